Background: an optimization exercise with open tools, aiming at small area, a short achievable clock period and few clock cycles per item. Do not read the settings as production practice. At most, simulation tests tie the RTL to the original design; equivalence was not proved. Order is by start time. A run may have started before the one above it ended, and the first run may already hold edits. Not every run is shown, and edits may drop behaviour that the tests do not exercise. No functional check of the RTL was part of runs 3 to 6, 11, 14 to 16, 18 to 21, 25 to 28 and 32. Power is estimated from default activity; no workload was simulated.

==> flow/config.mk <==
export PLATFORM = sky130hd
export DESIGN_NAME = pipeline_cpu
export DESIGN_NICKNAME = pipeline_cpu
export VERILOG_FILES = /design/flow/design.v
export SDC_FILE = /design/flow/constraint.sdc
export NUM_CORES = 4
export LEC_CHECK = 0
export CAP_MARGIN = 20
export CORE_MARGIN = 2
export CORE_UTILIZATION = 40
export PLACE_DENSITY = 0.6
export SLEW_MARGIN = 20
==> flow/constraint.sdc <==
create_clock -name core_clock -period 8.5 [get_ports {clock}]
set_input_delay 1.7000 -clock core_clock [delete_from_list [all_inputs] [get_ports {clock}]]
set_output_delay 1.7000 -clock core_clock [all_outputs]
set_load 0.01 [all_outputs]
==> flow/design.v <==
`default_nettype none
package cpu_pkg;
    localparam int XLEN = 32;
    typedef logic [XLEN-1:0] word_t;
    typedef logic [4:0]      reg_addr_t;
    localparam reg_addr_t REG_RA = 5'd31;
    localparam word_t NOP_INSTR = '0;
    localparam int OPC_MSB   = 31;
    localparam int OPC_LSB   = 27;
    localparam int RD_MSB    = 26;
    localparam int RD_LSB    = 22;
    localparam int RS_MSB    = 21;
    localparam int RS_LSB    = 17;
    localparam int RT_MSB    = 16;
    localparam int RT_LSB    = 12;
    localparam int SHAMT_MSB = 11;
    localparam int SHAMT_LSB = 7;
    localparam int ALUOP_MSB = 6;
    localparam int ALUOP_LSB = 2;
    localparam int IMM_MSB   = 16;
    localparam int IMM_LSB   = 0;
    localparam int TGT_MSB   = 26;
    localparam int TGT_LSB   = 0;
    typedef enum logic [4:0] {
        OPC_ALU  = 5'd0,
        OPC_J    = 5'd1,
        OPC_BNE  = 5'd2,
        OPC_JAL  = 5'd3,
        OPC_JR   = 5'd4,
        OPC_ADDI = 5'd5,
        OPC_BLT  = 5'd6,
        OPC_SW   = 5'd7,
        OPC_LW   = 5'd8
    } opcode_e;
    typedef enum logic [4:0] {
        ALU_ADD = 5'd0,
        ALU_SUB = 5'd1,
        ALU_AND = 5'd2,
        ALU_OR  = 5'd3,
        ALU_SLL = 5'd4,
        ALU_SRA = 5'd5
    } alu_op_e;
    typedef struct packed {
        word_t pc_plus1;
        word_t ir;
    } fd_t;
    typedef struct packed {
        word_t pc_plus1;
        word_t ir;
        word_t a;
        word_t b;
    } dx_t;
    typedef struct packed {
        word_t ir;
        word_t o;
        word_t b;
    } xm_t;
    typedef struct packed {
        word_t ir;
        word_t o;
        word_t d;
    } mw_t;
    typedef struct packed {
        logic  taken;
        word_t target;
    } redirect_t;
    typedef struct packed {
        logic xm_a;
        logic mw_a;
        logic xm_b;
        logic mw_b;
        logic mw_dm;
    } bypass_t;
    function automatic logic writes_reg(input logic [4:0] op);
        writes_reg = (op == cpu_pkg::OPC_ALU) || (op == cpu_pkg::OPC_ADDI) || (op == cpu_pkg::OPC_LW) || (op == cpu_pkg::OPC_JAL);
    endfunction
    function automatic logic reads_rs(input logic [4:0] op);
        reads_rs = (op == cpu_pkg::OPC_ALU) || (op == cpu_pkg::OPC_BNE) || (op == cpu_pkg::OPC_ADDI) ||
                   (op == cpu_pkg::OPC_BLT) || (op == cpu_pkg::OPC_SW) || (op == cpu_pkg::OPC_LW);
    endfunction
    function automatic logic reads_rd(input logic [4:0] op);
        reads_rd = (op == cpu_pkg::OPC_SW) || (op == cpu_pkg::OPC_BNE) || (op == cpu_pkg::OPC_JR) || (op == cpu_pkg::OPC_BLT);
    endfunction
endpackage
`default_nettype wire
`default_nettype none
`timescale 1ns/1ps
module alu (
    input  cpu_pkg::word_t   operand_a,
    input  cpu_pkg::word_t   operand_b,
    input  logic [4:0] op,
    input  logic [4:0]       shamt,
    output cpu_pkg::word_t   result,
    output logic             not_equal,
    output logic             less_than
);
    cpu_pkg::word_t diff;
    logic  sub_ovf;
    assign diff = operand_a - operand_b;
    assign sub_ovf = (operand_a[cpu_pkg::XLEN-1] != operand_b[cpu_pkg::XLEN-1]) &&
                     (diff[cpu_pkg::XLEN-1] != operand_a[cpu_pkg::XLEN-1]);
    assign not_equal = |diff;
    assign less_than = diff[cpu_pkg::XLEN-1] ^ sub_ovf;
    always_comb begin
        case (op)
            cpu_pkg::ALU_ADD: result = operand_a + operand_b;
            cpu_pkg::ALU_SUB: result = diff;
            cpu_pkg::ALU_AND: result = operand_a & operand_b;
            cpu_pkg::ALU_OR:  result = operand_a | operand_b;
            cpu_pkg::ALU_SLL: result = operand_a << shamt;
            cpu_pkg::ALU_SRA: result = $signed(operand_a) >>> shamt;
            default: result = '0;
        endcase
    end
endmodule
`default_nettype wire
`default_nettype none
`timescale 1ns/1ps
module fetch_stage (
    input  wire                 clock,
    input  wire                 arst_n,
    input  wire                 stall,
    input  cpu_pkg::redirect_t  redirect,
    input  cpu_pkg::word_t      q_imem,
    output cpu_pkg::word_t      address_imem,
    output cpu_pkg::fd_t        fd
);
    cpu_pkg::word_t pc;
    cpu_pkg::word_t pc_plus1;
    assign pc_plus1     = pc + 32'd1;
    assign address_imem = pc;
    always_ff @(posedge clock or negedge arst_n) begin
        if (!arst_n) begin
            pc <= '0;
            fd <= '0;
        end else if (redirect.taken) begin
            pc <= redirect.target;
            fd.pc_plus1 <= pc_plus1;
            fd.ir       <= cpu_pkg::NOP_INSTR;
        end else if (!stall) begin
            pc <= pc_plus1;
            fd.pc_plus1 <= pc_plus1;
            fd.ir       <= q_imem;
        end
    end
endmodule
`default_nettype wire
`default_nettype none
`timescale 1ns/1ps
module decode_stage (
    input  wire                 clock,
    input  wire                 arst_n,
    input  cpu_pkg::fd_t        fd,
    input  wire                 stall,
    input  cpu_pkg::redirect_t  redirect,
    input  cpu_pkg::word_t      data_read_reg_a,
    input  cpu_pkg::word_t      data_read_reg_b,
    output cpu_pkg::reg_addr_t  ctrl_read_reg_a,
    output cpu_pkg::reg_addr_t  ctrl_read_reg_b,
    output cpu_pkg::dx_t        dx
);
    logic [4:0] d_opc;
    logic    bubble;
    assign d_opc = fd.ir[cpu_pkg::OPC_MSB:cpu_pkg::OPC_LSB];
    assign ctrl_read_reg_a = fd.ir[cpu_pkg::RS_MSB:cpu_pkg::RS_LSB];
    assign ctrl_read_reg_b = cpu_pkg::reads_rd(d_opc) ? fd.ir[cpu_pkg::RD_MSB:cpu_pkg::RD_LSB]
                                             : fd.ir[cpu_pkg::RT_MSB:cpu_pkg::RT_LSB];
    assign bubble = stall || redirect.taken;
    always_ff @(posedge clock or negedge arst_n) begin
        if (!arst_n) begin
            dx <= '0;
        end else begin
            dx.pc_plus1 <= fd.pc_plus1;
            dx.ir       <= bubble ? cpu_pkg::NOP_INSTR : fd.ir;
            dx.a        <= data_read_reg_a;
            dx.b        <= data_read_reg_b;
        end
    end
endmodule
`default_nettype wire
`default_nettype none
`timescale 1ns/1ps
module execute_stage (
    input  wire                 clock,
    input  wire                 arst_n,
    input  cpu_pkg::dx_t        dx,
    input  cpu_pkg::bypass_t    bypass,
    input  cpu_pkg::word_t      xm_o,
    input  cpu_pkg::word_t      wb_data,
    output cpu_pkg::redirect_t  redirect,
    output cpu_pkg::xm_t        xm
);
    logic [4:0]   x_opc;
    logic [4:0]   alu_fn;
    cpu_pkg::word_t     opnd_a;
    cpu_pkg::word_t     opnd_b;
    cpu_pkg::word_t     alu_b;
    cpu_pkg::word_t     imm;
    cpu_pkg::word_t     jump_target;
    cpu_pkg::word_t     branch_target;
    cpu_pkg::word_t     alu_result;
    logic      alu_neq;
    logic      alu_lt;
    logic      use_imm;
    cpu_pkg::reg_addr_t dest;
    assign x_opc = dx.ir[cpu_pkg::OPC_MSB:cpu_pkg::OPC_LSB];
    assign imm = {{(cpu_pkg::XLEN-cpu_pkg::IMM_MSB-1){dx.ir[cpu_pkg::IMM_MSB]}}, dx.ir[cpu_pkg::IMM_MSB:cpu_pkg::IMM_LSB]};
    assign jump_target = {{(cpu_pkg::XLEN-cpu_pkg::TGT_MSB-1){1'b0}}, dx.ir[cpu_pkg::TGT_MSB:cpu_pkg::TGT_LSB]};
    assign branch_target = dx.pc_plus1 + imm;
    assign opnd_a = bypass.xm_a ? xm_o :
                    bypass.mw_a ? wb_data : dx.a;
    assign opnd_b = bypass.xm_b ? xm_o :
                    bypass.mw_b ? wb_data : dx.b;
    assign use_imm = (x_opc == cpu_pkg::OPC_ADDI) || (x_opc == cpu_pkg::OPC_LW) || (x_opc == cpu_pkg::OPC_SW);
    assign alu_b   = use_imm ? imm : opnd_b;
    always_comb begin
        case (x_opc)
            cpu_pkg::OPC_ALU:          alu_fn = dx.ir[cpu_pkg::ALUOP_MSB:cpu_pkg::ALUOP_LSB];
            cpu_pkg::OPC_BNE, cpu_pkg::OPC_BLT: alu_fn = cpu_pkg::ALU_SUB;
            default:          alu_fn = cpu_pkg::ALU_ADD;
        endcase
    end
    alu u_alu (
        .operand_a (opnd_a),
        .operand_b (alu_b),
        .op        (alu_fn),
        .shamt     (dx.ir[cpu_pkg::SHAMT_MSB:cpu_pkg::SHAMT_LSB]),
        .result    (alu_result),
        .not_equal (alu_neq),
        .less_than (alu_lt)
    );
    always_comb begin
        redirect.taken  = 1'b0;
        redirect.target = branch_target;
        case (x_opc)
            cpu_pkg::OPC_J, cpu_pkg::OPC_JAL: begin
                redirect.taken  = 1'b1;
                redirect.target = jump_target;
            end
            cpu_pkg::OPC_JR: begin
                redirect.taken  = 1'b1;
                redirect.target = opnd_b;
            end
            cpu_pkg::OPC_BNE: redirect.taken = alu_neq;
            cpu_pkg::OPC_BLT: redirect.taken = alu_neq && !alu_lt;
            default: redirect.taken = 1'b0;
        endcase
    end
    assign dest = (x_opc == cpu_pkg::OPC_JAL) ? cpu_pkg::REG_RA : dx.ir[cpu_pkg::RD_MSB:cpu_pkg::RD_LSB];
    always_ff @(posedge clock or negedge arst_n) begin
        if (!arst_n) begin
            xm <= '0;
        end else begin
            xm.ir <= {dx.ir[cpu_pkg::OPC_MSB:cpu_pkg::OPC_LSB], dest, dx.ir[cpu_pkg::RS_MSB:0]};
            xm.o  <= (x_opc == cpu_pkg::OPC_JAL) ? dx.pc_plus1 : alu_result;
            xm.b  <= opnd_b;
        end
    end
endmodule
`default_nettype wire
`default_nettype none
`timescale 1ns/1ps
module mem_wb_stage (
    input  wire                 clock,
    input  wire                 arst_n,
    input  cpu_pkg::xm_t        xm,
    input  cpu_pkg::bypass_t    bypass,
    input  cpu_pkg::word_t      q_dmem,
    output cpu_pkg::word_t      address_dmem,
    output cpu_pkg::word_t      data,
    output logic                wren,
    output logic                ctrl_write_enable,
    output cpu_pkg::reg_addr_t  ctrl_write_reg,
    output cpu_pkg::word_t      data_write_reg
);
    logic [4:0] m_opc;
    logic [4:0] w_opc;
    cpu_pkg::mw_t     mw;
    assign m_opc = xm.ir[cpu_pkg::OPC_MSB:cpu_pkg::OPC_LSB];
    assign w_opc = mw.ir[cpu_pkg::OPC_MSB:cpu_pkg::OPC_LSB];
    assign address_dmem = xm.o;
    assign wren         = (m_opc == cpu_pkg::OPC_SW);
    assign data         = bypass.mw_dm ? data_write_reg : xm.b;
    always_ff @(posedge clock or negedge arst_n) begin
        if (!arst_n) begin
            mw <= '0;
        end else begin
            mw.ir <= xm.ir;
            mw.o  <= xm.o;
            mw.d  <= q_dmem;
        end
    end
    assign ctrl_write_reg    = mw.ir[cpu_pkg::RD_MSB:cpu_pkg::RD_LSB];
    assign ctrl_write_enable = cpu_pkg::writes_reg(w_opc) && (ctrl_write_reg != '0);
    assign data_write_reg    = (w_opc == cpu_pkg::OPC_LW) ? mw.d : mw.o;
endmodule
`default_nettype wire
`default_nettype none
`timescale 1ns/1ps
module hazard_unit (
    input  cpu_pkg::fd_t        fd,
    input  cpu_pkg::dx_t        dx,
    input  cpu_pkg::xm_t        xm,
    input  wire                 ctrl_write_enable,
    input  cpu_pkg::reg_addr_t  ctrl_write_reg,
    output cpu_pkg::bypass_t    bypass,
    output logic                stall
);
    logic [4:0]   d_opc;
    logic [4:0]   x_opc;
    logic [4:0]   m_opc;
    cpu_pkg::reg_addr_t x_rs;
    cpu_pkg::reg_addr_t x_rd;
    cpu_pkg::reg_addr_t x_src_b;
    cpu_pkg::reg_addr_t m_rd;
    logic      x_reads_a;
    logic      x_reads_b;
    logic      m_writes;
    logic      w_writes;
    logic      d_uses_load;
    assign d_opc = fd.ir[cpu_pkg::OPC_MSB:cpu_pkg::OPC_LSB];
    assign x_opc = dx.ir[cpu_pkg::OPC_MSB:cpu_pkg::OPC_LSB];
    assign m_opc = xm.ir[cpu_pkg::OPC_MSB:cpu_pkg::OPC_LSB];
    assign x_rs      = dx.ir[cpu_pkg::RS_MSB:cpu_pkg::RS_LSB];
    assign x_rd      = dx.ir[cpu_pkg::RD_MSB:cpu_pkg::RD_LSB];
    assign x_reads_a = cpu_pkg::reads_rs(x_opc);
    assign x_src_b   = (x_opc == cpu_pkg::OPC_ALU) ? dx.ir[cpu_pkg::RT_MSB:cpu_pkg::RT_LSB] : x_rd;
    assign x_reads_b = (x_opc == cpu_pkg::OPC_ALU) || cpu_pkg::reads_rd(x_opc);
    assign m_rd     = xm.ir[cpu_pkg::RD_MSB:cpu_pkg::RD_LSB];
    assign m_writes = cpu_pkg::writes_reg(m_opc) && (m_rd != '0);
    assign w_writes = ctrl_write_enable && (ctrl_write_reg != '0);
    assign bypass.xm_a = x_reads_a && m_writes && (m_rd == x_rs);
    assign bypass.mw_a = x_reads_a && w_writes && (ctrl_write_reg == x_rs);
    assign bypass.xm_b = x_reads_b && m_writes && (m_rd == x_src_b);
    assign bypass.mw_b = x_reads_b && w_writes && (ctrl_write_reg == x_src_b);
    assign bypass.mw_dm = (m_opc == cpu_pkg::OPC_SW) && w_writes && (ctrl_write_reg == m_rd);
    always_comb begin
        d_uses_load = 1'b0;
        if (cpu_pkg::reads_rs(d_opc) && (fd.ir[cpu_pkg::RS_MSB:cpu_pkg::RS_LSB] == x_rd))
            d_uses_load = 1'b1;
        if ((d_opc == cpu_pkg::OPC_ALU) && (fd.ir[cpu_pkg::RT_MSB:cpu_pkg::RT_LSB] == x_rd))
            d_uses_load = 1'b1;
        if (cpu_pkg::reads_rd(d_opc) && (d_opc != cpu_pkg::OPC_SW) && (fd.ir[cpu_pkg::RD_MSB:cpu_pkg::RD_LSB] == x_rd))
            d_uses_load = 1'b1;
    end
    assign stall = (x_opc == cpu_pkg::OPC_LW) && (x_rd != '0) && d_uses_load;
endmodule
`default_nettype wire
`default_nettype none
`timescale 1ns/1ps
module pipeline_cpu (
    input  wire                 clock,
    input  wire                 arst_n,
    output cpu_pkg::word_t      address_imem,
    input  cpu_pkg::word_t      q_imem,
    output cpu_pkg::word_t      address_dmem,
    output cpu_pkg::word_t      data,
    output logic                wren,
    input  cpu_pkg::word_t      q_dmem,
    output logic                ctrl_write_enable,
    output cpu_pkg::reg_addr_t  ctrl_write_reg,
    output cpu_pkg::reg_addr_t  ctrl_read_reg_a,
    output cpu_pkg::reg_addr_t  ctrl_read_reg_b,
    output cpu_pkg::word_t      data_write_reg,
    input  cpu_pkg::word_t      data_read_reg_a,
    input  cpu_pkg::word_t      data_read_reg_b
);
    cpu_pkg::fd_t       fd;
    cpu_pkg::dx_t       dx;
    cpu_pkg::xm_t       xm;
    cpu_pkg::redirect_t redirect;
    cpu_pkg::bypass_t   bypass;
    logic      stall;
    fetch_stage u_fetch_stage (
        .clock        (clock),
        .arst_n       (arst_n),
        .stall        (stall),
        .redirect     (redirect),
        .q_imem       (q_imem),
        .address_imem (address_imem),
        .fd           (fd)
    );
    decode_stage u_decode_stage (
        .clock           (clock),
        .arst_n          (arst_n),
        .fd              (fd),
        .stall           (stall),
        .redirect        (redirect),
        .data_read_reg_a (data_read_reg_a),
        .data_read_reg_b (data_read_reg_b),
        .ctrl_read_reg_a (ctrl_read_reg_a),
        .ctrl_read_reg_b (ctrl_read_reg_b),
        .dx              (dx)
    );
    execute_stage u_execute_stage (
        .clock    (clock),
        .arst_n   (arst_n),
        .dx       (dx),
        .bypass   (bypass),
        .xm_o     (xm.o),
        .wb_data  (data_write_reg),
        .redirect (redirect),
        .xm       (xm)
    );
    mem_wb_stage u_mem_wb_stage (
        .clock             (clock),
        .arst_n            (arst_n),
        .xm                (xm),
        .bypass            (bypass),
        .q_dmem            (q_dmem),
        .address_dmem      (address_dmem),
        .data              (data),
        .wren              (wren),
        .ctrl_write_enable (ctrl_write_enable),
        .ctrl_write_reg    (ctrl_write_reg),
        .data_write_reg    (data_write_reg)
    );
    hazard_unit u_hazard_unit (
        .fd                (fd),
        .dx                (dx),
        .xm                (xm),
        .ctrl_write_enable (ctrl_write_enable),
        .ctrl_write_reg    (ctrl_write_reg),
        .bypass            (bypass),
        .stall             (stall)
    );
endmodule
`default_nettype wire
==> flow/run.sh <==
#!/bin/bash
# synth_recipe.tcl (not shown) runs the flow's synth.tcl, then flattens the netlist and writes it again
# the make line also repeats each setting of config.mk as NAME=value (left out here)
make -C /OpenROAD-flow-scripts/flow DESIGN_CONFIG=/design/flow/config.mk WORK_HOME=/design/flow/orfs CLKGATE_MAP_FILE= SYNTH_SCRIPT=/design/flow/synth_recipe.tcl finish
==> impl_metrics.ini, run 1 <==
[die]
die_h_um = 260
coreArea_um2 = 64600
start_util_pct = 40.5
chipWidth_um = 260
die_area_um2 = 67400
rows = 93
boundaryPins = 275

[route]
drc_errors = 0
wl_per_cell_um = 32.2
viasPerCell = 6.33
route.final.wire_length_um = 135000
num_vias = 26403
first_pass_iters = 6
ant_nets = 0
drt-initial-drc-count = 3599

[logic_synthesis]
yosys.area.top_type_share_pct = 35.6
synth_cell_type_count = 95
synthesis.area_um2 = 26100
syn_nets = 3209
yosysWarnings = 6
ys_seq_area_share_pct = 35.6
synth-edff-count = 0
synth_compound_area_share_pct = 23.5
yosys.area.top_type = dfrtp_1
postSynthCellCount = 2948
synthSimpleGateAreaFrac_pct = 14.9
synth-seq-cells = 372
synth_fa_ha_area_share_pct = 6.42
synthFlopType = dfrtp_1
synth_area_leaders = dfrtp_1 36%, ha_1 6.1%, a21oi_1 4.9%
async_reset_ff_share_pct = 100
synth_xor_area_share_pct = 4.79
synth_comb_area_leader = compound AO/OA/AOI/OAI gates
synth_mux_area_share_pct = 8.77
synth_area_per_cell_um2 = 8.87

[final_layout]
largest_reg_flops = 128
stdcell_count = 4173
reg.largest.list = u_decode_stage.dx x128, u_execute_stage.xm x74, u_mem_wb_stage.mw x74
fin_nets = 3550
area_growth_syn_to_layout_pct = 23.9
fill_cells = 6120
max_flop_register = u_decode_stage.dx
final_common_cell = dfrtp_1
final_cell_mix = 369 x dfrtp_1, 288 x nor2_1, 273 x clkdlybuf4s50_1
drive_gt1_share_pct = 15.7

[global_routing]
grt_pass1_vias = 25832
grt_max_degree = 161
grt_use_total_pct = 39.2
antenna_found_initial = 11
grt_pass1_wl_um = 190000
grt.overflow.total = 0

[cts]
clock_latency_ns = 0.60
root_buffer = clkbuf_16
clockBufferDepth = 3
cts_buffers = 40
clkTransAtPathRegs_ns = 0.06
cts_tree = done
htreeDepth = 2
ctsHoldBuffers = 0
cts.sink_count = 372

[worst_hold_path]
worstHoldStart = u_fetch_stage.fd[33]
hold_depth = 0
hold-path-endpoint = u_decode_stage.dx[97]
hp-class = flip-flop to flip-flop

[run_status]
status = complete, no violations

[timing]
fin_crit_ns = 8.16
rsz0062_at_grt = no
setup_viol = 0
slew_violations = 0
hold_violations = 0
tightest_slew_ns = 1.20
timing.fmax_ghz = 0.123
skew_ns = 0.0232
max_slew_margin_pct = 19.3
fin_crit_sh_pct = 96.0

[power]
combinationalPowerShare_pct = 69.3
power_frac_clock_pct = 10.9
intPower_mw = 7.56
p_sw_share_pct = 52.9
pwr-share-seq_pct = 19.8
p_leak_nw = 13.9
p_total_mw = 16.0
power_density_nw_per_um2 = 495
power_switching_mw = 8.48
worst_ir_drop_vdd_uv = 244

[worst_setup_path]
cp_top_family = compound AO/OA/AOI/OAI gates
reg2reg_to = u_fetch_stage.pc[4]
ff2ff_setup_slack_ns = 0.34
critical-path-slowest-cell = mux2i_1
worstPathMaxFanout = 41
end_kind = flip-flop
ff2ff_path_depth = 36
worstPathArrival_ns = 8.68
crit_path_start_kind = flip-flop
cp.buffers_inverters = 3
slowest_delay_ns = 0.56
worstReg2RegStart = u_decode_stage.dx[92]
worst_ep_required_time_ns = 9.02
critical_path_class = flip-flop to flip-flop

[placement]
port_buffers = 274
placed_cells_incl_taps = 4101
dpl.hpwl_um = 107000
gp_congestion = 1.07

[flow_run]
maxCapViolCount = 0
## through the flow
step                      hold WS (ns)  TNS, ns  setup slack (ns)  util (%)  instance area, µm²
after global routing             0.379        0         0.0000808      50.2               32400
after CTS                        0.369        0            0.0275      50.1               32300
final                            0.365        0             0.340      50.2               32400
after detailed placement         0.354   -26.70            -0.324      48.0               31000
after global placement           0.356    -1.15           -0.0430      48.0               31000
after floorplan                  0.349        0             0.782         -               26100
## cells by family (layout without fill, tap and decap cells)
family	after synthesis	after routing
other	0	3
flip-flops	372	372
AND/OR/NAND/NOR	843	843
buffers and inverters	355	722
adder cells (fa/ha/maj)	132	132
XOR/XNOR	143	143
AO/OA/AOI/OAI	898	898
multiplexers	205	205
## power groups by stage
stage | sequential (mW) | clock, mW | combinational [mW]
3_3_place_gp | 3.15 | 0 | 10.6
2_1_floorplan | 2.79 | 0 | 6.19
3_5_place_dp | 3.17 | 0 | 10.6
6_report | 3.18 | 1.74 | 11.1
4_1_cts | 3.14 | 1.77 | 10.7
5_1_grt | 3.22 | 1.84 | 11.6
## final cells by class
class                           instances  area [µm²]  area share [%]
Tap cell                              855        1070            3.30
Clock buffer                           58        1140            3.51
Timing Repair Buffer                  537        4830            14.9
Clock inverter                         10         163           0.502
Multi-Input combinational cell       2221       15400            47.6
Antenna cell                            3        7.51          0.0232
Inverter                              117         439            1.36
Sequential cell                       372        9310            28.7
## worst max path at each step
stage,cells after the start,from,to
after floorplan,38,u_decode_stage.dx[92],u_fetch_stage.pc[23]
after global placement,35,u_decode_stage.dx[92],u_fetch_stage.pc[26]
after detailed placement,35,u_decode_stage.dx[92],u_fetch_stage.pc[28]
after CTS,36,u_decode_stage.dx[92],u_fetch_stage.pc[28]
after global routing,36,u_decode_stage.dx[95],u_fetch_stage.pc[4]
final,36,u_decode_stage.dx[92],u_fetch_stage.pc[4]
## layer usage
metal | GRT usage [%] | share of wire (%) | vias up | routed length (µm)
li1 | - | - | 11344 | -
met1 | 52.6 | 41 | 13078 | 55300
met2 | 59.5 | 43 | 1655 | 58100
met3 | 9.57 | 10 | 318 | 13700
met4 | 18.0 | 5.5 | 8 | 7410
met5 | 0 | 0.039 | - | 53
## cells in the mapped netlist (9+ instances only)
cell	number
dfrtp_1	372
nor2_1	291
a21oi_1	256
nand2_1	221
o21ai_0	154
clkbuf_1	133
ha_1	127
inv_1	112
mux2_2	99
mux2i_1	96
xnor2_1	81
nand3_1	80
nor3_1	70
xor2_1	62
a21o_1	57
buf_4	55
and2_1	41
o22ai_1	37
a22o_1	36
a221o_1	34
a22oi_1	30
buf_2	30
o31ai_1	29
a221oi_1	26
a31oi_1	26
a211oi_1	25
a222oi_1	18
nand2b_1	18
nor2b_1	18
buf_1	17
o211ai_1	17
o221ai_1	17
or2_2	17
and3_1	16
nand4_1	16
o21bai_1	14
nor4_1	13
o31ai_2	13
o21ai_1	11
or3_1	11
mux4_2	9
## repair_timing
action                                 in CTS  in global routing
setup endpoints to repair                  96                 96
setup buffers                               0                  1
endpoints found under the hold margin       0                  0
gates cloned                                0                  0
resized for setup                           5                 14
## worst register-to-register path: cells and delay by family, from the launching register on
kind	cells	cell delay, ns
and+or+nand+nor	14	2.55
buffers and inverters	3	0.56
muxes	2	0.85
AOI/OAI and AO/OA	14	2.61
adders and majority gates	2	0.89
DFF	1	0.41
xor gates and xnor gates	1	0.20
Testbench counts, summed over its fixed seeds: cycles 12,742, instrs 9,364.
==> inputs of run 2 (changes only) <==
==> flow/design.v (replaced) <==
`default_nettype none
package cpu_pkg;
    localparam logic [4:0] OPC_ALU  = 5'd0;
    localparam logic [4:0] OPC_J    = 5'd1;
    localparam logic [4:0] OPC_BNE  = 5'd2;
    localparam logic [4:0] OPC_JAL  = 5'd3;
    localparam logic [4:0] OPC_JR   = 5'd4;
    localparam logic [4:0] OPC_ADDI = 5'd5;
    localparam logic [4:0] OPC_BLT  = 5'd6;
    localparam logic [4:0] OPC_SW   = 5'd7;
    localparam logic [4:0] OPC_LW   = 5'd8;
endpackage
`default_nettype wire
`default_nettype none
module alu (
    input  wire [31:0] a,
    input  wire [31:0] b,
    input  wire [31:0] imm,
    input  wire        use_imm,
    input  wire        sub,
    input  wire [2:0]  sel,      
    input  wire        zero,
    input  wire [4:0]  shamt,
    output logic [31:0] result,
    output logic        neq,
    output logic        lt        
);
    logic [31:0] y;
    logic [31:0] sum;
    assign y   = use_imm ? imm : (sub ? ~b : b);
    assign sum = a + y + {31'd0, sub};
    assign neq = (a != b);
    assign lt  = (a[31] ^ b[31]) ? a[31] : sum[31];
    always_comb begin
        result = sum;
        if (zero) result = '0;
        else case (sel)
            3'd2: result = a & b;
            3'd3: result = a | b;
            3'd4: result = a << shamt;
            3'd5: result = $signed(a) >>> shamt;
            3'd6, 3'd7: result = '0;
            default: result = sum;
        endcase
    end
endmodule
`default_nettype wire
`default_nettype none
module execute_stage (
    input  wire [31:0] pc,
    input  wire [31:0] ir,
    input  wire [31:0] rs_val,
    input  wire [31:0] rb_val,    
    output logic [31:0] npc,
    output logic        we,
    output logic [4:0]  wreg,
    output logic        is_lw,
    output logic        is_sw,
    output logic [31:0] o
);
    logic [4:0]  opc;
    logic [4:0]  fn;
    logic [31:0] imm;
    logic [31:0] pc1;
    logic [31:0] alu_out;
    logic        neq, lt, taken;
    logic        is_alu, is_br;
    assign opc    = ir[31:27];
    assign fn     = ir[6:2];
    assign imm    = {{15{ir[16]}}, ir[16:0]};
    assign pc1    = pc + 32'd1;
    assign is_alu = (opc == cpu_pkg::OPC_ALU);
    assign is_br  = (opc == cpu_pkg::OPC_BNE) || (opc == cpu_pkg::OPC_BLT);
    alu u_alu (
        .a       (rs_val),
        .b       (rb_val),
        .imm     (imm),
        .use_imm (!is_alu && !is_br),
        .sub     (is_br || (is_alu && fn == 5'd1)),
        .sel     (is_alu ? fn[2:0] : 3'd0),
        .zero    (is_alu && fn[4:3] != 2'd0),
        .shamt   (ir[11:7]),
        .result  (alu_out),
        .neq     (neq),
        .lt      (lt)
    );
    assign taken = (opc == cpu_pkg::OPC_BNE) ? neq :
                   (opc == cpu_pkg::OPC_BLT) ? (neq && !lt) : 1'b0;
    always_comb begin
        case (opc)
            cpu_pkg::OPC_J, cpu_pkg::OPC_JAL: npc = {5'd0, ir[26:0]};
            cpu_pkg::OPC_JR:                  npc = rb_val;
            default:                          npc = taken ? pc1 + imm : pc1;
        endcase
    end
    assign we    = is_alu || (opc == cpu_pkg::OPC_ADDI) || (opc == cpu_pkg::OPC_LW) || (opc == cpu_pkg::OPC_JAL);
    assign wreg  = (opc == cpu_pkg::OPC_JAL) ? 5'd31 : ir[26:22];
    assign is_lw = (opc == cpu_pkg::OPC_LW);
    assign is_sw = (opc == cpu_pkg::OPC_SW);
    assign o     = (opc == cpu_pkg::OPC_JAL) ? pc1 : alu_out;
endmodule
`default_nettype wire
`default_nettype none
module mem_wb_stage (
    input  wire         clock,
    input  wire         arst_n,
    input  wire         we_in,
    input  wire [4:0]   wreg_in,
    input  wire         lw_in,
    input  wire         sw_in,
    input  wire [31:0]  o_in,
    input  wire [31:0]  b_in,
    input  wire [31:0]  q_dmem,
    output logic [31:0] address_dmem,
    output logic [31:0] data,
    output logic        wren,
    output logic        ctrl_write_enable,
    output logic [4:0]  ctrl_write_reg,
    output logic [31:0] data_write_reg
);
    logic        m_we, m_lw, m_sw;
    logic [4:0]  m_reg;
    logic [31:0] m_o, m_b;
    always_ff @(posedge clock or negedge arst_n) begin
        if (!arst_n) begin
            m_we <= 1'b0;
            m_lw <= 1'b0;
            m_sw <= 1'b0;
        end else begin
            m_we <= we_in;
            m_lw <= lw_in;
            m_sw <= sw_in;
        end
    end
    always_ff @(posedge clock) begin
        m_reg <= wreg_in;
        m_o   <= o_in;
        m_b   <= b_in;
    end
    assign address_dmem      = m_o;
    assign data              = m_b;
    assign wren              = m_sw;
    assign ctrl_write_enable = m_we;
    assign ctrl_write_reg    = m_reg;
    assign data_write_reg    = m_lw ? q_dmem : m_o;
endmodule
`default_nettype wire
`default_nettype none
`timescale 1ns/1ps
module pipeline_cpu (
    input  wire         clock,
    input  wire         arst_n,
    output logic [31:0] address_imem,
    input  wire  [31:0] q_imem,
    output logic [31:0] address_dmem,
    output logic [31:0] data,
    output logic        wren,
    input  wire  [31:0] q_dmem,
    output logic        ctrl_write_enable,
    output logic [4:0]  ctrl_write_reg,
    output logic [4:0]  ctrl_read_reg_a,
    output logic [4:0]  ctrl_read_reg_b,
    output logic [31:0] data_write_reg,
    input  wire  [31:0] data_read_reg_a,
    input  wire  [31:0] data_read_reg_b
);
    logic [31:0] pc;
    logic [31:0] npc;
    logic        we, is_lw, is_sw;
    logic [4:0]  wreg;
    logic [31:0] o;
    always_ff @(posedge clock or negedge arst_n) begin
        if (!arst_n) pc <= '0;
        else         pc <= npc;
    end
    assign address_imem    = pc;
    assign ctrl_read_reg_a = q_imem[21:17];
    assign ctrl_read_reg_b = (q_imem[29] | q_imem[28]) ? q_imem[26:22] : q_imem[16:12];
    execute_stage u_execute_stage (
        .pc     (pc),
        .ir     (q_imem),
        .rs_val (data_read_reg_a),
        .rb_val (data_read_reg_b),
        .npc    (npc),
        .we     (we),
        .wreg   (wreg),
        .is_lw  (is_lw),
        .is_sw  (is_sw),
        .o      (o)
    );
    mem_wb_stage u_mem_wb_stage (
        .clock             (clock),
        .arst_n            (arst_n),
        .we_in             (we),
        .wreg_in           (wreg),
        .lw_in             (is_lw),
        .sw_in             (is_sw),
        .o_in              (o),
        .b_in              (data_read_reg_b),
        .q_dmem            (q_dmem),
        .address_dmem      (address_dmem),
        .data              (data),
        .wren              (wren),
        .ctrl_write_enable (ctrl_write_enable),
        .ctrl_write_reg    (ctrl_write_reg),
        .data_write_reg    (data_write_reg)
    );
endmodule
`default_nettype wire
==> impl_metrics.ini, run 2 <==
[timing]
hold_violations = 0
skew_ns = 0.0118
fin_crit_ns = 7.19
fin_crit_sh_pct = 84.6
fin_setup_tns_ns = 0
rsz0062_at_grt = no
timing.fmax_ghz = 0.139
max_slew_margin_pct = 31.8
setup_viol = 0
tightest_slew_ns = 1.02
slew_violations = 0

[power]
combinationalPowerShare_pct = 63.4
intPower_mw = 1.71
power_switching_mw = 1.35
power_density_nw_per_um2 = 186
worst_ir_drop_vdd_uv = 95.0
power_frac_clock_pct = 12.9
p_sw_share_pct = 44.2
p_leak_nw = 6.82
pwr-share-seq_pct = 23.7

[die]
die_h_um = 185
chipWidth_um = 185
boundaryPins = 275
coreArea_um2 = 32500
die_area_um2 = 34300
rows = 66
start_util_pct = 40.5

[logic_synthesis]
yosys.area.top_type = ha_1
synthFlopType = dfxtp_1
synth_cell_type_count = 70
synth_fa_ha_area_share_pct = 12.5
yosysWarnings = 4
yosys.area.top_type_share_pct = 12.0
synth_comb_area_leader = compound AO/OA/AOI/OAI gates
synth-edff-count = 0
syn_nets = 1914
synth_xor_area_share_pct = 7.60
synth-seq-cells = 104
async_reset_ff_share_pct = 33.7
ys_seq_area_share_pct = 17.2
postSynthCellCount = 1655
synth_area_leaders = ha_1 12%, dfxtp_1 11%, o21ai_0 7.2%
synthesis.area_um2 = 13100
synth_common_cells = 188 x o21ai_0, 129 x nor2_1, 126 x ha_1, 122 x nand2_1, 116 x a21oi_1
synth_compound_area_share_pct = 25.2
synth_mux_area_share_pct = 17.3
synthSimpleGateAreaFrac_pct = 14.3
synth_area_per_cell_um2 = 7.94
yosysMostFrequentCell = o21ai_0

[worst_setup_path]
worstReg2RegStart = pc[0]
worst_ep_required_time_ns = 8.76
slowest_delay_ns = 0.69
worstPathMaxFanout = 12
cp.buffers_inverters = 1
crit_path_start_kind = primary input
worstPathArrival_ns = 7.45
critical_path_class = primary input to flip-flop
end_kind = flip-flop
cp_common_cell = o21ai_0
ff2ff_path_depth = 16
cp_top_family = compound AO/OA/AOI/OAI gates
reg2reg_to = pc[28]
ff2ff_setup_slack_ns = 3.94
crit_chain = clkdlybuf4s50_1 -> nor2_1 -> a32oi_4 -> xnor2_1 -> o21ai_0 -> fa_1 -> fa_1 -> a21oi_1 -> o21ai_0 -> a2111oi_0 -> nor2_1 -> a221oi_1 -> o21ai_0 -> a211oi_1 -> xor2_1 -> o211ai_1 -> a22o_1
critical-path-slowest-cell = clkdlybuf4s50_1

[flow_run]
maxCapViolCount = 0

[route]
wl_per_cell_um = 24.5
viasPerCell = 6.05
drt-initial-drc-count = 1385
route.final.wire_length_um = 56500
drc_errors = 0
num_vias = 13948
first_pass_iters = 5
ant_nets = 0

[global_routing]
grt_pass1_wl_um = 82500
grt_use_total_pct = 32.2
grt_max_degree = 73
grt_pass1_vias = 13135
grt.overflow.total = 0
antenna_found_initial = 2

[cts]
cts_tree = done
clkTransAtPathRegs_ns = 0.07
post_cts_buffers = 0
htreeDepth = 3
clock_latency_ns = 0.36
ctsHoldBuffers = 0
cts_buffers = 9
cts.sink_count = 104
root_buffer = clkbuf_16
clockBufferDepth = 2
cts_resized = 0

[final_layout]
postLayoutCellArea_um2 = 16500
area_growth_syn_to_layout_pct = 25.3
n_antenna_cell = 0
fin_nets = 2116
final_common_cell = clkdlybuf4s50_1
reg.largest.list = pc x32, u_mem_wb_stage.m_b x32, u_mem_wb_stage.m_o x32
final_cell_mix = 269 x clkdlybuf4s50_1, 187 x o21ai_0, 127 x nor2_1
fin_util_pct = 50.7
stdcell_count = 2304
drive_gt1_share_pct = 7.63

[worst_hold_path]
hold_depth = 1
hold-path-endpoint = u_mem_wb_stage.m_o[0]
worstHoldStart = pc[0]
hp-class = flip-flop to flip-flop

[placement]
gp_congestion = 0.994
dpl-instance-area_um2 = 16200
placed_cells_incl_taps = 2287
dpl.hpwl_um = 45000
port_buffers = 274

[run_status]
status = complete, no violations
run 2: how the worst max path moves through the flow:
| stage | from | slack [ns] | cells past startpoint | end |
|---|---|---|---|---|
| detailed placement | q_imem[4] | 1.0 | 17 | u_mem_wb_stage.m_o[30] |
| floorplan | q_imem[2] | 2.71 | 17 | pc[25] |
| global route | q_imem[4] | 0.84 | 17 | u_mem_wb_stage.m_o[28] |
| CTS | q_imem[4] | 1.37 | 17 | u_mem_wb_stage.m_o[30] |
| global placement | q_imem[4] | 1.11 | 17 | u_mem_wb_stage.m_o[30] |
| finish | q_imem[4] | 1.31 | 17 | u_mem_wb_stage.m_o[30] |
run 2: cell families after synthesis:
group	count (synthesis)
flops	104
simple gates	405
buf+inv	199
compound gates	534
fa+ha+maj	129
xor+xnor	114
mux	170
run 2: metal layers:
metal	track usage [%]	vias up	share of wire, %
li1	-	6471	-
met1	45.2	6720	44
met2	51.7	676	45
met3	3.52	81	7.4
met4	9.71	0	2.8
met5	0	-	0
run 2: area by class of cell:
cell class / instances / area (µm²)
Clock buffer: 12 / 236
Clock inverter: 4 / 28.8
Fill cell: 3115 / 16000
Inverter: 93 / 349
Multi-Input combinational cell: 1352 / 10100
Sequential cell: 104 / 2260
Tap cell: 442 / 553
Timing Repair Buffer: 297 / 2900
run 2: stage by stage:
step                      setup slack [ns]  hold slack [ns]  total power [mW]
after floorplan                       2.71            0.628              1.86
after global placement                1.11            0.690              2.63
after detailed placement             0.997            0.694              2.64
after CTS                             1.37            0.703              3.05
after global routing                 0.838            0.759              3.26
final                                 1.31            0.691              3.06
run 2: power groups by stage:
| stage | Combinational (mW) | Sequential [mW] | Clock [mW] |
|---|---|---|---|
| after floorplan | 1.10 | 0.760 | 0 |
| after global placement | 1.90 | 0.733 | 0 |
| after detailed placement | 1.91 | 0.738 | 0 |
| after CTS | 1.92 | 0.726 | 0.402 |
| after global routing | 2.10 | 0.744 | 0.421 |
| final | 1.94 | 0.726 | 0.394 |
Testbench counts for the RTL of run 2, summed over its fixed seeds: cycles 9,364, instrs 9,364.
==> inputs of run 3 (changes only) <==
--- a/flow/design.v
+++ b/flow/design.v
@@ -14,30 +14,34 @@
 `default_nettype none
 module alu (
-    input  wire [31:0] a,
-    input  wire [31:0] b,
-    input  wire [31:0] imm,
-    input  wire        use_imm,
-    input  wire        sub,
+    input  wire [31:0] x,
+    input  wire [31:0] y,
+    input  wire        cin,
+    input  wire [31:0] a,        
+    input  wire [31:0] b,        
     input  wire [2:0]  sel,      
     input  wire        zero,
     input  wire [4:0]  shamt,
-    output logic [31:0] result,
-    output logic        neq,
-    output logic        lt        
-);
-    logic [31:0] y;
-    logic [31:0] sum;
-    assign y   = use_imm ? imm : (sub ? ~b : b);
-    assign sum = a + y + {31'd0, sub};
-    assign neq = (a != b);
-    assign lt  = (a[31] ^ b[31]) ? a[31] : sum[31];
+    output logic [31:0] sum,
+    output logic [31:0] result
+);
+    logic [31:0] sh_in, sh_out, sh_rev;
+    logic        right, fill;
+    assign sum = x + y + {31'd0, cin};
+    assign right = sel[0];
+    assign fill  = right & a[31];
     always_comb begin
-        result = sum;
+        for (int i = 0; i < 32; i++) begin
+            sh_in[i]  = right ? a[i] : a[31-i];
+            sh_rev[i] = sh_out[31-i];
+        end
+    end
+    assign sh_out = $signed({fill, sh_in}) >>> shamt;
+    always_comb begin
         if (zero) result = '0;
         else case (sel)
             3'd2: result = a & b;
             3'd3: result = a | b;
-            3'd4: result = a << shamt;
-            3'd5: result = $signed(a) >>> shamt;
+            3'd4: result = sh_rev;
+            3'd5: result = sh_out;
             3'd6, 3'd7: result = '0;
             default: result = sum;
@@ -63,7 +67,7 @@
     logic [31:0] imm;
     logic [31:0] pc1;
-    logic [31:0] alu_out;
-    logic        neq, lt, taken;
-    logic        is_alu, is_br;
+    logic [31:0] sum, alu_out;
+    logic        is_alu, is_br, sub, taken;
+    logic        eq, lt;
     assign opc    = ir[31:27];
     assign fn     = ir[6:2];
@@ -72,24 +76,26 @@
     assign is_alu = (opc == cpu_pkg::OPC_ALU);
     assign is_br  = (opc == cpu_pkg::OPC_BNE) || (opc == cpu_pkg::OPC_BLT);
+    assign sub    = is_alu && (fn == 5'd1);
     alu u_alu (
-        .a       (rs_val),
-        .b       (rb_val),
-        .imm     (imm),
-        .use_imm (!is_alu && !is_br),
-        .sub     (is_br || (is_alu && fn == 5'd1)),
-        .sel     (is_alu ? fn[2:0] : 3'd0),
-        .zero    (is_alu && fn[4:3] != 2'd0),
-        .shamt   (ir[11:7]),
-        .result  (alu_out),
-        .neq     (neq),
-        .lt      (lt)
+        .x      (is_br ? pc : rs_val),
+        .y      (is_alu ? (sub ? ~rb_val : rb_val) : imm),
+        .cin    (sub || is_br),
+        .a      (rs_val),
+        .b      (rb_val),
+        .sel    (is_alu ? fn[2:0] : 3'd0),
+        .zero   (is_alu && fn[4:3] != 2'd0),
+        .shamt  (ir[11:7]),
+        .sum    (sum),
+        .result (alu_out)
     );
-    assign taken = (opc == cpu_pkg::OPC_BNE) ? neq :
-                   (opc == cpu_pkg::OPC_BLT) ? (neq && !lt) : 1'b0;
+    assign eq    = (rb_val == rs_val);
+    assign lt    = $signed(rb_val) < $signed(rs_val);
+    assign taken = (opc == cpu_pkg::OPC_BNE) ? !eq :
+                   (opc == cpu_pkg::OPC_BLT) ? lt : 1'b0;
     always_comb begin
         case (opc)
             cpu_pkg::OPC_J, cpu_pkg::OPC_JAL: npc = {5'd0, ir[26:0]};
             cpu_pkg::OPC_JR:                  npc = rb_val;
-            default:                          npc = taken ? pc1 + imm : pc1;
+            default:                          npc = taken ? sum : pc1;
         endcase
     end
--- a/flow/config.mk
+++ b/flow/config.mk
@@ -6,7 +6,9 @@
 export NUM_CORES = 4
 export LEC_CHECK = 0
+export ABC_AREA = 0
 export CAP_MARGIN = 20
 export CORE_MARGIN = 2
 export CORE_UTILIZATION = 40
 export PLACE_DENSITY = 0.6
+export SETUP_SLACK_MARGIN = 4
 export SLEW_MARGIN = 20
==> impl_metrics.ini, run 3 <==
[cts]
clock_latency_ns = 0.37
cts_tree = done
root_buffer = clkbuf_16
cts.sink_count = 104
htreeDepth = 3
cts_buffers = 9
clockBufferDepth = 2
clkTransAtPathRegs_ns = 0.08

[timing]
fin_setup_tns_ns = 0
slew_violations = 0
hold_slack_ns = 0.679
fin_crit_sh_pct = 60.2
tightest_slew_ns = 0.994
skew_ns = 0.0158
max_slew_margin_pct = 33.7
fin_crit_ns = 5.12
rsz0062_at_grt = yes
timing.fmax_ghz = 0.195
hold_violations = 0
setup_viol = 0

[worst_setup_path]
reg2reg_to = u_mem_wb_stage.m_o[30]
worstPathArrival_ns = 5.39
ff2ff_setup_slack_ns = 5.34
worstReg2RegStart = pc[0]
ff2ff_path_depth = 14
crit_path_start_kind = primary input
worst_ep_required_time_ns = 8.78
end_kind = flip-flop
critical_path_class = primary input to flip-flop
critical-path-slowest-cell = or4_4
slowest_delay_ns = 0.58
worstPathMaxFanout = 5
crit_chain = buf_8 -> or4_4 -> nor2_4 -> and3_4 -> buf_6 -> xnor2_2 -> o21ai_2 -> fa_2 -> inv_2 -> fa_2 -> nand2b_4 -> a21oi_4 -> o21ai_2 -> a21oi_2 -> o2111ai_2 -> a21oi_2 -> nor3_2 -> o21a_1 -> o32ai_2

[route]
route.final.wire_length_um = 57600
num_vias = 13497
wl_per_cell_um = 26.7
first_pass_iters = 7
drc_errors = 0
drt-initial-drc-count = 1204
ant_nets = 0
viasPerCell = 6.27

[final_layout]
final_cell_mix = 164 x clkdlybuf4s50_1, 139 x nand2_1, 119 x buf_4
final_common_cell = clkdlybuf4s50_1
drive_gt1_share_pct = 26.1
fin_nets = 2024
n_antenna_cell = 0
postLayoutCellArea_um2 = 17000
area_growth_syn_to_layout_pct = 45.7
fin_util_pct = 59.1
reg.largest.list = pc x32, u_mem_wb_stage.m_b x32, u_mem_wb_stage.m_o x32

[worst_hold_path]
hold-path-endpoint = u_mem_wb_stage.m_o[30]
hold_depth = 2
hp-class = flip-flop to flip-flop
worstHoldStart = pc[30]

[placement]
dpl-instance-area_um2 = 14800
dpl.hpwl_um = 41600
gp_congestion = 1.01
port_buffers = 274

[logic_synthesis]
synth_area_leaders = ha_1 14%, dfxtp_1 12%, mux4_2 8.5%
synth-edff-count = 0
yosys.area.top_type = ha_1
synthesis.area_um2 = 11600
syn_nets = 1687
yosys.area.top_type_share_pct = 13.6
synth_common_cells = 147 x nand2_1, 128 x o21ai_0, 127 x ha_1, 97 x a21oi_1, 84 x inv_1
async_reset_ff_share_pct = 33.7
synth-seq-cells = 104
synth_area_per_cell_um2 = 8.16
yosysWarnings = 4
postSynthCellCount = 1428
synth_cell_type_count = 68
synthFlopType = dfxtp_1
ys_seq_area_share_pct = 19.4
yosysMostFrequentCell = nand2_1

[run_status]
status = complete, no violations

[power]
power_density_nw_per_um2 = 149
worst_ir_drop_vdd_uv = 134
p_total_mw = 2.54
p_leak_nw = 7.28

[global_routing]
grt_pass1_wl_um = 83500
grt_pass1_vias = 12722
grt.overflow.total = 0
antenna_found_initial = 1
grt_use_total_pct = 36.3
grt_max_degree = 67

[flow_run]
maxCapViolCount = 0

[die]
die_h_um = 175
chipWidth_um = 175
die_area_um2 = 30500
start_util_pct = 40.6
coreArea_um2 = 28700
rows = 62
boundaryPins = 275
-- run 3: changes by cell type after synthesis, moves of 19 or more --
cell     before  now
a21oi_1     116   97
mux2i_1      86   29
nand2_1     122  147
nor2_1      129   80
o21ai_0     188  128
xnor2_1      89   45
-- run 3: worst max-delay path: cells and delay by family --
| family | cells | cell delay [ns] |
|---|---|---|
| buffers and inverters | 3 | 0.26 |
| XOR/XNOR | 1 | 0.05 |
| AND/OR/NAND/NOR | 5 | 1.26 |
| adder cells (fa/ha/maj) | 2 | 0.58 |
| AO/OA/AOI/OAI | 8 | 1.52 |
-- run 3: routing by layer --
layer | vias to the layer above | track usage (%) | share of wire [%]
li1 | 5919 | - | -
met1 | 6560 | 47.3 | 40
met2 | 853 | 58.8 | 46
met3 | 163 | 7.55 | 9.8
met4 | 2 | 14.4 | 5.0
met5 | - | 0 | 0.030
-- run 3: final cells by class --
cell class,instances,area (µm²)
Multi-Input combinational cell,1147,9780
Clock buffer,9,225
Timing Repair Buffer,415,3800
Inverter,88,342
Sequential cell,104,2260
Fill cell,2600,11700
Tap cell,384,480
Clock inverter,7,86.3
-- run 3: kinds of logic after synthesis --
group | share of synthesized area (%)
flops | 19.4
xor+xnor | 5.71
mux | 15.1
compound gates | 25.0
buf+inv | 6.07
simple gates | 14.8
fa+ha+maj | 14.0
-- run 3: repair_timing --
action | CTS | global route
resized for setup | 311 | 148
gates cloned | 4 | 0
setup buffers | 83 | 33
pin swaps | 101 | 61
setup endpoints to repair | 101 | 68
hold buffers | 0 | 0
-- run 3: power breakdown --
| group | internal, mW | switching (mW) |
|---|---|---|
| combinational | 0.689 | 0.675 |
| sequential | 0.596 | 0.121 |
| clock | 0.212 | 0.245 |
-- run 3: worst max-delay path by stage --
| stage | from | end | slack, ns | depth (start not counted) |
|---|---|---|---|---|
| CTS | q_imem[31] | u_mem_wb_stage.m_o[31] | 3.40 | 18 |
| finish | q_imem[31] | u_mem_wb_stage.m_o[30] | 3.38 | 19 |
| floorplan | q_imem[31] | pc[30] | 3.16 | 21 |
| global route | q_imem[31] | u_mem_wb_stage.m_o[31] | 3.24 | 17 |
| global placement | q_imem[27] | pc[30] | 1.61 | 18 |
| detailed placement | q_imem[27] | pc[30] | 1.52 | 16 |
-- run 3: stage by stage --
step / cells / setup WS (ns)
2_1_floorplan: 1428 / 3.16
4_1_cts: 2121 / 3.40
5_1_grt: 2154 / 3.24
3_3_place_gp: 2018 / 1.61
3_5_place_dp: 2018 / 1.52
6_report: 2154 / 3.38
==> inputs of run 4 (changes only) <==
--- a/flow/config.mk
+++ b/flow/config.mk
@@ -6,5 +6,5 @@
 export NUM_CORES = 4
 export LEC_CHECK = 0
-export ABC_AREA = 0
+export ABC_AREA = 1
 export CAP_MARGIN = 20
 export CORE_MARGIN = 2
==> impl_metrics.ini, run 4 <==
[timing]
tightest_slew_ns = 1.07
slew_violations = 0
timing.fmax_ghz = 0.223
hold_violations = 0
setup_viol = 0
skew_ns = 0.00788
fin_setup_tns_ns = 0
fin_crit_sh_pct = 52.8
hold_slack_ns = 0.635
max_slew_margin_pct = 28.4
rsz0062_at_grt = yes
fin_crit_ns = 4.48

[die]
boundaryPins = 275
coreArea_um2 = 30800
die_area_um2 = 32900
die_h_um = 181
chipWidth_um = 181
start_util_pct = 40.8
rows = 64

[logic_synthesis]
synthFlopType = dfxtp_1
synth-edff-count = 0
ys_seq_area_share_pct = 17.9
synth_cell_type_count = 56
synth_common_cells = 463 x nand2_1, 460 x nand3_1, 200 x inv_1, 127 x ha_1, 122 x o21ai_0
yosysWarnings = 4
synthesis.area_um2 = 12600
syn_nets = 2274
synth_area_leaders = nand3_1 18%, nand2_1 14%, ha_1 13%
yosys.area.top_type_share_pct = 18.3
synth-seq-cells = 104
postSynthCellCount = 2015
async_reset_ff_share_pct = 33.7
yosysMostFrequentCell = nand2_1
yosys.area.top_type = nand3_1
synth_area_per_cell_um2 = 6.25

[cts]
clkTransAtPathRegs_ns = 0.08
clockBufferDepth = 2
htreeDepth = 3
ctsHoldBuffers = 0
cts_buffers = 9
cts_tree = done
root_buffer = clkbuf_16
clock_latency_ns = 0.38
cts.sink_count = 104

[placement]
dpl.hpwl_um = 49600
dpl-instance-area_um2 = 15600
gp_congestion = 1.03
port_buffers = 274

[final_layout]
final_common_cell = nand3_1
area_growth_syn_to_layout_pct = 38.3
drive_gt1_share_pct = 14.7
reg.largest.list = pc x32, u_mem_wb_stage.m_b x32, u_mem_wb_stage.m_o x32
fin_nets = 2553
final_cell_mix = 454 x nand3_1, 430 x nand2_1, 195 x clkdlybuf4s50_1
postLayoutCellArea_um2 = 17400
fill_cells = 3110

[route]
num_vias = 15973
ant_nets = 0
first_pass_iters = 8
drc_errors = 0
route.final.wire_length_um = 65000
wl_per_cell_um = 24.1
drt-initial-drc-count = 2098
viasPerCell = 5.92

[worst_setup_path]
end_kind = flip-flop
worstPathArrival_ns = 4.75
critical_path_class = primary input to flip-flop
worst_ep_required_time_ns = 8.76
worstPathMaxFanout = 25
crit_path_start_kind = primary input

[power]
p_leak_nw = 8.38
power_density_nw_per_um2 = 152
worst_ir_drop_vdd_uv = 108
p_total_mw = 2.64
power_frac_clock_pct = 16.4
p_sw_share_pct = 44.7
intPower_mw = 1.46
power_switching_mw = 1.18
combinationalPowerShare_pct = 56.3
pwr-share-seq_pct = 27.2

[global_routing]
grt_use_met1_pct = 47.5
top_usage_layer = met2
met3_usage_pct = 9.45
antenna_found_initial = 1
grt_max_degree = 49
grt_pass1_wl_um = 93100
gr-usage-met2_pct = 58.9
grt_use_total_pct = 37.5
grt.overflow.total = 0
grt_pass1_vias = 14775

[run_status]
status = complete, no violations

[worst_hold_path]
hp-class = flip-flop to flip-flop

[flow_run]
maxCapViolCount = 0
[run 4: logic make-up (layout without fill, tap and decap cells)]
family,Yosys count,count (layout),share of synthesized area (%)
compound gates,295,295,12.9
xor+xnor,64,64,4.45
fa+ha+maj,129,129,12.9
buf+inv,320,599,10.0
flops,104,104,17.9
mux,32,32,2.86
other cells,0,1,0
simple gates,1071,1076,39.0
[run 4: power by group through the flow]
stage	registers, mW	logic, mW	clock network [mW]
finish	0.720	1.49	0.435
global route	0.737	1.60	0.454
CTS	0.721	1.41	0.440
detailed placement	0.730	1.36	0
global placement	0.731	1.36	0
floorplan	0.749	0.672	0
[run 4: stage by stage]
stage          setup slack, ns  utilization (%)  std cells
2_1_floorplan             4.04                -       2015
6_report                  4.02             56.5       2696
3_5_place_dp              1.76             50.5       2604
5_1_grt                   3.90             56.5       2695
3_3_place_gp              1.94             50.5       2604
4_1_cts                   4.00             54.2       2667
[run 4: final cells by class]
cell class,instances,area (µm²),area share (%)
clock inverters,5,47.5,0.273
multi-input cells,1596,9880,56.7
diodes,1,2.50,0.0144
well taps,396,495,2.84
flip-flops and latches,104,2260,13.0
inverters,215,827,4.75
repair buffers,368,3670,21.0
clock buffers,11,243,1.39
[run 4: worst paths after layout]
kind	start	to	slack (ns)	cells after the start
max reg2reg	pc[0]	u_mem_wb_stage.m_o[10]	5.65	16
min reg2reg	pc[0]	u_mem_wb_stage.m_o[0]	0.64	1
max in group asynchronous	arst_n	pc[31]	6.45	1
min	pc[0]	u_mem_wb_stage.m_o[0]	0.64	1
max	q_imem[30]	u_mem_wb_stage.m_o[10]	4.02	22
min in group asynchronous	arst_n	pc[1]	1.45	1
[run 4: repair_timing]
| action | CTS | global route |
|---|---|---|
| pin swaps | 46 | 64 |
| endpoints found under the hold margin | 0 | 0 |
| setup endpoints to repair | 101 | 60 |
| setup buffers | 42 | 24 |
| gates cloned | 5 | 4 |
| gates resized for setup | 215 | 154 |
[run 4: metal layers]
metal	up-vias	wire length (µm)
met2	952	28300
met1	7496	25600
li1	7332	-
met5	-	13
met3	191	6950
met4	2	4080
[run 4: critical path, stage by stage]
cell and delay, ns:
buf_2 0.13, nor2_4 0.17, nand4_4 0.14, nor2_4 0.17, buf_4 0.16, inv_6 0.08
nand2_1 0.09, nand3_1 0.07, o21ai_0 0.12, ha_1 0.37, a21oi_4 0.19, o21ai_4 0.09
a21boi_4 0.19, buf_4 0.16, o21ai_4 0.06, a31oi_1 0.19, xor2_1 0.32, nand2_1 0.09
nand2_1 0.09, inv_1 0.04, nand2_1 0.06, o21ai_1 0.06
==> inputs of run 5 (changes only) <==
--- a/flow/design.v
+++ b/flow/design.v
@@ -14,38 +14,20 @@
 `default_nettype none
 module alu (
-    input  wire [31:0] x,
-    input  wire [31:0] y,
-    input  wire        cin,
-    input  wire [31:0] a,        
-    input  wire [31:0] b,        
-    input  wire [2:0]  sel,      
-    input  wire        zero,
-    input  wire [4:0]  shamt,
-    output logic [31:0] sum,
-    output logic [31:0] result
-);
-    logic [31:0] sh_in, sh_out, sh_rev;
-    logic        right, fill;
-    assign sum = x + y + {31'd0, cin};
-    assign right = sel[0];
-    assign fill  = right & a[31];
+    input  wire [31:0]  a,
+    input  wire         right,    
+    input  wire [4:0]   shamt,
+    output logic [31:0] sh_right,
+    output logic [31:0] sh_left
+);
+    logic [31:0] sh_in;
+    logic        fill;
+    assign fill = right & a[31];
     always_comb begin
         for (int i = 0; i < 32; i++) begin
-            sh_in[i]  = right ? a[i] : a[31-i];
-            sh_rev[i] = sh_out[31-i];
+            sh_in[i]   = right ? a[i] : a[31-i];
+            sh_left[i] = sh_right[31-i];
         end
     end
-    assign sh_out = $signed({fill, sh_in}) >>> shamt;
-    always_comb begin
-        if (zero) result = '0;
-        else case (sel)
-            3'd2: result = a & b;
-            3'd3: result = a | b;
-            3'd4: result = sh_rev;
-            3'd5: result = sh_out;
-            3'd6, 3'd7: result = '0;
-            default: result = sum;
-        endcase
-    end
+    assign sh_right = 32'($signed({fill, sh_in}) >>> shamt);
 endmodule
 `default_nettype wire
@@ -67,42 +49,52 @@
     logic [31:0] imm;
     logic [31:0] pc1;
-    logic [31:0] sum, alu_out;
-    logic        is_alu, is_br, sub, taken;
+    logic [31:0] x, y, sum;
+    logic [31:0] sh_right, sh_left;
+    logic        use_reg, use_pc, fn_sub, cin;
+    logic        en_sum, en_and, en_or, en_sll, en_sra, en_jal;
+    logic        is_j, is_jr, is_bne, is_blt, taken;
     logic        eq, lt;
-    assign opc    = ir[31:27];
-    assign fn     = ir[6:2];
-    assign imm    = {{15{ir[16]}}, ir[16:0]};
-    assign pc1    = pc + 32'd1;
-    assign is_alu = (opc == cpu_pkg::OPC_ALU);
-    assign is_br  = (opc == cpu_pkg::OPC_BNE) || (opc == cpu_pkg::OPC_BLT);
-    assign sub    = is_alu && (fn == 5'd1);
+    assign opc = ir[31:27];
+    assign fn  = ir[6:2];
+    assign imm = {{15{ir[16]}}, ir[16:0]};
+    assign pc1 = pc + 32'd1;
+    assign use_reg = !(opc[3] | opc[2] | opc[1]);
+    assign use_pc  = opc[1] & !opc[0];
+    assign fn_sub  = (fn == 5'd1);
+    assign x   = use_pc ? pc : rs_val;
+    assign y   = use_reg ? (rb_val ^ {32{fn_sub}}) : imm;
+    assign cin = use_reg ? fn_sub : use_pc;
+    assign sum = x + y + {31'd0, cin};
     alu u_alu (
-        .x      (is_br ? pc : rs_val),
-        .y      (is_alu ? (sub ? ~rb_val : rb_val) : imm),
-        .cin    (sub || is_br),
-        .a      (rs_val),
-        .b      (rb_val),
-        .sel    (is_alu ? fn[2:0] : 3'd0),
-        .zero   (is_alu && fn[4:3] != 2'd0),
-        .shamt  (ir[11:7]),
-        .sum    (sum),
-        .result (alu_out)
+        .a        (rs_val),
+        .right    (fn[0]),
+        .shamt    (ir[11:7]),
+        .sh_right (sh_right),
+        .sh_left  (sh_left)
     );
+    assign en_jal = opc[1] & opc[0] & !opc[2];
+    assign en_sum = !en_jal & (!use_reg | (fn[4:1] == 4'd0));
+    assign en_and = use_reg & (fn == 5'd2);
+    assign en_or  = use_reg & (fn == 5'd3);
+    assign en_sll = use_reg & (fn == 5'd4);
+    assign en_sra = use_reg & (fn == 5'd5);
+    assign o = ({32{en_sum}} & sum)
+             | ({32{en_and}} & (rs_val & rb_val))
+             | ({32{en_or}}  & (rs_val | rb_val))
+             | ({32{en_sll}} & sh_left)
+             | ({32{en_sra}} & sh_right)
+             | ({32{en_jal}} & pc1);
+    assign is_j   = (opc[4:2] == 3'd0) & opc[0];     
+    assign is_jr  = (opc == cpu_pkg::OPC_JR);
+    assign is_bne = (opc == cpu_pkg::OPC_BNE);
+    assign is_blt = (opc == cpu_pkg::OPC_BLT);
     assign eq    = (rb_val == rs_val);
     assign lt    = $signed(rb_val) < $signed(rs_val);
-    assign taken = (opc == cpu_pkg::OPC_BNE) ? !eq :
-                   (opc == cpu_pkg::OPC_BLT) ? lt : 1'b0;
-    always_comb begin
-        case (opc)
-            cpu_pkg::OPC_J, cpu_pkg::OPC_JAL: npc = {5'd0, ir[26:0]};
-            cpu_pkg::OPC_JR:                  npc = rb_val;
-            default:                          npc = taken ? sum : pc1;
-        endcase
-    end
-    assign we    = is_alu || (opc == cpu_pkg::OPC_ADDI) || (opc == cpu_pkg::OPC_LW) || (opc == cpu_pkg::OPC_JAL);
-    assign wreg  = (opc == cpu_pkg::OPC_JAL) ? 5'd31 : ir[26:22];
+    assign taken = (is_bne & !eq) | (is_blt & lt);
+    assign npc   = taken ? sum : is_jr ? rb_val : is_j ? {5'd0, ir[26:0]} : pc1;
+    assign we    = (opc == cpu_pkg::OPC_ALU) || (opc == cpu_pkg::OPC_ADDI) || (opc == cpu_pkg::OPC_LW) || (opc == cpu_pkg::OPC_JAL);
+    assign wreg  = en_jal ? 5'd31 : ir[26:22];
     assign is_lw = (opc == cpu_pkg::OPC_LW);
     assign is_sw = (opc == cpu_pkg::OPC_SW);
-    assign o     = (opc == cpu_pkg::OPC_JAL) ? pc1 : alu_out;
 endmodule
 `default_nettype wire
--- a/flow/config.mk
+++ b/flow/config.mk
@@ -6,5 +6,4 @@
 export NUM_CORES = 4
 export LEC_CHECK = 0
-export ABC_AREA = 1
 export CAP_MARGIN = 20
 export CORE_MARGIN = 2
==> impl_metrics.ini, run 5 <==
[timing]
timing.fmax_ghz = 0.213
hold_violations = 0
hold_slack_ns = 0.728
setup_viol = 0
fin_setup_tns_ns = 0
max_slew_margin_pct = 31.0
rsz0062_at_grt = yes
fin_crit_sh_pct = 55.2
slew_violations = 0
skew_ns = 0.0118
final.setup.worst_slack_ns = 3.81
tightest_slew_ns = 1.03
fin_crit_ns = 4.69

[final_layout]
fin_util_pct = 55.2
fill_cells = 2817
reg.largest.list = pc x32, u_mem_wb_stage.m_b x32, u_mem_wb_stage.m_o x32
area_growth_syn_to_layout_pct = 36.4
final_common_cell = clkdlybuf4s50_1
final_cell_mix = 175 x clkdlybuf4s50_1, 142 x nor2_1, 134 x a21oi_1
postLayoutCellArea_um2 = 16400
fin_nets = 1997
drive_gt1_share_pct = 18.4
stdcell_count = 2134

[placement]
placed_cells_incl_taps = 2060
pre_cts_ws_ns = 2.14
dpl-instance-area_um2 = 15000
gp_congestion = 1.00
dpl.hpwl_um = 40900
port_buffers = 274

[die]
chipWidth_um = 177
rows = 63
die_area_um2 = 31400
coreArea_um2 = 29600
start_util_pct = 40.5
boundaryPins = 275
die_h_um = 177

[route]
first_pass_iters = 6
num_vias = 12909
ant_nets = 0
wl_per_cell_um = 25.4
drt-initial-drc-count = 1338
viasPerCell = 6.05
route.final.wire_length_um = 54200
drc_errors = 0

[global_routing]
antenna_found_initial = 1
grt.overflow.total = 0
grt_pass1_vias = 12049
grt_use_total_pct = 33.4
grt_max_degree = 52
grt_pass1_wl_um = 77700

[logic_synthesis]
synth_common_cells = 149 x a21oi_1, 144 x nor2_1, 127 x ha_1, 111 x nand2_1, 96 x o21ai_0
async_reset_ff_share_pct = 33.7
synthesis.area_um2 = 12000
syn_nets = 1732
synth-seq-cells = 104
synth_area_per_cell_um2 = 8.15
ys_seq_area_share_pct = 18.8
postSynthCellCount = 1473
yosys.area.top_type_share_pct = 13.2
yosysMostFrequentCell = a21oi_1
yosys.area.top_type = ha_1
synth_cell_type_count = 77
synth_area_leaders = ha_1 13%, dfxtp_1 12%, mux2_2 7.6%
synth-edff-count = 0
yosysWarnings = 3
synthFlopType = dfxtp_1

[power]
power_switching_mw = 1.40
worst_ir_drop_vdd_uv = 129
p_leak_nw = 7.09
power_density_nw_per_um2 = 197
power_frac_clock_pct = 15.7
intPower_mw = 1.82
pwr-share-seq_pct = 25.6
p_total_mw = 3.23
p_sw_share_pct = 43.5
combinationalPowerShare_pct = 58.7

[cts]
cts_tree = done
htreeDepth = 3
root_buffer = clkbuf_16
clkTransAtPathRegs_ns = 0.09
cts_buffers = 9
clockBufferDepth = 2
cts.sink_count = 104
clock_latency_ns = 0.39

[worst_setup_path]
crit_chain = buf_8 -> nor4_4 -> buf_6 -> nand2_8 -> xnor2_2 -> o21ai_2 -> fa_2 -> inv_2 -> fa_2 -> nand2b_4 -> a21o_1 -> a32oi_2 -> a211o_1 -> a21o_1 -> o21ai_4 -> o21bai_1 -> xor2_1 -> a221o_1
worstPathMaxFanout = 3
slowest_delay_ns = 0.37
worstPathArrival_ns = 4.97
critical-path-slowest-cell = fa_2
worst_ep_required_time_ns = 8.78
cp.buffers_inverters = 3
ff2ff_path_depth = 13
crit_path_start_kind = primary input
crit_cells = 18
critical_path_class = primary input to flip-flop
cp_top_family = compound AO/OA/AOI/OAI gates
end_kind = flip-flop

[run_status]
status = complete, no violations

[worst_hold_path]
hp-class = flip-flop to flip-flop
hold_depth = 2

[flow_run]
maxCapViolCount = 0
[run 5: changes by cell type in the layout (fill, tap and decap cells not counted), sizes merged, moves of 20 or more]
cell           delta
nand3           -448
nand2           -354
inv             -120
nor2             +61
mux2i            +59
mux2             +52
a21oi            +49
xnor2            +41
o21ai            -39
mux4             +32
a211oi           +30
a22oi            -27
o22ai            +21
clkdlybuf4s50    -20
[run 5: cells by family after synthesis]
kind of cell / count (synthesis) / synth area share (%)
XOR/XNOR: 94 / 6.86
buffers and inverters: 190 / 6.77
adder cells (fa/ha/maj): 129 / 13.6
multiplexers: 175 / 19.1
flip-flops: 104 / 18.8
AND/OR/NAND/NOR: 374 / 14.2
AO/OA/AOI/OAI: 407 / 20.7
[run 5: layout make-up]
cell class	count	area [µm²]	area share, %
Timing Repair Buffer	351	3450	21.1
Antenna cell	1	2.50	0.0153
Clock inverter	7	114	0.695
Clock buffer	9	225	1.38
Multi-Input combinational cell	1180	9490	58.0
Inverter	92	345	2.11
Tap cell	390	488	2.98
Sequential cell	104	2260	13.8
[run 5: path summary, 6_finish.rpt]
kind                       slack [ns]                      to       from
max reg2reg                      5.19  u_mem_wb_stage.m_o[28]      pc[0]
min                              0.73  u_mem_wb_stage.m_o[30]     pc[30]
min in group asynchronous        1.39                  pc[29]     arst_n
max in group asynchronous        6.62                  pc[12]     arst_n
min reg2reg                      0.73  u_mem_wb_stage.m_o[30]     pc[30]
max                              3.81  u_mem_wb_stage.m_o[28]  q_imem[3]
[run 5: layer usage]
layer / GRT usage (%) / up-vias / part of all wire [%]
met2: 52.8 / 744 / 45
li1: - / 5821 / -
met4: 13.8 / 0 / 4.6
met3: 5.84 / 119 / 9.4
met5: 0 / - / 0
met1: 45.0 / 6225 / 41
[run 5: tightest hold or removal path, stage by stage, from the launching register on]
cell and delay, ns:
dfrtp_1 0.42, xor2_1 0.12, o221ai_2 0.16
[run 5: power groups by stage]
stage               logic (mW)  registers, mW  clock network [mW]
CTS                       1.76          0.819               0.509
global placement          1.73          0.830                   0
detailed placement        1.74          0.826                   0
finish                    1.89          0.827               0.507
global route              2.01          0.841               0.528
floorplan                0.885          0.819                   0
[run 5: timing repair]
| item | CTS | global route |
|---|---|---|
| hold buffers | 0 | 0 |
| setup buffers | 26 | 27 |
| resized for setup | 185 | 108 |
| pin swaps | 25 | 41 |
| gates cloned | 3 | 1 |
| endpoints found under the setup margin | 101 | 57 |
==> inputs of run 6 (changes only) <==
--- a/flow/config.mk
+++ b/flow/config.mk
@@ -6,4 +6,5 @@
 export NUM_CORES = 4
 export LEC_CHECK = 0
+export ABC_AREA = 1
 export CAP_MARGIN = 20
 export CORE_MARGIN = 2
==> impl_metrics.ini, run 6 <==
[run_status]
status = complete, no violations

[final_layout]
n_antenna_cell = 0
final_common_cell = nand2_1
fin_nets = 2702
reg.largest.list = pc x32, u_mem_wb_stage.m_b x32, u_mem_wb_stage.m_o x32
stdcell_count = 2890
drive_gt1_share_pct = 8.95
final_cell_mix = 645 x nand2_1, 385 x nand3_1, 227 x inv_1
area_growth_syn_to_layout_pct = 31.1
postLayoutCellArea_um2 = 17200

[worst_hold_path]
hp-class = flip-flop to flip-flop

[cts]
clock_latency_ns = 0.40
clockBufferDepth = 2
cts.sink_count = 104
clkTransAtPathRegs_ns = 0.09
cts_buffers = 9
htreeDepth = 3
cts_tree = done
root_buffer = clkbuf_16

[logic_synthesis]
yosys.area.top_type = nand2_1
synth_xor_area_share_pct = 1.67
synthSimpleGateAreaFrac_pct = 42.8
synth_compound_area_share_pct = 12.2
synth_comb_area_leader = simple AND/OR/NAND/NOR gates
yosys.area.top_type_share_pct = 18.8
synth_fa_ha_area_share_pct = 12.4
synth_mux_area_share_pct = 2.74
synth-seq-cells = 104
synthFlopType = dfxtp_1
ys_seq_area_share_pct = 17.2
yosysWarnings = 3
synth_area_per_cell_um2 = 5.95
synth-edff-count = 0
yosysMostFrequentCell = nand2_1
synthesis.area_um2 = 13100
synth_area_leaders = nand2_1 19%, nand3_1 15%, ha_1 12%
synth_common_cells = 658 x nand2_1, 401 x nand3_1, 232 x inv_1, 127 x ha_1, 124 x o21ai_0
postSynthCellCount = 2205
async_reset_ff_share_pct = 33.7
synth_cell_type_count = 49
syn_nets = 2464

[route]
ant_nets = 0
route.final.wire_length_um = 70700
drc_errors = 0
first_pass_iters = 8
viasPerCell = 5.87
drt-initial-drc-count = 2288
wl_per_cell_um = 24.5
num_vias = 16968

[placement]
port_buffers = 274
dpl-instance-area_um2 = 16100
gp_congestion = 1.06
dpl.hpwl_um = 54600
placed_cells_incl_taps = 2839

[die]
coreArea_um2 = 32500
start_util_pct = 40.5
boundaryPins = 275
rows = 66
die_area_um2 = 34300
chipWidth_um = 185
die_h_um = 185

[worst_setup_path]
critical_path_class = primary input to flip-flop
cp_common_cell = nand2_1
worstPathMaxFanout = 33
worst_ep_required_time_ns = 8.79
cp_top_family = simple AND/OR/NAND/NOR gates
crit_path_start_kind = primary input
slowest_delay_ns = 0.51
crit_chain = clkdlybuf4s15_1 -> inv_1 -> ha_1 -> nor2_1 -> and2_1 -> and3_1 -> nand2_1 -> nand2_1 -> nand2_1 -> nand2_1 -> nand2_1 -> nand3_2 -> buf_12 -> nand2_4 -> buf_8 -> nand2_1 -> nand2_1
worstPathArrival_ns = 4.82
critical-path-slowest-cell = clkdlybuf4s15_1
cp.buffers_inverters = 4
end_kind = flip-flop

[timing]
hold_violations = 0
slew_violations = 0
skew_ns = 0.0168
tightest_slew_ns = 1.03
rsz0062_at_grt = yes
fin_setup_tns_ns = 0
fin_crit_sh_pct = 53.3
fin_crit_ns = 4.53
timing.fmax_ghz = 0.221
max_slew_margin_pct = 31.4
setup_viol = 0

[power]
p_leak_nw = 8.63
power_density_nw_per_um2 = 171
worst_ir_drop_vdd_uv = 139

[flow_run]
maxCapViolCount = 0

[global_routing]
grt_use_total_pct = 39.9
grt_max_degree = 54
grt.overflow.total = 0
grt_pass1_vias = 15676
antenna_found_initial = 0
grt_pass1_wl_um = 99500
-- run 6: area by class of cell --
| cell class | instances | area [µm²] |
|---|---|---|
| Inverter | 247 | 952 |
| Tap cell | 442 | 553 |
| Fill cell | 3397 | 15200 |
| Clock inverter | 6 | 57.6 |
| Multi-Input combinational cell | 1750 | 9800 |
| Timing Repair Buffer | 331 | 3360 |
| Clock buffer | 10 | 239 |
| Sequential cell | 104 | 2260 |
-- run 6: cell families (layout without fill, tap and decap cells) --
kind of cell	count (synthesis)	after routing
adder cells (fa/ha/maj)	129	129
AO/OA/AOI/OAI	284	284
buffers and inverters	354	594
multiplexers	32	32
AND/OR/NAND/NOR	1277	1280
flip-flops	104	104
XOR/XNOR	25	25
-- run 6: per-stage QoR --
step                setup slack, ns  hold WS, ns  util (%)  power [mW]
floorplan                      4.04        0.694         -        1.56
global placement               2.45        0.759      49.6        2.39
detailed placement             2.36        0.799      49.6        2.40
CTS                            3.87        0.822      51.1        2.84
global route                   3.95        0.874      53.0        3.09
finish                         3.97        0.867      53.0        2.95
-- run 6: worst paths after layout --
path | cells after the start | endpoint | start | slack (ns)
worst max-delay path | 17 | pc[19] | data_read_reg_a[15] | 3.97
worst min-delay path | 4 | u_mem_wb_stage.m_o[31] | pc[31] | 0.87
worst max register to register | 14 | u_mem_wb_stage.m_o[20] | pc[0] | 5.63
worst min register to register | 4 | u_mem_wb_stage.m_o[31] | pc[31] | 0.87
max in group asynchronous | 2 | pc[30] | arst_n | 6.68
min in group asynchronous | 2 | pc[25] | arst_n | 1.39
-- run 6: what timing repair did --
item	in CTS	in global routing
gates cloned	1	6
setup endpoints to repair	102	52
hold buffers	0	0
setup buffers	5	23
gates resized for setup	119	125
pin swaps	8	23
-- run 6: report_power, final --
part | internal [mW] | switching (mW)
registers | 0.604 | 0.172
clock network | 0.215 | 0.245
logic | 0.692 | 1.02
-- run 6: worst reg2reg max path, cell delays in order (launching register included) --
cell and delay (ns):
dfrtp_1 0.48, inv_1 0.13, o21ai_4 0.19, fa_2 0.23, inv_1 0.07, fa_2 0.40
nand3b_1 0.18, nand2_2 0.12, nand3_2 0.12, nand3_4 0.13, nand2_1 0.13, nand2_1 0.10
nand2_1 0.06, nand3_1 0.09, nand4_1 0.23
-- run 6: routing by layer --
metal	global-route usage (%)	vias to the layer above	wire, µm
met3	11.5	230	8840
met1	50.0	7838	27400
met2	61.0	1148	29700
li1	-	7752	-
met4	23.0	0	4770
met5	0	-	0
==> inputs of run 7 (changes only) <==
--- a/flow/design.v
+++ b/flow/design.v
@@ -13,4 +13,32 @@
 `default_nettype wire
 `default_nettype none
+module adder (
+    input  wire [31:0]  x,
+    input  wire [31:0]  y,
+    input  wire         cin,
+    output logic [31:0] sum
+);
+    logic [31:0] g, p, gn, pn;
+    logic [31:0] carry;
+    always_comb begin
+        g = x & y;
+        p = x ^ y;
+        g[0] = g[0] | (p[0] & cin);
+        for (int l = 0; l < 5; l++) begin
+            gn = g;
+            pn = p;
+            for (int i = 0; i < 32; i++) begin
+                if (((i >> l) & 1) == 1) begin
+                    gn[i] = g[i] | (p[i] & g[((i >> l) << l) - 1]);
+                    pn[i] = p[i] & p[((i >> l) << l) - 1];
+                end
+            end
+            g = gn;
+            p = pn;
+        end
+        carry = {g[30:0], cin};
+    end
+    assign sum = x ^ y ^ carry;
+endmodule
 module alu (
     input  wire [31:0]  a,
@@ -61,9 +89,9 @@
     assign use_reg = !(opc[3] | opc[2] | opc[1]);
     assign use_pc  = opc[1] & !opc[0];
-    assign fn_sub  = (fn == 5'd1);
+    assign fn_sub  = fn[0];
     assign x   = use_pc ? pc : rs_val;
     assign y   = use_reg ? (rb_val ^ {32{fn_sub}}) : imm;
     assign cin = use_reg ? fn_sub : use_pc;
-    assign sum = x + y + {31'd0, cin};
+    adder u_adder (.x(x), .y(y), .cin(cin), .sum(sum));
     alu u_alu (
         .a        (rs_val),
--- a/flow/config.mk
+++ b/flow/config.mk
@@ -6,5 +6,4 @@
 export NUM_CORES = 4
 export LEC_CHECK = 0
-export ABC_AREA = 1
 export CAP_MARGIN = 20
 export CORE_MARGIN = 2
==> impl_metrics.ini, run 7 <==
[run_status]
status = complete, no violations

[placement]
gp_congestion = 0.985
dpl.hpwl_um = 38800
dpl-instance-area_um2 = 14600
placed_cells_incl_taps = 1989
pre_cts_ws_ns = 2.23
port_buffers = 274

[logic_synthesis]
synth_fa_ha_area_share_pct = 14.8
synth_area_leaders = ha_1 14%, dfxtp_1 12%, dfrtp_1 7.6%
synthFlopType = dfxtp_1
postSynthCellCount = 1397
synthesis.area_um2 = 11500
synth_common_cells = 141 x nor2_1, 130 x a21oi_1, 126 x ha_1, 103 x nand2_1, 92 x o21ai_0
synth-edff-count = 0
syn_nets = 1659
yosysMostFrequentCell = nor2_1
yosys.area.top_type = ha_1
synth_mux_area_share_pct = 17.6
synth_cell_type_count = 69
async_reset_ff_share_pct = 33.7
synth_comb_area_leader = compound AO/OA/AOI/OAI gates
yosys.area.top_type_share_pct = 13.7
yosysWarnings = 4
synthSimpleGateAreaFrac_pct = 14.1
synth_area_per_cell_um2 = 8.23
synth_compound_area_share_pct = 20.4
synth-seq-cells = 104
synth_xor_area_share_pct = 6.78
ys_seq_area_share_pct = 19.6

[timing]
timing.fmax_ghz = 0.215
skew_ns = 0.0200
setup_viol = 0
fin_crit_ns = 4.65
max_slew_margin_pct = 31.9
final.setup.worst_slack_ns = 3.85
rsz0062_at_grt = yes
slew_violations = 0
tightest_slew_ns = 1.02
fin_crit_sh_pct = 54.7
fin_setup_tns_ns = 0
hold_violations = 0

[worst_hold_path]
hp-class = flip-flop to flip-flop

[die]
die_h_um = 174
boundaryPins = 275
die_area_um2 = 30100
coreArea_um2 = 28500
chipWidth_um = 174
rows = 62
start_util_pct = 40.4

[route]
route.final.wire_length_um = 53400
drt-initial-drc-count = 1363
wl_per_cell_um = 25.9
num_vias = 12525
drc_errors = 0
viasPerCell = 6.07
ant_nets = 0
first_pass_iters = 5

[final_layout]
fin_util_pct = 55.9
stdcell_count = 2063
drive_gt1_share_pct = 16.6
final_cell_mix = 176 x clkdlybuf4s50_1, 136 x nor2_1, 124 x ha_1
final_common_cell = clkdlybuf4s50_1
fin_nets = 1935
postLayoutCellArea_um2 = 15900
reg.largest.list = pc x32, u_mem_wb_stage.m_b x32, u_mem_wb_stage.m_o x32
fill_cells = 2689
area_growth_syn_to_layout_pct = 38.6

[global_routing]
grt_pass1_vias = 11994
antenna_found_initial = 2
grt_pass1_wl_um = 77900
grt.overflow.total = 0
grt_max_degree = 50
grt_use_total_pct = 34.2

[power]
worst_ir_drop_vdd_uv = 137
p_leak_nw = 6.97
power_density_nw_per_um2 = 185

[cts]
clkTransAtPathRegs_ns = 0.08
htreeDepth = 3
clock_latency_ns = 0.38
cts_buffers = 9
cts.sink_count = 104
root_buffer = clkbuf_16
cts_tree = done
clockBufferDepth = 2
ctsHoldBuffers = 0

[worst_setup_path]
critical_path_class = primary input to flip-flop
worstPathMaxFanout = 6
worst_ep_required_time_ns = 8.76
worstPathArrival_ns = 4.91
end_kind = flip-flop
crit_path_start_kind = primary input

[flow_run]
maxCapViolCount = 0
[run 7: worst paths after layout]
kind | startpoint | to | slack (ns) | cells after the start
min | pc[31] | u_mem_wb_stage.m_o[31] | 0.79 | 3
min reg2reg | pc[31] | u_mem_wb_stage.m_o[31] | 0.79 | 3
max | q_imem[29] | u_mem_wb_stage.m_o[30] | 3.85 | 17
max in group asynchronous | arst_n | pc[31] | 6.36 | 1
min in group asynchronous | arst_n | pc[22] | 1.48 | 1
max reg2reg | pc[0] | u_mem_wb_stage.m_o[30] | 5.07 | 14
[run 7: cell families after synthesis]
group / Yosys count
simple gates: 359
xor+xnor: 89
flops: 104
mux: 152
fa+ha+maj: 132
compound gates: 374
buf+inv: 187
[run 7: metal layers]
layer	wire (µm)	global-route usage [%]	share of wire (%)
met2	23800	53.9	45
met4	2410	15.1	4.5
met3	5200	6.58	9.7
met1	21900	45.7	41
met5	18	0	0.034
[run 7: layout make-up]
cell class	instances	area [µm²]	share of cell area [%]
multi-input combinational	1108	8940	56.1
timing repair buffer	357	3580	22.5
sequential	104	2260	14.2
tap	384	480	3.02
inverter	93	354	2.22
clock buffer	9	225	1.41
clock inverter	7	85.1	0.534
antenna	1	2.50	0.0157
[run 7: stage by stage]
stage          hold slack, ns  total power [mW]
6_report                0.791              2.95
5_1_grt                 0.803              3.09
4_1_cts                 0.783              2.87
3_5_place_dp            0.750              2.38
3_3_place_gp            0.747              2.37
2_1_floorplan           0.682              1.59
[run 7: where the power goes]
group / leakage [nW] / switching, mW / internal, mW
combinational: 5.82 / 0.869 / 0.824
sequential: 0.996 / 0.172 / 0.622
clock: 0.147 / 0.253 / 0.212
[run 7: repair_timing]
item,CTS,global route
pin swaps,30,28
setup buffers,33,15
gates resized for setup,173,64
gates cloned,6,3
endpoints found under the setup margin,101,62
[run 7: worst max-delay path, cell delays in order]
cell	delay (ns)
buf_12	0.11
nor3_4	0.23
buf_12	0.15
a21oi_1	0.08
fa_2	0.36
fa_2	0.35
nand2b_4	0.16
a21oi_4	0.17
buf_6	0.12
o211ai_4	0.11
buf_4	0.17
o31a_1	0.24
buf_6	0.14
o21ai_4	0.24
a21oi_2	0.13
xnor2_2	0.15
a221o_1	0.28
Testbench counts for the RTL of run 7, summed over its fixed seeds: cycles 9,364, instrs 9,364.
==> inputs of run 8 (changes only) <==
==> flow/flow/run.sh (new file) <==
#!/bin/bash
# Own layout flow: the standard flow (standard.sh, unchanged synthesis,
# floorplan, power grid, placement, CTS and routing), with one change: the
# buffers that global placement puts on every input and output port are
# sky130_fd_sc_hd__buf_1 cells instead of the default delay-buffer cell.
# The timing repair steps still resize them where timing needs it.
set -euo pipefail
export BUFFER_PORTS_ARGS="-buffer_cell sky130_fd_sc_hd__buf_1"
bash standard.sh > standard.log 2>&1
==> flow/standard.sh (new file) <==
#!/bin/bash
# synth_recipe.tcl (not shown) runs the flow's synth.tcl, then flattens the netlist and writes it again
# the make line also repeats each setting of config.mk as NAME=value (left out here)
make -C /OpenROAD-flow-scripts/flow DESIGN_CONFIG=/design/flow/config.mk WORK_HOME=/design/flow/orfs CLKGATE_MAP_FILE= SYNTH_SCRIPT=/design/flow/synth_recipe.tcl "${@:-finish}"
removed: flow/run.sh
==> impl_metrics.ini, run 8 <==
[run_status]
status = complete, no violations

[placement]
port_buffers = 274
pre_cts_ws_ns = 2.70
dpl-instance-area_um2 = 13000
gp_congestion = 0.995
dpl.hpwl_um = 38200

[route]
wl_per_cell_um = 24.6
drt-initial-drc-count = 1336
highest_layer = met4
viasPerCell = 5.96
wl_met2_um = 22600
route.final.wire_length_um = 50900
first_pass_iters = 6
wl_met1_um = 21200
drc_errors = 0
num_vias = 12332
wl_met3_um = 5170
ant_nets = 0

[logic_synthesis]
yosysWarnings = 4
syn_nets = 1659
synthFlopType = dfxtp_1
synth-seq-cells = 104
synth_cell_type_count = 69
ys_seq_area_share_pct = 19.6
yosysMostFrequentCell = nor2_1
yosys.area.top_type_share_pct = 13.7
postSynthCellCount = 1397
synthesis.area_um2 = 11500
yosys.area.top_type = ha_1
synth_area_per_cell_um2 = 8.23
async_reset_ff_share_pct = 33.7
synth_common_cells = 141 x nor2_1, 130 x a21oi_1, 126 x ha_1, 103 x nand2_1, 92 x o21ai_0
synth-edff-count = 0
synth_area_leaders = ha_1 14%, dfxtp_1 12%, dfrtp_1 7.6%

[worst_setup_path]
worst_ep_required_time_ns = 8.73
worstPathMaxFanout = 5
crit_path_start_kind = primary input
end_kind = flip-flop
worstPathArrival_ns = 4.98
critical_path_class = primary input to flip-flop

[cts]
cts.sink_count = 104
htreeDepth = 3
cts_tree = done
clkTransAtPathRegs_ns = 0.08
clockBufferDepth = 2
cts_buffers = 9
clock_latency_ns = 0.38
root_buffer = clkbuf_16

[final_layout]
fill_cells = 2748
area_growth_syn_to_layout_pct = 24.1
final_cell_mix = 260 x buf_1, 134 x nor2_1, 126 x ha_1
fin_nets = 1940
reg.largest.list = pc x32, u_mem_wb_stage.m_b x32, u_mem_wb_stage.m_o x32
postLayoutCellArea_um2 = 14300
final_common_cell = buf_1
drive_gt1_share_pct = 16.7

[timing]
timing.fmax_ghz = 0.211
skew_ns = 0.0129
setup_viol = 0
fin_crit_sh_pct = 55.9
rsz0062_at_grt = yes
fin_crit_ns = 4.75
hold_violations = 0
max_slew_margin_pct = 22.9
final.setup.worst_slack_ns = 3.75
fin_setup_tns_ns = 0
slew_violations = 0
tightest_slew_ns = 1.15

[global_routing]
antenna_found_initial = 4
grt_max_degree = 50
grt_use_total_pct = 32.8
grt_pass1_vias = 11514
grt_pass1_wl_um = 74300
grt.overflow.total = 0

[worst_hold_path]
hp-class = flip-flop to flip-flop

[power]
worst_ir_drop_vdd_uv = 137
p_leak_nw = 5.99
power_density_nw_per_um2 = 191

[die]
rows = 62
die_h_um = 174
start_util_pct = 40.4
coreArea_um2 = 28500
die_area_um2 = 30100
chipWidth_um = 174
boundaryPins = 275

[flow_run]
maxCapViolCount = 0
[run 8: cell count changes in the layout (fill, tap and decap cells not counted), moves of 3 or more]
cell             before  now
clkbuf_2              1    6
buf_1                 0  260
clkdlybuf4s50_1     176    0
dlygate4sd2_1        65    0
o21ai_1              15   10
buf_4                57   69
buf_6                16   11
o21ai_0              82   88
dlymetal6s2s_1       18    0
clkdlybuf4s15_1       3    0
[run 8: logic make-up (layout without fill, tap and decap cells)]
logic type / after synthesis / after routing / synth area share [%]
buffers and inverters: 187 / 472 / 6.75
AO/OA/AOI/OAI: 374 / 374 / 20.4
multiplexers: 152 / 152 / 17.6
other: 0 / 3 / 0
AND/OR/NAND/NOR: 359 / 360 / 14.1
adder cells (fa/ha/maj): 132 / 132 / 14.8
XOR/XNOR: 89 / 89 / 6.78
flip-flops: 104 / 104 / 19.6
[run 8: path summary, 6_finish.rpt]
check                      depth (start not counted)        from                endpoint  slack, ns
setup / recovery                                  18  q_imem[30]  u_mem_wb_stage.m_o[17]       3.75
setup reg to reg                                  14       pc[0]  u_mem_wb_stage.m_o[30]       5.03
hold / removal                                     2      pc[16]  u_mem_wb_stage.m_o[16]       0.77
max in group asynchronous                          2      arst_n                   pc[6]       6.65
hold reg to reg                                    2      pc[16]  u_mem_wb_stage.m_o[16]       0.77
min in group asynchronous                          2      arst_n                  pc[21]       1.42
[run 8: through the flow]
stage | hold WS [ns] | util, % | instances | total power [mW]
floorplan | 0.682 | - | 1397 | 1.59
global placement | 0.739 | 45.6 | 1997 | 2.10
detailed placement | 0.724 | 45.6 | 1997 | 2.11
CTS | 0.746 | 48.4 | 2041 | 2.64
global route | 0.776 | 50.1 | 2069 | 2.87
finish | 0.772 | 50.1 | 2070 | 2.73
[run 8: power by group]
| group | switching [mW] | total, mW | internal (mW) |
|---|---|---|---|
| Sequential | 0.178 | 0.799 | 0.621 |
| Combinational | 0.861 | 1.46 | 0.596 |
| Clock | 0.236 | 0.474 | 0.238 |
| Total | 1.27 | 2.73 | 1.46 |
[run 8: layer usage]
layer	track usage, %	vias to the layer above
li1	-	5572
met1	44.7	5892
met2	51.6	761
met3	6.86	107
met4	11.1	0
met5	0	-
[run 8: cell type report]
class / count / area, µm² / share of cell area, %
diodes: 3 / 7.51 / 0.0526
clock buffers: 10 / 229 / 1.61
multi-input cells: 1107 / 8910 / 62.5
repair buffers: 363 / 1940 / 13.6
well taps: 384 / 480 / 3.37
inverters: 93 / 353 / 2.47
flip-flops and latches: 104 / 2260 / 15.8
clock inverters: 6 / 86.3 / 0.605
[run 8: critical path: stages]
cell	delay, ns
buf_8	0.10
nor3_4	0.22
buf_6	0.14
buf_12	0.10
buf_12	0.11
buf_4	0.13
a21oi_1	0.09
ha_1	0.21
a21o_1	0.18
or3_4	0.39
o211ai_4	0.25
o31ai_4	0.08
a21o_1	0.20
fa_2	0.41
xnor2_2	0.18
o22ai_2	0.09
a221oi_2	0.25
o211ai_1	0.14
[run 8: timing repair]
item	4_1_cts	5_1_grt
pin swaps	21	26
setup buffers	26	26
hold buffers	0	0
endpoints found under the setup margin	67	65
gates resized for setup	50	53
gates cloned	2	0
==> inputs of run 9 (changes only) <==
==> flow/run.sh (new file) <==
#!/bin/bash
# synth_recipe.tcl (not shown) runs the flow's synth.tcl, then flattens the netlist and writes it again
# the make line also repeats each setting of config.mk as NAME=value (left out here)
make -C /OpenROAD-flow-scripts/flow DESIGN_CONFIG=/design/flow/config.mk WORK_HOME=/design/flow/orfs CLKGATE_MAP_FILE= SYNTH_SCRIPT=/design/flow/synth_recipe.tcl finish
--- a/flow/config.mk
+++ b/flow/config.mk
@@ -10,4 +10,4 @@
 export CORE_UTILIZATION = 40
 export PLACE_DENSITY = 0.6
-export SETUP_SLACK_MARGIN = 4
+export SETUP_SLACK_MARGIN = 5
 export SLEW_MARGIN = 20
removed: flow/flow/run.sh
removed: flow/standard.sh
==> impl_metrics.ini, run 9 <==
[run_status]
status = complete, no violations

[logic_synthesis]
synth-edff-count = 0
synth_xor_area_share_pct = 6.78
async_reset_ff_share_pct = 33.7
synth-seq-cells = 104
yosys.area.top_type_share_pct = 13.7
yosysWarnings = 4
synth_cell_type_count = 69
synth_mux_area_share_pct = 17.6
synth_common_cells = 141 x nor2_1, 130 x a21oi_1, 126 x ha_1, 103 x nand2_1, 92 x o21ai_0
synth_compound_area_share_pct = 20.4
synth_area_per_cell_um2 = 8.23
synth_fa_ha_area_share_pct = 14.8
synthesis.area_um2 = 11500
postSynthCellCount = 1397
yosys.area.top_type = ha_1
synth_comb_area_leader = compound AO/OA/AOI/OAI gates
synthSimpleGateAreaFrac_pct = 14.1
synth_area_leaders = ha_1 14%, dfxtp_1 12%, dfrtp_1 7.6%
synthFlopType = dfxtp_1
ys_seq_area_share_pct = 19.6
syn_nets = 1659
yosysMostFrequentCell = nor2_1

[final_layout]
fin_nets = 2014
final_common_cell = nor2_1
final_cell_mix = 126 x nor2_1, 125 x buf_6, 114 x buf_4
drive_gt1_share_pct = 35.4
reg.largest.list = pc x32, u_mem_wb_stage.m_b x32, u_mem_wb_stage.m_o x32
fin_util_pct = 63.7
area_growth_syn_to_layout_pct = 57.7
n_antenna_cell = 0

[worst_setup_path]
worst_ep_required_time_ns = 8.74
critical_path_class = primary input to flip-flop
worstPathArrival_ns = 5.07
crit_chain = buf_12 -> nor2b_4 -> buf_12 -> nor2_4 -> a21oi_2 -> fa_2 -> fa_2 -> nand2b_4 -> a21oi_4 -> buf_6 -> o211ai_4 -> buf_6 -> o31a_1 -> buf_6 -> o21ai_4 -> a21oi_2 -> a211oi_2 -> o221ai_1
cp_common_cell = buf_6
crit_path_start_kind = primary input
worstPathMaxFanout = 6
critical-path-slowest-cell = fa_2
end_kind = flip-flop
slowest_delay_ns = 0.40

[power]
worst_ir_drop_vdd_uv = 107
p_leak_nw = 7.73
power_density_nw_per_um2 = 183

[route]
ant_nets = 0
num_vias = 13333
wl_met2_um = 25400
viasPerCell = 6.23
drc_errors = 0
wl_met3_um = 6550
wl_met1_um = 22300
highest_layer = met4
route.final.wire_length_um = 57400
first_pass_iters = 7
wl_per_cell_um = 26.8
drt-initial-drc-count = 1768

[die]
boundaryPins = 275
chipWidth_um = 174
die_h_um = 174
die_area_um2 = 30100
coreArea_um2 = 28500
start_util_pct = 40.4
rows = 62

[global_routing]
grt_use_total_pct = 35.9
grt.overflow.total = 0
grt_pass1_wl_um = 81000
antenna_found_initial = 1
grt_pass1_vias = 12529
grt_max_degree = 42

[timing]
slew_violations = 0
hold_violations = 0
max_slew_margin_pct = 20.6
timing.fmax_ghz = 0.207
skew_ns = 0.0123
final.setup.worst_slack_ns = 3.67
fin_crit_sh_pct = 56.8
rsz0062_at_grt = yes
tightest_slew_ns = 1.19
fin_crit_ns = 4.83
setup_viol = 0
fin_setup_tns_ns = 0

[cts]
clkTransAtPathRegs_ns = 0.08
cts_buffers = 9
clockBufferDepth = 2
htreeDepth = 3
cts_tree = done
cts.sink_count = 104
root_buffer = clkbuf_16
clock_latency_ns = 0.39

[placement]
dpl.hpwl_um = 38700
port_buffers = 274
pre_cts_ws_ns = 1.95
gp_congestion = 0.986

[worst_hold_path]
hp-class = flip-flop to flip-flop

[flow_run]
maxCapViolCount = 0
-- run 9: cell types whose count changed in the layout (fill, tap and decap cells not counted), sizes merged, moves of 2 or more --
cell and delta:
buf -65, bufbuf +3, clkbuf -4, clkdlybuf4s15 +11, clkdlybuf4s50 +111, diode -3, dlygate4sd2 +13, nor2b +2
-- run 9: kinds of logic (layout without fill, tap and decap cells) --
logic type,Yosys count,after routing
flops,104,104
buf+inv,187,542
simple gates,359,364
mux,152,152
xor+xnor,89,89
compound gates,374,374
fa+ha+maj,132,132
-- run 9: final timing paths --
kind,startpoint,slack [ns],cells after the start,end
setup / recovery,q_imem[28],3.67,18,u_mem_wb_stage.m_o[31]
hold / removal,pc[31],0.75,3,u_mem_wb_stage.m_o[31]
setup reg to reg,pc[0],4.79,14,u_mem_wb_stage.m_o[31]
hold reg to reg,pc[31],0.75,3,u_mem_wb_stage.m_o[31]
max in group asynchronous,arst_n,6.63,2,u_mem_wb_stage.m_lw
min in group asynchronous,arst_n,1.42,2,pc[14]
-- run 9: per-stage QoR --
stage	total power [mW]	std cells	hold WS (ns)	cell area, µm²
after global placement	2.42	1983	0.691	14800
final	3.32	2141	0.749	18100
after global routing	3.46	2141	0.804	18100
after CTS	3.13	2090	0.738	17300
after floorplan	1.63	1397	0.682	12000
after detailed placement	2.43	1985	0.720	14900
-- run 9: repair_timing --
item                                    in CTS  in global routing
cloned                                      10                  3
resized for setup                          957                103
endpoints found under the setup margin     106                106
setup buffers                               79                 48
pin swaps                                   48                 70
hold buffers                                 0                  0
-- run 9: critical path, delay by kind of cell --
family | cells | cell delay, ns
simple gates | 3 | 0.38
fa+ha+maj | 2 | 0.78
buf+inv | 5 | 0.68
compound gates | 8 | 1.51
-- run 9: layer usage --
layer  GRT usage, %  up-vias
met5              0        -
met3           8.44      211
met2           56.4      977
li1               -     5724
met4           16.2        0
met1           46.9     6421
-- run 9: report_power, final --
group,leakage (nW),switching [mW],internal [mW],total [mW]
clock network,0.142,0.242,0.208,0.450
registers,0.994,0.170,0.622,0.792
logic,6.59,1.01,1.07,2.08
-- run 9: cell type report --
class / count / area, µm²
Fill cell: 2378 / 10300
Clock inverter: 6 / 62.6
Timing Repair Buffer: 433 / 4590
Clock buffer: 10 / 229
Sequential cell: 104 / 2260
Inverter: 93 / 432
Multi-Input combinational cell: 1111 / 10100
Tap cell: 384 / 480
==> inputs of run 10 (changes only) <==
==> flow/flow/run.sh (new file) <==
#!/bin/bash
# Own layout flow: the standard flow (standard.sh, unchanged synthesis,
# floorplan, power grid, placement, CTS and routing), with one change: the
# buffers that global placement puts on every input and output port are
# sky130_fd_sc_hd__buf_1 cells instead of the default delay-buffer cell.
# The timing repair steps still resize them where timing needs it.
set -euo pipefail
export BUFFER_PORTS_ARGS="-buffer_cell sky130_fd_sc_hd__buf_1"
bash standard.sh > standard.log 2>&1
==> flow/standard.sh (new file) <==
#!/bin/bash
# synth_recipe.tcl (not shown) runs the flow's synth.tcl, then flattens the netlist and writes it again
# the make line also repeats each setting of config.mk as NAME=value (left out here)
make -C /OpenROAD-flow-scripts/flow DESIGN_CONFIG=/design/flow/config.mk WORK_HOME=/design/flow/orfs CLKGATE_MAP_FILE= SYNTH_SCRIPT=/design/flow/synth_recipe.tcl "${@:-finish}"
--- a/flow/config.mk
+++ b/flow/config.mk
@@ -8,6 +8,6 @@
 export CAP_MARGIN = 20
 export CORE_MARGIN = 2
-export CORE_UTILIZATION = 40
-export PLACE_DENSITY = 0.6
-export SETUP_SLACK_MARGIN = 5
+export CORE_UTILIZATION = 60
+export PLACE_DENSITY = 0.75
+export SETUP_SLACK_MARGIN = 4
 export SLEW_MARGIN = 20
removed: flow/run.sh
==> impl_metrics.ini, run 10 <==
[worst_hold_path]
hp-class = flip-flop to flip-flop
hold_depth = 3
hold-path-endpoint = u_mem_wb_stage.m_o[31]
worstHoldStart = pc[31]

[final_layout]
stdcell_count = 1912
drive_gt1_share_pct = 17.2
area_growth_syn_to_layout_pct = 23.0
fin_nets = 1934
reg.largest.list = pc x32, u_mem_wb_stage.m_b x32, u_mem_wb_stage.m_o x32
final_cell_mix = 256 x buf_1, 134 x nor2_1, 125 x ha_1
final_common_cell = buf_1

[route]
highest_layer = met4
route.final.wire_length_um = 50800
drt-initial-drc-count = 1970
first_pass_iters = 6
drc_errors = 0
ant_nets = 0
wl_met3_um = 7840
wl_met1_um = 17900
viasPerCell = 6.91
wl_met2_um = 21400
wl_per_cell_um = 26.6
num_vias = 13220

[die]
boundaryPins = 275
coreArea_um2 = 18800
rows = 50
die_h_um = 142
start_util_pct = 61.2
die_area_um2 = 20300
chipWidth_um = 142

[timing]
tightest_slew_ns = 1.24
hold_violations = 0
setup_viol = 0
timing.fmax_ghz = 0.211
fin_crit_sh_pct = 55.8
skew_ns = 0.0122
max_slew_margin_pct = 17.3
fin_crit_ns = 4.74
slew_violations = 0
fin_setup_tns_ns = 0
hold_slack_ns = 0.844
rsz0062_at_grt = yes

[global_routing]
antenna_found_initial = 1
grt_pass1_wl_um = 71400
grt_max_degree = 41
grt_pass1_vias = 11691
grt_use_total_pct = 47.3
grt.overflow.total = 0

[worst_setup_path]
end_kind = flip-flop
slowest_delay_ns = 0.38
crit_chain = buf_12 -> nor3_4 -> buf_4 -> buf_4 -> buf_12 -> nor2_1 -> a21oi_1 -> ha_1 -> nor3_1 -> nor2_2 -> o211ai_4 -> o31ai_4 -> a21o_1 -> fa_2 -> xnor2_2 -> o22ai_2 -> a221oi_2 -> o211ai_1
worst_ep_required_time_ns = 8.72
reg2reg_to = u_mem_wb_stage.m_o[23]
worstReg2RegStart = pc[0]
worstPathMaxFanout = 19
cp_top_family = compound AO/OA/AOI/OAI gates
worstPathArrival_ns = 4.97
startpoint = q_imem[28]
ff2ff_setup_slack_ns = 5.02
crit_path_start_kind = primary input
ff2ff_path_depth = 14
critical-path-slowest-cell = fa_2
critical_path_class = primary input to flip-flop
cp.buffers_inverters = 4

[logic_synthesis]
yosysWarnings = 4
postSynthCellCount = 1397
yosys.area.top_type_share_pct = 13.7
synthFlopType = dfxtp_1
synth_cell_type_count = 69
yosysMostFrequentCell = nor2_1
synth-edff-count = 0
synthesis.area_um2 = 11500
synth-seq-cells = 104
syn_nets = 1659
ys_seq_area_share_pct = 19.6
async_reset_ff_share_pct = 33.7
yosys.area.top_type = ha_1
synth_common_cells = 141 x nor2_1, 130 x a21oi_1, 126 x ha_1, 103 x nand2_1, 92 x o21ai_0
synth_area_leaders = ha_1 14%, dfxtp_1 12%, dfrtp_1 7.6%
synth_area_per_cell_um2 = 8.23

[cts]
htreeDepth = 3
root_buffer = clkbuf_16
clockBufferDepth = 2
cts_buffers = 9
cts.sink_count = 104
ctsHoldBuffers = 0
cts_tree = done
clock_latency_ns = 0.37
clkTransAtPathRegs_ns = 0.09

[placement]
port_buffers = 274
dpl.hpwl_um = 35700
gp_congestion = 1.09
placed_cells_incl_taps = 1837

[power]
power_density_nw_per_um2 = 196
worst_ir_drop_vdd_uv = 152
p_leak_nw = 6.02

[run_status]
status = complete, no violations

[flow_run]
maxCapViolCount = 0
-- run 10: cell counts after synthesis --
Identical to the previous run, type by type.
-- run 10: cell type report --
cell class	count	area [µm²]
Clock buffer	9	225
Multi-Input combinational cell	1108	9000
Sequential cell	104	2260
Antenna cell	1	2.50
Fill cell	1394	4630
Clock inverter	7	88.8
Inverter	93	354
Tap cell	234	293
Timing Repair Buffer	356	1920
-- run 10: how the worst max path moves through the flow --
stage / end / slack [ns] / cells past startpoint
after floorplan: u_mem_wb_stage.m_o[9] / 3.31 / 22
after global placement: u_mem_wb_stage.m_o[30] / 2.78 / 13
after detailed placement: u_mem_wb_stage.m_o[31] / 2.51 / 13
after CTS: u_mem_wb_stage.m_o[9] / 3.87 / 18
after global routing: u_mem_wb_stage.m_o[17] / 3.67 / 18
final: u_mem_wb_stage.m_o[17] / 3.76 / 18
-- run 10: routing by layer --
| layer | vias to the layer above | global-route usage [%] |
|---|---|---|
| met1 | 6072 | 61.0 |
| met3 | 325 | 13.3 |
| met5 | - | 0 |
| met2 | 1248 | 72.0 |
| met4 | 0 | 25.7 |
| li1 | 5575 | - |
-- run 10: cells by family after synthesis --
kind of cell               synth area share [%]
AOI/OAI and AO/OA                          20.4
xor gates and xnor gates                   6.78
adders and majority gates                  14.8
buffers and inverters                      6.75
DFF                                        19.6
muxes                                      17.6
and+or+nand+nor                            14.1
-- run 10: where the power goes --
group          switching, mW  internal, mW  total (mW)
Clock                  0.232         0.236       0.468
Combinational          0.908         0.616        1.52
Sequential             0.163         0.622       0.785
-- run 10: repair_timing --
action	4_1_cts	5_1_grt
setup buffers	31	20
pin swaps	23	41
gates cloned	5	2
resized for setup	73	60
endpoints found under the setup margin	67	60
-- run 10: stage by stage --
step,power (mW),instance area (µm²),setup slack (ns),utilization (%)
floorplan,1.59,11700,3.31,-
global placement,2.06,12700,2.78,67.7
detailed placement,2.07,12700,2.51,67.7
CTS,2.61,13700,3.87,72.9
global route,2.88,14100,3.67,75.3
finish,2.78,14100,3.76,75.3
-- run 10: worst min-delay path: cells and delay by family (launching register included) --
family	cells	cell delay, ns
flops	1	0.47
xor+xnor	1	0.20
compound gates	2	0.15
==> inputs of run 11 (changes only) <==
--- a/flow/design.v
+++ b/flow/design.v
@@ -79,4 +79,5 @@
     logic [31:0] x, y, sum;
     logic [31:0] sh_right, sh_left;
+    logic [31:0] other;
     logic        use_reg, use_pc, fn_sub, cin;
     logic        en_sum, en_and, en_or, en_sll, en_sra, en_jal;
@@ -107,10 +108,10 @@
     assign en_sll = use_reg & (fn == 5'd4);
     assign en_sra = use_reg & (fn == 5'd5);
-    assign o = ({32{en_sum}} & sum)
-             | ({32{en_and}} & (rs_val & rb_val))
-             | ({32{en_or}}  & (rs_val | rb_val))
-             | ({32{en_sll}} & sh_left)
-             | ({32{en_sra}} & sh_right)
-             | ({32{en_jal}} & pc1);
+    assign other = ({32{en_and}} & (rs_val & rb_val))
+                 | ({32{en_or}}  & (rs_val | rb_val))
+                 | ({32{en_sll}} & sh_left)
+                 | ({32{en_sra}} & sh_right)
+                 | ({32{en_jal}} & pc1);
+    assign o = en_sum ? sum : other;
     assign is_j   = (opc[4:2] == 3'd0) & opc[0];     
     assign is_jr  = (opc == cpu_pkg::OPC_JR);
--- a/flow/config.mk
+++ b/flow/config.mk
@@ -8,6 +8,6 @@
 export CAP_MARGIN = 20
 export CORE_MARGIN = 2
-export CORE_UTILIZATION = 60
-export PLACE_DENSITY = 0.75
-export SETUP_SLACK_MARGIN = 4
+export CORE_UTILIZATION = 40
+export PLACE_DENSITY = 0.6
+export SETUP_SLACK_MARGIN = 3.5
 export SLEW_MARGIN = 20
==> impl_metrics.ini, run 11 <==
[placement]
placed_cells_incl_taps = 1998
gp_congestion = 0.948
port_buffers = 274
dpl-instance-area_um2 = 12800
dpl.hpwl_um = 37000

[logic_synthesis]
async_reset_ff_share_pct = 33.7
yosysWarnings = 4
synth_cell_type_count = 75
yosys.area.top_type_share_pct = 13.7
syn_nets = 1671
synth_area_per_cell_um2 = 8.17
yosysMostFrequentCell = a21oi_1
synth_common_cells = 168 x a21oi_1, 152 x nor2_1, 126 x ha_1, 91 x inv_1, 87 x nand2_1
synthFlopType = dfxtp_1
synth-seq-cells = 104
synthesis.area_um2 = 11500
ys_seq_area_share_pct = 19.6
synth_area_leaders = ha_1 14%, dfxtp_1 12%, dfrtp_1 7.6%
yosys.area.top_type = ha_1
synth-edff-count = 0
postSynthCellCount = 1409

[die]
boundaryPins = 275
start_util_pct = 40.3
rows = 62
die_area_um2 = 30200
chipWidth_um = 174
die_h_um = 174
coreArea_um2 = 28500

[final_layout]
stdcell_count = 2029
drive_gt1_share_pct = 11.7
fin_nets = 1902
area_growth_syn_to_layout_pct = 16.1
postLayoutCellArea_um2 = 13400
n_antenna_cell = 0
final_common_cell = buf_1
final_cell_mix = 265 x buf_1, 163 x a21oi_1, 151 x nor2_1
reg.largest.list = pc x32, u_mem_wb_stage.m_b x32, u_mem_wb_stage.m_o x32

[timing]
tightest_slew_ns = 1.08
fin_crit_sh_pct = 57.6
max_slew_margin_pct = 26.0
hold_violations = 0
slew_violations = 0
timing.fmax_ghz = 0.204
setup_viol = 0
fin_crit_ns = 4.90
skew_ns = 0.0191
rsz0062_at_grt = no
fin_setup_tns_ns = 0

[cts]
cts_tree = done
clockBufferDepth = 2
root_buffer = clkbuf_16
htreeDepth = 3
cts.sink_count = 104
clock_latency_ns = 0.38
cts_buffers = 9
clkTransAtPathRegs_ns = 0.08

[route]
ant_nets = 0
drt-initial-drc-count = 1086
first_pass_iters = 6
viasPerCell = 5.89
drc_errors = 0
wl_per_cell_um = 23.7
num_vias = 11959
route.final.wire_length_um = 48100

[power]
p_total_mw = 2.50
p_leak_nw = 5.72
power_switching_mw = 1.14
combinationalPowerShare_pct = 50.1
p_sw_share_pct = 45.5
intPower_mw = 1.36
pwr-share-seq_pct = 30.9
power_density_nw_per_um2 = 187
power_frac_clock_pct = 19.1
worst_ir_drop_vdd_uv = 146

[worst_hold_path]
hp-class = flip-flop to flip-flop

[worst_setup_path]
worstPathMaxFanout = 7
crit_path_start_kind = primary input
critical_path_class = primary input to flip-flop
end_kind = flip-flop
worstPathArrival_ns = 5.14
worst_ep_required_time_ns = 8.74

[global_routing]
grt_pass1_vias = 11235
grt.overflow.total = 0
grt_pass1_wl_um = 71100
grt_use_total_pct = 31.3
grt_max_degree = 57
antenna_found_initial = 0

[run_status]
status = complete, no violations

[flow_run]
maxCapViolCount = 0
-- run 11: per-stage QoR --
step | hold slack [ns] | setup slack [ns] | utilization, %
global placement | 0.761 | 2.58 | 45.0
detailed placement | 0.804 | 2.49 | 45.0
CTS | 0.815 | 3.50 | 46.4
floorplan | 0.762 | 3.24 | -
finish | 0.833 | 3.60 | 46.8
global route | 0.883 | 3.48 | 46.8
-- run 11: logic make-up after synthesis --
| group | count (synthesis) | share of synthesized area, % |
|---|---|---|
| xor+xnor | 90 | 6.85 |
| compound gates | 409 | 22.0 |
| buf+inv | 186 | 7.05 |
| mux | 133 | 15.9 |
| fa+ha+maj | 132 | 14.7 |
| flops | 104 | 19.6 |
| simple gates | 355 | 13.8 |
-- run 11: final timing paths --
path	startpoint	to	slack, ns	cells after the start
setup reg to reg	pc[0]	pc[31]	4.94	13
setup / recovery	q_imem[30]	pc[31]	3.60	15
min in group asynchronous	arst_n	pc[11]	1.42	2
max in group asynchronous	arst_n	u_mem_wb_stage.m_lw	6.62	2
hold / removal	pc[31]	pc[31]	0.83	3
hold reg to reg	pc[31]	pc[31]	0.83	3
-- run 11: layer usage --
metal  routed length (µm)  GRT usage [%]  up-vias
li1                     -              -     5491
met1                20400           41.5     5734
met2                21300           48.6      624
met3                 4500           7.87      110
met4                 1930           13.1        0
met5                    0              0        -
-- run 11: cell type report --
| cell class | instances | area, µm² |
|---|---|---|
| Clock inverter | 5 | 70.1 |
| Clock buffer | 11 | 253 |
| Timing Repair Buffer | 312 | 1350 |
| Sequential cell | 104 | 2260 |
| Multi-Input combinational cell | 1120 | 8590 |
| Fill cell | 2925 | 15200 |
| Inverter | 92 | 353 |
| Tap cell | 384 | 480 |
| Timing Repair inverter | 1 | 5.00 |
-- run 11: power by group through the flow --
stage	Sequential [mW]	Combinational (mW)	Clock (mW)
floorplan	0.787	0.731	0
global placement	0.778	1.19	0
detailed placement	0.776	1.20	0
CTS	0.767	1.22	0.481
global route	0.786	1.35	0.501
finish	0.772	1.25	0.477
-- run 11: worst max-delay path, stage by stage --
cell	delay, ns
buf_2	0.15
or3_4	0.43
nand2_2	0.09
o21ai_2	0.06
fa_2	0.39
fa_2	0.38
a211oi_2	0.21
o211ai_1	0.14
a311o_2	0.43
a21oi_4	0.27
o21ai_4	0.13
a21bo_4	0.26
o31ai_4	0.19
xnor2_1	0.17
mux2i_1	0.11
-- run 11: timing repair --
| action | 4_1_cts | 5_1_grt |
|---|---|---|
| hold buffers | 0 | 0 |
| gates resized for setup | 14 | 11 |
| endpoints found under the hold margin | 0 | 0 |
| cloned | 2 | 0 |
| setup endpoints to repair | 43 | 31 |
| pin swaps | 2 | 7 |
| setup buffers | 3 | 10 |
==> inputs of run 12 (changes only) <==
--- a/flow/design.v
+++ b/flow/design.v
@@ -79,5 +79,4 @@
     logic [31:0] x, y, sum;
     logic [31:0] sh_right, sh_left;
-    logic [31:0] other;
     logic        use_reg, use_pc, fn_sub, cin;
     logic        en_sum, en_and, en_or, en_sll, en_sra, en_jal;
@@ -108,10 +107,10 @@
     assign en_sll = use_reg & (fn == 5'd4);
     assign en_sra = use_reg & (fn == 5'd5);
-    assign other = ({32{en_and}} & (rs_val & rb_val))
-                 | ({32{en_or}}  & (rs_val | rb_val))
-                 | ({32{en_sll}} & sh_left)
-                 | ({32{en_sra}} & sh_right)
-                 | ({32{en_jal}} & pc1);
-    assign o = en_sum ? sum : other;
+    assign o = ({32{en_sum}} & sum)
+             | ({32{en_and}} & (rs_val & rb_val))
+             | ({32{en_or}}  & (rs_val | rb_val))
+             | ({32{en_sll}} & sh_left)
+             | ({32{en_sra}} & sh_right)
+             | ({32{en_jal}} & pc1);
     assign is_j   = (opc[4:2] == 3'd0) & opc[0];     
     assign is_jr  = (opc == cpu_pkg::OPC_JR);
==> impl_metrics.ini, run 12 <==
[timing]
rsz0062_at_grt = yes
skew_ns = 0.0151
slew_violations = 0
hold_violations = 0
max_slew_margin_pct = 28.9
fin_crit_sh_pct = 57.5
fin_crit_ns = 4.89
timing.fmax_ghz = 0.205
setup_viol = 0
fin_setup_tns_ns = 0
final.setup.worst_slack_ns = 3.61
tightest_slew_ns = 1.07

[final_layout]
fill_cells = 2894
drive_gt1_share_pct = 11.7
postLayoutCellArea_um2 = 13400
area_growth_syn_to_layout_pct = 16.9
fin_nets = 1896
reg.largest.list = pc x32, u_mem_wb_stage.m_b x32, u_mem_wb_stage.m_o x32
final_common_cell = buf_1
multi_input_area_um2 = 8610
fin_util_pct = 47.2
final_cell_mix = 268 x buf_1, 138 x nor2_1, 128 x a21oi_1
n_antenna_cell = 0
seqCellArea_um2 = 2260

[logic_synthesis]
synth_cell_type_count = 69
synth_area_per_cell_um2 = 8.23
syn_nets = 1659
postSynthCellCount = 1397
ys_seq_area_share_pct = 19.6
synthesis.area_um2 = 11500
yosys.area.top_type_share_pct = 13.7
synth-seq-cells = 104
synth-edff-count = 0
yosysWarnings = 4
synth_common_cells = 141 x nor2_1, 130 x a21oi_1, 126 x ha_1, 103 x nand2_1, 92 x o21ai_0
yosys.area.top_type = ha_1
async_reset_ff_share_pct = 33.7
synth_area_leaders = ha_1 14%, dfxtp_1 12%, dfrtp_1 7.6%
yosysMostFrequentCell = nor2_1
synthFlopType = dfxtp_1

[route]
drc_errors = 0
wl_per_cell_um = 24.6
num_vias = 11961
drt-initial-drc-count = 1162
viasPerCell = 5.91
first_pass_iters = 5
route.final.wire_length_um = 49800
ant_nets = 0

[global_routing]
antenna_found_initial = 3
grt.overflow.total = 0
grt_pass1_wl_um = 73000
grt_max_degree = 50
grt_use_total_pct = 32.3
grt_pass1_vias = 11253

[placement]
dpl.hpwl_um = 38000
pre_cts_ws_ns = 2.70
dpl-instance-area_um2 = 12900
port_buffers = 274
gp_congestion = 0.960

[power]
p_leak_nw = 5.61
power_frac_clock_pct = 17.5
combinationalPowerShare_pct = 52.0
intPower_mw = 1.35
power_density_nw_per_um2 = 193
power_switching_mw = 1.23
pwr-share-seq_pct = 30.5
p_sw_share_pct = 47.7
p_total_mw = 2.59
worst_ir_drop_vdd_uv = 120

[worst_setup_path]
worstPathMaxFanout = 11
startpoint = q_imem[29]
worstReg2RegStart = pc[5]
critical_path_class = primary input to flip-flop
crit_path_start_kind = primary input
worst_ep_required_time_ns = 8.74
worstPathArrival_ns = 5.13
end_kind = flip-flop

[cts]
cts.sink_count = 104
cts_buffers = 9
root_buffer = clkbuf_16
clock_latency_ns = 0.39
clockBufferDepth = 2
htreeDepth = 3
clkTransAtPathRegs_ns = 0.09
cts_tree = done

[worst_hold_path]
worstHoldStart = pc[31]
hp-class = flip-flop to flip-flop

[die]
chipWidth_um = 174
rows = 62
die_h_um = 174
die_area_um2 = 30100
boundaryPins = 275
coreArea_um2 = 28500
start_util_pct = 40.4

[flow_run]
maxCapViolCount = 0

[run_status]
status = complete, no violations
==> run 12: cell count changes in the layout (fill, tap and decap cells not counted), moves of 8 or more <==
cell,delta
xnor2_1,+9
xor2_1,-11
nor2_1,-13
mux2i_1,+16
nand2_1,+16
o21ai_0,+8
a211oi_1,-9
a21oi_1,-35
==> run 12: per-layer routing <==
layer  part of all wire [%]  vias up  track usage (%)
met4                    4.3        0             13.3
met5                      0        -                0
met1                     42     5701             44.0
met3                    9.8      105             6.36
li1                       -     5482                -
met2                     44      673             50.0
==> run 12: worst paths after layout <==
| check | to | slack, ns | depth (start not counted) |
|---|---|---|---|
| max in group asynchronous | pc[8] | 6.68 | 2 |
| setup / recovery | u_mem_wb_stage.m_o[17] | 3.61 | 16 |
| min in group asynchronous | pc[17] | 1.39 | 2 |
| hold reg to reg | u_mem_wb_stage.m_o[31] | 0.80 | 3 |
| hold / removal | u_mem_wb_stage.m_o[31] | 0.80 | 3 |
| setup reg to reg | u_mem_wb_stage.m_o[17] | 5.01 | 13 |
==> run 12: area by class of cell <==
type                    instances  share of cell area (%)
clock buffers                   9                    1.68
clock inverters                 7                   0.521
inverters                      93                    2.64
multi-input cells            1108                    64.0
flip-flops and latches        104                    16.8
well taps                     384                    3.58
repair buffers                318                    10.7
==> run 12: timing repair <==
action / 4_1_cts / 5_1_grt
setup buffers: 0 / 11
setup endpoints to repair: 36 / 24
gates cloned: 2 / 2
hold buffers: 0 / 0
pin swaps: 1 / 1
gates resized for setup: 8 / 16
==> run 12: critical path, stage by stage <==
cell and delay, ns:
buf_2 0.18, nor3_4 0.26, buf_12 0.17, nor2_1 0.04
a21oi_1 0.12, ha_1 0.28, a21o_1 0.22, or3_1 0.35
o211ai_2 0.34, o31ai_2 0.13, a21o_1 0.19, fa_1 0.43
xnor2_1 0.23, o22ai_1 0.10, a221oi_1 0.26, o211ai_1 0.13
==> run 12: cell families (layout without fill, tap and decap cells) <==
family / after synthesis / count (layout) / synth area share [%]
muxes: 152 / 152 / 17.6
DFF: 104 / 104 / 19.6
AOI/OAI and AO/OA: 374 / 374 / 20.4
adders and majority gates: 132 / 132 / 14.8
xor gates and xnor gates: 89 / 89 / 6.78
and+or+nand+nor: 359 / 361 / 14.1
buffers and inverters: 187 / 427 / 6.75
==> run 12: power groups by stage <==
stage               registers [mW]  logic, mW  clock network, mW
floorplan                    0.795      0.782                  0
global placement             0.800       1.29                  0
detailed placement           0.796       1.30                  0
CTS                          0.786       1.31              0.460
global route                 0.804       1.46              0.477
finish                       0.790       1.34              0.453
==> run 12: through the flow <==
step	instances	hold slack (ns)
after floorplan	1397	0.682
after global placement	1992	0.763
after detailed placement	1992	0.764
after CTS	2010	0.794
after global routing	2023	0.838
final	2023	0.795
Testbench counts for the RTL of run 12, summed over its fixed seeds: cycles 9,364, instrs 9,364.
==> inputs of run 13 (changes only) <==
--- a/flow/config.mk
+++ b/flow/config.mk
@@ -10,4 +10,4 @@
 export CORE_UTILIZATION = 40
 export PLACE_DENSITY = 0.6
-export SETUP_SLACK_MARGIN = 3.5
+export SETUP_SLACK_MARGIN = 3
 export SLEW_MARGIN = 20
==> impl_metrics.ini, run 13 <==
[logic_synthesis]
synth-edff-count = 0
syn_nets = 1659
synth_xor_area_share_pct = 6.78
synthSimpleGateAreaFrac_pct = 14.1
yosysMostFrequentCell = nor2_1
synthFlopType = dfxtp_1
yosysWarnings = 4
synth_area_per_cell_um2 = 8.23
synth_fa_ha_area_share_pct = 14.8
synth_compound_area_share_pct = 20.4
synth-seq-cells = 104
synth_comb_area_leader = compound AO/OA/AOI/OAI gates
yosys.area.top_type = ha_1
ys_seq_area_share_pct = 19.6
synth_cell_type_count = 69
synthesis.area_um2 = 11500
synth_area_leaders = ha_1 14%, dfxtp_1 12%, dfrtp_1 7.6%
synth_mux_area_share_pct = 17.6
yosys.area.top_type_share_pct = 13.7
synth_common_cells = 141 x nor2_1, 130 x a21oi_1, 126 x ha_1, 103 x nand2_1, 92 x o21ai_0
async_reset_ff_share_pct = 33.7
postSynthCellCount = 1397

[timing]
fin_crit_sh_pct = 60.9
skew_ns = 0.0128
max_slew_margin_pct = 31.1
hold_violations = 0
rsz0062_at_grt = no
setup_viol = 0
fin_crit_ns = 5.17
tightest_slew_ns = 1.03
slew_violations = 0
timing.fmax_ghz = 0.193
fin_setup_tns_ns = 0

[final_layout]
final_cell_mix = 270 x buf_1, 139 x nor2_1, 129 x a21oi_1
area_growth_syn_to_layout_pct = 15.3
reg.largest.list = pc x32, u_mem_wb_stage.m_b x32, u_mem_wb_stage.m_o x32
fin_nets = 1885
stdcell_count = 2014
final_common_cell = buf_1
fill_cells = 2909
fin_util_pct = 46.6
drive_gt1_share_pct = 10.0

[route]
route.final.wire_length_um = 48500
ant_nets = 0
wl_per_cell_um = 24.1
num_vias = 11954
drc_errors = 0
first_pass_iters = 5
viasPerCell = 5.94
drt-initial-drc-count = 1163

[global_routing]
grt.overflow.total = 0
grt_max_degree = 56
grt_use_total_pct = 31.5
grt_pass1_vias = 11271
grt_pass1_wl_um = 71300
antenna_found_initial = 2

[die]
die_area_um2 = 30100
start_util_pct = 40.4
boundaryPins = 275
rows = 62
chipWidth_um = 174
coreArea_um2 = 28500
die_h_um = 174

[worst_hold_path]
hp-class = flip-flop to flip-flop

[cts]
htreeDepth = 3
clkTransAtPathRegs_ns = 0.08
cts_tree = done
cts_buffers = 9
root_buffer = clkbuf_16
clock_latency_ns = 0.38
clockBufferDepth = 2
cts.sink_count = 104
ctsHoldBuffers = 0

[placement]
dpl.hpwl_um = 37600
port_buffers = 274
placed_cells_incl_taps = 1994
gp_congestion = 0.986

[worst_setup_path]
crit_path_start_kind = primary input
end_kind = flip-flop
reg2reg_to = u_mem_wb_stage.m_o[9]
critical_path_class = primary input to flip-flop
crit_end = u_mem_wb_stage.m_o[9]
ff2ff_path_depth = 15
worstPathMaxFanout = 53
startpoint = q_imem[29]
ff2ff_setup_slack_ns = 4.97
worstPathArrival_ns = 5.44
worstReg2RegStart = pc[0]
worst_ep_required_time_ns = 8.76

[flow_run]
maxCapViolCount = 0

[power]
p_leak_nw = 5.52
worst_ir_drop_vdd_uv = 110
power_density_nw_per_um2 = 194

[run_status]
status = complete, no violations
-- run 13: cell counts after synthesis --
Identical to the previous run, type by type.
-- run 13: worst max-delay path, cell delays in order --
cell	delay, ns
buf_1	0.22
nor3_4	0.26
buf_12	0.28
a21oi_1	0.15
fa_2	0.41
fa_2	0.37
nand2b_4	0.17
a21oi_4	0.19
nor2_1	0.09
nor2b_1	0.11
nor2_1	0.06
nor2b_1	0.12
nor2_1	0.07
fa_1	0.43
xor2_1	0.18
o22ai_1	0.09
a221o_1	0.29
a221o_1	0.25
-- run 13: logic make-up after synthesis --
family | count (synthesis)
AO/OA/AOI/OAI | 374
AND/OR/NAND/NOR | 359
buffers and inverters | 187
multiplexers | 152
adder cells (fa/ha/maj) | 132
flip-flops | 104
XOR/XNOR | 89
-- run 13: power breakdown --
part / switching [mW] / leakage, nW / total (mW) / internal [mW]
Combinational: 0.805 / 4.37 / 1.32 / 0.513
Clock: 0.229 / 0.154 / 0.467 / 0.238
Sequential: 0.171 / 0.996 / 0.793 / 0.622
Total: 1.20 / 5.52 / 2.58 / 1.37
-- run 13: layout make-up --
type	count	area (µm²)	share of cell area [%]
multi-input cells	1108	8550	64.5
flip-flops and latches	104	2260	17.0
repair buffers	307	1300	9.81
well taps	384	480	3.63
inverters	93	349	2.63
clock buffers	10	229	1.73
clock inverters	6	86.3	0.651
diodes	2	5.00	0.0378
-- run 13: worst min-delay path by stage --
| stage | start | cells past startpoint | slack [ns] | endpoint |
|---|---|---|---|---|
| finish | pc[31] | 3 | 0.81 | u_mem_wb_stage.m_o[31] |
| global route | pc[16] | 2 | 0.80 | u_mem_wb_stage.m_o[16] |
| CTS | pc[16] | 2 | 0.79 | u_mem_wb_stage.m_o[16] |
| detailed placement | pc[16] | 2 | 0.76 | u_mem_wb_stage.m_o[16] |
| global placement | pc[31] | 3 | 0.76 | u_mem_wb_stage.m_o[31] |
| floorplan | pc[31] | 3 | 0.68 | u_mem_wb_stage.m_o[31] |
-- run 13: per-stage QoR --
step / hold slack, ns / cell area [µm²] / setup WS, ns / power (mW)
CTS: 0.788 / 13200 / 3.04 / 2.56
global route: 0.800 / 13200 / 3.06 / 2.73
floorplan: 0.682 / 11500 / 3.03 / 1.57
detailed placement: 0.762 / 12900 / 2.52 / 2.08
finish: 0.809 / 13300 / 3.33 / 2.58
global placement: 0.761 / 12900 / 2.55 / 2.08
-- run 13: timing repair --
item,CTS,global route
setup buffers,0,0
hold endpoints to repair,0,0
pin swaps,0,0
endpoints found under the setup margin,5,14
resized for setup,0,9
gates cloned,1,1
-- run 13: routing by layer --
| metal | share of wire (%) | GRT usage, % | vias up |
|---|---|---|---|
| li1 | - | - | 5453 |
| met1 | 41 | 41.2 | 5734 |
| met2 | 44 | 49.8 | 655 |
| met3 | 10 | 7.02 | 110 |
| met4 | 4.7 | 14.5 | 2 |
| met5 | 0.021 | 0 | - |
==> inputs of run 14 (changes only) <==
--- a/flow/design.v
+++ b/flow/design.v
@@ -41,4 +41,22 @@
     assign sum = x ^ y ^ carry;
 endmodule
+module incrementer (
+    input  wire [31:0]  a,
+    output logic [31:0] sum
+);
+    logic [7:0]  group_ones;
+    logic [7:0]  group_carry;
+    logic [31:0] carry;
+    always_comb begin
+        for (int g = 0; g < 8; g++)
+            group_ones[g] = &a[4*g +: 4];
+        group_carry[0] = 1'b1;
+        for (int g = 1; g < 8; g++)
+            group_carry[g] = group_carry[g-1] & group_ones[g-1];
+        for (int i = 0; i < 32; i++)
+            carry[i] = (i % 4 == 0) ? group_carry[i/4] : (carry[i-1] & a[i-1]);
+    end
+    assign sum = a ^ carry;
+endmodule
 module alu (
     input  wire [31:0]  a,
@@ -48,14 +66,17 @@
     output logic [31:0] sh_left
 );
-    logic [31:0] sh_in;
-    logic        fill;
-    assign fill = right & a[31];
-    always_comb begin
-        for (int i = 0; i < 32; i++) begin
-            sh_in[i]   = right ? a[i] : a[31-i];
-            sh_left[i] = sh_right[31-i];
-        end
-    end
-    assign sh_right = 32'($signed({fill, sh_in}) >>> shamt);
+    logic [4:0]  amt;
+    logic [31:0] r0, r1, r2, r3, r4;
+    logic [31:0] lo, hi;
+    assign amt = right ? (5'd0 - shamt) : shamt;
+    assign r0 = amt[0] ? {a[30:0],  a[31]}       : a;
+    assign r1 = amt[1] ? {r0[29:0], r0[31:30]}   : r0;
+    assign r2 = amt[2] ? {r1[27:0], r1[31:28]}   : r1;
+    assign r3 = amt[3] ? {r2[23:0], r2[31:24]}   : r2;
+    assign r4 = amt[4] ? {r3[15:0], r3[31:16]}   : r3;
+    assign lo = ~(32'hffffffff << shamt);
+    assign hi = ~(32'hffffffff >> shamt);
+    assign sh_left  = r4 & ~lo;
+    assign sh_right = (r4 & ~hi) | ({32{a[31]}} & hi);
 endmodule
 `default_nettype wire
@@ -79,4 +100,5 @@
     logic [31:0] x, y, sum;
     logic [31:0] sh_right, sh_left;
+    logic [31:0] other;
     logic        use_reg, use_pc, fn_sub, cin;
     logic        en_sum, en_and, en_or, en_sll, en_sra, en_jal;
@@ -86,5 +108,5 @@
     assign fn  = ir[6:2];
     assign imm = {{15{ir[16]}}, ir[16:0]};
-    assign pc1 = pc + 32'd1;
+    incrementer u_inc (.a(pc), .sum(pc1));
     assign use_reg = !(opc[3] | opc[2] | opc[1]);
     assign use_pc  = opc[1] & !opc[0];
@@ -107,10 +129,10 @@
     assign en_sll = use_reg & (fn == 5'd4);
     assign en_sra = use_reg & (fn == 5'd5);
-    assign o = ({32{en_sum}} & sum)
-             | ({32{en_and}} & (rs_val & rb_val))
-             | ({32{en_or}}  & (rs_val | rb_val))
-             | ({32{en_sll}} & sh_left)
-             | ({32{en_sra}} & sh_right)
-             | ({32{en_jal}} & pc1);
+    assign other = ({32{en_and}} & (rs_val & rb_val))
+                 | ({32{en_or}}  & (rs_val | rb_val))
+                 | ({32{en_sll}} & sh_left)
+                 | ({32{en_sra}} & sh_right)
+                 | ({32{en_jal}} & pc1);
+    assign o = en_sum ? sum : other;
     assign is_j   = (opc[4:2] == 3'd0) & opc[0];     
     assign is_jr  = (opc == cpu_pkg::OPC_JR);
--- a/flow/config.mk
+++ b/flow/config.mk
@@ -10,4 +10,4 @@
 export CORE_UTILIZATION = 40
 export PLACE_DENSITY = 0.6
-export SETUP_SLACK_MARGIN = 3
+export SETUP_SLACK_MARGIN = 3.5
 export SLEW_MARGIN = 20
==> impl_metrics.ini, run 14 <==
[route]
drt-initial-drc-count = 1430
first_pass_iters = 6
wl_per_cell_um = 24.4
ant_nets = 0
num_vias = 12400
viasPerCell = 6.00
drc_errors = 0
route.final.wire_length_um = 50400

[logic_synthesis]
yosysWarnings = 4
synthSimpleGateAreaFrac_pct = 11.8
synth_mux_area_share_pct = 22.5
yosysMostFrequentCell = ha_1
async_reset_ff_share_pct = 33.7
synth_comb_area_leader = multiplexers
ys_seq_area_share_pct = 18.8
synth_area_per_cell_um2 = 8.50
syn_nets = 1703
synth_cell_type_count = 77
synth_xor_area_share_pct = 4.95
synth_compound_area_share_pct = 18.3
synthFlopType = dfxtp_1
synth_fa_ha_area_share_pct = 16.8
yosys.area.top_type = ha_1
yosys.area.top_type_share_pct = 15.8
synth-edff-count = 0
postSynthCellCount = 1415
synth_area_leaders = ha_1 16%, dfxtp_1 11%, mux2_2 8.4%
synthesis.area_um2 = 12000
synth_common_cells = 152 x ha_1, 143 x a21oi_1, 115 x nand2_1, 109 x nor2_1, 101 x inv_1
synth-seq-cells = 104

[power]
p_total_mw = 2.65
p_leak_nw = 6.29
worst_ir_drop_vdd_uv = 115
power_density_nw_per_um2 = 187

[final_layout]
stdcell_count = 2066
postLayoutCellArea_um2 = 14100
multi_input_area_um2 = 9060
fin_nets = 1959
final_common_cell = buf_1
fill_cells = 2984
seqCellArea_um2 = 2260
drive_gt1_share_pct = 14.1
fin_util_pct = 47.7
final_cell_mix = 269 x buf_1, 152 x ha_1, 142 x a21oi_1
area_growth_syn_to_layout_pct = 17.6
reg.largest.list = pc x32, u_mem_wb_stage.m_b x32, u_mem_wb_stage.m_o x32
n_antenna_cell = 0

[cts]
clkTransAtPathRegs_ns = 0.08
cts_tree = done
root_buffer = clkbuf_16
clockBufferDepth = 2
htreeDepth = 3
cts.sink_count = 104
cts_buffers = 9
ctsHoldBuffers = 0
clock_latency_ns = 0.37

[timing]
timing.fmax_ghz = 0.203
skew_ns = 0.0107
hold_violations = 0
max_slew_margin_pct = 38.9
hold_slack_ns = 0.812
fin_crit_sh_pct = 58.1
fin_setup_tns_ns = 0
final.setup.worst_slack_ns = 3.56
tightest_slew_ns = 0.917
rsz0062_at_grt = no
setup_viol = 0
slew_violations = 0
fin_crit_ns = 4.94

[worst_setup_path]
worstPathMaxFanout = 15
worst_ep_required_time_ns = 8.76
critical_path_class = primary input to flip-flop
worstReg2RegStart = pc[0]
worstPathArrival_ns = 5.20
crit_path_start_kind = primary input
end_kind = flip-flop
startpoint = q_imem[27]

[global_routing]
grt.overflow.total = 0
grt_pass1_vias = 11688
grt_use_total_pct = 31.6
grt_pass1_wl_um = 74000
grt_max_degree = 36
antenna_found_initial = 1

[placement]
gp_congestion = 1.01
dpl-instance-area_um2 = 13500
port_buffers = 274
dpl.hpwl_um = 37900
placed_cells_incl_taps = 2028
pre_cts_ws_ns = 2.48

[worst_hold_path]
hp-class = flip-flop to flip-flop
worstHoldStart = pc[30]

[die]
start_util_pct = 40.6
rows = 63
coreArea_um2 = 29600
die_h_um = 177
die_area_um2 = 31500
boundaryPins = 275
chipWidth_um = 177

[flow_run]
maxCapViolCount = 0

[run_status]
status = complete, no violations
[run 14: area by class of cell]
class	count	area share [%]
flip-flops and latches	104	16.0
clock buffers	11	1.72
inverters	103	2.73
clock inverters	5	0.398
multi-input cells	1114	64.1
repair buffers	339	11.7
well taps	390	3.45
[run 14: timing repair]
action                     CTS  global route
gates resized for setup     11            13
pin swaps                    3             5
setup buffers               10             9
gates cloned                 2             1
setup endpoints to repair   57            47
[run 14: logic make-up after synthesis]
family	Yosys count
compound gates	350
flops	104
fa+ha+maj	158
simple gates	319
buf+inv	198
xor+xnor	68
mux	218
[run 14: worst paths after layout]
path                            slack, ns  cells after the start                endpoint
worst max-delay path                 3.56                     16                  pc[18]
worst min-delay path                 0.81                      3                  pc[30]
worst max register to register       4.78                     12  u_mem_wb_stage.m_o[31]
worst min register to register       0.81                      3                  pc[30]
max in group asynchronous            6.72                      2     u_mem_wb_stage.m_lw
min in group asynchronous            1.39                      2     u_mem_wb_stage.m_sw
[run 14: critical path, stage by stage]
cell      delay (ns)
buf_1           0.09
buf_6           0.18
nand2b_4        0.18
mux2_2          0.35
fa_2            0.35
fa_2            0.40
a211oi_4        0.25
o211ai_1        0.23
a31oi_4         0.24
buf_12          0.15
buf_4           0.13
o21ai_2         0.09
a21o_1          0.20
a21oi_1         0.24
xnor2_2         0.14
mux2_2          0.28
[run 14: where the power goes]
part / total [mW] / leakage, nW / internal (mW) / switching, mW
sequential: 0.759 / 1.00 / 0.626 / 0.133
combinational: 1.44 / 5.15 / 0.594 / 0.848
clock: 0.447 / 0.145 / 0.237 / 0.210
total: 2.65 / 6.29 / 1.46 / 1.19
[run 14: layer usage]
metal  global-route usage [%]  up-vias  wire length [µm]
li1                         -     5612                 -
met1                     45.0     6040             22100
met2                     48.1      670             22100
met3                     5.87       78              4980
met4                     9.87        0              1330
met5                        0        -                 0
==> inputs of run 15 (changes only) <==
--- a/flow/design.v
+++ b/flow/design.v
@@ -41,22 +41,4 @@
     assign sum = x ^ y ^ carry;
 endmodule
-module incrementer (
-    input  wire [31:0]  a,
-    output logic [31:0] sum
-);
-    logic [7:0]  group_ones;
-    logic [7:0]  group_carry;
-    logic [31:0] carry;
-    always_comb begin
-        for (int g = 0; g < 8; g++)
-            group_ones[g] = &a[4*g +: 4];
-        group_carry[0] = 1'b1;
-        for (int g = 1; g < 8; g++)
-            group_carry[g] = group_carry[g-1] & group_ones[g-1];
-        for (int i = 0; i < 32; i++)
-            carry[i] = (i % 4 == 0) ? group_carry[i/4] : (carry[i-1] & a[i-1]);
-    end
-    assign sum = a ^ carry;
-endmodule
 module alu (
     input  wire [31:0]  a,
@@ -66,17 +48,14 @@
     output logic [31:0] sh_left
 );
-    logic [4:0]  amt;
-    logic [31:0] r0, r1, r2, r3, r4;
-    logic [31:0] lo, hi;
-    assign amt = right ? (5'd0 - shamt) : shamt;
-    assign r0 = amt[0] ? {a[30:0],  a[31]}       : a;
-    assign r1 = amt[1] ? {r0[29:0], r0[31:30]}   : r0;
-    assign r2 = amt[2] ? {r1[27:0], r1[31:28]}   : r1;
-    assign r3 = amt[3] ? {r2[23:0], r2[31:24]}   : r2;
-    assign r4 = amt[4] ? {r3[15:0], r3[31:16]}   : r3;
-    assign lo = ~(32'hffffffff << shamt);
-    assign hi = ~(32'hffffffff >> shamt);
-    assign sh_left  = r4 & ~lo;
-    assign sh_right = (r4 & ~hi) | ({32{a[31]}} & hi);
+    logic [31:0] sh_in;
+    logic        fill;
+    assign fill = right & a[31];
+    always_comb begin
+        for (int i = 0; i < 32; i++) begin
+            sh_in[i]   = right ? a[i] : a[31-i];
+            sh_left[i] = sh_right[31-i];
+        end
+    end
+    assign sh_right = 32'($signed({fill, sh_in}) >>> shamt);
 endmodule
 `default_nettype wire
@@ -108,5 +87,5 @@
     assign fn  = ir[6:2];
     assign imm = {{15{ir[16]}}, ir[16:0]};
-    incrementer u_inc (.a(pc), .sum(pc1));
+    assign pc1 = pc + 32'd1;
     assign use_reg = !(opc[3] | opc[2] | opc[1]);
     assign use_pc  = opc[1] & !opc[0];
--- a/flow/config.mk
+++ b/flow/config.mk
@@ -10,4 +10,5 @@
 export CORE_UTILIZATION = 40
 export PLACE_DENSITY = 0.6
-export SETUP_SLACK_MARGIN = 3.5
+export SETUP_SLACK_MARGIN = 4
 export SLEW_MARGIN = 20
+export TNS_END_PERCENT = 5
==> impl_metrics.ini, run 15 <==
[global_routing]
grt_pass1_wl_um = 68700
grt.overflow.total = 0
grt_max_degree = 66
antenna_found_initial = 3
grt_use_total_pct = 29.9
grt_pass1_vias = 11142

[timing]
hold_violations = 0
fin_setup_tns_ns = 0
fin_crit_sh_pct = 57.0
rsz0062_at_grt = yes
slew_violations = 0
setup_viol = 0
timing.fmax_ghz = 0.206
fin_crit_ns = 4.85
tightest_slew_ns = 1.04
skew_ns = 0.0166
final.setup.worst_slack_ns = 3.65
max_slew_margin_pct = 28.7

[final_layout]
final_common_cell = buf_1
drive_gt1_share_pct = 11.8
fill_cells = 2930
area_growth_syn_to_layout_pct = 17.0
final_cell_mix = 265 x buf_1, 165 x a21oi_1, 151 x nor2_1
stdcell_count = 2036
reg.largest.list = pc x32, u_mem_wb_stage.m_b x32, u_mem_wb_stage.m_o x32
fin_nets = 1908

[worst_setup_path]
reg2reg_to = pc[28]
worst_ep_required_time_ns = 8.76
worstPathArrival_ns = 5.11
end_kind = flip-flop
critical_path_class = primary input to flip-flop
crit_path_start_kind = primary input
ff2ff_setup_slack_ns = 5.02
startpoint = q_imem[29]
worstReg2RegStart = pc[0]
worstPathMaxFanout = 4
ff2ff_path_depth = 13

[power]
p_leak_nw = 5.79
power_frac_clock_pct = 18.1
power_density_nw_per_um2 = 184
power_switching_mw = 1.14
combinationalPowerShare_pct = 50.7
worst_ir_drop_vdd_uv = 121
pwr-share-seq_pct = 31.2
p_total_mw = 2.47
p_sw_share_pct = 46.3
intPower_mw = 1.33

[cts]
cts_buffers = 9
cts.sink_count = 104
clockBufferDepth = 2
htreeDepth = 3
clock_latency_ns = 0.38
root_buffer = clkbuf_16
clkTransAtPathRegs_ns = 0.09
cts_tree = done

[worst_hold_path]
hold-path-endpoint = pc[31]
worstHoldStart = pc[31]
hp-class = flip-flop to flip-flop
hold_depth = 3

[route]
num_vias = 11830
route.final.wire_length_um = 46100
drc_errors = 0
first_pass_iters = 7
drt-initial-drc-count = 1134
wl_per_cell_um = 22.6
viasPerCell = 5.81
ant_nets = 0

[logic_synthesis]
synth_cell_type_count = 75
synth-seq-cells = 104
yosysMostFrequentCell = a21oi_1
async_reset_ff_share_pct = 33.7
synth-edff-count = 0
yosysWarnings = 4
synth_area_leaders = ha_1 14%, dfxtp_1 12%, dfrtp_1 7.6%
postSynthCellCount = 1409
yosys.area.top_type_share_pct = 13.7
synthFlopType = dfxtp_1
synth_area_per_cell_um2 = 8.17
yosys.area.top_type = ha_1
ys_seq_area_share_pct = 19.6
syn_nets = 1671
synthesis.area_um2 = 11500
synth_common_cells = 168 x a21oi_1, 152 x nor2_1, 126 x ha_1, 91 x inv_1, 87 x nand2_1

[die]
die_area_um2 = 30200
start_util_pct = 40.3
coreArea_um2 = 28500
boundaryPins = 275
chipWidth_um = 174
die_h_um = 174
rows = 62

[placement]
placed_cells_incl_taps = 2002
pre_cts_ws_ns = 2.65
port_buffers = 274
dpl.hpwl_um = 35200
gp_congestion = 1.00

[flow_run]
maxCapViolCount = 0

[run_status]
status = complete, no violations
==> run 15: worst max-delay path by stage <==
stage,endpoint,slack (ns)
2_1_floorplan,pc[16],3.24
3_3_place_gp,u_mem_wb_stage.m_o[31],2.80
3_5_place_dp,u_mem_wb_stage.m_o[31],2.65
4_1_cts,pc[28],3.69
5_1_grt,pc[28],3.51
6_report,pc[28],3.65
==> run 15: power by group through the flow <==
stage / logic [mW] / clock network [mW] / registers [mW]
CTS: 1.22 / 0.453 / 0.767
finish: 1.25 / 0.448 / 0.772
floorplan: 0.727 / 0 / 0.787
global route: 1.36 / 0.471 / 0.788
global placement: 1.18 / 0 / 0.777
detailed placement: 1.19 / 0 / 0.777
==> run 15: metrics by stage <==
| stage | cell area (µm²) | hold WS (ns) | util, % |
|---|---|---|---|
| finish | 13500 | 0.796 | 47.2 |
| global placement | 12800 | 0.774 | 45.0 |
| CTS | 13400 | 0.786 | 46.9 |
| global route | 13500 | 0.838 | 47.2 |
| floorplan | 11600 | 0.762 | - |
| detailed placement | 12800 | 0.775 | 45.0 |
==> run 15: per-layer routing <==
layer  wire length (µm)  global-route usage (%)
met5                  0                       0
met1              19000                    39.7
met3               4780                    7.46
met4               1470                    10.3
met2              20800                    47.4
==> run 15: cell families after synthesis <==
group	after synthesis	synth area share [%]
AOI/OAI and AO/OA	409	22.0
and+or+nand+nor	355	13.8
buffers and inverters	186	7.05
muxes	133	15.9
adders and majority gates	132	14.7
DFF	104	19.6
xor gates and xnor gates	90	6.85
==> run 15: worst max-delay path, stage by stage <==
cell and delay (ns):
buf_12 0.10, or3_4 0.39, buf_12 0.14, nand2_4 0.05, o21ai_2 0.06, fa_2 0.38
fa_2 0.40, a211oi_4 0.24, o211ai_1 0.13, a311o_2 0.41, a21oi_4 0.23, o21ai_4 0.12
a41o_1 0.26, a21oi_2 0.14, xnor2_1 0.10, mux2_4 0.26
==> run 15: cell type report <==
type | count | area [µm²] | share of cell area, %
Multi-Input combinational cell | 1119 | 8600 | 63.8
Clock buffer | 10 | 229 | 1.70
Sequential cell | 104 | 2260 | 16.8
Antenna cell | 1 | 2.50 | 0.0186
Timing Repair Buffer | 320 | 1490 | 11.1
Clock inverter | 6 | 61.3 | 0.455
Tap cell | 384 | 480 | 3.57
Inverter | 92 | 349 | 2.59
==> run 15: what timing repair did <==
| item | 4_1_cts | 5_1_grt |
|---|---|---|
| pin swaps | 18 | 2 |
| endpoints found under the setup margin | 64 | 65 |
| cloned | 1 | 0 |
| resized for setup | 30 | 11 |
| setup buffers | 11 | 5 |
| hold buffers | 0 | 0 |
==> inputs of run 16 (changes only) <==
--- a/flow/config.mk
+++ b/flow/config.mk
@@ -6,9 +6,9 @@
 export NUM_CORES = 4
 export LEC_CHECK = 0
+export ABC_AREA = 1
 export CAP_MARGIN = 20
 export CORE_MARGIN = 2
 export CORE_UTILIZATION = 40
 export PLACE_DENSITY = 0.6
-export SETUP_SLACK_MARGIN = 4
+export SETUP_SLACK_MARGIN = 3.5
 export SLEW_MARGIN = 20
-export TNS_END_PERCENT = 5
==> impl_metrics.ini, run 16 <==
[cts]
clkTransAtPathRegs_ns = 0.07
ctsHoldBuffers = 0
root_buffer = clkbuf_16
clock_latency_ns = 0.40
cts_buffers = 9
clockBufferDepth = 2
htreeDepth = 3
cts.sink_count = 104
cts_tree = done

[timing]
fin_crit_sh_pct = 57.8
fin_setup_tns_ns = 0
fin_crit_ns = 4.91
timing.fmax_ghz = 0.204
max_slew_margin_pct = 17.4
setup_viol = 0
rsz0062_at_grt = yes
skew_ns = 0.0178
hold_violations = 0
hold_slack_ns = 0.938
tightest_slew_ns = 1.23
slew_violations = 0

[die]
rows = 65
start_util_pct = 40.3
die_h_um = 182
chipWidth_um = 182
coreArea_um2 = 31400
boundaryPins = 275
die_area_um2 = 33100

[logic_synthesis]
synth_compound_area_share_pct = 11.8
ys_seq_area_share_pct = 17.8
postSynthCellCount = 2073
synth_cell_type_count = 51
async_reset_ff_share_pct = 33.7
synth_area_per_cell_um2 = 6.11
yosysMostFrequentCell = nand2_1
synth_fa_ha_area_share_pct = 13.4
synth_mux_area_share_pct = 2.85
yosys.area.top_type = nand3_1
synthSimpleGateAreaFrac_pct = 42.1
synth-seq-cells = 104
synthFlopType = dfxtp_1
yosysWarnings = 4
synth-edff-count = 0
synth_area_leaders = nand3_1 17%, nand2_1 16%, ha_1 12%
synthesis.area_um2 = 12700
synth_common_cells = 545 x nand2_1, 431 x nand3_1, 211 x inv_1, 126 x ha_1, 118 x nor2_1
synth_comb_area_leader = simple AND/OR/NAND/NOR gates
synth_xor_area_share_pct = 1.25
syn_nets = 2335
yosys.area.top_type_share_pct = 17.0

[route]
wl_per_cell_um = 22.8
viasPerCell = 5.70
drt-initial-drc-count = 1842
num_vias = 15321
first_pass_iters = 7
ant_nets = 0
route.final.wire_length_um = 61300
drc_errors = 0

[global_routing]
grt_max_degree = 56
grt_pass1_wl_um = 88600
antenna_found_initial = 0
grt_pass1_vias = 13835
grt.overflow.total = 0
grt_use_total_pct = 36.1

[placement]
port_buffers = 274
placed_cells_incl_taps = 2661
gp_congestion = 1.02
dpl.hpwl_um = 47800

[worst_setup_path]
worst_ep_required_time_ns = 8.79
crit_path_start_kind = primary input
end_kind = flip-flop
critical_path_class = primary input to flip-flop
worstPathArrival_ns = 5.20
worstPathMaxFanout = 21

[final_layout]
fin_nets = 2541
final_common_cell = nand2_1
fill_cells = 3443
final_cell_mix = 543 x nand2_1, 431 x nand3_1, 271 x buf_1
reg.largest.list = pc x32, u_mem_wb_stage.m_b x32, u_mem_wb_stage.m_o x32
drive_gt1_share_pct = 6.30
stdcell_count = 2686
area_growth_syn_to_layout_pct = 13.0
n_antenna_cell = 0

[power]
worst_ir_drop_vdd_uv = 107
p_leak_nw = 6.90
power_density_nw_per_um2 = 177

[run_status]
status = complete, no violations

[flow_run]
maxCapViolCount = 0

[worst_hold_path]
hp-class = flip-flop to flip-flop
run 16: cell types whose count changed after synthesis, moves of 16 or more:
| cell | delta |
|---|---|
| buf_2 | +28 |
| nor2_1 | -34 |
| nand2_1 | +458 |
| a211oi_1 | -17 |
| nand3_1 | +412 |
| o221ai_1 | -16 |
| clkbuf_1 | -21 |
| xnor2_1 | -48 |
| xor2_1 | -24 |
| mux4_2 | -28 |
| mux2i_1 | -51 |
| inv_1 | +120 |
| a21oi_1 | -98 |
run 16: area by class of cell:
cell class / count / area [µm²] / share of cell area [%]
sequential: 104 / 2260 / 15.8
tap: 402 / 503 / 3.52
clock inverter: 4 / 33.8 / 0.236
timing repair buffer: 297 / 1230 / 8.62
multi-input combinational: 1644 / 9160 / 64.0
inverter: 223 / 848 / 5.93
clock buffer: 12 / 267 / 1.86
run 16: worst max-delay path: stages:
cell	delay, ns
buf_1	0.14
nor2_4	0.20
nand2_8	0.12
nor2_4	0.16
clkinvlp_4	0.17
buf_4	0.26
o22ai_1	0.18
a21oi_1	0.07
ha_1	0.34
a21oi_1	0.30
o21ai_0	0.16
a21oi_2	0.24
nand2_8	0.16
fa_2	0.42
xor2_1	0.15
or2_2	0.29
nand2_1	0.07
inv_1	0.04
run 16: kinds of logic (layout without fill, tap and decap cells):
group | count (synthesis) | count (layout)
and+or+nand+nor | 1198 | 1200
adders and majority gates | 132 | 132
DFF | 104 | 104
xor gates and xnor gates | 18 | 18
muxes | 32 | 32
buffers and inverters | 327 | 536
AOI/OAI and AO/OA | 262 | 262
run 16: layer usage:
metal / track usage (%) / routed length, µm / vias up
met5: 0 / 0 / -
met4: 15.0 / 2560 / 0
met3: 6.36 / 5940 / 115
met2: 56.1 / 26500 / 805
met1: 49.4 / 26300 / 7103
li1: - / - / 7298
run 16: path summary, 6_finish.rpt:
kind / startpoint / endpoint / slack, ns / cells after the start
setup reg to reg: pc[0] / u_mem_wb_stage.m_o[6] / 5.00 / 10
setup / recovery: q_imem[29] / u_mem_wb_stage.m_o[17] / 3.59 / 18
hold / removal: pc[28] / u_mem_wb_stage.m_o[28] / 0.94 / 3
min in group asynchronous: arst_n / pc[19] / 1.39 / 2
hold reg to reg: pc[28] / u_mem_wb_stage.m_o[28] / 0.94 / 3
max in group asynchronous: arst_n / pc[3] / 6.70 / 2
run 16: through the flow:
step / power [mW] / setup WS (ns) / util [%] / area [µm²]
finish: 2.53 / 3.59 / 45.5 / 14300
floorplan: 1.52 / 3.51 / - / 12700
global route: 2.68 / 3.45 / 45.5 / 14300
detailed placement: 2.04 / 2.19 / 44.1 / 13800
CTS: 2.50 / 3.46 / 45.2 / 14200
global placement: 2.03 / 2.26 / 44.1 / 13800
run 16: power breakdown:
| part | switching, mW | internal (mW) | total [mW] |
|---|---|---|---|
| clock | 0.224 | 0.226 | 0.450 |
| combinational | 0.873 | 0.434 | 1.31 |
| sequential | 0.175 | 0.600 | 0.775 |
| total | 1.27 | 1.26 | 2.53 |
run 16: repair_timing:
action	4_1_cts	5_1_grt
endpoints found under the setup margin	52	27
gates cloned	1	1
setup buffers	2	5
endpoints found under the hold margin	0	0
pin swaps	2	3
gates resized for setup	7	13
==> inputs of run 17 (changes only) <==
--- a/flow/design.v
+++ b/flow/design.v
@@ -80,5 +80,5 @@
     logic [31:0] sh_right, sh_left;
     logic [31:0] other;
-    logic        use_reg, use_pc, fn_sub, cin;
+    logic        use_reg, use_pc, use_tgt, fn_sub, cin;
     logic        en_sum, en_and, en_or, en_sll, en_sra, en_jal;
     logic        is_j, is_jr, is_bne, is_blt, taken;
@@ -88,9 +88,11 @@
     assign imm = {{15{ir[16]}}, ir[16:0]};
     assign pc1 = pc + 32'd1;
-    assign use_reg = !(opc[3] | opc[2] | opc[1]);
+    assign use_reg = !(opc[3] | opc[1] | opc[0]);
     assign use_pc  = opc[1] & !opc[0];
-    assign fn_sub  = fn[0];
+    assign use_tgt = opc[0] & !opc[2];
+    assign fn_sub  = fn[0] & !opc[2];
     assign x   = use_pc ? pc : rs_val;
-    assign y   = use_reg ? (rb_val ^ {32{fn_sub}}) : imm;
+    assign y   = use_reg ? (rb_val ^ {32{fn_sub}}) :
+                 use_tgt ? {5'd0, ir[26:0]} : imm;
     assign cin = use_reg ? fn_sub : use_pc;
     adder u_adder (.x(x), .y(y), .cin(cin), .sum(sum));
@@ -120,6 +122,6 @@
     assign eq    = (rb_val == rs_val);
     assign lt    = $signed(rb_val) < $signed(rs_val);
-    assign taken = (is_bne & !eq) | (is_blt & lt);
-    assign npc   = taken ? sum : is_jr ? rb_val : is_j ? {5'd0, ir[26:0]} : pc1;
+    assign taken = (is_bne & !eq) | (is_blt & lt) | is_j | is_jr;
+    assign npc   = taken ? sum : pc1;
     assign we    = (opc == cpu_pkg::OPC_ALU) || (opc == cpu_pkg::OPC_ADDI) || (opc == cpu_pkg::OPC_LW) || (opc == cpu_pkg::OPC_JAL);
     assign wreg  = en_jal ? 5'd31 : ir[26:22];
@@ -202,5 +204,6 @@
     end
     assign address_imem    = pc;
-    assign ctrl_read_reg_a = q_imem[21:17];
+    assign ctrl_read_reg_a = ((q_imem[27] & !q_imem[29]) | (q_imem[29] & !q_imem[28] & !q_imem[27]))
+                           ? 5'd0 : q_imem[21:17];
     assign ctrl_read_reg_b = (q_imem[29] | q_imem[28]) ? q_imem[26:22] : q_imem[16:12];
     execute_stage u_execute_stage (
--- a/flow/config.mk
+++ b/flow/config.mk
@@ -6,5 +6,4 @@
 export NUM_CORES = 4
 export LEC_CHECK = 0
-export ABC_AREA = 1
 export CAP_MARGIN = 20
 export CORE_MARGIN = 2
==> impl_metrics.ini, run 17 <==
[power]
power_switching_mw = 1.29
pwr-share-seq_pct = 32.2
intPower_mw = 1.40
worst_ir_drop_vdd_uv = 122
p_sw_share_pct = 48.1
p_leak_nw = 5.47
p_total_mw = 2.69
power_density_nw_per_um2 = 203
combinationalPowerShare_pct = 50.4
power_frac_clock_pct = 17.5

[die]
rows = 61
coreArea_um2 = 27700
die_h_um = 171
boundaryPins = 275
start_util_pct = 40.4
die_area_um2 = 29400
chipWidth_um = 171

[final_layout]
fill_cells = 2751
drive_gt1_share_pct = 13.1
fin_util_pct = 47.8
fin_nets = 1818
final_cell_mix = 267 x buf_1, 126 x ha_1, 109 x nand2_1
final_common_cell = buf_1
reg.largest.list = pc x32, u_mem_wb_stage.m_b x32, u_mem_wb_stage.m_o x32
area_growth_syn_to_layout_pct = 18.3
n_antenna_cell = 0

[cts]
root_buffer = clkbuf_16
clock_latency_ns = 0.37
ctsHoldBuffers = 0
cts.sink_count = 104
cts_tree = done
clockBufferDepth = 2
htreeDepth = 3
cts_buffers = 9
clkTransAtPathRegs_ns = 0.09

[worst_setup_path]
end_kind = flip-flop
worstPathMaxFanout = 11
cp_common_cell = fa_2
crit_chain = buf_6 -> or3_4 -> buf_12 -> nand2_1 -> o21ai_2 -> fa_2 -> fa_2 -> a211o_1 -> a21oi_4 -> o2bb2ai_4 -> a22o_1 -> a21o_1 -> a311oi_2 -> xor2_1 -> mux2i_1
worstPathArrival_ns = 5.22
cp.buffers_inverters = 2
critical_path_class = primary input to flip-flop
cp_top_family = compound AO/OA/AOI/OAI gates
worst_ep_required_time_ns = 8.74
crit_path_start_kind = primary input
critical-path-slowest-cell = or3_4
slowest_delay_ns = 0.43

[logic_synthesis]
synth_xor_area_share_pct = 7.13
syn_nets = 1568
yosysWarnings = 4
synth-seq-cells = 104
synth_compound_area_share_pct = 19.2
synthFlopType = dfxtp_1
synth_area_leaders = ha_1 14%, dfxtp_1 12%, dfrtp_1 7.8%
synth_cell_type_count = 79
synth_mux_area_share_pct = 18.8
yosys.area.top_type_share_pct = 14.1
synthSimpleGateAreaFrac_pct = 13.1
synth_common_cells = 126 x ha_1, 110 x nand2_1, 102 x a21oi_1, 94 x inv_1, 93 x o21ai_0
yosys.area.top_type = ha_1
async_reset_ff_share_pct = 33.7
synth_fa_ha_area_share_pct = 15.1
synthesis.area_um2 = 11200
synth_area_per_cell_um2 = 8.58
synth-edff-count = 0
postSynthCellCount = 1306
yosysMostFrequentCell = ha_1
synth_comb_area_leader = compound AO/OA/AOI/OAI gates
ys_seq_area_share_pct = 20.2

[route]
viasPerCell = 5.90
wl_per_cell_um = 25.7
route.final.wire_length_um = 49700
num_vias = 11439
drc_errors = 0
ant_nets = 0
first_pass_iters = 7
drt-initial-drc-count = 1364

[global_routing]
grt_max_degree = 45
top_usage_layer = met1
grt_pass1_vias = 10320
met3_usage_pct = 7.80
grt_use_total_pct = 33.3
grt_use_met1_pct = 48.4
grt_pass1_wl_um = 70300
grt.overflow.total = 0
gr-usage-met2_pct = 47.9
antenna_found_initial = 1

[timing]
timing.fmax_ghz = 0.201
rsz0062_at_grt = no
fin_setup_tns_ns = 0
hold_violations = 0
setup_viol = 0
slew_violations = 0
fin_crit_ns = 4.98
max_slew_margin_pct = 34.2
skew_ns = 0.0154
fin_crit_sh_pct = 58.6
tightest_slew_ns = 0.988

[run_status]
status = complete, no violations

[worst_hold_path]
hp-class = flip-flop to flip-flop

[placement]
dpl.hpwl_um = 39400
port_buffers = 274
gp_congestion = 0.992

[flow_run]
maxCapViolCount = 0
==> run 17: worst reg2reg max path, stage by stage, from the launching register on <==
cell	delay, ns
dfrtp_1	0.52
nand2_1	0.12
o21ai_0	0.11
fa_2	0.38
fa_2	0.43
a211o_1	0.32
a21oi_4	0.26
o2bb2ai_4	0.14
a22o_1	0.26
a21o_1	0.21
a311oi_2	0.28
xor2_1	0.24
mux2i_1	0.12
==> run 17: final cells by class <==
class	instances	area (µm²)	area share [%]
Sequential cell	104	2260	17.0
Clock inverter	7	86.3	0.652
Timing Repair Buffer	316	1430	10.8
Tap cell	378	473	3.57
Clock buffer	9	225	1.70
Inverter	96	360	2.72
Multi-Input combinational cell	1029	8420	63.5
==> run 17: metal layers <==
layer  up-vias  wire length, µm
met3        86             5410
met5         -                0
met2       729            20300
li1       5193                -
met4         0             2030
met1      5431            22000
==> run 17: final timing paths <==
path | from | endpoint | slack (ns) | cells after the start
setup / recovery | q_imem[28] | pc[30] | 3.52 | 15
hold / removal | pc[25] | pc[25] | 0.73 | 2
setup reg to reg | pc[0] | pc[30] | 4.98 | 12
hold reg to reg | pc[25] | pc[25] | 0.73 | 2
max in group asynchronous | arst_n | u_mem_wb_stage.m_lw | 6.69 | 2
min in group asynchronous | arst_n | pc[26] | 1.39 | 2
==> run 17: logic make-up after synthesis <==
family | count (synthesis)
AOI/OAI and AO/OA | 344
xor gates and xnor gates | 89
adders and majority gates | 132
buffers and inverters | 174
DFF | 104
muxes | 154
and+or+nand+nor | 309
==> run 17: repair_timing <==
item | 4_1_cts | 5_1_grt
pin swaps | 0 | 12
setup endpoints to repair | 38 | 44
setup buffers | 3 | 6
gates resized for setup | 9 | 26
cloned | 1 | 2
==> run 17: power by group through the flow <==
stage	Sequential, mW	Clock, mW	Combinational, mW
final	0.865	0.470	1.36
after detailed placement	0.873	0	1.29
after CTS	0.863	0.475	1.31
after global routing	0.881	0.490	1.46
after floorplan	0.842	0	0.748
after global placement	0.875	0	1.29
==> run 17: stage by stage <==
stage / setup slack [ns] / std cells / area, µm² / hold slack (ns)
6_report: 3.52 / 1939 / 13300 / 0.729
5_1_grt: 3.47 / 1939 / 13300 / 0.761
4_1_cts: 3.51 / 1931 / 13100 / 0.720
3_5_place_dp: 2.70 / 1911 / 12700 / 0.711
3_3_place_gp: 2.71 / 1910 / 12700 / 0.676
2_1_floorplan: 3.37 / 1306 / 11300 / 0.587
Testbench counts for the RTL of run 17, summed over its fixed seeds: cycles 9,364, instrs 9,364.
==> inputs of run 18 (changes only) <==
--- a/flow/design.v
+++ b/flow/design.v
@@ -80,5 +80,5 @@
     logic [31:0] sh_right, sh_left;
     logic [31:0] other;
-    logic        use_reg, use_pc, use_tgt, fn_sub, cin;
+    logic        use_reg, use_pc, fn_sub, cin;
     logic        en_sum, en_and, en_or, en_sll, en_sra, en_jal;
     logic        is_j, is_jr, is_bne, is_blt, taken;
@@ -88,11 +88,9 @@
     assign imm = {{15{ir[16]}}, ir[16:0]};
     assign pc1 = pc + 32'd1;
-    assign use_reg = !(opc[3] | opc[1] | opc[0]);
+    assign use_reg = !(opc[3] | opc[2] | opc[1]);
     assign use_pc  = opc[1] & !opc[0];
-    assign use_tgt = opc[0] & !opc[2];
-    assign fn_sub  = fn[0] & !opc[2];
+    assign fn_sub  = fn[0];
     assign x   = use_pc ? pc : rs_val;
-    assign y   = use_reg ? (rb_val ^ {32{fn_sub}}) :
-                 use_tgt ? {5'd0, ir[26:0]} : imm;
+    assign y   = use_reg ? (rb_val ^ {32{fn_sub}}) : imm;
     assign cin = use_reg ? fn_sub : use_pc;
     adder u_adder (.x(x), .y(y), .cin(cin), .sum(sum));
@@ -122,6 +120,6 @@
     assign eq    = (rb_val == rs_val);
     assign lt    = $signed(rb_val) < $signed(rs_val);
-    assign taken = (is_bne & !eq) | (is_blt & lt) | is_j | is_jr;
-    assign npc   = taken ? sum : pc1;
+    assign taken = (is_bne & !eq) | (is_blt & lt);
+    assign npc   = taken ? sum : is_jr ? rb_val : is_j ? {5'd0, ir[26:0]} : pc1;
     assign we    = (opc == cpu_pkg::OPC_ALU) || (opc == cpu_pkg::OPC_ADDI) || (opc == cpu_pkg::OPC_LW) || (opc == cpu_pkg::OPC_JAL);
     assign wreg  = en_jal ? 5'd31 : ir[26:22];
@@ -204,6 +202,5 @@
     end
     assign address_imem    = pc;
-    assign ctrl_read_reg_a = ((q_imem[27] & !q_imem[29]) | (q_imem[29] & !q_imem[28] & !q_imem[27]))
-                           ? 5'd0 : q_imem[21:17];
+    assign ctrl_read_reg_a = q_imem[21:17];
     assign ctrl_read_reg_b = (q_imem[29] | q_imem[28]) ? q_imem[26:22] : q_imem[16:12];
     execute_stage u_execute_stage (
--- a/flow/config.mk
+++ b/flow/config.mk
@@ -10,4 +10,5 @@
 export CORE_UTILIZATION = 40
 export PLACE_DENSITY = 0.6
-export SETUP_SLACK_MARGIN = 3.5
+export SETUP_SLACK_MARGIN = 5
 export SLEW_MARGIN = 20
+export TNS_END_PERCENT = 5
==> impl_metrics.ini, run 18 <==
[global_routing]
grt_use_total_pct = 30.1
grt_pass1_wl_um = 69100
antenna_found_initial = 2
grt_max_degree = 54
grt.overflow.total = 0
grt_pass1_vias = 11198

[timing]
fin_crit_ns = 4.84
hold_slack_ns = 0.852
timing.fmax_ghz = 0.207
slew_violations = 0
hold_violations = 0
tightest_slew_ns = 1.03
skew_ns = 0.0238
fin_crit_sh_pct = 56.9
fin_setup_tns_ns = 0
setup_viol = 0
max_slew_margin_pct = 29.2
rsz0062_at_grt = yes

[final_layout]
drive_gt1_share_pct = 11.9
multi_input_area_um2 = 8610
fin_util_pct = 47.1
area_growth_syn_to_layout_pct = 16.8
reg.largest.list = pc x32, u_mem_wb_stage.m_b x32, u_mem_wb_stage.m_o x32
fill_cells = 2938
stdcell_count = 2034
final_cell_mix = 265 x buf_1, 164 x a21oi_1, 152 x nor2_1
seqCellArea_um2 = 2260
n_antenna_cell = 0
fin_nets = 1907
final_common_cell = buf_1

[logic_synthesis]
synth_area_leaders = ha_1 14%, dfxtp_1 12%, dfrtp_1 7.6%
synthFlopType = dfxtp_1
synthesis.area_um2 = 11500
yosysWarnings = 4
yosysMostFrequentCell = a21oi_1
synth_area_per_cell_um2 = 8.17
yosys.area.top_type = ha_1
synth-edff-count = 0
postSynthCellCount = 1409
syn_nets = 1671
yosys.area.top_type_share_pct = 13.7
synth-seq-cells = 104
synth_common_cells = 168 x a21oi_1, 152 x nor2_1, 126 x ha_1, 91 x inv_1, 87 x nand2_1
async_reset_ff_share_pct = 33.7
ys_seq_area_share_pct = 19.6
synth_cell_type_count = 75

[placement]
placed_cells_incl_taps = 2001
gp_congestion = 1.02
dpl.hpwl_um = 35900
port_buffers = 274

[route]
drt-initial-drc-count = 1155
viasPerCell = 5.93
route.final.wire_length_um = 46600
wl_per_cell_um = 22.9
drc_errors = 0
num_vias = 12054
first_pass_iters = 5
ant_nets = 0

[cts]
cts_buffers = 9
clkTransAtPathRegs_ns = 0.08
clockBufferDepth = 2
ctsHoldBuffers = 0
cts.sink_count = 104
clock_latency_ns = 0.39
htreeDepth = 3
root_buffer = clkbuf_16
cts_tree = done

[worst_setup_path]
slowest_delay_ns = 0.42
end_kind = flip-flop
worst_ep_required_time_ns = 8.76
critical-path-slowest-cell = a311o_2
worstPathArrival_ns = 5.10
critical_path_class = primary input to flip-flop
worstPathMaxFanout = 5
worstReg2RegStart = pc[0]
crit_path_start_kind = primary input
ff2ff_setup_slack_ns = 5.05
ff2ff_path_depth = 13
reg2reg_to = pc[28]
crit_chain = buf_12 -> or3_4 -> buf_12 -> nand2_4 -> o21ai_2 -> fa_2 -> fa_2 -> a211oi_2 -> o211ai_1 -> a311o_2 -> a21oi_4 -> o21ai_4 -> a41o_1 -> a21oi_2 -> xnor2_1 -> mux2_4

[power]
power_density_nw_per_um2 = 183
worst_ir_drop_vdd_uv = 127
p_leak_nw = 5.77

[flow_run]
maxCapViolCount = 0

[die]
chipWidth_um = 174
rows = 62
die_area_um2 = 30200
boundaryPins = 275
start_util_pct = 40.3
die_h_um = 174
coreArea_um2 = 28500

[worst_hold_path]
worstHoldStart = pc[31]
hold-path-endpoint = pc[31]
hold_depth = 3
hp-class = flip-flop to flip-flop

[run_status]
status = complete, no violations
## run 18: changes by cell type in the layout (fill, tap and decap cells not counted), moves of 6 or more
cell      before  now
inv_1         94   88
nand2_1      109   85
a21oi_1       98  164
and2_1        13    5
o22ai_1       12    4
a211oi_1      10   29
mux2_2        60   45
o21ai_1       17    5
nor2_1        80  152
nor3_1        15   27
## run 18: worst max-delay path: cells and delay by family
family                   cells  cell delay [ns]
AND/OR/NAND/NOR              2             0.46
multiplexers                 1             0.26
adder cells (fa/ha/maj)      2             0.77
AO/OA/AOI/OAI                8             1.58
buffers and inverters        2             0.25
XOR/XNOR                     1             0.09
## run 18: cell type report
cell class / count / share of cell area [%]
Inverter: 92 / 2.62
Multi-Input combinational cell: 1119 / 64.0
Timing Repair Buffer: 318 / 10.8
Sequential cell: 104 / 16.8
Tap cell: 384 / 3.57
Timing Repair inverter: 1 / 0.0372
Clock buffer: 9 / 1.67
Clock inverter: 7 / 0.456
## run 18: metrics by stage
stage / cell area [µm²] / setup WS, ns / power (mW)
floorplan: 11600 / 3.24 / 1.51
CTS: 13400 / 3.70 / 2.44
detailed placement: 12800 / 2.70 / 1.97
finish: 13400 / 3.66 / 2.46
global route: 13400 / 3.53 / 2.60
global placement: 12800 / 2.79 / 1.96
## run 18: repair_timing
item,4_1_cts,5_1_grt
pin swaps,19,3
resized for setup,35,6
setup buffers,10,5
cloned,2,0
setup endpoints to repair,106,106
## run 18: per-layer routing
metal / global-route usage [%] / share of wire (%) / vias to the layer above
met5: 0 / 0 / -
met3: 5.57 / 9.6 / 89
li1: - / - / 5509
met2: 47.9 / 45 / 678
met4: 10.3 / 3.3 / 0
met1: 41.0 / 42 / 5778
## run 18: kinds of logic (layout without fill, tap and decap cells)
group,after synthesis,after routing,share of synthesized area [%]
AOI/OAI and AO/OA,409,409,22.0
xor gates and xnor gates,90,90,6.85
adders and majority gates,132,132,14.7
buffers and inverters,186,427,7.05
DFF,104,104,19.6
muxes,133,133,15.9
and+or+nand+nor,355,355,13.8
## run 18: how the worst max path moves through the flow
| stage | start | endpoint | cells after the start |
|---|---|---|---|
| after CTS | q_imem[29] | pc[31] | 16 |
| after global routing | q_imem[29] | u_mem_wb_stage.m_o[31] | 16 |
| after detailed placement | q_imem[29] | u_mem_wb_stage.m_o[31] | 16 |
| final | q_imem[29] | pc[28] | 16 |
| after floorplan | q_imem[2] | pc[16] | 16 |
| after global placement | q_imem[29] | u_mem_wb_stage.m_o[31] | 16 |
## run 18: power by group
group          switching, mW  internal (mW)
clock                  0.228          0.206
combinational          0.757          0.505
sequential             0.152          0.615
total                   1.14           1.33
==> inputs of run 19 (changes only) <==
--- a/flow/design.v
+++ b/flow/design.v
@@ -24,5 +24,4 @@
         g = x & y;
         p = x ^ y;
-        g[0] = g[0] | (p[0] & cin);
         for (int l = 0; l < 5; l++) begin
             gn = g;
@@ -37,5 +36,5 @@
             p = pn;
         end
-        carry = {g[30:0], cin};
+        carry = {g[30:0] | (p[30:0] & {31{cin}}), cin};
     end
     assign sum = x ^ y ^ carry;
--- a/flow/config.mk
+++ b/flow/config.mk
@@ -10,5 +10,4 @@
 export CORE_UTILIZATION = 40
 export PLACE_DENSITY = 0.6
-export SETUP_SLACK_MARGIN = 5
+export SETUP_SLACK_MARGIN = 3.5
 export SLEW_MARGIN = 20
-export TNS_END_PERCENT = 5
==> impl_metrics.ini, run 19 <==
[worst_setup_path]
cp_top_family = compound AO/OA/AOI/OAI gates
worstPathMaxFanout = 16
crit_chain = buf_1 -> inv_1 -> ha_1 -> nor4_1 -> a21boi_0 -> o41ai_1 -> a21o_1 -> nand4_1 -> nor3b_4 -> buf_4 -> mux2_2
worst_ep_required_time_ns = 8.74
critical_path_class = primary input to flip-flop
slowest_delay_ns = 0.69
end_kind = flip-flop
cp.buffers_inverters = 3
crit_path_start_kind = primary input
worstPathArrival_ns = 5.25
critical-path-slowest-cell = nor4_1

[logic_synthesis]
ys_seq_area_share_pct = 19.3
yosys.area.top_type_share_pct = 13.7
postSynthCellCount = 1413
synthFlopType = dfxtp_1
syn_nets = 1672
yosys.area.top_type = ha_1
synth_fa_ha_area_share_pct = 13.9
synth_common_cells = 139 x a21oi_1, 128 x ha_1, 119 x o21ai_0, 112 x nand2_1, 111 x nor2_1
synth_compound_area_share_pct = 21.1
yosysMostFrequentCell = a21oi_1
synth-seq-cells = 104
synthSimpleGateAreaFrac_pct = 13.8
synth_xor_area_share_pct = 6.74
synth_cell_type_count = 82
synthesis.area_um2 = 11700
synth_comb_area_leader = compound AO/OA/AOI/OAI gates
synth_area_leaders = ha_1 14%, dfxtp_1 12%, dfrtp_1 7.5%
synth_mux_area_share_pct = 18.9
async_reset_ff_share_pct = 33.7
yosysWarnings = 4
synth-edff-count = 0
synth_area_per_cell_um2 = 8.28

[die]
start_util_pct = 40.6
boundaryPins = 275
die_area_um2 = 30600
rows = 62
die_h_um = 175
chipWidth_um = 175
coreArea_um2 = 28800

[final_layout]
reg.largest.list = pc x32, u_mem_wb_stage.m_b x32, u_mem_wb_stage.m_o x32
drive_gt1_share_pct = 11.7
final_cell_mix = 267 x buf_1, 139 x a21oi_1, 128 x ha_1
final_common_cell = buf_1
fin_nets = 1906
area_growth_syn_to_layout_pct = 15.7

[timing]
hold_violations = 0
rsz0062_at_grt = no
final.setup.worst_slack_ns = 3.50
fin_crit_sh_pct = 58.9
fin_setup_tns_ns = 0
skew_ns = 0.0142
tightest_slew_ns = 1.12
slew_violations = 0
max_slew_margin_pct = 24.4
timing.fmax_ghz = 0.200
fin_crit_ns = 5.00
setup_viol = 0

[global_routing]
grt_pass1_vias = 11291
grt.overflow.total = 0
grt_use_total_pct = 30.9
antenna_found_initial = 1
grt_max_degree = 55
grt_pass1_wl_um = 71900

[placement]
pre_cts_ws_ns = 2.60
gp_congestion = 0.943
dpl.hpwl_um = 36600
port_buffers = 274

[route]
num_vias = 12202
drt-initial-drc-count = 1441
route.final.wire_length_um = 48800
drc_errors = 0
first_pass_iters = 6
ant_nets = 0
viasPerCell = 5.99
wl_per_cell_um = 24.0

[cts]
clkTransAtPathRegs_ns = 0.08
root_buffer = clkbuf_16
clockBufferDepth = 2
clock_latency_ns = 0.37
cts_tree = done
cts_buffers = 9
cts.sink_count = 104
ctsHoldBuffers = 0
htreeDepth = 3

[power]
p_total_mw = 2.48
power_density_nw_per_um2 = 183
worst_ir_drop_vdd_uv = 104
p_leak_nw = 5.73

[run_status]
status = complete, no violations

[flow_run]
maxCapViolCount = 0

[worst_hold_path]
hp-class = flip-flop to flip-flop
## run 19: changes by cell type after synthesis, sizes merged, moves of 6 or more
cell,previous run,this run
nor2,154,111
a21oi,172,139
o21ai,92,121
nand2,87,112
mux2,50,73
o211ai,8,19
o221ai,17,6
a211oi,30,20
mux2i,51,61
nor3,30,24
o22a,0,6
or3,8,2
## run 19: worst min-delay path, delay by kind of cell (launching register included)
kind,cells,cell delay [ns]
flops,1,0.45
xor+xnor,1,0.12
mux,1,0.14
compound gates,1,0.10
## run 19: area by class of cell
class / count / area, µm²
sequential: 104 / 2260
clock inverter: 6 / 37.5
fill: 2970 / 15200
tap: 384 / 480
timing repair buffer: 312 / 1380
inverter: 90 / 342
antenna: 1 / 2.50
multi-input combinational: 1130 / 8810
clock buffer: 10 / 229
## run 19: final timing paths
path	slack [ns]	startpoint	depth (start not counted)	end
max in group asynchronous	6.63	arst_n	2	u_mem_wb_stage.m_lw
worst max-delay path	3.50	data_read_reg_a[11]	11	pc[3]
min in group asynchronous	1.43	arst_n	2	u_mem_wb_stage.m_we
worst max register to register	4.78	pc[0]	8	u_mem_wb_stage.m_o[24]
worst min register to register	0.84	pc[27]	3	pc[27]
worst min-delay path	0.84	pc[27]	3	pc[27]
## run 19: logic make-up (layout without fill, tap and decap cells)
kind of cell / after synthesis / count (layout)
compound gates: 399 / 399
xor+xnor: 90 / 90
fa+ha+maj: 129 / 129
buf+inv: 181 / 418
flops: 104 / 104
mux: 167 / 167
other cells: 0 / 1
simple gates: 343 / 345
## run 19: metal layers
| layer | part of all wire [%] | wire (µm) | vias up | global-route usage (%) |
|---|---|---|---|---|
| met5 | 0 | 0 | - | 0 |
| met4 | 3.1 | 1530 | 0 | 9.48 |
| met3 | 9.4 | 4610 | 102 | 4.29 |
| met2 | 45 | 21800 | 700 | 48.9 |
| met1 | 43 | 20900 | 5827 | 43.5 |
| li1 | - | - | 5573 | - |
## run 19: power by group
part	internal (mW)	leakage, nW	switching (mW)
clock network	0.199	0.124	0.222
logic	0.512	4.62	0.766
registers	0.616	0.995	0.163
## run 19: repair_timing
action | 4_1_cts | 5_1_grt
gates cloned | 2 | 1
gates resized for setup | 5 | 11
setup buffers | 4 | 4
pin swaps | 1 | 1
endpoints found under the setup margin | 36 | 19
## run 19: per-stage QoR
| stage | instance area (µm²) | std cells | hold slack [ns] | util (%) |
|---|---|---|---|---|
| 2_1_floorplan | 11800 | 1413 | 0.765 | - |
| 3_3_place_gp | 13100 | 2009 | 0.815 | 45.5 |
| 3_5_place_dp | 13100 | 2009 | 0.811 | 45.5 |
| 4_1_cts | 13400 | 2031 | 0.831 | 46.7 |
| 5_1_grt | 13500 | 2036 | 0.886 | 47.0 |
| 6_report | 13500 | 2037 | 0.841 | 47.0 |
==> inputs of run 20 (changes only) <==
--- a/flow/design.v
+++ b/flow/design.v
@@ -79,5 +79,5 @@
     logic [31:0] sh_right, sh_left;
     logic [31:0] other;
-    logic        use_reg, use_pc, fn_sub, cin;
+    logic        use_reg, use_pc, use_tgt, fn_sub, cin;
     logic        en_sum, en_and, en_or, en_sll, en_sra, en_jal;
     logic        is_j, is_jr, is_bne, is_blt, taken;
@@ -87,9 +87,11 @@
     assign imm = {{15{ir[16]}}, ir[16:0]};
     assign pc1 = pc + 32'd1;
-    assign use_reg = !(opc[3] | opc[2] | opc[1]);
+    assign use_reg = !(opc[3] | opc[1] | opc[0]);
     assign use_pc  = opc[1] & !opc[0];
-    assign fn_sub  = fn[0];
+    assign use_tgt = opc[0] & !opc[2];
+    assign fn_sub  = fn[0] & !opc[2];
     assign x   = use_pc ? pc : rs_val;
-    assign y   = use_reg ? (rb_val ^ {32{fn_sub}}) : imm;
+    assign y   = use_reg ? (rb_val ^ {32{fn_sub}}) :
+                 use_tgt ? {5'd0, ir[26:0]} : imm;
     assign cin = use_reg ? fn_sub : use_pc;
     adder u_adder (.x(x), .y(y), .cin(cin), .sum(sum));
@@ -119,6 +121,6 @@
     assign eq    = (rb_val == rs_val);
     assign lt    = $signed(rb_val) < $signed(rs_val);
-    assign taken = (is_bne & !eq) | (is_blt & lt);
-    assign npc   = taken ? sum : is_jr ? rb_val : is_j ? {5'd0, ir[26:0]} : pc1;
+    assign taken = (is_bne & !eq) | (is_blt & lt) | is_j | is_jr;
+    assign npc   = taken ? sum : pc1;
     assign we    = (opc == cpu_pkg::OPC_ALU) || (opc == cpu_pkg::OPC_ADDI) || (opc == cpu_pkg::OPC_LW) || (opc == cpu_pkg::OPC_JAL);
     assign wreg  = en_jal ? 5'd31 : ir[26:22];
@@ -201,5 +203,6 @@
     end
     assign address_imem    = pc;
-    assign ctrl_read_reg_a = q_imem[21:17];
+    assign ctrl_read_reg_a = ((q_imem[27] & !q_imem[29]) | (q_imem[29] & !q_imem[28] & !q_imem[27]))
+                           ? 5'd0 : q_imem[21:17];
     assign ctrl_read_reg_b = (q_imem[29] | q_imem[28]) ? q_imem[26:22] : q_imem[16:12];
     execute_stage u_execute_stage (
==> impl_metrics.ini, run 20 <==
[final_layout]
final_cell_mix = 269 x buf_1, 127 x o21ai_0, 126 x ha_1
fill_cells = 2704
fin_nets = 1831
reg.largest.list = pc x32, u_mem_wb_stage.m_b x32, u_mem_wb_stage.m_o x32
drive_gt1_share_pct = 11.9
n_antenna_cell = 0
area_growth_syn_to_layout_pct = 16.9
final_common_cell = buf_1

[cts]
root_buffer = clkbuf_16
cts.sink_count = 104
clockBufferDepth = 2
clkTransAtPathRegs_ns = 0.09
cts_tree = done
cts_buffers = 9
clock_latency_ns = 0.37
htreeDepth = 3

[timing]
tightest_slew_ns = 0.966
rsz0062_at_grt = yes
final.setup.worst_slack_ns = 3.58
timing.fmax_ghz = 0.203
fin_crit_sh_pct = 57.9
fin_setup_tns_ns = 0
slew_violations = 0
hold_violations = 0
fin_crit_ns = 4.92
setup_viol = 0
max_slew_margin_pct = 33.9
skew_ns = 0.0179

[route]
viasPerCell = 5.92
drt-initial-drc-count = 1126
route.final.wire_length_um = 45500
first_pass_iters = 6
drc_errors = 0
ant_nets = 0
num_vias = 11358
wl_per_cell_um = 23.7

[die]
start_util_pct = 40.9
rows = 60
chipWidth_um = 170
boundaryPins = 275
die_h_um = 170
die_area_um2 = 29000
coreArea_um2 = 27000

[worst_setup_path]
critical-path-slowest-cell = a2111oi_0
end_kind = flip-flop
crit_path_start_kind = primary input
crit_chain = buf_1 -> inv_1 -> ha_1 -> nor2_1 -> a221oi_1 -> o21bai_1 -> a2111oi_0 -> o21ai_0 -> nor2_4 -> buf_8 -> nor2b_1 -> a221oi_1
worstPathArrival_ns = 5.19
cp_common_cell = a221oi_1
worstPathMaxFanout = 31
critical_path_class = primary input to flip-flop
slowest_delay_ns = 0.71
worst_ep_required_time_ns = 8.77

[power]
p_total_mw = 2.58
p_leak_nw = 5.44
power_density_nw_per_um2 = 200
worst_ir_drop_vdd_uv = 141

[logic_synthesis]
synth-seq-cells = 104
yosysMostFrequentCell = o21ai_0
synth_area_per_cell_um2 = 8.33
synth-edff-count = 0
synth_fa_ha_area_share_pct = 14.7
yosysWarnings = 4
yosys.area.top_type_share_pct = 14.5
synth_compound_area_share_pct = 20.1
synth_xor_area_share_pct = 7.29
synthSimpleGateAreaFrac_pct = 14.0
synth_area_leaders = ha_1 14%, dfxtp_1 12%, dfrtp_1 7.9%
synthesis.area_um2 = 11100
syn_nets = 1586
synth_mux_area_share_pct = 17.6
synth_cell_type_count = 78
synth_comb_area_leader = compound AO/OA/AOI/OAI gates
ys_seq_area_share_pct = 20.4
async_reset_ff_share_pct = 33.7
postSynthCellCount = 1327
synthFlopType = dfxtp_1
synth_common_cells = 131 x o21ai_0, 128 x ha_1, 118 x nand2_1, 109 x a21oi_1, 97 x nor2_1
yosys.area.top_type = ha_1

[placement]
pre_cts_ws_ns = 2.80
gp_congestion = 0.994
dpl.hpwl_um = 36000
port_buffers = 274

[global_routing]
grt_pass1_wl_um = 66100
antenna_found_initial = 2
grt_use_total_pct = 30.8
grt.overflow.total = 0
grt_max_degree = 46
grt_pass1_vias = 10721

[run_status]
status = complete, no violations

[flow_run]
maxCapViolCount = 0

[worst_hold_path]
hp-class = flip-flop to flip-flop
## run 20: cell count changes in the layout (fill, tap and decap cells not counted), moves of 8 or more
cell,before,now
a21oi_1,139,108
mux4_2,23,33
o211ai_1,18,6
o21ai_0,116,127
mux2_2,67,59
mux2i_1,61,46
nor2_1,109,94
## run 20: layer usage
metal	GRT usage [%]	share of wire [%]	vias up
li1	-	-	5247
met1	41.1	42	5301
met2	47.4	43	706
met3	6.60	10	102
met4	14.7	4.7	2
met5	0	0.024	-
## run 20: layout make-up
cell class,instances,area (µm²),area share [%]
multi-input combinational,1055,8250,63.8
sequential,104,2260,17.5
timing repair buffer,312,1360,10.5
tap,341,427,3.30
inverter,90,338,2.61
clock buffer,10,229,1.77
clock inverter,6,61.3,0.474
## run 20: repair_timing
item / 4_1_cts / 5_1_grt
gates cloned: 1 / 0
hold buffers: 0 / 0
setup endpoints to repair: 32 / 33
setup buffers: 2 / 7
gates resized for setup: 4 / 16
pin swaps: 1 / 6
## run 20: stage by stage
step           instance area [µm²]  instances  hold WS (ns)  util [%]
5_1_grt                      12900       1918         0.714      47.8
6_report                     12900       1918         0.700      47.8
2_1_floorplan                11200       1327         0.574         -
4_1_cts                      12800       1911         0.687      47.4
3_3_place_gp                 12500       1892         0.678      46.2
3_5_place_dp                 12500       1892         0.672      46.2
## run 20: report_power, final
group / leakage [nW] / internal, mW / switching, mW
clock network: 0.138 / 0.207 / 0.232
logic: 4.31 / 0.511 / 0.791
registers: 0.993 / 0.635 / 0.208
total: 5.44 / 1.35 / 1.23
## run 20: logic make-up after synthesis
group / count (synthesis)
adder cells (fa/ha/maj): 129
flip-flops: 104
AO/OA/AOI/OAI: 362
multiplexers: 141
buffers and inverters: 169
XOR/XNOR: 92
AND/OR/NAND/NOR: 330
## run 20: worst paths after layout
check | start | endpoint | slack (ns) | cells past startpoint
max | data_read_reg_a[30] | pc[31] | 3.58 | 12
min | pc[0] | pc[0] | 0.70 | 1
max reg2reg | pc[0] | u_mem_wb_stage.m_o[26] | 4.87 | 9
min reg2reg | pc[0] | pc[0] | 0.70 | 1
max in group asynchronous | arst_n | pc[10] | 6.72 | 2
min in group asynchronous | arst_n | u_mem_wb_stage.m_sw | 1.39 | 2
## run 20: critical path, delay by kind of cell
family	cells	cell delay (ns)
buffers and inverters	3	0.83
AOI/OAI and AO/OA	5	1.75
adders and majority gates	1	0.36
and+or+nand+nor	3	0.55
==> inputs of run 21 (changes only) <==
--- a/flow/config.mk
+++ b/flow/config.mk
@@ -10,4 +10,5 @@
 export CORE_UTILIZATION = 40
 export PLACE_DENSITY = 0.6
-export SETUP_SLACK_MARGIN = 3.5
+export SETUP_SLACK_MARGIN = 4
 export SLEW_MARGIN = 20
+export TNS_END_PERCENT = 5
==> impl_metrics.ini, run 21 <==
[timing]
setup_viol = 0
skew_ns = 0.0250
hold_violations = 0
tightest_slew_ns = 1.09
timing.fmax_ghz = 0.207
fin_crit_sh_pct = 56.7
fin_setup_tns_ns = 0
rsz0062_at_grt = yes
final.setup.worst_slack_ns = 3.68
fin_crit_ns = 4.82
slew_violations = 0
max_slew_margin_pct = 26.9

[logic_synthesis]
synth_area_leaders = ha_1 14%, dfxtp_1 12%, dfrtp_1 7.9%
synth_common_cells = 131 x o21ai_0, 128 x ha_1, 118 x nand2_1, 109 x a21oi_1, 97 x nor2_1
yosys.area.top_type = ha_1
synth-seq-cells = 104
synth_area_per_cell_um2 = 8.33
yosysMostFrequentCell = o21ai_0
synthFlopType = dfxtp_1
postSynthCellCount = 1327
synthesis.area_um2 = 11100
syn_nets = 1586
yosys.area.top_type_share_pct = 14.5
yosysWarnings = 4
synth_cell_type_count = 78
async_reset_ff_share_pct = 33.7
synth-edff-count = 0
ys_seq_area_share_pct = 20.4

[cts]
cts_tree = done
clock_latency_ns = 0.39
cts.sink_count = 104
ctsHoldBuffers = 0
clkTransAtPathRegs_ns = 0.08
cts_buffers = 9
clockBufferDepth = 2
root_buffer = clkbuf_16
htreeDepth = 3

[final_layout]
postLayoutCellArea_um2 = 14100
n_antenna_cell = 0
fill_cells = 2554
final_cell_mix = 267 x buf_1, 118 x ha_1, 110 x o21ai_0
area_growth_syn_to_layout_pct = 27.9
stdcell_count = 1980
reg.largest.list = pc x32, u_mem_wb_stage.m_b x32, u_mem_wb_stage.m_o x32
final_common_cell = buf_1
drive_gt1_share_pct = 18.8
fin_nets = 1893

[die]
boundaryPins = 275
die_area_um2 = 29000
die_h_um = 170
coreArea_um2 = 27000
chipWidth_um = 170
rows = 60
start_util_pct = 40.9

[global_routing]
grt.overflow.total = 0
grt_pass1_vias = 11224
antenna_found_initial = 1
grt_use_total_pct = 32.9
grt_pass1_wl_um = 70600
grt_max_degree = 44

[placement]
gp_congestion = 0.967
pre_cts_ws_ns = 2.26
dpl.hpwl_um = 35700
port_buffers = 274
dpl-instance-area_um2 = 12500
placed_cells_incl_taps = 1890

[power]
worst_ir_drop_vdd_uv = 120
power_density_nw_per_um2 = 195
p_leak_nw = 6.01

[worst_setup_path]
critical-path-slowest-cell = nor4_1
worstPathArrival_ns = 5.09
worst_ep_required_time_ns = 8.77
crit_chain = buf_1 -> inv_1 -> ha_1 -> nor4_1 -> and4_1 -> a21boi_0 -> o31ai_1 -> and4_1 -> nor2_4 -> buf_6 -> mux2i_1
critical_path_class = primary input to flip-flop
worstReg2RegStart = pc[0]
worstPathMaxFanout = 28
startpoint = data_read_reg_a[15]
end_kind = flip-flop
slowest_delay_ns = 0.46
cp_common_cell = and4_1
crit_path_start_kind = primary input

[worst_hold_path]
hp-class = flip-flop to flip-flop
worstHoldStart = pc[0]

[route]
first_pass_iters = 5
wl_per_cell_um = 25.0
viasPerCell = 6.13
drt-initial-drc-count = 1428
drc_errors = 0
num_vias = 12132
route.final.wire_length_um = 49600
ant_nets = 0

[flow_run]
maxCapViolCount = 0

[run_status]
status = complete, no violations
## run 21: cell counts after synthesis
Identical to the previous run, type by type.
## run 21: logic make-up (layout without fill, tap and decap cells)
kind of cell	after synthesis	after routing	synth area share, %
fa+ha+maj	129	129	14.7
compound gates	362	362	20.1
mux	141	141	17.6
simple gates	330	333	14.0
flops	104	104	20.4
buf+inv	169	478	6.00
xor+xnor	92	92	7.29
## run 21: repair_timing
| item | 4_1_cts | 5_1_grt |
|---|---|---|
| setup buffers | 46 | 16 |
| cloned | 12 | 0 |
| setup endpoints to repair | 73 | 67 |
| gates resized for setup | 89 | 47 |
| pin swaps | 36 | 36 |
## run 21: layer usage
metal	wire length [µm]	global-route usage [%]
met4	2710	15.6
met5	0	0
met3	4760	4.91
met2	21400	51.1
met1	20700	44.8
## run 21: through the flow
stage	hold WS [ns]	total power [mW]	utilization [%]
after floorplan	0.574	1.58	-
after global placement	0.654	2.07	46.1
after detailed placement	0.660	2.08	46.1
after CTS	0.669	2.65	50.9
after global routing	0.711	2.90	52.3
final	0.681	2.76	52.3
## run 21: layout make-up
type                       count  area, µm²  share of cell area (%)
clock buffer                   9        225                    1.59
sequential                   104       2260                    16.0
clock inverter                 7       92.6                   0.655
inverter                      90        338                    2.39
multi-input combinational   1057       8680                    61.4
timing repair buffer         372       2120                    15.0
tap                          341        427                    3.02
## run 21: where the power goes
| part | switching (mW) | internal, mW | leakage [nW] |
|---|---|---|---|
| Clock | 0.241 | 0.238 | 0.156 |
| Sequential | 0.201 | 0.635 | 0.993 |
| Combinational | 0.841 | 0.603 | 4.86 |
| Total | 1.28 | 1.48 | 6.01 |
## run 21: worst paths after layout
| check | to | slack (ns) | depth (start not counted) |
|---|---|---|---|
| max reg2reg | u_mem_wb_stage.m_o[26] | 4.93 | 9 |
| min reg2reg | pc[0] | 0.68 | 1 |
| min | pc[0] | 0.68 | 1 |
| max in group asynchronous | pc[8] | 6.66 | 2 |
| min in group asynchronous | pc[4] | 1.39 | 2 |
| max | pc[8] | 3.68 | 11 |
## run 21: worst max-delay path, delay by kind of cell
kind                     cells  cell delay (ns)
AO/OA/AOI/OAI                2             0.62
adder cells (fa/ha/maj)      1             0.37
buffers and inverters        3             0.81
multiplexers                 1             0.30
AND/OR/NAND/NOR              4             1.24
==> inputs of run 22 (changes only) <==
--- a/flow/design.v
+++ b/flow/design.v
@@ -24,4 +24,5 @@
         g = x & y;
         p = x ^ y;
+        g[0] = g[0] | (p[0] & cin);
         for (int l = 0; l < 5; l++) begin
             gn = g;
@@ -36,5 +37,5 @@
             p = pn;
         end
-        carry = {g[30:0] | (p[30:0] & {31{cin}}), cin};
+        carry = {g[30:0], cin};
     end
     assign sum = x ^ y ^ carry;
==> impl_metrics.ini, run 22 <==
[die]
boundaryPins = 275
rows = 61
coreArea_um2 = 27700
chipWidth_um = 171
die_h_um = 171
die_area_um2 = 29400
start_util_pct = 40.4

[global_routing]
grt.overflow.total = 0
met3_usage_pct = 6.72
grt_max_degree = 52
grt_pass1_vias = 10420
grt_pass1_wl_um = 71600
gr-usage-met2_pct = 48.5
grt_use_met1_pct = 50.3
top_usage_layer = met1
antenna_found_initial = 0
grt_use_total_pct = 33.9

[route]
wl_per_cell_um = 26.1
route.final.wire_length_um = 50600
drt-initial-drc-count = 1387
drc_errors = 0
first_pass_iters = 5
num_vias = 11496
ant_nets = 0
viasPerCell = 5.93

[timing]
fin_crit_ns = 4.64
timing.fmax_ghz = 0.216
tightest_slew_ns = 0.997
skew_ns = 0.0243
setup_viol = 0
fin_setup_tns_ns = 0
rsz0062_at_grt = yes
hold_violations = 0
max_slew_margin_pct = 33.3
fin_crit_sh_pct = 54.5
slew_violations = 0

[worst_setup_path]
critical-path-slowest-cell = fa_1
cp_common_cell = fa_2
crit_path_start_kind = primary input
critical_path_class = primary input to flip-flop
slowest_delay_ns = 0.45
worstPathMaxFanout = 3
cp.buffers_inverters = 1
worstPathArrival_ns = 4.92
cp_top_family = adder cells
crit_chain = buf_12 -> or3_4 -> nand2_2 -> o21ai_2 -> fa_2 -> fa_2 -> a211o_1 -> a221o_1 -> a21oi_2 -> nor2b_1 -> nor2_2 -> fa_1 -> mux2i_1
end_kind = flip-flop
worst_ep_required_time_ns = 8.79

[cts]
htreeDepth = 3
clkTransAtPathRegs_ns = 0.09
root_buffer = clkbuf_16
cts.sink_count = 104
clockBufferDepth = 2
cts_tree = done
ctsHoldBuffers = 0
clock_latency_ns = 0.38
cts_buffers = 9

[worst_hold_path]
hp-class = flip-flop to flip-flop

[logic_synthesis]
synthesis.area_um2 = 11200
yosysMostFrequentCell = ha_1
synth_common_cells = 126 x ha_1, 110 x nand2_1, 102 x a21oi_1, 94 x inv_1, 93 x o21ai_0
ys_seq_area_share_pct = 20.2
yosysWarnings = 4
synth_area_leaders = ha_1 14%, dfxtp_1 12%, dfrtp_1 7.8%
synth_area_per_cell_um2 = 8.58
synth_cell_type_count = 79
synth-edff-count = 0
yosys.area.top_type = ha_1
synthFlopType = dfxtp_1
syn_nets = 1568
synth-seq-cells = 104
postSynthCellCount = 1306
yosys.area.top_type_share_pct = 14.1
async_reset_ff_share_pct = 33.7

[run_status]
status = complete, no violations

[placement]
port_buffers = 274
gp_congestion = 1.00
dpl.hpwl_um = 39900

[power]
power_density_nw_per_um2 = 202
p_leak_nw = 5.52
worst_ir_drop_vdd_uv = 96.1

[final_layout]
fill_cells = 2712
reg.largest.list = pc x32, u_mem_wb_stage.m_b x32, u_mem_wb_stage.m_o x32
final_cell_mix = 264 x buf_1, 125 x ha_1, 108 x nand2_1
seqCellArea_um2 = 2260
fin_util_pct = 48.2
area_growth_syn_to_layout_pct = 19.2
fin_nets = 1818
drive_gt1_share_pct = 13.6
final_common_cell = buf_1
multi_input_area_um2 = 8430

[flow_run]
maxCapViolCount = 0
[run 22: changes by cell type after synthesis, sizes merged, moves of 8 or more]
cell | before | now
a21o | 6 | 14
a221oi | 15 | 5
clkbuf | 58 | 50
mux2i | 46 | 55
nand2 | 119 | 110
nor2 | 97 | 85
o21ai | 131 | 106
xnor2 | 67 | 55
xor2 | 25 | 34
[run 22: path summary, 6_finish.rpt]
check / from / slack (ns) / to / cells after the start
max in group asynchronous: arst_n / 6.71 / pc[1] / 2
worst max register to register: pc[7] / 5.13 / u_mem_wb_stage.m_o[20] / 8
worst min-delay path: pc[30] / 0.70 / pc[30] / 2
worst max-delay path: q_imem[30] / 3.86 / pc[8] / 13
min in group asynchronous: arst_n / 1.39 / pc[30] / 2
worst min register to register: pc[30] / 0.70 / pc[30] / 2
[run 22: cell families after synthesis]
| group | count (synthesis) | synth area share, % |
|---|---|---|
| AND/OR/NAND/NOR | 309 | 13.1 |
| adder cells (fa/ha/maj) | 132 | 15.1 |
| AO/OA/AOI/OAI | 344 | 19.2 |
| XOR/XNOR | 89 | 7.13 |
| flip-flops | 104 | 20.2 |
| multiplexers | 154 | 18.8 |
| buffers and inverters | 174 | 6.48 |
[run 22: power breakdown]
group / switching [mW] / internal (mW)
sequential: 0.218 / 0.639
combinational: 0.851 / 0.535
clock: 0.243 / 0.207
[run 22: layout make-up]
| type | count | share of cell area (%) |
|---|---|---|
| multi-input combinational | 1028 | 63.2 |
| sequential | 104 | 16.9 |
| timing repair buffer | 317 | 11.5 |
| tap | 378 | 3.54 |
| inverter | 96 | 2.70 |
| clock buffer | 9 | 1.69 |
| clock inverter | 7 | 0.478 |
| antenna | 1 | 0.0187 |
[run 22: what timing repair did]
| item | 4_1_cts | 5_1_grt |
|---|---|---|
| endpoints found under the setup margin | 73 | 66 |
| resized for setup | 38 | 26 |
| cloned | 2 | 0 |
| setup buffers | 11 | 4 |
| pin swaps | 17 | 21 |
[run 22: per-stage QoR]
step                      hold WS [ns]  setup slack (ns)  instances  power [mW]  cell area [µm²]
after global routing             0.742              3.80       1939        2.82            13300
after global placement           0.678              2.58       1906        2.16            12600
after floorplan                  0.587              3.37       1306        1.59            11300
after detailed placement         0.683              2.53       1906        2.16            12600
final                            0.696              3.86       1940        2.69            13400
after CTS                        0.703              3.87       1935        2.64            13200
[run 22: layer usage]
| layer | part of all wire, % | up-vias |
|---|---|---|
| li1 | - | 5200 |
| met1 | 45 | 5457 |
| met2 | 41 | 765 |
| met3 | 11 | 74 |
| met4 | 3.9 | 0 |
| met5 | 0 | - |
[run 22: worst register-to-register path, cell delays in order, from the launching register on]
cell	delay [ns]
dfrtp_1	0.58
and3_1	0.27
nand4_1	0.33
nor4_2	0.76
nand2_1	0.15
xor2_1	0.32
o221ai_1	0.35
a211oi_1	0.38
a21oi_1	0.11
Testbench counts for the RTL of run 22, summed over its fixed seeds: cycles 9,364, instrs 9,364.
==> inputs of run 23 (changes only) <==
--- a/flow/config.mk
+++ b/flow/config.mk
@@ -10,5 +10,5 @@
 export CORE_UTILIZATION = 40
 export PLACE_DENSITY = 0.6
-export SETUP_SLACK_MARGIN = 4
+export SETUP_SLACK_MARGIN = 4.5
 export SLEW_MARGIN = 20
 export TNS_END_PERCENT = 5
==> impl_metrics.ini, run 23 <==
[worst_setup_path]
crit_chain = buf_1 -> inv_1 -> ha_1 -> nor4_2 -> nand3_2 -> nor4b_4 -> o31ai_1 -> nand4_1 -> xor2_1 -> o32ai_4 -> buf_12 -> mux2_2
worstPathMaxFanout = 32
critical_path_class = primary input to flip-flop
cp.buffers_inverters = 3
crit_path_start_kind = primary input
critical-path-slowest-cell = nor4_2
slowest_delay_ns = 0.43
worstPathArrival_ns = 4.99
worst_ep_required_time_ns = 8.75
cp_top_family = simple AND/OR/NAND/NOR gates
end_kind = flip-flop

[power]
p_sw_share_pct = 48.2
worst_ir_drop_vdd_uv = 89.9
pwr-share-seq_pct = 31.5
power_density_nw_per_um2 = 198
intPower_mw = 1.40
power_frac_clock_pct = 16.0
combinationalPowerShare_pct = 52.4
p_leak_nw = 5.65
power_switching_mw = 1.30

[logic_synthesis]
synth_area_leaders = ha_1 14%, dfxtp_1 12%, dfrtp_1 7.8%
synth_common_cells = 126 x ha_1, 110 x nand2_1, 102 x a21oi_1, 94 x inv_1, 93 x o21ai_0
synth-seq-cells = 104
yosysMostFrequentCell = ha_1
yosys.area.top_type = ha_1
synthFlopType = dfxtp_1
synth_cell_type_count = 79
ys_seq_area_share_pct = 20.2
async_reset_ff_share_pct = 33.7
synth_area_per_cell_um2 = 8.58
syn_nets = 1568
synthesis.area_um2 = 11200
yosys.area.top_type_share_pct = 14.1
yosysWarnings = 4
synth-edff-count = 0
postSynthCellCount = 1306

[timing]
rsz0062_at_grt = yes
skew_ns = 0.0159
fin_setup_tns_ns = 0
fin_crit_sh_pct = 55.8
hold_violations = 0
tightest_slew_ns = 0.907
max_slew_margin_pct = 39.1
timing.fmax_ghz = 0.211
fin_crit_ns = 4.75
setup_viol = 0
slew_violations = 0

[die]
die_area_um2 = 29400
chipWidth_um = 171
start_util_pct = 40.4
coreArea_um2 = 27700
boundaryPins = 275
rows = 61
die_h_um = 171

[route]
route.final.wire_length_um = 49500
drt-initial-drc-count = 1512
viasPerCell = 5.92
wl_per_cell_um = 25.4
ant_nets = 0
drc_errors = 0
num_vias = 11572
first_pass_iters = 5

[global_routing]
grt_pass1_wl_um = 69900
grt_max_degree = 36
grt.overflow.total = 0
grt_pass1_vias = 10200
antenna_found_initial = 1
grt_use_total_pct = 33.0

[cts]
clkTransAtPathRegs_ns = 0.08
clockBufferDepth = 2
htreeDepth = 3
ctsHoldBuffers = 0
root_buffer = clkbuf_16
cts.sink_count = 104
cts_buffers = 9
cts_tree = done
clock_latency_ns = 0.38

[placement]
dpl.hpwl_um = 38900
gp_congestion = 1.02
placed_cells_incl_taps = 1901
port_buffers = 274

[final_layout]
fin_nets = 1832
stdcell_count = 1954
final_cell_mix = 265 x buf_1, 125 x ha_1, 108 x nand2_1
reg.largest.list = pc x32, u_mem_wb_stage.m_b x32, u_mem_wb_stage.m_o x32
area_growth_syn_to_layout_pct = 21.3
drive_gt1_share_pct = 14.7
final_common_cell = buf_1

[worst_hold_path]
hp-class = flip-flop to flip-flop

[run_status]
status = complete, no violations

[flow_run]
maxCapViolCount = 0
## run 23: kinds of logic (layout without fill, tap and decap cells)
kind of cell,after synthesis,in the layout,share of synthesized area (%)
other cells,0,1,0
xor+xnor,89,89,7.13
simple gates,309,311,13.1
flops,104,104,20.2
mux,154,154,18.8
fa+ha+maj,132,132,15.1
compound gates,344,344,19.2
buf+inv,174,441,6.48
## run 23: cell type report
class	count	area, µm²
Clock inverter	7	66.3
Multi-Input combinational cell	1030	8510
Inverter	96	360
Fill cell	2736	14100
Tap cell	378	473
Antenna cell	1	2.50
Clock buffer	9	225
Sequential cell	104	2260
Timing Repair Buffer	329	1700
## run 23: power groups by stage
stage	Combinational, mW	Sequential [mW]	Clock, mW
2_1_floorplan	0.745	0.842	0
3_3_place_gp	1.30	0.854	0
3_5_place_dp	1.30	0.856	0
4_1_cts	1.35	0.846	0.438
5_1_grt	1.51	0.865	0.456
6_report	1.41	0.849	0.432
## run 23: worst paths after layout
| kind | from | endpoint | slack [ns] | cells past startpoint |
|---|---|---|---|---|
| min in group asynchronous | arst_n | pc[25] | 1.20 | 1 |
| worst max register to register | pc[0] | pc[30] | 5.17 | 12 |
| worst max-delay path | data_read_reg_a[29] | pc[1] | 3.75 | 12 |
| worst min register to register | pc[31] | pc[31] | 0.70 | 2 |
| worst min-delay path | pc[31] | pc[31] | 0.70 | 2 |
| max in group asynchronous | arst_n | u_mem_wb_stage.m_lw | 6.82 | 2 |
## run 23: repair_timing
action,in CTS,in global routing
pin swaps,18,23
endpoints found under the setup margin,74,74
gates cloned,7,0
gates resized for setup,46,23
setup buffers,20,8
## run 23: metal layers
metal,vias up,GRT usage (%),wire length [µm]
met5,-,0,0
met3,82,6.67,5620
met1,5428,48.6,22100
met4,0,10.1,1700
li1,5233,-,-
met2,829,48.4,20200
## run 23: worst min-delay path, delay by kind of cell, from the launching register on
| kind | cells | cell delay, ns |
|---|---|---|
| flops | 1 | 0.43 |
| mux | 1 | 0.07 |
| xor+xnor | 1 | 0.16 |
## run 23: per-stage QoR
stage | utilization [%] | hold slack [ns] | setup WS (ns) | power, mW | area, µm²
2_1_floorplan | - | 0.587 | 3.37 | 1.59 | 11300
3_3_place_gp | 45.4 | 0.676 | 2.66 | 2.15 | 12600
3_5_place_dp | 45.5 | 0.688 | 2.58 | 2.15 | 12600
4_1_cts | 48.4 | 0.700 | 3.74 | 2.63 | 13400
5_1_grt | 49.0 | 0.734 | 3.73 | 2.83 | 13600
6_report | 49.1 | 0.700 | 3.75 | 2.69 | 13600
==> inputs of run 24 (changes only) <==
--- a/flow/config.mk
+++ b/flow/config.mk
@@ -9,6 +9,6 @@
 export CORE_MARGIN = 2
 export CORE_UTILIZATION = 40
-export PLACE_DENSITY = 0.6
-export SETUP_SLACK_MARGIN = 4.5
+export PLACE_DENSITY = 0.7
+export SETUP_SLACK_MARGIN = 4
 export SLEW_MARGIN = 20
 export TNS_END_PERCENT = 5
==> impl_metrics.ini, run 24 <==
[run_status]
status = complete, no violations

[worst_setup_path]
end_kind = flip-flop
cp.buffers_inverters = 2
critical-path-slowest-cell = or3_4
worstPathMaxFanout = 6
crit_path_start_kind = primary input
crit_chain = buf_12 -> or3_4 -> buf_12 -> nand2_8 -> o21ai_4 -> fa_2 -> fa_2 -> a211o_1 -> a21oi_4 -> o2bb2ai_4 -> a22o_1 -> a21o_1 -> a311oi_2 -> xor2_1 -> a2bb2oi_1
critical_path_class = primary input to flip-flop
slowest_delay_ns = 0.43
worst_ep_required_time_ns = 8.73
cp_top_family = compound AO/OA/AOI/OAI gates
worstPathArrival_ns = 4.90

[route]
first_pass_iters = 5
drc_errors = 0
wl_met1_um = 21500
ant_nets = 0
viasPerCell = 5.95
highest_layer = met4
wl_met2_um = 20800
num_vias = 11580
drt-initial-drc-count = 1388
route.final.wire_length_um = 49500
wl_met3_um = 5480
wl_per_cell_um = 25.5

[cts]
root_buffer = clkbuf_16
cts.sink_count = 104
clkTransAtPathRegs_ns = 0.08
ctsHoldBuffers = 0
cts_buffers = 9
clock_latency_ns = 0.38
clockBufferDepth = 2
htreeDepth = 3
cts_tree = done

[final_layout]
seqCellArea_um2 = 2260
stdcell_count = 1945
fin_nets = 1824
multi_input_area_um2 = 8460
fill_cells = 2721
final_cell_mix = 265 x buf_1, 126 x ha_1, 108 x nand2_1
final_common_cell = buf_1
n_antenna_cell = 0
drive_gt1_share_pct = 13.7
area_growth_syn_to_layout_pct = 20.2
reg.largest.list = pc x32, u_mem_wb_stage.m_b x32, u_mem_wb_stage.m_o x32

[timing]
setup_viol = 0
hold_violations = 0
max_slew_margin_pct = 31.4
slew_violations = 0
fin_setup_tns_ns = 0
fin_crit_sh_pct = 55.0
tightest_slew_ns = 1.03
timing.fmax_ghz = 0.214
fin_crit_ns = 4.67
final.setup.worst_slack_ns = 3.83
rsz0062_at_grt = yes
skew_ns = 0.0212

[logic_synthesis]
yosys.area.top_type = ha_1
ys_seq_area_share_pct = 20.2
synthFlopType = dfxtp_1
postSynthCellCount = 1306
synth_area_leaders = ha_1 14%, dfxtp_1 12%, dfrtp_1 7.8%
yosys.area.top_type_share_pct = 14.1
yosysMostFrequentCell = ha_1
synth-seq-cells = 104
synth-edff-count = 0
yosysWarnings = 4
synthesis.area_um2 = 11200
synth_area_per_cell_um2 = 8.58
async_reset_ff_share_pct = 33.7
synth_common_cells = 126 x ha_1, 110 x nand2_1, 102 x a21oi_1, 94 x inv_1, 93 x o21ai_0
syn_nets = 1568
synth_cell_type_count = 79

[die]
start_util_pct = 40.4
rows = 61
die_area_um2 = 29400
coreArea_um2 = 27700
chipWidth_um = 171
die_h_um = 171
boundaryPins = 275

[placement]
pre_cts_ws_ns = 2.38
gp_congestion = 0.988
port_buffers = 274
dpl.hpwl_um = 38600
placed_cells_incl_taps = 1904

[global_routing]
grt_pass1_vias = 10768
grt.overflow.total = 0
grt_max_degree = 37
grt_use_total_pct = 33.1
antenna_found_initial = 0
grt_pass1_wl_um = 70300

[power]
worst_ir_drop_vdd_uv = 117
power_frac_clock_pct = 16.2
intPower_mw = 1.40
p_leak_nw = 5.59
combinationalPowerShare_pct = 51.9
power_switching_mw = 1.30
p_sw_share_pct = 48.1
power_density_nw_per_um2 = 201
pwr-share-seq_pct = 32.0

[worst_hold_path]
hp-class = flip-flop to flip-flop

[flow_run]
maxCapViolCount = 0
## run 24: cell types whose count changed in the layout (fill, tap and decap cells not counted), moves of 2 or more
cell / before / now
buf_4: 44 / 36
buf_2: 0 / 5
clkbuf_2: 4 / 1
o21ai_1: 15 / 18
a2bb2oi_1: 5 / 7
a2bb2oi_2: 4 / 2
o21ai_2: 3 / 1
## run 24: routing by layer
metal / global-route usage (%) / vias up
met5: 0 / -
met4: 11.2 / 0
met3: 7.43 / 74
met2: 49.7 / 792
met1: 46.9 / 5509
li1: - / 5205
## run 24: cell type report
type	count	share of cell area [%]
inverters	96	2.68
multi-input cells	1030	62.8
clock inverters	5	0.269
well taps	378	3.51
clock buffers	11	1.89
flip-flops and latches	104	16.8
repair buffers	321	12.1
## run 24: path summary, 6_finish.rpt
path,start,end,slack [ns],depth (start not counted)
max in group asynchronous,arst_n,u_mem_wb_stage.m_lw,6.34,1
hold / removal,pc[31],pc[31],0.66,2
hold reg to reg,pc[31],pc[31],0.66,2
setup reg to reg,pc[0],u_mem_wb_stage.m_o[30],5.19,12
min in group asynchronous,arst_n,pc[9],1.49,1
setup / recovery,q_imem[27],u_mem_wb_stage.m_o[30],3.83,15
## run 24: timing repair
action | 4_1_cts | 5_1_grt
gates resized for setup | 47 | 12
endpoints found under the setup margin | 73 | 67
pin swaps | 19 | 11
setup buffers | 16 | 2
cloned | 7 | 0
## run 24: cell families after synthesis
logic type               share of synthesized area (%)
AO/OA/AOI/OAI                                     19.2
XOR/XNOR                                          7.13
multiplexers                                      18.8
flip-flops                                        20.2
AND/OR/NAND/NOR                                   13.1
buffers and inverters                             6.48
adder cells (fa/ha/maj)                           15.1
## run 24: worst reg2reg max path, delay by kind of cell (launching register included)
family	cells	cell delay (ns)
flip-flops	1	0.53
adder cells (fa/ha/maj)	2	0.73
XOR/XNOR	1	0.21
AO/OA/AOI/OAI	8	1.62
AND/OR/NAND/NOR	1	0.11
## run 24: power by group through the flow
stage / registers [mW] / clock network (mW) / logic (mW)
CTS: 0.858 / 0.437 / 1.35
floorplan: 0.842 / 0 / 0.744
global route: 0.878 / 0.457 / 1.50
detailed placement: 0.869 / 0 / 1.29
global placement: 0.865 / 0 / 1.28
finish: 0.865 / 0.437 / 1.40
## run 24: through the flow
step	power, mW	utilization, %	hold WS (ns)	cell area [µm²]
after floorplan	1.59	-	0.587	11300
after global placement	2.15	45.5	0.644	12600
after detailed placement	2.16	45.5	0.647	12600
after CTS	2.65	48.4	0.659	13400
after global routing	2.83	48.6	0.713	13500
final	2.71	48.6	0.662	13500
==> inputs of run 25 (changes only) <==
--- a/flow/design.v
+++ b/flow/design.v
@@ -71,5 +71,7 @@
     output logic        is_lw,
     output logic        is_sw,
-    output logic [31:0] o
+    output logic [31:0] o,        
+    output logic [31:0] b,        
+    output logic        sel_sum   
 );
     logic [4:0]  opc;
@@ -115,5 +117,7 @@
                  | ({32{en_sra}} & sh_right)
                  | ({32{en_jal}} & pc1);
-    assign o = en_sum ? sum : other;
+    assign o       = sum;
+    assign b       = opc[2] ? rb_val : other;
+    assign sel_sum = en_sum;
     assign is_j   = (opc[4:2] == 3'd0) & opc[0];     
     assign is_jr  = (opc == cpu_pkg::OPC_JR);
@@ -140,4 +144,5 @@
     input  wire [31:0]  o_in,
     input  wire [31:0]  b_in,
+    input  wire         sel_in,
     input  wire [31:0]  q_dmem,
     output logic [31:0] address_dmem,
@@ -148,5 +153,6 @@
     output logic [31:0] data_write_reg
 );
-    logic        m_we, m_lw, m_sw;
+    logic        m_we, m_lw, m_sw, m_sel;
+    logic [31:0] m_res;
     logic [4:0]  m_reg;
     logic [31:0] m_o, m_b;
@@ -164,4 +170,5 @@
     always_ff @(posedge clock) begin
         m_reg <= wreg_in;
+        m_sel <= sel_in;
         m_o   <= o_in;
         m_b   <= b_in;
@@ -172,5 +179,6 @@
     assign ctrl_write_enable = m_we;
     assign ctrl_write_reg    = m_reg;
-    assign data_write_reg    = m_lw ? q_dmem : m_o;
+    assign m_res             = m_sel ? m_o : m_b;
+    assign data_write_reg    = m_lw ? q_dmem : m_res;
 endmodule
 `default_nettype wire
@@ -198,5 +206,6 @@
     logic        we, is_lw, is_sw;
     logic [4:0]  wreg;
-    logic [31:0] o;
+    logic [31:0] o, b;
+    logic        sel_sum;
     always_ff @(posedge clock or negedge arst_n) begin
         if (!arst_n) pc <= '0;
@@ -217,5 +226,7 @@
         .is_lw  (is_lw),
         .is_sw  (is_sw),
-        .o      (o)
+        .o      (o),
+        .b      (b),
+        .sel_sum(sel_sum)
     );
     mem_wb_stage u_mem_wb_stage (
@@ -227,5 +238,6 @@
         .sw_in             (is_sw),
         .o_in              (o),
-        .b_in              (data_read_reg_b),
+        .b_in              (b),
+        .sel_in            (sel_sum),
         .q_dmem            (q_dmem),
         .address_dmem      (address_dmem),
--- a/flow/config.mk
+++ b/flow/config.mk
@@ -9,6 +9,5 @@
 export CORE_MARGIN = 2
 export CORE_UTILIZATION = 40
-export PLACE_DENSITY = 0.7
-export SETUP_SLACK_MARGIN = 4
+export PLACE_DENSITY = 0.6
+export SETUP_SLACK_MARGIN = 3.5
 export SLEW_MARGIN = 20
-export TNS_END_PERCENT = 5
==> impl_metrics.ini, run 25 <==
[global_routing]
grt_pass1_vias = 11148
grt_max_degree = 65
grt_use_total_pct = 30.3
top_usage_layer = met2
grt.overflow.total = 0
gr-usage-met2_pct = 47.5
grt_pass1_wl_um = 69200
antenna_found_initial = 3
met3_usage_pct = 5.18
grt_use_met1_pct = 42.4

[logic_synthesis]
postSynthCellCount = 1408
yosys.area.top_type = ha_1
async_reset_ff_share_pct = 33.3
yosys.area.top_type_share_pct = 13.6
syn_nets = 1670
synthFlopType = dfxtp_1
synth_xor_area_share_pct = 6.57
ys_seq_area_share_pct = 19.7
yosysMostFrequentCell = ha_1
synthSimpleGateAreaFrac_pct = 14.0
synth_area_leaders = ha_1 14%, dfxtp_1 12%, mux4_2 8.0%
synth_mux_area_share_pct = 17.1
synth_comb_area_leader = compound AO/OA/AOI/OAI gates
yosysWarnings = 4
synth-seq-cells = 105
synth_cell_type_count = 87
synth_fa_ha_area_share_pct = 14.7
synth_compound_area_share_pct = 20.5
synth_area_per_cell_um2 = 8.22
synthesis.area_um2 = 11600
synth_common_cells = 126 x ha_1, 123 x inv_1, 114 x nor2_1, 113 x a21oi_1, 112 x nand2_1
synth-edff-count = 0

[final_layout]
reg.largest.list = pc x32, u_mem_wb_stage.m_b x32, u_mem_wb_stage.m_o x32
seqCellArea_um2 = 2280
fin_nets = 1905
multi_input_area_um2 = 8530
area_growth_syn_to_layout_pct = 15.8
stdcell_count = 2034
postLayoutCellArea_um2 = 13400
drive_gt1_share_pct = 9.41
final_cell_mix = 268 x buf_1, 126 x ha_1, 123 x inv_1
final_common_cell = buf_1
fill_cells = 2901
fin_util_pct = 46.8

[timing]
fin_crit_sh_pct = 57.7
hold_slack_ns = 0.706
fin_crit_ns = 4.90
slew_violations = 0
fin_setup_tns_ns = 0
tightest_slew_ns = 1.06
skew_ns = 0.0168
hold_violations = 0
max_slew_margin_pct = 29.4
final.setup.worst_slack_ns = 3.60
rsz0062_at_grt = no
timing.fmax_ghz = 0.204
setup_viol = 0

[worst_setup_path]
worstPathArrival_ns = 3.20
crit_end = ctrl_read_reg_a[2]
ff2ff_setup_slack_ns = 5.02
startpoint = q_imem[29]
ff2ff_path_depth = 8
cp_top_family = compound AO/OA/AOI/OAI gates
cp.buffers_inverters = 3
worstPathMaxFanout = 55
worstReg2RegStart = pc[0]
crit_path_start_kind = primary input
worst_ep_required_time_ns = 6.80
crit_cells = 5
critical_path_class = primary input to output pin
end_kind = output pin
crit_chain = clkbuf_2 -> buf_6 -> a21oi_1 -> and2_1 -> buf_1
slowest_delay_ns = 0.69
reg2reg_to = u_mem_wb_stage.m_b[30]
critical-path-slowest-cell = a21oi_1

[placement]
gp_congestion = 1.01
port_buffers = 274
dpl.hpwl_um = 37000
pre_cts_ws_ns = 2.49
dpl-instance-area_um2 = 13000
placed_cells_incl_taps = 2009

[route]
ant_nets = 0
first_pass_iters = 6
num_vias = 11716
route.final.wire_length_um = 46800
wl_per_cell_um = 23.0
drc_errors = 0
viasPerCell = 5.76
drt-initial-drc-count = 1115

[power]
power_density_nw_per_um2 = 197
worst_ir_drop_vdd_uv = 101
p_total_mw = 2.64
p_leak_nw = 5.88

[die]
die_h_um = 174
start_util_pct = 40.4
chipWidth_um = 174
rows = 62
coreArea_um2 = 28600
boundaryPins = 275
die_area_um2 = 30300

[cts]
root_buffer = clkbuf_16
htreeDepth = 3
cts_buffers = 9
clock_latency_ns = 0.38
cts_tree = done
cts.sink_count = 105
clockBufferDepth = 2
clkTransAtPathRegs_ns = 0.07

[flow_run]
maxCapViolCount = 0

[worst_hold_path]
hp-class = flip-flop to flip-flop

[run_status]
status = complete, no violations
run 25: cell count changes after synthesis, moves of 8 or more:
cell / before / now
o21ai_0: 93 / 111
a221oi_1: 5 / 13
mux4_2: 30 / 41
a21oi_1: 102 / 113
inv_1: 94 / 123
mux2i_1: 55 / 80
nor2_1: 83 / 114
clkbuf_1: 50 / 64
mux2_2: 60 / 16
run 25: worst min path at each step:
stage / from / endpoint / slack [ns] / depth (start not counted)
final: pc[4] / pc[4] / 0.71 / 2
after global routing: pc[0] / pc[0] / 0.73 / 1
after CTS: pc[0] / pc[0] / 0.70 / 1
after detailed placement: pc[0] / pc[0] / 0.68 / 1
after global placement: pc[4] / pc[4] / 0.67 / 2
after floorplan: pc[0] / pc[0] / 0.61 / 1
run 25: timing repair:
item	4_1_cts	5_1_grt
setup endpoints to repair	58	39
pin swaps	2	9
resized for setup	10	16
cloned	1	0
setup buffers	4	2
hold buffers	0	0
hold endpoints to repair	0	0
run 25: layout make-up:
type / instances / area share [%]
timing repair buffer: 309 / 9.97
tap: 384 / 3.58
clock inverter: 5 / 0.485
clock buffer: 11 / 1.74
multi-input combinational: 1092 / 63.7
antenna: 2 / 0.0373
sequential: 105 / 17.0
inverter: 126 / 3.53
run 25: cells by family after synthesis:
family,Yosys count
AOI/OAI and AO/OA,381
xor gates and xnor gates,86
adders and majority gates,132
buffers and inverters,212
DFF,105
muxes,142
and+or+nand+nor,350
run 25: layer usage:
metal / share of wire [%] / vias up
met5: 0 / -
met4: 2.8 / 0
met3: 8.2 / 66
met2: 45 / 556
met1: 44 / 5627
li1: - / 5467
run 25: worst reg2reg max path: stages (launching register included):
cell and delay (ns):
dfrtp_1 0.54, ha_1 0.31, nand3_1 0.40, nor3_1 0.64, nand3_1 0.27, or3_1 0.49, xnor2_1 0.21, a221oi_1 0.39
a21oi_1 0.09
run 25: report_power, final:
part	switching, mW	total [mW]	internal, mW
clock	0.202	0.434	0.231
sequential	0.192	0.862	0.669
combinational	0.823	1.35	0.525
total	1.22	2.64	1.43
==> inputs of run 26 (changes only) <==
--- a/flow/config.mk
+++ b/flow/config.mk
@@ -10,4 +10,5 @@
 export CORE_UTILIZATION = 40
 export PLACE_DENSITY = 0.6
-export SETUP_SLACK_MARGIN = 3.5
+export SETUP_SLACK_MARGIN = 4
 export SLEW_MARGIN = 20
+export TNS_END_PERCENT = 5
==> impl_metrics.ini, run 26 <==
[worst_setup_path]
cp_top_family = adder cells
worstPathArrival_ns = 4.86
cp.buffers_inverters = 2
worstPathMaxFanout = 4
crit_path_start_kind = primary input
worst_ep_required_time_ns = 8.78
end_kind = flip-flop
crit_chain = buf_12 -> or3_4 -> buf_12 -> nand2_4 -> o21ai_2 -> fa_2 -> fa_2 -> a211o_4 -> a221o_1 -> a21oi_2 -> nor2b_1 -> nor2_1 -> fa_1 -> mux2i_1
slowest_delay_ns = 0.44
critical_path_class = primary input to flip-flop
critical-path-slowest-cell = fa_1

[logic_synthesis]
synth_comb_area_leader = compound AO/OA/AOI/OAI gates
synth_cell_type_count = 87
synth_area_leaders = ha_1 14%, dfxtp_1 12%, mux4_2 8.0%
async_reset_ff_share_pct = 33.3
synth-edff-count = 0
ys_seq_area_share_pct = 19.7
synthSimpleGateAreaFrac_pct = 14.0
synth_compound_area_share_pct = 20.5
yosys.area.top_type_share_pct = 13.6
synthesis.area_um2 = 11600
yosysWarnings = 4
postSynthCellCount = 1408
yosys.area.top_type = ha_1
synth_common_cells = 126 x ha_1, 123 x inv_1, 114 x nor2_1, 113 x a21oi_1, 112 x nand2_1
synth_mux_area_share_pct = 17.1
synth_fa_ha_area_share_pct = 14.7
yosysMostFrequentCell = ha_1
synth_area_per_cell_um2 = 8.22
syn_nets = 1670
synth-seq-cells = 105
synth_xor_area_share_pct = 6.57
synthFlopType = dfxtp_1

[global_routing]
grt_pass1_wl_um = 69900
grt.overflow.total = 0
grt_use_total_pct = 30.3
antenna_found_initial = 0
grt_max_degree = 65
grt_pass1_vias = 11125

[placement]
gp_congestion = 1.01
pre_cts_ws_ns = 2.55
dpl.hpwl_um = 37100
dpl-instance-area_um2 = 12900
port_buffers = 274

[final_layout]
drive_gt1_share_pct = 11.8
final_common_cell = buf_1
fill_cells = 2846
fin_nets = 1915
final_cell_mix = 255 x buf_1, 125 x ha_1, 123 x inv_1
fin_util_pct = 48.0
area_growth_syn_to_layout_pct = 18.6
reg.largest.list = pc x32, u_mem_wb_stage.m_b x32, u_mem_wb_stage.m_o x32
postLayoutCellArea_um2 = 13700
n_antenna_cell = 0

[die]
die_h_um = 174
rows = 62
die_area_um2 = 30300
coreArea_um2 = 28600
start_util_pct = 40.4
boundaryPins = 275
chipWidth_um = 174

[power]
power_switching_mw = 1.24
pwr-share-seq_pct = 32.3
p_sw_share_pct = 46.6
power_frac_clock_pct = 15.6
intPower_mw = 1.42
worst_ir_drop_vdd_uv = 88.4
p_leak_nw = 6.04
combinationalPowerShare_pct = 52.1
p_total_mw = 2.66
power_density_nw_per_um2 = 194

[route]
num_vias = 11810
wl_per_cell_um = 22.9
ant_nets = 0
first_pass_iters = 6
route.final.wire_length_um = 46800
drt-initial-drc-count = 1241
drc_errors = 0
viasPerCell = 5.78

[cts]
cts.sink_count = 105
ctsHoldBuffers = 0
clock_latency_ns = 0.37
clkTransAtPathRegs_ns = 0.07
cts_buffers = 9
clockBufferDepth = 2
cts_tree = done
htreeDepth = 3
root_buffer = clkbuf_16

[timing]
fin_setup_tns_ns = 0
fin_crit_ns = 4.58
timing.fmax_ghz = 0.218
max_slew_margin_pct = 38.4
hold_violations = 0
final.setup.worst_slack_ns = 3.92
fin_crit_sh_pct = 53.9
setup_viol = 0
skew_ns = 0.0212
tightest_slew_ns = 0.922
slew_violations = 0
rsz0062_at_grt = yes

[run_status]
status = complete, no violations

[flow_run]
maxCapViolCount = 0

[worst_hold_path]
hp-class = flip-flop to flip-flop
-- run 26: cell counts after synthesis --
Identical to the previous run, type by type.
-- run 26: tightest hold or removal path, cell delays in order (launching register included) --
cell and delay (ns):
dfrtp_1 0.41, xor2_1 0.12, mux2i_1 0.13
-- run 26: logic make-up after synthesis --
logic type,after synthesis
xor gates and xnor gates,86
and+or+nand+nor,350
DFF,105
AOI/OAI and AO/OA,381
muxes,142
adders and majority gates,132
buffers and inverters,212
-- run 26: area by class of cell --
type	count	area (µm²)	area share (%)
Multi-Input combinational cell	1092	8680	63.2
Inverter	126	473	3.44
Timing Repair Buffer	319	1540	11.2
Tap cell	384	480	3.50
Sequential cell	105	2280	16.6
Clock buffer	10	229	1.67
Clock inverter	6	50.0	0.364
-- run 26: power groups by stage --
| stage | Clock, mW | Sequential (mW) | Combinational (mW) |
|---|---|---|---|
| after detailed placement | 0 | 0.867 | 1.32 |
| after global placement | 0 | 0.865 | 1.31 |
| after CTS | 0.421 | 0.857 | 1.35 |
| final | 0.414 | 0.859 | 1.39 |
| after global routing | 0.438 | 0.887 | 1.51 |
| after floorplan | 0 | 0.902 | 0.769 |
-- run 26: what timing repair did --
item                                   4_1_cts  5_1_grt
cloned                                       2        0
setup buffers                               15        3
endpoints found under the hold margin        0        0
setup endpoints to repair                   85       66
gates resized for setup                     59       26
pin swaps                                   13       12
-- run 26: metal layers --
| layer | track usage, % | share of wire (%) | up-vias |
|---|---|---|---|
| li1 | - | - | 5481 |
| met1 | 43.5 | 45 | 5637 |
| met2 | 47.1 | 44 | 614 |
| met3 | 3.89 | 8.1 | 78 |
| met4 | 10.0 | 3.1 | 0 |
| met5 | 0 | 0 | - |
-- run 26: path summary, 6_finish.rpt --
check / to / start / slack [ns] / depth (start not counted)
setup / recovery: pc[8] / q_imem[30] / 3.92 / 14
hold / removal: pc[4] / pc[4] / 0.70 / 2
setup reg to reg: u_mem_wb_stage.m_b[30] / pc[0] / 5.22 / 8
hold reg to reg: pc[4] / pc[4] / 0.70 / 2
max in group asynchronous: u_mem_wb_stage.m_lw / arst_n / 6.66 / 2
min in group asynchronous: pc[1] / arst_n / 1.38 / 2
-- run 26: stage by stage --
step / hold slack (ns) / instances
floorplan: 0.607 / 1408
global placement: 0.685 / 2006
detailed placement: 0.682 / 2006
CTS: 0.698 / 2039
global route: 0.728 / 2042
finish: 0.700 / 2042
==> inputs of run 27 (changes only) <==
--- a/flow/design.v
+++ b/flow/design.v
@@ -24,5 +24,4 @@
         g = x & y;
         p = x ^ y;
-        g[0] = g[0] | (p[0] & cin);
         for (int l = 0; l < 5; l++) begin
             gn = g;
@@ -37,5 +36,5 @@
             p = pn;
         end
-        carry = {g[30:0], cin};
+        carry = {g[30:0] | (p[30:0] & {31{cin}}), cin};
     end
     assign sum = x ^ y ^ carry;
==> impl_metrics.ini, run 27 <==
[run_status]
status = complete, no violations

[global_routing]
grt_pass1_vias = 11622
grt_use_total_pct = 30.9
grt.overflow.total = 0
antenna_found_initial = 2
grt_pass1_wl_um = 71500
grt_max_degree = 66

[timing]
fin_crit_ns = 4.59
setup_viol = 0
hold_violations = 0
fin_setup_tns_ns = 0
tightest_slew_ns = 1.02
rsz0062_at_grt = yes
timing.fmax_ghz = 0.218
slew_violations = 0
max_slew_margin_pct = 31.9
fin_crit_sh_pct = 54.0
skew_ns = 0.0111

[final_layout]
final_common_cell = buf_1
postLayoutCellArea_um2 = 14200
fill_cells = 2886
reg.largest.list = pc x32, u_mem_wb_stage.m_b x32, u_mem_wb_stage.m_o x32
area_growth_syn_to_layout_pct = 21.6
fin_nets = 1943
final_cell_mix = 264 x buf_1, 133 x nand2_1, 128 x ha_1
drive_gt1_share_pct = 12.7
n_antenna_cell = 0

[logic_synthesis]
synth_area_leaders = ha_1 14%, dfxtp_1 12%, dfrtp_1 7.5%
synth_cell_type_count = 84
synth_common_cells = 135 x nand2_1, 128 x ha_1, 124 x o21ai_0, 116 x a21oi_1, 112 x inv_1
syn_nets = 1674
postSynthCellCount = 1415
yosysWarnings = 4
async_reset_ff_share_pct = 33.3
ys_seq_area_share_pct = 19.6
synthesis.area_um2 = 11600
synthFlopType = dfxtp_1
yosys.area.top_type = ha_1
synth-seq-cells = 105
synth-edff-count = 0
yosys.area.top_type_share_pct = 13.8
yosysMostFrequentCell = nand2_1
synth_area_per_cell_um2 = 8.23

[worst_setup_path]
crit_chain = buf_1 -> inv_1 -> ha_1 -> nor4_2 -> nand2_1 -> nor4_2 -> a211oi_1 -> o21ai_0 -> and3_4 -> buf_12 -> mux2_2
worstReg2RegStart = pc[0]
crit_cells = 11
critical_path_class = primary input to flip-flop
crit_path_start_kind = primary input
cp.buffers_inverters = 3
cp_top_family = simple AND/OR/NAND/NOR gates
slowest_delay_ns = 0.44
worstPathMaxFanout = 13
cp_common_cell = nor4_2
worstPathArrival_ns = 4.85
startpoint = data_read_reg_a[15]
ff2ff_setup_slack_ns = 5.35
critical-path-slowest-cell = nor4_2
worst_ep_required_time_ns = 8.75
ff2ff_path_depth = 8
end_kind = flip-flop

[route]
first_pass_iters = 6
wl_met1_um = 20000
drt-initial-drc-count = 1174
highest_layer = met5
drc_errors = 0
wl_met2_um = 22200
wl_met3_um = 4410
route.final.wire_length_um = 48600
ant_nets = 0
viasPerCell = 5.87
num_vias = 12160
wl_per_cell_um = 23.5

[cts]
clockBufferDepth = 2
htreeDepth = 3
ctsHoldBuffers = 0
clock_latency_ns = 0.37
root_buffer = clkbuf_16
cts_tree = done
cts.sink_count = 105
cts_buffers = 9
clkTransAtPathRegs_ns = 0.08

[die]
boundaryPins = 275
die_area_um2 = 30500
die_h_um = 175
coreArea_um2 = 28700
rows = 62
chipWidth_um = 175
start_util_pct = 40.5

[flow_run]
maxCapViolCount = 0

[power]
power_density_nw_per_um2 = 194
worst_ir_drop_vdd_uv = 135
combinationalPowerShare_pct = 53.0
p_sw_share_pct = 46.5
intPower_mw = 1.47
p_leak_nw = 6.18
power_frac_clock_pct = 15.5
power_switching_mw = 1.28
pwr-share-seq_pct = 31.5

[placement]
dpl-instance-area_um2 = 13000
port_buffers = 274
dpl.hpwl_um = 36700
gp_congestion = 1.01

[worst_hold_path]
hold_depth = 1
hp-class = flip-flop to flip-flop
worstHoldStart = pc[0]
==> run 27: path summary, 6_finish.rpt <==
kind,endpoint
worst max-delay path,pc[16]
worst min-delay path,pc[0]
worst max register to register,u_mem_wb_stage.m_b[19]
worst min register to register,pc[0]
max in group asynchronous,u_mem_wb_stage.m_lw
min in group asynchronous,pc[19]
==> run 27: what timing repair did <==
item / in CTS / in global routing
gates cloned: 6 / 2
setup buffers: 20 / 11
endpoints found under the hold margin: 0 / 0
setup endpoints to repair: 74 / 55
pin swaps: 28 / 27
resized for setup: 71 / 35
==> run 27: metrics by stage <==
step / hold slack, ns / setup WS, ns / cells / total power, mW / util (%)
floorplan: 0.587 / 3.65 / 1415 / 1.67 / -
global placement: 0.648 / 2.65 / 2017 / 2.18 / 45.2
detailed placement: 0.664 / 2.62 / 2017 / 2.19 / 45.2
CTS: 0.677 / 3.95 / 2059 / 2.69 / 48.3
global route: 0.706 / 3.84 / 2073 / 2.91 / 49.3
finish: 0.678 / 3.91 / 2073 / 2.74 / 49.3
==> run 27: area by class of cell <==
cell class / count / area, µm² / area share (%)
inverters: 113 / 430 / 3.04
multi-input cells: 1114 / 8780 / 62.0
clock inverters: 5 / 46.3 / 0.327
repair buffers: 341 / 1890 / 13.4
clock buffers: 11 / 243 / 1.71
well taps: 384 / 480 / 3.39
flip-flops and latches: 105 / 2280 / 16.1
==> run 27: cell families (layout without fill, tap and decap cells) <==
logic type / count (synthesis) / count (layout) / share of synthesized area [%]
compound gates: 379 / 379 / 20.1
xor+xnor: 92 / 92 / 6.92
fa+ha+maj: 129 / 129 / 13.9
buf+inv: 196 / 470 / 7.48
flops: 105 / 105 / 19.6
mux: 149 / 149 / 17.4
simple gates: 365 / 365 / 14.5
==> run 27: per-layer routing <==
layer	GRT usage [%]	vias to the layer above
met5	0	-
met4	11.9	2
met3	5.96	110
met2	50.5	680
met1	40.3	5772
li1	-	5596
==> run 27: power by group through the flow <==
stage	combinational, mW	sequential (mW)	clock (mW)
floorplan	0.775	0.897	0
global placement	1.31	0.870	0
global route	1.57	0.890	0.445
finish	1.46	0.864	0.424
detailed placement	1.32	0.873	0
CTS	1.40	0.863	0.430
==> inputs of run 28 (changes only) <==
--- a/flow/config.mk
+++ b/flow/config.mk
@@ -10,5 +10,4 @@
 export CORE_UTILIZATION = 40
 export PLACE_DENSITY = 0.6
-export SETUP_SLACK_MARGIN = 4
+export SETUP_SLACK_MARGIN = 3.5
 export SLEW_MARGIN = 20
-export TNS_END_PERCENT = 5
==> impl_metrics.ini, run 28 <==
[cts]
ctsHoldBuffers = 0
clockBufferDepth = 2
clkTransAtPathRegs_ns = 0.07
root_buffer = clkbuf_16
cts.sink_count = 105
cts_buffers = 9
clock_latency_ns = 0.36
cts_tree = done
htreeDepth = 3

[die]
rows = 62
die_h_um = 175
start_util_pct = 40.5
die_area_um2 = 30500
boundaryPins = 275
coreArea_um2 = 28700
chipWidth_um = 175

[power]
intPower_mw = 1.44
combinationalPowerShare_pct = 51.8
p_leak_nw = 5.95
worst_ir_drop_vdd_uv = 144
power_frac_clock_pct = 16.1
power_switching_mw = 1.23
pwr-share-seq_pct = 32.1
power_density_nw_per_um2 = 195
p_sw_share_pct = 46.1

[global_routing]
grt_use_total_pct = 29.5
antenna_found_initial = 2
grt_pass1_vias = 11398
grt_max_degree = 65
grt_pass1_wl_um = 68300
grt.overflow.total = 0

[route]
viasPerCell = 5.88
num_vias = 12113
drt-initial-drc-count = 1115
ant_nets = 0
route.final.wire_length_um = 47000
first_pass_iters = 5
drc_errors = 0
wl_per_cell_um = 22.8

[final_layout]
fin_nets = 1928
area_growth_syn_to_layout_pct = 17.2
reg.largest.list = pc x32, u_mem_wb_stage.m_b x32, u_mem_wb_stage.m_o x32
fill_cells = 2915
final_cell_mix = 268 x buf_1, 134 x nand2_1, 128 x ha_1
drive_gt1_share_pct = 9.98
final_common_cell = buf_1

[logic_synthesis]
syn_nets = 1674
yosysMostFrequentCell = nand2_1
postSynthCellCount = 1415
ys_seq_area_share_pct = 19.6
async_reset_ff_share_pct = 33.3
synth_area_per_cell_um2 = 8.23
synthFlopType = dfxtp_1
yosys.area.top_type_share_pct = 13.8
yosysWarnings = 4
synth_area_leaders = ha_1 14%, dfxtp_1 12%, dfrtp_1 7.5%
yosys.area.top_type = ha_1
synth_common_cells = 135 x nand2_1, 128 x ha_1, 124 x o21ai_0, 116 x a21oi_1, 112 x inv_1
synth_cell_type_count = 84
synth-edff-count = 0
synthesis.area_um2 = 11600
synth-seq-cells = 105

[timing]
timing.fmax_ghz = 0.200
skew_ns = 0.00767
hold_slack_ns = 0.613
rsz0062_at_grt = yes
slew_violations = 0
fin_setup_tns_ns = 0
hold_violations = 0
max_slew_margin_pct = 28.7
fin_crit_sh_pct = 58.9
setup_viol = 0
tightest_slew_ns = 1.07
fin_crit_ns = 5.01

[flow_run]
maxCapViolCount = 0

[worst_setup_path]
startpoint = q_imem[29]
ff2ff_setup_slack_ns = 5.29
cp.buffers_inverters = 3
end_kind = output pin
critical-path-slowest-cell = nor2_2
critical_path_class = primary input to output pin
worst_ep_required_time_ns = 6.80
worstPathArrival_ns = 3.31
cp_top_family = buffers and inverters
reg2reg_to = u_mem_wb_stage.m_b[26]
crit_end = ctrl_read_reg_b[4]
worstPathMaxFanout = 28
slowest_delay_ns = 0.46
ff2ff_path_depth = 9
crit_path_start_kind = primary input
crit_cells = 5
crit_chain = clkbuf_2 -> buf_12 -> nor2_2 -> mux2_2 -> buf_1
worstReg2RegStart = pc[0]

[placement]
dpl.hpwl_um = 36400
gp_congestion = 1.09
port_buffers = 274

[worst_hold_path]
worstHoldStart = pc[0]
hp-class = flip-flop to flip-flop

[run_status]
status = complete, no violations
run 28: cell counts after synthesis:
Identical to the previous run, type by type.
run 28: worst min-delay path by stage:
stage                       end  slack (ns)  depth (start not counted)
after floorplan           pc[0]        0.59                          1
final                     pc[0]        0.61                          1
after detailed placement  pc[0]        0.60                          1
after CTS                 pc[0]        0.62                          1
after global routing      pc[0]        0.66                          1
after global placement    pc[0]        0.59                          1
run 28: layer usage:
metal	wire length, µm	part of all wire (%)	GRT usage [%]
met1	19200	41	38.4
met2	21500	46	47.9
met3	4120	8.8	5.20
met4	2120	4.5	13.0
met5	0	0	0
run 28: area by class of cell:
| type | count | area (µm²) | area share, % |
|---|---|---|---|
| well taps | 384 | 480 | 3.52 |
| flip-flops and latches | 105 | 2280 | 16.7 |
| clock buffers | 12 | 236 | 1.73 |
| diodes | 3 | 7.51 | 0.0550 |
| clock inverters | 4 | 52.6 | 0.385 |
| multi-input cells | 1114 | 8590 | 62.9 |
| repair buffers | 326 | 1570 | 11.5 |
| inverters | 113 | 428 | 3.14 |
run 28: stage by stage:
stage | total power, mW | cells | setup WS [ns] | utilization (%) | area, µm²
floorplan | 1.67 | 1415 | 3.51 | - | 11700
global placement | 2.17 | 2022 | 2.32 | 45.2 | 13000
detailed placement | 2.18 | 2022 | 2.10 | 45.2 | 13000
CTS | 2.63 | 2042 | 3.47 | 46.6 | 13400
global route | 2.83 | 2060 | 3.34 | 47.5 | 13600
finish | 2.66 | 2061 | 3.49 | 47.5 | 13600
run 28: cell families (layout without fill, tap and decap cells):
kind of cell	after synthesis	after routing	synth area share [%]
AOI/OAI and AO/OA	379	379	20.1
xor gates and xnor gates	92	92	6.92
adders and majority gates	129	129	13.9
buffers and inverters	196	455	7.48
DFF	105	105	19.6
muxes	149	149	17.4
other	0	3	0
and+or+nand+nor	365	365	14.5
run 28: worst register-to-register path, cell delays in order, from the launching register on:
cell,delay [ns]
dfrtp_1,0.47
ha_1,0.24
nand3_1,0.33
nor2_1,0.70
and4bb_2,0.44
nand2_1,0.09
xnor2_1,0.17
a221oi_1,0.30
o21ai_0,0.15
a21boi_0,0.18
run 28: power by group through the flow:
stage / Clock (mW) / Combinational [mW] / Sequential (mW)
after floorplan: 0 / 0.770 / 0.897
after global placement: 0 / 1.31 / 0.862
after detailed placement: 0 / 1.32 / 0.865
after CTS: 0.435 / 1.34 / 0.855
after global routing: 0.450 / 1.49 / 0.883
final: 0.429 / 1.38 / 0.854
run 28: repair_timing:
| action | CTS | global route |
|---|---|---|
| pin swaps | 4 | 4 |
| cloned | 0 | 3 |
| gates resized for setup | 19 | 20 |
| setup endpoints to repair | 65 | 33 |
| setup buffers | 4 | 13 |
==> inputs of run 29 (changes only) <==
==> flow/design.v: back to that of run 17 <==
--- a/flow/config.mk
+++ b/flow/config.mk
@@ -10,4 +10,5 @@
 export CORE_UTILIZATION = 40
 export PLACE_DENSITY = 0.6
-export SETUP_SLACK_MARGIN = 3.5
+export SETUP_SLACK_MARGIN = 4
 export SLEW_MARGIN = 20
+export TNS_END_PERCENT = 20
==> impl_metrics.ini, run 29 <==
[global_routing]
gr-usage-met2_pct = 49.9
antenna_found_initial = 1
grt_pass1_wl_um = 71800
grt_use_met1_pct = 49.3
grt.overflow.total = 0
grt_use_total_pct = 34.2
top_usage_layer = met2
grt_pass1_vias = 10564
grt_max_degree = 36
met3_usage_pct = 7.09

[logic_synthesis]
yosys.area.top_type = ha_1
synth_area_per_cell_um2 = 8.58
synth_cell_type_count = 79
ys_seq_area_share_pct = 20.2
yosys.area.top_type_share_pct = 14.1
synth-seq-cells = 104
synthesis.area_um2 = 11200
yosysWarnings = 4
synth-edff-count = 0
syn_nets = 1568
synth_area_leaders = ha_1 14%, dfxtp_1 12%, dfrtp_1 7.8%
synthFlopType = dfxtp_1
async_reset_ff_share_pct = 33.7
yosysMostFrequentCell = ha_1
synth_common_cells = 126 x ha_1, 110 x nand2_1, 102 x a21oi_1, 94 x inv_1, 93 x o21ai_0
postSynthCellCount = 1306

[final_layout]
postLayoutCellArea_um2 = 13400
fin_util_pct = 48.3
stdcell_count = 1947
area_growth_syn_to_layout_pct = 19.6
drive_gt1_share_pct = 14.1
n_antenna_cell = 0
reg.largest.list = pc x32, u_mem_wb_stage.m_b x32, u_mem_wb_stage.m_o x32
final_common_cell = buf_1
final_cell_mix = 264 x buf_1, 125 x ha_1, 109 x nand2_1
fin_nets = 1826

[timing]
fin_crit_sh_pct = 55.8
hold_violations = 0
slew_violations = 0
tightest_slew_ns = 0.998
hold_slack_ns = 0.710
fin_setup_tns_ns = 0
setup_viol = 0
fin_crit_ns = 4.74
skew_ns = 0.0220
timing.fmax_ghz = 0.211
rsz0062_at_grt = yes
final.setup.worst_slack_ns = 3.76
max_slew_margin_pct = 32.9

[worst_setup_path]
crit_end = u_mem_wb_stage.m_o[8]
cp_top_family = adder cells
end_kind = flip-flop
worstReg2RegStart = pc[0]
crit_path_start_kind = primary input
crit_chain = clkbuf_16 -> buf_12 -> nor2b_4 -> buf_12 -> xnor2_4 -> o21ai_2 -> fa_2 -> fa_2 -> a211o_1 -> a221o_1 -> a21oi_2 -> nor2b_1 -> nor2_2 -> fa_1 -> a22oi_2
startpoint = q_imem[2]
critical_path_class = primary input to flip-flop
cp.buffers_inverters = 3
critical-path-slowest-cell = fa_1
crit_cells = 15
ff2ff_setup_slack_ns = 5.19
worstPathArrival_ns = 5.03
worstPathMaxFanout = 3
slowest_delay_ns = 0.45
reg2reg_to = u_mem_wb_stage.m_o[8]
worst_ep_required_time_ns = 8.79
ff2ff_path_depth = 11

[cts]
clockBufferDepth = 2
cts_buffers = 9
clock_latency_ns = 0.38
ctsHoldBuffers = 0
cts.sink_count = 104
htreeDepth = 3
cts_tree = done
clkTransAtPathRegs_ns = 0.09
root_buffer = clkbuf_16

[route]
drc_errors = 0
ant_nets = 0
first_pass_iters = 6
num_vias = 11657
drt-initial-drc-count = 1520
route.final.wire_length_um = 50900
viasPerCell = 5.99
wl_per_cell_um = 26.2

[placement]
placed_cells_incl_taps = 1903
port_buffers = 274
pre_cts_ws_ns = 2.24
gp_congestion = 0.993
dpl.hpwl_um = 39700
dpl-instance-area_um2 = 12600

[power]
power_density_nw_per_um2 = 201
p_total_mw = 2.69
worst_ir_drop_vdd_uv = 89.4
p_leak_nw = 5.53

[die]
chipWidth_um = 171
rows = 61
die_area_um2 = 29400
die_h_um = 171
boundaryPins = 275
coreArea_um2 = 27700
start_util_pct = 40.4

[worst_hold_path]
hp-class = flip-flop to flip-flop

[flow_run]
maxCapViolCount = 0

[run_status]
status = complete, no violations
## run 29: cell types whose count changed after synthesis, sizes merged, moves of 8 or more
cell,change
xor2,+8
a21oi,-15
inv,-16
nor2,-17
mux2,+28
xnor2,-11
o21ai,-26
a221oi,-10
mux2i,-26
nand3,-11
a2bb2oi,+9
nand2,-25
## run 29: layout make-up
type | count | area, µm²
repair buffers | 322 | 1570
repair inverters | 1 | 7.51
inverters | 96 | 364
multi-input cells | 1030 | 8420
well taps | 378 | 473
flip-flops and latches | 104 | 2260
clock buffers | 10 | 239
clock inverters | 6 | 61.3
fillers | 2791 | 14300
## run 29: where the power goes
group | switching [mW] | internal, mW | total [mW]
sequential | 0.207 | 0.639 | 0.846
combinational | 0.857 | 0.537 | 1.39
clock | 0.238 | 0.215 | 0.454
total | 1.30 | 1.39 | 2.69
## run 29: repair_timing
item | in CTS | in global routing
pin swaps | 14 | 5
resized for setup | 52 | 6
cloned | 6 | 0
setup endpoints to repair | 73 | 69
setup buffers | 17 | 5
## run 29: cell families (layout without fill, tap and decap cells)
kind of cell,after synthesis,after routing,share of synthesized area [%]
buffers and inverters,174,435,6.48
adder cells (fa/ha/maj),132,132,15.1
AO/OA/AOI/OAI,344,344,19.2
XOR/XNOR,89,89,7.13
multiplexers,154,154,18.8
flip-flops,104,104,20.2
AND/OR/NAND/NOR,309,311,13.1
## run 29: routing by layer
metal	wire length [µm]	part of all wire [%]	vias up
li1	-	-	5210
met4	1960	3.8	0
met5	0	0	-
met1	22600	44	5625
met2	20900	41	744
met3	5520	11	78
## run 29: how the worst min path moves through the flow
| stage | cells past startpoint | slack, ns | startpoint | end |
|---|---|---|---|---|
| final | 2 | 0.71 | pc[25] | pc[25] |
| after global routing | 2 | 0.74 | pc[14] | pc[14] |
| after CTS | 1 | 0.70 | pc[0] | pc[0] |
| after detailed placement | 1 | 0.68 | pc[0] | pc[0] |
| after global placement | 1 | 0.68 | pc[0] | pc[0] |
| after floorplan | 1 | 0.59 | pc[0] | pc[0] |
## run 29: worst register-to-register path: stages (launching register included)
cell and delay (ns):
dfrtp_1 0.51, nand2_1 0.10, o21ai_0 0.11, fa_2 0.38
fa_2 0.42, a211o_1 0.31, a221o_1 0.36, a21oi_2 0.17
nor2b_1 0.07, nor2_2 0.14, fa_1 0.45, a22oi_2 0.21
Testbench counts for the RTL of run 29, summed over its fixed seeds: cycles 9,364, instrs 9,364.
==> inputs of run 30 (changes only) <==
--- a/flow/config.mk
+++ b/flow/config.mk
@@ -10,5 +10,5 @@
 export CORE_UTILIZATION = 40
 export PLACE_DENSITY = 0.6
-export SETUP_SLACK_MARGIN = 4
+export SETUP_SLACK_MARGIN = 3.75
 export SLEW_MARGIN = 20
-export TNS_END_PERCENT = 20
+export TNS_END_PERCENT = 5
==> impl_metrics.ini, run 30 <==
[cts]
ctsHoldBuffers = 0
root_buffer = clkbuf_16
cts_tree = done
clock_latency_ns = 0.38
cts_buffers = 9
clockBufferDepth = 2
cts.sink_count = 104
htreeDepth = 3
clkTransAtPathRegs_ns = 0.09

[die]
rows = 61
start_util_pct = 40.4
chipWidth_um = 171
die_area_um2 = 29400
coreArea_um2 = 27700
die_h_um = 171
boundaryPins = 275

[final_layout]
drive_gt1_share_pct = 12.9
n_antenna_cell = 0
reg.largest.list = pc x32, u_mem_wb_stage.m_b x32, u_mem_wb_stage.m_o x32
fin_util_pct = 47.8
area_growth_syn_to_layout_pct = 18.2
fin_nets = 1813
final_cell_mix = 265 x buf_1, 126 x ha_1, 108 x nand2_1
final_common_cell = buf_1

[route]
viasPerCell = 5.91
wl_per_cell_um = 26.1
route.final.wire_length_um = 50500
drc_errors = 0
drt-initial-drc-count = 1397
first_pass_iters = 5
ant_nets = 0
num_vias = 11423

[logic_synthesis]
syn_nets = 1568
yosysMostFrequentCell = ha_1
synth_common_cells = 126 x ha_1, 110 x nand2_1, 102 x a21oi_1, 94 x inv_1, 93 x o21ai_0
synth_area_per_cell_um2 = 8.58
synth_cell_type_count = 79
synth_area_leaders = ha_1 14%, dfxtp_1 12%, dfrtp_1 7.8%
synthesis.area_um2 = 11200
yosys.area.top_type_share_pct = 14.1
synthFlopType = dfxtp_1
postSynthCellCount = 1306
synth-edff-count = 0
async_reset_ff_share_pct = 33.7
ys_seq_area_share_pct = 20.2
yosys.area.top_type = ha_1
yosysWarnings = 4
synth-seq-cells = 104

[timing]
rsz0062_at_grt = yes
slew_violations = 0
setup_viol = 0
fin_crit_sh_pct = 55.7
fin_setup_tns_ns = 0
final.setup.worst_slack_ns = 3.77
fin_crit_ns = 4.73
timing.fmax_ghz = 0.211
skew_ns = 0.0214
hold_violations = 0
tightest_slew_ns = 0.934
max_slew_margin_pct = 37.5

[global_routing]
grt_max_degree = 52
antenna_found_initial = 0
grt_pass1_wl_um = 71100
grt.overflow.total = 0
grt_pass1_vias = 10328
grt_use_total_pct = 33.8

[worst_hold_path]
hp-class = flip-flop to flip-flop

[power]
power_density_nw_per_um2 = 202
p_leak_nw = 5.47
worst_ir_drop_vdd_uv = 93.1

[worst_setup_path]
critical-path-slowest-cell = fa_1
crit_path_start_kind = primary input
worstPathArrival_ns = 5.03
critical_path_class = primary input to flip-flop
end_kind = flip-flop
cp_common_cell = fa_2
crit_chain = buf_4 -> buf_12 -> nor2b_4 -> xnor2_2 -> o21ai_2 -> fa_2 -> fa_2 -> a211o_1 -> a221o_1 -> a21oi_2 -> nor2b_1 -> nor2_2 -> fa_1 -> a22oi_2
slowest_delay_ns = 0.47
worstPathMaxFanout = 5
worst_ep_required_time_ns = 8.80

[run_status]
status = complete, no violations

[placement]
port_buffers = 274
pre_cts_ws_ns = 2.53
dpl.hpwl_um = 39900
gp_congestion = 1.00

[flow_run]
maxCapViolCount = 0
## run 30: cell counts after synthesis
No cell type changed its count.
## run 30: final timing paths
check                      startpoint               endpoint  slack (ns)  cells past startpoint
max in group asynchronous      arst_n                  pc[1]        6.71                      2
max reg2reg                     pc[0]  u_mem_wb_stage.m_o[8]        5.04                     11
max                         q_imem[2]  u_mem_wb_stage.m_o[8]        3.77                     14
min                            pc[30]                 pc[30]        0.71                      2
min reg2reg                    pc[30]                 pc[30]        0.71                      2
min in group asynchronous      arst_n                 pc[30]        1.38                      2
## run 30: kinds of logic after synthesis
family | after synthesis | share of synthesized area (%)
AOI/OAI and AO/OA | 344 | 19.2
and+or+nand+nor | 309 | 13.1
buffers and inverters | 174 | 6.48
muxes | 154 | 18.8
adders and majority gates | 132 | 15.1
DFF | 104 | 20.2
xor gates and xnor gates | 89 | 7.13
## run 30: layer usage
layer / up-vias / track usage, % / share of wire [%]
met5: - / 0 / 0
met4: 0 / 11.6 / 3.8
met3: 75 / 6.70 / 11
met2: 753 / 48.1 / 41
met1: 5414 / 50.3 / 45
li1: 5181 / - / -
## run 30: area by class of cell
type	instances	area, µm²
Clock buffer	9	225
Clock inverter	7	63.8
Fill cell	2718	14500
Inverter	96	360
Multi-Input combinational cell	1028	8390
Sequential cell	104	2260
Tap cell	378	473
Timing Repair Buffer	312	1470
## run 30: worst max-delay path, delay by kind of cell
family / cells / cell delay [ns]
buf+inv: 2 / 0.24
simple gates: 3 / 0.47
compound gates: 5 / 1.22
fa+ha+maj: 3 / 1.26
xor+xnor: 1 / 0.15
## run 30: where the power goes
| group | internal [mW] | switching, mW | leakage, nW | total, mW |
|---|---|---|---|---|
| clock | 0.206 | 0.239 | 0.140 | 0.445 |
| sequential | 0.639 | 0.218 | 0.991 | 0.857 |
| combinational | 0.526 | 0.849 | 4.33 | 1.38 |
| total | 1.37 | 1.31 | 5.47 | 2.68 |
## run 30: timing repair
action	in CTS	in global routing
setup buffers	7	2
setup endpoints to repair	65	26
resized for setup	19	27
pin swaps	4	17
gates cloned	2	1
endpoints found under the hold margin	0	0
## run 30: through the flow
stage,cells,area [µm²],hold slack [ns],power [mW]
floorplan,1306,11300,0.587,1.59
global placement,1906,12600,0.678,2.16
detailed placement,1906,12600,0.683,2.16
CTS,1931,13100,0.703,2.62
global route,1934,13200,0.742,2.81
finish,1934,13200,0.711,2.68
==> inputs of run 31 (changes only) <==
--- a/flow/config.mk
+++ b/flow/config.mk
@@ -9,6 +9,7 @@
 export CORE_MARGIN = 2
 export CORE_UTILIZATION = 40
+export GPL_ROUTABILITY_DRIVEN = 0
 export PLACE_DENSITY = 0.6
-export SETUP_SLACK_MARGIN = 3.75
+export SETUP_SLACK_MARGIN = 4
 export SLEW_MARGIN = 20
 export TNS_END_PERCENT = 5
==> impl_metrics.ini, run 31 <==
[worst_setup_path]
worst_ep_required_time_ns = 8.74
ff2ff_path_depth = 11
critical-path-slowest-cell = o21ai_1
cp.buffers_inverters = 3
critical_path_class = primary input to flip-flop
worstPathMaxFanout = 34
worstPathArrival_ns = 5.03
ff2ff_setup_slack_ns = 5.13
cp_top_family = compound AO/OA/AOI/OAI gates
worstReg2RegStart = pc[0]
slowest_delay_ns = 0.64
crit_path_start_kind = primary input
reg2reg_to = u_mem_wb_stage.m_o[8]
end_kind = flip-flop
crit_chain = buf_12 -> buf_4 -> nor2b_1 -> nand2_2 -> o21ai_1 -> buf_4 -> o21ai_0 -> a21oi_1 -> o21ai_0 -> a211oi_1 -> a21oi_1

[final_layout]
final_cell_mix = 266 x buf_1, 126 x ha_1, 108 x nand2_1
reg.largest.list = pc x32, u_mem_wb_stage.m_b x32, u_mem_wb_stage.m_o x32
fill_cells = 2770
fin_nets = 1825
n_antenna_cell = 0
drive_gt1_share_pct = 13.6
area_growth_syn_to_layout_pct = 19.9
final_common_cell = buf_1

[logic_synthesis]
synthFlopType = dfxtp_1
async_reset_ff_share_pct = 33.7
postSynthCellCount = 1306
synth_area_leaders = ha_1 14%, dfxtp_1 12%, dfrtp_1 7.8%
yosys.area.top_type_share_pct = 14.1
yosysMostFrequentCell = ha_1
yosysWarnings = 4
synth_common_cells = 126 x ha_1, 110 x nand2_1, 102 x a21oi_1, 94 x inv_1, 93 x o21ai_0
synth_area_per_cell_um2 = 8.58
syn_nets = 1568
ys_seq_area_share_pct = 20.2
synth_cell_type_count = 79
synthesis.area_um2 = 11200
yosys.area.top_type = ha_1
synth-seq-cells = 104
synth-edff-count = 0

[power]
power_switching_mw = 1.28
worst_ir_drop_vdd_uv = 90.1
p_leak_nw = 5.58
pwr-share-seq_pct = 31.5
p_sw_share_pct = 47.6
intPower_mw = 1.41
power_density_nw_per_um2 = 200
combinationalPowerShare_pct = 51.5
power_frac_clock_pct = 17.0

[cts]
clockBufferDepth = 2
cts_tree = done
cts_buffers = 9
htreeDepth = 3
cts.sink_count = 104
clkTransAtPathRegs_ns = 0.07
clock_latency_ns = 0.38
root_buffer = clkbuf_16

[route]
first_pass_iters = 9
wl_per_cell_um = 24.7
num_vias = 11759
drt-initial-drc-count = 1640
route.final.wire_length_um = 48000
drc_errors = 0
viasPerCell = 6.04
ant_nets = 0

[die]
start_util_pct = 40.4
die_area_um2 = 29400
die_h_um = 171
coreArea_um2 = 27700
chipWidth_um = 171
boundaryPins = 275
rows = 61

[timing]
setup_viol = 0
hold_violations = 0
fin_crit_sh_pct = 56.4
final.setup.worst_slack_ns = 3.71
skew_ns = 0.0186
slew_violations = 0
fin_setup_tns_ns = 0
rsz0062_at_grt = yes
max_slew_margin_pct = 34.0
fin_crit_ns = 4.79
timing.fmax_ghz = 0.209
tightest_slew_ns = 0.991

[placement]
pre_cts_ws_ns = 2.49
port_buffers = 274
dpl.hpwl_um = 37500

[global_routing]
grt_pass1_wl_um = 68200
antenna_found_initial = 0
grt.overflow.total = 0
grt_max_degree = 41
grt_use_total_pct = 31.8
grt_pass1_vias = 10440

[worst_hold_path]
worstHoldStart = pc[31]
hold-path-endpoint = pc[31]
hold_depth = 2
hp-class = flip-flop to flip-flop

[run_status]
status = complete, no violations

[flow_run]
maxCapViolCount = 0
run 31: cell types whose count changed in the layout (fill, tap and decap cells not counted), moves of 2 or more:
cell	change
buf_6	-3
a21oi_1	-2
o21ai_1	+2
buf_12	+2
buf_4	+10
a21oi_2	+2
run 31: cell type report:
| type | instances | area (µm²) | area share (%) |
|---|---|---|---|
| Clock buffer | 10 | 229 | 1.70 |
| Multi-Input combinational cell | 1029 | 8450 | 62.9 |
| Clock inverter | 6 | 67.6 | 0.503 |
| Sequential cell | 104 | 2260 | 16.8 |
| Inverter | 96 | 360 | 2.68 |
| Tap cell | 378 | 473 | 3.52 |
| Timing Repair Buffer | 323 | 1600 | 11.9 |
run 31: how the worst max path moves through the flow:
| stage | from | end | slack, ns | cells after the start |
|---|---|---|---|---|
| 2_1_floorplan | q_imem[2] | u_mem_wb_stage.m_o[8] | 3.37 | 17 |
| 3_3_place_gp | q_imem[2] | u_mem_wb_stage.m_o[27] | 2.61 | 15 |
| 3_5_place_dp | q_imem[2] | u_mem_wb_stage.m_o[27] | 2.49 | 15 |
| 4_1_cts | q_imem[28] | u_mem_wb_stage.m_o[8] | 3.76 | 14 |
| 5_1_grt | data_read_reg_a[23] | pc[16] | 3.63 | 12 |
| 6_report | q_imem[27] | u_mem_wb_stage.m_o[17] | 3.71 | 11 |
run 31: logic make-up (layout without fill, tap and decap cells):
logic type	after synthesis	in the layout	synth area share [%]
compound gates	344	344	19.2
xor+xnor	89	89	7.13
fa+ha+maj	132	132	15.1
buf+inv	174	435	6.48
flops	104	104	20.2
mux	154	154	18.8
simple gates	309	310	13.1
run 31: power by group through the flow:
stage / clock network, mW / logic [mW] / registers (mW)
6_report: 0.457 / 1.38 / 0.846
5_1_grt: 0.475 / 1.48 / 0.860
4_1_cts: 0.456 / 1.33 / 0.841
3_5_place_dp: 0 / 1.28 / 0.851
3_3_place_gp: 0 / 1.27 / 0.846
2_1_floorplan: 0 / 0.744 / 0.842
run 31: worst reg2reg max path: cells and delay by family (launching register included):
| kind | cells | cell delay (ns) |
|---|---|---|
| fa+ha+maj | 3 | 1.25 |
| compound gates | 5 | 1.17 |
| flops | 1 | 0.52 |
| simple gates | 3 | 0.34 |
run 31: through the flow:
step                total power [mW]  hold WS, ns  area [µm²]  utilization, %  cells
detailed placement              2.13        0.669       12600            45.4   1901
global route                    2.81        0.755       13400            48.5   1946
finish                          2.69        0.693       13400            48.5   1946
CTS                             2.63        0.693       13300            48.1   1938
global placement                2.12        0.666       12600            45.4   1901
floorplan                       1.59        0.587       11300               -   1306
run 31: what timing repair did:
item                                    in CTS  in global routing
setup buffers                               16                  8
resized for setup                           43                 11
endpoints found under the setup margin      70                 71
hold buffers                                 0                  0
gates cloned                                 5                  0
pin swaps                                   16                 15
run 31: layer usage:
| layer | GRT usage [%] | part of all wire, % |
|---|---|---|
| met1 | 46.5 | 43 |
| met2 | 45.4 | 40 |
| met3 | 5.91 | 12 |
| met4 | 13.4 | 5.2 |
| met5 | 0 | 0 |
==> inputs of run 32 (changes only) <==
--- a/flow/design.v
+++ b/flow/design.v
@@ -71,5 +71,7 @@
     output logic        is_lw,
     output logic        is_sw,
-    output logic [31:0] o
+    output logic [31:0] o,        
+    output logic [31:0] b,        
+    output logic        sel_sum   
 );
     logic [4:0]  opc;
@@ -115,5 +117,7 @@
                  | ({32{en_sra}} & sh_right)
                  | ({32{en_jal}} & pc1);
-    assign o = en_sum ? sum : other;
+    assign o       = sum;
+    assign b       = opc[2] ? rb_val : other;
+    assign sel_sum = en_sum;
     assign is_j   = (opc[4:2] == 3'd0) & opc[0];     
     assign is_jr  = (opc == cpu_pkg::OPC_JR);
@@ -140,4 +144,5 @@
     input  wire [31:0]  o_in,
     input  wire [31:0]  b_in,
+    input  wire         sel_in,
     input  wire [31:0]  q_dmem,
     output logic [31:0] address_dmem,
@@ -148,5 +153,6 @@
     output logic [31:0] data_write_reg
 );
-    logic        m_we, m_lw, m_sw;
+    logic        m_we, m_lw, m_sw, m_sel;
+    logic [31:0] m_res;
     logic [4:0]  m_reg;
     logic [31:0] m_o, m_b;
@@ -164,4 +170,5 @@
     always_ff @(posedge clock) begin
         m_reg <= wreg_in;
+        m_sel <= sel_in;
         m_o   <= o_in;
         m_b   <= b_in;
@@ -172,5 +179,6 @@
     assign ctrl_write_enable = m_we;
     assign ctrl_write_reg    = m_reg;
-    assign data_write_reg    = m_lw ? q_dmem : m_o;
+    assign m_res             = m_sel ? m_o : m_b;
+    assign data_write_reg    = m_lw ? q_dmem : m_res;
 endmodule
 `default_nettype wire
@@ -198,5 +206,6 @@
     logic        we, is_lw, is_sw;
     logic [4:0]  wreg;
-    logic [31:0] o;
+    logic [31:0] o, b;
+    logic        sel_sum;
     always_ff @(posedge clock or negedge arst_n) begin
         if (!arst_n) pc <= '0;
@@ -217,5 +226,7 @@
         .is_lw  (is_lw),
         .is_sw  (is_sw),
-        .o      (o)
+        .o      (o),
+        .b      (b),
+        .sel_sum(sel_sum)
     );
     mem_wb_stage u_mem_wb_stage (
@@ -227,5 +238,6 @@
         .sw_in             (is_sw),
         .o_in              (o),
-        .b_in              (data_read_reg_b),
+        .b_in              (b),
+        .sel_in            (sel_sum),
         .q_dmem            (q_dmem),
         .address_dmem      (address_dmem),
==> impl_metrics.ini, run 32 <==
[run_status]
status = complete, no violations

[timing]
fin_crit_ns = 4.62
max_slew_margin_pct = 31.8
tightest_slew_ns = 1.02
rsz0062_at_grt = yes
setup_viol = 0
fin_setup_tns_ns = 0
final.setup.worst_slack_ns = 3.88
timing.fmax_ghz = 0.217
skew_ns = 0.0224
hold_violations = 0
fin_crit_sh_pct = 54.3
slew_violations = 0

[die]
chipWidth_um = 174
die_h_um = 174
boundaryPins = 275
coreArea_um2 = 28600
rows = 62
die_area_um2 = 30300
start_util_pct = 40.4

[flow_run]
maxCapViolCount = 0

[final_layout]
reg.largest.list = pc x32, u_mem_wb_stage.m_b x32, u_mem_wb_stage.m_o x32
multi_input_area_um2 = 8620
seqCellArea_um2 = 2280
final_common_cell = buf_1
drive_gt1_share_pct = 12.0
fill_cells = 2846
fin_nets = 1928
final_cell_mix = 261 x buf_1, 126 x ha_1, 122 x inv_1
area_growth_syn_to_layout_pct = 19.4

[global_routing]
antenna_found_initial = 1
grt_use_total_pct = 29.5
grt.overflow.total = 0
grt_max_degree = 65
grt_pass1_wl_um = 68300
grt_pass1_vias = 11229

[logic_synthesis]
yosys.area.top_type = ha_1
syn_nets = 1670
synthesis.area_um2 = 11600
yosysWarnings = 4
yosysMostFrequentCell = ha_1
async_reset_ff_share_pct = 33.3
synth_area_leaders = ha_1 14%, dfxtp_1 12%, mux4_2 8.0%
postSynthCellCount = 1408
ys_seq_area_share_pct = 19.7
synth_cell_type_count = 87
synthFlopType = dfxtp_1
synth-edff-count = 0
synth-seq-cells = 105
synth_common_cells = 126 x ha_1, 123 x inv_1, 114 x nor2_1, 113 x a21oi_1, 112 x nand2_1
synth_area_per_cell_um2 = 8.22
yosys.area.top_type_share_pct = 13.6

[worst_setup_path]
crit_path_start_kind = primary input
critical_path_class = primary input to output pin
ff2ff_setup_slack_ns = 5.19
reg2reg_to = pc[8]
worstPathMaxFanout = 28
worstReg2RegStart = pc[0]
worst_ep_required_time_ns = 6.80
end_kind = output pin
worstPathArrival_ns = 2.92
ff2ff_path_depth = 11

[route]
wl_per_cell_um = 22.3
route.final.wire_length_um = 45800
num_vias = 12000
drt-initial-drc-count = 1289
first_pass_iters = 6
ant_nets = 0
viasPerCell = 5.84
drc_errors = 0

[power]
power_density_nw_per_um2 = 192
worst_ir_drop_vdd_uv = 99.6
p_leak_nw = 6.09

[cts]
clkTransAtPathRegs_ns = 0.08
cts.sink_count = 105
cts_tree = done
clock_latency_ns = 0.38
ctsHoldBuffers = 0
root_buffer = clkbuf_16
cts_buffers = 9
clockBufferDepth = 2
htreeDepth = 3

[placement]
port_buffers = 274
dpl.hpwl_um = 35000
pre_cts_ws_ns = 2.47

[worst_hold_path]
hp-class = flip-flop to flip-flop
hold_depth = 1
worstHoldStart = pc[0]
hold-path-endpoint = pc[0]
## run 32: cell types whose count changed in the layout (fill, tap and decap cells not counted), sizes merged, moves of 5 or more
cell     change
a21oi       +13
mux2        -41
inv         +29
o21ai       +19
o21bai       +6
buf          +5
mux2i       +25
nor3         +7
xor2         -7
a2bb2oi      -8
nor2        +30
a221oi       +8
## run 32: where the power goes
| group | total (mW) | switching, mW | internal (mW) |
|---|---|---|---|
| sequential | 0.861 | 0.191 | 0.669 |
| combinational | 1.38 | 0.828 | 0.555 |
| clock | 0.411 | 0.208 | 0.202 |
| total | 2.65 | 1.23 | 1.43 |
## run 32: per-layer routing
layer / track usage [%] / vias to the layer above / part of all wire, %
met2: 44.7 / 695 / 43
met5: 0 / - / 0
met3: 5.27 / 109 / 9.9
met4: 13.5 / 0 / 4.3
met1: 41.0 / 5677 / 43
li1: - / 5519 / -
## run 32: cells by family after synthesis
family / count (synthesis) / share of synthesized area, %
and+or+nand+nor: 350 / 14.0
buffers and inverters: 212 / 7.49
muxes: 142 / 17.1
adders and majority gates: 132 / 14.7
AOI/OAI and AO/OA: 381 / 20.5
xor gates and xnor gates: 86 / 6.57
DFF: 105 / 19.7
## run 32: stage by stage
stage	power [mW]	util, %	instance area [µm²]	hold slack, ns	cells
after floorplan	1.67	-	11700	0.607	1408
after global placement	2.15	45.2	12900	0.671	2004
after detailed placement	2.17	45.2	12900	0.682	2004
after CTS	2.63	48.1	13800	0.699	2052
after global routing	2.82	48.3	13800	0.741	2056
final	2.65	48.3	13800	0.707	2056
## run 32: area by class of cell
| class | instances | area share, % |
|---|---|---|
| antenna | 1 | 0.0181 |
| clock buffer | 10 | 1.66 |
| clock inverter | 6 | 0.344 |
| multi-input combinational | 1093 | 62.4 |
| tap | 384 | 3.48 |
| timing repair buffer | 331 | 12.2 |
| sequential | 105 | 16.5 |
| inverter | 126 | 3.45 |
## run 32: timing repair
action	in CTS	in global routing
pin swaps	15	11
setup endpoints to repair	79	57
gates cloned	5	0
gates resized for setup	51	11
setup buffers	27	3
## run 32: worst max-delay path by stage
stage                                     to        from  depth (start not counted)
final                     ctrl_read_reg_b[0]  q_imem[29]                          5
after global routing                   pc[8]   q_imem[2]                         14
after CTS                             pc[16]   q_imem[2]                         13
after detailed placement              pc[28]   q_imem[2]                         15
after global placement                pc[28]   q_imem[2]                         15
after floorplan                        pc[8]   q_imem[2]                         17
## run 32: worst max-delay path: stages
cell      delay [ns]
clkbuf_2        0.18
buf_12          0.21
nor2_4          0.28
mux2_2          0.39
buf_1           0.13
==> inputs of run 33 (changes only) <==
--- a/flow/design.v
+++ b/flow/design.v
@@ -71,7 +71,5 @@
     output logic        is_lw,
     output logic        is_sw,
-    output logic [31:0] o,        
-    output logic [31:0] b,        
-    output logic        sel_sum   
+    output logic [31:0] o
 );
     logic [4:0]  opc;
@@ -117,7 +115,5 @@
                  | ({32{en_sra}} & sh_right)
                  | ({32{en_jal}} & pc1);
-    assign o       = sum;
-    assign b       = opc[2] ? rb_val : other;
-    assign sel_sum = en_sum;
+    assign o = en_sum ? sum : other;
     assign is_j   = (opc[4:2] == 3'd0) & opc[0];     
     assign is_jr  = (opc == cpu_pkg::OPC_JR);
@@ -144,5 +140,4 @@
     input  wire [31:0]  o_in,
     input  wire [31:0]  b_in,
-    input  wire         sel_in,
     input  wire [31:0]  q_dmem,
     output logic [31:0] address_dmem,
@@ -153,6 +148,5 @@
     output logic [31:0] data_write_reg
 );
-    logic        m_we, m_lw, m_sw, m_sel;
-    logic [31:0] m_res;
+    logic        m_we, m_lw, m_sw;
     logic [4:0]  m_reg;
     logic [31:0] m_o, m_b;
@@ -170,5 +164,4 @@
     always_ff @(posedge clock) begin
         m_reg <= wreg_in;
-        m_sel <= sel_in;
         m_o   <= o_in;
         m_b   <= b_in;
@@ -179,6 +172,5 @@
     assign ctrl_write_enable = m_we;
     assign ctrl_write_reg    = m_reg;
-    assign m_res             = m_sel ? m_o : m_b;
-    assign data_write_reg    = m_lw ? q_dmem : m_res;
+    assign data_write_reg    = m_lw ? q_dmem : m_o;
 endmodule
 `default_nettype wire
@@ -206,6 +198,5 @@
     logic        we, is_lw, is_sw;
     logic [4:0]  wreg;
-    logic [31:0] o, b;
-    logic        sel_sum;
+    logic [31:0] o;
     always_ff @(posedge clock or negedge arst_n) begin
         if (!arst_n) pc <= '0;
@@ -226,7 +217,5 @@
         .is_lw  (is_lw),
         .is_sw  (is_sw),
-        .o      (o),
-        .b      (b),
-        .sel_sum(sel_sum)
+        .o      (o)
     );
     mem_wb_stage u_mem_wb_stage (
@@ -238,6 +227,5 @@
         .sw_in             (is_sw),
         .o_in              (o),
-        .b_in              (b),
-        .sel_in            (sel_sum),
+        .b_in              (data_read_reg_b),
         .q_dmem            (q_dmem),
         .address_dmem      (address_dmem),
--- a/flow/config.mk
+++ b/flow/config.mk
@@ -9,7 +9,6 @@
 export CORE_MARGIN = 2
 export CORE_UTILIZATION = 40
-export GPL_ROUTABILITY_DRIVEN = 0
 export PLACE_DENSITY = 0.6
 export SETUP_SLACK_MARGIN = 4
 export SLEW_MARGIN = 20
-export TNS_END_PERCENT = 5
+export TNS_END_PERCENT = 10
==> impl_metrics.ini, run 33 <==
[run_status]
status = complete, no violations

[worst_setup_path]
worst_ep_required_time_ns = 8.80
cp_top_family = adder cells
worstPathArrival_ns = 4.96
critical-path-slowest-cell = fa_2
crit_chain = buf_12 -> or3_4 -> buf_12 -> nand2_4 -> o21ai_4 -> fa_2 -> fa_2 -> a211o_1 -> a221o_1 -> a21oi_2 -> nor2b_1 -> nor2_2 -> fa_2 -> a22oi_1
cp.buffers_inverters = 2
cp_common_cell = fa_2
critical_path_class = primary input to flip-flop
crit_path_start_kind = primary input
end_kind = flip-flop
worstPathMaxFanout = 4
slowest_delay_ns = 0.45

[route]
wl_per_cell_um = 25.6
drt-initial-drc-count = 1238
route.final.wire_length_um = 50000
viasPerCell = 5.93
ant_nets = 0
drc_errors = 0
num_vias = 11574
first_pass_iters = 5

[power]
pwr-share-seq_pct = 31.2
p_leak_nw = 5.64
combinationalPowerShare_pct = 51.4
power_frac_clock_pct = 17.4
intPower_mw = 1.43
power_density_nw_per_um2 = 202
p_sw_share_pct = 47.9
worst_ir_drop_vdd_uv = 101
p_total_mw = 2.74
power_switching_mw = 1.31

[logic_synthesis]
synthFlopType = dfxtp_1
async_reset_ff_share_pct = 33.7
postSynthCellCount = 1306
synth-edff-count = 0
yosys.area.top_type_share_pct = 14.1
synth_common_cells = 126 x ha_1, 110 x nand2_1, 102 x a21oi_1, 94 x inv_1, 93 x o21ai_0
synth-seq-cells = 104
syn_nets = 1568
ys_seq_area_share_pct = 20.2
yosysWarnings = 4
synth_area_leaders = ha_1 14%, dfxtp_1 12%, dfrtp_1 7.8%
synth_area_per_cell_um2 = 8.58
synth_cell_type_count = 79
yosys.area.top_type = ha_1
synthesis.area_um2 = 11200
yosysMostFrequentCell = ha_1

[timing]
tightest_slew_ns = 0.978
skew_ns = 0.0188
fin_setup_tns_ns = 0
hold_violations = 0
fin_crit_sh_pct = 54.9
final.setup.worst_slack_ns = 3.84
timing.fmax_ghz = 0.214
setup_viol = 0
slew_violations = 0
rsz0062_at_grt = yes
fin_crit_ns = 4.66
max_slew_margin_pct = 34.6

[final_layout]
final_common_cell = buf_1
fin_util_pct = 48.9
area_growth_syn_to_layout_pct = 21.0
fin_nets = 1830
final_cell_mix = 261 x buf_1, 125 x ha_1, 108 x nand2_1
n_antenna_cell = 0
fill_cells = 2719
drive_gt1_share_pct = 14.8
reg.largest.list = pc x32, u_mem_wb_stage.m_b x32, u_mem_wb_stage.m_o x32
stdcell_count = 1951

[die]
coreArea_um2 = 27700
die_h_um = 171
chipWidth_um = 171
die_area_um2 = 29400
start_util_pct = 40.4
boundaryPins = 275
rows = 61

[global_routing]
antenna_found_initial = 0
grt_max_degree = 43
grt_pass1_vias = 10510
grt.overflow.total = 0
grt_use_total_pct = 33.6
grt_pass1_wl_um = 71000

[cts]
cts_buffers = 9
cts.sink_count = 104
htreeDepth = 3
clockBufferDepth = 2
root_buffer = clkbuf_16
clock_latency_ns = 0.38
cts_tree = done
clkTransAtPathRegs_ns = 0.10

[worst_hold_path]
hp-class = flip-flop to flip-flop

[placement]
placed_cells_incl_taps = 1905
gp_congestion = 0.992
dpl.hpwl_um = 39400
pre_cts_ws_ns = 2.43
port_buffers = 274

[flow_run]
maxCapViolCount = 0
-- run 33: cell types whose count changed in the layout (fill, tap and decap cells not counted), sizes merged, moves of 6 or more --
cell and delta:
a21oi -13, a221oi -8, a2bb2oi +8, inv -27, mux2 +41, mux2i -25
nor2 -30, nor3 -7, o21ai -19, o21bai -6, xor2 +7
-- run 33: path summary, 6_finish.rpt --
check                           slack (ns)  depth (start not counted)        from               endpoint
max in group asynchronous             6.35                          1      arst_n    u_mem_wb_stage.m_lw
worst min-delay path                  0.66                          2      pc[31]                 pc[31]
worst max register to register        5.23                         11       pc[0]  u_mem_wb_stage.m_o[8]
worst max-delay path                  3.84                         14  q_imem[30]  u_mem_wb_stage.m_o[8]
min in group asynchronous             1.47                          1      arst_n                 pc[31]
worst min register to register        0.66                          2      pc[31]                 pc[31]
-- run 33: final cells by class --
| class | count | area, µm² | share of cell area, % |
|---|---|---|---|
| Timing Repair Buffer | 329 | 1640 | 12.1 |
| Clock buffer | 9 | 225 | 1.66 |
| Tap cell | 378 | 473 | 3.49 |
| Inverter | 96 | 360 | 2.66 |
| Multi-Input combinational cell | 1028 | 8500 | 62.7 |
| Clock inverter | 7 | 93.8 | 0.693 |
| Sequential cell | 104 | 2260 | 16.7 |
-- run 33: routing by layer --
| metal | up-vias | wire, µm | track usage [%] |
|---|---|---|---|
| li1 | 5206 | - | - |
| met5 | - | 0 | 0 |
| met2 | 802 | 20500 | 48.8 |
| met1 | 5493 | 22100 | 48.7 |
| met3 | 73 | 5720 | 7.89 |
| met4 | 0 | 1640 | 11.2 |
-- run 33: per-stage QoR --
step	area, µm²	hold slack, ns
finish	13500	0.656
global route	13500	0.707
CTS	13400	0.651
detailed placement	12600	0.639
global placement	12600	0.652
floorplan	11300	0.587
-- run 33: repair_timing --
| action | CTS | global route |
|---|---|---|
| gates cloned | 3 | 0 |
| gates resized for setup | 53 | 25 |
| setup buffers | 15 | 12 |
| hold endpoints to repair | 0 | 0 |
| pin swaps | 21 | 15 |
| setup endpoints to repair | 72 | 63 |
| hold buffers | 0 | 0 |
-- run 33: cells by family after synthesis --
| logic type | Yosys count | share of synthesized area [%] |
|---|---|---|
| muxes | 154 | 18.8 |
| AOI/OAI and AO/OA | 344 | 19.2 |
| DFF | 104 | 20.2 |
| adders and majority gates | 132 | 15.1 |
| buffers and inverters | 174 | 6.48 |
| xor gates and xnor gates | 89 | 7.13 |
| and+or+nand+nor | 309 | 13.1 |
-- run 33: power groups by stage --
stage / sequential [mW] / combinational [mW] / clock [mW]
final: 0.856 / 1.41 / 0.477
after global routing: 0.868 / 1.51 / 0.499
after CTS: 0.847 / 1.35 / 0.483
after detailed placement: 0.857 / 1.29 / 0
after global placement: 0.858 / 1.29 / 0
after floorplan: 0.842 / 0.745 / 0
-- run 33: tightest hold or removal path, stage by stage, from the launching register on --
cell and delay, ns:
dfrtp_1 0.40, xnor2_1 0.15, mux2i_1 0.07
Testbench counts for the RTL of run 33, summed over its fixed seeds: cycles 9,364, instrs 9,364.
==> inputs of run 34 (changes only) <==
--- a/flow/config.mk
+++ b/flow/config.mk
@@ -8,7 +8,7 @@
 export CAP_MARGIN = 20
 export CORE_MARGIN = 2
-export CORE_UTILIZATION = 40
-export PLACE_DENSITY = 0.6
+export CORE_UTILIZATION = 55
+export PLACE_DENSITY = 0.7
 export SETUP_SLACK_MARGIN = 4
 export SLEW_MARGIN = 20
-export TNS_END_PERCENT = 10
+export TNS_END_PERCENT = 5
==> impl_metrics.ini, run 34 <==
[worst_setup_path]
cp_top_family = adder cells
startpoint = q_imem[27]
worst_ep_required_time_ns = 8.78
critical_path_class = primary input to flip-flop
worstReg2RegStart = pc[0]
cp_common_cell = fa_2
slowest_delay_ns = 0.48
crit_chain = buf_12 -> or3_4 -> nand2_4 -> o21ai_4 -> fa_2 -> fa_2 -> a211o_1 -> a221o_1 -> a21oi_2 -> nor2b_2 -> nor2_2 -> fa_1 -> a22oi_1
worstPathArrival_ns = 4.99
cp.buffers_inverters = 1
critical-path-slowest-cell = fa_1
end_kind = flip-flop
worstPathMaxFanout = 6
crit_path_start_kind = primary input

[route]
num_vias = 11856
ant_nets = 0
wl_per_cell_um = 26.0
viasPerCell = 6.42
first_pass_iters = 5
route.final.wire_length_um = 48100
drt-initial-drc-count = 1719
drc_errors = 0

[logic_synthesis]
synth-edff-count = 0
syn_nets = 1568
ys_seq_area_share_pct = 20.2
synthesis.area_um2 = 11200
synth_cell_type_count = 79
synth_area_per_cell_um2 = 8.58
postSynthCellCount = 1306
yosysMostFrequentCell = ha_1
synth_area_leaders = ha_1 14%, dfxtp_1 12%, dfrtp_1 7.8%
synthFlopType = dfxtp_1
synth-seq-cells = 104
async_reset_ff_share_pct = 33.7
yosys.area.top_type_share_pct = 14.1
yosysWarnings = 4
yosys.area.top_type = ha_1
synth_common_cells = 126 x ha_1, 110 x nand2_1, 102 x a21oi_1, 94 x inv_1, 93 x o21ai_0

[timing]
max_slew_margin_pct = 30.2
skew_ns = 0.0127
tightest_slew_ns = 1.05
setup_viol = 0
hold_violations = 0
timing.fmax_ghz = 0.213
fin_crit_sh_pct = 55.4
rsz0062_at_grt = yes
slew_violations = 0
fin_crit_ns = 4.71
final.setup.worst_slack_ns = 3.79
fin_setup_tns_ns = 0

[power]
p_total_mw = 2.71
combinationalPowerShare_pct = 51.1
power_switching_mw = 1.29
pwr-share-seq_pct = 31.6
power_density_nw_per_um2 = 202
power_frac_clock_pct = 17.4
worst_ir_drop_vdd_uv = 113
intPower_mw = 1.42
p_sw_share_pct = 47.6
p_leak_nw = 5.62

[cts]
clock_latency_ns = 0.37
clockBufferDepth = 2
ctsHoldBuffers = 0
cts_tree = done
htreeDepth = 3
cts_buffers = 9
cts.sink_count = 104
clkTransAtPathRegs_ns = 0.08
root_buffer = clkbuf_16

[final_layout]
fin_nets = 1834
final_cell_mix = 265 x buf_1, 125 x ha_1, 108 x nand2_1
drive_gt1_share_pct = 14.4
reg.largest.list = pc x32, u_mem_wb_stage.m_b x32, u_mem_wb_stage.m_o x32
final_common_cell = buf_1
area_growth_syn_to_layout_pct = 19.4

[global_routing]
grt.overflow.total = 0
antenna_found_initial = 1
grt_max_degree = 37
grt_use_total_pct = 43.4
grt_pass1_wl_um = 68800
grt_pass1_vias = 10591

[die]
start_util_pct = 55.7
die_h_um = 147
chipWidth_um = 147
rows = 52
coreArea_um2 = 20100
die_area_um2 = 21500
boundaryPins = 275

[placement]
pre_cts_ws_ns = 2.47
gp_congestion = 1.02
port_buffers = 274
dpl.hpwl_um = 37000

[run_status]
status = complete, no violations

[worst_hold_path]
worstHoldStart = pc[31]
hp-class = flip-flop to flip-flop

[flow_run]
maxCapViolCount = 0
run 34: cell counts after synthesis:
Identical to the previous run, type by type.
run 34: layout make-up:
cell class | count | area, µm²
multi-input cells | 1030 | 8470
fillers | 1761 | 6730
flip-flops and latches | 104 | 2260
repair buffers | 331 | 1630
inverters | 96 | 360
well taps | 270 | 338
clock buffers | 9 | 225
clock inverters | 7 | 90.1
diodes | 1 | 2.50
run 34: final timing paths:
check	end	slack (ns)	cells after the start
hold / removal	pc[31]	0.70	2
hold reg to reg	pc[31]	0.70	2
setup reg to reg	u_mem_wb_stage.m_o[8]	5.13	11
setup / recovery	u_mem_wb_stage.m_o[8]	3.79	13
max in group asynchronous	u_mem_wb_stage.m_lw	6.31	1
min in group asynchronous	pc[31]	1.50	1
run 34: per-layer routing:
layer | vias to the layer above | wire, µm | share of wire, % | track usage, %
met2 | 954 | 20200 | 42 | 65.1
met5 | - | 0 | 0 | 0
li1 | 5231 | - | - | -
met4 | 0 | 2160 | 4.5 | 16.7
met3 | 113 | 6580 | 14 | 10.8
met1 | 5558 | 19100 | 40 | 60.5
run 34: cells by family after synthesis:
| logic type | synth area share (%) |
|---|---|
| AO/OA/AOI/OAI | 19.2 |
| AND/OR/NAND/NOR | 13.1 |
| buffers and inverters | 6.48 |
| multiplexers | 18.8 |
| adder cells (fa/ha/maj) | 15.1 |
| flip-flops | 20.2 |
| XOR/XNOR | 7.13 |
run 34: stage by stage:
step / cell area [µm²] / util [%] / hold slack (ns) / cells
5_1_grt: 13400 / 66.5 / 0.739 / 1847
4_1_cts: 13200 / 65.5 / 0.691 / 1834
2_1_floorplan: 11300 / - / 0.587 / 1306
3_5_place_dp: 12500 / 62.1 / 0.663 / 1798
3_3_place_gp: 12500 / 62.1 / 0.652 / 1798
6_report: 13400 / 66.5 / 0.702 / 1848
run 34: worst min-delay path, cell delays in order, from the launching register on:
cell     delay (ns)
dfrtp_1        0.40
xnor2_1        0.18
mux2i_1        0.08
run 34: power groups by stage:
stage	logic [mW]	registers [mW]	clock network (mW)
6_report	1.38	0.854	0.470
2_1_floorplan	0.744	0.842	0
3_5_place_dp	1.28	0.853	0
4_1_cts	1.32	0.843	0.465
5_1_grt	1.47	0.863	0.485
3_3_place_gp	1.26	0.854	0
run 34: what timing repair did:
item                                    in CTS  in global routing
pin swaps                                   17                 16
endpoints found under the hold margin        0                  0
cloned                                       4                  1
endpoints found under the setup margin      73                 70
resized for setup                           38                 26
setup buffers                               16                 12
==> inputs of run 35 (changes only) <==
--- a/flow/config.mk
+++ b/flow/config.mk
@@ -8,7 +8,7 @@
 export CAP_MARGIN = 20
 export CORE_MARGIN = 2
-export CORE_UTILIZATION = 55
-export PLACE_DENSITY = 0.7
+export CORE_UTILIZATION = 40
+export PLACE_DENSITY = 0.6
 export SETUP_SLACK_MARGIN = 4
 export SLEW_MARGIN = 20
-export TNS_END_PERCENT = 5
+export TNS_END_PERCENT = 2
==> impl_metrics.ini, run 35 <==
[run_status]
status = complete, no violations

[logic_synthesis]
yosys.area.top_type = ha_1
syn_nets = 1568
async_reset_ff_share_pct = 33.7
synthesis.area_um2 = 11200
synth-seq-cells = 104
ys_seq_area_share_pct = 20.2
synth_area_leaders = ha_1 14%, dfxtp_1 12%, dfrtp_1 7.8%
synth_cell_type_count = 79
postSynthCellCount = 1306
yosysWarnings = 4
synth-edff-count = 0
synth_area_per_cell_um2 = 8.58
synthFlopType = dfxtp_1
yosys.area.top_type_share_pct = 14.1
yosysMostFrequentCell = ha_1
synth_common_cells = 126 x ha_1, 110 x nand2_1, 102 x a21oi_1, 94 x inv_1, 93 x o21ai_0

[power]
p_leak_nw = 5.58
intPower_mw = 1.39
power_frac_clock_pct = 16.8
combinationalPowerShare_pct = 51.5
power_switching_mw = 1.29
p_sw_share_pct = 48.2
power_density_nw_per_um2 = 200
pwr-share-seq_pct = 31.7
worst_ir_drop_vdd_uv = 88.5

[route]
viasPerCell = 5.95
route.final.wire_length_um = 49000
first_pass_iters = 6
drc_errors = 0
ant_nets = 0
num_vias = 11566
drt-initial-drc-count = 1431
wl_per_cell_um = 25.2

[timing]
skew_ns = 0.0161
timing.fmax_ghz = 0.214
max_slew_margin_pct = 29.4
setup_viol = 0
hold_violations = 0
fin_crit_sh_pct = 54.9
fin_crit_ns = 4.67
fin_setup_tns_ns = 0
rsz0062_at_grt = yes
tightest_slew_ns = 1.05
slew_violations = 0
hold_slack_ns = 0.709

[final_layout]
reg.largest.list = pc x32, u_mem_wb_stage.m_b x32, u_mem_wb_stage.m_o x32
fin_nets = 1824
fill_cells = 2784
fin_util_pct = 48.6
drive_gt1_share_pct = 13.8
area_growth_syn_to_layout_pct = 20.1
final_cell_mix = 267 x buf_1, 124 x ha_1, 108 x nand2_1
stdcell_count = 1945
n_antenna_cell = 0
final_common_cell = buf_1

[worst_setup_path]
critical-path-slowest-cell = o21ai_0
worstReg2RegStart = pc[0]
worst_ep_required_time_ns = 8.70
worstPathMaxFanout = 34
crit_chain = buf_2 -> mux4_2 -> mux2i_1 -> nor2_1 -> a21oi_1 -> nor2_1 -> o21ai_0 -> a32oi_1
worstPathArrival_ns = 4.87
crit_end = u_mem_wb_stage.m_o[24]
end_kind = flip-flop
reg2reg_to = pc[22]
crit_path_start_kind = primary input
ff2ff_path_depth = 13
slowest_delay_ns = 0.69
critical_path_class = primary input to flip-flop
cp_common_cell = nor2_1
ff2ff_setup_slack_ns = 5.16
crit_cells = 8
startpoint = q_imem[7]
cp_top_family = compound AO/OA/AOI/OAI gates
cp.buffers_inverters = 1

[cts]
clock_latency_ns = 0.38
clockBufferDepth = 2
ctsHoldBuffers = 0
cts.sink_count = 104
clkTransAtPathRegs_ns = 0.09
htreeDepth = 3
cts_tree = done
cts_buffers = 9
root_buffer = clkbuf_16

[placement]
placed_cells_incl_taps = 1903
port_buffers = 274
dpl.hpwl_um = 38600
gp_congestion = 0.975

[die]
coreArea_um2 = 27700
die_area_um2 = 29400
boundaryPins = 275
die_h_um = 171
chipWidth_um = 171
rows = 61
start_util_pct = 40.4

[global_routing]
grt_pass1_vias = 10439
grt_pass1_wl_um = 69800
grt.overflow.total = 0
grt_use_total_pct = 32.9
antenna_found_initial = 0
grt_max_degree = 37

[flow_run]
maxCapViolCount = 0

[worst_hold_path]
hp-class = flip-flop to flip-flop
run 35: cell counts after synthesis:
Identical to the previous run, type by type.
run 35: what timing repair did:
action | 4_1_cts | 5_1_grt
pin swaps | 14 | 6
setup buffers | 18 | 3
resized for setup | 47 | 21
cloned | 5 | 0
setup endpoints to repair | 73 | 71
run 35: metal layers:
| layer | wire length (µm) | track usage (%) | vias to the layer above |
|---|---|---|---|
| li1 | - | - | 5199 |
| met1 | 22000 | 48.4 | 5539 |
| met2 | 19900 | 47.3 | 745 |
| met3 | 5110 | 5.75 | 83 |
| met4 | 1990 | 13.2 | 0 |
| met5 | 0 | 0 | - |
run 35: area by class of cell:
class | instances | area, µm² | share of cell area (%)
well taps | 378 | 473 | 3.52
multi-input cells | 1029 | 8460 | 62.9
repair buffers | 322 | 1590 | 11.8
clock inverters | 7 | 81.3 | 0.605
clock buffers | 9 | 225 | 1.67
inverters | 96 | 360 | 2.68
flip-flops and latches | 104 | 2260 | 16.8
run 35: through the flow:
step           power, mW  setup slack (ns)  cell area (µm²)
2_1_floorplan       1.58              3.36            11300
3_3_place_gp        2.14              2.56            12600
3_5_place_dp        2.14              2.44            12600
4_1_cts             2.64              3.87            13400
5_1_grt             2.83              3.77            13500
6_report            2.69              3.83            13500
run 35: worst min path at each step:
stage	from	endpoint	slack [ns]	depth (start not counted)
finish	pc[14]	pc[14]	0.71	2
global placement	pc[3]	pc[3]	0.67	2
CTS	pc[14]	pc[14]	0.70	2
detailed placement	pc[14]	pc[14]	0.68	2
global route	pc[25]	pc[25]	0.75	2
floorplan	pc[0]	pc[0]	0.59	1
run 35: power groups by stage:
| stage | combinational, mW | sequential, mW | clock [mW] |
|---|---|---|---|
| 4_1_cts | 1.33 | 0.848 | 0.458 |
| 3_3_place_gp | 1.28 | 0.857 | 0 |
| 5_1_grt | 1.49 | 0.867 | 0.472 |
| 3_5_place_dp | 1.28 | 0.858 | 0 |
| 2_1_floorplan | 0.741 | 0.842 | 0 |
| 6_report | 1.38 | 0.850 | 0.452 |
run 35: logic make-up (layout without fill, tap and decap cells):
group	Yosys count	count (layout)	synth area share, %
XOR/XNOR	89	89	7.13
adder cells (fa/ha/maj)	132	132	15.1
AND/OR/NAND/NOR	309	310	13.1
flip-flops	104	104	20.2
AO/OA/AOI/OAI	344	344	19.2
buffers and inverters	174	434	6.48
multiplexers	154	154	18.8
run 35: worst min-delay path, cell delays in order, from the launching register on:
cell	delay, ns
dfrtp_1	0.43
xor2_1	0.11
mux2i_1	0.12
==> inputs of run 36 (changes only) <==
--- a/flow/config.mk
+++ b/flow/config.mk
@@ -9,6 +9,6 @@
 export CORE_MARGIN = 2
 export CORE_UTILIZATION = 40
-export PLACE_DENSITY = 0.6
+export PLACE_DENSITY = 0.5
 export SETUP_SLACK_MARGIN = 4
 export SLEW_MARGIN = 20
-export TNS_END_PERCENT = 2
+export TNS_END_PERCENT = 5
==> impl_metrics.ini, run 36 <==
[worst_setup_path]
ff2ff_setup_slack_ns = 5.18
reg2reg_to = pc[30]
end_kind = flip-flop
worstPathMaxFanout = 16
crit_path_start_kind = primary input
worstPathArrival_ns = 4.98
critical_path_class = primary input to flip-flop
ff2ff_path_depth = 12
worstReg2RegStart = pc[0]
worst_ep_required_time_ns = 8.75

[cts]
clockBufferDepth = 2
ctsHoldBuffers = 0
clock_latency_ns = 0.37
clkTransAtPathRegs_ns = 0.08
cts_buffers = 9
htreeDepth = 3
cts.sink_count = 104
root_buffer = clkbuf_16
cts_tree = done

[die]
die_area_um2 = 29400
chipWidth_um = 171
die_h_um = 171
boundaryPins = 275
rows = 61
coreArea_um2 = 27700
start_util_pct = 40.4

[final_layout]
multi_input_area_um2 = 8500
n_antenna_cell = 0
final_common_cell = buf_1
fill_cells = 2773
seqCellArea_um2 = 2260
fin_nets = 1832
reg.largest.list = pc x32, u_mem_wb_stage.m_b x32, u_mem_wb_stage.m_o x32
final_cell_mix = 265 x buf_1, 126 x ha_1, 108 x nand2_1
area_growth_syn_to_layout_pct = 20.8
drive_gt1_share_pct = 14.4

[logic_synthesis]
yosys.area.top_type = ha_1
synth-seq-cells = 104
synthSimpleGateAreaFrac_pct = 13.1
synth_compound_area_share_pct = 19.2
yosysMostFrequentCell = ha_1
async_reset_ff_share_pct = 33.7
synthesis.area_um2 = 11200
synthFlopType = dfxtp_1
synth_comb_area_leader = compound AO/OA/AOI/OAI gates
synth_area_leaders = ha_1 14%, dfxtp_1 12%, dfrtp_1 7.8%
postSynthCellCount = 1306
yosysWarnings = 4
ys_seq_area_share_pct = 20.2
syn_nets = 1568
synth_cell_type_count = 79
synth-edff-count = 0
synth_mux_area_share_pct = 18.8
synth_xor_area_share_pct = 7.13
yosys.area.top_type_share_pct = 14.1
synth_fa_ha_area_share_pct = 15.1
synth_area_per_cell_um2 = 8.58
synth_common_cells = 126 x ha_1, 110 x nand2_1, 102 x a21oi_1, 94 x inv_1, 93 x o21ai_0

[placement]
gp_congestion = 0.976
port_buffers = 274
pre_cts_ws_ns = 2.47
dpl.hpwl_um = 39500

[route]
wl_per_cell_um = 25.8
drt-initial-drc-count = 1377
num_vias = 11466
viasPerCell = 5.87
first_pass_iters = 5
route.final.wire_length_um = 50500
drc_errors = 0
ant_nets = 0

[global_routing]
grt_pass1_vias = 10355
grt.overflow.total = 0
grt_pass1_wl_um = 71600
grt_max_degree = 41
antenna_found_initial = 0
top_usage_layer = met1
grt_use_total_pct = 34.0
met3_usage_pct = 6.95
grt_use_met1_pct = 50.4
gr-usage-met2_pct = 49.0

[power]
power_density_nw_per_um2 = 198
p_leak_nw = 5.61
worst_ir_drop_vdd_uv = 103

[timing]
hold_violations = 0
fin_crit_sh_pct = 55.7
slew_violations = 0
fin_setup_tns_ns = 0
fin_crit_ns = 4.73
max_slew_margin_pct = 39.3
tightest_slew_ns = 0.909
rsz0062_at_grt = yes
timing.fmax_ghz = 0.211
skew_ns = 0.00928
setup_viol = 0
final.setup.worst_slack_ns = 3.77

[flow_run]
maxCapViolCount = 0

[worst_hold_path]
hold_depth = 2
hold-path-endpoint = pc[31]
hp-class = flip-flop to flip-flop
worstHoldStart = pc[31]

[run_status]
status = complete, no violations
## run 36: cell count changes in the layout (fill, tap and decap cells not counted), sizes merged
| cell | change |
|---|---|
| buf | +6 |
| clkinv | -2 |
| clkinvlp | +1 |
| bufbuf | -1 |
| clkbuf | +4 |
## run 36: repair_timing
| action | CTS | global route |
|---|---|---|
| setup buffers | 18 | 6 |
| resized for setup | 49 | 24 |
| endpoints found under the setup margin | 72 | 69 |
| cloned | 4 | 0 |
| pin swaps | 23 | 17 |
## run 36: metrics by stage
stage               area (µm²)  hold slack (ns)  utilization, %  std cells  power [mW]
floorplan                11300            0.587               -       1306        1.59
global placement         12600            0.668            45.6       1908        2.14
detailed placement       12700            0.661            45.7       1909        2.14
CTS                      13400            0.689            48.3       1947        2.63
global route             13500            0.707            48.8       1953        2.83
finish                   13500            0.678            48.8       1953        2.68
## run 36: cell families (layout without fill, tap and decap cells)
group | Yosys count | in the layout
adders and majority gates | 132 | 132
xor gates and xnor gates | 89 | 89
DFF | 104 | 104
AOI/OAI and AO/OA | 344 | 344
and+or+nand+nor | 309 | 310
buffers and inverters | 174 | 442
muxes | 154 | 154
## run 36: how the worst max path moves through the flow
stage	start	end	slack, ns	cells past startpoint
6_report	q_imem[28]	pc[30]	3.77	15
5_1_grt	q_imem[28]	pc[16]	3.72	13
4_1_cts	q_imem[28]	u_mem_wb_stage.m_o[8]	3.81	14
3_5_place_dp	q_imem[2]	u_mem_wb_stage.m_o[27]	2.47	15
3_3_place_gp	q_imem[2]	u_mem_wb_stage.m_o[27]	2.51	15
2_1_floorplan	q_imem[2]	u_mem_wb_stage.m_o[8]	3.37	17
## run 36: report_power, final
group	internal, mW	switching, mW	leakage [nW]	total [mW]
combinational	0.548	0.843	4.48	1.39
sequential	0.639	0.213	0.991	0.852
clock	0.208	0.232	0.140	0.440
## run 36: area by class of cell
class / instances / share of cell area, %
Clock buffer: 10 / 1.69
Clock inverter: 6 / 0.472
Inverter: 96 / 2.66
Multi-Input combinational cell: 1029 / 62.8
Sequential cell: 104 / 16.7
Tap cell: 378 / 3.50
Timing Repair Buffer: 330 / 12.1
## run 36: per-layer routing
metal | vias to the layer above | routed length (µm)
li1 | 5225 | -
met5 | - | 0
met3 | 65 | 5280
met1 | 5441 | 22900
met2 | 735 | 20700
met4 | 0 | 1620
## run 36: worst max-delay path: stages
cell       delay (ns)
buf_12           0.11
or3_4            0.40
buf_12           0.14
buf_4            0.19
nand2_1          0.09
o21ai_0          0.19
fa_2             0.44
a211o_1          0.36
a21oi_4          0.21
o2bb2ai_4        0.14
a22o_4           0.26
a21o_1           0.22
a311oi_2         0.22
xor2_1           0.22
mux2i_1          0.10

[port drivers added, routing unchanged]
The flow's constraints put no driver on any port. The routed layouts listed below were extracted and timed again, unchanged, in two steps. Step 1 (the two cells are an assumption about what drives the block):
set clk [get_ports {clock}]
set_driving_cell -lib_cell sky130_fd_sc_hd__clkbuf_16 $clk
set_driving_cell -lib_cell sky130_fd_sc_hd__buf_2 [delete_from_list [all_inputs] $clk]
Step 2, shift: input delay + t, output delay - t, t = (earliest + latest rising clock arrival at the registers) / 2. This alone moves slack from input paths to output paths. Slacks: no drivers / after step 1 / after step 2; pairs: no drivers / after step 1.
run	t, ns	slack for setup (ns)	latest minus earliest clock arrival (ns)	worst slew at a driven data input, ns	cell pins on the clock port's net
run 1	0.643	0.340 / 0.340 / 0.340	0.024 / 0.023	0.13	1
run 2	0.407	1.312 / 1.329 / 0.922	0.012 / 0.012	0.06	1
run 3	0.425	3.381 / 3.389 / 2.964	0.016 / 0.015	0.07	1
run 4	0.427	4.016 / 4.017 / 3.611	0.013 / 0.013	0.05	1
run 5	0.436	3.811 / 3.786 / 3.350	0.012 / 0.011	0.11	1
run 6	0.445	3.970 / 3.978 / 3.534	0.018 / 0.019	0.05	1
run 7	0.423	3.852 / 3.840 / 3.433	0.020 / 0.020	0.06	1
run 8	0.425	3.751 / 3.764 / 3.339	0.013 / 0.013	0.06	1
run 9	0.442	3.673 / 3.677 / 3.235	0.012 / 0.013	0.15	1
run 10	0.415	3.757 / 3.757 / 3.342	0.012 / 0.013	0.09	1
run 11	0.424	3.604 / 3.638 / 3.214	0.019 / 0.020	0.07	1
run 12	0.429	3.610 / 3.643 / 3.214	0.015 / 0.016	0.06	1
run 13	0.416	3.326 / 3.353 / 2.937	0.013 / 0.013	0.07	1
run 14	0.419	3.563 / 3.586 / 3.166	0.011 / 0.011	0.07	1
run 15	0.419	3.652 / 3.654 / 3.234	0.017 / 0.017	0.07	1
run 16	0.445	3.589 / 3.624 / 3.179	0.020 / 0.021	0.06	1
run 17	0.414	3.523 / 3.541 / 3.127	0.016 / 0.016	0.06	1
run 18	0.432	3.663 / 3.667 / 3.235	0.024 / 0.024	0.07	1
run 19	0.409	3.497 / 3.519 / 3.110	0.015 / 0.014	0.06	1
run 20	0.412	3.581 / 3.585 / 3.173	0.018 / 0.018	0.06	1
run 21	0.425	3.677 / 3.704 / 3.278	0.025 / 0.025	0.08	1
run 22	0.419	3.865 / 3.856 / 3.437	0.027 / 0.027	0.07	1
run 23	0.413	3.755 / 3.766 / 3.353	0.017 / 0.016	0.10	1
run 24	0.415	3.826 / 3.821 / 3.406	0.025 / 0.025	0.10	1
run 25	0.416	3.595 / 3.566 / 3.191	0.018 / 0.017	0.09	1
run 26	0.411	3.922 / 3.904 / 3.510	0.022 / 0.021	0.07	1
run 27	0.408	3.907 / 3.933 / 3.524	0.011 / 0.011	0.08	1
run 28	0.409	3.492 / 3.471 / 3.148	0.008 / 0.008	0.07	1
run 29	0.422	3.755 / 3.750 / 3.328	0.024 / 0.024	0.06	1
run 30	0.416	3.766 / 3.783 / 3.367	0.024 / 0.024	0.05	1
run 31	0.414	3.705 / 3.680 / 3.266	0.022 / 0.023	0.07	1
run 32	0.417	3.884 / 3.853 / 3.527	0.023 / 0.023	0.07	1
run 33	0.424	3.835 / 3.833 / 3.408	0.022 / 0.021	0.07	1
run 34	0.413	3.794 / 3.769 / 3.356	0.019 / 0.019	0.12	1
run 35	0.424	3.833 / 3.858 / 3.434	0.017 / 0.016	0.07	1
run 36	0.416	3.765 / 3.768 / 3.352	0.012 / 0.012	0.06	1
After both steps every run listed still meets setup and hold. The setup slack of run 5, which loses most, moves by -0.025 ns with the drivers and by -0.461 ns with both steps.
